This is an optimization exercise on Yosys and OpenROAD, whose aim is small area and few clock cycles, not a production implementation.
At most, simulation tests tie the RTL to the original design; equivalence was not proved.
The runs stand in the order in which they began. Some may have run side by side, so a run need not build on the results above it, and the first need not be the original design.
The series may have gaps, and a smaller design here may also do less where the tests do not look.
Function not checked in runs 11 to 13, 23 and 25: the RTL went through the layout flow alone.

## run.sh

```bash
#!/bin/bash
# synth_recipe.tcl (not shown) runs the flow's synth.tcl, then flattens the netlist and writes it again
# the make line also repeats each setting of config.mk as NAME=value (left out here)
make -C /OpenROAD-flow-scripts/flow DESIGN_CONFIG=/design/flow/config.mk WORK_HOME=/design/flow/orfs CLKGATE_MAP_FILE= SYNTH_SCRIPT=/design/flow/synth_recipe.tcl finish
```

## config.mk

```make
export PLATFORM = sky130hd
export DESIGN_NAME = iq_fir_qpsk_slicer
export DESIGN_NICKNAME = iq_fir_qpsk_slicer
export VERILOG_FILES = /design/flow/design.v
export SDC_FILE = /design/flow/constraint.sdc
export NUM_CORES = 4
export LEC_CHECK = 0
export CAP_MARGIN = 20
export CORE_MARGIN = 2
export CORE_UTILIZATION = 40
export SLEW_MARGIN = 20
```

## constraint.sdc

```tcl
create_clock -name core_clock -period 7.5 [get_ports {clk}]
set_input_delay 1.5000 -clock core_clock [delete_from_list [all_inputs] [get_ports {clk}]]
set_output_delay 1.5000 -clock core_clock [all_outputs]
set_load 0.01 [all_outputs]
```

## design.v

```verilog
package iqfir_pkg;
  localparam int TAP_COUNT  = 5;
  localparam int HELD_COUNT = TAP_COUNT - 1;
  localparam int TAG_W      = 31;
  localparam int SAMPLE_W   = 16;
  localparam int WEIGHT_W   = 8;
  localparam int PROD_W     = SAMPLE_W + WEIGHT_W;
  localparam int SUM_W      = 26;
  localparam int QUOT_W     = 16;
  localparam int CFG_IDX_W  = 3;
  localparam int RECIP_SHIFT = 29;
  localparam int RECIP_W     = 26;
  localparam logic [RECIP_W-1:0] RECIP_MULT = 26'd59652324;
  localparam int MULT_W      = SUM_W + RECIP_W;
  localparam int IN_TDATA_W  = 64;
  localparam int OUT_TDATA_W = 152;
  typedef logic signed [WEIGHT_W-1:0] weight_t;
  typedef logic [TAP_COUNT*WEIGHT_W-1:0] taps_t;   
  typedef logic signed [SAMPLE_W-1:0] sample_t;
  localparam taps_t TAP_RESET = {8'd1, 8'd2, 8'd3, 8'd2, 8'd1};
  typedef struct packed {
    logic signed [SUM_W-1:0]  sum;
    logic signed [QUOT_W-1:0] quot;
  } lane_res_t;
  typedef struct packed {
    logic [TAG_W-1:0] tag;
    sample_t          raw_i;
    sample_t          raw_q;
    logic             fvalid;
  } side_t;
endpackage
module iqfir_lane (
  input  logic                clk,
  input  logic                rst,
  input  logic                en,
  input  logic                shift,
  input  iqfir_pkg::sample_t  sample,
  input  iqfir_pkg::taps_t    taps,
  output iqfir_pkg::lane_res_t res
);
  logic signed [iqfir_pkg::SAMPLE_W-1:0] hist [iqfir_pkg::HELD_COUNT];
  logic signed [iqfir_pkg::WEIGHT_W-1:0] w [iqfir_pkg::TAP_COUNT];
  logic signed [iqfir_pkg::PROD_W-1:0] prod [iqfir_pkg::TAP_COUNT];
  logic signed [iqfir_pkg::SUM_W-1:0]  sum_s;
  logic signed [iqfir_pkg::SUM_W-1:0]  sum_next;
  logic signed [iqfir_pkg::SUM_W-1:0]  sum_a;
  logic        [iqfir_pkg::SUM_W-1:0]  mag_a;
  logic                                neg_a;
  logic signed [iqfir_pkg::SUM_W-1:0]  sum_m;
  logic        [iqfir_pkg::MULT_W-1:0] mult_m;
  logic                                neg_m;
  logic        [iqfir_pkg::QUOT_W-1:0] quot_mag;
  always_ff @(posedge clk) begin
    if (rst) begin
      for (int k = 0; k < iqfir_pkg::HELD_COUNT; k++) hist[k] <= '0;
    end else if (shift) begin
      hist[0] <= sample;
      for (int k = 1; k < iqfir_pkg::HELD_COUNT; k++) hist[k] <= hist[k-1];
    end
  end
  always_comb begin
    for (int k = 0; k < iqfir_pkg::TAP_COUNT; k++)
      w[k] = $signed(taps[k*iqfir_pkg::WEIGHT_W +: iqfir_pkg::WEIGHT_W]);
  end
  always_ff @(posedge clk) begin
    if (en) begin
      prod[0] <= iqfir_pkg::PROD_W'(sample * w[0]);
      for (int k = 1; k < iqfir_pkg::TAP_COUNT; k++)
        prod[k] <= iqfir_pkg::PROD_W'(hist[k-1] * w[k]);
    end
  end
  always_comb begin
    sum_next = '0;
    for (int k = 0; k < iqfir_pkg::TAP_COUNT; k++)
      sum_next = sum_next + iqfir_pkg::SUM_W'(prod[k]);
  end
  always_ff @(posedge clk) begin
    if (en) begin
      sum_s  <= sum_next;
      sum_a  <= sum_s;
      neg_a  <= sum_s[iqfir_pkg::SUM_W-1];
      mag_a  <= sum_s[iqfir_pkg::SUM_W-1] ? iqfir_pkg::SUM_W'(-sum_s)
                                          : iqfir_pkg::SUM_W'(sum_s);
      sum_m  <= sum_a;
      neg_m  <= neg_a;
      mult_m <= iqfir_pkg::MULT_W'(mag_a) * iqfir_pkg::MULT_W'(iqfir_pkg::RECIP_MULT);
    end
  end
  assign quot_mag = mult_m[iqfir_pkg::RECIP_SHIFT +: iqfir_pkg::QUOT_W];
  assign res.sum  = sum_m;
  assign res.quot = neg_m ? iqfir_pkg::QUOT_W'(-quot_mag) : quot_mag;
endmodule
module iqfir_slicer (
  input  logic                 clk,
  input  logic                 load,
  input  iqfir_pkg::lane_res_t res_i,
  input  iqfir_pkg::lane_res_t res_q,
  input  iqfir_pkg::side_t     side,
  output iqfir_pkg::side_t     side_out,
  output logic signed [iqfir_pkg::SUM_W-1:0]  sum_i,
  output logic signed [iqfir_pkg::SUM_W-1:0]  sum_q,
  output logic signed [iqfir_pkg::QUOT_W-1:0] filtered_i,
  output logic signed [iqfir_pkg::QUOT_W-1:0] filtered_q,
  output logic                 symbol_msb,
  output logic                 symbol_lsb
);
  always_ff @(posedge clk) begin
    if (load) begin
      side_out <= side;
      sum_i    <= res_i.sum;
      sum_q    <= res_q.sum;
      if (side.fvalid) begin
        filtered_i <= res_i.quot;
        filtered_q <= res_q.quot;
        symbol_msb <= res_q.quot[iqfir_pkg::QUOT_W-1];
        symbol_lsb <= res_i.quot[iqfir_pkg::QUOT_W-1];
      end else begin
        filtered_i <= '0;
        filtered_q <= '0;
        symbol_msb <= 1'b0;
        symbol_lsb <= 1'b0;
      end
    end
  end
endmodule
module iq_fir_qpsk_slicer (
  input  logic                                 clk,
  input  logic                                 rst,
  input  logic                                 s_tvalid,
  output logic                                 s_tready,
  input  logic [iqfir_pkg::IN_TDATA_W-1:0]     s_tdata,
  output logic                                 m_tvalid,
  input  logic                                 m_tready,
  output logic [iqfir_pkg::OUT_TDATA_W-1:0]    m_tdata,
  output logic                                 m_tuser,
  input  logic                                 cfg_valid,
  output logic                                 cfg_ready,
  input  logic [iqfir_pkg::CFG_IDX_W-1:0]      cfg_index,
  input  logic [iqfir_pkg::WEIGHT_W-1:0]       cfg_data
);
  localparam int DEPTH = 4;
  iqfir_pkg::taps_t     taps;
  logic [2:0]           fill_count;
  logic                 en;
  logic                 accept;
  logic [DEPTH-1:0]     stage_valid;
  iqfir_pkg::side_t     side_p0, side_p1, side_p2, side_p3;
  iqfir_pkg::side_t     side_in;
  iqfir_pkg::side_t     side_out;
  iqfir_pkg::lane_res_t res_i;
  iqfir_pkg::lane_res_t res_q;
  iqfir_pkg::sample_t   in_i;
  iqfir_pkg::sample_t   in_q;
  logic signed [iqfir_pkg::SUM_W-1:0]  sum_i;
  logic signed [iqfir_pkg::SUM_W-1:0]  sum_q;
  logic signed [iqfir_pkg::QUOT_W-1:0] filtered_i;
  logic signed [iqfir_pkg::QUOT_W-1:0] filtered_q;
  logic                 symbol_msb;
  logic                 symbol_lsb;
  assign in_i     = s_tdata[iqfir_pkg::TAG_W +: iqfir_pkg::SAMPLE_W];
  assign in_q     = s_tdata[iqfir_pkg::TAG_W + iqfir_pkg::SAMPLE_W +: iqfir_pkg::SAMPLE_W];
  assign side_in  = {s_tdata[iqfir_pkg::TAG_W-1:0], in_i, in_q,
                     fill_count >= 3'(iqfir_pkg::HELD_COUNT)};
  assign en        = !m_tvalid || m_tready;
  assign s_tready  = en;
  assign accept    = s_tvalid && en;
  assign cfg_ready = 1'b1;
  always_ff @(posedge clk) begin
    if (rst) begin
      taps <= iqfir_pkg::TAP_RESET;
    end else if (cfg_valid && cfg_index < iqfir_pkg::CFG_IDX_W'(iqfir_pkg::TAP_COUNT)) begin
      taps[cfg_index*iqfir_pkg::WEIGHT_W +: iqfir_pkg::WEIGHT_W] <= cfg_data;
    end
  end
  always_ff @(posedge clk) begin
    if (rst) begin
      fill_count <= '0;
    end else if (accept && fill_count < 3'(iqfir_pkg::HELD_COUNT)) begin
      fill_count <= fill_count + 3'd1;
    end
  end
  always_ff @(posedge clk) begin
    if (rst) begin
      stage_valid <= '0;
      m_tvalid    <= 1'b0;
    end else if (en) begin
      stage_valid <= {stage_valid[DEPTH-2:0], accept};
      m_tvalid    <= stage_valid[DEPTH-1];
    end
  end
  always_ff @(posedge clk) begin
    if (en) begin
      side_p0 <= side_in;
      side_p1 <= side_p0;
      side_p2 <= side_p1;
      side_p3 <= side_p2;
    end
  end
  iqfir_lane u_lane_i (
    .clk    (clk),
    .rst    (rst),
    .en     (en),
    .shift  (accept),
    .sample (in_i),
    .taps   (taps),
    .res    (res_i)
  );
  iqfir_lane u_lane_q (
    .clk    (clk),
    .rst    (rst),
    .en     (en),
    .shift  (accept),
    .sample (in_q),
    .taps   (taps),
    .res    (res_q)
  );
  iqfir_slicer u_slicer (
    .clk        (clk),
    .load       (en && stage_valid[DEPTH-1]),
    .res_i      (res_i),
    .res_q      (res_q),
    .side       (side_p3),
    .side_out   (side_out),
    .sum_i      (sum_i),
    .sum_q      (sum_q),
    .filtered_i (filtered_i),
    .filtered_q (filtered_q),
    .symbol_msb (symbol_msb),
    .symbol_lsb (symbol_lsb)
  );
  assign m_tdata = {3'b000, symbol_lsb, symbol_msb, filtered_q, filtered_i,
                    sum_q, sum_i, side_out.raw_q, side_out.raw_i, side_out.tag};
  assign m_tuser = side_out.fvalid;
endmodule
```

==> notes.md, run 1 <==
run status timing/DRC/antenna clean; critical path arrival 7.67 ns; Final Skew ~0.044 ns; share of the synthesized area in the top cell type a little under a third; vias in the first global route approximately 65000; GRT overflow 0; Routed Antenna Nets 0; ys flop type edfxtp_1; Syn-to-layout area delta 9.76%; Post-Place Worst Slack 0.160 ns; CP Capture Type flop; Starting DRT DRC Count roughly 3400; placed inst area between 0.1 and 0.15 mm²; MaxCap Viol Count 0; initial antenna violation count 16; Max FO, Critical Path 4; crit share post-route a little over nine tenths; drt via density ~5; Worst Setup Start Kind flop; number of library cell types mapped by synthesis 72; DP HPWL 181 mm; full die area 0.251 mm²; gr usage total 18.3%; asr flop ratio synth 0%; drt drc 0; I/O pin cnt about 240; RSZ-0062 raised after global routing no; EDFF count, synth just under 900; fraction of layout instances using a drive strength above 1 under 10%; worst slew pin tran just over 1 ns; ranking of synthesized cells by area fa_1 30%, edfxtp_1 27%, ha_1 11%, inv_1 7.0%, and2_1 5.0%; Final Core Density between 40% and 50%; antenna diode count 0; dominant cell type by area after synthesis fa_1; Avg Cell Area, Syn ~11 µm²; kind of critical path flop to flop; Critical Path RT 8.05 ns; mapped cell area roughly 0.099 mm²; final WL between 200 and 250 mm; Fmax about 140 MHz; top post-synthesis cells by count 1831 x inv_1, 1501 x fa_1, 882 x edfxtp_1, 881 x ha_1, 793 x and2_1; via count about 61000; Fill cells roughly 23000; # setup viols final 0; final instance area 0.109 mm²; drt first pass iters 6; Hold Crit Class flop to flop; Post-Synthesis Cells 8939; CTS clk-pin slew, worst paths roughly 0.060 ns; WL per Instance about 18 µm; CTS tree done; GP Congestion a little under 0.9; # clock sinks 1058; worst skew pair latency around 0.8 ns; worst path bufs/invs 6; synthesis warning total 6; Setup WS post-layout 0.373 ns; Fin. Hold Viols 0; die height 501 µm; CP max stage delay 0.55 ns; core area 0.246 mm²; hold buffers post-CTS 0; Layout Nets approximately 12000; Slew Viols, Final 0; number of synthesized register bits 1058; Critical-path top delay cell edfxtp_1; crit path time final roughly 7.1 ns; IO buf count between 200 and 250; first-pass GRT wire length 360 mm; Bufs on Longest Clock Path 3; clk root buf clkbuf_16; critical path's top delay family adder cells; sequential fraction of the synthesis area between 30 and 40%; Die W between 500 and 600 µm; most frequent cell after synthesis inv_1; Row Count about 180; number of CTS-inserted buffers between 100 and 150; initial core utilization roughly two fifths; worst hold slack 0.397 ns; Slew headroom about 33%; H-tree depth 3; largest net degree at the start of global routing 172
## final cells by class
class	instances	area, µm²	share of cell area, %
tap	3220	4030	3.71
clock inverter	71	659	0.608
clock buffer	149	3110	2.86
multi-input combinational	5766	60700	55.9
timing repair buffer	330	3130	2.89
sequential	1058	30000	27.6
inverter	1831	6880	6.34
## sequential cells by signal (all words and copies together) (netlist names), 40 cells and up
signal,count
u_slicer.side_out,64
u_lane_i.hist,64
side_p2,64
side_p3,64
u_lane_q.hist,64
taps,40
u_lane_q.prod,120
side_p1,64
side_p0,64
u_lane_i.prod,120
## worst reg2reg max path: stages (launching register included)
cell,delay [ns]
edfxtp_1,0.55
inv_1,0.10
fa_1,0.48
fa_1,0.51
inv_1,0.05
ha_1,0.28
inv_1,0.06
fa_1,0.49
inv_1,0.05
fa_1,0.44
fa_1,0.53
inv_1,0.06
fa_1,0.47
inv_1,0.04
ha_1,0.31
a211oi_2,0.19
o21ai_1,0.11
o211a_1,0.26
a2111oi_4,0.48
a2111oi_2,0.20
o211ai_2,0.27
a21oi_2,0.12
a211o_1,0.30
a21o_1,0.21
a21o_1,0.19
xnor2_1,0.12
## stage by stage
step	cells	TNS (ns)
4_1_cts	12423	0
5_1_grt	12425	0
2_1_floorplan	8941	-5980.63
6_report	12425	0
3_5_place_dp	12203	0
3_3_place_gp	12203	0
## final timing paths
kind	startpoint	end	slack, ns	cells past startpoint
worst max register to register	u_lane_q.mag_a[18]	u_lane_q.mult_m[44]	0.37	25
worst max-delay path	u_lane_q.mag_a[18]	u_lane_q.mult_m[44]	0.37	25
worst min register to register	side_p1[24]	side_p2[24]	0.40	0
worst min-delay path	side_p1[24]	side_p2[24]	0.40	0
## cell families (layout without fill, tap and decap cells)
family | Yosys count | count (layout) | synth area share, %
buffers and inverters | 2117 | 2381 | 8.29
DFF | 1058 | 1058 | 30.3
adders and majority gates | 2382 | 2382 | 41.5
and+or+nand+nor | 2208 | 2208 | 11.4
other | 2 | 4 | 0.00760
xor gates and xnor gates | 381 | 381 | 3.37
muxes | 3 | 3 | 0.0304
AOI/OAI and AO/OA | 788 | 788 | 5.00
## timing repair
item,4_1_cts,5_1_grt
setup buffers,0,2
endpoints found under the setup margin,0,4
gates resized for setup,0,2
## layer usage
| metal | vias to the layer above | global-route usage (%) | wire length (µm) |
|---|---|---|---|
| li1 | 28341 | - | - |
| met1 | 30988 | 24.2 | 97900 |
| met2 | 1116 | 31.2 | 110000 |
| met3 | 322 | 2.40 | 8940 |
| met4 | 12 | 5.36 | 7210 |
| met5 | - | 0 | 72 |
## cell usage in the layout, fill, tap and decap left out, types with 21 or more instances in the layout
| cell | instances |
|---|---|
| a22oi_1 | 32 |
| nand2_1 | 760 |
| or3_1 | 23 |
| and3_1 | 29 |
| o21ai_0 | 138 |
| clkbuf_16 | 118 |
| a21oi_1 | 310 |
| clkdlybuf4s50_1 | 229 |
| inv_1 | 1830 |
| o31ai_1 | 29 |
| dfxtp_1 | 176 |
| nor2_1 | 212 |
| nor2b_1 | 38 |
| edfxtp_1 | 882 |
| clkinv_2 | 21 |
| ha_1 | 881 |
| nor3_1 | 73 |
| buf_4 | 93 |
| nand3_1 | 42 |
| xnor2_1 | 309 |
| a21o_1 | 80 |
| xor2_1 | 72 |
| nand2b_1 | 174 |
| a21boi_0 | 26 |
| o21a_1 | 36 |
| and2_1 | 791 |
| clkbuf_1 | 27 |
| fa_1 | 1501 |
Testbench counts, summed over its fixed seeds: cycles 16,424.
Power of run 1 is not shown: default switching activity piles up to over one toggle a cycle in this logic, so the estimate is an artifact.
==> run 2, diff against run 1 <==
==> design.v (replaced) <==
package iqfir_pkg;
  localparam int TAP_COUNT  = 5;
  localparam int HELD_COUNT = TAP_COUNT - 1;
  localparam int TAG_W      = 31;
  localparam int SAMPLE_W   = 16;
  localparam int WEIGHT_W   = 8;
  localparam int SUM_W      = 26;
  localparam int QUOT_W     = 16;
  localparam int CFG_IDX_W  = 3;
  localparam int IN_TDATA_W  = 64;
  localparam int OUT_TDATA_W = 152;
  typedef logic [TAP_COUNT*WEIGHT_W-1:0] taps_t;   
  localparam taps_t TAP_RESET = {8'd1, 8'd2, 8'd3, 8'd2, 8'd1};
endpackage
module iqfir_lane (
  input  logic [15:0] x0,
  input  logic [15:0] x1,
  input  logic [15:0] x2,
  input  logic [15:0] x3,
  input  logic [15:0] x4,
  input  logic [19:0] one,
  input  logic [19:0] two,
  input  logic [19:0] neg,
  output logic [25:0] sum
);
  logic pp1;
  logic pp2;
  logic pp3;
  logic pp4;
  logic pp5;
  logic pp6;
  logic pp7;
  logic pp8;
  logic pp9;
  logic pp10;
  logic pp11;
  logic pp12;
  logic pp13;
  logic pp14;
  logic pp15;
  logic pp16;
  logic pp17;
  logic pp18;
  logic pp19;
  logic pp20;
  logic pp21;
  logic pp22;
  logic pp23;
  logic pp24;
  logic pp25;
  logic pp26;
  logic pp27;
  logic pp28;
  logic pp29;
  logic pp30;
  logic pp31;
  logic pp32;
  logic pp33;
  logic pp34;
  logic pp35;
  logic pp36;
  logic pp37;
  logic pp38;
  logic pp39;
  logic pp40;
  logic pp41;
  logic pp42;
  logic pp43;
  logic pp44;
  logic pp45;
  logic pp46;
  logic pp47;
  logic pp48;
  logic pp49;
  logic pp50;
  logic pp51;
  logic pp52;
  logic pp53;
  logic pp54;
  logic pp55;
  logic pp56;
  logic pp57;
  logic pp58;
  logic pp59;
  logic pp60;
  logic pp61;
  logic pp62;
  logic pp63;
  logic pp64;
  logic pp65;
  logic pp66;
  logic pp67;
  logic pp68;
  logic pp69;
  logic pp70;
  logic pp71;
  logic pp72;
  logic pp73;
  logic pp74;
  logic pp75;
  logic pp76;
  logic pp77;
  logic pp78;
  logic pp79;
  logic pp80;
  logic pp81;
  logic pp82;
  logic pp83;
  logic pp84;
  logic pp85;
  logic pp86;
  logic pp87;
  logic pp88;
  logic pp89;
  logic pp90;
  logic pp91;
  logic pp92;
  logic pp93;
  logic pp94;
  logic pp95;
  logic pp96;
  logic pp97;
  logic pp98;
  logic pp99;
  logic pp100;
  logic pp101;
  logic pp102;
  logic pp103;
  logic pp104;
  logic pp105;
  logic pp106;
  logic pp107;
  logic pp108;
  logic pp109;
  logic pp110;
  logic pp111;
  logic pp112;
  logic pp113;
  logic pp114;
  logic pp115;
  logic pp116;
  logic pp117;
  logic pp118;
  logic pp119;
  logic pp120;
  logic pp121;
  logic pp122;
  logic pp123;
  logic pp124;
  logic pp125;
  logic pp126;
  logic pp127;
  logic pp128;
  logic pp129;
  logic pp130;
  logic pp131;
  logic pp132;
  logic pp133;
  logic pp134;
  logic pp135;
  logic pp136;
  logic pp137;
  logic pp138;
  logic pp139;
  logic pp140;
  logic pp141;
  logic pp142;
  logic pp143;
  logic pp144;
  logic pp145;
  logic pp146;
  logic pp147;
  logic pp148;
  logic pp149;
  logic pp150;
  logic pp151;
  logic pp152;
  logic pp153;
  logic pp154;
  logic pp155;
  logic pp156;
  logic pp157;
  logic pp158;
  logic pp159;
  logic pp160;
  logic pp161;
  logic pp162;
  logic pp163;
  logic pp164;
  logic pp165;
  logic pp166;
  logic pp167;
  logic pp168;
  logic pp169;
  logic pp170;
  logic pp171;
  logic pp172;
  logic pp173;
  logic pp174;
  logic pp175;
  logic pp176;
  logic pp177;
  logic pp178;
  logic pp179;
  logic pp180;
  logic pp181;
  logic pp182;
  logic pp183;
  logic pp184;
  logic pp185;
  logic pp186;
  logic pp187;
  logic pp188;
  logic pp189;
  logic pp190;
  logic pp191;
  logic pp192;
  logic pp193;
  logic pp194;
  logic pp195;
  logic pp196;
  logic pp197;
  logic pp198;
  logic pp199;
  logic pp200;
  logic pp201;
  logic pp202;
  logic pp203;
  logic pp204;
  logic pp205;
  logic pp206;
  logic pp207;
  logic pp208;
  logic pp209;
  logic pp210;
  logic pp211;
  logic pp212;
  logic pp213;
  logic pp214;
  logic pp215;
  logic pp216;
  logic pp217;
  logic pp218;
  logic pp219;
  logic pp220;
  logic pp221;
  logic pp222;
  logic pp223;
  logic pp224;
  logic pp225;
  logic pp226;
  logic pp227;
  logic pp228;
  logic pp229;
  logic pp230;
  logic pp231;
  logic pp232;
  logic pp233;
  logic pp234;
  logic pp235;
  logic pp236;
  logic pp237;
  logic pp238;
  logic pp239;
  logic pp240;
  logic pp241;
  logic pp242;
  logic pp243;
  logic pp244;
  logic pp245;
  logic pp246;
  logic pp247;
  logic pp248;
  logic pp249;
  logic pp250;
  logic pp251;
  logic pp252;
  logic pp253;
  logic pp254;
  logic pp255;
  logic pp256;
  logic pp257;
  logic pp258;
  logic pp259;
  logic pp260;
  logic pp261;
  logic pp262;
  logic pp263;
  logic pp264;
  logic pp265;
  logic pp266;
  logic pp267;
  logic pp268;
  logic pp269;
  logic pp270;
  logic pp271;
  logic pp272;
  logic pp273;
  logic pp274;
  logic pp275;
  logic pp276;
  logic pp277;
  logic pp278;
  logic pp279;
  logic pp280;
  logic pp281;
  logic pp282;
  logic pp283;
  logic pp284;
  logic pp285;
  logic pp286;
  logic pp287;
  logic pp288;
  logic pp289;
  logic pp290;
  logic pp291;
  logic pp292;
  logic pp293;
  logic pp294;
  logic pp295;
  logic pp296;
  logic pp297;
  logic pp298;
  logic pp299;
  logic pp300;
  logic pp301;
  logic pp302;
  logic pp303;
  logic pp304;
  logic pp305;
  logic pp306;
  logic pp307;
  logic pp308;
  logic pp309;
  logic pp310;
  logic pp311;
  logic pp312;
  logic pp313;
  logic pp314;
  logic pp315;
  logic pp316;
  logic pp317;
  logic pp318;
  logic pp319;
  logic pp320;
  logic pp321;
  logic pp322;
  logic pp323;
  logic pp324;
  logic pp325;
  logic pp326;
  logic pp327;
  logic pp328;
  logic pp329;
  logic pp330;
  logic pp331;
  logic pp332;
  logic pp333;
  logic pp334;
  logic pp335;
  logic pp336;
  logic pp337;
  logic pp338;
  logic pp339;
  logic pp340;
  logic s341;
  logic c342;
  logic s343;
  logic c344;
  logic s345;
  logic c346;
  logic s347;
  logic c348;
  logic s349;
  logic c350;
  logic s351;
  logic c352;
  logic s353;
  logic c354;
  logic s355;
  logic c356;
  logic s357;
  logic c358;
  logic s359;
  logic c360;
  logic s361;
  logic c362;
  logic s363;
  logic c364;
  logic s365;
  logic c366;
  logic s367;
  logic c368;
  logic s369;
  logic c370;
  logic s371;
  logic c372;
  logic s373;
  logic c374;
  logic s375;
  logic c376;
  logic s377;
  logic c378;
  logic s379;
  logic c380;
  logic s381;
  logic c382;
  logic s383;
  logic c384;
  logic s385;
  logic c386;
  logic s387;
  logic c388;
  logic s389;
  logic c390;
  logic s391;
  logic c392;
  logic s393;
  logic c394;
  logic s395;
  logic c396;
  logic s397;
  logic c398;
  logic s399;
  logic c400;
  logic s401;
  logic c402;
  logic s403;
  logic c404;
  logic s405;
  logic c406;
  logic s407;
  logic c408;
  logic s409;
  logic c410;
  logic s411;
  logic c412;
  logic s413;
  logic c414;
  logic s415;
  logic c416;
  logic s417;
  logic c418;
  logic s419;
  logic c420;
  logic s421;
  logic c422;
  logic s423;
  logic c424;
  logic s425;
  logic c426;
  logic s427;
  logic c428;
  logic s429;
  logic c430;
  logic s431;
  logic c432;
  logic s433;
  logic c434;
  logic s435;
  logic c436;
  logic s437;
  logic c438;
  logic s439;
  logic c440;
  logic s441;
  logic c442;
  logic s443;
  logic c444;
  logic s445;
  logic c446;
  logic s447;
  logic c448;
  logic s449;
  logic c450;
  logic s451;
  logic c452;
  logic s453;
  logic c454;
  logic s455;
  logic c456;
  logic s457;
  logic c458;
  logic s459;
  logic c460;
  logic s461;
  logic c462;
  logic s463;
  logic c464;
  logic s465;
  logic c466;
  logic s467;
  logic c468;
  logic s469;
  logic c470;
  logic s471;
  logic c472;
  logic s473;
  logic c474;
  logic s475;
  logic c476;
  logic s477;
  logic c478;
  logic s479;
  logic c480;
  logic s481;
  logic c482;
  logic s483;
  logic c484;
  logic s485;
  logic c486;
  logic s487;
  logic c488;
  logic s489;
  logic c490;
  logic s491;
  logic c492;
  logic s493;
  logic c494;
  logic s495;
  logic c496;
  logic s497;
  logic c498;
  logic s499;
  logic c500;
  logic s501;
  logic c502;
  logic s503;
  logic c504;
  logic s505;
  logic c506;
  logic s507;
  logic c508;
  logic s509;
  logic c510;
  logic s511;
  logic c512;
  logic s513;
  logic c514;
  logic s515;
  logic c516;
  logic s517;
  logic c518;
  logic s519;
  logic c520;
  logic s521;
  logic c522;
  logic s523;
  logic c524;
  logic s525;
  logic c526;
  logic s527;
  logic c528;
  logic s529;
  logic c530;
  logic s531;
  logic c532;
  logic s533;
  logic c534;
  logic s535;
  logic c536;
  logic s537;
  logic c538;
  logic s539;
  logic c540;
  logic s541;
  logic c542;
  logic s543;
  logic c544;
  logic s545;
  logic c546;
  logic s547;
  logic c548;
  logic s549;
  logic c550;
  logic s551;
  logic c552;
  logic s553;
  logic c554;
  logic s555;
  logic c556;
  logic s557;
  logic c558;
  logic s559;
  logic c560;
  logic s561;
  logic c562;
  logic s563;
  logic c564;
  logic s565;
  logic c566;
  logic s567;
  logic c568;
  logic s569;
  logic c570;
  logic s571;
  logic c572;
  logic s573;
  logic c574;
  logic s575;
  logic c576;
  logic s577;
  logic c578;
  logic s579;
  logic c580;
  logic s581;
  logic c582;
  logic s583;
  logic c584;
  logic s585;
  logic c586;
  logic s587;
  logic c588;
  logic s589;
  logic c590;
  logic s591;
  logic c592;
  logic s593;
  logic c594;
  logic s595;
  logic c596;
  logic s597;
  logic c598;
  logic s599;
  logic c600;
  logic s601;
  logic c602;
  logic s603;
  logic c604;
  logic s605;
  logic c606;
  logic s607;
  logic c608;
  logic s609;
  logic c610;
  logic s611;
  logic c612;
  logic s613;
  logic c614;
  logic s615;
  logic c616;
  logic s617;
  logic c618;
  logic s619;
  logic c620;
  logic s621;
  logic c622;
  logic s623;
  logic c624;
  logic s625;
  logic c626;
  logic s627;
  logic c628;
  logic s629;
  logic c630;
  logic s631;
  logic c632;
  logic s633;
  logic c634;
  logic s635;
  logic c636;
  logic s637;
  logic c638;
  logic s639;
  logic c640;
  logic s641;
  logic c642;
  logic s643;
  logic c644;
  logic s645;
  logic c646;
  logic s647;
  logic c648;
  logic s649;
  logic c650;
  logic s651;
  logic c652;
  logic s653;
  logic c654;
  logic s655;
  logic c656;
  logic s657;
  logic c658;
  logic s659;
  logic c660;
  logic s661;
  logic c662;
  logic s663;
  logic c664;
  logic s665;
  logic c666;
  logic s667;
  logic c668;
  logic s669;
  logic c670;
  logic s671;
  logic c672;
  logic s673;
  logic c674;
  logic s675;
  logic c676;
  logic s677;
  logic c678;
  logic s679;
  logic c680;
  logic s681;
  logic c682;
  logic s683;
  logic c684;
  logic s685;
  logic c686;
  logic s687;
  logic c688;
  logic s689;
  logic c690;
  logic s691;
  logic c692;
  logic s693;
  logic c694;
  logic s695;
  logic c696;
  logic s697;
  logic c698;
  logic s699;
  logic c700;
  logic s701;
  logic c702;
  logic s703;
  logic c704;
  logic s705;
  logic c706;
  logic s707;
  logic c708;
  logic s709;
  logic c710;
  logic s711;
  logic c712;
  logic s713;
  logic c714;
  logic s715;
  logic c716;
  logic s717;
  logic c718;
  logic s719;
  logic c720;
  logic s721;
  logic c722;
  logic s723;
  logic c724;
  logic s725;
  logic c726;
  logic s727;
  logic c728;
  logic s729;
  logic c730;
  logic s731;
  logic c732;
  logic s733;
  logic c734;
  logic s735;
  logic c736;
  logic s737;
  logic c738;
  logic s739;
  logic c740;
  logic s741;
  logic c742;
  logic s743;
  logic c744;
  logic s745;
  logic c746;
  logic s747;
  logic c748;
  logic s749;
  logic c750;
  logic s751;
  logic c752;
  logic s753;
  logic c754;
  logic s755;
  logic c756;
  logic s757;
  logic c758;
  logic s759;
  logic c760;
  logic s761;
  logic c762;
  logic s763;
  logic c764;
  logic s765;
  logic c766;
  logic s767;
  logic c768;
  logic s769;
  logic c770;
  logic s771;
  logic c772;
  logic s773;
  logic c774;
  logic s775;
  logic c776;
  logic s777;
  logic c778;
  logic s779;
  logic c780;
  logic s781;
  logic c782;
  logic s783;
  logic c784;
  logic s785;
  logic c786;
  logic s787;
  logic c788;
  logic s789;
  logic c790;
  logic s791;
  logic c792;
  logic s793;
  logic c794;
  logic s795;
  logic c796;
  logic s797;
  logic c798;
  logic s799;
  logic c800;
  logic s801;
  logic c802;
  logic s803;
  logic c804;
  logic s805;
  logic c806;
  logic s807;
  logic c808;
  logic s809;
  logic c810;
  logic s811;
  logic c812;
  logic s813;
  logic c814;
  logic s815;
  logic c816;
  logic s817;
  logic c818;
  logic s819;
  logic c820;
  logic s821;
  logic c822;
  logic s823;
  logic c824;
  logic s825;
  logic c826;
  logic s827;
  logic c828;
  logic s829;
  logic c830;
  logic s831;
  logic c832;
  logic s833;
  logic c834;
  logic s835;
  logic c836;
  logic s837;
  logic c838;
  logic s839;
  logic c840;
  logic s841;
  logic c842;
  logic s843;
  logic c844;
  logic s845;
  logic c846;
  logic s847;
  logic c848;
  logic s849;
  logic c850;
  logic s851;
  logic c852;
  logic s853;
  logic c854;
  logic s855;
  logic c856;
  logic s857;
  logic c858;
  logic s859;
  logic c860;
  logic s861;
  logic c862;
  logic s863;
  logic c864;
  logic s865;
  logic c866;
  logic s867;
  logic c868;
  logic s869;
  logic c870;
  logic s871;
  logic c872;
  logic s873;
  logic c874;
  logic s875;
  logic c876;
  logic s877;
  logic c878;
  logic s879;
  logic c880;
  logic s881;
  logic c882;
  logic s883;
  logic c884;
  logic s885;
  logic c886;
  logic s887;
  logic c888;
  logic s889;
  logic c890;
  logic s891;
  logic c892;
  logic s893;
  logic c894;
  logic s895;
  logic c896;
  logic s897;
  logic c898;
  logic s899;
  logic c900;
  logic s901;
  logic c902;
  logic s903;
  logic c904;
  logic s905;
  logic c906;
  logic s907;
  logic c908;
  logic s909;
  logic c910;
  logic s911;
  logic c912;
  logic s913;
  logic c914;
  logic s915;
  logic c916;
  logic s917;
  logic c918;
  logic s919;
  logic c920;
  logic s921;
  logic c922;
  logic s923;
  logic c924;
  logic s925;
  logic c926;
  logic s927;
  logic c928;
  logic s929;
  logic c930;
  logic s931;
  logic c932;
  logic s933;
  logic c934;
  logic s935;
  logic c936;
  logic s937;
  logic c938;
  logic s939;
  logic c940;
  logic s941;
  logic c942;
  logic s943;
  logic c944;
  logic s945;
  logic c946;
  logic s947;
  logic c948;
  logic s949;
  logic c950;
  logic s951;
  logic c952;
  logic s953;
  logic c954;
  logic s955;
  logic c956;
  logic s957;
  logic c958;
  logic s959;
  logic c960;
  logic s961;
  logic c962;
  logic s963;
  logic c964;
  logic s965;
  logic c966;
  logic s967;
  logic c968;
  logic s969;
  logic c970;
  logic s971;
  logic c972;
  logic s973;
  logic c974;
  logic s975;
  logic c976;
  logic s977;
  logic c978;
  logic s979;
  logic c980;
  logic s981;
  logic c982;
  logic s983;
  logic c984;
  logic s985;
  logic c986;
  logic s987;
  logic c988;
  logic s989;
  logic c990;
  logic s991;
  logic c992;
  logic s993;
  logic c994;
  logic s995;
  logic c996;
  logic s997;
  logic c998;
  logic s999;
  logic c1000;
  logic s1001;
  logic c1002;
  logic s1003;
  logic c1004;
  logic s1005;
  logic c1006;
  logic s1007;
  logic c1008;
  logic s1009;
  logic c1010;
  logic s1011;
  logic c1012;
  logic s1013;
  logic c1014;
  logic [25:0] row_a, row_b;
  assign pp1 = (one[0] & x0[0]) ^ neg[0];
  assign pp2 = ((one[0] & x0[1]) | (two[0] & x0[0])) ^ neg[0];
  assign pp3 = ((one[0] & x0[2]) | (two[0] & x0[1])) ^ neg[0];
  assign pp4 = ((one[0] & x0[3]) | (two[0] & x0[2])) ^ neg[0];
  assign pp5 = ((one[0] & x0[4]) | (two[0] & x0[3])) ^ neg[0];
  assign pp6 = ((one[0] & x0[5]) | (two[0] & x0[4])) ^ neg[0];
  assign pp7 = ((one[0] & x0[6]) | (two[0] & x0[5])) ^ neg[0];
  assign pp8 = ((one[0] & x0[7]) | (two[0] & x0[6])) ^ neg[0];
  assign pp9 = ((one[0] & x0[8]) | (two[0] & x0[7])) ^ neg[0];
  assign pp10 = ((one[0] & x0[9]) | (two[0] & x0[8])) ^ neg[0];
  assign pp11 = ((one[0] & x0[10]) | (two[0] & x0[9])) ^ neg[0];
  assign pp12 = ((one[0] & x0[11]) | (two[0] & x0[10])) ^ neg[0];
  assign pp13 = ((one[0] & x0[12]) | (two[0] & x0[11])) ^ neg[0];
  assign pp14 = ((one[0] & x0[13]) | (two[0] & x0[12])) ^ neg[0];
  assign pp15 = ((one[0] & x0[14]) | (two[0] & x0[13])) ^ neg[0];
  assign pp16 = ((one[0] & x0[15]) | (two[0] & x0[14])) ^ neg[0];
  assign pp17 = ~(((one[0] & x0[15]) | (two[0] & x0[15])) ^ neg[0]);
  assign pp18 = (one[1] & x0[0]) ^ neg[1];
  assign pp19 = ((one[1] & x0[1]) | (two[1] & x0[0])) ^ neg[1];
  assign pp20 = ((one[1] & x0[2]) | (two[1] & x0[1])) ^ neg[1];
  assign pp21 = ((one[1] & x0[3]) | (two[1] & x0[2])) ^ neg[1];
  assign pp22 = ((one[1] & x0[4]) | (two[1] & x0[3])) ^ neg[1];
  assign pp23 = ((one[1] & x0[5]) | (two[1] & x0[4])) ^ neg[1];
  assign pp24 = ((one[1] & x0[6]) | (two[1] & x0[5])) ^ neg[1];
  assign pp25 = ((one[1] & x0[7]) | (two[1] & x0[6])) ^ neg[1];
  assign pp26 = ((one[1] & x0[8]) | (two[1] & x0[7])) ^ neg[1];
  assign pp27 = ((one[1] & x0[9]) | (two[1] & x0[8])) ^ neg[1];
  assign pp28 = ((one[1] & x0[10]) | (two[1] & x0[9])) ^ neg[1];
  assign pp29 = ((one[1] & x0[11]) | (two[1] & x0[10])) ^ neg[1];
  assign pp30 = ((one[1] & x0[12]) | (two[1] & x0[11])) ^ neg[1];
  assign pp31 = ((one[1] & x0[13]) | (two[1] & x0[12])) ^ neg[1];
  assign pp32 = ((one[1] & x0[14]) | (two[1] & x0[13])) ^ neg[1];
  assign pp33 = ((one[1] & x0[15]) | (two[1] & x0[14])) ^ neg[1];
  assign pp34 = ~(((one[1] & x0[15]) | (two[1] & x0[15])) ^ neg[1]);
  assign pp35 = (one[2] & x0[0]) ^ neg[2];
  assign pp36 = ((one[2] & x0[1]) | (two[2] & x0[0])) ^ neg[2];
  assign pp37 = ((one[2] & x0[2]) | (two[2] & x0[1])) ^ neg[2];
  assign pp38 = ((one[2] & x0[3]) | (two[2] & x0[2])) ^ neg[2];
  assign pp39 = ((one[2] & x0[4]) | (two[2] & x0[3])) ^ neg[2];
  assign pp40 = ((one[2] & x0[5]) | (two[2] & x0[4])) ^ neg[2];
  assign pp41 = ((one[2] & x0[6]) | (two[2] & x0[5])) ^ neg[2];
  assign pp42 = ((one[2] & x0[7]) | (two[2] & x0[6])) ^ neg[2];
  assign pp43 = ((one[2] & x0[8]) | (two[2] & x0[7])) ^ neg[2];
  assign pp44 = ((one[2] & x0[9]) | (two[2] & x0[8])) ^ neg[2];
  assign pp45 = ((one[2] & x0[10]) | (two[2] & x0[9])) ^ neg[2];
  assign pp46 = ((one[2] & x0[11]) | (two[2] & x0[10])) ^ neg[2];
  assign pp47 = ((one[2] & x0[12]) | (two[2] & x0[11])) ^ neg[2];
  assign pp48 = ((one[2] & x0[13]) | (two[2] & x0[12])) ^ neg[2];
  assign pp49 = ((one[2] & x0[14]) | (two[2] & x0[13])) ^ neg[2];
  assign pp50 = ((one[2] & x0[15]) | (two[2] & x0[14])) ^ neg[2];
  assign pp51 = ~(((one[2] & x0[15]) | (two[2] & x0[15])) ^ neg[2]);
  assign pp52 = (one[3] & x0[0]) ^ neg[3];
  assign pp53 = ((one[3] & x0[1]) | (two[3] & x0[0])) ^ neg[3];
  assign pp54 = ((one[3] & x0[2]) | (two[3] & x0[1])) ^ neg[3];
  assign pp55 = ((one[3] & x0[3]) | (two[3] & x0[2])) ^ neg[3];
  assign pp56 = ((one[3] & x0[4]) | (two[3] & x0[3])) ^ neg[3];
  assign pp57 = ((one[3] & x0[5]) | (two[3] & x0[4])) ^ neg[3];
  assign pp58 = ((one[3] & x0[6]) | (two[3] & x0[5])) ^ neg[3];
  assign pp59 = ((one[3] & x0[7]) | (two[3] & x0[6])) ^ neg[3];
  assign pp60 = ((one[3] & x0[8]) | (two[3] & x0[7])) ^ neg[3];
  assign pp61 = ((one[3] & x0[9]) | (two[3] & x0[8])) ^ neg[3];
  assign pp62 = ((one[3] & x0[10]) | (two[3] & x0[9])) ^ neg[3];
  assign pp63 = ((one[3] & x0[11]) | (two[3] & x0[10])) ^ neg[3];
  assign pp64 = ((one[3] & x0[12]) | (two[3] & x0[11])) ^ neg[3];
  assign pp65 = ((one[3] & x0[13]) | (two[3] & x0[12])) ^ neg[3];
  assign pp66 = ((one[3] & x0[14]) | (two[3] & x0[13])) ^ neg[3];
  assign pp67 = ((one[3] & x0[15]) | (two[3] & x0[14])) ^ neg[3];
  assign pp68 = ~(((one[3] & x0[15]) | (two[3] & x0[15])) ^ neg[3]);
  assign pp69 = (one[4] & x1[0]) ^ neg[4];
  assign pp70 = ((one[4] & x1[1]) | (two[4] & x1[0])) ^ neg[4];
  assign pp71 = ((one[4] & x1[2]) | (two[4] & x1[1])) ^ neg[4];
  assign pp72 = ((one[4] & x1[3]) | (two[4] & x1[2])) ^ neg[4];
  assign pp73 = ((one[4] & x1[4]) | (two[4] & x1[3])) ^ neg[4];
  assign pp74 = ((one[4] & x1[5]) | (two[4] & x1[4])) ^ neg[4];
  assign pp75 = ((one[4] & x1[6]) | (two[4] & x1[5])) ^ neg[4];
  assign pp76 = ((one[4] & x1[7]) | (two[4] & x1[6])) ^ neg[4];
  assign pp77 = ((one[4] & x1[8]) | (two[4] & x1[7])) ^ neg[4];
  assign pp78 = ((one[4] & x1[9]) | (two[4] & x1[8])) ^ neg[4];
  assign pp79 = ((one[4] & x1[10]) | (two[4] & x1[9])) ^ neg[4];
  assign pp80 = ((one[4] & x1[11]) | (two[4] & x1[10])) ^ neg[4];
  assign pp81 = ((one[4] & x1[12]) | (two[4] & x1[11])) ^ neg[4];
  assign pp82 = ((one[4] & x1[13]) | (two[4] & x1[12])) ^ neg[4];
  assign pp83 = ((one[4] & x1[14]) | (two[4] & x1[13])) ^ neg[4];
  assign pp84 = ((one[4] & x1[15]) | (two[4] & x1[14])) ^ neg[4];
  assign pp85 = ~(((one[4] & x1[15]) | (two[4] & x1[15])) ^ neg[4]);
  assign pp86 = (one[5] & x1[0]) ^ neg[5];
  assign pp87 = ((one[5] & x1[1]) | (two[5] & x1[0])) ^ neg[5];
  assign pp88 = ((one[5] & x1[2]) | (two[5] & x1[1])) ^ neg[5];
  assign pp89 = ((one[5] & x1[3]) | (two[5] & x1[2])) ^ neg[5];
  assign pp90 = ((one[5] & x1[4]) | (two[5] & x1[3])) ^ neg[5];
  assign pp91 = ((one[5] & x1[5]) | (two[5] & x1[4])) ^ neg[5];
  assign pp92 = ((one[5] & x1[6]) | (two[5] & x1[5])) ^ neg[5];
  assign pp93 = ((one[5] & x1[7]) | (two[5] & x1[6])) ^ neg[5];
  assign pp94 = ((one[5] & x1[8]) | (two[5] & x1[7])) ^ neg[5];
  assign pp95 = ((one[5] & x1[9]) | (two[5] & x1[8])) ^ neg[5];
  assign pp96 = ((one[5] & x1[10]) | (two[5] & x1[9])) ^ neg[5];
  assign pp97 = ((one[5] & x1[11]) | (two[5] & x1[10])) ^ neg[5];
  assign pp98 = ((one[5] & x1[12]) | (two[5] & x1[11])) ^ neg[5];
  assign pp99 = ((one[5] & x1[13]) | (two[5] & x1[12])) ^ neg[5];
  assign pp100 = ((one[5] & x1[14]) | (two[5] & x1[13])) ^ neg[5];
  assign pp101 = ((one[5] & x1[15]) | (two[5] & x1[14])) ^ neg[5];
  assign pp102 = ~(((one[5] & x1[15]) | (two[5] & x1[15])) ^ neg[5]);
  assign pp103 = (one[6] & x1[0]) ^ neg[6];
  assign pp104 = ((one[6] & x1[1]) | (two[6] & x1[0])) ^ neg[6];
  assign pp105 = ((one[6] & x1[2]) | (two[6] & x1[1])) ^ neg[6];
  assign pp106 = ((one[6] & x1[3]) | (two[6] & x1[2])) ^ neg[6];
  assign pp107 = ((one[6] & x1[4]) | (two[6] & x1[3])) ^ neg[6];
  assign pp108 = ((one[6] & x1[5]) | (two[6] & x1[4])) ^ neg[6];
  assign pp109 = ((one[6] & x1[6]) | (two[6] & x1[5])) ^ neg[6];
  assign pp110 = ((one[6] & x1[7]) | (two[6] & x1[6])) ^ neg[6];
  assign pp111 = ((one[6] & x1[8]) | (two[6] & x1[7])) ^ neg[6];
  assign pp112 = ((one[6] & x1[9]) | (two[6] & x1[8])) ^ neg[6];
  assign pp113 = ((one[6] & x1[10]) | (two[6] & x1[9])) ^ neg[6];
  assign pp114 = ((one[6] & x1[11]) | (two[6] & x1[10])) ^ neg[6];
  assign pp115 = ((one[6] & x1[12]) | (two[6] & x1[11])) ^ neg[6];
  assign pp116 = ((one[6] & x1[13]) | (two[6] & x1[12])) ^ neg[6];
  assign pp117 = ((one[6] & x1[14]) | (two[6] & x1[13])) ^ neg[6];
  assign pp118 = ((one[6] & x1[15]) | (two[6] & x1[14])) ^ neg[6];
  assign pp119 = ~(((one[6] & x1[15]) | (two[6] & x1[15])) ^ neg[6]);
  assign pp120 = (one[7] & x1[0]) ^ neg[7];
  assign pp121 = ((one[7] & x1[1]) | (two[7] & x1[0])) ^ neg[7];
  assign pp122 = ((one[7] & x1[2]) | (two[7] & x1[1])) ^ neg[7];
  assign pp123 = ((one[7] & x1[3]) | (two[7] & x1[2])) ^ neg[7];
  assign pp124 = ((one[7] & x1[4]) | (two[7] & x1[3])) ^ neg[7];
  assign pp125 = ((one[7] & x1[5]) | (two[7] & x1[4])) ^ neg[7];
  assign pp126 = ((one[7] & x1[6]) | (two[7] & x1[5])) ^ neg[7];
  assign pp127 = ((one[7] & x1[7]) | (two[7] & x1[6])) ^ neg[7];
  assign pp128 = ((one[7] & x1[8]) | (two[7] & x1[7])) ^ neg[7];
  assign pp129 = ((one[7] & x1[9]) | (two[7] & x1[8])) ^ neg[7];
  assign pp130 = ((one[7] & x1[10]) | (two[7] & x1[9])) ^ neg[7];
  assign pp131 = ((one[7] & x1[11]) | (two[7] & x1[10])) ^ neg[7];
  assign pp132 = ((one[7] & x1[12]) | (two[7] & x1[11])) ^ neg[7];
  assign pp133 = ((one[7] & x1[13]) | (two[7] & x1[12])) ^ neg[7];
  assign pp134 = ((one[7] & x1[14]) | (two[7] & x1[13])) ^ neg[7];
  assign pp135 = ((one[7] & x1[15]) | (two[7] & x1[14])) ^ neg[7];
  assign pp136 = ~(((one[7] & x1[15]) | (two[7] & x1[15])) ^ neg[7]);
  assign pp137 = (one[8] & x2[0]) ^ neg[8];
  assign pp138 = ((one[8] & x2[1]) | (two[8] & x2[0])) ^ neg[8];
  assign pp139 = ((one[8] & x2[2]) | (two[8] & x2[1])) ^ neg[8];
  assign pp140 = ((one[8] & x2[3]) | (two[8] & x2[2])) ^ neg[8];
  assign pp141 = ((one[8] & x2[4]) | (two[8] & x2[3])) ^ neg[8];
  assign pp142 = ((one[8] & x2[5]) | (two[8] & x2[4])) ^ neg[8];
  assign pp143 = ((one[8] & x2[6]) | (two[8] & x2[5])) ^ neg[8];
  assign pp144 = ((one[8] & x2[7]) | (two[8] & x2[6])) ^ neg[8];
  assign pp145 = ((one[8] & x2[8]) | (two[8] & x2[7])) ^ neg[8];
  assign pp146 = ((one[8] & x2[9]) | (two[8] & x2[8])) ^ neg[8];
  assign pp147 = ((one[8] & x2[10]) | (two[8] & x2[9])) ^ neg[8];
  assign pp148 = ((one[8] & x2[11]) | (two[8] & x2[10])) ^ neg[8];
  assign pp149 = ((one[8] & x2[12]) | (two[8] & x2[11])) ^ neg[8];
  assign pp150 = ((one[8] & x2[13]) | (two[8] & x2[12])) ^ neg[8];
  assign pp151 = ((one[8] & x2[14]) | (two[8] & x2[13])) ^ neg[8];
  assign pp152 = ((one[8] & x2[15]) | (two[8] & x2[14])) ^ neg[8];
  assign pp153 = ~(((one[8] & x2[15]) | (two[8] & x2[15])) ^ neg[8]);
  assign pp154 = (one[9] & x2[0]) ^ neg[9];
  assign pp155 = ((one[9] & x2[1]) | (two[9] & x2[0])) ^ neg[9];
  assign pp156 = ((one[9] & x2[2]) | (two[9] & x2[1])) ^ neg[9];
  assign pp157 = ((one[9] & x2[3]) | (two[9] & x2[2])) ^ neg[9];
  assign pp158 = ((one[9] & x2[4]) | (two[9] & x2[3])) ^ neg[9];
  assign pp159 = ((one[9] & x2[5]) | (two[9] & x2[4])) ^ neg[9];
  assign pp160 = ((one[9] & x2[6]) | (two[9] & x2[5])) ^ neg[9];
  assign pp161 = ((one[9] & x2[7]) | (two[9] & x2[6])) ^ neg[9];
  assign pp162 = ((one[9] & x2[8]) | (two[9] & x2[7])) ^ neg[9];
  assign pp163 = ((one[9] & x2[9]) | (two[9] & x2[8])) ^ neg[9];
  assign pp164 = ((one[9] & x2[10]) | (two[9] & x2[9])) ^ neg[9];
  assign pp165 = ((one[9] & x2[11]) | (two[9] & x2[10])) ^ neg[9];
  assign pp166 = ((one[9] & x2[12]) | (two[9] & x2[11])) ^ neg[9];
  assign pp167 = ((one[9] & x2[13]) | (two[9] & x2[12])) ^ neg[9];
  assign pp168 = ((one[9] & x2[14]) | (two[9] & x2[13])) ^ neg[9];
  assign pp169 = ((one[9] & x2[15]) | (two[9] & x2[14])) ^ neg[9];
  assign pp170 = ~(((one[9] & x2[15]) | (two[9] & x2[15])) ^ neg[9]);
  assign pp171 = (one[10] & x2[0]) ^ neg[10];
  assign pp172 = ((one[10] & x2[1]) | (two[10] & x2[0])) ^ neg[10];
  assign pp173 = ((one[10] & x2[2]) | (two[10] & x2[1])) ^ neg[10];
  assign pp174 = ((one[10] & x2[3]) | (two[10] & x2[2])) ^ neg[10];
  assign pp175 = ((one[10] & x2[4]) | (two[10] & x2[3])) ^ neg[10];
  assign pp176 = ((one[10] & x2[5]) | (two[10] & x2[4])) ^ neg[10];
  assign pp177 = ((one[10] & x2[6]) | (two[10] & x2[5])) ^ neg[10];
  assign pp178 = ((one[10] & x2[7]) | (two[10] & x2[6])) ^ neg[10];
  assign pp179 = ((one[10] & x2[8]) | (two[10] & x2[7])) ^ neg[10];
  assign pp180 = ((one[10] & x2[9]) | (two[10] & x2[8])) ^ neg[10];
  assign pp181 = ((one[10] & x2[10]) | (two[10] & x2[9])) ^ neg[10];
  assign pp182 = ((one[10] & x2[11]) | (two[10] & x2[10])) ^ neg[10];
  assign pp183 = ((one[10] & x2[12]) | (two[10] & x2[11])) ^ neg[10];
  assign pp184 = ((one[10] & x2[13]) | (two[10] & x2[12])) ^ neg[10];
  assign pp185 = ((one[10] & x2[14]) | (two[10] & x2[13])) ^ neg[10];
  assign pp186 = ((one[10] & x2[15]) | (two[10] & x2[14])) ^ neg[10];
  assign pp187 = ~(((one[10] & x2[15]) | (two[10] & x2[15])) ^ neg[10]);
  assign pp188 = (one[11] & x2[0]) ^ neg[11];
  assign pp189 = ((one[11] & x2[1]) | (two[11] & x2[0])) ^ neg[11];
  assign pp190 = ((one[11] & x2[2]) | (two[11] & x2[1])) ^ neg[11];
  assign pp191 = ((one[11] & x2[3]) | (two[11] & x2[2])) ^ neg[11];
  assign pp192 = ((one[11] & x2[4]) | (two[11] & x2[3])) ^ neg[11];
  assign pp193 = ((one[11] & x2[5]) | (two[11] & x2[4])) ^ neg[11];
  assign pp194 = ((one[11] & x2[6]) | (two[11] & x2[5])) ^ neg[11];
  assign pp195 = ((one[11] & x2[7]) | (two[11] & x2[6])) ^ neg[11];
  assign pp196 = ((one[11] & x2[8]) | (two[11] & x2[7])) ^ neg[11];
  assign pp197 = ((one[11] & x2[9]) | (two[11] & x2[8])) ^ neg[11];
  assign pp198 = ((one[11] & x2[10]) | (two[11] & x2[9])) ^ neg[11];
  assign pp199 = ((one[11] & x2[11]) | (two[11] & x2[10])) ^ neg[11];
  assign pp200 = ((one[11] & x2[12]) | (two[11] & x2[11])) ^ neg[11];
  assign pp201 = ((one[11] & x2[13]) | (two[11] & x2[12])) ^ neg[11];
  assign pp202 = ((one[11] & x2[14]) | (two[11] & x2[13])) ^ neg[11];
  assign pp203 = ((one[11] & x2[15]) | (two[11] & x2[14])) ^ neg[11];
  assign pp204 = ~(((one[11] & x2[15]) | (two[11] & x2[15])) ^ neg[11]);
  assign pp205 = (one[12] & x3[0]) ^ neg[12];
  assign pp206 = ((one[12] & x3[1]) | (two[12] & x3[0])) ^ neg[12];
  assign pp207 = ((one[12] & x3[2]) | (two[12] & x3[1])) ^ neg[12];
  assign pp208 = ((one[12] & x3[3]) | (two[12] & x3[2])) ^ neg[12];
  assign pp209 = ((one[12] & x3[4]) | (two[12] & x3[3])) ^ neg[12];
  assign pp210 = ((one[12] & x3[5]) | (two[12] & x3[4])) ^ neg[12];
  assign pp211 = ((one[12] & x3[6]) | (two[12] & x3[5])) ^ neg[12];
  assign pp212 = ((one[12] & x3[7]) | (two[12] & x3[6])) ^ neg[12];
  assign pp213 = ((one[12] & x3[8]) | (two[12] & x3[7])) ^ neg[12];
  assign pp214 = ((one[12] & x3[9]) | (two[12] & x3[8])) ^ neg[12];
  assign pp215 = ((one[12] & x3[10]) | (two[12] & x3[9])) ^ neg[12];
  assign pp216 = ((one[12] & x3[11]) | (two[12] & x3[10])) ^ neg[12];
  assign pp217 = ((one[12] & x3[12]) | (two[12] & x3[11])) ^ neg[12];
  assign pp218 = ((one[12] & x3[13]) | (two[12] & x3[12])) ^ neg[12];
  assign pp219 = ((one[12] & x3[14]) | (two[12] & x3[13])) ^ neg[12];
  assign pp220 = ((one[12] & x3[15]) | (two[12] & x3[14])) ^ neg[12];
  assign pp221 = ~(((one[12] & x3[15]) | (two[12] & x3[15])) ^ neg[12]);
  assign pp222 = (one[13] & x3[0]) ^ neg[13];
  assign pp223 = ((one[13] & x3[1]) | (two[13] & x3[0])) ^ neg[13];
  assign pp224 = ((one[13] & x3[2]) | (two[13] & x3[1])) ^ neg[13];
  assign pp225 = ((one[13] & x3[3]) | (two[13] & x3[2])) ^ neg[13];
  assign pp226 = ((one[13] & x3[4]) | (two[13] & x3[3])) ^ neg[13];
  assign pp227 = ((one[13] & x3[5]) | (two[13] & x3[4])) ^ neg[13];
  assign pp228 = ((one[13] & x3[6]) | (two[13] & x3[5])) ^ neg[13];
  assign pp229 = ((one[13] & x3[7]) | (two[13] & x3[6])) ^ neg[13];
  assign pp230 = ((one[13] & x3[8]) | (two[13] & x3[7])) ^ neg[13];
  assign pp231 = ((one[13] & x3[9]) | (two[13] & x3[8])) ^ neg[13];
  assign pp232 = ((one[13] & x3[10]) | (two[13] & x3[9])) ^ neg[13];
  assign pp233 = ((one[13] & x3[11]) | (two[13] & x3[10])) ^ neg[13];
  assign pp234 = ((one[13] & x3[12]) | (two[13] & x3[11])) ^ neg[13];
  assign pp235 = ((one[13] & x3[13]) | (two[13] & x3[12])) ^ neg[13];
  assign pp236 = ((one[13] & x3[14]) | (two[13] & x3[13])) ^ neg[13];
  assign pp237 = ((one[13] & x3[15]) | (two[13] & x3[14])) ^ neg[13];
  assign pp238 = ~(((one[13] & x3[15]) | (two[13] & x3[15])) ^ neg[13]);
  assign pp239 = (one[14] & x3[0]) ^ neg[14];
  assign pp240 = ((one[14] & x3[1]) | (two[14] & x3[0])) ^ neg[14];
  assign pp241 = ((one[14] & x3[2]) | (two[14] & x3[1])) ^ neg[14];
  assign pp242 = ((one[14] & x3[3]) | (two[14] & x3[2])) ^ neg[14];
  assign pp243 = ((one[14] & x3[4]) | (two[14] & x3[3])) ^ neg[14];
  assign pp244 = ((one[14] & x3[5]) | (two[14] & x3[4])) ^ neg[14];
  assign pp245 = ((one[14] & x3[6]) | (two[14] & x3[5])) ^ neg[14];
  assign pp246 = ((one[14] & x3[7]) | (two[14] & x3[6])) ^ neg[14];
  assign pp247 = ((one[14] & x3[8]) | (two[14] & x3[7])) ^ neg[14];
  assign pp248 = ((one[14] & x3[9]) | (two[14] & x3[8])) ^ neg[14];
  assign pp249 = ((one[14] & x3[10]) | (two[14] & x3[9])) ^ neg[14];
  assign pp250 = ((one[14] & x3[11]) | (two[14] & x3[10])) ^ neg[14];
  assign pp251 = ((one[14] & x3[12]) | (two[14] & x3[11])) ^ neg[14];
  assign pp252 = ((one[14] & x3[13]) | (two[14] & x3[12])) ^ neg[14];
  assign pp253 = ((one[14] & x3[14]) | (two[14] & x3[13])) ^ neg[14];
  assign pp254 = ((one[14] & x3[15]) | (two[14] & x3[14])) ^ neg[14];
  assign pp255 = ~(((one[14] & x3[15]) | (two[14] & x3[15])) ^ neg[14]);
  assign pp256 = (one[15] & x3[0]) ^ neg[15];
  assign pp257 = ((one[15] & x3[1]) | (two[15] & x3[0])) ^ neg[15];
  assign pp258 = ((one[15] & x3[2]) | (two[15] & x3[1])) ^ neg[15];
  assign pp259 = ((one[15] & x3[3]) | (two[15] & x3[2])) ^ neg[15];
  assign pp260 = ((one[15] & x3[4]) | (two[15] & x3[3])) ^ neg[15];
  assign pp261 = ((one[15] & x3[5]) | (two[15] & x3[4])) ^ neg[15];
  assign pp262 = ((one[15] & x3[6]) | (two[15] & x3[5])) ^ neg[15];
  assign pp263 = ((one[15] & x3[7]) | (two[15] & x3[6])) ^ neg[15];
  assign pp264 = ((one[15] & x3[8]) | (two[15] & x3[7])) ^ neg[15];
  assign pp265 = ((one[15] & x3[9]) | (two[15] & x3[8])) ^ neg[15];
  assign pp266 = ((one[15] & x3[10]) | (two[15] & x3[9])) ^ neg[15];
  assign pp267 = ((one[15] & x3[11]) | (two[15] & x3[10])) ^ neg[15];
  assign pp268 = ((one[15] & x3[12]) | (two[15] & x3[11])) ^ neg[15];
  assign pp269 = ((one[15] & x3[13]) | (two[15] & x3[12])) ^ neg[15];
  assign pp270 = ((one[15] & x3[14]) | (two[15] & x3[13])) ^ neg[15];
  assign pp271 = ((one[15] & x3[15]) | (two[15] & x3[14])) ^ neg[15];
  assign pp272 = ~(((one[15] & x3[15]) | (two[15] & x3[15])) ^ neg[15]);
  assign pp273 = (one[16] & x4[0]) ^ neg[16];
  assign pp274 = ((one[16] & x4[1]) | (two[16] & x4[0])) ^ neg[16];
  assign pp275 = ((one[16] & x4[2]) | (two[16] & x4[1])) ^ neg[16];
  assign pp276 = ((one[16] & x4[3]) | (two[16] & x4[2])) ^ neg[16];
  assign pp277 = ((one[16] & x4[4]) | (two[16] & x4[3])) ^ neg[16];
  assign pp278 = ((one[16] & x4[5]) | (two[16] & x4[4])) ^ neg[16];
  assign pp279 = ((one[16] & x4[6]) | (two[16] & x4[5])) ^ neg[16];
  assign pp280 = ((one[16] & x4[7]) | (two[16] & x4[6])) ^ neg[16];
  assign pp281 = ((one[16] & x4[8]) | (two[16] & x4[7])) ^ neg[16];
  assign pp282 = ((one[16] & x4[9]) | (two[16] & x4[8])) ^ neg[16];
  assign pp283 = ((one[16] & x4[10]) | (two[16] & x4[9])) ^ neg[16];
  assign pp284 = ((one[16] & x4[11]) | (two[16] & x4[10])) ^ neg[16];
  assign pp285 = ((one[16] & x4[12]) | (two[16] & x4[11])) ^ neg[16];
  assign pp286 = ((one[16] & x4[13]) | (two[16] & x4[12])) ^ neg[16];
  assign pp287 = ((one[16] & x4[14]) | (two[16] & x4[13])) ^ neg[16];
  assign pp288 = ((one[16] & x4[15]) | (two[16] & x4[14])) ^ neg[16];
  assign pp289 = ~(((one[16] & x4[15]) | (two[16] & x4[15])) ^ neg[16]);
  assign pp290 = (one[17] & x4[0]) ^ neg[17];
  assign pp291 = ((one[17] & x4[1]) | (two[17] & x4[0])) ^ neg[17];
  assign pp292 = ((one[17] & x4[2]) | (two[17] & x4[1])) ^ neg[17];
  assign pp293 = ((one[17] & x4[3]) | (two[17] & x4[2])) ^ neg[17];
  assign pp294 = ((one[17] & x4[4]) | (two[17] & x4[3])) ^ neg[17];
  assign pp295 = ((one[17] & x4[5]) | (two[17] & x4[4])) ^ neg[17];
  assign pp296 = ((one[17] & x4[6]) | (two[17] & x4[5])) ^ neg[17];
  assign pp297 = ((one[17] & x4[7]) | (two[17] & x4[6])) ^ neg[17];
  assign pp298 = ((one[17] & x4[8]) | (two[17] & x4[7])) ^ neg[17];
  assign pp299 = ((one[17] & x4[9]) | (two[17] & x4[8])) ^ neg[17];
  assign pp300 = ((one[17] & x4[10]) | (two[17] & x4[9])) ^ neg[17];
  assign pp301 = ((one[17] & x4[11]) | (two[17] & x4[10])) ^ neg[17];
  assign pp302 = ((one[17] & x4[12]) | (two[17] & x4[11])) ^ neg[17];
  assign pp303 = ((one[17] & x4[13]) | (two[17] & x4[12])) ^ neg[17];
  assign pp304 = ((one[17] & x4[14]) | (two[17] & x4[13])) ^ neg[17];
  assign pp305 = ((one[17] & x4[15]) | (two[17] & x4[14])) ^ neg[17];
  assign pp306 = ~(((one[17] & x4[15]) | (two[17] & x4[15])) ^ neg[17]);
  assign pp307 = (one[18] & x4[0]) ^ neg[18];
  assign pp308 = ((one[18] & x4[1]) | (two[18] & x4[0])) ^ neg[18];
  assign pp309 = ((one[18] & x4[2]) | (two[18] & x4[1])) ^ neg[18];
  assign pp310 = ((one[18] & x4[3]) | (two[18] & x4[2])) ^ neg[18];
  assign pp311 = ((one[18] & x4[4]) | (two[18] & x4[3])) ^ neg[18];
  assign pp312 = ((one[18] & x4[5]) | (two[18] & x4[4])) ^ neg[18];
  assign pp313 = ((one[18] & x4[6]) | (two[18] & x4[5])) ^ neg[18];
  assign pp314 = ((one[18] & x4[7]) | (two[18] & x4[6])) ^ neg[18];
  assign pp315 = ((one[18] & x4[8]) | (two[18] & x4[7])) ^ neg[18];
  assign pp316 = ((one[18] & x4[9]) | (two[18] & x4[8])) ^ neg[18];
  assign pp317 = ((one[18] & x4[10]) | (two[18] & x4[9])) ^ neg[18];
  assign pp318 = ((one[18] & x4[11]) | (two[18] & x4[10])) ^ neg[18];
  assign pp319 = ((one[18] & x4[12]) | (two[18] & x4[11])) ^ neg[18];
  assign pp320 = ((one[18] & x4[13]) | (two[18] & x4[12])) ^ neg[18];
  assign pp321 = ((one[18] & x4[14]) | (two[18] & x4[13])) ^ neg[18];
  assign pp322 = ((one[18] & x4[15]) | (two[18] & x4[14])) ^ neg[18];
  assign pp323 = ~(((one[18] & x4[15]) | (two[18] & x4[15])) ^ neg[18]);
  assign pp324 = (one[19] & x4[0]) ^ neg[19];
  assign pp325 = ((one[19] & x4[1]) | (two[19] & x4[0])) ^ neg[19];
  assign pp326 = ((one[19] & x4[2]) | (two[19] & x4[1])) ^ neg[19];
  assign pp327 = ((one[19] & x4[3]) | (two[19] & x4[2])) ^ neg[19];
  assign pp328 = ((one[19] & x4[4]) | (two[19] & x4[3])) ^ neg[19];
  assign pp329 = ((one[19] & x4[5]) | (two[19] & x4[4])) ^ neg[19];
  assign pp330 = ((one[19] & x4[6]) | (two[19] & x4[5])) ^ neg[19];
  assign pp331 = ((one[19] & x4[7]) | (two[19] & x4[6])) ^ neg[19];
  assign pp332 = ((one[19] & x4[8]) | (two[19] & x4[7])) ^ neg[19];
  assign pp333 = ((one[19] & x4[9]) | (two[19] & x4[8])) ^ neg[19];
  assign pp334 = ((one[19] & x4[10]) | (two[19] & x4[9])) ^ neg[19];
  assign pp335 = ((one[19] & x4[11]) | (two[19] & x4[10])) ^ neg[19];
  assign pp336 = ((one[19] & x4[12]) | (two[19] & x4[11])) ^ neg[19];
  assign pp337 = ((one[19] & x4[13]) | (two[19] & x4[12])) ^ neg[19];
  assign pp338 = ((one[19] & x4[14]) | (two[19] & x4[13])) ^ neg[19];
  assign pp339 = ((one[19] & x4[15]) | (two[19] & x4[14])) ^ neg[19];
  assign pp340 = ~(((one[19] & x4[15]) | (two[19] & x4[15])) ^ neg[19]);
  assign s341 = neg[6] ^ neg[10];
  assign c342 = neg[6] & neg[10];
  assign s343 = neg[7] ^ neg[11] ^ neg[15];
  assign c344 = (neg[7] & neg[11]) | (neg[7] & neg[15]) | (neg[11] & neg[15]);
  assign s345 = neg[19] ^ pp75 ^ pp90;
  assign c346 = (neg[19] & pp75) | (neg[19] & pp90) | (pp75 & pp90);
  assign s347 = pp105 ^ pp120 ^ pp143;
  assign c348 = (pp105 & pp120) | (pp105 & pp143) | (pp120 & pp143);
  assign s349 = pp76 ^ pp91 ^ pp106;
  assign c350 = (pp76 & pp91) | (pp76 & pp106) | (pp91 & pp106);
  assign s351 = pp121 ^ pp144 ^ pp159;
  assign c352 = (pp121 & pp144) | (pp121 & pp159) | (pp144 & pp159);
  assign s353 = pp77 ^ pp92 ^ pp107;
  assign c354 = (pp77 & pp92) | (pp77 & pp107) | (pp92 & pp107);
  assign s355 = pp122 ^ pp145;
  assign c356 = pp122 & pp145;
  assign s357 = pp78 ^ pp93 ^ pp108;
  assign c358 = (pp78 & pp93) | (pp78 & pp108) | (pp93 & pp108);
  assign s359 = pp123 ^ pp146;
  assign c360 = pp123 & pp146;
  assign s361 = pp79 ^ pp94 ^ pp109;
  assign c362 = (pp79 & pp94) | (pp79 & pp109) | (pp94 & pp109);
  assign s363 = pp124 ^ pp147;
  assign c364 = pp124 & pp147;
  assign s365 = pp80 ^ pp95 ^ pp110;
  assign c366 = (pp80 & pp95) | (pp80 & pp110) | (pp95 & pp110);
  assign s367 = pp125 ^ pp148;
  assign c368 = pp125 & pp148;
  assign s369 = pp81 ^ pp96 ^ pp111;
  assign c370 = (pp81 & pp96) | (pp81 & pp111) | (pp96 & pp111);
  assign s371 = pp126 ^ pp149;
  assign c372 = pp126 & pp149;
  assign s373 = pp82 ^ pp97 ^ pp112;
  assign c374 = (pp82 & pp97) | (pp82 & pp112) | (pp97 & pp112);
  assign s375 = pp127 ^ pp150;
  assign c376 = pp127 & pp150;
  assign s377 = pp83 ^ pp98 ^ pp113;
  assign c378 = (pp83 & pp98) | (pp83 & pp113) | (pp98 & pp113);
  assign s379 = pp128 ^ pp151;
  assign c380 = pp128 & pp151;
  assign s381 = pp84 ^ pp99 ^ pp114;
  assign c382 = (pp84 & pp99) | (pp84 & pp114) | (pp99 & pp114);
  assign s383 = pp129 ^ pp152;
  assign c384 = pp129 & pp152;
  assign s385 = 1'b1 ^ pp85 ^ pp100;
  assign c386 = (1'b1 & pp85) | (1'b1 & pp100) | (pp85 & pp100);
  assign s387 = pp115 ^ pp130 ^ pp153;
  assign c388 = (pp115 & pp130) | (pp115 & pp153) | (pp130 & pp153);
  assign s389 = neg[5] ^ neg[9] ^ neg[13];
  assign c390 = (neg[5] & neg[9]) | (neg[5] & neg[13]) | (neg[9] & neg[13]);
  assign s391 = neg[14] ^ neg[18] ^ s341;
  assign c392 = (neg[14] & neg[18]) | (neg[14] & s341) | (neg[18] & s341);
  assign s393 = pp73 ^ pp88 ^ pp103;
  assign c394 = (pp73 & pp88) | (pp73 & pp103) | (pp88 & pp103);
  assign s395 = pp141 ^ pp156 ^ pp171;
  assign c396 = (pp141 & pp156) | (pp141 & pp171) | (pp156 & pp171);
  assign s397 = c342 ^ pp74 ^ pp89;
  assign c398 = (c342 & pp74) | (c342 & pp89) | (pp74 & pp89);
  assign s399 = pp104 ^ pp142 ^ pp157;
  assign c400 = (pp104 & pp142) | (pp104 & pp157) | (pp142 & pp157);
  assign s401 = pp172 ^ pp210 ^ pp225;
  assign c402 = (pp172 & pp210) | (pp172 & pp225) | (pp210 & pp225);
  assign s403 = pp158 ^ pp173 ^ pp188;
  assign c404 = (pp158 & pp173) | (pp158 & pp188) | (pp173 & pp188);
  assign s405 = pp211 ^ pp226 ^ pp241;
  assign c406 = (pp211 & pp226) | (pp211 & pp241) | (pp226 & pp241);
  assign s407 = pp256 ^ pp279 ^ pp294;
  assign c408 = (pp256 & pp279) | (pp256 & pp294) | (pp279 & pp294);
  assign s409 = pp309 ^ pp324 ^ s343;
  assign c410 = (pp309 & pp324) | (pp309 & s343) | (pp324 & s343);
  assign s411 = neg[3] ^ s345;
  assign c412 = neg[3] & s345;
  assign s413 = pp174 ^ pp189 ^ pp212;
  assign c414 = (pp174 & pp189) | (pp174 & pp212) | (pp189 & pp212);
  assign s415 = pp227 ^ pp242 ^ pp257;
  assign c416 = (pp227 & pp242) | (pp227 & pp257) | (pp242 & pp257);
  assign s417 = pp280 ^ pp295 ^ pp310;
  assign c418 = (pp280 & pp295) | (pp280 & pp310) | (pp295 & pp310);
  assign s419 = pp325 ^ c344 ^ c346;
  assign c420 = (pp325 & c344) | (pp325 & c346) | (c344 & c346);
  assign s421 = c348 ^ s349 ^ s351;
  assign c422 = (c348 & s349) | (c348 & s351) | (s349 & s351);
  assign s423 = pp8 ^ pp23;
  assign c424 = pp8 & pp23;
  assign s425 = pp160 ^ pp175 ^ pp190;
  assign c426 = (pp160 & pp175) | (pp160 & pp190) | (pp175 & pp190);
  assign s427 = pp213 ^ pp228 ^ pp243;
  assign c428 = (pp213 & pp228) | (pp213 & pp243) | (pp228 & pp243);
  assign s429 = pp258 ^ pp281 ^ pp296;
  assign c430 = (pp258 & pp281) | (pp258 & pp296) | (pp281 & pp296);
  assign s431 = pp311 ^ pp326 ^ s355;
  assign c432 = (pp311 & pp326) | (pp311 & s355) | (pp326 & s355);
  assign s433 = c350 ^ c352 ^ s353;
  assign c434 = (c350 & c352) | (c350 & s353) | (c352 & s353);
  assign s435 = pp9 ^ pp24 ^ pp39;
  assign c436 = (pp9 & pp24) | (pp9 & pp39) | (pp24 & pp39);
  assign s437 = pp161 ^ pp176 ^ pp191;
  assign c438 = (pp161 & pp176) | (pp161 & pp191) | (pp176 & pp191);
  assign s439 = pp214 ^ pp229 ^ pp244;
  assign c440 = (pp214 & pp229) | (pp214 & pp244) | (pp229 & pp244);
  assign s441 = pp259 ^ pp282 ^ pp297;
  assign c442 = (pp259 & pp282) | (pp259 & pp297) | (pp282 & pp297);
  assign s443 = pp312 ^ pp327 ^ c356;
  assign c444 = (pp312 & pp327) | (pp312 & c356) | (pp327 & c356);
  assign s445 = s359 ^ c354 ^ s357;
  assign c446 = (s359 & c354) | (s359 & s357) | (c354 & s357);
  assign s447 = pp10 ^ pp25 ^ pp40;
  assign c448 = (pp10 & pp25) | (pp10 & pp40) | (pp25 & pp40);
  assign s449 = pp162 ^ pp177 ^ pp192;
  assign c450 = (pp162 & pp177) | (pp162 & pp192) | (pp177 & pp192);
  assign s451 = pp215 ^ pp230 ^ pp245;
  assign c452 = (pp215 & pp230) | (pp215 & pp245) | (pp230 & pp245);
  assign s453 = pp260 ^ pp283 ^ pp298;
  assign c454 = (pp260 & pp283) | (pp260 & pp298) | (pp283 & pp298);
  assign s455 = pp313 ^ pp328 ^ c360;
  assign c456 = (pp313 & pp328) | (pp313 & c360) | (pp328 & c360);
  assign s457 = s363 ^ c358 ^ s361;
  assign c458 = (s363 & c358) | (s363 & s361) | (c358 & s361);
  assign s459 = pp11 ^ pp26 ^ pp41;
  assign c460 = (pp11 & pp26) | (pp11 & pp41) | (pp26 & pp41);
  assign s461 = pp163 ^ pp178 ^ pp193;
  assign c462 = (pp163 & pp178) | (pp163 & pp193) | (pp178 & pp193);
  assign s463 = pp216 ^ pp231 ^ pp246;
  assign c464 = (pp216 & pp231) | (pp216 & pp246) | (pp231 & pp246);
  assign s465 = pp261 ^ pp284 ^ pp299;
  assign c466 = (pp261 & pp284) | (pp261 & pp299) | (pp284 & pp299);
  assign s467 = pp314 ^ pp329 ^ c364;
  assign c468 = (pp314 & pp329) | (pp314 & c364) | (pp329 & c364);
  assign s469 = s367 ^ c362 ^ s365;
  assign c470 = (s367 & c362) | (s367 & s365) | (c362 & s365);
  assign s471 = pp12 ^ pp27 ^ pp42;
  assign c472 = (pp12 & pp27) | (pp12 & pp42) | (pp27 & pp42);
  assign s473 = pp164 ^ pp179 ^ pp194;
  assign c474 = (pp164 & pp179) | (pp164 & pp194) | (pp179 & pp194);
  assign s475 = pp217 ^ pp232 ^ pp247;
  assign c476 = (pp217 & pp232) | (pp217 & pp247) | (pp232 & pp247);
  assign s477 = pp262 ^ pp285 ^ pp300;
  assign c478 = (pp262 & pp285) | (pp262 & pp300) | (pp285 & pp300);
  assign s479 = pp315 ^ pp330 ^ c368;
  assign c480 = (pp315 & pp330) | (pp315 & c368) | (pp330 & c368);
  assign s481 = s371 ^ c366 ^ s369;
  assign c482 = (s371 & c366) | (s371 & s369) | (c366 & s369);
  assign s483 = pp13 ^ pp28 ^ pp43;
  assign c484 = (pp13 & pp28) | (pp13 & pp43) | (pp28 & pp43);
  assign s485 = pp165 ^ pp180 ^ pp195;
  assign c486 = (pp165 & pp180) | (pp165 & pp195) | (pp180 & pp195);
  assign s487 = pp218 ^ pp233 ^ pp248;
  assign c488 = (pp218 & pp233) | (pp218 & pp248) | (pp233 & pp248);
  assign s489 = pp263 ^ pp286 ^ pp301;
  assign c490 = (pp263 & pp286) | (pp263 & pp301) | (pp286 & pp301);
  assign s491 = pp316 ^ pp331 ^ c372;
  assign c492 = (pp316 & pp331) | (pp316 & c372) | (pp331 & c372);
  assign s493 = s375 ^ c370 ^ s373;
  assign c494 = (s375 & c370) | (s375 & s373) | (c370 & s373);
  assign s495 = pp14 ^ pp29 ^ pp44;
  assign c496 = (pp14 & pp29) | (pp14 & pp44) | (pp29 & pp44);
  assign s497 = pp166 ^ pp181 ^ pp196;
  assign c498 = (pp166 & pp181) | (pp166 & pp196) | (pp181 & pp196);
  assign s499 = pp219 ^ pp234 ^ pp249;
  assign c500 = (pp219 & pp234) | (pp219 & pp249) | (pp234 & pp249);
  assign s501 = pp264 ^ pp287 ^ pp302;
  assign c502 = (pp264 & pp287) | (pp264 & pp302) | (pp287 & pp302);
  assign s503 = pp317 ^ pp332 ^ c376;
  assign c504 = (pp317 & pp332) | (pp317 & c376) | (pp332 & c376);
  assign s505 = s379 ^ c374 ^ s377;
  assign c506 = (s379 & c374) | (s379 & s377) | (c374 & s377);
  assign s507 = pp15 ^ pp30 ^ pp45;
  assign c508 = (pp15 & pp30) | (pp15 & pp45) | (pp30 & pp45);
  assign s509 = pp167 ^ pp182 ^ pp197;
  assign c510 = (pp167 & pp182) | (pp167 & pp197) | (pp182 & pp197);
  assign s511 = pp220 ^ pp235 ^ pp250;
  assign c512 = (pp220 & pp235) | (pp220 & pp250) | (pp235 & pp250);
  assign s513 = pp265 ^ pp288 ^ pp303;
  assign c514 = (pp265 & pp288) | (pp265 & pp303) | (pp288 & pp303);
  assign s515 = pp318 ^ pp333 ^ c380;
  assign c516 = (pp318 & pp333) | (pp318 & c380) | (pp333 & c380);
  assign s517 = s383 ^ c378 ^ s381;
  assign c518 = (s383 & c378) | (s383 & s381) | (c378 & s381);
  assign s519 = pp16 ^ pp31 ^ pp46;
  assign c520 = (pp16 & pp31) | (pp16 & pp46) | (pp31 & pp46);
  assign s521 = pp168 ^ pp183 ^ pp198;
  assign c522 = (pp168 & pp183) | (pp168 & pp198) | (pp183 & pp198);
  assign s523 = pp221 ^ pp236 ^ pp251;
  assign c524 = (pp221 & pp236) | (pp221 & pp251) | (pp236 & pp251);
  assign s525 = pp266 ^ pp289 ^ pp304;
  assign c526 = (pp266 & pp289) | (pp266 & pp304) | (pp289 & pp304);
  assign s527 = pp319 ^ pp334 ^ c384;
  assign c528 = (pp319 & pp334) | (pp319 & c384) | (pp334 & c384);
  assign s529 = c382 ^ s385 ^ s387;
  assign c530 = (c382 & s385) | (c382 & s387) | (s385 & s387);
  assign s531 = pp17 ^ pp32 ^ pp47;
  assign c532 = (pp17 & pp32) | (pp17 & pp47) | (pp32 & pp47);
  assign s533 = 1'b1 ^ pp101 ^ pp116;
  assign c534 = (1'b1 & pp101) | (1'b1 & pp116) | (pp101 & pp116);
  assign s535 = pp131 ^ pp169 ^ pp184;
  assign c536 = (pp131 & pp169) | (pp131 & pp184) | (pp169 & pp184);
  assign s537 = pp199 ^ pp237 ^ pp252;
  assign c538 = (pp199 & pp237) | (pp199 & pp252) | (pp237 & pp252);
  assign s539 = pp267 ^ pp305 ^ pp320;
  assign c540 = (pp267 & pp305) | (pp267 & pp320) | (pp305 & pp320);
  assign s541 = pp335 ^ c386 ^ c388;
  assign c542 = (pp335 & c386) | (pp335 & c388) | (c386 & c388);
  assign s543 = pp33 ^ pp48;
  assign c544 = pp33 & pp48;
  assign s545 = 1'b1 ^ pp102 ^ pp117;
  assign c546 = (1'b1 & pp102) | (1'b1 & pp117) | (pp102 & pp117);
  assign s547 = pp132 ^ pp170 ^ pp185;
  assign c548 = (pp132 & pp170) | (pp132 & pp185) | (pp170 & pp185);
  assign s549 = pp200 ^ pp238 ^ pp253;
  assign c550 = (pp200 & pp238) | (pp200 & pp253) | (pp238 & pp253);
  assign s551 = pp268 ^ pp306 ^ pp321;
  assign c552 = (pp268 & pp306) | (pp268 & pp321) | (pp306 & pp321);
  assign s553 = pp336 ^ pp34;
  assign c554 = pp336 & pp34;
  assign s555 = pp118 ^ pp133 ^ pp186;
  assign c556 = (pp118 & pp133) | (pp118 & pp186) | (pp133 & pp186);
  assign s557 = neg[4] ^ neg[8];
  assign c558 = neg[4] & neg[8];
  assign s559 = neg[17] ^ pp71 ^ pp86;
  assign c560 = (neg[17] & pp71) | (neg[17] & pp86) | (pp71 & pp86);
  assign s561 = pp139 ^ pp154 ^ pp207;
  assign c562 = (pp139 & pp154) | (pp139 & pp207) | (pp154 & pp207);
  assign s563 = pp72 ^ pp87 ^ pp140;
  assign c564 = (pp72 & pp87) | (pp72 & pp140) | (pp87 & pp140);
  assign s565 = pp155 ^ pp208 ^ pp223;
  assign c566 = (pp155 & pp208) | (pp155 & pp223) | (pp208 & pp223);
  assign s567 = pp209 ^ pp224 ^ pp239;
  assign c568 = (pp209 & pp224) | (pp209 & pp239) | (pp224 & pp239);
  assign s569 = pp277 ^ pp292 ^ pp307;
  assign c570 = (pp277 & pp292) | (pp277 & pp307) | (pp292 & pp307);
  assign s571 = neg[2] ^ s391 ^ s393;
  assign c572 = (neg[2] & s391) | (neg[2] & s393) | (s391 & s393);
  assign s573 = pp240 ^ pp278 ^ pp293;
  assign c574 = (pp240 & pp278) | (pp240 & pp293) | (pp278 & pp293);
  assign s575 = pp308 ^ c392 ^ c394;
  assign c576 = (pp308 & c392) | (pp308 & c394) | (c392 & c394);
  assign s577 = c396 ^ s397 ^ s399;
  assign c578 = (c396 & s397) | (c396 & s399) | (s397 & s399);
  assign s579 = s401 ^ pp6;
  assign c580 = s401 & pp6;
  assign s581 = c398 ^ c400 ^ c402;
  assign c582 = (c398 & c400) | (c398 & c402) | (c400 & c402);
  assign s583 = s403 ^ s405 ^ s407;
  assign c584 = (s403 & s405) | (s403 & s407) | (s405 & s407);
  assign s585 = s347 ^ s409 ^ pp7;
  assign c586 = (s347 & s409) | (s347 & pp7) | (s409 & pp7);
  assign s587 = pp22 ^ pp37 ^ pp52;
  assign c588 = (pp22 & pp37) | (pp22 & pp52) | (pp37 & pp52);
  assign s589 = c404 ^ c406 ^ c408;
  assign c590 = (c404 & c406) | (c404 & c408) | (c406 & c408);
  assign s591 = s413 ^ s415 ^ s417;
  assign c592 = (s413 & s415) | (s413 & s417) | (s415 & s417);
  assign s593 = c410 ^ c412 ^ pp38;
  assign c594 = (c410 & c412) | (c410 & pp38) | (c412 & pp38);
  assign s595 = pp53 ^ s419 ^ s421;
  assign c596 = (pp53 & s419) | (pp53 & s421) | (s419 & s421);
  assign s597 = c414 ^ c416 ^ c418;
  assign c598 = (c414 & c416) | (c414 & c418) | (c416 & c418);
  assign s599 = s425 ^ s427 ^ s429;
  assign c600 = (s425 & s427) | (s425 & s429) | (s427 & s429);
  assign s601 = pp54 ^ s431 ^ c420;
  assign c602 = (pp54 & s431) | (pp54 & c420) | (s431 & c420);
  assign s603 = c422 ^ s433 ^ c424;
  assign c604 = (c422 & s433) | (c422 & c424) | (s433 & c424);
  assign s605 = c426 ^ c428 ^ c430;
  assign c606 = (c426 & c428) | (c426 & c430) | (c428 & c430);
  assign s607 = s437 ^ s439 ^ s441;
  assign c608 = (s437 & s439) | (s437 & s441) | (s439 & s441);
  assign s609 = c432 ^ s443 ^ pp55;
  assign c610 = (c432 & s443) | (c432 & pp55) | (s443 & pp55);
  assign s611 = c434 ^ s445 ^ c436;
  assign c612 = (c434 & s445) | (c434 & c436) | (s445 & c436);
  assign s613 = c438 ^ c440 ^ c442;
  assign c614 = (c438 & c440) | (c438 & c442) | (c440 & c442);
  assign s615 = s449 ^ s451 ^ s453;
  assign c616 = (s449 & s451) | (s449 & s453) | (s451 & s453);
  assign s617 = c444 ^ s455 ^ pp56;
  assign c618 = (c444 & s455) | (c444 & pp56) | (s455 & pp56);
  assign s619 = c446 ^ s457 ^ c448;
  assign c620 = (c446 & s457) | (c446 & c448) | (s457 & c448);
  assign s621 = c450 ^ c452 ^ c454;
  assign c622 = (c450 & c452) | (c450 & c454) | (c452 & c454);
  assign s623 = s461 ^ s463 ^ s465;
  assign c624 = (s461 & s463) | (s461 & s465) | (s463 & s465);
  assign s625 = c456 ^ s467 ^ pp57;
  assign c626 = (c456 & s467) | (c456 & pp57) | (s467 & pp57);
  assign s627 = c458 ^ s469 ^ c460;
  assign c628 = (c458 & s469) | (c458 & c460) | (s469 & c460);
  assign s629 = c462 ^ c464 ^ c466;
  assign c630 = (c462 & c464) | (c462 & c466) | (c464 & c466);
  assign s631 = s473 ^ s475 ^ s477;
  assign c632 = (s473 & s475) | (s473 & s477) | (s475 & s477);
  assign s633 = c468 ^ s479 ^ pp58;
  assign c634 = (c468 & s479) | (c468 & pp58) | (s479 & pp58);
  assign s635 = c470 ^ s481 ^ c472;
  assign c636 = (c470 & s481) | (c470 & c472) | (s481 & c472);
  assign s637 = c474 ^ c476 ^ c478;
  assign c638 = (c474 & c476) | (c474 & c478) | (c476 & c478);
  assign s639 = s485 ^ s487 ^ s489;
  assign c640 = (s485 & s487) | (s485 & s489) | (s487 & s489);
  assign s641 = c480 ^ s491 ^ pp59;
  assign c642 = (c480 & s491) | (c480 & pp59) | (s491 & pp59);
  assign s643 = c482 ^ s493 ^ c484;
  assign c644 = (c482 & s493) | (c482 & c484) | (s493 & c484);
  assign s645 = c486 ^ c488 ^ c490;
  assign c646 = (c486 & c488) | (c486 & c490) | (c488 & c490);
  assign s647 = s497 ^ s499 ^ s501;
  assign c648 = (s497 & s499) | (s497 & s501) | (s499 & s501);
  assign s649 = c492 ^ s503 ^ pp60;
  assign c650 = (c492 & s503) | (c492 & pp60) | (s503 & pp60);
  assign s651 = c494 ^ s505 ^ c496;
  assign c652 = (c494 & s505) | (c494 & c496) | (s505 & c496);
  assign s653 = c498 ^ c500 ^ c502;
  assign c654 = (c498 & c500) | (c498 & c502) | (c500 & c502);
  assign s655 = s509 ^ s511 ^ s513;
  assign c656 = (s509 & s511) | (s509 & s513) | (s511 & s513);
  assign s657 = c504 ^ s515 ^ pp61;
  assign c658 = (c504 & s515) | (c504 & pp61) | (s515 & pp61);
  assign s659 = c506 ^ s517 ^ c508;
  assign c660 = (c506 & s517) | (c506 & c508) | (s517 & c508);
  assign s661 = c510 ^ c512 ^ c514;
  assign c662 = (c510 & c512) | (c510 & c514) | (c512 & c514);
  assign s663 = s521 ^ s523 ^ s525;
  assign c664 = (s521 & s523) | (s521 & s525) | (s523 & s525);
  assign s665 = c516 ^ s527 ^ pp62;
  assign c666 = (c516 & s527) | (c516 & pp62) | (s527 & pp62);
  assign s667 = c518 ^ s529 ^ c520;
  assign c668 = (c518 & s529) | (c518 & c520) | (s529 & c520);
  assign s669 = c522 ^ c524 ^ c526;
  assign c670 = (c522 & c524) | (c522 & c526) | (c524 & c526);
  assign s671 = s533 ^ s535 ^ s537;
  assign c672 = (s533 & s535) | (s533 & s537) | (s535 & s537);
  assign s673 = s539 ^ c528 ^ pp63;
  assign c674 = (s539 & c528) | (s539 & pp63) | (c528 & pp63);
  assign s675 = c530 ^ s541 ^ s543;
  assign c676 = (c530 & s541) | (c530 & s543) | (s541 & s543);
  assign s677 = c534 ^ c536 ^ c538;
  assign c678 = (c534 & c536) | (c534 & c538) | (c536 & c538);
  assign s679 = c540 ^ s545 ^ s547;
  assign c680 = (c540 & s545) | (c540 & s547) | (s545 & s547);
  assign s681 = s549 ^ s551 ^ pp49;
  assign c682 = (s549 & s551) | (s549 & pp49) | (s551 & pp49);
  assign s683 = pp64 ^ c542 ^ c544;
  assign c684 = (pp64 & c542) | (pp64 & c544) | (c542 & c544);
  assign s685 = pp201 ^ pp254 ^ pp269;
  assign c686 = (pp201 & pp254) | (pp201 & pp269) | (pp254 & pp269);
  assign s687 = pp322 ^ pp337 ^ c546;
  assign c688 = (pp322 & pp337) | (pp322 & c546) | (pp337 & c546);
  assign s689 = c548 ^ c550 ^ c552;
  assign c690 = (c548 & c550) | (c548 & c552) | (c550 & c552);
  assign s691 = s555 ^ pp50 ^ pp65;
  assign c692 = (s555 & pp50) | (s555 & pp65) | (pp50 & pp65);
  assign s693 = 1'b1 ^ pp119 ^ pp134;
  assign c694 = (1'b1 & pp119) | (1'b1 & pp134) | (pp119 & pp134);
  assign s695 = pp187 ^ pp202 ^ pp255;
  assign c696 = (pp187 & pp202) | (pp187 & pp255) | (pp202 & pp255);
  assign s697 = pp270 ^ pp323 ^ pp338;
  assign c698 = (pp270 & pp323) | (pp270 & pp338) | (pp323 & pp338);
  assign s699 = c556 ^ pp51;
  assign c700 = c556 & pp51;
  assign s701 = neg[12] ^ neg[16] ^ s557;
  assign c702 = (neg[12] & neg[16]) | (neg[12] & s557) | (neg[16] & s557);
  assign s703 = pp69 ^ pp137;
  assign c704 = pp69 & pp137;
  assign s705 = c558 ^ pp70 ^ pp138;
  assign c706 = (c558 & pp70) | (c558 & pp138) | (pp70 & pp138);
  assign s707 = pp222 ^ pp275 ^ pp290;
  assign c708 = (pp222 & pp275) | (pp222 & pp290) | (pp275 & pp290);
  assign s709 = s389 ^ neg[1] ^ s559;
  assign c710 = (s389 & neg[1]) | (s389 & s559) | (neg[1] & s559);
  assign s711 = pp276 ^ pp291 ^ c390;
  assign c712 = (pp276 & pp291) | (pp276 & c390) | (pp291 & c390);
  assign s713 = c560 ^ c562 ^ s563;
  assign c714 = (c560 & c562) | (c560 & s563) | (c562 & s563);
  assign s715 = s565 ^ pp4;
  assign c716 = s565 & pp4;
  assign s717 = c564 ^ c566 ^ s567;
  assign c718 = (c564 & c566) | (c564 & s567) | (c566 & s567);
  assign s719 = s569 ^ s395 ^ pp5;
  assign c720 = (s569 & s395) | (s569 & pp5) | (s395 & pp5);
  assign s721 = pp20 ^ pp35 ^ s571;
  assign c722 = (pp20 & pp35) | (pp20 & s571) | (pp35 & s571);
  assign s723 = c568 ^ c570 ^ s573;
  assign c724 = (c568 & c570) | (c568 & s573) | (c570 & s573);
  assign s725 = pp21 ^ pp36 ^ c572;
  assign c726 = (pp21 & pp36) | (pp21 & c572) | (pp36 & c572);
  assign s727 = s575 ^ s577 ^ s579;
  assign c728 = (s575 & s577) | (s575 & s579) | (s577 & s579);
  assign s729 = c574 ^ s411 ^ c576;
  assign c730 = (c574 & s411) | (c574 & c576) | (s411 & c576);
  assign s731 = c578 ^ s581 ^ s583;
  assign c732 = (c578 & s581) | (c578 & s583) | (s581 & s583);
  assign s733 = c580 ^ s585 ^ s587;
  assign c734 = (c580 & s585) | (c580 & s587) | (s585 & s587);
  assign s735 = c582 ^ c584 ^ s589;
  assign c736 = (c582 & c584) | (c582 & s589) | (c584 & s589);
  assign s737 = s591 ^ s423 ^ c586;
  assign c738 = (s591 & s423) | (s591 & c586) | (s423 & c586);
  assign s739 = c588 ^ s593 ^ s595;
  assign c740 = (c588 & s593) | (c588 & s595) | (s593 & s595);
  assign s741 = c590 ^ c592 ^ s597;
  assign c742 = (c590 & c592) | (c590 & s597) | (c592 & s597);
  assign s743 = s599 ^ c594 ^ s435;
  assign c744 = (s599 & c594) | (s599 & s435) | (c594 & s435);
  assign s745 = s601 ^ c596 ^ s603;
  assign c746 = (s601 & c596) | (s601 & s603) | (c596 & s603);
  assign s747 = c598 ^ c600 ^ s605;
  assign c748 = (c598 & c600) | (c598 & s605) | (c600 & s605);
  assign s749 = s607 ^ s609 ^ s447;
  assign c750 = (s607 & s609) | (s607 & s447) | (s609 & s447);
  assign s751 = c602 ^ c604 ^ s611;
  assign c752 = (c602 & c604) | (c602 & s611) | (c604 & s611);
  assign s753 = c606 ^ c608 ^ s613;
  assign c754 = (c606 & c608) | (c606 & s613) | (c608 & s613);
  assign s755 = s615 ^ c610 ^ s617;
  assign c756 = (s615 & c610) | (s615 & s617) | (c610 & s617);
  assign s757 = s459 ^ c612 ^ s619;
  assign c758 = (s459 & c612) | (s459 & s619) | (c612 & s619);
  assign s759 = c614 ^ c616 ^ s621;
  assign c760 = (c614 & c616) | (c614 & s621) | (c616 & s621);
  assign s761 = s623 ^ c618 ^ s625;
  assign c762 = (s623 & c618) | (s623 & s625) | (c618 & s625);
  assign s763 = s471 ^ c620 ^ s627;
  assign c764 = (s471 & c620) | (s471 & s627) | (c620 & s627);
  assign s765 = c622 ^ c624 ^ s629;
  assign c766 = (c622 & c624) | (c622 & s629) | (c624 & s629);
  assign s767 = s631 ^ c626 ^ s633;
  assign c768 = (s631 & c626) | (s631 & s633) | (c626 & s633);
  assign s769 = s483 ^ c628 ^ s635;
  assign c770 = (s483 & c628) | (s483 & s635) | (c628 & s635);
  assign s771 = c630 ^ c632 ^ s637;
  assign c772 = (c630 & c632) | (c630 & s637) | (c632 & s637);
  assign s773 = s639 ^ c634 ^ s641;
  assign c774 = (s639 & c634) | (s639 & s641) | (c634 & s641);
  assign s775 = s495 ^ c636 ^ s643;
  assign c776 = (s495 & c636) | (s495 & s643) | (c636 & s643);
  assign s777 = c638 ^ c640 ^ s645;
  assign c778 = (c638 & c640) | (c638 & s645) | (c640 & s645);
  assign s779 = s647 ^ c642 ^ s649;
  assign c780 = (s647 & c642) | (s647 & s649) | (c642 & s649);
  assign s781 = s507 ^ c644 ^ s651;
  assign c782 = (s507 & c644) | (s507 & s651) | (c644 & s651);
  assign s783 = c646 ^ c648 ^ s653;
  assign c784 = (c646 & c648) | (c646 & s653) | (c648 & s653);
  assign s785 = s655 ^ c650 ^ s657;
  assign c786 = (s655 & c650) | (s655 & s657) | (c650 & s657);
  assign s787 = s519 ^ c652 ^ s659;
  assign c788 = (s519 & c652) | (s519 & s659) | (c652 & s659);
  assign s789 = c654 ^ c656 ^ s661;
  assign c790 = (c654 & c656) | (c654 & s661) | (c656 & s661);
  assign s791 = s663 ^ c658 ^ s665;
  assign c792 = (s663 & c658) | (s663 & s665) | (c658 & s665);
  assign s793 = s531 ^ c660 ^ s667;
  assign c794 = (s531 & c660) | (s531 & s667) | (c660 & s667);
  assign s795 = c662 ^ c664 ^ s669;
  assign c796 = (c662 & c664) | (c662 & s669) | (c664 & s669);
  assign s797 = s671 ^ c666 ^ c532;
  assign c798 = (s671 & c666) | (s671 & c532) | (c666 & c532);
  assign s799 = s673 ^ s675 ^ c668;
  assign c800 = (s673 & s675) | (s673 & c668) | (s675 & c668);
  assign s801 = c670 ^ c672 ^ s677;
  assign c802 = (c670 & c672) | (c670 & s677) | (c672 & s677);
  assign s803 = s679 ^ s553 ^ c674;
  assign c804 = (s679 & s553) | (s679 & c674) | (s553 & c674);
  assign s805 = s681 ^ c676 ^ s683;
  assign c806 = (s681 & c676) | (s681 & s683) | (c676 & s683);
  assign s807 = s685 ^ c678 ^ c680;
  assign c808 = (s685 & c678) | (s685 & c680) | (c678 & c680);
  assign s809 = s687 ^ s689 ^ c554;
  assign c810 = (s687 & s689) | (s687 & c554) | (s689 & c554);
  assign s811 = c682 ^ s691 ^ c684;
  assign c812 = (c682 & s691) | (c682 & c684) | (s691 & c684);
  assign s813 = c686 ^ s693 ^ s695;
  assign c814 = (c686 & s693) | (c686 & s695) | (s693 & s695);
  assign s815 = s697 ^ pp66 ^ c688;
  assign c816 = (s697 & pp66) | (s697 & c688) | (pp66 & c688);
  assign s817 = c690 ^ s699 ^ c692;
  assign c818 = (c690 & s699) | (c690 & c692) | (s699 & c692);
  assign s819 = pp135 ^ pp203 ^ pp271;
  assign c820 = (pp135 & pp203) | (pp135 & pp271) | (pp203 & pp271);
  assign s821 = pp339 ^ c694 ^ c696;
  assign c822 = (pp339 & c694) | (pp339 & c696) | (c694 & c696);
  assign s823 = c698 ^ pp67 ^ c700;
  assign c824 = (c698 & pp67) | (c698 & c700) | (pp67 & c700);
  assign s825 = 1'b1 ^ pp136 ^ pp204;
  assign c826 = (1'b1 & pp136) | (1'b1 & pp204) | (pp136 & pp204);
  assign s827 = pp272 ^ pp340;
  assign c828 = pp272 & pp340;
  assign s829 = pp205 ^ pp273 ^ s703;
  assign c830 = (pp205 & pp273) | (pp205 & s703) | (pp273 & s703);
  assign s831 = pp206 ^ pp274 ^ c704;
  assign c832 = (pp206 & pp274) | (pp206 & c704) | (pp274 & c704);
  assign s833 = c702 ^ s705;
  assign c834 = c702 & s705;
  assign s835 = c706 ^ s707 ^ s561;
  assign c836 = (c706 & s707) | (c706 & s561) | (s707 & s561);
  assign s837 = pp3 ^ pp18 ^ s709;
  assign c838 = (pp3 & pp18) | (pp3 & s709) | (pp18 & s709);
  assign s839 = c708 ^ s711 ^ pp19;
  assign c840 = (c708 & s711) | (c708 & pp19) | (s711 & pp19);
  assign s841 = c710 ^ s713 ^ s715;
  assign c842 = (c710 & s713) | (c710 & s715) | (s713 & s715);
  assign s843 = c712 ^ c714 ^ s717;
  assign c844 = (c712 & c714) | (c712 & s717) | (c714 & s717);
  assign s845 = c716 ^ s719 ^ s721;
  assign c846 = (c716 & s719) | (c716 & s721) | (s719 & s721);
  assign s847 = c718 ^ s723 ^ c720;
  assign c848 = (c718 & s723) | (c718 & c720) | (s723 & c720);
  assign s849 = c722 ^ s725 ^ s727;
  assign c850 = (c722 & s725) | (c722 & s727) | (s725 & s727);
  assign s851 = c724 ^ c726 ^ s729;
  assign c852 = (c724 & c726) | (c724 & s729) | (c726 & s729);
  assign s853 = s731 ^ c728 ^ s733;
  assign c854 = (s731 & c728) | (s731 & s733) | (c728 & s733);
  assign s855 = c730 ^ c732 ^ s735;
  assign c856 = (c730 & c732) | (c730 & s735) | (c732 & s735);
  assign s857 = c734 ^ s737 ^ s739;
  assign c858 = (c734 & s737) | (c734 & s739) | (s737 & s739);
  assign s859 = c736 ^ s741 ^ c738;
  assign c860 = (c736 & s741) | (c736 & c738) | (s741 & c738);
  assign s861 = s743 ^ c740 ^ s745;
  assign c862 = (s743 & c740) | (s743 & s745) | (c740 & s745);
  assign s863 = c742 ^ s747 ^ c744;
  assign c864 = (c742 & s747) | (c742 & c744) | (s747 & c744);
  assign s865 = s749 ^ c746 ^ s751;
  assign c866 = (s749 & c746) | (s749 & s751) | (c746 & s751);
  assign s867 = c748 ^ s753 ^ c750;
  assign c868 = (c748 & s753) | (c748 & c750) | (s753 & c750);
  assign s869 = s755 ^ c752 ^ s757;
  assign c870 = (s755 & c752) | (s755 & s757) | (c752 & s757);
  assign s871 = c754 ^ s759 ^ c756;
  assign c872 = (c754 & s759) | (c754 & c756) | (s759 & c756);
  assign s873 = s761 ^ c758 ^ s763;
  assign c874 = (s761 & c758) | (s761 & s763) | (c758 & s763);
  assign s875 = c760 ^ s765 ^ c762;
  assign c876 = (c760 & s765) | (c760 & c762) | (s765 & c762);
  assign s877 = s767 ^ c764 ^ s769;
  assign c878 = (s767 & c764) | (s767 & s769) | (c764 & s769);
  assign s879 = c766 ^ s771 ^ c768;
  assign c880 = (c766 & s771) | (c766 & c768) | (s771 & c768);
  assign s881 = s773 ^ c770 ^ s775;
  assign c882 = (s773 & c770) | (s773 & s775) | (c770 & s775);
  assign s883 = c772 ^ s777 ^ c774;
  assign c884 = (c772 & s777) | (c772 & c774) | (s777 & c774);
  assign s885 = s779 ^ c776 ^ s781;
  assign c886 = (s779 & c776) | (s779 & s781) | (c776 & s781);
  assign s887 = c778 ^ s783 ^ c780;
  assign c888 = (c778 & s783) | (c778 & c780) | (s783 & c780);
  assign s889 = s785 ^ c782 ^ s787;
  assign c890 = (s785 & c782) | (s785 & s787) | (c782 & s787);
  assign s891 = c784 ^ s789 ^ c786;
  assign c892 = (c784 & s789) | (c784 & c786) | (s789 & c786);
  assign s893 = s791 ^ c788 ^ s793;
  assign c894 = (s791 & c788) | (s791 & s793) | (c788 & s793);
  assign s895 = c790 ^ s795 ^ c792;
  assign c896 = (c790 & s795) | (c790 & c792) | (s795 & c792);
  assign s897 = s797 ^ c794 ^ s799;
  assign c898 = (s797 & c794) | (s797 & s799) | (c794 & s799);
  assign s899 = c796 ^ s801 ^ c798;
  assign c900 = (c796 & s801) | (c796 & c798) | (s801 & c798);
  assign s901 = s803 ^ s805 ^ c800;
  assign c902 = (s803 & s805) | (s803 & c800) | (s805 & c800);
  assign s903 = c802 ^ s807 ^ s809;
  assign c904 = (c802 & s807) | (c802 & s809) | (s807 & s809);
  assign s905 = c804 ^ c806 ^ s811;
  assign c906 = (c804 & c806) | (c804 & s811) | (c806 & s811);
  assign s907 = s813 ^ c808 ^ s815;
  assign c908 = (s813 & c808) | (s813 & s815) | (c808 & s815);
  assign s909 = c810 ^ s817 ^ c812;
  assign c910 = (c810 & s817) | (c810 & c812) | (s817 & c812);
  assign s911 = s819 ^ c814 ^ s821;
  assign c912 = (s819 & c814) | (s819 & s821) | (c814 & s821);
  assign s913 = c816 ^ s823 ^ c818;
  assign c914 = (c816 & s823) | (c816 & c818) | (s823 & c818);
  assign s915 = s827 ^ c820 ^ s825;
  assign c916 = (s827 & c820) | (s827 & s825) | (c820 & s825);
  assign s917 = pp68 ^ c822 ^ c824;
  assign c918 = (pp68 & c822) | (pp68 & c824) | (c822 & c824);
  assign s919 = neg[0] ^ s701;
  assign c920 = neg[0] & s701;
  assign s921 = c830 ^ s831 ^ pp2;
  assign c922 = (c830 & s831) | (c830 & pp2) | (s831 & pp2);
  assign s923 = c832 ^ c834 ^ s835;
  assign c924 = (c832 & c834) | (c832 & s835) | (c834 & s835);
  assign s925 = c836 ^ s839 ^ c838;
  assign c926 = (c836 & s839) | (c836 & c838) | (s839 & c838);
  assign s927 = c840 ^ s843 ^ c842;
  assign c928 = (c840 & s843) | (c840 & c842) | (s843 & c842);
  assign s929 = c844 ^ s847 ^ c846;
  assign c930 = (c844 & s847) | (c844 & c846) | (s847 & c846);
  assign s931 = c848 ^ s851 ^ c850;
  assign c932 = (c848 & s851) | (c848 & c850) | (s851 & c850);
  assign s933 = c852 ^ s855 ^ c854;
  assign c934 = (c852 & s855) | (c852 & c854) | (s855 & c854);
  assign s935 = c856 ^ s859 ^ c858;
  assign c936 = (c856 & s859) | (c856 & c858) | (s859 & c858);
  assign s937 = c860 ^ s863 ^ c862;
  assign c938 = (c860 & s863) | (c860 & c862) | (s863 & c862);
  assign s939 = c864 ^ s867 ^ c866;
  assign c940 = (c864 & s867) | (c864 & c866) | (s867 & c866);
  assign s941 = c868 ^ s871 ^ c870;
  assign c942 = (c868 & s871) | (c868 & c870) | (s871 & c870);
  assign s943 = c872 ^ s875 ^ c874;
  assign c944 = (c872 & s875) | (c872 & c874) | (s875 & c874);
  assign s945 = c876 ^ s879 ^ c878;
  assign c946 = (c876 & s879) | (c876 & c878) | (s879 & c878);
  assign s947 = c880 ^ s883 ^ c882;
  assign c948 = (c880 & s883) | (c880 & c882) | (s883 & c882);
  assign s949 = c884 ^ s887 ^ c886;
  assign c950 = (c884 & s887) | (c884 & c886) | (s887 & c886);
  assign s951 = c888 ^ s891 ^ c890;
  assign c952 = (c888 & s891) | (c888 & c890) | (s891 & c890);
  assign s953 = c892 ^ s895 ^ c894;
  assign c954 = (c892 & s895) | (c892 & c894) | (s895 & c894);
  assign s955 = c896 ^ s899 ^ c898;
  assign c956 = (c896 & s899) | (c896 & c898) | (s899 & c898);
  assign s957 = s903 ^ c900 ^ s905;
  assign c958 = (s903 & c900) | (s903 & s905) | (c900 & s905);
  assign s959 = s907 ^ c904 ^ c906;
  assign c960 = (s907 & c904) | (s907 & c906) | (c904 & c906);
  assign s961 = s911 ^ c908 ^ s913;
  assign c962 = (s911 & c908) | (s911 & s913) | (c908 & s913);
  assign s963 = s915 ^ c912 ^ s917;
  assign c964 = (s915 & c912) | (s915 & s917) | (c912 & s917);
  assign s965 = c828 ^ c826 ^ c916;
  assign c966 = (c828 & c826) | (c828 & c916) | (c826 & c916);
  assign s967 = pp1 ^ s919;
  assign c968 = pp1 & s919;
  assign s969 = c920 ^ s833 ^ s921;
  assign c970 = (c920 & s833) | (c920 & s921) | (s833 & s921);
  assign s971 = c922 ^ s923 ^ s837;
  assign c972 = (c922 & s923) | (c922 & s837) | (s923 & s837);
  assign s973 = c924 ^ s841 ^ s925;
  assign c974 = (c924 & s841) | (c924 & s925) | (s841 & s925);
  assign s975 = c926 ^ s845 ^ s927;
  assign c976 = (c926 & s845) | (c926 & s927) | (s845 & s927);
  assign s977 = c928 ^ s849 ^ s929;
  assign c978 = (c928 & s849) | (c928 & s929) | (s849 & s929);
  assign s979 = s853 ^ c930 ^ s931;
  assign c980 = (s853 & c930) | (s853 & s931) | (c930 & s931);
  assign s981 = c932 ^ s857 ^ s933;
  assign c982 = (c932 & s857) | (c932 & s933) | (s857 & s933);
  assign s983 = s861 ^ c934 ^ s935;
  assign c984 = (s861 & c934) | (s861 & s935) | (c934 & s935);
  assign s985 = s865 ^ c936 ^ s937;
  assign c986 = (s865 & c936) | (s865 & s937) | (c936 & s937);
  assign s987 = s869 ^ c938 ^ s939;
  assign c988 = (s869 & c938) | (s869 & s939) | (c938 & s939);
  assign s989 = s873 ^ c940 ^ s941;
  assign c990 = (s873 & c940) | (s873 & s941) | (c940 & s941);
  assign s991 = s877 ^ c942 ^ s943;
  assign c992 = (s877 & c942) | (s877 & s943) | (c942 & s943);
  assign s993 = s881 ^ c944 ^ s945;
  assign c994 = (s881 & c944) | (s881 & s945) | (c944 & s945);
  assign s995 = s885 ^ c946 ^ s947;
  assign c996 = (s885 & c946) | (s885 & s947) | (c946 & s947);
  assign s997 = s889 ^ c948 ^ s949;
  assign c998 = (s889 & c948) | (s889 & s949) | (c948 & s949);
  assign s999 = s893 ^ c950 ^ s951;
  assign c1000 = (s893 & c950) | (s893 & s951) | (c950 & s951);
  assign s1001 = s897 ^ c952 ^ s953;
  assign c1002 = (s897 & c952) | (s897 & s953) | (c952 & s953);
  assign s1003 = s901 ^ s955 ^ c954;
  assign c1004 = (s901 & s955) | (s901 & c954) | (s955 & c954);
  assign s1005 = c902 ^ s957 ^ c956;
  assign c1006 = (c902 & s957) | (c902 & c956) | (s957 & c956);
  assign s1007 = s909 ^ c958 ^ s959;
  assign c1008 = (s909 & c958) | (s909 & s959) | (c958 & s959);
  assign s1009 = c910 ^ s961 ^ c960;
  assign c1010 = (c910 & s961) | (c910 & c960) | (s961 & c960);
  assign s1011 = c914 ^ s963 ^ c962;
  assign c1012 = (c914 & s963) | (c914 & c962) | (s963 & c962);
  assign s1013 = s965 ^ c918 ^ c964;
  assign c1014 = (s965 & c918) | (s965 & c964) | (c918 & c964);
  assign row_a = {1'b1, c1014, c1012, c1010, c1008, c1006, c1004, c1002, c1000, c998, c996, c994, c992, c990, c988, c986, c984, c982, c980, c978, c976, c974, c972, c970, c968, s967};
  assign row_b = {1'b0, c966, s1013, s1011, s1009, s1007, s1005, s1003, s1001, s999, s997, s995, s993, s991, s989, s987, s985, s983, s981, s979, s977, s975, s973, s971, s969, s829};
  assign sum = row_a + row_b;
endmodule
module iqfir_slicer (
  input  logic [25:0] sum,
  output logic [15:0] quot
);
  logic        neg;
  logic [8:0]  t1;
  logic [6:0]  t2;
  logic [3:0]  r;
  logic [15:0] s;
  logic [15:0] corr;
  assign neg = sum[25];
  assign s   = sum[15:0];
  assign t1 = 9'(sum[5:0]) + 9'(sum[11:6]) + 9'(sum[17:12]) + 9'(sum[23:18])
            + 9'({neg, neg, sum[24]});
  assign t2 = 7'(t1[5:0]) + 7'(t1[8:6]);
  always_comb begin
    case (t2)
      7'd0: r = 4'd0;
      7'd1: r = 4'd1;
      7'd2: r = 4'd2;
      7'd3: r = 4'd3;
      7'd4: r = 4'd4;
      7'd5: r = 4'd5;
      7'd6: r = 4'd6;
      7'd7: r = 4'd7;
      7'd8: r = 4'd8;
      7'd9: r = 4'd0;
      7'd10: r = 4'd1;
      7'd11: r = 4'd2;
      7'd12: r = 4'd3;
      7'd13: r = 4'd4;
      7'd14: r = 4'd5;
      7'd15: r = 4'd6;
      7'd16: r = 4'd7;
      7'd17: r = 4'd8;
      7'd18: r = 4'd0;
      7'd19: r = 4'd1;
      7'd20: r = 4'd2;
      7'd21: r = 4'd3;
      7'd22: r = 4'd4;
      7'd23: r = 4'd5;
      7'd24: r = 4'd6;
      7'd25: r = 4'd7;
      7'd26: r = 4'd8;
      7'd27: r = 4'd0;
      7'd28: r = 4'd1;
      7'd29: r = 4'd2;
      7'd30: r = 4'd3;
      7'd31: r = 4'd4;
      7'd32: r = 4'd5;
      7'd33: r = 4'd6;
      7'd34: r = 4'd7;
      7'd35: r = 4'd8;
      7'd36: r = 4'd0;
      7'd37: r = 4'd1;
      7'd38: r = 4'd2;
      7'd39: r = 4'd3;
      7'd40: r = 4'd4;
      7'd41: r = 4'd5;
      7'd42: r = 4'd6;
      7'd43: r = 4'd7;
      7'd44: r = 4'd8;
      7'd45: r = 4'd0;
      7'd46: r = 4'd1;
      7'd47: r = 4'd2;
      7'd48: r = 4'd3;
      7'd49: r = 4'd4;
      7'd50: r = 4'd5;
      7'd51: r = 4'd6;
      7'd52: r = 4'd7;
      7'd53: r = 4'd8;
      7'd54: r = 4'd0;
      7'd55: r = 4'd1;
      7'd56: r = 4'd2;
      7'd57: r = 4'd3;
      7'd58: r = 4'd4;
      7'd59: r = 4'd5;
      7'd60: r = 4'd6;
      7'd61: r = 4'd7;
      7'd62: r = 4'd8;
      7'd63: r = 4'd0;
      7'd64: r = 4'd1;
      7'd65: r = 4'd2;
      7'd66: r = 4'd3;
      7'd67: r = 4'd4;
      default: r = 4'd0;
    endcase
  end
  always_comb begin
    case ({neg, r})
      5'd0: corr = 16'h0000;
      5'd1: corr = 16'h71C7;
      5'd2: corr = 16'hE38E;
      5'd3: corr = 16'h5555;
      5'd4: corr = 16'hC71C;
      5'd5: corr = 16'h38E3;
      5'd6: corr = 16'hAAAA;
      5'd7: corr = 16'h1C71;
      5'd8: corr = 16'h8E38;
      5'd16: corr = 16'h71C8;
      5'd17: corr = 16'hE38F;
      5'd18: corr = 16'h5556;
      5'd19: corr = 16'hC71D;
      5'd20: corr = 16'h38E4;
      5'd21: corr = 16'hAAAB;
      5'd22: corr = 16'h1C72;
      5'd23: corr = 16'h8E39;
      5'd24: corr = 16'h0000;
      default: corr = 16'h0000;
    endcase
  end
  assign quot = (s << 15) + (s << 12) - (s << 9) + (s << 6) - (s << 3) + s + corr;
endmodule
module iq_fir_qpsk_slicer (
  input  logic                                 clk,
  input  logic                                 rst,
  input  logic                                 s_tvalid,
  output logic                                 s_tready,
  input  logic [iqfir_pkg::IN_TDATA_W-1:0]     s_tdata,
  output logic                                 m_tvalid,
  input  logic                                 m_tready,
  output logic [iqfir_pkg::OUT_TDATA_W-1:0]    m_tdata,
  output logic                                 m_tuser,
  input  logic                                 cfg_valid,
  output logic                                 cfg_ready,
  input  logic [iqfir_pkg::CFG_IDX_W-1:0]      cfg_index,
  input  logic [iqfir_pkg::WEIGHT_W-1:0]       cfg_data
);
  iqfir_pkg::taps_t taps;
  iqfir_pkg::taps_t taps_m;
  logic [2:0]       fill_count;
  logic             accept;
  logic [15:0]      hi0, hi1, hi2, hi3;
  logic [15:0]      hq0, hq1, hq2, hq3;
  logic [30:0]      tag_r;
  logic             fvalid_r;
  logic [25:0]      sum_i_n, sum_q_n;
  logic [25:0]      sum_i_r, sum_q_r;
  logic [15:0]      quot_i, quot_q;
  logic [15:0]      filtered_i, filtered_q;
  logic [15:0]      in_i, in_q;
  logic [19:0]      bd_one, bd_two, bd_neg;
  assign in_i = s_tdata[46:31];
  assign in_q = s_tdata[62:47];
  assign s_tready  = !m_tvalid || m_tready;
  assign accept    = s_tvalid && s_tready;
  assign cfg_ready = 1'b1;
  always_ff @(posedge clk) begin
    if (rst) begin
      taps <= iqfir_pkg::TAP_RESET;
    end else if (cfg_valid && cfg_index < 3'd5) begin
      taps[cfg_index*8 +: 8] <= cfg_data;
    end
  end
  assign taps_m = {taps[39:32] & {8{fill_count[2]}},
                   taps[31:24] & {8{fill_count[2] | (fill_count[1] & fill_count[0])}},
                   taps[23:16] & {8{fill_count[2] | fill_count[1]}},
                   taps[15:8]  & {8{fill_count[2] | fill_count[1] | fill_count[0]}},
                   taps[7:0]};
  always_comb begin
    for (int k = 0; k < 5; k++) begin
      for (int i = 0; i < 4; i++) begin
        logic b2, b1, b0;
        b2 = taps_m[8*k + 2*i + 1];
        b1 = taps_m[8*k + 2*i];
        b0 = (i == 0) ? 1'b0 : taps_m[8*k + 2*i - 1];
        bd_one[4*k + i] = b1 ^ b0;
        bd_two[4*k + i] = (b2 & !b1 & !b0) | (!b2 & b1 & b0);
        bd_neg[4*k + i] = b2;
      end
    end
  end
  always_ff @(posedge clk) begin
    if (rst) begin
      fill_count <= '0;
    end else if (accept && !fill_count[2]) begin
      fill_count <= fill_count + 3'd1;
    end
  end
  always_ff @(posedge clk) begin
    if (rst) begin
      m_tvalid <= 1'b0;
    end else if (s_tready) begin
      m_tvalid <= s_tvalid;
    end
  end
  always_ff @(posedge clk) begin
    if (accept) begin
      hi0 <= in_i;  hi1 <= hi0;  hi2 <= hi1;  hi3 <= hi2;
      hq0 <= in_q;  hq1 <= hq0;  hq2 <= hq1;  hq3 <= hq2;
      tag_r    <= s_tdata[30:0];
      fvalid_r <= fill_count[2];
      sum_i_r  <= sum_i_n;
      sum_q_r  <= sum_q_n;
    end
  end
  iqfir_lane u_lane_i (
    .x0 (in_i), .x1 (hi0), .x2 (hi1), .x3 (hi2), .x4 (hi3),
    .one (bd_one), .two (bd_two), .neg (bd_neg), .sum (sum_i_n)
  );
  iqfir_lane u_lane_q (
    .x0 (in_q), .x1 (hq0), .x2 (hq1), .x3 (hq2), .x4 (hq3),
    .one (bd_one), .two (bd_two), .neg (bd_neg), .sum (sum_q_n)
  );
  iqfir_slicer u_div_i (.sum (sum_i_r), .quot (quot_i));
  iqfir_slicer u_div_q (.sum (sum_q_r), .quot (quot_q));
  assign filtered_i = quot_i & {16{fvalid_r}};
  assign filtered_q = quot_q & {16{fvalid_r}};
  assign m_tdata = {3'b000, filtered_i[15], filtered_q[15], filtered_q, filtered_i,
                    sum_q_r, sum_i_r, hq0, hi0, tag_r};
  assign m_tuser = fvalid_r;
endmodule
==> run 2 against run 1 <==
  * The layout now fails its checks (negative setup slack)
  * Critical endpoint is now m_tdata[148]
  * Synthesized area shrank 49%
  * Fmax shrank 37%
  * Critical path depth grew 18
  * Highest routed layer is now met4
  * Critical path type is now flop to output port
==> notes.md, run 2 <==
run status failed layout checks (was timing/DRC/antenna clean); Failed Checks negative setup slack; ranking of synthesized cells by area fa_1 28%, edfxtp_1 13%, xnor2_1 9.6%, ha_1 6.9%, inv_1 6.9% (was fa_1 30%, edfxtp_1 27%, ha_1 11%, inv_1 7.0%, and2_1 5.0%); Multi-input gate area 0.0397 mm² (was 0.0607 mm²); R2R setup slack 0.10 ns (was 0.37 ns); GP Congestion 0.947 (was 0.888); # setup viols final 34 (was 0); CP max stage delay 0.55 ns (about the same); synthesis warning total 2 (was 6); asr flop ratio synth 0% (unchanged); largest net degree at the start of global routing 130 (was 172); placed inst area 0.0594 mm² (was 0.105 mm²); number of synthesized register bits 256 (was 1058); critical path's top delay family adder cells (unchanged); Final Skew 0.0248 ns (was 0.0440 ns); RSZ-0062 raised after global routing yes (was no); number of CTS-inserted buffers 37 (was 116); max reg flops 40; MaxCap Viol Count 0 (unchanged); worst path bufs/invs 10 (was 6); WL per Instance 22.0 µm (was 18.0 µm); most frequent cell after synthesis inv_1 (unchanged); Slew Viols, Final 0 (unchanged); Starting DRT DRC Count 4236 (was 3436); final setup TNS -94.00 ns (was 0 ns); kind of critical path flop to output port (was flop to flop); Slew headroom 37.0% (was 32.5%); mapped cell area 0.0503 mm² (was 0.0989 mm²); initial antenna violation count 5 (was 16); CTS tree done (unchanged); Critical-path top delay cell or4_4 (was edfxtp_1); Fin. Hold Viols 0 (unchanged); first-pass GRT wire length 266 mm (was 360 mm); Hold Crit Class flop to flop (unchanged); Worst R2R End sum_q_r[19] (was u_lane_q.mult_m[44]); EDFF count, synth 212 (was 882); Max FO, Critical Path 7 (was 4); vias in the first global route 43514 (was 65089); most common cell after layout, fill and taps aside inv_1 (unchanged); IO buf count 230 (unchanged); Largest Register taps; fraction of layout instances using a drive strength above 1 20.2% (was 3.37%); Row Count 130 (was 182); hold path cells 0 (unchanged); worst slew pin tran 0.946 ns (was 1.01 ns); CTS clk-pin slew, worst paths 0.06 ns (about the same); Fmax 88.1 MHz (was 140 MHz); worst min-delay path endpoint hi2[15] (was side_p2[24]); number of library cell types mapped by synthesis 91 (was 72); final instance area 0.0627 mm² (was 0.109 mm²); Reg2Reg Launch Point fill_count[2] (was u_lane_q.mag_a[18]); H-tree depth 2 (was 3); Layout Nets 7366 (was 11565); clk root buf clkbuf_16 (unchanged); Fill cells 11730 (was 23038); # clock sinks 256 (was 1058); Routed Antenna Nets 0 (unchanged); core area 0.125 mm² (was 0.246 mm²); DP HPWL 141 mm (was 181 mm); final WL 176 mm (was 224 mm); Avg Cell Area, Syn 8.70 µm² (was 11.1 µm²); Critical Path RT 6.00 ns (was 8.05 ns); full die area 0.129 mm² (was 0.251 mm²); GRT overflow 0 (unchanged); CP Capture Type output port (was flop); share of the synthesized area in the top cell type 27.8% (was 30.4%); Die W 359 µm (was 501 µm); top post-synthesis cells by count 928 x inv_1, 698 x fa_1, 553 x xnor2_1, 429 x clkbuf_1, 397 x nand2_1 (was 1831 x inv_1, 1501 x fa_1, 882 x edfxtp_1, 881 x ha_1, 793 x and2_1); Setup WS post-layout -3.84 ns (was 0.373 ns); Top Registers taps x40, tag_r x31 (was u_lane_i.prod x120, u_lane_q.prod x120); die height 359 µm (was 501 µm); worst-case reg-to-reg path depth 28 (was 25); Post-Synthesis Cells 5781 (was 8939); gr usage total 27.1% (was 18.3%); Bufs on Longest Clock Path 3 (unchanged); sequential fraction of the synthesis area 14.4% (was 30.3%); min-delay src hi1[15] (was side_p1[24]); Worst Setup Start Kind flop (unchanged); crit path time final 11.34 ns (was 7.13 ns); worst skew pair latency 0.60 ns (was 0.80 ns); drt first pass iters 6 (unchanged); ys flop type edfxtp_1 (unchanged); drt drc 0 (unchanged); hold buffers post-CTS 0 (unchanged); initial core utilization 40.2% (about the same); I/O pin cnt 236 (unchanged); critical path arrival 9.84 ns (was 7.67 ns); Syn-to-layout area delta 24.7% (was 9.76%); Post-Place Worst Slack -3.86 ns (was 0.160 ns); dominant cell type by area after synthesis fa_1 (unchanged); most frequent cells in the layout 898 x inv_1, 680 x fa_1, 679 x buf_4, 537 x xnor2_1, 386 x nand2_1 (was 1830 x inv_1, 1501 x fa_1, 882 x edfxtp_1, 881 x ha_1, 791 x and2_1); Most common cell on crit path inv_2; FF/Latch Area 0.00729 mm² (was 0.0300 mm²); crit share post-route 151% (was 95.0%); drt via density 5.46 (was 4.89); Crit path depth 43 (was 25); via count 43626 (was 60779)
run 2: cell count changes in the layout (fill, tap and decap cells not counted), moves of 84 or more:
cell / change
fa_1: -821
inv_1: -932
nand2_1: -374
buf_4: +586
xnor2_1: +228
maj3_1: +84
ha_1: -677
nand2b_1: -148
dfxtp_1: -149
and2_1: -776
edfxtp_1: -670
o21ai_0: +122
a22oi_1: +344
run 2: what timing repair did:
item | 4_1_cts | 5_1_grt
pin swaps | 127 | 135
setup buffers | 44 | 35
endpoints found under the setup margin | 44 | 50
cloned | 0 | 2
resized for setup | 300 | 154
run 2: cells by family after synthesis:
group | Yosys count | synth area share [%]
buf+inv | 1448 | 10.9
other cells | 2 | 0.0149
simple gates | 967 | 8.50
compound gates | 1324 | 16.9
xor+xnor | 693 | 12.2
mux | 30 | 0.622
flops | 256 | 14.4
fa+ha+maj | 1061 | 36.4
run 2: layout make-up:
cell class                 count  area share, %
clock buffer                  43           1.59
timing repair buffer        1000           13.9
sequential                   256           11.6
multi-input combinational   4080           63.4
clock inverter                24          0.565
inverter                     934           5.61
tap                         1650           3.29
antenna                        2        0.00798
run 2: stage by stage:
step,hold WS (ns),utilization [%],instances
after global placement,0.498,47.4,7854
after floorplan,0.424,-,5783
final,0.530,50.1,7989
after CTS,0.534,49.3,7956
after detailed placement,0.514,47.4,7854
after global routing,0.576,50.1,7988
run 2: layer usage:
metal | global-route usage, % | routed length [µm]
met3 | 4.04 | 14600
met2 | 44.0 | 80100
met1 | 36.4 | 72600
met4 | 10.8 | 8530
met5 | 0 | 0
run 2: worst max path at each step:
stage	start	endpoint	slack, ns
floorplan	sum_q_r[0]	m_tdata[147]	-3.28
global placement	sum_i_r[6]	m_tdata[148]	-3.76
detailed placement	sum_q_r[6]	m_tdata[146]	-3.86
CTS	sum_q_r[0]	m_tdata[146]	-3.86
global route	sum_q_r[0]	m_tdata[146]	-4.33
finish	sum_i_r[0]	m_tdata[148]	-3.84
run 2: worst register-to-register path, delay by kind of cell (launching register included):
family                     cells  cell delay, ns
xor gates and xnor gates       2            0.22
DFF                            1            0.33
and+or+nand+nor                4            0.67
adders and majority gates      8            3.76
AOI/OAI and AO/OA              8            1.49
buffers and inverters          6            0.66
Testbench counts for the RTL of run 2, summed over its fixed seeds: cycles 16,392.
Power of run 2 is left out for the same reason.
==> run 3, diff against run 2 <==
--- a/design.v
+++ b/design.v
@@ -2063,83 +2063,217 @@
   logic        neg;
-  logic [8:0]  t1;
-  logic [6:0]  t2;
-  logic [3:0]  r;
-  logic [15:0] s;
+  logic [5:0]  ra6, rb6;
+  logic [3:0]  ra, rb;
   logic [15:0] corr;
+  logic m1;
+  logic m2;
+  logic m3;
+  logic m4;
+  logic m5;
+  logic m6;
+  logic m7;
+  logic m8;
+  logic m9;
+  logic m10;
+  logic m11;
+  logic m12;
+  logic m13;
+  logic m14;
+  logic m15;
+  logic m16;
+  logic m17;
+  logic m18;
+  logic m19;
+  logic m20;
+  logic m21;
+  logic m22;
+  logic m23;
+  logic m24;
+  logic m25;
+  logic m26;
+  logic m27;
+  logic m28;
+  logic m29;
+  logic m30;
+  logic m31;
+  logic m32;
+  logic m33;
+  logic m34;
+  logic m35;
+  logic m36;
+  logic q1;
+  logic q2;
+  logic q3;
+  logic q4;
+  logic q5;
+  logic q6;
+  logic q7;
+  logic q8;
+  logic q9;
+  logic q10;
+  logic q11;
+  logic q12;
+  logic q13;
+  logic q14;
+  logic q15;
+  logic q16;
+  logic q17;
+  logic q18;
+  logic q19;
+  logic q20;
+  logic q21;
+  logic q22;
+  logic q23;
+  logic q24;
+  logic q25;
+  logic q26;
+  logic q27;
+  logic q28;
+  logic q29;
+  logic q30;
+  logic q31;
+  logic q32;
+  logic q33;
+  logic q34;
+  logic q35;
+  logic q36;
+  logic q37;
+  logic q38;
+  logic q39;
+  logic q40;
+  logic q41;
+  logic q42;
+  logic q43;
+  logic q44;
+  logic q45;
+  logic q46;
+  logic q47;
+  logic q48;
+  logic q49;
+  logic q50;
+  logic q51;
+  logic q52;
+  logic q53;
+  logic q54;
+  logic q55;
+  logic q56;
+  logic q57;
+  logic q58;
+  logic q59;
+  logic q60;
+  logic q61;
+  logic q62;
+  logic q63;
+  logic q64;
+  logic q65;
+  logic q66;
+  logic q67;
+  logic q68;
+  logic q69;
+  logic q70;
   assign neg = sum[25];
-  assign s   = sum[15:0];
-  assign t1 = 9'(sum[5:0]) + 9'(sum[11:6]) + 9'(sum[17:12]) + 9'(sum[23:18])
-            + 9'({neg, neg, sum[24]});
-  assign t2 = 7'(t1[5:0]) + 7'(t1[8:6]);
+  assign m1 = sum[1] ^ sum[7] ^ sum[13];
+  assign m2 = (sum[1] & sum[7]) | (sum[1] & sum[13]) | (sum[7] & sum[13]);
+  assign m3 = sum[2] ^ sum[8] ^ sum[14];
+  assign m4 = (sum[2] & sum[8]) | (sum[2] & sum[14]) | (sum[8] & sum[14]);
+  assign m5 = sum[3] ^ sum[9] ^ sum[15];
+  assign m6 = (sum[3] & sum[9]) | (sum[3] & sum[15]) | (sum[9] & sum[15]);
+  assign m7 = sum[4] ^ sum[10] ^ sum[16];
+  assign m8 = (sum[4] & sum[10]) | (sum[4] & sum[16]) | (sum[10] & sum[16]);
+  assign m9 = sum[5] ^ sum[11] ^ sum[17];
+  assign m10 = (sum[5] & sum[11]) | (sum[5] & sum[17]) | (sum[11] & sum[17]);
+  assign m11 = sum[0] ^ sum[6] ^ sum[12];
+  assign m12 = (sum[0] & sum[6]) | (sum[0] & sum[12]) | (sum[6] & sum[12]);
+  assign m13 = sum[19] ^ neg ^ m12;
+  assign m14 = (sum[19] & neg) | (sum[19] & m12) | (neg & m12);
+  assign m15 = sum[20] ^ neg ^ m2;
+  assign m16 = (sum[20] & neg) | (sum[20] & m2) | (neg & m2);
+  assign m17 = sum[21] ^ m4 ^ m5;
+  assign m18 = (sum[21] & m4) | (sum[21] & m5) | (m4 & m5);
+  assign m19 = sum[22] ^ m6 ^ m7;
+  assign m20 = (sum[22] & m6) | (sum[22] & m7) | (m6 & m7);
+  assign m21 = sum[23] ^ m8 ^ m9;
+  assign m22 = (sum[23] & m8) | (sum[23] & m9) | (m8 & m9);
+  assign m23 = sum[18] ^ sum[24] ^ m10;
+  assign m24 = (sum[18] & sum[24]) | (sum[18] & m10) | (sum[24] & m10);
+  assign m25 = m1 ^ m24 ^ m13;
+  assign m26 = (m1 & m24) | (m1 & m13) | (m24 & m13);
+  assign m27 = m3 ^ m14 ^ m15;
+  assign m28 = (m3 & m14) | (m3 & m15) | (m14 & m15);
+  assign m29 = m16 ^ m17;
+  assign m30 = m16 & m17;
+  assign m31 = m18 ^ m19;
+  assign m32 = m18 & m19;
+  assign m33 = m20 ^ m21;
+  assign m34 = m20 & m21;
+  assign m35 = m11 ^ m22 ^ m23;
+  assign m36 = (m11 & m22) | (m11 & m23) | (m22 & m23);
+  assign ra6 = {m32, m30, m28, m26, m25, m34};
+  assign rb6 = {m33, m31, m29, m27, m36, m35};
   always_comb begin
-    case (t2)
-      7'd0: r = 4'd0;
-      7'd1: r = 4'd1;
-      7'd2: r = 4'd2;
-      7'd3: r = 4'd3;
-      7'd4: r = 4'd4;
-      7'd5: r = 4'd5;
-      7'd6: r = 4'd6;
-      7'd7: r = 4'd7;
-      7'd8: r = 4'd8;
-      7'd9: r = 4'd0;
-      7'd10: r = 4'd1;
-      7'd11: r = 4'd2;
-      7'd12: r = 4'd3;
-      7'd13: r = 4'd4;
-      7'd14: r = 4'd5;
-      7'd15: r = 4'd6;
-      7'd16: r = 4'd7;
-      7'd17: r = 4'd8;
-      7'd18: r = 4'd0;
-      7'd19: r = 4'd1;
-      7'd20: r = 4'd2;
-      7'd21: r = 4'd3;
-      7'd22: r = 4'd4;
-      7'd23: r = 4'd5;
-      7'd24: r = 4'd6;
-      7'd25: r = 4'd7;
-      7'd26: r = 4'd8;
-      7'd27: r = 4'd0;
-      7'd28: r = 4'd1;
-      7'd29: r = 4'd2;
-      7'd30: r = 4'd3;
-      7'd31: r = 4'd4;
-      7'd32: r = 4'd5;
-      7'd33: r = 4'd6;
-      7'd34: r = 4'd7;
-      7'd35: r = 4'd8;
-      7'd36: r = 4'd0;
-      7'd37: r = 4'd1;
-      7'd38: r = 4'd2;
-      7'd39: r = 4'd3;
-      7'd40: r = 4'd4;
-      7'd41: r = 4'd5;
-      7'd42: r = 4'd6;
-      7'd43: r = 4'd7;
-      7'd44: r = 4'd8;
-      7'd45: r = 4'd0;
-      7'd46: r = 4'd1;
-      7'd47: r = 4'd2;
-      7'd48: r = 4'd3;
-      7'd49: r = 4'd4;
-      7'd50: r = 4'd5;
-      7'd51: r = 4'd6;
-      7'd52: r = 4'd7;
-      7'd53: r = 4'd8;
-      7'd54: r = 4'd0;
-      7'd55: r = 4'd1;
-      7'd56: r = 4'd2;
-      7'd57: r = 4'd3;
-      7'd58: r = 4'd4;
-      7'd59: r = 4'd5;
-      7'd60: r = 4'd6;
-      7'd61: r = 4'd7;
-      7'd62: r = 4'd8;
-      7'd63: r = 4'd0;
-      7'd64: r = 4'd1;
-      7'd65: r = 4'd2;
-      7'd66: r = 4'd3;
-      7'd67: r = 4'd4;
-      default: r = 4'd0;
+    case (ra6)
+      6'd0: ra = 4'd0;
+      6'd1: ra = 4'd1;
+      6'd2: ra = 4'd2;
+      6'd3: ra = 4'd3;
+      6'd4: ra = 4'd4;
+      6'd5: ra = 4'd5;
+      6'd6: ra = 4'd6;
+      6'd7: ra = 4'd7;
+      6'd8: ra = 4'd8;
+      6'd9: ra = 4'd0;
+      6'd10: ra = 4'd1;
+      6'd11: ra = 4'd2;
+      6'd12: ra = 4'd3;
+      6'd13: ra = 4'd4;
+      6'd14: ra = 4'd5;
+      6'd15: ra = 4'd6;
+      6'd16: ra = 4'd7;
+      6'd17: ra = 4'd8;
+      6'd18: ra = 4'd0;
+      6'd19: ra = 4'd1;
+      6'd20: ra = 4'd2;
+      6'd21: ra = 4'd3;
+      6'd22: ra = 4'd4;
+      6'd23: ra = 4'd5;
+      6'd24: ra = 4'd6;
+      6'd25: ra = 4'd7;
+      6'd26: ra = 4'd8;
+      6'd27: ra = 4'd0;
+      6'd28: ra = 4'd1;
+      6'd29: ra = 4'd2;
+      6'd30: ra = 4'd3;
+      6'd31: ra = 4'd4;
+      6'd32: ra = 4'd5;
+      6'd33: ra = 4'd6;
+      6'd34: ra = 4'd7;
+      6'd35: ra = 4'd8;
+      6'd36: ra = 4'd0;
+      6'd37: ra = 4'd1;
+      6'd38: ra = 4'd2;
+      6'd39: ra = 4'd3;
+      6'd40: ra = 4'd4;
+      6'd41: ra = 4'd5;
+      6'd42: ra = 4'd6;
+      6'd43: ra = 4'd7;
+      6'd44: ra = 4'd8;
+      6'd45: ra = 4'd0;
+      6'd46: ra = 4'd1;
+      6'd47: ra = 4'd2;
+      6'd48: ra = 4'd3;
+      6'd49: ra = 4'd4;
+      6'd50: ra = 4'd5;
+      6'd51: ra = 4'd6;
+      6'd52: ra = 4'd7;
+      6'd53: ra = 4'd8;
+      6'd54: ra = 4'd0;
+      6'd55: ra = 4'd1;
+      6'd56: ra = 4'd2;
+      6'd57: ra = 4'd3;
+      6'd58: ra = 4'd4;
+      6'd59: ra = 4'd5;
+      6'd60: ra = 4'd6;
+      6'd61: ra = 4'd7;
+      6'd62: ra = 4'd8;
+      6'd63: ra = 4'd0;
+      default: ra = 4'd0;
     endcase
@@ -2147,21 +2281,234 @@
   always_comb begin
-    case ({neg, r})
-      5'd0: corr = 16'h0000;
-      5'd1: corr = 16'h71C7;
-      5'd2: corr = 16'hE38E;
-      5'd3: corr = 16'h5555;
-      5'd4: corr = 16'hC71C;
-      5'd5: corr = 16'h38E3;
-      5'd6: corr = 16'hAAAA;
-      5'd7: corr = 16'h1C71;
-      5'd8: corr = 16'h8E38;
-      5'd16: corr = 16'h71C8;
-      5'd17: corr = 16'hE38F;
-      5'd18: corr = 16'h5556;
-      5'd19: corr = 16'hC71D;
-      5'd20: corr = 16'h38E4;
-      5'd21: corr = 16'hAAAB;
-      5'd22: corr = 16'h1C72;
-      5'd23: corr = 16'h8E39;
-      5'd24: corr = 16'h0000;
+    case (rb6)
+      6'd0: rb = 4'd0;
+      6'd1: rb = 4'd1;
+      6'd2: rb = 4'd2;
+      6'd3: rb = 4'd3;
+      6'd4: rb = 4'd4;
+      6'd5: rb = 4'd5;
+      6'd6: rb = 4'd6;
+      6'd7: rb = 4'd7;
+      6'd8: rb = 4'd8;
+      6'd9: rb = 4'd0;
+      6'd10: rb = 4'd1;
+      6'd11: rb = 4'd2;
+      6'd12: rb = 4'd3;
+      6'd13: rb = 4'd4;
+      6'd14: rb = 4'd5;
+      6'd15: rb = 4'd6;
+      6'd16: rb = 4'd7;
+      6'd17: rb = 4'd8;
+      6'd18: rb = 4'd0;
+      6'd19: rb = 4'd1;
+      6'd20: rb = 4'd2;
+      6'd21: rb = 4'd3;
+      6'd22: rb = 4'd4;
+      6'd23: rb = 4'd5;
+      6'd24: rb = 4'd6;
+      6'd25: rb = 4'd7;
+      6'd26: rb = 4'd8;
+      6'd27: rb = 4'd0;
+      6'd28: rb = 4'd1;
+      6'd29: rb = 4'd2;
+      6'd30: rb = 4'd3;
+      6'd31: rb = 4'd4;
+      6'd32: rb = 4'd5;
+      6'd33: rb = 4'd6;
+      6'd34: rb = 4'd7;
+      6'd35: rb = 4'd8;
+      6'd36: rb = 4'd0;
+      6'd37: rb = 4'd1;
+      6'd38: rb = 4'd2;
+      6'd39: rb = 4'd3;
+      6'd40: rb = 4'd4;
+      6'd41: rb = 4'd5;
+      6'd42: rb = 4'd6;
+      6'd43: rb = 4'd7;
+      6'd44: rb = 4'd8;
+      6'd45: rb = 4'd0;
+      6'd46: rb = 4'd1;
+      6'd47: rb = 4'd2;
+      6'd48: rb = 4'd3;
+      6'd49: rb = 4'd4;
+      6'd50: rb = 4'd5;
+      6'd51: rb = 4'd6;
+      6'd52: rb = 4'd7;
+      6'd53: rb = 4'd8;
+      6'd54: rb = 4'd0;
+      6'd55: rb = 4'd1;
+      6'd56: rb = 4'd2;
+      6'd57: rb = 4'd3;
+      6'd58: rb = 4'd4;
+      6'd59: rb = 4'd5;
+      6'd60: rb = 4'd6;
+      6'd61: rb = 4'd7;
+      6'd62: rb = 4'd8;
+      6'd63: rb = 4'd0;
+      default: rb = 4'd0;
+    endcase
+  end
+  always_comb begin
+    case ({neg, ra, rb})
+      9'd0: corr = 16'h0208;
+      9'd1: corr = 16'h73CF;
+      9'd2: corr = 16'hE596;
+      9'd3: corr = 16'h575D;
+      9'd4: corr = 16'hC924;
+      9'd5: corr = 16'h3AEB;
+      9'd6: corr = 16'hACB2;
+      9'd7: corr = 16'h1E79;
+      9'd8: corr = 16'h9040;
+      9'd16: corr = 16'h73CF;
+      9'd17: corr = 16'hE596;
+      9'd18: corr = 16'h575D;
+      9'd19: corr = 16'hC924;
+      9'd20: corr = 16'h3AEB;
+      9'd21: corr = 16'hACB2;
+      9'd22: corr = 16'h1E79;
+      9'd23: corr = 16'h9040;
+      9'd24: corr = 16'h0208;
+      9'd32: corr = 16'hE596;
+      9'd33: corr = 16'h575D;
+      9'd34: corr = 16'hC924;
+      9'd35: corr = 16'h3AEB;
+      9'd36: corr = 16'hACB2;
+      9'd37: corr = 16'h1E79;
+      9'd38: corr = 16'h9040;
+      9'd39: corr = 16'h0208;
+      9'd40: corr = 16'h73CF;
+      9'd48: corr = 16'h575D;
+      9'd49: corr = 16'hC924;
+      9'd50: corr = 16'h3AEB;
+      9'd51: corr = 16'hACB2;
+      9'd52: corr = 16'h1E79;
+      9'd53: corr = 16'h9040;
+      9'd54: corr = 16'h0208;
+      9'd55: corr = 16'h73CF;
+      9'd56: corr = 16'hE596;
+      9'd64: corr = 16'hC924;
+      9'd65: corr = 16'h3AEB;
+      9'd66: corr = 16'hACB2;
+      9'd67: corr = 16'h1E79;
+      9'd68: corr = 16'h9040;
+      9'd69: corr = 16'h0208;
+      9'd70: corr = 16'h73CF;
+      9'd71: corr = 16'hE596;
+      9'd72: corr = 16'h575D;
+      9'd80: corr = 16'h3AEB;
+      9'd81: corr = 16'hACB2;
+      9'd82: corr = 16'h1E79;
+      9'd83: corr = 16'h9040;
+      9'd84: corr = 16'h0208;
+      9'd85: corr = 16'h73CF;
+      9'd86: corr = 16'hE596;
+      9'd87: corr = 16'h575D;
+      9'd88: corr = 16'hC924;
+      9'd96: corr = 16'hACB2;
+      9'd97: corr = 16'h1E79;
+      9'd98: corr = 16'h9040;
+      9'd99: corr = 16'h0208;
+      9'd100: corr = 16'h73CF;
+      9'd101: corr = 16'hE596;
+      9'd102: corr = 16'h575D;
+      9'd103: corr = 16'hC924;
+      9'd104: corr = 16'h3AEB;
+      9'd112: corr = 16'h1E79;
+      9'd113: corr = 16'h9040;
+      9'd114: corr = 16'h0208;
+      9'd115: corr = 16'h73CF;
+      9'd116: corr = 16'hE596;
+      9'd117: corr = 16'h575D;
+      9'd118: corr = 16'hC924;
+      9'd119: corr = 16'h3AEB;
+      9'd120: corr = 16'hACB2;
+      9'd128: corr = 16'h9040;
+      9'd129: corr = 16'h0208;
+      9'd130: corr = 16'h73CF;
+      9'd131: corr = 16'hE596;
+      9'd132: corr = 16'h575D;
+      9'd133: corr = 16'hC924;
+      9'd134: corr = 16'h3AEB;
+      9'd135: corr = 16'hACB2;
+      9'd136: corr = 16'h1E79;
+      9'd256: corr = 16'h73D0;
+      9'd257: corr = 16'hE597;
+      9'd258: corr = 16'h575E;
+      9'd259: corr = 16'hC925;
+      9'd260: corr = 16'h3AEC;
+      9'd261: corr = 16'hACB3;
+      9'd262: corr = 16'h1E7A;
+      9'd263: corr = 16'h9041;
+      9'd264: corr = 16'h0208;
+      9'd272: corr = 16'hE597;
+      9'd273: corr = 16'h575E;
+      9'd274: corr = 16'hC925;
+      9'd275: corr = 16'h3AEC;
+      9'd276: corr = 16'hACB3;
+      9'd277: corr = 16'h1E7A;
+      9'd278: corr = 16'h9041;
+      9'd279: corr = 16'h0208;
+      9'd280: corr = 16'h73D0;
+      9'd288: corr = 16'h575E;
+      9'd289: corr = 16'hC925;
+      9'd290: corr = 16'h3AEC;
+      9'd291: corr = 16'hACB3;
+      9'd292: corr = 16'h1E7A;
+      9'd293: corr = 16'h9041;
+      9'd294: corr = 16'h0208;
+      9'd295: corr = 16'h73D0;
+      9'd296: corr = 16'hE597;
+      9'd304: corr = 16'hC925;
+      9'd305: corr = 16'h3AEC;
+      9'd306: corr = 16'hACB3;
+      9'd307: corr = 16'h1E7A;
+      9'd308: corr = 16'h9041;
+      9'd309: corr = 16'h0208;
+      9'd310: corr = 16'h73D0;
+      9'd311: corr = 16'hE597;
+      9'd312: corr = 16'h575E;
+      9'd320: corr = 16'h3AEC;
+      9'd321: corr = 16'hACB3;
+      9'd322: corr = 16'h1E7A;
+      9'd323: corr = 16'h9041;
+      9'd324: corr = 16'h0208;
+      9'd325: corr = 16'h73D0;
+      9'd326: corr = 16'hE597;
+      9'd327: corr = 16'h575E;
+      9'd328: corr = 16'hC925;
+      9'd336: corr = 16'hACB3;
+      9'd337: corr = 16'h1E7A;
+      9'd338: corr = 16'h9041;
+      9'd339: corr = 16'h0208;
+      9'd340: corr = 16'h73D0;
+      9'd341: corr = 16'hE597;
+      9'd342: corr = 16'h575E;
+      9'd343: corr = 16'hC925;
+      9'd344: corr = 16'h3AEC;
+      9'd352: corr = 16'h1E7A;
+      9'd353: corr = 16'h9041;
+      9'd354: corr = 16'h0208;
+      9'd355: corr = 16'h73D0;
+      9'd356: corr = 16'hE597;
+      9'd357: corr = 16'h575E;
+      9'd358: corr = 16'hC925;
+      9'd359: corr = 16'h3AEC;
+      9'd360: corr = 16'hACB3;
+      9'd368: corr = 16'h9041;
+      9'd369: corr = 16'h0208;
+      9'd370: corr = 16'h73D0;
+      9'd371: corr = 16'hE597;
+      9'd372: corr = 16'h575E;
+      9'd373: corr = 16'hC925;
+      9'd374: corr = 16'h3AEC;
+      9'd375: corr = 16'hACB3;
+      9'd376: corr = 16'h1E7A;
+      9'd384: corr = 16'h0208;
+      9'd385: corr = 16'h73D0;
+      9'd386: corr = 16'hE597;
+      9'd387: corr = 16'h575E;
+      9'd388: corr = 16'hC925;
+      9'd389: corr = 16'h3AEC;
+      9'd390: corr = 16'hACB3;
+      9'd391: corr = 16'h1E7A;
+      9'd392: corr = 16'h9041;
       default: corr = 16'h0000;
@@ -2169,3 +2516,73 @@
   end
-  assign quot = (s << 15) + (s << 12) - (s << 9) + (s << 6) - (s << 3) + s + corr;
+  assign q1 = sum[15] ^ sum[9];
+  assign q2 = sum[15] & sum[9];
+  assign q3 = sum[9] ^ sum[3];
+  assign q4 = sum[9] & sum[3];
+  assign q5 = sum[10] ^ sum[4] ^ ~sum[7];
+  assign q6 = (sum[10] & sum[4]) | (sum[10] & ~sum[7]) | (sum[4] & ~sum[7]);
+  assign q7 = sum[11] ^ sum[5] ^ ~sum[8];
+  assign q8 = (sum[11] & sum[5]) | (sum[11] & ~sum[8]) | (sum[5] & ~sum[8]);
+  assign q9 = sum[12] ^ sum[6] ^ sum[0];
+  assign q10 = (sum[12] & sum[6]) | (sum[12] & sum[0]) | (sum[6] & sum[0]);
+  assign q11 = ~sum[9] ^ ~sum[3];
+  assign q12 = ~sum[9] & ~sum[3];
+  assign q13 = sum[13] ^ sum[7] ^ sum[1];
+  assign q14 = (sum[13] & sum[7]) | (sum[13] & sum[1]) | (sum[7] & sum[1]);
+  assign q15 = ~sum[10] ^ ~sum[4] ^ corr[13];
+  assign q16 = (~sum[10] & ~sum[4]) | (~sum[10] & corr[13]) | (~sum[4] & corr[13]);
+  assign q17 = sum[14] ^ sum[8] ^ sum[2];
+  assign q18 = (sum[14] & sum[8]) | (sum[14] & sum[2]) | (sum[8] & sum[2]);
+  assign q19 = ~sum[11] ^ ~sum[5] ^ corr[14];
+  assign q20 = (~sum[11] & ~sum[5]) | (~sum[11] & corr[14]) | (~sum[5] & corr[14]);
+  assign q21 = sum[3] ^ sum[0] ^ ~sum[12];
+  assign q22 = (sum[3] & sum[0]) | (sum[3] & ~sum[12]) | (sum[0] & ~sum[12]);
+  assign q23 = ~sum[6] ^ q1 ^ corr[15];
+  assign q24 = (~sum[6] & q1) | (~sum[6] & corr[15]) | (q1 & corr[15]);
+  assign q25 = sum[6] ^ sum[0];
+  assign q26 = sum[6] & sum[0];
+  assign q27 = sum[7] ^ sum[1] ^ ~sum[4];
+  assign q28 = (sum[7] & sum[1]) | (sum[7] & ~sum[4]) | (sum[1] & ~sum[4]);
+  assign q29 = sum[8] ^ sum[2] ^ ~sum[5];
+  assign q30 = (sum[8] & sum[2]) | (sum[8] & ~sum[5]) | (sum[2] & ~sum[5]);
+  assign q31 = ~sum[6] ^ ~sum[0] ^ q3;
+  assign q32 = (~sum[6] & ~sum[0]) | (~sum[6] & q3) | (~sum[0] & q3);
+  assign q33 = ~sum[1] ^ q4 ^ q5;
+  assign q34 = (~sum[1] & q4) | (~sum[1] & q5) | (q4 & q5);
+  assign q35 = ~sum[2] ^ q6 ^ q7;
+  assign q36 = (~sum[2] & q6) | (~sum[2] & q7) | (q6 & q7);
+  assign q37 = q11 ^ q9 ^ q8;
+  assign q38 = (q11 & q9) | (q11 & q8) | (q9 & q8);
+  assign q39 = q12 ^ q10 ^ q13;
+  assign q40 = (q12 & q10) | (q12 & q13) | (q10 & q13);
+  assign q41 = q14 ^ q17 ^ q16;
+  assign q42 = (q14 & q17) | (q14 & q16) | (q17 & q16);
+  assign q43 = q18 ^ q21 ^ q20;
+  assign q44 = (q18 & q21) | (q18 & q20) | (q21 & q20);
+  assign q45 = sum[3] ^ ~sum[0];
+  assign q46 = sum[3] & ~sum[0];
+  assign q47 = sum[4] ^ ~sum[1] ^ corr[4];
+  assign q48 = (sum[4] & ~sum[1]) | (sum[4] & corr[4]) | (~sum[1] & corr[4]);
+  assign q49 = sum[5] ^ ~sum[2] ^ corr[5];
+  assign q50 = (sum[5] & ~sum[2]) | (sum[5] & corr[5]) | (~sum[2] & corr[5]);
+  assign q51 = ~sum[3] ^ q25 ^ corr[6];
+  assign q52 = (~sum[3] & q25) | (~sum[3] & corr[6]) | (q25 & corr[6]);
+  assign q53 = q26 ^ q27 ^ corr[7];
+  assign q54 = (q26 & q27) | (q26 & corr[7]) | (q27 & corr[7]);
+  assign q55 = q28 ^ q29 ^ corr[8];
+  assign q56 = (q28 & q29) | (q28 & corr[8]) | (q29 & corr[8]);
+  assign q57 = q30 ^ q31 ^ corr[9];
+  assign q58 = (q30 & q31) | (q30 & corr[9]) | (q31 & corr[9]);
+  assign q59 = q32 ^ q33 ^ corr[10];
+  assign q60 = (q32 & q33) | (q32 & corr[10]) | (q33 & corr[10]);
+  assign q61 = q34 ^ q35 ^ corr[11];
+  assign q62 = (q34 & q35) | (q34 & corr[11]) | (q35 & corr[11]);
+  assign q63 = q36 ^ q37 ^ corr[12];
+  assign q64 = (q36 & q37) | (q36 & corr[12]) | (q37 & corr[12]);
+  assign q65 = q38 ^ q39 ^ q15;
+  assign q66 = (q38 & q39) | (q38 & q15) | (q39 & q15);
+  assign q67 = q40 ^ q19 ^ q41;
+  assign q68 = (q40 & q19) | (q40 & q41) | (q19 & q41);
+  assign q69 = q23 ^ q42 ^ q43;
+  assign q70 = (q23 & q42) | (q23 & q43) | (q42 & q43);
+  assign quot = {q68, q66, q64, q62, q60, q58, q56, q54, q52, q50, q48, q46, q45, sum[2], sum[1], sum[0]} + {q69, q67, q65, q63, q61, q59, q57, q55, q53, q51, q49, q47, corr[3], corr[2], corr[1], corr[0]};
 endmodule
@@ -2188,3 +2605,3 @@
   iqfir_pkg::taps_t taps_m;
-  logic [2:0]       fill_count;
+  logic [3:0]       fill;
   logic             accept;
@@ -2212,6 +2629,6 @@
   end
-  assign taps_m = {taps[39:32] & {8{fill_count[2]}},
-                   taps[31:24] & {8{fill_count[2] | (fill_count[1] & fill_count[0])}},
-                   taps[23:16] & {8{fill_count[2] | fill_count[1]}},
-                   taps[15:8]  & {8{fill_count[2] | fill_count[1] | fill_count[0]}},
+  assign taps_m = {taps[39:32] & {8{fill[3]}},
+                   taps[31:24] & {8{fill[2]}},
+                   taps[23:16] & {8{fill[1]}},
+                   taps[15:8]  & {8{fill[0]}},
                    taps[7:0]};
@@ -2232,5 +2649,5 @@
     if (rst) begin
-      fill_count <= '0;
-    end else if (accept && !fill_count[2]) begin
-      fill_count <= fill_count + 3'd1;
+      fill <= '0;
+    end else if (accept) begin
+      fill <= {fill[2:0], 1'b1};
     end
@@ -2249,3 +2666,3 @@
       tag_r    <= s_tdata[30:0];
-      fvalid_r <= fill_count[2];
+      fvalid_r <= fill[3];
       sum_i_r  <= sum_i_n;
==> run 3 against run 2 <==
  * The flow now stops in synthesis
==> notes.md, run 3 <==
run status stopped before the end (was failed layout checks); Log Error ERROR: TCL interpreter returned an error: Source files actually used in the design:; synthesis warning total 2 (unchanged); last flow stage reached synthesis
Testbench counts for the RTL of run 3, summed over its fixed seeds: cycles 16,392.
==> run 4, diff against run 3 <==
--- a/design.v
+++ b/design.v
@@ -2064,4 +2064,4 @@
   logic [5:0]  ra6, rb6;
-  logic [3:0]  ra, rb;
-  logic [15:0] corr;
+  logic [8:0]  ra, rb, r;
+  logic [15:0] corr, corr0, corr1;
   logic m1;
@@ -2211,307 +2211,62 @@
   assign rb6 = {m33, m31, m29, m27, m36, m35};
-  always_comb begin
-    case (ra6)
-      6'd0: ra = 4'd0;
-      6'd1: ra = 4'd1;
-      6'd2: ra = 4'd2;
-      6'd3: ra = 4'd3;
-      6'd4: ra = 4'd4;
-      6'd5: ra = 4'd5;
-      6'd6: ra = 4'd6;
-      6'd7: ra = 4'd7;
-      6'd8: ra = 4'd8;
-      6'd9: ra = 4'd0;
-      6'd10: ra = 4'd1;
-      6'd11: ra = 4'd2;
-      6'd12: ra = 4'd3;
-      6'd13: ra = 4'd4;
-      6'd14: ra = 4'd5;
-      6'd15: ra = 4'd6;
-      6'd16: ra = 4'd7;
-      6'd17: ra = 4'd8;
-      6'd18: ra = 4'd0;
-      6'd19: ra = 4'd1;
-      6'd20: ra = 4'd2;
-      6'd21: ra = 4'd3;
-      6'd22: ra = 4'd4;
-      6'd23: ra = 4'd5;
-      6'd24: ra = 4'd6;
-      6'd25: ra = 4'd7;
-      6'd26: ra = 4'd8;
-      6'd27: ra = 4'd0;
-      6'd28: ra = 4'd1;
-      6'd29: ra = 4'd2;
-      6'd30: ra = 4'd3;
-      6'd31: ra = 4'd4;
-      6'd32: ra = 4'd5;
-      6'd33: ra = 4'd6;
-      6'd34: ra = 4'd7;
-      6'd35: ra = 4'd8;
-      6'd36: ra = 4'd0;
-      6'd37: ra = 4'd1;
-      6'd38: ra = 4'd2;
-      6'd39: ra = 4'd3;
-      6'd40: ra = 4'd4;
-      6'd41: ra = 4'd5;
-      6'd42: ra = 4'd6;
-      6'd43: ra = 4'd7;
-      6'd44: ra = 4'd8;
-      6'd45: ra = 4'd0;
-      6'd46: ra = 4'd1;
-      6'd47: ra = 4'd2;
-      6'd48: ra = 4'd3;
-      6'd49: ra = 4'd4;
-      6'd50: ra = 4'd5;
-      6'd51: ra = 4'd6;
-      6'd52: ra = 4'd7;
-      6'd53: ra = 4'd8;
-      6'd54: ra = 4'd0;
-      6'd55: ra = 4'd1;
-      6'd56: ra = 4'd2;
-      6'd57: ra = 4'd3;
-      6'd58: ra = 4'd4;
-      6'd59: ra = 4'd5;
-      6'd60: ra = 4'd6;
-      6'd61: ra = 4'd7;
-      6'd62: ra = 4'd8;
-      6'd63: ra = 4'd0;
-      default: ra = 4'd0;
-    endcase
-  end
-  always_comb begin
-    case (rb6)
-      6'd0: rb = 4'd0;
-      6'd1: rb = 4'd1;
-      6'd2: rb = 4'd2;
-      6'd3: rb = 4'd3;
-      6'd4: rb = 4'd4;
-      6'd5: rb = 4'd5;
-      6'd6: rb = 4'd6;
-      6'd7: rb = 4'd7;
-      6'd8: rb = 4'd8;
-      6'd9: rb = 4'd0;
-      6'd10: rb = 4'd1;
-      6'd11: rb = 4'd2;
-      6'd12: rb = 4'd3;
-      6'd13: rb = 4'd4;
-      6'd14: rb = 4'd5;
-      6'd15: rb = 4'd6;
-      6'd16: rb = 4'd7;
-      6'd17: rb = 4'd8;
-      6'd18: rb = 4'd0;
-      6'd19: rb = 4'd1;
-      6'd20: rb = 4'd2;
-      6'd21: rb = 4'd3;
-      6'd22: rb = 4'd4;
-      6'd23: rb = 4'd5;
-      6'd24: rb = 4'd6;
-      6'd25: rb = 4'd7;
-      6'd26: rb = 4'd8;
-      6'd27: rb = 4'd0;
-      6'd28: rb = 4'd1;
-      6'd29: rb = 4'd2;
-      6'd30: rb = 4'd3;
-      6'd31: rb = 4'd4;
-      6'd32: rb = 4'd5;
-      6'd33: rb = 4'd6;
-      6'd34: rb = 4'd7;
-      6'd35: rb = 4'd8;
-      6'd36: rb = 4'd0;
-      6'd37: rb = 4'd1;
-      6'd38: rb = 4'd2;
-      6'd39: rb = 4'd3;
-      6'd40: rb = 4'd4;
-      6'd41: rb = 4'd5;
-      6'd42: rb = 4'd6;
-      6'd43: rb = 4'd7;
-      6'd44: rb = 4'd8;
-      6'd45: rb = 4'd0;
-      6'd46: rb = 4'd1;
-      6'd47: rb = 4'd2;
-      6'd48: rb = 4'd3;
-      6'd49: rb = 4'd4;
-      6'd50: rb = 4'd5;
-      6'd51: rb = 4'd6;
-      6'd52: rb = 4'd7;
-      6'd53: rb = 4'd8;
-      6'd54: rb = 4'd0;
-      6'd55: rb = 4'd1;
-      6'd56: rb = 4'd2;
-      6'd57: rb = 4'd3;
-      6'd58: rb = 4'd4;
-      6'd59: rb = 4'd5;
-      6'd60: rb = 4'd6;
-      6'd61: rb = 4'd7;
-      6'd62: rb = 4'd8;
-      6'd63: rb = 4'd0;
-      default: rb = 4'd0;
-    endcase
-  end
-  always_comb begin
-    case ({neg, ra, rb})
-      9'd0: corr = 16'h0208;
-      9'd1: corr = 16'h73CF;
-      9'd2: corr = 16'hE596;
-      9'd3: corr = 16'h575D;
-      9'd4: corr = 16'hC924;
-      9'd5: corr = 16'h3AEB;
-      9'd6: corr = 16'hACB2;
-      9'd7: corr = 16'h1E79;
-      9'd8: corr = 16'h9040;
-      9'd16: corr = 16'h73CF;
-      9'd17: corr = 16'hE596;
-      9'd18: corr = 16'h575D;
-      9'd19: corr = 16'hC924;
-      9'd20: corr = 16'h3AEB;
-      9'd21: corr = 16'hACB2;
-      9'd22: corr = 16'h1E79;
-      9'd23: corr = 16'h9040;
-      9'd24: corr = 16'h0208;
-      9'd32: corr = 16'hE596;
-      9'd33: corr = 16'h575D;
-      9'd34: corr = 16'hC924;
-      9'd35: corr = 16'h3AEB;
-      9'd36: corr = 16'hACB2;
-      9'd37: corr = 16'h1E79;
-      9'd38: corr = 16'h9040;
-      9'd39: corr = 16'h0208;
-      9'd40: corr = 16'h73CF;
-      9'd48: corr = 16'h575D;
-      9'd49: corr = 16'hC924;
-      9'd50: corr = 16'h3AEB;
-      9'd51: corr = 16'hACB2;
-      9'd52: corr = 16'h1E79;
-      9'd53: corr = 16'h9040;
-      9'd54: corr = 16'h0208;
-      9'd55: corr = 16'h73CF;
-      9'd56: corr = 16'hE596;
-      9'd64: corr = 16'hC924;
-      9'd65: corr = 16'h3AEB;
-      9'd66: corr = 16'hACB2;
-      9'd67: corr = 16'h1E79;
-      9'd68: corr = 16'h9040;
-      9'd69: corr = 16'h0208;
-      9'd70: corr = 16'h73CF;
-      9'd71: corr = 16'hE596;
-      9'd72: corr = 16'h575D;
-      9'd80: corr = 16'h3AEB;
-      9'd81: corr = 16'hACB2;
-      9'd82: corr = 16'h1E79;
-      9'd83: corr = 16'h9040;
-      9'd84: corr = 16'h0208;
-      9'd85: corr = 16'h73CF;
-      9'd86: corr = 16'hE596;
-      9'd87: corr = 16'h575D;
-      9'd88: corr = 16'hC924;
-      9'd96: corr = 16'hACB2;
-      9'd97: corr = 16'h1E79;
-      9'd98: corr = 16'h9040;
-      9'd99: corr = 16'h0208;
-      9'd100: corr = 16'h73CF;
-      9'd101: corr = 16'hE596;
-      9'd102: corr = 16'h575D;
-      9'd103: corr = 16'hC924;
-      9'd104: corr = 16'h3AEB;
-      9'd112: corr = 16'h1E79;
-      9'd113: corr = 16'h9040;
-      9'd114: corr = 16'h0208;
-      9'd115: corr = 16'h73CF;
-      9'd116: corr = 16'hE596;
-      9'd117: corr = 16'h575D;
-      9'd118: corr = 16'hC924;
-      9'd119: corr = 16'h3AEB;
-      9'd120: corr = 16'hACB2;
-      9'd128: corr = 16'h9040;
-      9'd129: corr = 16'h0208;
-      9'd130: corr = 16'h73CF;
-      9'd131: corr = 16'hE596;
-      9'd132: corr = 16'h575D;
-      9'd133: corr = 16'hC924;
-      9'd134: corr = 16'h3AEB;
-      9'd135: corr = 16'hACB2;
-      9'd136: corr = 16'h1E79;
-      9'd256: corr = 16'h73D0;
-      9'd257: corr = 16'hE597;
-      9'd258: corr = 16'h575E;
-      9'd259: corr = 16'hC925;
-      9'd260: corr = 16'h3AEC;
-      9'd261: corr = 16'hACB3;
-      9'd262: corr = 16'h1E7A;
-      9'd263: corr = 16'h9041;
-      9'd264: corr = 16'h0208;
-      9'd272: corr = 16'hE597;
-      9'd273: corr = 16'h575E;
-      9'd274: corr = 16'hC925;
-      9'd275: corr = 16'h3AEC;
-      9'd276: corr = 16'hACB3;
-      9'd277: corr = 16'h1E7A;
-      9'd278: corr = 16'h9041;
-      9'd279: corr = 16'h0208;
-      9'd280: corr = 16'h73D0;
-      9'd288: corr = 16'h575E;
-      9'd289: corr = 16'hC925;
-      9'd290: corr = 16'h3AEC;
-      9'd291: corr = 16'hACB3;
-      9'd292: corr = 16'h1E7A;
-      9'd293: corr = 16'h9041;
-      9'd294: corr = 16'h0208;
-      9'd295: corr = 16'h73D0;
-      9'd296: corr = 16'hE597;
-      9'd304: corr = 16'hC925;
-      9'd305: corr = 16'h3AEC;
-      9'd306: corr = 16'hACB3;
-      9'd307: corr = 16'h1E7A;
-      9'd308: corr = 16'h9041;
-      9'd309: corr = 16'h0208;
-      9'd310: corr = 16'h73D0;
-      9'd311: corr = 16'hE597;
-      9'd312: corr = 16'h575E;
-      9'd320: corr = 16'h3AEC;
-      9'd321: corr = 16'hACB3;
-      9'd322: corr = 16'h1E7A;
-      9'd323: corr = 16'h9041;
-      9'd324: corr = 16'h0208;
-      9'd325: corr = 16'h73D0;
-      9'd326: corr = 16'hE597;
-      9'd327: corr = 16'h575E;
-      9'd328: corr = 16'hC925;
-      9'd336: corr = 16'hACB3;
-      9'd337: corr = 16'h1E7A;
-      9'd338: corr = 16'h9041;
-      9'd339: corr = 16'h0208;
-      9'd340: corr = 16'h73D0;
-      9'd341: corr = 16'hE597;
-      9'd342: corr = 16'h575E;
-      9'd343: corr = 16'hC925;
-      9'd344: corr = 16'h3AEC;
-      9'd352: corr = 16'h1E7A;
-      9'd353: corr = 16'h9041;
-      9'd354: corr = 16'h0208;
-      9'd355: corr = 16'h73D0;
-      9'd356: corr = 16'hE597;
-      9'd357: corr = 16'h575E;
-      9'd358: corr = 16'hC925;
-      9'd359: corr = 16'h3AEC;
-      9'd360: corr = 16'hACB3;
-      9'd368: corr = 16'h9041;
-      9'd369: corr = 16'h0208;
-      9'd370: corr = 16'h73D0;
-      9'd371: corr = 16'hE597;
-      9'd372: corr = 16'h575E;
-      9'd373: corr = 16'hC925;
-      9'd374: corr = 16'h3AEC;
-      9'd375: corr = 16'hACB3;
-      9'd376: corr = 16'h1E7A;
-      9'd384: corr = 16'h0208;
-      9'd385: corr = 16'h73D0;
-      9'd386: corr = 16'hE597;
-      9'd387: corr = 16'h575E;
-      9'd388: corr = 16'hC925;
-      9'd389: corr = 16'h3AEC;
-      9'd390: corr = 16'hACB3;
-      9'd391: corr = 16'h1E7A;
-      9'd392: corr = 16'h9041;
-      default: corr = 16'h0000;
-    endcase
-  end
+  assign ra[0] = (ra6 == 6'd0) | (ra6 == 6'd9) | (ra6 == 6'd18) | (ra6 == 6'd27) | (ra6 == 6'd36) | (ra6 == 6'd45) | (ra6 == 6'd54) | (ra6 == 6'd63);
+  assign ra[1] = (ra6 == 6'd1) | (ra6 == 6'd10) | (ra6 == 6'd19) | (ra6 == 6'd28) | (ra6 == 6'd37) | (ra6 == 6'd46) | (ra6 == 6'd55);
+  assign ra[2] = (ra6 == 6'd2) | (ra6 == 6'd11) | (ra6 == 6'd20) | (ra6 == 6'd29) | (ra6 == 6'd38) | (ra6 == 6'd47) | (ra6 == 6'd56);
+  assign ra[3] = (ra6 == 6'd3) | (ra6 == 6'd12) | (ra6 == 6'd21) | (ra6 == 6'd30) | (ra6 == 6'd39) | (ra6 == 6'd48) | (ra6 == 6'd57);
+  assign ra[4] = (ra6 == 6'd4) | (ra6 == 6'd13) | (ra6 == 6'd22) | (ra6 == 6'd31) | (ra6 == 6'd40) | (ra6 == 6'd49) | (ra6 == 6'd58);
+  assign ra[5] = (ra6 == 6'd5) | (ra6 == 6'd14) | (ra6 == 6'd23) | (ra6 == 6'd32) | (ra6 == 6'd41) | (ra6 == 6'd50) | (ra6 == 6'd59);
+  assign ra[6] = (ra6 == 6'd6) | (ra6 == 6'd15) | (ra6 == 6'd24) | (ra6 == 6'd33) | (ra6 == 6'd42) | (ra6 == 6'd51) | (ra6 == 6'd60);
+  assign ra[7] = (ra6 == 6'd7) | (ra6 == 6'd16) | (ra6 == 6'd25) | (ra6 == 6'd34) | (ra6 == 6'd43) | (ra6 == 6'd52) | (ra6 == 6'd61);
+  assign ra[8] = (ra6 == 6'd8) | (ra6 == 6'd17) | (ra6 == 6'd26) | (ra6 == 6'd35) | (ra6 == 6'd44) | (ra6 == 6'd53) | (ra6 == 6'd62);
+  assign rb[0] = (rb6 == 6'd0) | (rb6 == 6'd9) | (rb6 == 6'd18) | (rb6 == 6'd27) | (rb6 == 6'd36) | (rb6 == 6'd45) | (rb6 == 6'd54) | (rb6 == 6'd63);
+  assign rb[1] = (rb6 == 6'd1) | (rb6 == 6'd10) | (rb6 == 6'd19) | (rb6 == 6'd28) | (rb6 == 6'd37) | (rb6 == 6'd46) | (rb6 == 6'd55);
+  assign rb[2] = (rb6 == 6'd2) | (rb6 == 6'd11) | (rb6 == 6'd20) | (rb6 == 6'd29) | (rb6 == 6'd38) | (rb6 == 6'd47) | (rb6 == 6'd56);
+  assign rb[3] = (rb6 == 6'd3) | (rb6 == 6'd12) | (rb6 == 6'd21) | (rb6 == 6'd30) | (rb6 == 6'd39) | (rb6 == 6'd48) | (rb6 == 6'd57);
+  assign rb[4] = (rb6 == 6'd4) | (rb6 == 6'd13) | (rb6 == 6'd22) | (rb6 == 6'd31) | (rb6 == 6'd40) | (rb6 == 6'd49) | (rb6 == 6'd58);
+  assign rb[5] = (rb6 == 6'd5) | (rb6 == 6'd14) | (rb6 == 6'd23) | (rb6 == 6'd32) | (rb6 == 6'd41) | (rb6 == 6'd50) | (rb6 == 6'd59);
+  assign rb[6] = (rb6 == 6'd6) | (rb6 == 6'd15) | (rb6 == 6'd24) | (rb6 == 6'd33) | (rb6 == 6'd42) | (rb6 == 6'd51) | (rb6 == 6'd60);
+  assign rb[7] = (rb6 == 6'd7) | (rb6 == 6'd16) | (rb6 == 6'd25) | (rb6 == 6'd34) | (rb6 == 6'd43) | (rb6 == 6'd52) | (rb6 == 6'd61);
+  assign rb[8] = (rb6 == 6'd8) | (rb6 == 6'd17) | (rb6 == 6'd26) | (rb6 == 6'd35) | (rb6 == 6'd44) | (rb6 == 6'd53) | (rb6 == 6'd62);
+  assign r[0] = (ra[0] & rb[0]) | (ra[1] & rb[8]) | (ra[2] & rb[7]) | (ra[3] & rb[6]) | (ra[4] & rb[5]) | (ra[5] & rb[4]) | (ra[6] & rb[3]) | (ra[7] & rb[2]) | (ra[8] & rb[1]);
+  assign r[1] = (ra[0] & rb[1]) | (ra[1] & rb[0]) | (ra[2] & rb[8]) | (ra[3] & rb[7]) | (ra[4] & rb[6]) | (ra[5] & rb[5]) | (ra[6] & rb[4]) | (ra[7] & rb[3]) | (ra[8] & rb[2]);
+  assign r[2] = (ra[0] & rb[2]) | (ra[1] & rb[1]) | (ra[2] & rb[0]) | (ra[3] & rb[8]) | (ra[4] & rb[7]) | (ra[5] & rb[6]) | (ra[6] & rb[5]) | (ra[7] & rb[4]) | (ra[8] & rb[3]);
+  assign r[3] = (ra[0] & rb[3]) | (ra[1] & rb[2]) | (ra[2] & rb[1]) | (ra[3] & rb[0]) | (ra[4] & rb[8]) | (ra[5] & rb[7]) | (ra[6] & rb[6]) | (ra[7] & rb[5]) | (ra[8] & rb[4]);
+  assign r[4] = (ra[0] & rb[4]) | (ra[1] & rb[3]) | (ra[2] & rb[2]) | (ra[3] & rb[1]) | (ra[4] & rb[0]) | (ra[5] & rb[8]) | (ra[6] & rb[7]) | (ra[7] & rb[6]) | (ra[8] & rb[5]);
+  assign r[5] = (ra[0] & rb[5]) | (ra[1] & rb[4]) | (ra[2] & rb[3]) | (ra[3] & rb[2]) | (ra[4] & rb[1]) | (ra[5] & rb[0]) | (ra[6] & rb[8]) | (ra[7] & rb[7]) | (ra[8] & rb[6]);
+  assign r[6] = (ra[0] & rb[6]) | (ra[1] & rb[5]) | (ra[2] & rb[4]) | (ra[3] & rb[3]) | (ra[4] & rb[2]) | (ra[5] & rb[1]) | (ra[6] & rb[0]) | (ra[7] & rb[8]) | (ra[8] & rb[7]);
+  assign r[7] = (ra[0] & rb[7]) | (ra[1] & rb[6]) | (ra[2] & rb[5]) | (ra[3] & rb[4]) | (ra[4] & rb[3]) | (ra[5] & rb[2]) | (ra[6] & rb[1]) | (ra[7] & rb[0]) | (ra[8] & rb[8]);
+  assign r[8] = (ra[0] & rb[8]) | (ra[1] & rb[7]) | (ra[2] & rb[6]) | (ra[3] & rb[5]) | (ra[4] & rb[4]) | (ra[5] & rb[3]) | (ra[6] & rb[2]) | (ra[7] & rb[1]) | (ra[8] & rb[0]);
+  assign corr0[0] = r[1] | r[3] | r[5] | r[7];
+  assign corr0[1] = r[1] | r[2] | r[5] | r[6];
+  assign corr0[2] = r[1] | r[2] | r[3] | r[4];
+  assign corr0[3] = r[0] | r[1] | r[3] | r[5] | r[7];
+  assign corr0[4] = r[2] | r[3] | r[6] | r[7];
+  assign corr0[5] = r[4] | r[5] | r[6] | r[7];
+  assign corr0[6] = r[1] | r[3] | r[5] | r[7] | r[8];
+  assign corr0[7] = r[1] | r[2] | r[5] | r[6];
+  assign corr0[8] = r[1] | r[2] | r[3] | r[4];
+  assign corr0[9] = r[0] | r[1] | r[3] | r[5] | r[7];
+  assign corr0[10] = r[2] | r[3] | r[6] | r[7];
+  assign corr0[11] = r[4] | r[5] | r[6] | r[7];
+  assign corr0[12] = r[1] | r[3] | r[5] | r[7] | r[8];
+  assign corr0[13] = r[1] | r[2] | r[5] | r[6];
+  assign corr0[14] = r[1] | r[2] | r[3] | r[4];
+  assign corr0[15] = r[2] | r[4] | r[6] | r[8];
+  assign corr1[0] = r[1] | r[3] | r[5] | r[7];
+  assign corr1[1] = r[1] | r[2] | r[5] | r[6];
+  assign corr1[2] = r[1] | r[2] | r[3] | r[4];
+  assign corr1[3] = r[2] | r[4] | r[6] | r[8];
+  assign corr1[4] = r[0] | r[1] | r[2] | r[5] | r[6];
+  assign corr1[5] = r[3] | r[4] | r[5] | r[6];
+  assign corr1[6] = r[0] | r[2] | r[4] | r[6] | r[7];
+  assign corr1[7] = r[0] | r[1] | r[4] | r[5];
+  assign corr1[8] = r[0] | r[1] | r[2] | r[3];
+  assign corr1[9] = r[0] | r[2] | r[4] | r[6] | r[8];
+  assign corr1[10] = r[1] | r[2] | r[5] | r[6];
+  assign corr1[11] = r[3] | r[4] | r[5] | r[6];
+  assign corr1[12] = r[0] | r[2] | r[4] | r[6] | r[7];
+  assign corr1[13] = r[0] | r[1] | r[4] | r[5];
+  assign corr1[14] = r[0] | r[1] | r[2] | r[3];
+  assign corr1[15] = r[1] | r[3] | r[5] | r[7];
+  assign corr = neg ? corr1 : corr0;
   assign q1 = sum[15] ^ sum[9];
==> run 4 against run 3 <==
  * Now fails the layout checks on negative setup slack
==> notes.md, run 4 <==
run status failed layout checks (was stopped before the end); Failed Checks negative setup slack; kind of critical path flop to output port; # clock sinks 257; ranking of synthesized cells by area fa_1 28%, edfxtp_1 13%, xnor2_1 8.9%, a22oi_1 6.2%, inv_1 6.2%; Compound-Gate Fraction of Synth Area between 15 and 20%; Metal-1 WL between 70 and 80 mm; Starting DRT DRC Count about 4400; Reg2Reg Launch Point taps[9]; share of the synthesized area in the top cell type 28.4%; top post-synthesis cells by count 810 x inv_1, 696 x fa_1, 508 x nand2_1, 497 x xnor2_1, 426 x clkbuf_1; Multi-input gate area roughly 0.038 mm²; worst skew pair latency around 0.59 ns; GP Congestion between 0.9 and 1; mux share of post-synthesis cell area less than 1%; Critical Path RT 6.00 ns; Layout Nets 7206; routed wl met2 roughly 80 mm; CP Capture Type output port; critical path arrival 6.96 ns; Critical-path top delay cell fa_2; crit share post-route 113%; drt via density about 5.6; I/O pin cnt about 240; Syn-to-layout area delta 24.2%; worst min-delay path endpoint fill[1]; worst slew pin tran between 1 and 1.5 ns; Slew headroom between 20% and 30%; crit path time final around 8.5 ns; Max FO, Critical Path 5; Largest Register taps; Routed Antenna Nets 0; sequential fraction of the synthesis area 14.8%; Post-Place Worst Slack -0.945 ns; Top Registers taps x40, tag_r x31; Post-Synthesis Cells approximately 5700; Die W between 300 and 400 µm; final WL approximately 180 mm; die height roughly 350 µm; asr flop ratio synth 0%; first-pass GRT wire length ~270 mm; fraction of layout instances using a drive strength above 1 between 10% and 20%; XOR/XNOR Fraction of Synth Area a little under an eighth; # setup viols final 24; min-delay src fill[1]; worst hold slack 0.503 ns; dominant cell type by area after synthesis fa_1; Bufs on Longest Clock Path 3; Fin. Hold Viols 0; initial core utilization between 40% and 50%; via count around 44000; largest net degree at the start of global routing roughly 100; Setup WS post-layout -0.964 ns; hold path cells 2; CTS tree done; vias in the first global route approximately 43000; final setup TNS -14.94 ns; Slew Viols, Final 0; GRT overflow 0; Final Skew approximately 0.035 ns; ys flop type edfxtp_1; mapped cell area roughly 0.05 mm²; drt first pass iters 6; Avg Cell Area, Syn approximately 8.6 µm²; Worst R2R End sum_q_r[24]; most common cell after layout, fill and taps aside inv_1; Hold Crit Class flop to flop; number of CTS-inserted buffers 34; RSZ-0062 raised after global routing yes; DP HPWL 141 mm; worst-case reg-to-reg path depth 25; H-tree depth 2; most frequent cells in the layout 788 x inv_1, 731 x buf_4, 661 x fa_1, 495 x nand2_1, 482 x xnor2_1; Fill cells ~11000; most frequent cell after synthesis inv_1; max reg flops 40; Worst Setup Start Kind flop; Adder-Cell Fraction of Synth Area about a third; clk root buf clkbuf_16; EDFF count, synth 212; DR WL met3 ~16 mm; simple-gate share of the synthesized area 10.8%; core area around 0.12 mm²; number of synthesized register bits ~260; gr usage total 28.1%; IO buf count 230; full die area roughly 0.13 mm²; R2R setup slack around 0.20 ns; number of library cell types mapped by synthesis 88; drt drc 0; CTS clk-pin slew, worst paths 0.06 ns; Row Count approximately 130; Fmax between 100 and 150 MHz; synthesis warning total 1 (was 2); CP max stage delay 0.60 ns; MaxCap Viol Count 0; largest family of logic cells by synthesized area adder cells; initial antenna violation count 5; FF/Latch Area between 0.007 and 0.008 mm²; WL per Instance 22.6 µm; top layer in use met4
[run 4: how the worst max path moves through the flow]
stage	from	endpoint	slack [ns]	cells past startpoint
after floorplan	sum_q_r[6]	m_tdata[145]	-0.21	25
after global placement	sum_q_r[12]	m_tdata[147]	-0.96	24
after detailed placement	sum_q_r[12]	m_tdata[143]	-0.95	27
after CTS	sum_i_r[1]	m_tdata[129]	-1.03	29
after global routing	sum_i_r[12]	m_tdata[148]	-1.30	29
final	sum_i_r[6]	m_tdata[130]	-0.96	29
[run 4: layout make-up]
class | instances | area share (%)
Antenna cell | 2 | 0.00821
Multi-Input combinational cell | 4106 | 62.5
Clock buffer | 39 | 1.51
Clock inverter | 23 | 0.380
Timing Repair Buffer | 1055 | 15.2
Inverter | 820 | 5.06
Tap cell | 1625 | 3.33
Sequential cell | 257 | 12.0
[run 4: worst max-delay path, delay by kind of cell (launching register included)]
kind	cells	cell delay (ns)
flops	1	0.38
compound gates	11	1.81
buf+inv	7	0.86
simple gates	4	0.88
xor+xnor	2	0.27
fa+ha+maj	5	2.16
[run 4: per-stage QoR]
stage	utilization [%]	instance area (µm²)	instances
floorplan	-	49500	5710
global placement	47.6	58000	7780
detailed placement	47.6	58000	7780
CTS	49.3	60100	7900
global route	50.0	61000	7926
finish	50.0	61000	7927
[run 4: cells by family (layout without fill, tap and decap cells)]
kind of cell	count (synthesis)	after routing
buffers and inverters	1347	1937
multiplexers	11	11
flip-flops	257	257
other	2	6
XOR/XNOR	667	667
AND/OR/NAND/NOR	1129	1129
adder cells (fa/ha/maj)	934	934
AO/OA/AOI/OAI	1361	1361
[run 4: timing repair]
item,4_1_cts,5_1_grt
pin swaps,115,120
hold buffers,0,0
endpoints found under the setup margin,41,48
gates cloned,0,0
gates resized for setup,237,180
setup buffers,64,28
[run 4: layer usage]
layer  up-vias  track usage (%)
li1      19833                -
met1     21788             37.8
met2      2053             44.0
met3       389             4.95
met4         0             13.3
met5         -                0
Testbench counts for the RTL of run 4, summed over its fixed seeds: cycles 16,392.
Power of run 4 is left out for the same reason.
==> run 5, diff against run 4 <==
--- a/design.v
+++ b/design.v
@@ -2065,3 +2065,3 @@
   logic [8:0]  ra, rb, r;
-  logic [15:0] corr, corr0, corr1;
+  logic [15:0] corr, p;
   logic m1;
@@ -2238,106 +2238,90 @@
   assign r[8] = (ra[0] & rb[8]) | (ra[1] & rb[7]) | (ra[2] & rb[6]) | (ra[3] & rb[5]) | (ra[4] & rb[4]) | (ra[5] & rb[3]) | (ra[6] & rb[2]) | (ra[7] & rb[1]) | (ra[8] & rb[0]);
-  assign corr0[0] = r[1] | r[3] | r[5] | r[7];
-  assign corr0[1] = r[1] | r[2] | r[5] | r[6];
-  assign corr0[2] = r[1] | r[2] | r[3] | r[4];
-  assign corr0[3] = r[0] | r[1] | r[3] | r[5] | r[7];
-  assign corr0[4] = r[2] | r[3] | r[6] | r[7];
-  assign corr0[5] = r[4] | r[5] | r[6] | r[7];
-  assign corr0[6] = r[1] | r[3] | r[5] | r[7] | r[8];
-  assign corr0[7] = r[1] | r[2] | r[5] | r[6];
-  assign corr0[8] = r[1] | r[2] | r[3] | r[4];
-  assign corr0[9] = r[0] | r[1] | r[3] | r[5] | r[7];
-  assign corr0[10] = r[2] | r[3] | r[6] | r[7];
-  assign corr0[11] = r[4] | r[5] | r[6] | r[7];
-  assign corr0[12] = r[1] | r[3] | r[5] | r[7] | r[8];
-  assign corr0[13] = r[1] | r[2] | r[5] | r[6];
-  assign corr0[14] = r[1] | r[2] | r[3] | r[4];
-  assign corr0[15] = r[2] | r[4] | r[6] | r[8];
-  assign corr1[0] = r[1] | r[3] | r[5] | r[7];
-  assign corr1[1] = r[1] | r[2] | r[5] | r[6];
-  assign corr1[2] = r[1] | r[2] | r[3] | r[4];
-  assign corr1[3] = r[2] | r[4] | r[6] | r[8];
-  assign corr1[4] = r[0] | r[1] | r[2] | r[5] | r[6];
-  assign corr1[5] = r[3] | r[4] | r[5] | r[6];
-  assign corr1[6] = r[0] | r[2] | r[4] | r[6] | r[7];
-  assign corr1[7] = r[0] | r[1] | r[4] | r[5];
-  assign corr1[8] = r[0] | r[1] | r[2] | r[3];
-  assign corr1[9] = r[0] | r[2] | r[4] | r[6] | r[8];
-  assign corr1[10] = r[1] | r[2] | r[5] | r[6];
-  assign corr1[11] = r[3] | r[4] | r[5] | r[6];
-  assign corr1[12] = r[0] | r[2] | r[4] | r[6] | r[7];
-  assign corr1[13] = r[0] | r[1] | r[4] | r[5];
-  assign corr1[14] = r[0] | r[1] | r[2] | r[3];
-  assign corr1[15] = r[1] | r[3] | r[5] | r[7];
-  assign corr = neg ? corr1 : corr0;
-  assign q1 = sum[15] ^ sum[9];
-  assign q2 = sum[15] & sum[9];
-  assign q3 = sum[9] ^ sum[3];
-  assign q4 = sum[9] & sum[3];
-  assign q5 = sum[10] ^ sum[4] ^ ~sum[7];
-  assign q6 = (sum[10] & sum[4]) | (sum[10] & ~sum[7]) | (sum[4] & ~sum[7]);
-  assign q7 = sum[11] ^ sum[5] ^ ~sum[8];
-  assign q8 = (sum[11] & sum[5]) | (sum[11] & ~sum[8]) | (sum[5] & ~sum[8]);
-  assign q9 = sum[12] ^ sum[6] ^ sum[0];
-  assign q10 = (sum[12] & sum[6]) | (sum[12] & sum[0]) | (sum[6] & sum[0]);
-  assign q11 = ~sum[9] ^ ~sum[3];
-  assign q12 = ~sum[9] & ~sum[3];
-  assign q13 = sum[13] ^ sum[7] ^ sum[1];
-  assign q14 = (sum[13] & sum[7]) | (sum[13] & sum[1]) | (sum[7] & sum[1]);
-  assign q15 = ~sum[10] ^ ~sum[4] ^ corr[13];
-  assign q16 = (~sum[10] & ~sum[4]) | (~sum[10] & corr[13]) | (~sum[4] & corr[13]);
-  assign q17 = sum[14] ^ sum[8] ^ sum[2];
-  assign q18 = (sum[14] & sum[8]) | (sum[14] & sum[2]) | (sum[8] & sum[2]);
-  assign q19 = ~sum[11] ^ ~sum[5] ^ corr[14];
-  assign q20 = (~sum[11] & ~sum[5]) | (~sum[11] & corr[14]) | (~sum[5] & corr[14]);
-  assign q21 = sum[3] ^ sum[0] ^ ~sum[12];
-  assign q22 = (sum[3] & sum[0]) | (sum[3] & ~sum[12]) | (sum[0] & ~sum[12]);
-  assign q23 = ~sum[6] ^ q1 ^ corr[15];
-  assign q24 = (~sum[6] & q1) | (~sum[6] & corr[15]) | (q1 & corr[15]);
+  assign corr[0] = r[1] | r[3] | r[5] | r[7];
+  assign corr[1] = r[1] | r[2] | r[5] | r[6];
+  assign corr[2] = r[1] | r[2] | r[3] | r[4];
+  assign corr[3] = r[2] | r[4] | r[6] | r[8];
+  assign corr[4] = r[3] | r[4] | r[7] | r[8];
+  assign corr[5] = r[5] | r[6] | r[7] | r[8];
+  assign corr[6] = r[1] | r[3] | r[5] | r[7];
+  assign corr[7] = r[1] | r[2] | r[5] | r[6];
+  assign corr[8] = r[1] | r[2] | r[3] | r[4];
+  assign corr[9] = r[2] | r[4] | r[6] | r[8];
+  assign corr[10] = r[3] | r[4] | r[7] | r[8];
+  assign corr[11] = r[5] | r[6] | r[7] | r[8];
+  assign corr[12] = r[1] | r[3] | r[5] | r[7];
+  assign corr[13] = r[1] | r[2] | r[5] | r[6];
+  assign corr[14] = r[1] | r[2] | r[3] | r[4];
+  assign corr[15] = r[2] | r[4] | r[6] | r[8];
+  assign q1 = 1'b1 ^ sum[9];
+  assign q2 = 1'b1 & sum[9];
+  assign q3 = sum[10] ^ sum[4];
+  assign q4 = sum[10] & sum[4];
+  assign q5 = sum[11] ^ sum[5];
+  assign q6 = sum[11] & sum[5];
+  assign q7 = sum[12] ^ sum[6] ^ sum[0];
+  assign q8 = (sum[12] & sum[6]) | (sum[12] & sum[0]) | (sum[6] & sum[0]);
+  assign q9 = neg ^ ~sum[9];
+  assign q10 = neg & ~sum[9];
+  assign q11 = sum[13] ^ sum[7] ^ sum[1];
+  assign q12 = (sum[13] & sum[7]) | (sum[13] & sum[1]) | (sum[7] & sum[1]);
+  assign q13 = neg ^ ~sum[10] ^ ~sum[4];
+  assign q14 = (neg & ~sum[10]) | (neg & ~sum[4]) | (~sum[10] & ~sum[4]);
+  assign q15 = sum[14] ^ sum[8] ^ sum[2];
+  assign q16 = (sum[14] & sum[8]) | (sum[14] & sum[2]) | (sum[8] & sum[2]);
+  assign q17 = neg ^ ~sum[11] ^ ~sum[5];
+  assign q18 = (neg & ~sum[11]) | (neg & ~sum[5]) | (~sum[11] & ~sum[5]);
+  assign q19 = sum[15] ^ sum[9] ^ sum[3];
+  assign q20 = (sum[15] & sum[9]) | (sum[15] & sum[3]) | (sum[9] & sum[3]);
+  assign q21 = sum[0] ^ ~sum[12] ^ ~sum[6];
+  assign q22 = (sum[0] & ~sum[12]) | (sum[0] & ~sum[6]) | (~sum[12] & ~sum[6]);
+  assign q23 = 1'b1 ^ sum[3];
+  assign q24 = 1'b1 & sum[3];
   assign q25 = sum[6] ^ sum[0];
   assign q26 = sum[6] & sum[0];
-  assign q27 = sum[7] ^ sum[1] ^ ~sum[4];
-  assign q28 = (sum[7] & sum[1]) | (sum[7] & ~sum[4]) | (sum[1] & ~sum[4]);
-  assign q29 = sum[8] ^ sum[2] ^ ~sum[5];
-  assign q30 = (sum[8] & sum[2]) | (sum[8] & ~sum[5]) | (sum[2] & ~sum[5]);
-  assign q31 = ~sum[6] ^ ~sum[0] ^ q3;
-  assign q32 = (~sum[6] & ~sum[0]) | (~sum[6] & q3) | (~sum[0] & q3);
-  assign q33 = ~sum[1] ^ q4 ^ q5;
-  assign q34 = (~sum[1] & q4) | (~sum[1] & q5) | (q4 & q5);
-  assign q35 = ~sum[2] ^ q6 ^ q7;
-  assign q36 = (~sum[2] & q6) | (~sum[2] & q7) | (q6 & q7);
-  assign q37 = q11 ^ q9 ^ q8;
-  assign q38 = (q11 & q9) | (q11 & q8) | (q9 & q8);
-  assign q39 = q12 ^ q10 ^ q13;
-  assign q40 = (q12 & q10) | (q12 & q13) | (q10 & q13);
-  assign q41 = q14 ^ q17 ^ q16;
-  assign q42 = (q14 & q17) | (q14 & q16) | (q17 & q16);
-  assign q43 = q18 ^ q21 ^ q20;
-  assign q44 = (q18 & q21) | (q18 & q20) | (q21 & q20);
-  assign q45 = sum[3] ^ ~sum[0];
-  assign q46 = sum[3] & ~sum[0];
-  assign q47 = sum[4] ^ ~sum[1] ^ corr[4];
-  assign q48 = (sum[4] & ~sum[1]) | (sum[4] & corr[4]) | (~sum[1] & corr[4]);
-  assign q49 = sum[5] ^ ~sum[2] ^ corr[5];
-  assign q50 = (sum[5] & ~sum[2]) | (sum[5] & corr[5]) | (~sum[2] & corr[5]);
-  assign q51 = ~sum[3] ^ q25 ^ corr[6];
-  assign q52 = (~sum[3] & q25) | (~sum[3] & corr[6]) | (q25 & corr[6]);
-  assign q53 = q26 ^ q27 ^ corr[7];
-  assign q54 = (q26 & q27) | (q26 & corr[7]) | (q27 & corr[7]);
-  assign q55 = q28 ^ q29 ^ corr[8];
-  assign q56 = (q28 & q29) | (q28 & corr[8]) | (q29 & corr[8]);
-  assign q57 = q30 ^ q31 ^ corr[9];
-  assign q58 = (q30 & q31) | (q30 & corr[9]) | (q31 & corr[9]);
-  assign q59 = q32 ^ q33 ^ corr[10];
-  assign q60 = (q32 & q33) | (q32 & corr[10]) | (q33 & corr[10]);
-  assign q61 = q34 ^ q35 ^ corr[11];
-  assign q62 = (q34 & q35) | (q34 & corr[11]) | (q35 & corr[11]);
-  assign q63 = q36 ^ q37 ^ corr[12];
-  assign q64 = (q36 & q37) | (q36 & corr[12]) | (q37 & corr[12]);
-  assign q65 = q38 ^ q39 ^ q15;
-  assign q66 = (q38 & q39) | (q38 & q15) | (q39 & q15);
-  assign q67 = q40 ^ q19 ^ q41;
-  assign q68 = (q40 & q19) | (q40 & q41) | (q19 & q41);
-  assign q69 = q23 ^ q42 ^ q43;
-  assign q70 = (q23 & q42) | (q23 & q43) | (q42 & q43);
-  assign quot = {q68, q66, q64, q62, q60, q58, q56, q54, q52, q50, q48, q46, q45, sum[2], sum[1], sum[0]} + {q69, q67, q65, q63, q61, q59, q57, q55, q53, q51, q49, q47, corr[3], corr[2], corr[1], corr[0]};
+  assign q27 = sum[7] ^ sum[1] ^ neg;
+  assign q28 = (sum[7] & sum[1]) | (sum[7] & neg) | (sum[1] & neg);
+  assign q29 = sum[8] ^ sum[2] ^ neg;
+  assign q30 = (sum[8] & sum[2]) | (sum[8] & neg) | (sum[2] & neg);
+  assign q31 = sum[3] ^ ~sum[6] ^ ~sum[0];
+  assign q32 = (sum[3] & ~sum[6]) | (sum[3] & ~sum[0]) | (~sum[6] & ~sum[0]);
+  assign q33 = ~sum[7] ^ ~sum[1] ^ q2;
+  assign q34 = (~sum[7] & ~sum[1]) | (~sum[7] & q2) | (~sum[1] & q2);
+  assign q35 = ~sum[8] ^ ~sum[2] ^ q4;
+  assign q36 = (~sum[8] & ~sum[2]) | (~sum[8] & q4) | (~sum[2] & q4);
+  assign q37 = ~sum[3] ^ q6 ^ q9;
+  assign q38 = (~sum[3] & q6) | (~sum[3] & q9) | (q6 & q9);
+  assign q39 = q10 ^ q8 ^ q11;
+  assign q40 = (q10 & q8) | (q10 & q11) | (q8 & q11);
+  assign q41 = q12 ^ q15 ^ q14;
+  assign q42 = (q12 & q15) | (q12 & q14) | (q15 & q14);
+  assign q43 = q16 ^ q19 ^ q18;
+  assign q44 = (q16 & q19) | (q16 & q18) | (q19 & q18);
+  assign q45 = neg ^ ~sum[0];
+  assign q46 = neg & ~sum[0];
+  assign q47 = sum[4] ^ ~sum[1] ^ q24;
+  assign q48 = (sum[4] & ~sum[1]) | (sum[4] & q24) | (~sum[1] & q24);
+  assign q49 = sum[5] ^ ~sum[2];
+  assign q50 = sum[5] & ~sum[2];
+  assign q51 = neg ^ ~sum[3] ^ q25;
+  assign q52 = (neg & ~sum[3]) | (neg & q25) | (~sum[3] & q25);
+  assign q53 = ~sum[4] ^ q26 ^ q27;
+  assign q54 = (~sum[4] & q26) | (~sum[4] & q27) | (q26 & q27);
+  assign q55 = ~sum[5] ^ q28 ^ q29;
+  assign q56 = (~sum[5] & q28) | (~sum[5] & q29) | (q28 & q29);
+  assign q57 = q1 ^ q30 ^ q31;
+  assign q58 = (q1 & q30) | (q1 & q31) | (q30 & q31);
+  assign q59 = q3 ^ q32 ^ q33;
+  assign q60 = (q3 & q32) | (q3 & q33) | (q32 & q33);
+  assign q61 = q5 ^ q34 ^ q35;
+  assign q62 = (q5 & q34) | (q5 & q35) | (q34 & q35);
+  assign q63 = q7 ^ q36 ^ q37;
+  assign q64 = (q7 & q36) | (q7 & q37) | (q36 & q37);
+  assign q65 = q13 ^ q38 ^ q39;
+  assign q66 = (q13 & q38) | (q13 & q39) | (q38 & q39);
+  assign q67 = q17 ^ q40 ^ q41;
+  assign q68 = (q17 & q40) | (q17 & q41) | (q40 & q41);
+  assign q69 = q21 ^ q42 ^ q43;
+  assign q70 = (q21 & q42) | (q21 & q43) | (q42 & q43);
+  assign p = {q68, q66, q64, q62, q60, q58, q56, q54, q52, q50, q48, q46, q45, sum[2], sum[1], sum[0]} + {q69, q67, q65, q63, q61, q59, q57, q55, q53, q51, q49, q47, q23, 1'b0, 1'b0, 1'b0};
+  assign quot = p + corr;
 endmodule
==> run 5 against run 4 <==
  * Still fails the layout checks on negative setup slack
  * Die area grew 1.2%
  * Synthesized area grew 1.2%
  * Sequential share of layout area shrank 0.15 points
  * Hold slack gained 0.029 ns
  * Wire length grew 2.4%
  * Non-clock buffer count grew 9
  * Synthesized cell count grew 1.0%
  * First-iteration DRC count grew 2.5%
  * Fmax shrank 0.78%
  * Worst setup slack lost 0.067 ns
  * Highest routed layer is now met5
==> notes.md, run 5 <==
Failed Checks negative setup slack (unchanged); CP Capture Type output port (unchanged); worst-case reg-to-reg path depth 30 (was 25); Hold Crit Class flop to flop (unchanged); most frequent cell after synthesis inv_1 (unchanged); asr flop ratio synth 0% (unchanged); largest net degree at the start of global routing 94 (was 104); gr usage total 28.6% (was 28.1%); number of CTS-inserted buffers 37 (was 34); most common cell after layout, fill and taps aside inv_1 (unchanged); Slew Viols, Final 0 (unchanged); R2R setup slack 0.11 ns (was 0.20 ns); routed wl met2 84.3 mm (was 80.5 mm); WL per Instance 23.0 µm (was 22.6 µm); Worst R2R End sum_q_r[24] (unchanged); final WL 184 mm (was 180 mm); Starting DRT DRC Count 4519 (was 4409); worst slew pin tran 0.888 ns (was 1.07 ns); Largest Register taps (unchanged); core area 0.123 mm² (was 0.122 mm²); hold path cells 2 (unchanged); Critical Path RT 6.00 ns (about the same); worst skew pair latency 0.61 ns (was 0.59 ns); I/O pin cnt 236 (unchanged); Fill cells 11599 (was 11445); CP endpoint m_tdata[130] (unchanged); Max FO, Critical Path 5 (unchanged); fraction of layout instances using a drive strength above 1 19.7% (was 19.6%); crit path time final 8.53 ns (was 8.46 ns); Die W 356 µm (was 354 µm); Row Count 129 (was 128); Reg2Reg Launch Point taps[11] (was taps[9]); sequential fraction of the synthesis area 14.6% (was 14.8%); CTS clk-pin slew, worst paths 0.06 ns (about the same); EDFF count, synth 212 (unchanged); RSZ-0062 raised after global routing yes (unchanged); die height 356 µm (was 354 µm); most frequent cells in the layout 800 x inv_1, 750 x buf_4, 687 x fa_1, 517 x nand2_1, 479 x xnor2_1 (was 788 x inv_1, 731 x buf_4, 661 x fa_1, 495 x nand2_1, 482 x xnor2_1); H-tree depth 2 (unchanged); synthesis warning total 1 (unchanged); IO buf count 230 (unchanged); Avg Cell Area, Syn 8.62 µm² (was 8.60 µm²); DP HPWL 145 mm (was 141 mm); dominant cell type by area after synthesis fa_1 (unchanged); ys flop type edfxtp_1 (unchanged); crit path from sum_i_r[11] (was sum_i_r[6]); Bufs on Longest Clock Path 3 (unchanged); Final Skew 0.0341 ns (was 0.0349 ns); CTS tree done (unchanged); Fmax 117 MHz (was 118 MHz); Worst Setup Start Kind flop (unchanged); via count 44580 (was 44063); critical path arrival 7.03 ns (was 6.96 ns); MaxCap Viol Count 0 (unchanged); GP Congestion 0.937 (was 0.953); initial antenna violation count 6 (was 5); GRT overflow 0 (unchanged); Metal-1 WL 75.4 mm (was 72.8 mm); final setup TNS -14.11 ns (was -14.94 ns); Fin. Hold Viols 0 (unchanged); DR WL met3 15.5 mm (was 16.1 mm); kind of critical path flop to output port (unchanged); drt via density 5.58 (was 5.56); Layout Nets 7285 (was 7206); # setup viols final 25 (was 24); Setup WS post-layout -1.03 ns (was -0.964 ns); Post-Synthesis Cells 5766 (was 5708); vias in the first global route 44044 (was 43310); mapped cell area 0.0497 mm² (was 0.0491 mm²); crit share post-route 114% (was 113%); top layer in use met5 (was met4); top post-synthesis cells by count 818 x inv_1, 714 x fa_1, 533 x nand2_1, 481 x xnor2_1, 440 x clkbuf_1 (was 810 x inv_1, 696 x fa_1, 508 x nand2_1, 497 x xnor2_1, 426 x clkbuf_1); max reg flops 40 (unchanged); number of synthesized register bits 257 (unchanged); Routed Antenna Nets 0 (unchanged); number of library cell types mapped by synthesis 105 (was 88); run status failed layout checks (unchanged); clk root buf clkbuf_16 (unchanged); drt first pass iters 6 (unchanged); Slew headroom 40.8% (was 28.6%); initial core utilization 40.2% (was 40.3%); drt drc 0 (unchanged); Syn-to-layout area delta 24.3% (was 24.2%); # clock sinks 257 (unchanged); Top Registers taps x40, tag_r x31 (unchanged); share of the synthesized area in the top cell type 28.8% (was 28.4%); full die area 0.127 mm² (was 0.126 mm²); ranking of synthesized cells by area fa_1 29%, edfxtp_1 13%, xnor2_1 8.5%, inv_1 6.2%, a22oi_1 6.1% (was fa_1 28%, edfxtp_1 13%, xnor2_1 8.9%, a22oi_1 6.2%, inv_1 6.2%); first-pass GRT wire length 275 mm (was 270 mm)
run 5: changes by cell type after synthesis, sizes merged, moves of 12 or more:
cell | previous run | this run
xnor2 | 500 | 482
and3 | 8 | 22
fa | 696 | 714
nand2 | 508 | 533
nor3 | 21 | 35
nand2b | 36 | 21
o31ai | 2 | 18
a21oi | 263 | 242
clkbuf | 427 | 441
nand3 | 56 | 68
nor2b | 71 | 45
run 5: area by class of cell:
| type | instances | area [µm²] | share of cell area (%) |
|---|---|---|---|
| Timing Repair Buffer | 1064 | 9200 | 14.9 |
| Inverter | 825 | 3110 | 5.03 |
| Sequential cell | 257 | 7310 | 11.8 |
| Antenna cell | 2 | 5.00 | 0.00810 |
| Clock inverter | 21 | 140 | 0.227 |
| Multi-Input combinational cell | 4143 | 38900 | 63.0 |
| Clock buffer | 44 | 1020 | 1.66 |
| Tap cell | 1637 | 2050 | 3.32 |
run 5: repair_timing:
action                                  4_1_cts  5_1_grt
cloned                                        1        0
setup buffers                                38       35
gates resized for setup                     275      201
endpoints found under the setup margin       43       47
hold buffers                                  0        0
pin swaps                                    91      112
run 5: worst max-delay path, cell delays in order (launching register included):
cell	delay [ns]
edfxtp_1	0.42
fa_2	0.40
inv_2	0.06
fa_1	0.45
fa_2	0.55
buf_6	0.16
and2_4	0.16
a32oi_4	0.27
o31ai_4	0.12
buf_6	0.15
a32oi_2	0.22
o221ai_2	0.14
or4_4	0.55
or2_4	0.26
fa_1	0.53
ha_4	0.22
a211oi_2	0.20
o21a_1	0.25
o21ai_2	0.11
a211oi_2	0.31
buf_4	0.18
o41ai_4	0.06
nand2_1	0.08
nor3_1	0.04
a2111o_1	0.37
buf_2	0.16
run 5: cells by family after synthesis:
kind of cell | after synthesis | share of synthesized area, %
xor+xnor | 660 | 11.6
flops | 257 | 14.6
buf+inv | 1368 | 10.5
mux | 9 | 0.191
compound gates | 1375 | 18.0
other cells | 2 | 0.0151
fa+ha+maj | 960 | 34.5
simple gates | 1135 | 10.5
run 5: how the worst min path moves through the flow:
| stage | from | end | slack (ns) |
|---|---|---|---|
| 2_1_floorplan | fill[3] | fvalid_r | 0.41 |
| 3_3_place_gp | m_tvalid | m_tvalid | 0.51 |
| 3_5_place_dp | m_tvalid | m_tvalid | 0.53 |
| 4_1_cts | m_tvalid | m_tvalid | 0.53 |
| 5_1_grt | m_tvalid | m_tvalid | 0.58 |
| 6_report | m_tvalid | m_tvalid | 0.53 |
run 5: layer usage:
layer,global-route usage (%),vias to the layer above
met4,11.9,6
met1,38.3,22072
met5,0,-
met2,45.9,2069
met3,4.74,345
li1,-,20088
run 5: per-stage QoR:
stage | hold WS, ns | util (%) | setup slack [ns] | std cells | cell area, µm²
2_1_floorplan | 0.406 | - | -0.0306 | 5768 | 49900
3_3_place_gp | 0.510 | 47.3 | -1.06 | 7859 | 58500
3_5_place_dp | 0.529 | 47.3 | -1.03 | 7859 | 58500
4_1_cts | 0.535 | 49.1 | -0.947 | 7958 | 60600
5_1_grt | 0.575 | 50.0 | -1.25 | 7993 | 61800
6_report | 0.532 | 50.0 | -1.03 | 7993 | 61800
Testbench counts for the RTL of run 5, summed over its fixed seeds: cycles 16,392.
Power of run 5 is left out for the same reason.
==> run 6, diff against run 5 <==
--- a/config.mk
+++ b/config.mk
@@ -10,2 +10,3 @@
 export CORE_UTILIZATION = 40
+export GPL_TIMING_DRIVEN = 0
 export SLEW_MARGIN = 20
==> run 6 against run 5 <==
  * Still fails the layout checks on negative setup slack
  * Global-route usage grew 9.0 points
  * Via count rose by 4.5%
  * Sequential cell count unchanged
  * Sequential share of layout area rose by 0.42 points
  * Design area is 3.8% lower
  * Synthesized area unchanged
  * Count of clock-buffer cells in the layout unchanged
  * Hold slack worse by 0.098 ns
  * Critical path type unchanged
  * Wire length is 32% higher
  * Synthesized cell count unchanged
  * Core utilization fell by 1.9 points
  * Clock skew fell by 0.0093 ns
==> notes.md, run 6 <==
run status failed layout checks (unchanged); Failed Checks negative setup slack (unchanged); final WL 243 mm (was 184 mm); crit path time final 8.64 ns (was 8.53 ns); share of the synthesized area in the top cell type 28.8% (unchanged); gr usage total 37.6% (was 28.6%); IO buf count 229 (was 230); via count 46592 (was 44580); FF/Latch Area 0.00729 mm² (was 0.00731 mm²); asr flop ratio synth 0% (unchanged); Final Skew 0.0248 ns (was 0.0341 ns); Hold Crit Class flop to flop (unchanged); CTS tree done (unchanged); drt first pass iters 6 (unchanged); worst skew pair latency 0.64 ns (was 0.61 ns); critical path's top delay family adder cells (unchanged); WL per Instance 31.0 µm (was 23.0 µm); H-tree depth 2 (unchanged); Max FO, Critical Path 10 (was 5); CTS clk-pin slew, worst paths 0.07 ns (was 0.06 ns); fraction of layout instances using a drive strength above 1 15.3% (was 19.7%); Critical Path RT 6.00 ns (about the same); GRT overflow 0 (unchanged); # setup viols final 28 (was 25); core area 0.123 mm² (unchanged); Syn-to-layout area delta 19.7% (was 24.3%); # clock sinks 257 (unchanged); mapped cell area 0.0497 mm² (unchanged); Bufs on Longest Clock Path 3 (unchanged); Fill cells 12031 (was 11599); first-pass GRT wire length 338 mm (was 275 mm); clk root buf clkbuf_16 (unchanged); placed cell count 7636 (was 7859); EDFF count, synth 212 (unchanged); drt via density 5.95 (was 5.58); Multi-input gate area 0.0392 mm² (was 0.0389 mm²); MaxCap Viol Count 0 (unchanged); critical path arrival 7.14 ns (was 7.03 ns); hold buffers post-CTS 0 (unchanged); vias in the first global route 44564 (was 44044); Fmax 116 MHz (was 117 MHz); Worst Setup Start Kind flop (unchanged); sequential fraction of the synthesis area 14.6% (unchanged); worst path bufs/invs 6 (was 5); DP HPWL 198 mm (was 145 mm); most frequent cells in the layout 802 x inv_1, 666 x fa_1, 514 x nand2_1, 468 x xnor2_1, 390 x a22oi_1 (was 800 x inv_1, 750 x buf_4, 687 x fa_1, 517 x nand2_1, 479 x xnor2_1); I/O pin cnt 236 (unchanged); max reg flops 40 (unchanged); top post-synthesis cells by count 818 x inv_1, 714 x fa_1, 533 x nand2_1, 481 x xnor2_1, 440 x clkbuf_1 (unchanged); RSZ-0062 raised after global routing yes (unchanged); worst hold slack 0.434 ns (was 0.532 ns); die height 356 µm (unchanged); GP Congestion 1.06 (was 0.937); number of CTS-inserted buffers 38 (was 37); Setup WS post-layout -1.14 ns (was -1.03 ns); initial antenna violation count 4 (was 6); ys flop type edfxtp_1 (unchanged); crit share post-route 115% (was 114%); Row Count 129 (unchanged); largest net degree at the start of global routing 83 (was 94); Avg Cell Area, Syn 8.62 µm² (unchanged); placed inst area 0.0543 mm² (was 0.0585 mm²); final instance area 0.0594 mm² (was 0.0618 mm²); most common cell after layout, fill and taps aside inv_1 (unchanged); Non-Filler Instances 7835 (was 7993); ranking of synthesized cells by area fa_1 29%, edfxtp_1 13%, xnor2_1 8.5%, inv_1 6.2%, a22oi_1 6.1% (unchanged); Starting DRT DRC Count 6630 (was 4519); Top Registers taps x40, tag_r x31 (unchanged); Largest Register taps (unchanged); Post-Synthesis Cells 5766 (unchanged); synthesis warning total 1 (unchanged); Die W 356 µm (unchanged); kind of critical path flop to output port (unchanged); initial core utilization 40.2% (unchanged); Routed Antenna Nets 0 (unchanged); full die area 0.127 mm² (unchanged); number of library cell types mapped by synthesis 105 (unchanged); Slew Viols, Final 0 (unchanged); worst slew pin tran 1.22 ns (was 0.888 ns); drt drc 0 (unchanged); number of synthesized register bits 257 (unchanged); CP max stage delay 0.49 ns (was 0.55 ns); Slew headroom 17.8% (was 40.8%); dominant cell type by area after synthesis fa_1 (unchanged); Layout Nets 7123 (was 7285); most frequent cell after synthesis inv_1 (unchanged); Fin. Hold Viols 0 (unchanged); Critical-path top delay cell fa_1 (was fa_2); CP Capture Type output port (unchanged)
[run 6: worst reg2reg max path, delay by kind of cell, from the launching register on]
family / cells / cell delay, ns
AO/OA/AOI/OAI: 6 / 1.32
AND/OR/NAND/NOR: 2 / 0.58
buffers and inverters: 5 / 1.76
XOR/XNOR: 1 / 0.29
adder cells (fa/ha/maj): 6 / 2.73
flip-flops: 1 / 0.68
[run 6: path summary, 6_finish.rpt]
kind / cells past startpoint / slack (ns) / to / from
worst max-delay path: 27 / -1.14 / m_tdata[148] / sum_i_r[0]
worst min-delay path: 0 / 0.43 / hq2[7] / hq1[7]
worst max register to register: 20 / -0.11 / sum_q_r[24] / taps[7]
worst min register to register: 0 / 0.43 / hq2[7] / hq1[7]
[run 6: routing by layer]
metal / wire [µm] / share of wire [%] / up-vias / track usage (%)
li1: - / - / 19784 / -
met1: 96000 / 40 / 23348 / 50.5
met2: 103000 / 42 / 2915 / 55.6
met3: 26600 / 11 / 545 / 8.68
met4: 17400 / 7.2 / 0 / 21.2
met5: 0 / 0 / - / 0
[run 6: repair_timing]
action / 4_1_cts / 5_1_grt
setup buffers: 121 / 61
gates resized for setup: 786 / 272
gates cloned: 1 / 0
endpoints found under the setup margin: 66 / 48
pin swaps: 116 / 133
[run 6: cells by family (layout without fill, tap and decap cells)]
logic type / Yosys count / count (layout) / synth area share, %
AOI/OAI and AO/OA: 1375 / 1375 / 18.0
buffers and inverters: 1368 / 1796 / 10.5
and+or+nand+nor: 1135 / 1135 / 10.5
adders and majority gates: 960 / 960 / 34.5
xor gates and xnor gates: 660 / 660 / 11.6
DFF: 257 / 257 / 14.6
muxes: 9 / 9 / 0.191
other: 2 / 6 / 0.0151
[run 6: through the flow]
step | utilization, % | worst slack [ns] | TNS (ns)
5_1_grt | 48.1 | -1.37 | -24.01
2_1_floorplan | - | -0.0306 | -0.0581
4_1_cts | 47.3 | -1.22 | -17.61
6_report | 48.1 | -1.14 | -17.66
3_5_place_dp | 44.0 | -2.37 | -66.34
3_3_place_gp | 43.9 | -2.38 | -563.58
[run 6: layout make-up]
type | instances | share of cell area [%]
inverters | 825 | 5.23
repair buffers | 408 | 6.26
well taps | 1637 | 3.45
flip-flops and latches | 257 | 12.3
clock inverters | 26 | 0.490
diodes | 2 | 0.00842
multi-input cells | 4143 | 65.9
plain buffers | 493 | 4.70
clock buffers | 44 | 1.74
Power of run 6 is left out for the same reason.
==> run 7, diff against run 6 <==
--- a/design.v
+++ b/design.v
@@ -2060,2 +2060,3 @@
   input  logic [25:0] sum,
+  input  logic        valid,
   output logic [15:0] quot
@@ -2064,4 +2065,5 @@
   logic [5:0]  ra6, rb6;
-  logic [8:0]  ra, rb, r;
-  logic [15:0] corr, p;
+  logic [6:0]  v;
+  logic [5:0]  c6, c6m;
+  logic [15:0] corr, p, pm;
   logic m1;
@@ -2211,45 +2213,11 @@
   assign rb6 = {m33, m31, m29, m27, m36, m35};
-  assign ra[0] = (ra6 == 6'd0) | (ra6 == 6'd9) | (ra6 == 6'd18) | (ra6 == 6'd27) | (ra6 == 6'd36) | (ra6 == 6'd45) | (ra6 == 6'd54) | (ra6 == 6'd63);
-  assign ra[1] = (ra6 == 6'd1) | (ra6 == 6'd10) | (ra6 == 6'd19) | (ra6 == 6'd28) | (ra6 == 6'd37) | (ra6 == 6'd46) | (ra6 == 6'd55);
-  assign ra[2] = (ra6 == 6'd2) | (ra6 == 6'd11) | (ra6 == 6'd20) | (ra6 == 6'd29) | (ra6 == 6'd38) | (ra6 == 6'd47) | (ra6 == 6'd56);
-  assign ra[3] = (ra6 == 6'd3) | (ra6 == 6'd12) | (ra6 == 6'd21) | (ra6 == 6'd30) | (ra6 == 6'd39) | (ra6 == 6'd48) | (ra6 == 6'd57);
-  assign ra[4] = (ra6 == 6'd4) | (ra6 == 6'd13) | (ra6 == 6'd22) | (ra6 == 6'd31) | (ra6 == 6'd40) | (ra6 == 6'd49) | (ra6 == 6'd58);
-  assign ra[5] = (ra6 == 6'd5) | (ra6 == 6'd14) | (ra6 == 6'd23) | (ra6 == 6'd32) | (ra6 == 6'd41) | (ra6 == 6'd50) | (ra6 == 6'd59);
-  assign ra[6] = (ra6 == 6'd6) | (ra6 == 6'd15) | (ra6 == 6'd24) | (ra6 == 6'd33) | (ra6 == 6'd42) | (ra6 == 6'd51) | (ra6 == 6'd60);
-  assign ra[7] = (ra6 == 6'd7) | (ra6 == 6'd16) | (ra6 == 6'd25) | (ra6 == 6'd34) | (ra6 == 6'd43) | (ra6 == 6'd52) | (ra6 == 6'd61);
-  assign ra[8] = (ra6 == 6'd8) | (ra6 == 6'd17) | (ra6 == 6'd26) | (ra6 == 6'd35) | (ra6 == 6'd44) | (ra6 == 6'd53) | (ra6 == 6'd62);
-  assign rb[0] = (rb6 == 6'd0) | (rb6 == 6'd9) | (rb6 == 6'd18) | (rb6 == 6'd27) | (rb6 == 6'd36) | (rb6 == 6'd45) | (rb6 == 6'd54) | (rb6 == 6'd63);
-  assign rb[1] = (rb6 == 6'd1) | (rb6 == 6'd10) | (rb6 == 6'd19) | (rb6 == 6'd28) | (rb6 == 6'd37) | (rb6 == 6'd46) | (rb6 == 6'd55);
-  assign rb[2] = (rb6 == 6'd2) | (rb6 == 6'd11) | (rb6 == 6'd20) | (rb6 == 6'd29) | (rb6 == 6'd38) | (rb6 == 6'd47) | (rb6 == 6'd56);
-  assign rb[3] = (rb6 == 6'd3) | (rb6 == 6'd12) | (rb6 == 6'd21) | (rb6 == 6'd30) | (rb6 == 6'd39) | (rb6 == 6'd48) | (rb6 == 6'd57);
-  assign rb[4] = (rb6 == 6'd4) | (rb6 == 6'd13) | (rb6 == 6'd22) | (rb6 == 6'd31) | (rb6 == 6'd40) | (rb6 == 6'd49) | (rb6 == 6'd58);
-  assign rb[5] = (rb6 == 6'd5) | (rb6 == 6'd14) | (rb6 == 6'd23) | (rb6 == 6'd32) | (rb6 == 6'd41) | (rb6 == 6'd50) | (rb6 == 6'd59);
-  assign rb[6] = (rb6 == 6'd6) | (rb6 == 6'd15) | (rb6 == 6'd24) | (rb6 == 6'd33) | (rb6 == 6'd42) | (rb6 == 6'd51) | (rb6 == 6'd60);
-  assign rb[7] = (rb6 == 6'd7) | (rb6 == 6'd16) | (rb6 == 6'd25) | (rb6 == 6'd34) | (rb6 == 6'd43) | (rb6 == 6'd52) | (rb6 == 6'd61);
-  assign rb[8] = (rb6 == 6'd8) | (rb6 == 6'd17) | (rb6 == 6'd26) | (rb6 == 6'd35) | (rb6 == 6'd44) | (rb6 == 6'd53) | (rb6 == 6'd62);
-  assign r[0] = (ra[0] & rb[0]) | (ra[1] & rb[8]) | (ra[2] & rb[7]) | (ra[3] & rb[6]) | (ra[4] & rb[5]) | (ra[5] & rb[4]) | (ra[6] & rb[3]) | (ra[7] & rb[2]) | (ra[8] & rb[1]);
-  assign r[1] = (ra[0] & rb[1]) | (ra[1] & rb[0]) | (ra[2] & rb[8]) | (ra[3] & rb[7]) | (ra[4] & rb[6]) | (ra[5] & rb[5]) | (ra[6] & rb[4]) | (ra[7] & rb[3]) | (ra[8] & rb[2]);
-  assign r[2] = (ra[0] & rb[2]) | (ra[1] & rb[1]) | (ra[2] & rb[0]) | (ra[3] & rb[8]) | (ra[4] & rb[7]) | (ra[5] & rb[6]) | (ra[6] & rb[5]) | (ra[7] & rb[4]) | (ra[8] & rb[3]);
-  assign r[3] = (ra[0] & rb[3]) | (ra[1] & rb[2]) | (ra[2] & rb[1]) | (ra[3] & rb[0]) | (ra[4] & rb[8]) | (ra[5] & rb[7]) | (ra[6] & rb[6]) | (ra[7] & rb[5]) | (ra[8] & rb[4]);
-  assign r[4] = (ra[0] & rb[4]) | (ra[1] & rb[3]) | (ra[2] & rb[2]) | (ra[3] & rb[1]) | (ra[4] & rb[0]) | (ra[5] & rb[8]) | (ra[6] & rb[7]) | (ra[7] & rb[6]) | (ra[8] & rb[5]);
-  assign r[5] = (ra[0] & rb[5]) | (ra[1] & rb[4]) | (ra[2] & rb[3]) | (ra[3] & rb[2]) | (ra[4] & rb[1]) | (ra[5] & rb[0]) | (ra[6] & rb[8]) | (ra[7] & rb[7]) | (ra[8] & rb[6]);
-  assign r[6] = (ra[0] & rb[6]) | (ra[1] & rb[5]) | (ra[2] & rb[4]) | (ra[3] & rb[3]) | (ra[4] & rb[2]) | (ra[5] & rb[1]) | (ra[6] & rb[0]) | (ra[7] & rb[8]) | (ra[8] & rb[7]);
-  assign r[7] = (ra[0] & rb[7]) | (ra[1] & rb[6]) | (ra[2] & rb[5]) | (ra[3] & rb[4]) | (ra[4] & rb[3]) | (ra[5] & rb[2]) | (ra[6] & rb[1]) | (ra[7] & rb[0]) | (ra[8] & rb[8]);
-  assign r[8] = (ra[0] & rb[8]) | (ra[1] & rb[7]) | (ra[2] & rb[6]) | (ra[3] & rb[5]) | (ra[4] & rb[4]) | (ra[5] & rb[3]) | (ra[6] & rb[2]) | (ra[7] & rb[1]) | (ra[8] & rb[0]);
-  assign corr[0] = r[1] | r[3] | r[5] | r[7];
-  assign corr[1] = r[1] | r[2] | r[5] | r[6];
-  assign corr[2] = r[1] | r[2] | r[3] | r[4];
-  assign corr[3] = r[2] | r[4] | r[6] | r[8];
-  assign corr[4] = r[3] | r[4] | r[7] | r[8];
-  assign corr[5] = r[5] | r[6] | r[7] | r[8];
-  assign corr[6] = r[1] | r[3] | r[5] | r[7];
-  assign corr[7] = r[1] | r[2] | r[5] | r[6];
-  assign corr[8] = r[1] | r[2] | r[3] | r[4];
-  assign corr[9] = r[2] | r[4] | r[6] | r[8];
-  assign corr[10] = r[3] | r[4] | r[7] | r[8];
-  assign corr[11] = r[5] | r[6] | r[7] | r[8];
-  assign corr[12] = r[1] | r[3] | r[5] | r[7];
-  assign corr[13] = r[1] | r[2] | r[5] | r[6];
-  assign corr[14] = r[1] | r[2] | r[3] | r[4];
-  assign corr[15] = r[2] | r[4] | r[6] | r[8];
+  assign v = 7'(ra6) + 7'(rb6);
+  assign c6[0] = (v == 7'd1) | (v == 7'd3) | (v == 7'd5) | (v == 7'd7) | (v == 7'd10) | (v == 7'd12) | (v == 7'd14) | (v == 7'd16) | (v == 7'd19) | (v == 7'd21) | (v == 7'd23) | (v == 7'd25) | (v == 7'd28) | (v == 7'd30) | (v == 7'd32) | (v == 7'd34) | (v == 7'd37) | (v == 7'd39) | (v == 7'd41) | (v == 7'd43) | (v == 7'd46) | (v == 7'd48) | (v == 7'd50) | (v == 7'd52) | (v == 7'd55) | (v == 7'd57) | (v == 7'd59) | (v == 7'd61) | (v == 7'd64) | (v == 7'd66) | (v == 7'd68) | (v == 7'd70) | (v == 7'd73) | (v == 7'd75) | (v == 7'd77) | (v == 7'd79) | (v == 7'd82) | (v == 7'd84) | (v == 7'd86) | (v == 7'd88) | (v == 7'd91) | (v == 7'd93) | (v == 7'd95) | (v == 7'd97) | (v == 7'd100) | (v == 7'd102) | (v == 7'd104) | (v == 7'd106) | (v == 7'd109) | (v == 7'd111) | (v == 7'd113) | (v == 7'd115) | (v == 7'd118) | (v == 7'd120) | (v == 7'd122) | (v == 7'd124);
+  assign c6[1] = (v == 7'd1) | (v == 7'd2) | (v == 7'd5) | (v == 7'd6) | (v == 7'd10) | (v == 7'd11) | (v == 7'd14) | (v == 7'd15) | (v == 7'd19) | (v == 7'd20) | (v == 7'd23) | (v == 7'd24) | (v == 7'd28) | (v == 7'd29) | (v == 7'd32) | (v == 7'd33) | (v == 7'd37) | (v == 7'd38) | (v == 7'd41) | (v == 7'd42) | (v == 7'd46) | (v == 7'd47) | (v == 7'd50) | (v == 7'd51) | (v == 7'd55) | (v == 7'd56) | (v == 7'd59) | (v == 7'd60) | (v == 7'd64) | (v == 7'd65) | (v == 7'd68) | (v == 7'd69) | (v == 7'd73) | (v == 7'd74) | (v == 7'd77) | (v == 7'd78) | (v == 7'd82) | (v == 7'd83) | (v == 7'd86) | (v == 7'd87) | (v == 7'd91) | (v == 7'd92) | (v == 7'd95) | (v == 7'd96) | (v == 7'd100) | (v == 7'd101) | (v == 7'd104) | (v == 7'd105) | (v == 7'd109) | (v == 7'd110) | (v == 7'd113) | (v == 7'd114) | (v == 7'd118) | (v == 7'd119) | (v == 7'd122) | (v == 7'd123);
+  assign c6[2] = (v == 7'd1) | (v == 7'd2) | (v == 7'd3) | (v == 7'd4) | (v == 7'd10) | (v == 7'd11) | (v == 7'd12) | (v == 7'd13) | (v == 7'd19) | (v == 7'd20) | (v == 7'd21) | (v == 7'd22) | (v == 7'd28) | (v == 7'd29) | (v == 7'd30) | (v == 7'd31) | (v == 7'd37) | (v == 7'd38) | (v == 7'd39) | (v == 7'd40) | (v == 7'd46) | (v == 7'd47) | (v == 7'd48) | (v == 7'd49) | (v == 7'd55) | (v == 7'd56) | (v == 7'd57) | (v == 7'd58) | (v == 7'd64) | (v == 7'd65) | (v == 7'd66) | (v == 7'd67) | (v == 7'd73) | (v == 7'd74) | (v == 7'd75) | (v == 7'd76) | (v == 7'd82) | (v == 7'd83) | (v == 7'd84) | (v == 7'd85) | (v == 7'd91) | (v == 7'd92) | (v == 7'd93) | (v == 7'd94) | (v == 7'd100) | (v == 7'd101) | (v == 7'd102) | (v == 7'd103) | (v == 7'd109) | (v == 7'd110) | (v == 7'd111) | (v == 7'd112) | (v == 7'd118) | (v == 7'd119) | (v == 7'd120) | (v == 7'd121);
+  assign c6[3] = (v == 7'd2) | (v == 7'd4) | (v == 7'd6) | (v == 7'd8) | (v == 7'd11) | (v == 7'd13) | (v == 7'd15) | (v == 7'd17) | (v == 7'd20) | (v == 7'd22) | (v == 7'd24) | (v == 7'd26) | (v == 7'd29) | (v == 7'd31) | (v == 7'd33) | (v == 7'd35) | (v == 7'd38) | (v == 7'd40) | (v == 7'd42) | (v == 7'd44) | (v == 7'd47) | (v == 7'd49) | (v == 7'd51) | (v == 7'd53) | (v == 7'd56) | (v == 7'd58) | (v == 7'd60) | (v == 7'd62) | (v == 7'd65) | (v == 7'd67) | (v == 7'd69) | (v == 7'd71) | (v == 7'd74) | (v == 7'd76) | (v == 7'd78) | (v == 7'd80) | (v == 7'd83) | (v == 7'd85) | (v == 7'd87) | (v == 7'd89) | (v == 7'd92) | (v == 7'd94) | (v == 7'd96) | (v == 7'd98) | (v == 7'd101) | (v == 7'd103) | (v == 7'd105) | (v == 7'd107) | (v == 7'd110) | (v == 7'd112) | (v == 7'd114) | (v == 7'd116) | (v == 7'd119) | (v == 7'd121) | (v == 7'd123) | (v == 7'd125);
+  assign c6[4] = (v == 7'd3) | (v == 7'd4) | (v == 7'd7) | (v == 7'd8) | (v == 7'd12) | (v == 7'd13) | (v == 7'd16) | (v == 7'd17) | (v == 7'd21) | (v == 7'd22) | (v == 7'd25) | (v == 7'd26) | (v == 7'd30) | (v == 7'd31) | (v == 7'd34) | (v == 7'd35) | (v == 7'd39) | (v == 7'd40) | (v == 7'd43) | (v == 7'd44) | (v == 7'd48) | (v == 7'd49) | (v == 7'd52) | (v == 7'd53) | (v == 7'd57) | (v == 7'd58) | (v == 7'd61) | (v == 7'd62) | (v == 7'd66) | (v == 7'd67) | (v == 7'd70) | (v == 7'd71) | (v == 7'd75) | (v == 7'd76) | (v == 7'd79) | (v == 7'd80) | (v == 7'd84) | (v == 7'd85) | (v == 7'd88) | (v == 7'd89) | (v == 7'd93) | (v == 7'd94) | (v == 7'd97) | (v == 7'd98) | (v == 7'd102) | (v == 7'd103) | (v == 7'd106) | (v == 7'd107) | (v == 7'd111) | (v == 7'd112) | (v == 7'd115) | (v == 7'd116) | (v == 7'd120) | (v == 7'd121) | (v == 7'd124) | (v == 7'd125);
+  assign c6[5] = (v == 7'd5) | (v == 7'd6) | (v == 7'd7) | (v == 7'd8) | (v == 7'd14) | (v == 7'd15) | (v == 7'd16) | (v == 7'd17) | (v == 7'd23) | (v == 7'd24) | (v == 7'd25) | (v == 7'd26) | (v == 7'd32) | (v == 7'd33) | (v == 7'd34) | (v == 7'd35) | (v == 7'd41) | (v == 7'd42) | (v == 7'd43) | (v == 7'd44) | (v == 7'd50) | (v == 7'd51) | (v == 7'd52) | (v == 7'd53) | (v == 7'd59) | (v == 7'd60) | (v == 7'd61) | (v == 7'd62) | (v == 7'd68) | (v == 7'd69) | (v == 7'd70) | (v == 7'd71) | (v == 7'd77) | (v == 7'd78) | (v == 7'd79) | (v == 7'd80) | (v == 7'd86) | (v == 7'd87) | (v == 7'd88) | (v == 7'd89) | (v == 7'd95) | (v == 7'd96) | (v == 7'd97) | (v == 7'd98) | (v == 7'd104) | (v == 7'd105) | (v == 7'd106) | (v == 7'd107) | (v == 7'd113) | (v == 7'd114) | (v == 7'd115) | (v == 7'd116) | (v == 7'd122) | (v == 7'd123) | (v == 7'd124) | (v == 7'd125);
+  assign c6m  = c6 & {6{valid}};
+  assign corr = {c6m[3:0], c6m, c6m};
   assign q1 = 1'b1 ^ sum[9];
@@ -2325,3 +2293,4 @@
   assign p = {q68, q66, q64, q62, q60, q58, q56, q54, q52, q50, q48, q46, q45, sum[2], sum[1], sum[0]} + {q69, q67, q65, q63, q61, q59, q57, q55, q53, q51, q49, q47, q23, 1'b0, 1'b0, 1'b0};
-  assign quot = p + corr;
+  assign pm = p & {16{valid}};
+  assign quot = pm + corr;
 endmodule
@@ -2352,3 +2321,2 @@
   logic [25:0]      sum_i_r, sum_q_r;
-  logic [15:0]      quot_i, quot_q;
   logic [15:0]      filtered_i, filtered_q;
@@ -2418,6 +2386,4 @@
   );
-  iqfir_slicer u_div_i (.sum (sum_i_r), .quot (quot_i));
-  iqfir_slicer u_div_q (.sum (sum_q_r), .quot (quot_q));
-  assign filtered_i = quot_i & {16{fvalid_r}};
-  assign filtered_q = quot_q & {16{fvalid_r}};
+  iqfir_slicer u_div_i (.sum (sum_i_r), .valid (fvalid_r), .quot (filtered_i));
+  iqfir_slicer u_div_q (.sum (sum_q_r), .valid (fvalid_r), .quot (filtered_q));
   assign m_tdata = {3'b000, filtered_i[15], filtered_q[15], filtered_q, filtered_i,
--- a/config.mk
+++ b/config.mk
@@ -10,3 +10,2 @@
 export CORE_UTILIZATION = 40
-export GPL_TIMING_DRIVEN = 0
 export SLEW_MARGIN = 20
==> run 7 against run 6 <==
  * The layout still fails its checks (negative setup slack)
  * Global-route usage decreased by 8.7 points
  * First-iteration DRC count decreased by 29%
  * Non-clock buffer count increased by 205
  * Critical path type unchanged
  * Cell count grew 4.9%
  * Sequential cell count unchanged
  * Wire length down 23%
  * Via count shrank 2.4%
==> notes.md, run 7 <==
Layout Nets 7519 (was 7123); largest net degree at the start of global routing 148 (was 83); crit share post-route 122% (was 115%); worst-case reg-to-reg path depth 24 (was 20); via count 45487 (was 46592); synthesis warning total 1 (unchanged); critical path arrival 7.66 ns (was 7.14 ns); Slew headroom 20.6% (was 17.8%); Hold Crit Class flop to flop (unchanged); asr flop ratio synth 0% (unchanged); Reg2Reg Launch Point fill[1] (was taps[7]); gr usage total 28.8% (was 37.6%); Avg Cell Area, Syn 8.43 µm² (was 8.62 µm²); Row Count 129 (unchanged); Fin. Hold Viols 0 (unchanged); GRT overflow 0 (unchanged); number of CTS-inserted buffers 39 (was 38); most frequent cell after synthesis inv_1 (unchanged); initial core utilization 40.4% (was 40.2%); EDFF count, synth 212 (unchanged); # clock sinks 257 (unchanged); Largest Register taps (unchanged); CP endpoint m_tdata[147] (was m_tdata[148]); sequential fraction of the synthesis area 14.5% (was 14.6%); most frequent cells in the layout 901 x inv_1, 779 x buf_4, 670 x fa_1, 554 x xnor2_1, 484 x nand2_1 (was 802 x inv_1, 666 x fa_1, 514 x nand2_1, 468 x xnor2_1, 390 x a22oi_1); Setup WS post-layout -1.66 ns (was -1.14 ns); antenna diode count 0 (was 2); first-pass GRT wire length 280 mm (was 338 mm); Worst Setup Start Kind flop (unchanged); crit path time final 9.16 ns (was 8.64 ns); crit path from sum_q_r[17] (was sum_i_r[0]); ranking of synthesized cells by area fa_1 28%, edfxtp_1 13%, xnor2_1 10%, inv_1 6.9%, a22oi_1 6.0% (was fa_1 29%, edfxtp_1 13%, xnor2_1 8.5%, inv_1 6.2%, a22oi_1 6.1%); drt first pass iters 6 (unchanged); worst skew pair latency 0.62 ns (was 0.64 ns); kind of critical path flop to output port (unchanged); Syn-to-layout area delta 24.2% (was 19.7%); number of synthesized register bits 257 (unchanged); vias in the first global route 45067 (was 44564); Slew Viols, Final 0 (unchanged); # setup viols final 31 (was 28); Fill cells 11710 (was 12031); Final Core Density 50.2% (was 48.1%); worst slew pin tran 1.19 ns (was 1.22 ns); GP Congestion 0.950 (was 1.06); top post-synthesis cells by count 917 x inv_1, 694 x fa_1, 576 x xnor2_1, 493 x nand2_1, 456 x clkbuf_1 (was 818 x inv_1, 714 x fa_1, 533 x nand2_1, 481 x xnor2_1, 440 x clkbuf_1); RSZ-0062 raised after global routing yes (unchanged); ys flop type edfxtp_1 (unchanged); Routed Antenna Nets 0 (unchanged); run status failed layout checks (unchanged); WL per Instance 22.7 µm (was 31.0 µm); min-delay src taps[9] (was hq1[7]); fraction of layout instances using a drive strength above 1 19.1% (was 15.3%); Bufs on Longest Clock Path 3 (unchanged); DP HPWL 149 mm (was 198 mm); Max FO, Critical Path 7 (was 10); final setup TNS -27.90 ns (was -17.66 ns); Final Skew 0.0327 ns (was 0.0248 ns); Post-Synthesis Cells 5955 (was 5766); number of library cell types mapped by synthesis 84 (was 105); Die W 358 µm (was 356 µm); CTS tree done (unchanged); max reg flops 40 (unchanged); CP Capture Type output port (unchanged); I/O pin cnt 236 (unchanged); full die area 0.128 mm² (was 0.127 mm²); hold buffers post-CTS 0 (unchanged); MaxCap Viol Count 0 (unchanged); CP max stage delay 0.59 ns (was 0.49 ns); Critical Path RT 6.00 ns (about the same); Top Registers taps x40, tag_r x31 (unchanged); IO buf count 230 (was 229); Post-Place Worst Slack -1.52 ns (was -2.37 ns); Failed Checks negative setup slack (unchanged); mapped cell area 0.0502 mm² (was 0.0497 mm²); Starting DRT DRC Count 4737 (was 6630); Worst R2R End sum_i_r[22] (was sum_q_r[24]); R2R setup slack 0.16 ns (was -0.11 ns); final WL 187 mm (was 243 mm); H-tree depth 2 (unchanged); drt via density 5.53 (was 5.95); dominant cell type by area after synthesis fa_1 (unchanged); initial antenna violation count 5 (was 4); Most common cell on crit path a21oi_2; clk root buf clkbuf_16 (unchanged); core area 0.124 mm² (was 0.123 mm²); Fmax 109 MHz (was 116 MHz); drt drc 0 (unchanged); CTS clk-pin slew, worst paths 0.06 ns (was 0.07 ns); die height 358 µm (was 356 µm); share of the synthesized area in the top cell type 27.7% (was 28.8%); most common cell after layout, fill and taps aside inv_1 (unchanged); worst hold slack 0.493 ns (was 0.434 ns); Critical-path top delay cell fa_2 (was fa_1)
==> run 7: routing by layer <==
metal / wire length (µm) / global-route usage [%]
met1: 75400 / 38.2
met5: 28 / 0
met2: 83800 / 45.4
met4: 11400 / 14.4
met3: 16300 / 4.96
==> run 7: logic make-up (layout without fill, tap and decap cells) <==
| kind of cell | after synthesis | in the layout | synth area share [%] |
|---|---|---|---|
| and+or+nand+nor | 1121 | 1121 | 9.73 |
| xor gates and xnor gates | 690 | 690 | 12.1 |
| adders and majority gates | 976 | 976 | 34.3 |
| other | 2 | 4 | 0.0150 |
| muxes | 13 | 13 | 0.267 |
| DFF | 257 | 257 | 14.5 |
| buffers and inverters | 1480 | 2106 | 11.2 |
| AOI/OAI and AO/OA | 1416 | 1416 | 18.0 |
==> run 7: critical path: cells and delay by family (launching register included) <==
kind | cells | cell delay [ns]
buf+inv | 7 | 0.80
flops | 1 | 0.42
compound gates | 19 | 3.13
xor+xnor | 2 | 0.30
fa+ha+maj | 6 | 2.12
simple gates | 2 | 0.27
==> run 7: metrics by stage <==
step / std cells / cell area [µm²]
after floorplan: 5957 / 50600
after global placement: 8100 / 59800
after detailed placement: 8100 / 59800
after CTS: 8198 / 61500
after global routing: 8220 / 62300
final: 8220 / 62300
==> run 7: what timing repair did <==
item	CTS	global route
setup endpoints to repair	44	49
endpoints found under the hold margin	0	0
resized for setup	163	215
setup buffers	32	29
pin swaps	70	117
cloned	1	1
==> run 7: area by class of cell <==
| type | count | area, µm² | share of cell area (%) |
|---|---|---|---|
| Inverter | 928 | 3490 | 5.60 |
| Sequential cell | 257 | 7330 | 11.8 |
| Timing Repair Buffer | 1106 | 9630 | 15.5 |
| Clock buffer | 46 | 1050 | 1.68 |
| Clock inverter | 26 | 231 | 0.371 |
| Tap cell | 1637 | 2050 | 3.29 |
| Multi-Input combinational cell | 4220 | 38600 | 61.8 |
==> run 7: how the worst min path moves through the flow <==
| stage | endpoint | slack [ns] | cells after the start |
|---|---|---|---|
| finish | taps[9] | 0.49 | 2 |
| global placement | taps[17] | 0.47 | 2 |
| detailed placement | taps[9] | 0.47 | 2 |
| global route | taps[17] | 0.52 | 2 |
| floorplan | fvalid_r | 0.41 | 0 |
| CTS | taps[9] | 0.48 | 2 |
Testbench counts for the RTL of run 7, summed over its fixed seeds: cycles 16,392.
Power of run 7 is left out for the same reason.
==> run 8, diff against run 7 <==
--- a/design.v
+++ b/design.v
@@ -2314,2 +2314,3 @@
   logic [3:0]       fill;
+  logic             en;
   logic             accept;
@@ -2317,13 +2318,20 @@
   logic [15:0]      hq0, hq1, hq2, hq3;
-  logic [30:0]      tag_r;
-  logic             fvalid_r;
-  logic [25:0]      sum_i_n, sum_q_n;
-  logic [25:0]      sum_i_r, sum_q_r;
-  logic [15:0]      filtered_i, filtered_q;
   logic [15:0]      in_i, in_q;
   logic [19:0]      bd_one, bd_two, bd_neg;
+  logic [25:0]      sum_i_n, sum_q_n;
+  logic             s1_valid;
+  logic [30:0]      s1_tag;
+  logic             s1_fvalid;
+  logic [25:0]      s1_sum_i, s1_sum_q;
+  logic [30:0]      o_tag;
+  logic             o_fvalid;
+  logic [25:0]      o_sum_i, o_sum_q;
+  logic [15:0]      o_filt_i, o_filt_q;
+  logic [15:0]      quot_i, quot_q;
+  logic [15:0]      raw_i, raw_q;
   assign in_i = s_tdata[46:31];
   assign in_q = s_tdata[62:47];
-  assign s_tready  = !m_tvalid || m_tready;
-  assign accept    = s_tvalid && s_tready;
+  assign en        = !m_tvalid || m_tready;
+  assign s_tready  = en;
+  assign accept    = s_tvalid && en;
   assign cfg_ready = 1'b1;
@@ -2362,9 +2370,2 @@
   always_ff @(posedge clk) begin
-    if (rst) begin
-      m_tvalid <= 1'b0;
-    end else if (s_tready) begin
-      m_tvalid <= s_tvalid;
-    end
-  end
-  always_ff @(posedge clk) begin
     if (accept) begin
@@ -2372,6 +2373,2 @@
       hq0 <= in_q;  hq1 <= hq0;  hq2 <= hq1;  hq3 <= hq2;
-      tag_r    <= s_tdata[30:0];
-      fvalid_r <= fill[3];
-      sum_i_r  <= sum_i_n;
-      sum_q_r  <= sum_q_n;
     end
@@ -2386,7 +2383,36 @@
   );
-  iqfir_slicer u_div_i (.sum (sum_i_r), .valid (fvalid_r), .quot (filtered_i));
-  iqfir_slicer u_div_q (.sum (sum_q_r), .valid (fvalid_r), .quot (filtered_q));
-  assign m_tdata = {3'b000, filtered_i[15], filtered_q[15], filtered_q, filtered_i,
-                    sum_q_r, sum_i_r, hq0, hi0, tag_r};
-  assign m_tuser = fvalid_r;
+  always_ff @(posedge clk) begin
+    if (rst) begin
+      s1_valid <= 1'b0;
+      m_tvalid <= 1'b0;
+    end else if (en) begin
+      s1_valid <= s_tvalid;
+      m_tvalid <= s1_valid;
+    end
+  end
+  always_ff @(posedge clk) begin
+    if (en) begin
+      s1_tag    <= s_tdata[30:0];
+      s1_fvalid <= fill[3];
+      s1_sum_i  <= sum_i_n;
+      s1_sum_q  <= sum_q_n;
+    end
+  end
+  iqfir_slicer u_div_i (.sum (s1_sum_i), .valid (s1_fvalid), .quot (quot_i));
+  iqfir_slicer u_div_q (.sum (s1_sum_q), .valid (s1_fvalid), .quot (quot_q));
+  always_ff @(posedge clk) begin
+    if (en) begin
+      o_tag    <= s1_tag;
+      o_fvalid <= s1_fvalid;
+      o_sum_i  <= s1_sum_i;
+      o_sum_q  <= s1_sum_q;
+      o_filt_i <= quot_i;
+      o_filt_q <= quot_q;
+    end
+  end
+  assign raw_i = s1_valid ? hi1 : hi0;
+  assign raw_q = s1_valid ? hq1 : hq0;
+  assign m_tdata = {3'b000, o_filt_i[15], o_filt_q[15], o_filt_q, o_filt_i,
+                    o_sum_q, o_sum_i, raw_q, raw_i, o_tag};
+  assign m_tuser = o_fvalid;
 endmodule
==> run 8 against run 7 <==
  * The run now finishes clean
  * Critical path type is now flop to flop
  * Count of clock-buffer cells in the layout increased by 22
  * Via count decreased by 3.9%
  * Design area decreased by 0.44%
  * Synthesized cell count decreased by 4.2%
  * Register-to-register slack improved by 0.02 ns
==> notes.md, run 8 <==
Slew Viols, Final 0 (unchanged); DP HPWL 142 mm (was 149 mm); vias in the first global route 42675 (was 45067); GRT overflow 0 (unchanged); Bufs on Longest Clock Path 3 (unchanged); ys flop type edfxtp_1 (unchanged); crit path time final 7.32 ns (was 9.16 ns); worst path bufs/invs 6 (was 7); CTS clk-pin slew, worst paths 0.06 ns (about the same); run status timing/DRC/antenna clean (was failed layout checks); most frequent cells in the layout 915 x inv_1, 676 x fa_1, 520 x buf_4, 514 x xnor2_1, 430 x a22oi_1 (was 901 x inv_1, 779 x buf_4, 670 x fa_1, 554 x xnor2_1, 484 x nand2_1); ranking of synthesized cells by area fa_1 26%, edfxtp_1 19%, xnor2_1 8.7%, inv_1 6.6%, a22oi_1 6.2% (was fa_1 28%, edfxtp_1 13%, xnor2_1 10%, inv_1 6.9%, a22oi_1 6.0%); mapped cell area 0.0526 mm² (was 0.0502 mm²); Slew headroom 32.0% (was 20.6%); top post-synthesis cells by count 919 x inv_1, 694 x fa_1, 520 x xnor2_1, 438 x a22oi_1, 431 x clkbuf_1 (was 917 x inv_1, 694 x fa_1, 576 x xnor2_1, 493 x nand2_1, 456 x clkbuf_1); critical path's top delay family adder cells (was compound AO/OA/AOI/OAI gates); max reg flops 40 (unchanged); final setup TNS 0 ns (was -27.90 ns); drt first pass iters 8 (was 6); worst skew pair latency 0.68 ns (was 0.62 ns); most common cell after layout, fill and taps aside inv_1 (unchanged); CTS tree done (unchanged); Final Skew 0.0610 ns (was 0.0327 ns); # clock sinks 374 (was 257); number of CTS-inserted buffers 50 (was 39); sequential fraction of the synthesis area 20.5% (was 14.5%); core area 0.131 mm² (was 0.124 mm²); Die W 367 µm (was 358 µm); worst slew pin tran 1.02 ns (was 1.19 ns); largest net degree at the start of global routing 89 (was 148); Avg Cell Area, Syn 9.23 µm² (was 8.43 µm²); first-pass GRT wire length 272 mm (was 280 mm); die height 367 µm (was 358 µm); number of library cell types mapped by synthesis 90 (was 84); final WL 180 mm (was 187 mm); EDFF count, synth 328 (was 212); Worst Setup Start Kind flop (unchanged); critical path arrival 7.72 ns (was 7.66 ns); dominant cell type by area after synthesis fa_1 (unchanged); Critical Path RT 7.90 ns (was 6.00 ns); WL per Instance 23.0 µm (was 22.7 µm); asr flop ratio synth 0% (unchanged); Post-Synthesis Cells 5704 (was 5955); CP max stage delay 0.55 ns (was 0.59 ns); Syn-to-layout area delta 17.9% (was 24.2%); synthesis warning total 1 (unchanged); CP Capture Type flop (was output port); H-tree depth 2 (unchanged); Crit path depth 25 (was 36); Max FO, Critical Path 34 (was 7); fraction of layout instances using a drive strength above 1 14.3% (was 19.1%); Fin. Hold Viols 0 (unchanged); kind of critical path flop to flop (was flop to output port); antenna diode count 0 (unchanged); full die area 0.134 mm² (was 0.128 mm²); drt drc 0 (unchanged); initial core utilization 40.2% (was 40.4%); Row Count 133 (was 129); Layout Nets 6996 (was 7519); R2R setup slack 0.18 ns (was 0.16 ns); crit share post-route 97.7% (was 122%); GP Congestion 0.946 (was 0.950); Largest Register taps (unchanged); MaxCap Viol Count 0 (unchanged); drt via density 5.59 (was 5.53); # setup viols final 0 (was 31); Top Registers taps x40, o_tag x31, s1_tag x31 (was taps x40, tag_r x31); clk root buf clkbuf_16 (unchanged); worst-case reg-to-reg path depth 25 (was 24); Critical-path top delay cell fa_1 (was fa_2); Starting DRT DRC Count 5254 (was 4737); hold path cells 0 (was 2); IO buf count 230 (unchanged); I/O pin cnt 236 (unchanged); share of the synthesized area in the top cell type 26.4% (was 27.7%); Fmax 137 MHz (was 109 MHz); Hold Crit Class flop to flop (unchanged); gr usage total 26.4% (was 28.8%); number of synthesized register bits 374 (was 257); Routed Antenna Nets 0 (unchanged); via count 43729 (was 45487); most frequent cell after synthesis inv_1 (unchanged); initial antenna violation count 1 (was 5)
run 8: cell count changes after synthesis, sizes merged, moves of 66 or more:
cell,delta
nand2,-182
nor2,-71
o211ai,-66
edfxtp,+116
o21ai,-161
maj3,-75
run 8: timing repair:
action,4_1_cts,5_1_grt
gates resized for setup,29,149
pin swaps,14,85
endpoints found under the hold margin,0,0
setup buffers,5,21
hold buffers,0,0
endpoints found under the setup margin,12,27
run 8: final cells by class:
type                       count  area, µm²
fill                       12497      68900
multi-input combinational   3887      36900
sequential                   374      10800
timing repair buffer         789       6840
inverter                     927       3490
tap                         1755       2200
clock buffer                  68       1420
clock inverter                26        350
run 8: path summary, 6_finish.rpt:
| kind | start | end |
|---|---|---|
| hold reg to reg | s1_tag[20] | o_tag[20] |
| setup reg to reg | taps[25] | s1_sum_q[23] |
| setup / recovery | taps[25] | s1_sum_q[23] |
| hold / removal | s1_tag[20] | o_tag[20] |
run 8: stage by stage:
| step | instance area (µm²) | cells | hold WS (ns) | utilization (%) | worst slack [ns] |
|---|---|---|---|---|---|
| final | 62100 | 7826 | 0.415 | 47.4 | 0.176 |
| after global routing | 62100 | 7826 | 0.422 | 47.4 | -0.119 |
| after CTS | 61300 | 7805 | 0.408 | 46.8 | 0.000224 |
| after detailed placement | 59400 | 7706 | 0.405 | 45.4 | -0.638 |
| after floorplan | 52700 | 5706 | 0.400 | - | 0.00481 |
| after global placement | 59400 | 7706 | 0.401 | 45.4 | -0.563 |
run 8: logic make-up (layout without fill, tap and decap cells):
family	count (synthesis)	in the layout	synth area share, %
compound gates	1352	1352	17.4
xor+xnor	636	636	10.6
fa+ha+maj	901	901	31.3
buf+inv	1445	1810	10.4
flops	374	374	20.5
mux	104	104	2.07
other cells	2	4	0.0143
simple gates	890	890	7.78
run 8: metal layers:
metal | vias up | GRT usage, % | wire (µm)
li1 | 19558 | - | -
met1 | 21618 | 37.5 | 77000
met2 | 2256 | 39.3 | 77500
met3 | 295 | 7.00 | 19800
met4 | 2 | 7.46 | 5970
met5 | - | 0 | 13
Testbench counts for the RTL of run 8, summed over its fixed seeds: cycles 16,400.
Power of run 8 is left out for the same reason.
==> run 9, diff against run 8 <==
==> flow/run.sh (new file) <==
#!/bin/bash
# Layout flow: the standard synthesis, then an inverter cleanup around the full adders
# (flow/polfix.py, checked equivalent with ABC's cec before it is used), then the standard
# layout steps. Each tool writes its full output to its own log file here.
set -euo pipefail
RES=$PWD/orfs/results/$FLOW_PLATFORM/iq_fir_qpsk_slicer/base
LIB=$FLOW_HOME/platforms/$FLOW_PLATFORM/lib/sky130_fd_sc_hd__tt_025C_1v80.lib

bash standard.sh "$RES/1_2_yosys.v" > std_synth.log 2>&1

cp "$RES/1_2_yosys.v" yosys_orig.v
if python3 flow/polfix.py yosys_orig.v yosys_pol.v > polfix.log 2>&1; then
  for n in orig pol; do
    yosys -q -p "read_liberty -ignore_miss_func $LIB; read_verilog yosys_$n.v; hierarchy -top $FLOW_TOP; flatten; proc; opt_clean; techmap; opt -fast; dffunmap; write_blif -gates $n.blif" > yosys_blif_$n.log 2>&1
  done
  yosys-abc -c "cec orig.blif pol.blif" > cec.log 2>&1 || true
  if grep -q "Networks are equivalent" cec.log; then
    cp yosys_pol.v "$RES/1_2_yosys.v"
    echo "using the cleaned netlist" >> polfix.log
  else
    echo "cec did not prove equivalence; keeping the standard netlist" >> polfix.log
  fi
  rm -f orig.blif pol.blif
fi

bash standard.sh > std_layout.log 2>&1
==> flow/polfix.py (new file) <==
#!/usr/bin/env python3
"""Inverter cleanup around full adders in a flat gate-level netlist (Yosys output).

A full adder is self-dual: FA(~a, ~b, ~c) = (~sum, ~cout). Synthesis leaves inverters between
chained sky130 fa cells; this script chooses for each fa cell whether to implement it on
complemented signals so that as few inverters as possible are needed, then rebuilds the
inverters: at most one per signal and polarity.  Usage: polfix.py IN.v OUT.v"""
import re
import sys
import random

OUT_PINS = {"X", "Y", "Q", "Q_N", "SUM", "COUT", "HI", "LO"}
INV_RE = re.compile(r"^sky130_fd_sc_hd__(inv|clkinv)_\d+$")
FA_RE = re.compile(r"^sky130_fd_sc_hd__fa_\d+$")
FA_IN = ("A", "B", "CIN")
FA_OUT = ("SUM", "COUT")

src = open(sys.argv[1]).read()
m = re.search(r"\bmodule\b.*?;", src, re.S)
body_start = m.end()
end = src.rindex("endmodule")

# ports
ports = set()
for d in re.finditer(r"^\s*(input|output|inout)\s+(?:wire\s+)?(\[[^\]]*\]\s*)?([^;]+);", src, re.M):
    for nm in d.group(3).split(","):
        nm = nm.strip()
        if d.group(2):
            a, b = [int(x) for x in d.group(2).strip()[1:-1].split(":")]
            for i in range(min(a, b), max(a, b) + 1):
                ports.add(f"{nm}[{i}]")
        ports.add(nm)
out_ports = set()
for d in re.finditer(r"^\s*output\s+(?:wire\s+)?(\[[^\]]*\]\s*)?([^;]+);", src, re.M):
    for nm in d.group(2).split(","):
        nm = nm.strip()
        if d.group(1):
            a, b = [int(x) for x in d.group(1).strip()[1:-1].split(":")]
            for i in range(min(a, b), max(a, b) + 1):
                out_ports.add(f"{nm}[{i}]")
        out_ports.add(nm)

if re.search(r"^\s*assign\b", src, re.M):
    sys.exit("netlist has assign statements; not handled")

inst_re = re.compile(r"^\s*(sky130_fd_sc_hd__\w+)\s+(\S+)\s*\((.*?)\);\s*$", re.S | re.M)
pin_re = re.compile(r"\.(\w+)\(\s*(.*?)\s*\)(?=\s*[,)]|\s*$)", re.S)
insts = []
for mm in inst_re.finditer(src, body_start, end):
    typ, name, body = mm.group(1), mm.group(2), mm.group(3)
    pins = {}
    for p in re.finditer(r"\.(\w+)\((.*?)\)\s*(,|$)", body, re.S):
        pins[p.group(1)] = p.group(2).strip()
    insts.append({"type": typ, "name": name, "pins": pins, "span": mm.span()})

def norm(n):
    return n.strip()

driver = {}
for i, it in enumerate(insts):
    for p, n in it["pins"].items():
        if p in OUT_PINS:
            driver[norm(n)] = (i, p)

is_inv = [bool(INV_RE.match(it["type"])) for it in insts]
is_fa = [bool(FA_RE.match(it["type"])) for it in insts]
# inverters that drive a port, or whose input is a constant, stay as ordinary gates
for i, it in enumerate(insts):
    if is_inv[i]:
        y = norm(it["pins"]["Y"]); a = norm(it["pins"]["A"])
        if y in ports or "'" in a:
            is_inv[i] = False

def root(n):
    """(root net, parity) of net n, following removable inverters."""
    par = 0
    seen = 0
    while n in driver and is_inv[driver[n][0]]:
        n = norm(insts[driver[n][0]]["pins"]["A"])
        par ^= 1
        seen += 1
        if seen > 1000:
            raise SystemExit("inverter loop")
    return n, par

# loads: every input pin of a non-removable cell, plus output ports
loads = []   # (inst index or -1 for port, pin, root, parity)
for i, it in enumerate(insts):
    if is_inv[i]:
        continue
    for p, n in it["pins"].items():
        if p in OUT_PINS:
            continue
        n = norm(n)
        if "'" in n:
            continue
        r, par = root(n)
        loads.append((i, p, r, par))
for n in out_ports:
    if n in driver and is_inv[driver[n][0]]:
        pass  # cannot happen (port-driving inverters are kept)

# root -> driving fa (if any)
root_fa = {}
for i, it in enumerate(insts):
    if is_fa[i]:
        for p in FA_OUT:
            root_fa[norm(it["pins"][p])] = i
loads_of = {}
for k, (i, p, r, par) in enumerate(loads):
    loads_of.setdefault(r, []).append(k)
# port nets that are roots need their true value
port_need = {r for r in out_ports if r in driver}

o = [0] * len(insts)

def cost_root(r):
    phys = o[root_fa[r]] if r in root_fa else 0
    need = set()
    for k in loads_of.get(r, []):
        i, p, _, par = loads[k]
        need.add(par ^ (o[i] if is_fa[i] else 0))
    if r in port_need:
        need.add(0)
    return 1 if (need - {phys}) else 0

roots = set(loads_of) | set(root_fa)
total = sum(cost_root(r) for r in roots)
fa_roots = {}
for i, it in enumerate(insts):
    if is_fa[i]:
        rs = set(norm(it["pins"][p]) for p in FA_OUT)
        for p in FA_IN:
            n = norm(it["pins"][p])
            if "'" not in n:
                rs.add(root(n)[0])
        fa_roots[i] = rs
start = total
improved = True
rnd = random.Random(1)
order = list(fa_roots)
while improved:
    improved = False
    rnd.shuffle(order)
    for i in order:
        before = sum(cost_root(r) for r in fa_roots[i])
        o[i] ^= 1
        after = sum(cost_root(r) for r in fa_roots[i])
        if after < before:
            total += after - before
            improved = True
        else:
            o[i] ^= 1

# rebuild
cnt = [0]
def newnet(base):
    cnt[0] += 1
    return f"_pol{cnt[0]}_"
new_wires = []
new_insts = []
net_of = {}   # (root, parity) -> net name
for r in roots:
    phys = o[root_fa[r]] if r in root_fa else 0
    need = set()
    for k in loads_of.get(r, []):
        i, p, _, par = loads[k]
        need.add(par ^ (o[i] if is_fa[i] else 0))
    if r in port_need:
        need.add(0)
    if phys == 0:
        net_of[(r, 0)] = r
        if 1 in need:
            nn = newnet(r); new_wires.append(nn)
            new_insts.append(("sky130_fd_sc_hd__inv_1", r, nn))
            net_of[(r, 1)] = nn
    else:
        pn = newnet(r); new_wires.append(pn)
        net_of[(r, 1)] = pn
        if 0 in need:
            new_insts.append(("sky130_fd_sc_hd__inv_1", pn, r))
            net_of[(r, 0)] = r

def esc(v):
    return v + " " if v.startswith("\\") else v

pos = 0
body_text = src
pieces = []
last = 0
for i, it in enumerate(insts):
    s, e = it["span"]
    pieces.append(src[last:s])
    last = e
    if is_inv[i]:
        continue
    pins = dict(it["pins"])
    for p, n in it["pins"].items():
        nn = norm(n)
        if p in OUT_PINS:
            if is_fa[i] and o[i]:
                pins[p] = net_of[(nn, 1)]
            continue
        if "'" in nn:
            continue
        r, par = root(nn)
        need = par ^ (o[i] if is_fa[i] else 0)
        pins[p] = net_of[(r, need)]
    txt = f"  {it['type']} {it['name']} (\n" + ",\n".join(f"    .{p}({esc(v)})" for p, v in pins.items()) + "\n  );"
    pieces.append(txt)
pieces.append(src[last:end])
decl = "".join(f"  wire {w};\n" for w in new_wires)
invs = "".join(f"  sky130_fd_sc_hd__inv_1 _polinv{k}_ (\n    .A({esc(a)}),\n    .Y({esc(y)})\n  );\n"
               for k, (t, a, y) in enumerate(new_insts))
res = src[:body_start] + "\n" + decl + "".join(pieces)[len(src[:body_start]):] + invs + src[end:]
open(sys.argv[2], "w").write(res)
ninv_before = sum(1 for i, it in enumerate(insts) if INV_RE.match(it["type"]))
ninv_kept = sum(1 for i, it in enumerate(insts) if INV_RE.match(it["type"]) and not is_inv[i])
print(f"polfix: fa {sum(is_fa)}, flipped {sum(o)}, inverters {ninv_before} -> {ninv_kept + len(new_insts)} (cost {start} -> {total})")
==> standard.sh (new file) <==
#!/bin/bash
# synth_recipe.tcl (not shown) runs the flow's synth.tcl, then flattens the netlist and writes it again
# the make line also repeats each setting of config.mk as NAME=value (left out here)
make -C /OpenROAD-flow-scripts/flow DESIGN_CONFIG=/design/flow/config.mk WORK_HOME=/design/flow/orfs CLKGATE_MAP_FILE= SYNTH_SCRIPT=/design/flow/synth_recipe.tcl "${@:-finish}"
removed: run.sh
==> run 9 against run 8 <==
  * First-iteration DRC count is 17% lower
  * Critical path depth is 2 lower
  * Count of clock-buffer cells in the layout decreased by 12
  * Worst setup slack improved by 0.091 ns
  * Critical path type unchanged
  * Highest routed layer is now met4
==> notes.md, run 9 <==
Syn-to-layout area delta 17.0% (was 17.9%); CTS tree done (unchanged); top layer in use met4 (was met5); Metal-1 WL 74.7 mm (was 77.0 mm); synthesis warning total 1 (unchanged); WL per Instance 24.4 µm (was 23.0 µm); CP Capture Type flop (unchanged); DP HPWL 139 mm (was 142 mm); routed wl met2 74.5 mm (was 77.5 mm); Worst Setup Start Kind flop (unchanged); most common cell after layout, fill and taps aside fa_1 (was inv_1); Layout Nets 6422 (was 6996); critical path arrival 7.61 ns (was 7.72 ns); core area 0.126 mm² (was 0.131 mm²); # setup viols final 0 (unchanged); I/O pin cnt 236 (unchanged); vias in the first global route 41168 (was 42675); drt first pass iters 6 (was 8); largest net degree at the start of global routing 170 (was 89); Die W 360 µm (was 367 µm); most frequent cells in the layout 685 x fa_1, 518 x xnor2_1, 481 x buf_4, 435 x a22oi_1, 397 x inv_1 (was 915 x inv_1, 676 x fa_1, 520 x buf_4, 514 x xnor2_1, 430 x a22oi_1); GRT overflow 0 (unchanged); H-tree depth 2 (unchanged); number of CTS-inserted buffers 47 (was 50); worst skew pair latency 0.64 ns (was 0.68 ns); min-delay src s1_tag[11] (was s1_tag[20]); gr usage total 26.5% (was 26.4%); Final Core Density 47.2% (was 47.4%); worst slew pin tran 1.06 ns (was 1.02 ns); kind of critical path flop to flop (unchanged); Post-Synthesis Cells 5176 (was 5704); Critical Path RT 7.88 ns (was 7.90 ns); via count 41631 (was 43729); Fmax 138 MHz (was 137 MHz); mapped cell area 0.0506 mm² (was 0.0526 mm²); first-pass GRT wire length 264 mm (was 272 mm); Avg Cell Area, Syn 9.79 µm² (was 9.23 µm²); placed cell count 7048 (was 7706); Starting DRT DRC Count 4349 (was 5254); # clock sinks 374 (unchanged); drt drc 0 (unchanged); Max FO, Critical Path 12 (was 34); IO buf count 230 (unchanged); GP Congestion 0.953 (was 0.946); run status timing/DRC/antenna clean (unchanged); FF/Latch Area 0.0108 mm² (about the same); Fill cells 11636 (was 12497); crit path time final 7.23 ns (was 7.32 ns); crit share post-route 96.4% (was 97.7%); CTS clk-pin slew, worst paths 0.06 ns (about the same); Reg2Reg Launch Point taps[19] (was taps[25]); final WL 174 mm (was 180 mm); initial core utilization 40.3% (was 40.2%); die height 360 µm (was 367 µm); initial antenna violation count 0 (was 1); hold buffers post-CTS 0 (unchanged); Final Skew 0.0509 ns (was 0.0610 ns); Hold Crit Class flop to flop (unchanged); crit path from taps[19] (was taps[25]); Slew Viols, Final 0 (unchanged); Slew headroom 29.6% (was 32.0%); max reg flops 40 (unchanged); Routed Antenna Nets 0 (unchanged); DR WL met3 18.0 mm (was 19.8 mm); Top Registers taps x40, o_tag x31, s1_tag x31 (unchanged); worst hold slack 0.418 ns (was 0.415 ns); Fin. Hold Viols 0 (unchanged); antenna diode count 0 (unchanged); MaxCap Viol Count 0 (unchanged); Multi-input gate area 0.0368 mm² (was 0.0369 mm²); Non-Filler Instances 7139 (was 7826); fraction of layout instances using a drive strength above 1 13.8% (was 14.3%); drt via density 5.83 (was 5.59); Row Count 130 (was 133); Largest Register taps (unchanged); Bufs on Longest Clock Path 3 (unchanged); full die area 0.129 mm² (was 0.134 mm²); clk root buf clkbuf_16 (unchanged)
==> run 9: what timing repair did <==
item / CTS / global route
setup endpoints to repair: 8 / 23
gates resized for setup: 15 / 83
cloned: 0 / 1
pin swaps: 2 / 24
setup buffers: 2 / 5
==> run 9: worst paths after layout <==
path | slack, ns | depth (start not counted) | to
worst min-delay path | 0.42 | 0 | o_tag[11]
worst max register to register | 0.27 | 23 | s1_sum_q[24]
worst min register to register | 0.42 | 0 | o_tag[11]
worst max-delay path | 0.27 | 23 | s1_sum_q[24]
==> run 9: per-layer routing <==
metal	GRT usage (%)	vias to the layer above
met5	0	-
met4	8.93	0
met3	6.55	306
met2	39.6	2035
met1	37.6	20872
li1	-	18418
==> run 9: metrics by stage <==
step | setup slack [ns] | cell area (µm²) | TNS, ns
floorplan | 0.00770 | 50700 | 0
global placement | -0.405 | 57200 | -3.37
detailed placement | -0.473 | 57200 | -3.93
CTS | 0.000929 | 58800 | 0
global route | -0.0150 | 59200 | -0.0154
finish | 0.267 | 59200 | 0
==> run 9: critical path: stages, from the launching register on <==
cell and delay (ns):
dfxtp_2 0.38, buf_4 0.16, or3b_2 0.47, a21boi_4 0.19, buf_12 0.18, buf_6 0.19, a22oi_1 0.11, xnor2_1 0.21
fa_1 0.47, fa_1 0.57, fa_1 0.56, inv_1 0.06, fa_1 0.46, fa_1 0.52, fa_1 0.47, ha_1 0.38
o21ai_0 0.09, o21ai_0 0.15, o41a_1 0.37, a21o_1 0.20, a31o_2 0.27, a41o_1 0.24, a21oi_1 0.17, xnor2_1 0.08
==> run 9: final cells by class <==
type	count	area share [%]
Clock buffer	56	2.16
Clock inverter	27	0.448
Inverter	399	2.54
Multi-Input combinational cell	3887	62.0
Sequential cell	374	18.3
Tap cell	1650	3.48
Timing Repair Buffer	746	11.1
Power of run 9 is left out for the same reason.
==> run 10, diff against run 9 <==
--- a/flow/run.sh
+++ b/flow/run.sh
@@ -25,2 +25,4 @@
 
+# smallest buffer on each port (the standard flow picks a larger delay cell)
+export BUFFER_PORTS_ARGS="-buffer_cell sky130_fd_sc_hd__buf_1"
 bash standard.sh > std_layout.log 2>&1
==> run 10 against run 9 <==
  * Fmax fell by 1.0%
  * Global-route usage fell by 0.24 points
  * Wire length fell by 1.2%
  * Still clean on timing, DRC and antenna
  * Largest cell class unchanged
  * Register-to-register slack got worse by 0.07 ns
  * Critical path type unchanged
  * Sequential cell count did not move
  * Design area fell by 2.9%
  * Worst setup slack got worse by 0.074 ns
  * Clock skew fell by 0.0013 ns
  * Critical path depth fell by 2
  * Cell count fell by 0.32%
==> notes.md, run 10 <==
worst skew pair latency 0.66 ns (was 0.64 ns); GP Congestion 0.940 (was 0.953); via count 41279 (was 41631); H-tree depth 2 (unchanged); max reg flops 40 (unchanged); GRT overflow 0 (unchanged); die height 360 µm (unchanged); crit path cell chain or3b_2 > a21boi_2 > buf_12 > a22oi_1 > xnor2_1 > fa_1 > fa_1 > fa_1 > fa_1 > fa_1 > inv_1 > fa_1 > ha_1 > a21oi_2 > o22ai_1 > or4_1 > a31oi_2 > o21ai_1 > a41o_1 > o41a_1 > xor2_1 (was buf_4 > or3b_2 > a21boi_4 > buf_12 > buf_6 > a22oi_1 > xnor2_1 > fa_1 > fa_1 > fa_1 > inv_1 > fa_1 > fa_1 > fa_1 > ha_1 > o21ai_0 > o21ai_0 > o41a_1 > a21o_1 > a31o_2 > a41o_1 > a21oi_1 > xnor2_1); Critical-path top delay cell fa_1 (unchanged); Worst Setup Start Kind flop (unchanged); Critical Path RT 7.90 ns (was 7.88 ns); Non-Filler Instances 7116 (was 7139); run status timing/DRC/antenna clean (unchanged); # clock sinks 374 (unchanged); Max FO, Critical Path 24 (was 12); vias in the first global route 40938 (was 41168); final setup TNS 0 ns (unchanged); placed cell count 7017 (was 7048); MaxCap Viol Count 0 (unchanged); Hold Crit Class flop to flop (unchanged); Die W 360 µm (unchanged); Bufs on Longest Clock Path 3 (unchanged); Post-Synthesis Cells 5176 (unchanged); most frequent cells in the layout 687 x fa_1, 516 x xnor2_1, 469 x buf_4, 432 x a22oi_1, 397 x inv_1 (was 685 x fa_1, 518 x xnor2_1, 481 x buf_4, 435 x a22oi_1, 397 x inv_1); WL per Instance 24.1 µm (was 24.4 µm); Post-Place Worst Slack -0.241 ns (was -0.473 ns); Slew headroom 32.4% (was 29.6%); Layout Nets 6398 (was 6422); full die area 0.129 mm² (unchanged); Slew Viols, Final 0 (unchanged); R2R setup slack 0.19 ns (was 0.27 ns); worst slew pin tran 1.01 ns (was 1.06 ns); number of CTS-inserted buffers 46 (was 47); gr usage total 26.3% (was 26.5%); core area 0.126 mm² (unchanged); fraction of layout instances using a drive strength above 1 13.6% (was 13.8%); Largest Register taps (unchanged); hold buffers post-CTS 0 (unchanged); most common cell after layout, fill and taps aside fa_1 (unchanged); Most common cell on crit path fa_1 (unchanged); hold path cells 0 (unchanged); CTS tree done (unchanged); Routed Antenna Nets 0 (unchanged); Avg Cell Area, Syn 9.79 µm² (unchanged); # setup viols final 0 (unchanged); initial antenna violation count 1 (was 0); final WL 172 mm (was 174 mm); Fin. Hold Viols 0 (unchanged); I/O pin cnt 236 (unchanged); initial core utilization 40.3% (unchanged); kind of critical path flop to flop (unchanged); Starting DRT DRC Count 4894 (was 4349); Top Registers taps x40, o_tag x31, s1_tag x31 (unchanged); mapped cell area 0.0506 mm² (unchanged); RSZ-0062 raised after global routing yes; IO buf count 230 (unchanged); largest net degree at the start of global routing 81 (was 170); crit path time final 7.31 ns (was 7.23 ns); min-delay src s1_tag[3] (was s1_tag[11]); antenna diode count 0 (unchanged); worst hold slack 0.416 ns (was 0.418 ns); clk root buf clkbuf_16 (unchanged); first-pass GRT wire length 261 mm (was 264 mm); worst-case reg-to-reg path depth 21 (was 23); Final Skew 0.0496 ns (was 0.0509 ns); Syn-to-layout area delta 13.5% (was 17.0%); Worst R2R End s1_sum_q[23] (was s1_sum_q[24]); CP Capture Type flop (unchanged); Row Count 130 (unchanged); crit share post-route 97.4% (was 96.4%); Reg2Reg Launch Point taps[37] (was taps[19]); synthesis warning total 1 (unchanged); drt drc 0 (unchanged); CP max stage delay 0.64 ns (was 0.57 ns); worst min-delay path endpoint o_tag[3] (was o_tag[11]); drt first pass iters 6 (unchanged); Fmax 137 MHz (was 138 MHz); drt via density 5.80 (was 5.83); critical path arrival 7.71 ns (was 7.61 ns); DP HPWL 138 mm (was 139 mm); CTS clk-pin slew, worst paths 0.06 ns (about the same); Setup WS post-layout 0.193 ns (was 0.267 ns)
[run 10: changes by cell type in the layout (fill, tap and decap cells not counted), moves of 4 or more]
cell	before	now
clkinv_1	10	2
buf_1	0	229
clkinvlp_4	2	8
clkdlybuf4s50_1	229	0
clkinv_2	7	3
buf_4	481	469
buf_6	7	0
o21ai_1	12	8
[run 10: worst max-delay path by stage]
stage                 start  depth (start not counted)           end
2_1_floorplan   s1_sum_q[0]                         31  o_filt_q[15]
3_3_place_gp    s1_sum_q[5]                         32  o_filt_q[15]
3_5_place_dp    s1_sum_q[5]                         32  o_filt_q[15]
4_1_cts         s1_sum_q[5]                         32  o_filt_q[15]
5_1_grt        s1_sum_q[17]                         32  o_filt_q[15]
6_report           taps[37]                         21  s1_sum_q[23]
[run 10: metrics by stage]
| stage | utilization, % | area [µm²] |
|---|---|---|
| 2_1_floorplan | - | 50700 |
| 3_3_place_gp | 44.2 | 55500 |
| 3_5_place_dp | 44.2 | 55500 |
| 4_1_cts | 45.5 | 57100 |
| 5_1_grt | 45.8 | 57500 |
| 6_report | 45.8 | 57500 |
[run 10: cell type report]
type                       count  area (µm²)
clock buffer                  57        1280
fill                       11970       68100
tap                         1650        2060
inverter                     399        1510
timing repair buffer         723        4870
sequential                   374       10800
multi-input combinational   3887       36700
clock inverter                26         240
[run 10: worst max-delay path, delay by kind of cell, from the launching register on]
| family | cells | cell delay (ns) |
|---|---|---|
| fa+ha+maj | 7 | 3.40 |
| compound gates | 8 | 1.57 |
| simple gates | 2 | 0.90 |
| xor+xnor | 2 | 0.47 |
| flops | 1 | 0.40 |
| buf+inv | 2 | 0.26 |
[run 10: per-layer routing]
| layer | global-route usage [%] | vias to the layer above | part of all wire (%) | wire, µm |
|---|---|---|---|---|
| li1 | - | 18323 | - | - |
| met1 | 36.7 | 20625 | 43 | 73000 |
| met2 | 40.1 | 2072 | 44 | 75100 |
| met3 | 7.07 | 259 | 11 | 18000 |
| met4 | 7.33 | 0 | 3.2 | 5550 |
| met5 | 0 | - | 0 | 0 |
[run 10: what timing repair did]
item,CTS,global route
endpoints found under the setup margin,5,22
pin swaps,7,26
gates resized for setup,11,75
setup buffers,4,13
Power of run 10 is left out for the same reason.
==> run 11, diff against run 10 <==
--- a/design.v
+++ b/design.v
@@ -2067,3 +2067,6 @@
   logic [5:0]  c6, c6m;
-  logic [15:0] corr, p, pm;
+  logic [15:0] p, pm;
+  logic [5:0]  q0, q1a, q1b;
+  logic [3:0]  q2a, q2b;
+  logic        k0, k1a, k1b, k1;
   logic m1;
@@ -2221,3 +2224,2 @@
   assign c6m  = c6 & {6{valid}};
-  assign corr = {c6m[3:0], c6m, c6m};
   assign q1 = 1'b1 ^ sum[9];
@@ -2294,3 +2296,9 @@
   assign pm = p & {16{valid}};
-  assign quot = pm + corr;
+  assign {k0, q0} = 7'(pm[5:0]) + 7'(c6m);
+  assign {k1a, q1a} = 7'(pm[11:6]) + 7'(c6m);
+  assign {k1b, q1b} = 7'(pm[11:6]) + 7'(c6m) + 7'd1;
+  assign q2a = pm[15:12] + c6m[3:0];
+  assign q2b = pm[15:12] + c6m[3:0] + 4'd1;
+  assign k1 = k0 ? k1b : k1a;
+  assign quot = {k1 ? q2b : q2a, k0 ? q1b : q1a, q0};
 endmodule
@@ -2311,4 +2319,3 @@
 );
-  iqfir_pkg::taps_t taps;
-  iqfir_pkg::taps_t taps_m;
+  logic [59:0]      digits;
   logic [3:0]       fill;
@@ -2337,25 +2344,29 @@
   assign cfg_ready = 1'b1;
+  function automatic logic [11:0] booth(input logic [7:0] w);
+    logic [3:0] one, two, neg;
+    for (int i = 0; i < 4; i++) begin
+      logic b2, b1, b0;
+      b2 = w[2*i + 1];
+      b1 = w[2*i];
+      b0 = (i == 0) ? 1'b0 : w[2*i - 1];
+      one[i] = b1 ^ b0;
+      two[i] = (b2 & !b1 & !b0) | (!b2 & b1 & b0);
+      neg[i] = b2;
+    end
+    booth = {neg, two, one};
+  endfunction
   always_ff @(posedge clk) begin
     if (rst) begin
-      taps <= iqfir_pkg::TAP_RESET;
+      digits <= {booth(8'd1), booth(8'd2), booth(8'd3), booth(8'd2), booth(8'd1)};
     end else if (cfg_valid && cfg_index < 3'd5) begin
-      taps[cfg_index*8 +: 8] <= cfg_data;
+      digits[cfg_index*12 +: 12] <= booth(cfg_data);
     end
   end
-  assign taps_m = {taps[39:32] & {8{fill[3]}},
-                   taps[31:24] & {8{fill[2]}},
-                   taps[23:16] & {8{fill[1]}},
-                   taps[15:8]  & {8{fill[0]}},
-                   taps[7:0]};
   always_comb begin
     for (int k = 0; k < 5; k++) begin
-      for (int i = 0; i < 4; i++) begin
-        logic b2, b1, b0;
-        b2 = taps_m[8*k + 2*i + 1];
-        b1 = taps_m[8*k + 2*i];
-        b0 = (i == 0) ? 1'b0 : taps_m[8*k + 2*i - 1];
-        bd_one[4*k + i] = b1 ^ b0;
-        bd_two[4*k + i] = (b2 & !b1 & !b0) | (!b2 & b1 & b0);
-        bd_neg[4*k + i] = b2;
-      end
+      logic m;
+      m = (k == 0) ? 1'b1 : fill[k - 1];
+      bd_one[4*k +: 4] = digits[12*k +: 4] & {4{m}};
+      bd_two[4*k +: 4] = digits[12*k + 4 +: 4] & {4{m}};
+      bd_neg[4*k +: 4] = digits[12*k + 8 +: 4];
     end
==> run 11 against run 10 <==
  * Critical path type unchanged
  * Critical endpoint is now o_filt_q[13]
  * Fmax down 0.29%
  * Synthesized cell count decreased by 9.8%
  * Synthesized area down 3.0%
  * Largest cell class unchanged
==> notes.md, run 11 <==
critical path's top delay family compound AO/OA/AOI/OAI gates (was adder cells); most common cell after layout, fill and taps aside fa_1 (unchanged); min-delay src s1_tag[17] (was s1_tag[3]); Largest Register digits (was taps); initial core utilization 40.3% (about the same); Fin. Hold Viols 0 (unchanged); Max FO, Critical Path 3 (was 24); Non-Filler Instances 6554 (was 7116); gr usage total 25.9% (was 26.3%); Reg2Reg Launch Point s1_sum_q[12] (was taps[37]); MaxCap Viol Count 0 (unchanged); crit path time final 7.33 ns (was 7.31 ns); initial antenna violation count 3 (was 1); critical path arrival 7.71 ns (about the same); largest net degree at the start of global routing 86 (was 81); Syn-to-layout area delta 13.1% (was 13.5%); placed cell count 6445 (was 7017); DP HPWL 131 mm (was 138 mm); hold path cells 0 (unchanged); R2R setup slack 0.17 ns (was 0.19 ns); kind of critical path flop to flop (unchanged); H-tree depth 2 (unchanged); CP Capture Type flop (unchanged); synthesis warning total 1 (unchanged); max reg flops 60 (was 40); worst min-delay path endpoint o_tag[17] (was o_tag[3]); drt first pass iters 6 (unchanged); # clock sinks 394 (was 374); Row Count 128 (was 130); Worst Setup Start Kind flop (unchanged); Slew headroom 19.4% (was 32.4%); drt drc 0 (unchanged); Die W 354 µm (was 360 µm); worst skew pair latency 0.67 ns (was 0.66 ns); run status timing/DRC/antenna clean (unchanged); Post-Synthesis Cells 4667 (was 5176); WL per Instance 25.1 µm (was 24.1 µm); GP Congestion 0.940 (about the same); Fmax 136 MHz (was 137 MHz); Layout Nets 5863 (was 6398); # setup viols final 0 (unchanged); Avg Cell Area, Syn 10.5 µm² (was 9.79 µm²); CTS tree done (unchanged); Critical-path top delay cell fa_1 (unchanged); Top Registers digits x60, o_tag x31, s1_tag x31 (was taps x40, o_tag x31, s1_tag x31); die height 354 µm (was 360 µm); crit share post-route 97.7% (was 97.4%); final WL 164 mm (was 172 mm); Worst R2R End o_filt_q[13] (was s1_sum_q[23]); worst slew pin tran 1.20 ns (was 1.01 ns); drt via density 5.78 (was 5.80); Routed Antenna Nets 0 (unchanged); first-pass GRT wire length 247 mm (was 261 mm); clk root buf clkbuf_16 (unchanged); GRT overflow 0 (unchanged); I/O pin cnt 236 (unchanged); Hold Crit Class flop to flop (unchanged); CTS clk-pin slew, worst paths 0.05 ns (was 0.06 ns); number of CTS-inserted buffers 51 (was 46); worst path bufs/invs 2 (unchanged); Starting DRT DRC Count 4472 (was 4894); vias in the first global route 38517 (was 40938); hold buffers post-CTS 0 (unchanged); fraction of layout instances using a drive strength above 1 12.8% (was 13.6%); Fill cells 11411 (was 11970); mapped cell area 0.0491 mm² (was 0.0506 mm²); full die area 0.126 mm² (was 0.129 mm²); Final Skew 0.0519 ns (was 0.0496 ns); via count 37860 (was 41279); worst-case reg-to-reg path depth 28 (was 21); FF/Latch Area 0.0112 mm² (was 0.0108 mm²); Bufs on Longest Clock Path 3 (unchanged); CP max stage delay 0.52 ns (was 0.64 ns); Multi-input gate area 0.0351 mm² (was 0.0367 mm²); Critical Path RT 7.88 ns (was 7.90 ns); Slew Viols, Final 0 (unchanged); IO buf count 230 (unchanged); most frequent cells in the layout 690 x fa_1, 635 x a22oi_1, 474 x xnor2_1, 374 x buf_4, 369 x inv_1 (was 687 x fa_1, 516 x xnor2_1, 469 x buf_4, 432 x a22oi_1, 397 x inv_1); core area 0.122 mm² (was 0.126 mm²)
[run 11: through the flow]
| step | worst slack [ns] | hold WS (ns) | area (µm²) | util, % | setup TNS (ns) |
|---|---|---|---|---|---|
| 2_1_floorplan | 0.0475 | 0.400 | 49100 | - | 0 |
| 6_report | 0.172 | 0.414 | 55600 | 45.6 | 0 |
| 3_5_place_dp | -0.332 | 0.405 | 53300 | 43.7 | -1.10 |
| 3_3_place_gp | -0.176 | 0.400 | 53300 | 43.7 | -0.454 |
| 4_1_cts | 0.00658 | 0.415 | 55100 | 45.2 | 0 |
| 5_1_grt | -0.0507 | 0.422 | 55600 | 45.6 | -0.0908 |
[run 11: area by class of cell]
class | count | share of cell area, %
diodes | 1 | 0.00450
inverters | 373 | 2.54
well taps | 1625 | 3.66
flip-flops and latches | 394 | 20.1
multi-input cells | 3442 | 63.1
clock inverters | 33 | 0.804
repair buffers | 624 | 7.30
clock buffers | 62 | 2.43
[run 11: repair_timing]
action                     CTS  global route
setup endpoints to repair    6            23
hold endpoints to repair     0             0
pin swaps                    0            35
resized for setup            6            83
setup buffers                0            13
[run 11: worst max path at each step]
| stage | start | endpoint | slack, ns | depth (start not counted) |
|---|---|---|---|---|
| 6_report | s1_sum_q[12] | o_filt_q[13] | 0.17 | 28 |
| 5_1_grt | s1_sum_q[12] | o_filt_q[13] | -0.05 | 28 |
| 3_3_place_gp | s1_sum_i[5] | o_filt_i[15] | -0.18 | 28 |
| 3_5_place_dp | s1_sum_i[5] | o_filt_i[15] | -0.33 | 28 |
| 2_1_floorplan | s1_sum_q[1] | o_filt_q[13] | 0.05 | 28 |
| 4_1_cts | s1_sum_i[5] | o_filt_i[15] | 0.007 | 28 |
[run 11: routing by layer]
metal  routed length [µm]  vias to the layer above  part of all wire [%]  track usage (%)
li1                     -                    16441                     -                -
met4                 5540                        2                   3.4             7.73
met5                   13                        -                0.0079                0
met1                68200                    19016                    42             36.0
met3                17200                      314                    10             6.24
met2                73300                     2087                    45             40.0
Power of run 11 is left out for the same reason.
==> run 12, diff against run 11 <==
--- a/config.mk
+++ b/config.mk
@@ -9,3 +9,3 @@
 export CORE_MARGIN = 2
-export CORE_UTILIZATION = 40
+export CORE_UTILIZATION = 60
 export SLEW_MARGIN = 20
==> run 12 against run 11 <==
  * Sequential cell count is the same
  * Worst setup slack gained 0.025 ns
  * Fmax is 0.34% higher
  * Highest routed layer unchanged
==> notes.md, run 12 <==
run status timing/DRC/antenna clean (unchanged); Starting DRT DRC Count 4435 (was 4472); largest net degree at the start of global routing 80 (was 86); most frequent cells in the layout 692 x fa_1, 630 x a22oi_1, 474 x xnor2_1, 369 x inv_1, 367 x buf_4 (was 690 x fa_1, 635 x a22oi_1, 474 x xnor2_1, 374 x buf_4, 369 x inv_1); routed wl met2 69.1 mm (was 73.3 mm); I/O pin cnt 236 (unchanged); placed inst area 0.0525 mm² (was 0.0533 mm²); Hold Crit Class flop to flop (unchanged); Crit path depth 25 (was 28); IO buf count 230 (unchanged); synthesis warning total 1 (unchanged); full die area 0.0842 mm² (was 0.126 mm²); mapped cell area 0.0491 mm² (unchanged); final WL 157 mm (was 164 mm); Top Registers digits x60, o_tag x31, s1_tag x31 (unchanged); Max FO, Critical Path 30 (was 3); critical path's top delay family adder cells (was compound AO/OA/AOI/OAI gates); Critical-path top delay cell fa_1 (unchanged); Worst Setup Start Kind flop (unchanged); worst skew pair latency 0.64 ns (was 0.67 ns); DP HPWL 125 mm (was 131 mm); top layer in use met5 (unchanged); Fmax 137 MHz (was 136 MHz); drt via density 6.34 (was 5.78); worst-case reg-to-reg path depth 25 (was 28); Setup WS post-layout 0.197 ns (was 0.172 ns); via count 37880 (was 37860); Slew headroom 23.7% (was 19.4%); CTS clk-pin slew, worst paths 0.06 ns (was 0.05 ns); Slew Viols, Final 0 (unchanged); Bufs on Longest Clock Path 3 (unchanged); die height 290 µm (was 354 µm); core area 0.0808 mm² (was 0.122 mm²); CTS tree done (unchanged); CP max stage delay 0.59 ns (was 0.52 ns); max reg flops 60 (unchanged); crit path time final 7.30 ns (was 7.33 ns); kind of critical path flop to flop (unchanged); DR WL met3 20.6 mm (was 17.2 mm); drt first pass iters 6 (unchanged); R2R setup slack 0.20 ns (was 0.17 ns); most common cell after layout, fill and taps aside fa_1 (unchanged); vias in the first global route 38387 (was 38517); final instance area 0.0545 mm² (was 0.0556 mm²); GRT overflow 0 (unchanged); critical path arrival 7.67 ns (was 7.71 ns); GP Congestion 0.971 (was 0.940); Layout Nets 5854 (was 5863); MaxCap Viol Count 0 (unchanged); # setup viols final 0 (unchanged); Fin. Hold Viols 0 (unchanged); drt drc 0 (unchanged); FF/Latch Area 0.0112 mm² (about the same); H-tree depth 2 (unchanged); Avg Cell Area, Syn 10.5 µm² (unchanged); Metal-1 WL 62.3 mm (was 68.2 mm); fraction of layout instances using a drive strength above 1 12.6% (was 12.8%); first-pass GRT wire length 237 mm (was 247 mm); Row Count 104 (was 128); Largest Register digits (unchanged); Fill cells 6334 (was 11411); initial core utilization 60.8% (was 40.3%); Syn-to-layout area delta 11.0% (was 13.1%); hold buffers post-CTS 0 (unchanged); # clock sinks 394 (unchanged); Final Skew 0.0267 ns (was 0.0519 ns); Post-Synthesis Cells 4667 (unchanged); Routed Antenna Nets 0 (unchanged); CP Capture Type flop (unchanged); worst slew pin tran 1.14 ns (was 1.20 ns); gr usage total 37.1% (was 25.9%); clk root buf clkbuf_16 (unchanged); worst path bufs/invs 3 (was 2); Most common cell on crit path fa_1; crit share post-route 97.4% (was 97.7%); Post-Place Worst Slack -0.273 ns (was -0.332 ns); Die W 290 µm (was 354 µm); number of CTS-inserted buffers 49 (was 51); RSZ-0062 raised after global routing yes; initial antenna violation count 3 (unchanged); hold path cells 0 (unchanged); Critical Path RT 7.86 ns (was 7.88 ns); WL per Instance 26.2 µm (was 25.1 µm); Multi-input gate area 0.0351 mm² (about the same)
run 12: what timing repair did:
item / 4_1_cts / 5_1_grt
setup buffers: 1 / 9
setup endpoints to repair: 8 / 21
gates resized for setup: 18 / 83
pin swaps: 1 / 42
run 12: path summary, 6_finish.rpt:
path	startpoint	to
worst min-delay path	s1_tag[26]	o_tag[26]
worst max-delay path	fill[1]	s1_sum_q[24]
worst min register to register	s1_tag[26]	o_tag[26]
worst max register to register	fill[1]	s1_sum_q[24]
run 12: layout make-up:
class / instances / share of cell area, %
Multi-Input combinational cell: 3442 / 64.3
Sequential cell: 394 / 20.5
Timing Repair Buffer: 617 / 7.22
Inverter: 373 / 2.58
Tap cell: 1060 / 2.43
Clock buffer: 60 / 2.42
Clock inverter: 30 / 0.466
Antenna cell: 1 / 0.00459
run 12: worst register-to-register path, cell delays in order (launching register included):
cell and delay [ns]:
dfxtp_1 0.42, and2_1 0.27, buf_6 0.34, a22oi_1 0.19
xor2_1 0.19, fa_1 0.47, fa_1 0.49, fa_1 0.59
fa_1 0.45, fa_1 0.49, fa_1 0.55, inv_1 0.06
ha_1 0.31, a21o_1 0.18, a21oi_2 0.13, nor2b_1 0.06
or2_2 0.26, a31o_2 0.23, a21o_1 0.20, o41ai_2 0.34
buf_4 0.19, o21ai_0 0.10, a21oi_2 0.18, o21bai_1 0.10
a21oi_2 0.16, xnor2_1 0.09
run 12: metal layers:
metal / vias up / GRT usage (%)
met4: 6 / 10.8
met5: - / 0
met3: 281 / 12.9
li1: 16422 / -
met2: 2222 / 56.1
met1: 18949 / 50.8
run 12: metrics by stage:
stage	cells	util, %	TNS (ns)	hold slack [ns]
after global placement	5876	64.9	-0.321	0.400
after detailed placement	5876	64.9	-0.895	0.405
after global routing	5976	67.5	-0.199	0.426
after CTS	5967	67.0	0	0.415
after floorplan	4669	-	0	0.400
final	5977	67.5	0	0.417
Power of run 12 is left out for the same reason.
==> run 13, diff against run 12 <==
--- a/config.mk
+++ b/config.mk
@@ -9,3 +9,4 @@
 export CORE_MARGIN = 2
-export CORE_UTILIZATION = 60
+export CORE_UTILIZATION = 40
+export CTS_BUF_LIST = sky130_fd_sc_hd__clkbuf_4 sky130_fd_sc_hd__clkbuf_8
 export SLEW_MARGIN = 20
==> run 13 against run 12 <==
  * Synthesized area is the same
  * Wire length rose by 3.3%
  * Hold slack about the same
  * Still clean on timing, DRC and antenna
  * Sequential share of layout area decreased by 0.25 points
  * Highest routed layer unchanged
  * Sequential cell count did not move
  * Clock skew rose by 0.026 ns
  * Cell count up 10%
  * Critical path depth rose by 2
  * Fmax rose by 0.33%
  * Register-to-register slack improved by 0.02 ns
  * Core utilization is 22 points lower
  * Design area grew 1.2%
  * Critical endpoint is now o_filt_q[13]
==> notes.md, run 13 <==
Setup WS post-layout 0.221 ns (was 0.197 ns); Avg Cell Area, Syn 10.5 µm² (unchanged); worst slew pin tran 1.20 ns (was 1.14 ns); Critical Path RT 8.00 ns (was 7.86 ns); Routed Antenna Nets 0 (unchanged); Syn-to-layout area delta 12.3% (was 11.0%); first-pass GRT wire length 244 mm (was 237 mm); DP HPWL 128 mm (was 125 mm); most common cell after layout, fill and taps aside fa_1 (unchanged); hold buffers post-CTS 0 (unchanged); vias in the first global route 38321 (was 38387); number of CTS-inserted buffers 78 (was 49); Hold Crit Class flop to flop (unchanged); worst-case reg-to-reg path depth 27 (was 25); I/O pin cnt 236 (unchanged); MaxCap Viol Count 0 (unchanged); die height 354 µm (was 290 µm); core area 0.122 mm² (was 0.0808 mm²); Layout Nets 5876 (was 5854); WL per Instance 24.6 µm (was 26.2 µm); Fin. Hold Viols 0 (unchanged); placed cell count 6418 (was 5876); # setup viols final 0 (unchanged); most frequent cells in the layout 690 x fa_1, 635 x a22oi_1, 475 x xnor2_1, 369 x inv_1, 364 x buf_4 (was 692 x fa_1, 630 x a22oi_1, 474 x xnor2_1, 369 x inv_1, 367 x buf_4); Slew headroom 20.2% (was 23.7%); Starting DRT DRC Count 4543 (was 4435); Largest Register digits (unchanged); gr usage total 25.6% (was 37.1%); Max FO, Critical Path 4 (was 30); clk root buf clkbuf_8 (was clkbuf_16); mapped cell area 0.0491 mm² (unchanged); crit path time final 7.28 ns (was 7.30 ns); largest net degree at the start of global routing 88 (was 80); initial core utilization 40.3% (was 60.8%); H-tree depth 3 (was 2); fraction of layout instances using a drive strength above 1 13.2% (was 12.6%); kind of critical path flop to flop (unchanged); Bufs on Longest Clock Path 3 (unchanged); drt via density 5.72 (was 6.34); drt drc 0 (unchanged); CTS clk-pin slew, worst paths 0.06 ns (about the same); run status timing/DRC/antenna clean (unchanged); IO buf count 230 (unchanged); GP Congestion 0.934 (was 0.971); Top Registers digits x60, o_tag x31, s1_tag x31 (unchanged); Fmax 137 MHz (about the same); max reg flops 60 (unchanged); # clock sinks 394 (unchanged); Post-Synthesis Cells 4667 (unchanged); via count 37683 (was 37880); Fill cells 11575 (was 6334); full die area 0.126 mm² (was 0.0842 mm²); worst skew pair latency 0.79 ns (was 0.64 ns); final WL 162 mm (was 157 mm); synthesis warning total 1 (unchanged); critical path arrival 7.78 ns (was 7.67 ns); hold path cells 0 (unchanged); Non-Filler Instances 6584 (was 5977); Row Count 128 (was 104); Die W 354 µm (was 290 µm); drt first pass iters 8 (was 6); Final Skew 0.0525 ns (was 0.0267 ns); CP Capture Type flop (unchanged); Worst Setup Start Kind flop (unchanged); GRT overflow 0 (unchanged); Slew Viols, Final 0 (unchanged); crit share post-route 97.1% (was 97.4%); Post-Place Worst Slack -0.232 ns (was -0.273 ns); initial antenna violation count 4 (was 3); CTS tree done (unchanged)
==> run 13: final timing paths <==
path                      from            to  slack [ns]
setup / recovery  s1_sum_q[12]  o_filt_q[13]        0.22
hold / removal      s1_tag[12]     o_tag[12]        0.42
setup reg to reg  s1_sum_q[12]  o_filt_q[13]        0.22
hold reg to reg     s1_tag[12]     o_tag[12]        0.42
==> run 13: critical path: stages (launching register included) <==
cell	delay, ns
edfxtp_1	0.44
fa_2	0.45
fa_1	0.52
fa_1	0.61
ha_4	0.22
a211o_4	0.36
and4_4	0.19
or3_4	0.35
nand2_2	0.08
o21ai_1	0.07
nand2_1	0.12
o31ai_4	0.11
a32o_2	0.28
a221oi_4	0.30
a21oi_2	0.07
or2_4	0.26
o21ai_4	0.14
inv_2	0.06
fa_2	0.38
or2_2	0.29
a31oi_2	0.19
a31oi_1	0.07
maj3_2	0.30
a311o_1	0.33
nor3b_4	0.17
a31o_1	0.27
nand2_2	0.10
mux2_4	0.30
==> run 13: area by class of cell <==
| type | count | area (µm²) | area share (%) |
|---|---|---|---|
| Multi-Input combinational cell | 3442 | 35000 | 63.5 |
| Sequential cell | 394 | 11200 | 20.3 |
| Clock buffer | 105 | 1300 | 2.36 |
| Clock inverter | 32 | 333 | 0.604 |
| Antenna cell | 3 | 7.51 | 0.0136 |
| Timing Repair Buffer | 610 | 3860 | 7.01 |
| Tap cell | 1625 | 2030 | 3.69 |
| Inverter | 373 | 1410 | 2.55 |
==> run 13: metal layers <==
| layer | track usage [%] | wire, µm | part of all wire (%) |
|---|---|---|---|
| met2 | 39.3 | 71900 | 44 |
| met5 | 0 | 12 | 0.0074 |
| met1 | 35.7 | 68400 | 42 |
| met3 | 5.77 | 16200 | 10 |
| met4 | 8.51 | 5440 | 3.4 |
==> run 13: what timing repair did <==
action / 4_1_cts / 5_1_grt
endpoints found under the setup margin: 5 / 29
gates resized for setup: 11 / 71
setup buffers: 2 / 24
pin swaps: 1 / 30
==> run 13: metrics by stage <==
stage | TNS (ns) | cell area [µm²] | hold WS (ns) | util [%]
floorplan | 0 | 49100 | 0.400 | -
global route | -0.0332 | 55100 | 0.426 | 45.2
finish | 0 | 55100 | 0.417 | 45.2
global placement | -0.278 | 53000 | 0.400 | 43.5
CTS | 0 | 54700 | 0.418 | 44.9
detailed placement | -0.543 | 53000 | 0.405 | 43.5
Power of run 13 is left out for the same reason.
==> run 14, diff against run 13 <==
--- a/design.v
+++ b/design.v
@@ -2058,15 +2058,10 @@
 endmodule
-module iqfir_slicer (
+module iqfir_resid (
   input  logic [25:0] sum,
   input  logic        valid,
-  output logic [15:0] quot
+  output logic [5:0]  c6
 );
-  logic        neg;
   logic [5:0]  ra6, rb6;
   logic [6:0]  v;
-  logic [5:0]  c6, c6m;
-  logic [15:0] p, pm;
-  logic [5:0]  q0, q1a, q1b;
-  logic [3:0]  q2a, q2b;
-  logic        k0, k1a, k1b, k1;
+  logic [5:0]  c6u;
   logic m1;
@@ -2107,2 +2102,57 @@
   logic m36;
+  assign m1 = sum[1] ^ sum[7] ^ sum[13];
+  assign m2 = (sum[1] & sum[7]) | (sum[1] & sum[13]) | (sum[7] & sum[13]);
+  assign m3 = sum[2] ^ sum[8] ^ sum[14];
+  assign m4 = (sum[2] & sum[8]) | (sum[2] & sum[14]) | (sum[8] & sum[14]);
+  assign m5 = sum[3] ^ sum[9] ^ sum[15];
+  assign m6 = (sum[3] & sum[9]) | (sum[3] & sum[15]) | (sum[9] & sum[15]);
+  assign m7 = sum[4] ^ sum[10] ^ sum[16];
+  assign m8 = (sum[4] & sum[10]) | (sum[4] & sum[16]) | (sum[10] & sum[16]);
+  assign m9 = sum[5] ^ sum[11] ^ sum[17];
+  assign m10 = (sum[5] & sum[11]) | (sum[5] & sum[17]) | (sum[11] & sum[17]);
+  assign m11 = sum[0] ^ sum[6] ^ sum[12];
+  assign m12 = (sum[0] & sum[6]) | (sum[0] & sum[12]) | (sum[6] & sum[12]);
+  assign m13 = sum[19] ^ sum[25] ^ m12;
+  assign m14 = (sum[19] & sum[25]) | (sum[19] & m12) | (sum[25] & m12);
+  assign m15 = sum[20] ^ sum[25] ^ m2;
+  assign m16 = (sum[20] & sum[25]) | (sum[20] & m2) | (sum[25] & m2);
+  assign m17 = sum[21] ^ m4 ^ m5;
+  assign m18 = (sum[21] & m4) | (sum[21] & m5) | (m4 & m5);
+  assign m19 = sum[22] ^ m6 ^ m7;
+  assign m20 = (sum[22] & m6) | (sum[22] & m7) | (m6 & m7);
+  assign m21 = sum[23] ^ m8 ^ m9;
+  assign m22 = (sum[23] & m8) | (sum[23] & m9) | (m8 & m9);
+  assign m23 = sum[18] ^ sum[24] ^ m10;
+  assign m24 = (sum[18] & sum[24]) | (sum[18] & m10) | (sum[24] & m10);
+  assign m25 = m1 ^ m24 ^ m13;
+  assign m26 = (m1 & m24) | (m1 & m13) | (m24 & m13);
+  assign m27 = m3 ^ m14 ^ m15;
+  assign m28 = (m3 & m14) | (m3 & m15) | (m14 & m15);
+  assign m29 = m16 ^ m17;
+  assign m30 = m16 & m17;
+  assign m31 = m18 ^ m19;
+  assign m32 = m18 & m19;
+  assign m33 = m20 ^ m21;
+  assign m34 = m20 & m21;
+  assign m35 = m11 ^ m22 ^ m23;
+  assign m36 = (m11 & m22) | (m11 & m23) | (m22 & m23);
+  assign ra6 = {m32, m30, m28, m26, m25, m34};
+  assign rb6 = {m33, m31, m29, m27, m36, m35};
+  assign v = 7'(ra6) + 7'(rb6);
+  assign c6u[0] = (v == 7'd1) | (v == 7'd3) | (v == 7'd5) | (v == 7'd7) | (v == 7'd10) | (v == 7'd12) | (v == 7'd14) | (v == 7'd16) | (v == 7'd19) | (v == 7'd21) | (v == 7'd23) | (v == 7'd25) | (v == 7'd28) | (v == 7'd30) | (v == 7'd32) | (v == 7'd34) | (v == 7'd37) | (v == 7'd39) | (v == 7'd41) | (v == 7'd43) | (v == 7'd46) | (v == 7'd48) | (v == 7'd50) | (v == 7'd52) | (v == 7'd55) | (v == 7'd57) | (v == 7'd59) | (v == 7'd61) | (v == 7'd64) | (v == 7'd66) | (v == 7'd68) | (v == 7'd70) | (v == 7'd73) | (v == 7'd75) | (v == 7'd77) | (v == 7'd79) | (v == 7'd82) | (v == 7'd84) | (v == 7'd86) | (v == 7'd88) | (v == 7'd91) | (v == 7'd93) | (v == 7'd95) | (v == 7'd97) | (v == 7'd100) | (v == 7'd102) | (v == 7'd104) | (v == 7'd106) | (v == 7'd109) | (v == 7'd111) | (v == 7'd113) | (v == 7'd115) | (v == 7'd118) | (v == 7'd120) | (v == 7'd122) | (v == 7'd124);
+  assign c6u[1] = (v == 7'd1) | (v == 7'd2) | (v == 7'd5) | (v == 7'd6) | (v == 7'd10) | (v == 7'd11) | (v == 7'd14) | (v == 7'd15) | (v == 7'd19) | (v == 7'd20) | (v == 7'd23) | (v == 7'd24) | (v == 7'd28) | (v == 7'd29) | (v == 7'd32) | (v == 7'd33) | (v == 7'd37) | (v == 7'd38) | (v == 7'd41) | (v == 7'd42) | (v == 7'd46) | (v == 7'd47) | (v == 7'd50) | (v == 7'd51) | (v == 7'd55) | (v == 7'd56) | (v == 7'd59) | (v == 7'd60) | (v == 7'd64) | (v == 7'd65) | (v == 7'd68) | (v == 7'd69) | (v == 7'd73) | (v == 7'd74) | (v == 7'd77) | (v == 7'd78) | (v == 7'd82) | (v == 7'd83) | (v == 7'd86) | (v == 7'd87) | (v == 7'd91) | (v == 7'd92) | (v == 7'd95) | (v == 7'd96) | (v == 7'd100) | (v == 7'd101) | (v == 7'd104) | (v == 7'd105) | (v == 7'd109) | (v == 7'd110) | (v == 7'd113) | (v == 7'd114) | (v == 7'd118) | (v == 7'd119) | (v == 7'd122) | (v == 7'd123);
+  assign c6u[2] = (v == 7'd1) | (v == 7'd2) | (v == 7'd3) | (v == 7'd4) | (v == 7'd10) | (v == 7'd11) | (v == 7'd12) | (v == 7'd13) | (v == 7'd19) | (v == 7'd20) | (v == 7'd21) | (v == 7'd22) | (v == 7'd28) | (v == 7'd29) | (v == 7'd30) | (v == 7'd31) | (v == 7'd37) | (v == 7'd38) | (v == 7'd39) | (v == 7'd40) | (v == 7'd46) | (v == 7'd47) | (v == 7'd48) | (v == 7'd49) | (v == 7'd55) | (v == 7'd56) | (v == 7'd57) | (v == 7'd58) | (v == 7'd64) | (v == 7'd65) | (v == 7'd66) | (v == 7'd67) | (v == 7'd73) | (v == 7'd74) | (v == 7'd75) | (v == 7'd76) | (v == 7'd82) | (v == 7'd83) | (v == 7'd84) | (v == 7'd85) | (v == 7'd91) | (v == 7'd92) | (v == 7'd93) | (v == 7'd94) | (v == 7'd100) | (v == 7'd101) | (v == 7'd102) | (v == 7'd103) | (v == 7'd109) | (v == 7'd110) | (v == 7'd111) | (v == 7'd112) | (v == 7'd118) | (v == 7'd119) | (v == 7'd120) | (v == 7'd121);
+  assign c6u[3] = (v == 7'd2) | (v == 7'd4) | (v == 7'd6) | (v == 7'd8) | (v == 7'd11) | (v == 7'd13) | (v == 7'd15) | (v == 7'd17) | (v == 7'd20) | (v == 7'd22) | (v == 7'd24) | (v == 7'd26) | (v == 7'd29) | (v == 7'd31) | (v == 7'd33) | (v == 7'd35) | (v == 7'd38) | (v == 7'd40) | (v == 7'd42) | (v == 7'd44) | (v == 7'd47) | (v == 7'd49) | (v == 7'd51) | (v == 7'd53) | (v == 7'd56) | (v == 7'd58) | (v == 7'd60) | (v == 7'd62) | (v == 7'd65) | (v == 7'd67) | (v == 7'd69) | (v == 7'd71) | (v == 7'd74) | (v == 7'd76) | (v == 7'd78) | (v == 7'd80) | (v == 7'd83) | (v == 7'd85) | (v == 7'd87) | (v == 7'd89) | (v == 7'd92) | (v == 7'd94) | (v == 7'd96) | (v == 7'd98) | (v == 7'd101) | (v == 7'd103) | (v == 7'd105) | (v == 7'd107) | (v == 7'd110) | (v == 7'd112) | (v == 7'd114) | (v == 7'd116) | (v == 7'd119) | (v == 7'd121) | (v == 7'd123) | (v == 7'd125);
+  assign c6u[4] = (v == 7'd3) | (v == 7'd4) | (v == 7'd7) | (v == 7'd8) | (v == 7'd12) | (v == 7'd13) | (v == 7'd16) | (v == 7'd17) | (v == 7'd21) | (v == 7'd22) | (v == 7'd25) | (v == 7'd26) | (v == 7'd30) | (v == 7'd31) | (v == 7'd34) | (v == 7'd35) | (v == 7'd39) | (v == 7'd40) | (v == 7'd43) | (v == 7'd44) | (v == 7'd48) | (v == 7'd49) | (v == 7'd52) | (v == 7'd53) | (v == 7'd57) | (v == 7'd58) | (v == 7'd61) | (v == 7'd62) | (v == 7'd66) | (v == 7'd67) | (v == 7'd70) | (v == 7'd71) | (v == 7'd75) | (v == 7'd76) | (v == 7'd79) | (v == 7'd80) | (v == 7'd84) | (v == 7'd85) | (v == 7'd88) | (v == 7'd89) | (v == 7'd93) | (v == 7'd94) | (v == 7'd97) | (v == 7'd98) | (v == 7'd102) | (v == 7'd103) | (v == 7'd106) | (v == 7'd107) | (v == 7'd111) | (v == 7'd112) | (v == 7'd115) | (v == 7'd116) | (v == 7'd120) | (v == 7'd121) | (v == 7'd124) | (v == 7'd125);
+  assign c6u[5] = (v == 7'd5) | (v == 7'd6) | (v == 7'd7) | (v == 7'd8) | (v == 7'd14) | (v == 7'd15) | (v == 7'd16) | (v == 7'd17) | (v == 7'd23) | (v == 7'd24) | (v == 7'd25) | (v == 7'd26) | (v == 7'd32) | (v == 7'd33) | (v == 7'd34) | (v == 7'd35) | (v == 7'd41) | (v == 7'd42) | (v == 7'd43) | (v == 7'd44) | (v == 7'd50) | (v == 7'd51) | (v == 7'd52) | (v == 7'd53) | (v == 7'd59) | (v == 7'd60) | (v == 7'd61) | (v == 7'd62) | (v == 7'd68) | (v == 7'd69) | (v == 7'd70) | (v == 7'd71) | (v == 7'd77) | (v == 7'd78) | (v == 7'd79) | (v == 7'd80) | (v == 7'd86) | (v == 7'd87) | (v == 7'd88) | (v == 7'd89) | (v == 7'd95) | (v == 7'd96) | (v == 7'd97) | (v == 7'd98) | (v == 7'd104) | (v == 7'd105) | (v == 7'd106) | (v == 7'd107) | (v == 7'd113) | (v == 7'd114) | (v == 7'd115) | (v == 7'd116) | (v == 7'd122) | (v == 7'd123) | (v == 7'd124) | (v == 7'd125);
+  assign c6 = c6u & {6{valid}};
+endmodule
+module iqfir_slicer (
+  input  logic [25:0] sum,
+  input  logic        valid,
+  input  logic [5:0]  c6,
+  output logic [15:0] quot
+);
+  logic [15:0] sm, smn;
+  logic        negm;
   logic q1;
@@ -2177,128 +2227,128 @@
   logic q70;
-  assign neg = sum[25];
-  assign m1 = sum[1] ^ sum[7] ^ sum[13];
-  assign m2 = (sum[1] & sum[7]) | (sum[1] & sum[13]) | (sum[7] & sum[13]);
-  assign m3 = sum[2] ^ sum[8] ^ sum[14];
-  assign m4 = (sum[2] & sum[8]) | (sum[2] & sum[14]) | (sum[8] & sum[14]);
-  assign m5 = sum[3] ^ sum[9] ^ sum[15];
-  assign m6 = (sum[3] & sum[9]) | (sum[3] & sum[15]) | (sum[9] & sum[15]);
-  assign m7 = sum[4] ^ sum[10] ^ sum[16];
-  assign m8 = (sum[4] & sum[10]) | (sum[4] & sum[16]) | (sum[10] & sum[16]);
-  assign m9 = sum[5] ^ sum[11] ^ sum[17];
-  assign m10 = (sum[5] & sum[11]) | (sum[5] & sum[17]) | (sum[11] & sum[17]);
-  assign m11 = sum[0] ^ sum[6] ^ sum[12];
-  assign m12 = (sum[0] & sum[6]) | (sum[0] & sum[12]) | (sum[6] & sum[12]);
-  assign m13 = sum[19] ^ neg ^ m12;
-  assign m14 = (sum[19] & neg) | (sum[19] & m12) | (neg & m12);
-  assign m15 = sum[20] ^ neg ^ m2;
-  assign m16 = (sum[20] & neg) | (sum[20] & m2) | (neg & m2);
-  assign m17 = sum[21] ^ m4 ^ m5;
-  assign m18 = (sum[21] & m4) | (sum[21] & m5) | (m4 & m5);
-  assign m19 = sum[22] ^ m6 ^ m7;
-  assign m20 = (sum[22] & m6) | (sum[22] & m7) | (m6 & m7);
-  assign m21 = sum[23] ^ m8 ^ m9;
-  assign m22 = (sum[23] & m8) | (sum[23] & m9) | (m8 & m9);
-  assign m23 = sum[18] ^ sum[24] ^ m10;
-  assign m24 = (sum[18] & sum[24]) | (sum[18] & m10) | (sum[24] & m10);
-  assign m25 = m1 ^ m24 ^ m13;
-  assign m26 = (m1 & m24) | (m1 & m13) | (m24 & m13);
-  assign m27 = m3 ^ m14 ^ m15;
-  assign m28 = (m3 & m14) | (m3 & m15) | (m14 & m15);
-  assign m29 = m16 ^ m17;
-  assign m30 = m16 & m17;
-  assign m31 = m18 ^ m19;
-  assign m32 = m18 & m19;
-  assign m33 = m20 ^ m21;
-  assign m34 = m20 & m21;
-  assign m35 = m11 ^ m22 ^ m23;
-  assign m36 = (m11 & m22) | (m11 & m23) | (m22 & m23);
-  assign ra6 = {m32, m30, m28, m26, m25, m34};
-  assign rb6 = {m33, m31, m29, m27, m36, m35};
-  assign v = 7'(ra6) + 7'(rb6);
-  assign c6[0] = (v == 7'd1) | (v == 7'd3) | (v == 7'd5) | (v == 7'd7) | (v == 7'd10) | (v == 7'd12) | (v == 7'd14) | (v == 7'd16) | (v == 7'd19) | (v == 7'd21) | (v == 7'd23) | (v == 7'd25) | (v == 7'd28) | (v == 7'd30) | (v == 7'd32) | (v == 7'd34) | (v == 7'd37) | (v == 7'd39) | (v == 7'd41) | (v == 7'd43) | (v == 7'd46) | (v == 7'd48) | (v == 7'd50) | (v == 7'd52) | (v == 7'd55) | (v == 7'd57) | (v == 7'd59) | (v == 7'd61) | (v == 7'd64) | (v == 7'd66) | (v == 7'd68) | (v == 7'd70) | (v == 7'd73) | (v == 7'd75) | (v == 7'd77) | (v == 7'd79) | (v == 7'd82) | (v == 7'd84) | (v == 7'd86) | (v == 7'd88) | (v == 7'd91) | (v == 7'd93) | (v == 7'd95) | (v == 7'd97) | (v == 7'd100) | (v == 7'd102) | (v == 7'd104) | (v == 7'd106) | (v == 7'd109) | (v == 7'd111) | (v == 7'd113) | (v == 7'd115) | (v == 7'd118) | (v == 7'd120) | (v == 7'd122) | (v == 7'd124);
-  assign c6[1] = (v == 7'd1) | (v == 7'd2) | (v == 7'd5) | (v == 7'd6) | (v == 7'd10) | (v == 7'd11) | (v == 7'd14) | (v == 7'd15) | (v == 7'd19) | (v == 7'd20) | (v == 7'd23) | (v == 7'd24) | (v == 7'd28) | (v == 7'd29) | (v == 7'd32) | (v == 7'd33) | (v == 7'd37) | (v == 7'd38) | (v == 7'd41) | (v == 7'd42) | (v == 7'd46) | (v == 7'd47) | (v == 7'd50) | (v == 7'd51) | (v == 7'd55) | (v == 7'd56) | (v == 7'd59) | (v == 7'd60) | (v == 7'd64) | (v == 7'd65) | (v == 7'd68) | (v == 7'd69) | (v == 7'd73) | (v == 7'd74) | (v == 7'd77) | (v == 7'd78) | (v == 7'd82) | (v == 7'd83) | (v == 7'd86) | (v == 7'd87) | (v == 7'd91) | (v == 7'd92) | (v == 7'd95) | (v == 7'd96) | (v == 7'd100) | (v == 7'd101) | (v == 7'd104) | (v == 7'd105) | (v == 7'd109) | (v == 7'd110) | (v == 7'd113) | (v == 7'd114) | (v == 7'd118) | (v == 7'd119) | (v == 7'd122) | (v == 7'd123);
-  assign c6[2] = (v == 7'd1) | (v == 7'd2) | (v == 7'd3) | (v == 7'd4) | (v == 7'd10) | (v == 7'd11) | (v == 7'd12) | (v == 7'd13) | (v == 7'd19) | (v == 7'd20) | (v == 7'd21) | (v == 7'd22) | (v == 7'd28) | (v == 7'd29) | (v == 7'd30) | (v == 7'd31) | (v == 7'd37) | (v == 7'd38) | (v == 7'd39) | (v == 7'd40) | (v == 7'd46) | (v == 7'd47) | (v == 7'd48) | (v == 7'd49) | (v == 7'd55) | (v == 7'd56) | (v == 7'd57) | (v == 7'd58) | (v == 7'd64) | (v == 7'd65) | (v == 7'd66) | (v == 7'd67) | (v == 7'd73) | (v == 7'd74) | (v == 7'd75) | (v == 7'd76) | (v == 7'd82) | (v == 7'd83) | (v == 7'd84) | (v == 7'd85) | (v == 7'd91) | (v == 7'd92) | (v == 7'd93) | (v == 7'd94) | (v == 7'd100) | (v == 7'd101) | (v == 7'd102) | (v == 7'd103) | (v == 7'd109) | (v == 7'd110) | (v == 7'd111) | (v == 7'd112) | (v == 7'd118) | (v == 7'd119) | (v == 7'd120) | (v == 7'd121);
-  assign c6[3] = (v == 7'd2) | (v == 7'd4) | (v == 7'd6) | (v == 7'd8) | (v == 7'd11) | (v == 7'd13) | (v == 7'd15) | (v == 7'd17) | (v == 7'd20) | (v == 7'd22) | (v == 7'd24) | (v == 7'd26) | (v == 7'd29) | (v == 7'd31) | (v == 7'd33) | (v == 7'd35) | (v == 7'd38) | (v == 7'd40) | (v == 7'd42) | (v == 7'd44) | (v == 7'd47) | (v == 7'd49) | (v == 7'd51) | (v == 7'd53) | (v == 7'd56) | (v == 7'd58) | (v == 7'd60) | (v == 7'd62) | (v == 7'd65) | (v == 7'd67) | (v == 7'd69) | (v == 7'd71) | (v == 7'd74) | (v == 7'd76) | (v == 7'd78) | (v == 7'd80) | (v == 7'd83) | (v == 7'd85) | (v == 7'd87) | (v == 7'd89) | (v == 7'd92) | (v == 7'd94) | (v == 7'd96) | (v == 7'd98) | (v == 7'd101) | (v == 7'd103) | (v == 7'd105) | (v == 7'd107) | (v == 7'd110) | (v == 7'd112) | (v == 7'd114) | (v == 7'd116) | (v == 7'd119) | (v == 7'd121) | (v == 7'd123) | (v == 7'd125);
-  assign c6[4] = (v == 7'd3) | (v == 7'd4) | (v == 7'd7) | (v == 7'd8) | (v == 7'd12) | (v == 7'd13) | (v == 7'd16) | (v == 7'd17) | (v == 7'd21) | (v == 7'd22) | (v == 7'd25) | (v == 7'd26) | (v == 7'd30) | (v == 7'd31) | (v == 7'd34) | (v == 7'd35) | (v == 7'd39) | (v == 7'd40) | (v == 7'd43) | (v == 7'd44) | (v == 7'd48) | (v == 7'd49) | (v == 7'd52) | (v == 7'd53) | (v == 7'd57) | (v == 7'd58) | (v == 7'd61) | (v == 7'd62) | (v == 7'd66) | (v == 7'd67) | (v == 7'd70) | (v == 7'd71) | (v == 7'd75) | (v == 7'd76) | (v == 7'd79) | (v == 7'd80) | (v == 7'd84) | (v == 7'd85) | (v == 7'd88) | (v == 7'd89) | (v == 7'd93) | (v == 7'd94) | (v == 7'd97) | (v == 7'd98) | (v == 7'd102) | (v == 7'd103) | (v == 7'd106) | (v == 7'd107) | (v == 7'd111) | (v == 7'd112) | (v == 7'd115) | (v == 7'd116) | (v == 7'd120) | (v == 7'd121) | (v == 7'd124) | (v == 7'd125);
-  assign c6[5] = (v == 7'd5) | (v == 7'd6) | (v == 7'd7) | (v == 7'd8) | (v == 7'd14) | (v == 7'd15) | (v == 7'd16) | (v == 7'd17) | (v == 7'd23) | (v == 7'd24) | (v == 7'd25) | (v == 7'd26) | (v == 7'd32) | (v == 7'd33) | (v == 7'd34) | (v == 7'd35) | (v == 7'd41) | (v == 7'd42) | (v == 7'd43) | (v == 7'd44) | (v == 7'd50) | (v == 7'd51) | (v == 7'd52) | (v == 7'd53) | (v == 7'd59) | (v == 7'd60) | (v == 7'd61) | (v == 7'd62) | (v == 7'd68) | (v == 7'd69) | (v == 7'd70) | (v == 7'd71) | (v == 7'd77) | (v == 7'd78) | (v == 7'd79) | (v == 7'd80) | (v == 7'd86) | (v == 7'd87) | (v == 7'd88) | (v == 7'd89) | (v == 7'd95) | (v == 7'd96) | (v == 7'd97) | (v == 7'd98) | (v == 7'd104) | (v == 7'd105) | (v == 7'd106) | (v == 7'd107) | (v == 7'd113) | (v == 7'd114) | (v == 7'd115) | (v == 7'd116) | (v == 7'd122) | (v == 7'd123) | (v == 7'd124) | (v == 7'd125);
-  assign c6m  = c6 & {6{valid}};
-  assign q1 = 1'b1 ^ sum[9];
-  assign q2 = 1'b1 & sum[9];
-  assign q3 = sum[10] ^ sum[4];
-  assign q4 = sum[10] & sum[4];
-  assign q5 = sum[11] ^ sum[5];
-  assign q6 = sum[11] & sum[5];
-  assign q7 = sum[12] ^ sum[6] ^ sum[0];
-  assign q8 = (sum[12] & sum[6]) | (sum[12] & sum[0]) | (sum[6] & sum[0]);
-  assign q9 = neg ^ ~sum[9];
-  assign q10 = neg & ~sum[9];
-  assign q11 = sum[13] ^ sum[7] ^ sum[1];
-  assign q12 = (sum[13] & sum[7]) | (sum[13] & sum[1]) | (sum[7] & sum[1]);
-  assign q13 = neg ^ ~sum[10] ^ ~sum[4];
-  assign q14 = (neg & ~sum[10]) | (neg & ~sum[4]) | (~sum[10] & ~sum[4]);
-  assign q15 = sum[14] ^ sum[8] ^ sum[2];
-  assign q16 = (sum[14] & sum[8]) | (sum[14] & sum[2]) | (sum[8] & sum[2]);
-  assign q17 = neg ^ ~sum[11] ^ ~sum[5];
-  assign q18 = (neg & ~sum[11]) | (neg & ~sum[5]) | (~sum[11] & ~sum[5]);
-  assign q19 = sum[15] ^ sum[9] ^ sum[3];
-  assign q20 = (sum[15] & sum[9]) | (sum[15] & sum[3]) | (sum[9] & sum[3]);
-  assign q21 = sum[0] ^ ~sum[12] ^ ~sum[6];
-  assign q22 = (sum[0] & ~sum[12]) | (sum[0] & ~sum[6]) | (~sum[12] & ~sum[6]);
-  assign q23 = 1'b1 ^ sum[3];
-  assign q24 = 1'b1 & sum[3];
-  assign q25 = sum[6] ^ sum[0];
-  assign q26 = sum[6] & sum[0];
-  assign q27 = sum[7] ^ sum[1] ^ neg;
-  assign q28 = (sum[7] & sum[1]) | (sum[7] & neg) | (sum[1] & neg);
-  assign q29 = sum[8] ^ sum[2] ^ neg;
-  assign q30 = (sum[8] & sum[2]) | (sum[8] & neg) | (sum[2] & neg);
-  assign q31 = sum[3] ^ ~sum[6] ^ ~sum[0];
-  assign q32 = (sum[3] & ~sum[6]) | (sum[3] & ~sum[0]) | (~sum[6] & ~sum[0]);
-  assign q33 = ~sum[7] ^ ~sum[1] ^ q2;
-  assign q34 = (~sum[7] & ~sum[1]) | (~sum[7] & q2) | (~sum[1] & q2);
-  assign q35 = ~sum[8] ^ ~sum[2] ^ q4;
-  assign q36 = (~sum[8] & ~sum[2]) | (~sum[8] & q4) | (~sum[2] & q4);
-  assign q37 = ~sum[3] ^ q6 ^ q9;
-  assign q38 = (~sum[3] & q6) | (~sum[3] & q9) | (q6 & q9);
-  assign q39 = q10 ^ q8 ^ q11;
-  assign q40 = (q10 & q8) | (q10 & q11) | (q8 & q11);
-  assign q41 = q12 ^ q15 ^ q14;
-  assign q42 = (q12 & q15) | (q12 & q14) | (q15 & q14);
-  assign q43 = q16 ^ q19 ^ q18;
-  assign q44 = (q16 & q19) | (q16 & q18) | (q19 & q18);
-  assign q45 = neg ^ ~sum[0];
-  assign q46 = neg & ~sum[0];
-  assign q47 = sum[4] ^ ~sum[1] ^ q24;
-  assign q48 = (sum[4] & ~sum[1]) | (sum[4] & q24) | (~sum[1] & q24);
-  assign q49 = sum[5] ^ ~sum[2];
-  assign q50 = sum[5] & ~sum[2];
-  assign q51 = neg ^ ~sum[3] ^ q25;
-  assign q52 = (neg & ~sum[3]) | (neg & q25) | (~sum[3] & q25);
-  assign q53 = ~sum[4] ^ q26 ^ q27;
-  assign q54 = (~sum[4] & q26) | (~sum[4] & q27) | (q26 & q27);
-  assign q55 = ~sum[5] ^ q28 ^ q29;
-  assign q56 = (~sum[5] & q28) | (~sum[5] & q29) | (q28 & q29);
-  assign q57 = q1 ^ q30 ^ q31;
-  assign q58 = (q1 & q30) | (q1 & q31) | (q30 & q31);
-  assign q59 = q3 ^ q32 ^ q33;
-  assign q60 = (q3 & q32) | (q3 & q33) | (q32 & q33);
-  assign q61 = q5 ^ q34 ^ q35;
-  assign q62 = (q5 & q34) | (q5 & q35) | (q34 & q35);
-  assign q63 = q7 ^ q36 ^ q37;
-  assign q64 = (q7 & q36) | (q7 & q37) | (q36 & q37);
-  assign q65 = q13 ^ q38 ^ q39;
-  assign q66 = (q13 & q38) | (q13 & q39) | (q38 & q39);
-  assign q67 = q17 ^ q40 ^ q41;
-  assign q68 = (q17 & q40) | (q17 & q41) | (q40 & q41);
-  assign q69 = q21 ^ q42 ^ q43;
-  assign q70 = (q21 & q42) | (q21 & q43) | (q42 & q43);
-  assign p = {q68, q66, q64, q62, q60, q58, q56, q54, q52, q50, q48, q46, q45, sum[2], sum[1], sum[0]} + {q69, q67, q65, q63, q61, q59, q57, q55, q53, q51, q49, q47, q23, 1'b0, 1'b0, 1'b0};
-  assign pm = p & {16{valid}};
-  assign {k0, q0} = 7'(pm[5:0]) + 7'(c6m);
-  assign {k1a, q1a} = 7'(pm[11:6]) + 7'(c6m);
-  assign {k1b, q1b} = 7'(pm[11:6]) + 7'(c6m) + 7'd1;
-  assign q2a = pm[15:12] + c6m[3:0];
-  assign q2b = pm[15:12] + c6m[3:0] + 4'd1;
-  assign k1 = k0 ? k1b : k1a;
-  assign quot = {k1 ? q2b : q2a, k0 ? q1b : q1a, q0};
+  logic q71;
+  logic q72;
+  logic q73;
+  logic q74;
+  logic q75;
+  logic q76;
+  logic q77;
+  logic q78;
+  logic q79;
+  logic q80;
+  logic q81;
+  logic q82;
+  logic q83;
+  logic q84;
+  logic q85;
+  logic q86;
+  logic q87;
+  logic q88;
+  logic q89;
+  logic q90;
+  logic q91;
+  logic q92;
+  logic q93;
+  logic q94;
+  logic q95;
+  logic q96;
+  assign sm   = sum[15:0] & {16{valid}};
+  assign smn  = ~sum[15:0] & {16{valid}};
+  assign negm = sum[25] & valid;
+  assign q1 = sm[12] ^ smn[9];
+  assign q2 = sm[12] & smn[9];
+  assign q3 = sm[13] ^ smn[10] ^ sm[7];
+  assign q4 = (sm[13] & smn[10]) | (sm[13] & sm[7]) | (smn[10] & sm[7]);
+  assign q5 = sm[14] ^ smn[11] ^ sm[8];
+  assign q6 = (sm[14] & smn[11]) | (sm[14] & sm[8]) | (smn[11] & sm[8]);
+  assign q7 = sm[15] ^ smn[12] ^ sm[9];
+  assign q8 = (sm[15] & smn[12]) | (sm[15] & sm[9]) | (smn[12] & sm[9]);
+  assign q9 = valid ^ sm[3];
+  assign q10 = valid & sm[3];
+  assign q11 = sm[6] ^ smn[3];
+  assign q12 = sm[6] & smn[3];
+  assign q13 = sm[7] ^ smn[4] ^ sm[1];
+  assign q14 = (sm[7] & smn[4]) | (sm[7] & sm[1]) | (smn[4] & sm[1]);
+  assign q15 = sm[8] ^ smn[5] ^ sm[2];
+  assign q16 = (sm[8] & smn[5]) | (sm[8] & sm[2]) | (smn[5] & sm[2]);
+  assign q17 = valid ^ sm[9] ^ smn[6];
+  assign q18 = (valid & sm[9]) | (valid & smn[6]) | (sm[9] & smn[6]);
+  assign q19 = sm[3] ^ smn[0];
+  assign q20 = sm[3] & smn[0];
+  assign q21 = sm[10] ^ smn[7] ^ sm[4];
+  assign q22 = (sm[10] & smn[7]) | (sm[10] & sm[4]) | (smn[7] & sm[4]);
+  assign q23 = smn[1] ^ c6[4];
+  assign q24 = smn[1] & c6[4];
+  assign q25 = sm[11] ^ smn[8] ^ sm[5];
+  assign q26 = (sm[11] & smn[8]) | (sm[11] & sm[5]) | (smn[8] & sm[5]);
+  assign q27 = smn[2] ^ c6[5];
+  assign q28 = smn[2] & c6[5];
+  assign q29 = sm[6] ^ smn[3] ^ sm[0];
+  assign q30 = (sm[6] & smn[3]) | (sm[6] & sm[0]) | (smn[3] & sm[0]);
+  assign q31 = negm ^ c6[0] ^ q1;
+  assign q32 = (negm & c6[0]) | (negm & q1) | (c6[0] & q1);
+  assign q33 = smn[4] ^ sm[1] ^ negm;
+  assign q34 = (smn[4] & sm[1]) | (smn[4] & negm) | (sm[1] & negm);
+  assign q35 = c6[1] ^ q2 ^ q3;
+  assign q36 = (c6[1] & q2) | (c6[1] & q3) | (q2 & q3);
+  assign q37 = smn[5] ^ sm[2] ^ negm;
+  assign q38 = (smn[5] & sm[2]) | (smn[5] & negm) | (sm[2] & negm);
+  assign q39 = c6[2] ^ q4 ^ q5;
+  assign q40 = (c6[2] & q4) | (c6[2] & q5) | (q4 & q5);
+  assign q41 = smn[6] ^ sm[3] ^ sm[0];
+  assign q42 = (smn[6] & sm[3]) | (smn[6] & sm[0]) | (sm[3] & sm[0]);
+  assign q43 = c6[3] ^ q6 ^ q7;
+  assign q44 = (c6[3] & q6) | (c6[3] & q7) | (q6 & q7);
+  assign q45 = smn[0] ^ negm;
+  assign q46 = smn[0] & negm;
+  assign q47 = sm[4] ^ smn[1] ^ c6[4];
+  assign q48 = (sm[4] & smn[1]) | (sm[4] & c6[4]) | (smn[1] & c6[4]);
+  assign q49 = sm[5] ^ smn[2];
+  assign q50 = sm[5] & smn[2];
+  assign q51 = sm[0] ^ negm ^ c6[0];
+  assign q52 = (sm[0] & negm) | (sm[0] & c6[0]) | (negm & c6[0]);
+  assign q53 = negm ^ c6[1] ^ q12;
+  assign q54 = (negm & c6[1]) | (negm & q12) | (c6[1] & q12);
+  assign q55 = negm ^ c6[2] ^ q14;
+  assign q56 = (negm & c6[2]) | (negm & q14) | (c6[2] & q14);
+  assign q57 = c6[3] ^ q19 ^ q16;
+  assign q58 = (c6[3] & q19) | (c6[3] & q16) | (q19 & q16);
+  assign q59 = q20 ^ q23 ^ q18;
+  assign q60 = (q20 & q23) | (q20 & q18) | (q23 & q18);
+  assign q61 = q24 ^ q27 ^ q22;
+  assign q62 = (q24 & q27) | (q24 & q22) | (q27 & q22);
+  assign q63 = q28 ^ q26 ^ q29;
+  assign q64 = (q28 & q26) | (q28 & q29) | (q26 & q29);
+  assign q65 = q30 ^ q33 ^ q32;
+  assign q66 = (q30 & q33) | (q30 & q32) | (q33 & q32);
+  assign q67 = q34 ^ q37 ^ q36;
+  assign q68 = (q34 & q37) | (q34 & q36) | (q37 & q36);
+  assign q69 = q38 ^ q41 ^ q40;
+  assign q70 = (q38 & q41) | (q38 & q40) | (q41 & q40);
+  assign q71 = c6[3] ^ q45;
+  assign q72 = c6[3] & q45;
+  assign q73 = q46 ^ q10 ^ q47;
+  assign q74 = (q46 & q10) | (q46 & q47) | (q10 & q47);
+  assign q75 = c6[5] ^ q49 ^ q48;
+  assign q76 = (c6[5] & q49) | (c6[5] & q48) | (q49 & q48);
+  assign q77 = q50 ^ q11 ^ q51;
+  assign q78 = (q50 & q11) | (q50 & q51) | (q11 & q51);
+  assign q79 = q52 ^ q13 ^ q53;
+  assign q80 = (q52 & q13) | (q52 & q53) | (q13 & q53);
+  assign q81 = q15 ^ q54 ^ q55;
+  assign q82 = (q15 & q54) | (q15 & q55) | (q54 & q55);
+  assign q83 = q17 ^ q56 ^ q57;
+  assign q84 = (q17 & q56) | (q17 & q57) | (q56 & q57);
+  assign q85 = q21 ^ q58 ^ q59;
+  assign q86 = (q21 & q58) | (q21 & q59) | (q58 & q59);
+  assign q87 = q25 ^ q60 ^ q61;
+  assign q88 = (q25 & q60) | (q25 & q61) | (q60 & q61);
+  assign q89 = q31 ^ q62 ^ q63;
+  assign q90 = (q31 & q62) | (q31 & q63) | (q62 & q63);
+  assign q91 = q64 ^ q35 ^ q65;
+  assign q92 = (q64 & q35) | (q64 & q65) | (q35 & q65);
+  assign q93 = q39 ^ q66 ^ q67;
+  assign q94 = (q39 & q66) | (q39 & q67) | (q66 & q67);
+  assign q95 = q43 ^ q68 ^ q69;
+  assign q96 = (q43 & q68) | (q43 & q69) | (q68 & q69);
+  assign quot = {q94, q92, q90, q88, q86, q84, q82, q80, q78, q76, q74, q72, q71, sm[2], sm[1], sm[0]} + {q95, q93, q91, q89, q87, q85, q83, q81, q79, q77, q75, q73, q9, c6[2], c6[1], c6[0]};
 endmodule
@@ -2336,3 +2386,4 @@
   logic [15:0]      o_filt_i, o_filt_q;
-  logic [15:0]      quot_i, quot_q;
+  logic [5:0]       c6_i, c6_q;
+  logic [5:0]       o_c6_i, o_c6_q;
   logic [15:0]      raw_i, raw_q;
@@ -2411,4 +2462,4 @@
   end
-  iqfir_slicer u_div_i (.sum (s1_sum_i), .valid (s1_fvalid), .quot (quot_i));
-  iqfir_slicer u_div_q (.sum (s1_sum_q), .valid (s1_fvalid), .quot (quot_q));
+  iqfir_resid u_res_i (.sum (s1_sum_i), .valid (s1_fvalid), .c6 (c6_i));
+  iqfir_resid u_res_q (.sum (s1_sum_q), .valid (s1_fvalid), .c6 (c6_q));
   always_ff @(posedge clk) begin
@@ -2419,6 +2470,8 @@
       o_sum_q  <= s1_sum_q;
-      o_filt_i <= quot_i;
-      o_filt_q <= quot_q;
+      o_c6_i   <= c6_i;
+      o_c6_q   <= c6_q;
     end
   end
+  iqfir_slicer u_div_i (.sum (o_sum_i), .valid (o_fvalid), .c6 (o_c6_i), .quot (o_filt_i));
+  iqfir_slicer u_div_q (.sum (o_sum_q), .valid (o_fvalid), .c6 (o_c6_q), .quot (o_filt_q));
   assign raw_i = s1_valid ? hi1 : hi0;
--- a/config.mk
+++ b/config.mk
@@ -9,3 +9,3 @@
 export CORE_MARGIN = 2
-export CORE_UTILIZATION = 40
+export CORE_UTILIZATION = 60
 export CTS_BUF_LIST = sky130_fd_sc_hd__clkbuf_4 sky130_fd_sc_hd__clkbuf_8
==> run 14 against run 13 <==
  * Die area shrank 33%
  * Critical endpoint is now s1_sum_q[22]
  * Via count grew 0.99%
  * Count of clock-buffer cells in the layout shrank 10
  * Still clean
  * Synthesized area is essentially flat
  * Global-route usage grew 12 points
  * Critical path type unchanged
  * Worst setup slack gained 0.025 ns
  * Largest cell class unchanged
  * Synthesized cell count grew 1.0%
==> notes.md, run 14 <==
Fill cells 6662 (was 11575); Final Skew 0.0684 ns (was 0.0525 ns); Slew headroom 26.7% (was 20.2%); clk root buf clkbuf_8 (unchanged); Top Registers digits x60, o_tag x31, s1_tag x31 (unchanged); top layer in use met5 (unchanged); Hold Crit Class flop to flop (unchanged); gr usage total 37.8% (was 25.6%); routed wl met2 69.6 mm (was 71.9 mm); postcts setup bufs 0 (was 2); worst skew pair latency 0.74 ns (was 0.79 ns); worst slew pin tran 1.09 ns (was 1.20 ns); Avg Cell Area, Syn 10.4 µm² (was 10.5 µm²); Bufs on Longest Clock Path 3 (unchanged); drt drc 0 (unchanged); CTS clk-pin slew, worst paths 0.06 ns (about the same); RSZ-0062 raised after global routing no; CP Capture Type flop (unchanged); crit path cell chain and2_1 > buf_12 > a22oi_2 > xor2_1 > fa_1 > fa_1 > inv_1 > fa_1 > fa_1 > fa_1 > fa_1 > fa_1 > ha_4 > nand4_1 > nor2_1 > a2111oi_0 > buf_4 > or4_1 > a211o_1 > and3_1 > a311o_1; I/O pin cnt 236 (unchanged); synthesis warning total 1 (unchanged); mapped cell area 0.0491 mm² (about the same); CTS tree done (unchanged); # clock sinks 374 (was 394); final instance area 0.0530 mm² (was 0.0551 mm²); Post-Place Worst Slack -0.259 ns (was -0.232 ns); Max FO, Critical Path 32 (was 4); full die area 0.0842 mm² (was 0.126 mm²); Final Core Density 65.6% (was 45.2%); Slew Viols, Final 0 (unchanged); die height 290 µm (was 354 µm); number of CTS-inserted buffers 73 (was 78); Routed Antenna Nets 0 (unchanged); Metal-1 WL 62.6 mm (was 68.4 mm); largest net degree at the start of global routing 171 (was 88); WL per Instance 27.0 µm (was 24.6 µm); Die W 290 µm (was 354 µm); CP max stage delay 0.60 ns (was 0.61 ns); critical path arrival 7.70 ns (was 7.78 ns); Multi-input gate area 0.0353 mm² (was 0.0350 mm²); Syn-to-layout area delta 7.93% (was 12.3%); initial antenna violation count 7 (was 4); Post-Synthesis Cells 4715 (was 4667); H-tree depth 3 (unchanged); # setup viols final 0 (unchanged); crit path time final 7.25 ns (was 7.28 ns); most common cell after layout, fill and taps aside fa_1 (unchanged); GRT overflow 0 (unchanged); MaxCap Viol Count 0 (unchanged); drt via density 6.45 (was 5.72); Most common cell on crit path fa_1; DR WL met3 20.8 mm (was 16.2 mm); Largest Register digits (unchanged); initial core utilization 60.8% (was 40.3%); core area 0.0808 mm² (was 0.122 mm²); final WL 159 mm (was 162 mm); Row Count 104 (was 128); DP HPWL 124 mm (was 128 mm); hold buffers post-CTS 0 (unchanged); placed inst area 0.0514 mm² (was 0.0530 mm²); fraction of layout instances using a drive strength above 1 9.37% (was 13.2%); first-pass GRT wire length 240 mm (was 244 mm); Layout Nets 5749 (was 5876); run status timing/DRC/antenna clean (unchanged); placed cell count 5762 (was 6418); Critical-path top delay cell or4_1 (was fa_1); FF/Latch Area 0.0106 mm² (was 0.0112 mm²); GP Congestion 0.973 (was 0.934); Non-Filler Instances 5900 (was 6584); Fin. Hold Viols 0 (unchanged); most frequent cells in the layout 717 x fa_1, 637 x a22oi_1, 457 x xnor2_1, 367 x inv_1, 326 x xor2_1 (was 690 x fa_1, 635 x a22oi_1, 475 x xnor2_1, 369 x inv_1, 364 x buf_4); Starting DRT DRC Count 4208 (was 4543); Critical Path RT 7.95 ns (was 8.00 ns); crit share post-route 96.7% (was 97.1%); vias in the first global route 38094 (was 38321); max reg flops 60 (unchanged); IO buf count 230 (unchanged); Setup WS post-layout 0.245 ns (was 0.221 ns); Worst Setup Start Kind flop (unchanged); via count 38057 (was 37683); drt first pass iters 8 (unchanged); Fmax 138 MHz (was 137 MHz); kind of critical path flop to flop (unchanged)
## run 14: cell types whose count changed in the layout (fill, tap and decap cells not counted), moves of 16 or more
| cell | change |
|---|---|
| xnor2_1 | -18 |
| edfxtp_1 | -20 |
| fa_1 | +27 |
| buf_4 | -157 |
| nand2_1 | +27 |
| o21bai_1 | -16 |
| ha_1 | -25 |
| nor2b_1 | +16 |
| nand2b_1 | +21 |
## run 14: final cells by class
type / count / area share (%)
Multi-Input combinational cell: 3501 / 66.5
Sequential cell: 374 / 20.0
Timing Repair Buffer: 456 / 5.28
Inverter: 371 / 2.64
Tap cell: 1060 / 2.50
Clock buffer: 95 / 2.22
Clock inverter: 39 / 0.854
Antenna cell: 4 / 0.0189
## run 14: repair_timing
item | in CTS | in global routing
hold endpoints to repair | 0 | 0
resized for setup | 0 | 12
setup endpoints to repair | 0 | 8
## run 14: worst paths after layout
kind	from	endpoint	slack, ns	depth (start not counted)
min reg2reg	s1_tag[21]	o_tag[21]	0.42	0
max reg2reg	fill[0]	s1_sum_q[22]	0.25	21
min	s1_tag[21]	o_tag[21]	0.42	0
max	fill[0]	s1_sum_q[22]	0.25	21
## run 14: critical path: cells and delay by family, from the launching register on
kind	cells	cell delay, ns
adders and majority gates	8	3.76
and+or+nand+nor	5	1.22
AOI/OAI and AO/OA	4	0.98
buffers and inverters	3	0.39
DFF	1	0.38
xor gates and xnor gates	1	0.22
## run 14: metrics by stage
step | hold slack (ns) | TNS, ns
after floorplan | 0.400 | 0
after global placement | 0.401 | -0.744
after detailed placement | 0.405 | -0.654
after CTS | 0.421 | 0
after global routing | 0.421 | 0
final | 0.419 | 0
## run 14: metal layers
| metal | vias up | GRT usage [%] |
|---|---|---|
| li1 | 16330 | - |
| met1 | 18901 | 51.6 |
| met2 | 2448 | 56.5 |
| met3 | 370 | 12.9 |
| met4 | 8 | 12.8 |
| met5 | - | 0.454 |
Testbench counts for the RTL of run 14, summed over its fixed seeds: cycles 16,400.
Power of run 14 is left out for the same reason.
==> run 15, diff against run 14 <==
--- a/config.mk
+++ b/config.mk
@@ -9,4 +9,3 @@
 export CORE_MARGIN = 2
-export CORE_UTILIZATION = 60
-export CTS_BUF_LIST = sky130_fd_sc_hd__clkbuf_4 sky130_fd_sc_hd__clkbuf_8
+export CORE_UTILIZATION = 40
 export SLEW_MARGIN = 20
==> run 15 against run 14 <==
  * Sequential cell count did not move
  * Design area rose by 1.3%
  * Cell count rose by 8.6%
  * Clock skew fell by 0.025 ns
  * First-iteration DRC count fell by 2.9%
  * Fmax fell by 0.19%
  * Global-route usage fell by 12 points
  * Via count fell by 1.7%
  * Register-to-register slack barely moved
  * Sequential share of layout area fell by 0.25 points
  * Core utilization fell by 22 points
  * Wire length rose by 3.2%
  * Highest routed layer is now met4
==> notes.md, run 15 <==
run status timing/DRC/antenna clean (unchanged); Bufs on Longest Clock Path 3 (unchanged); Top Registers digits x60, o_tag x31, s1_tag x31 (unchanged); crit share post-route 96.9% (was 96.7%); Final Skew 0.0436 ns (was 0.0684 ns); I/O pin cnt 236 (unchanged); Fin. Hold Viols 0 (unchanged); drt drc 0 (unchanged); die height 355 µm (was 290 µm); WL per Instance 25.6 µm (was 27.0 µm); Worst Setup Start Kind flop (unchanged); GP Congestion 0.942 (was 0.973); CTS tree done (unchanged); Non-Filler Instances 6405 (was 5900); Max FO, Critical Path 19 (was 32); R2R setup slack 0.23 ns (was 0.25 ns); crit path time final 7.27 ns (was 7.25 ns); initial antenna violation count 2 (was 7); GRT overflow 0 (unchanged); via count 37416 (was 38057); Avg Cell Area, Syn 10.4 µm² (unchanged); most frequent cells in the layout 714 x fa_1, 638 x a22oi_1, 457 x xnor2_1, 368 x inv_1, 326 x xor2_1 (was 717 x fa_1, 637 x a22oi_1, 457 x xnor2_1, 367 x inv_1, 326 x xor2_1); full die area 0.126 mm² (was 0.0842 mm²); Syn-to-layout area delta 9.30% (was 7.93%); most common cell after layout, fill and taps aside fa_1 (unchanged); # clock sinks 374 (unchanged); CTS clk-pin slew, worst paths 0.06 ns (about the same); Slew headroom 31.3% (was 26.7%); kind of critical path flop to flop (unchanged); final WL 164 mm (was 159 mm); Post-Synthesis Cells 4715 (unchanged); RSZ-0062 raised after global routing no (unchanged); final instance area 0.0537 mm² (was 0.0530 mm²); drt via density 5.84 (was 6.45); placed cell count 6314 (was 5762); DP HPWL 128 mm (was 124 mm); worst skew pair latency 0.65 ns (was 0.74 ns); synthesis warning total 1 (unchanged); Starting DRT DRC Count 4088 (was 4208); Die W 355 µm (was 290 µm); max reg flops 60 (unchanged); MaxCap Viol Count 0 (unchanged); Largest Register digits (unchanged); placed inst area 0.0521 mm² (was 0.0514 mm²); critical path arrival 7.62 ns (was 7.70 ns); initial core utilization 40.3% (was 60.8%); # setup viols final 0 (unchanged); largest net degree at the start of global routing 147 (was 171); number of CTS-inserted buffers 49 (was 73); drt first pass iters 6 (was 8); core area 0.122 mm² (was 0.0808 mm²); postcts setup bufs 0 (unchanged); IO buf count 230 (unchanged); fraction of layout instances using a drive strength above 1 8.20% (was 9.37%); first-pass GRT wire length 247 mm (was 240 mm); mapped cell area 0.0491 mm² (unchanged); clk root buf clkbuf_16 (was clkbuf_8); Fmax 138 MHz (about the same); Layout Nets 5713 (was 5749); gr usage total 25.8% (was 37.8%); vias in the first global route 37949 (was 38094); Routed Antenna Nets 0 (unchanged); Hold Crit Class flop to flop (unchanged); Row Count 128 (was 104); CP Capture Type flop (unchanged); Critical Path RT 7.85 ns (was 7.95 ns); H-tree depth 2 (was 3); Slew Viols, Final 0 (unchanged); worst slew pin tran 1.03 ns (was 1.09 ns)
## run 15: path summary, 6_finish.rpt
kind                                  from           end  cells past startpoint
worst min register to register  s1_tag[25]     o_tag[25]                      0
worst max register to register     fill[0]  s1_sum_q[22]                     20
worst min-delay path            s1_tag[25]     o_tag[25]                      0
worst max-delay path               fill[0]  s1_sum_q[22]                     20
## run 15: layout make-up
type | instances | area (µm²)
Multi-Input combinational cell | 3501 | 35200
Antenna cell | 1 | 2.50
Sequential cell | 374 | 10600
Clock buffer | 62 | 1400
Tap cell | 1625 | 2030
Fill cell | 11558 | 68200
Inverter | 371 | 1400
Timing Repair Buffer | 444 | 2840
Clock inverter | 27 | 203
## run 15: routing by layer
layer	vias up	GRT usage (%)	wire length [µm]	share of wire, %
met5	-	0	0	0
met4	0	7.00	4780	2.9
met3	268	6.70	17500	11
met2	1974	39.9	73600	45
met1	18928	35.8	68200	42
li1	16246	-	-	-
## run 15: per-stage QoR
step	util (%)	TNS [ns]	worst slack [ns]	hold slack [ns]
final	44.1	0	0.231	0.417
after global placement	42.7	-0.523	-0.236	0.400
after CTS	44.0	0	0.0412	0.419
after floorplan	-	0	0.409	0.400
after global routing	44.1	0	0.0105	0.421
after detailed placement	42.7	-0.391	-0.193	0.405
## run 15: repair_timing
item,in CTS,in global routing
endpoints found under the setup margin,0,9
hold buffers,0,0
gates resized for setup,0,13
## run 15: critical path, cell delays in order, from the launching register on
cell       delay, ns
dfxtp_4         0.37
and2_2          0.28
buf_12          0.18
a22oi_1         0.21
xor2_1          0.20
fa_1            0.47
fa_2            0.63
fa_1            0.44
inv_1           0.08
fa_1            0.43
fa_1            0.40
fa_1            0.51
fa_1            0.42
ha_1            0.38
nand4_1         0.17
nor2_1          0.17
a2111oi_0       0.16
or4_1           0.66
a211o_1         0.34
and3_1          0.16
a311o_1         0.31
Power of run 15 is left out for the same reason.
==> run 16, diff against run 15 <==
--- a/config.mk
+++ b/config.mk
@@ -7,5 +7,5 @@
 export LEC_CHECK = 0
-export CAP_MARGIN = 20
+export CAP_MARGIN = 0
 export CORE_MARGIN = 2
 export CORE_UTILIZATION = 40
-export SLEW_MARGIN = 20
+export SLEW_MARGIN = 0
==> run 16 against run 15 <==
  * Fmax up 0.44%
  * Hold slack about the same
  * Clock skew up 0.028 ns
  * Largest cell class unchanged
==> notes.md, run 16 <==
Avg Cell Area, Syn 10.4 µm² (unchanged); crit path cell chain and2_2 > buf_4 > a22oi_1 > xor2_1 > fa_1 > fa_1 > fa_1 > fa_1 > fa_1 > fa_1 > inv_1 > fa_1 > ha_1 > and4_1 > o211ai_1 > o211ai_1 > a2111oi_2 > buf_4 > o211ai_1 > and3_1 > a221o_1 > a21oi_1 (was and2_2 > buf_12 > a22oi_1 > xor2_1 > fa_1 > fa_2 > fa_1 > inv_1 > fa_1 > fa_1 > fa_1 > fa_1 > ha_1 > nand4_1 > nor2_1 > a2111oi_0 > or4_1 > a211o_1 > and3_1 > a311o_1); Routed Antenna Nets 0 (unchanged); synthesis warning total 1 (unchanged); max reg flops 60 (unchanged); final instance area 0.0538 mm² (was 0.0537 mm²); most frequent cells in the layout 716 x fa_1, 638 x a22oi_1, 458 x xnor2_1, 368 x inv_1, 326 x xor2_1 (was 714 x fa_1, 638 x a22oi_1, 457 x xnor2_1, 368 x inv_1, 326 x xor2_1); Worst R2R End s1_sum_i[25] (was s1_sum_q[22]); critical path arrival 7.75 ns (was 7.62 ns); crit path time final 7.24 ns (was 7.27 ns); Largest Register digits (unchanged); drt via density 5.83 (was 5.84); H-tree depth 2 (unchanged); MaxCap Viol Count 0 (unchanged); CTS tree done (unchanged); WL per Instance 25.3 µm (was 25.6 µm); worst-case reg-to-reg path depth 22 (was 20); full die area 0.126 mm² (unchanged); initial antenna violation count 4 (was 2); gr usage total 25.3% (was 25.8%); Layout Nets 5719 (was 5713); placed cell count 6318 (was 6314); Non-Filler Instances 6414 (was 6405); IO buf count 230 (unchanged); Slew headroom 18.3% (was 31.3%); vias in the first global route 37728 (was 37949); Reg2Reg Launch Point fill[0] (unchanged); Final Skew 0.0714 ns (was 0.0436 ns); core area 0.122 mm² (unchanged); die height 355 µm (unchanged); Die W 355 µm (unchanged); initial core utilization 40.3% (unchanged); worst path bufs/invs 3 (was 2); drt first pass iters 6 (unchanged); Max FO, Critical Path 10 (was 19); final WL 162 mm (was 164 mm); kind of critical path flop to flop (unchanged); GP Congestion 0.930 (was 0.942); # setup viols final 0 (unchanged); Setup WS post-layout 0.263 ns (was 0.231 ns); I/O pin cnt 236 (unchanged); run status timing/DRC/antenna clean (unchanged); met3 Use GR 6.64% (was 6.70%); Fmax 138 MHz (about the same); Most common cell on crit path fa_1 (unchanged); Starting DRT DRC Count 4037 (was 4088); drt drc 0 (unchanged); worst skew pair latency 0.70 ns (was 0.65 ns); Slew Viols, Final 0 (unchanged); critical path's top delay family adder cells (unchanged); CP Capture Type flop (unchanged); Fill cells 11608 (was 11558); Bufs on Longest Clock Path 3 (unchanged); hold path cells 0 (unchanged); CP max stage delay 0.61 ns (was 0.66 ns); Hold Crit Class flop to flop (unchanged); worst min-delay path endpoint o_tag[25] (unchanged); Post-Synthesis Cells 4715 (unchanged); via count 37401 (was 37416); # clock sinks 374 (unchanged); GR Layer Usage met2 38.7% (was 39.9%); met1 GRT Util 35.5% (was 35.8%); GRT overflow 0 (unchanged); largest net degree at the start of global routing 148 (was 147); Critical-path top delay cell fa_1 (was or4_1); Row Count 128 (unchanged); most common cell after layout, fill and taps aside fa_1 (unchanged); placed inst area 0.0520 mm² (was 0.0521 mm²); R2R setup slack 0.26 ns (was 0.23 ns); DP HPWL 127 mm (was 128 mm); CTS clk-pin slew, worst paths 0.06 ns (about the same); min-delay src s1_tag[25] (unchanged); crit path from fill[0] (unchanged); worst hold slack 0.416 ns (was 0.417 ns); Syn-to-layout area delta 9.50% (was 9.30%); global routing's busiest layer met2 (unchanged); Worst Setup Start Kind flop (unchanged); Post-Place Worst Slack -0.240 ns (was -0.193 ns); Critical Path RT 8.01 ns (was 7.85 ns); fraction of layout instances using a drive strength above 1 8.29% (was 8.20%); Top Registers digits x60, o_tag x31, s1_tag x31 (unchanged); mapped cell area 0.0491 mm² (unchanged); clk root buf clkbuf_16 (unchanged); first-pass GRT wire length 243 mm (was 247 mm); crit share post-route 96.5% (was 96.9%); number of CTS-inserted buffers 49 (unchanged); worst slew pin tran 1.22 ns (was 1.03 ns); Fin. Hold Viols 0 (unchanged)
==> run 16: layout make-up <==
type | instances | area [µm²] | area share [%]
tap | 1625 | 2030 | 3.78
multi-input combinational | 3501 | 35300 | 65.5
clock buffer | 57 | 1340 | 2.49
inverter | 371 | 1400 | 2.60
antenna | 1 | 2.50 | 0.00465
sequential | 374 | 10600 | 19.7
clock inverter | 35 | 332 | 0.616
timing repair buffer | 450 | 2840 | 5.28
==> run 16: worst max-delay path by stage <==
stage / cells after the start / to / slack (ns)
after detailed placement: 20 / s1_sum_i[25] / -0.24
after CTS: 23 / s1_sum_q[25] / 0.005
after floorplan: 4 / hi0[0] / 0.41
final: 22 / s1_sum_i[25] / 0.26
after global routing: 22 / s1_sum_i[25] / -0.005
after global placement: 20 / s1_sum_i[25] / -0.33
==> run 16: routing by layer <==
| metal | vias to the layer above | share of wire (%) |
|---|---|---|
| li1 | 16242 | - |
| met1 | 18978 | 42 |
| met2 | 1938 | 44 |
| met3 | 243 | 11 |
| met4 | 0 | 3.1 |
| met5 | - | 0 |
==> run 16: timing repair <==
item                                    CTS  global route
cloned                                    0             3
hold endpoints to repair                  0             0
resized for setup                         2            18
hold buffers                              0             0
setup buffers                             0             0
pin swaps                                 0             1
endpoints found under the setup margin    2             7
==> run 16: stage by stage <==
stage	util, %	TNS [ns]
2_1_floorplan	-	0
3_3_place_gp	42.7	-0.760
3_5_place_dp	42.7	-0.565
4_1_cts	44.1	0
5_1_grt	44.2	-0.00451
6_report	44.2	0
Power of run 16 is left out for the same reason.
==> run 17, diff against run 16 <==
--- a/config.mk
+++ b/config.mk
@@ -7,5 +7,6 @@
 export LEC_CHECK = 0
-export CAP_MARGIN = 0
+export ABC_AREA = 1
+export CAP_MARGIN = 20
 export CORE_MARGIN = 2
 export CORE_UTILIZATION = 40
-export SLEW_MARGIN = 0
+export SLEW_MARGIN = 20
==> run 17 against run 16 <==
  * Global-route usage increased by 2.8 points
  * Count of clock-buffer cells in the layout increased by 5
  * Synthesized cell count increased by 15%
  * Highest routed layer is now met5
  * Wire length increased by 11%
  * Non-clock buffer count decreased by 80
  * Critical path depth unchanged
  * Via count increased by 11%
  * Worst setup slack improved by 0.17 ns
==> notes.md, run 17 <==
Slew headroom 27.9% (was 18.3%); antenna diode count 0 (was 1); CTS clk-pin slew, worst paths 0.07 ns (was 0.06 ns); GP Congestion 0.957 (was 0.930); gr usage total 28.2% (was 25.3%); Routed Antenna Nets 0 (unchanged); final setup TNS 0 ns (unchanged); drt first pass iters 6 (unchanged); CP max stage delay 0.53 ns (was 0.61 ns); core area 0.123 mm² (was 0.122 mm²); initial core utilization 40.1% (was 40.3%); WL per Instance 24.8 µm (was 25.3 µm); worst hold slack 0.407 ns (was 0.416 ns); synthesis warning total 1 (unchanged); Crit path depth 22 (unchanged); largest net degree at the start of global routing 181 (was 148); fraction of layout instances using a drive strength above 1 5.18% (was 8.29%); # clock sinks 374 (unchanged); Largest Register digits (unchanged); most frequent cells in the layout 748 x xor2_1, 719 x fa_1, 712 x nand2_1, 702 x inv_1, 603 x o22ai_1 (was 716 x fa_1, 638 x a22oi_1, 458 x xnor2_1, 368 x inv_1, 326 x xor2_1); MaxCap Viol Count 0 (unchanged); drt via density 5.71 (was 5.83); hold path cells 0 (unchanged); Critical-path top delay cell fa_1 (unchanged); IO buf count 230 (unchanged); CP Capture Type flop (unchanged); Avg Cell Area, Syn 9.13 µm² (was 10.4 µm²); # setup viols final 0 (unchanged); Post-Synthesis Cells 5425 (was 4715); crit path cell chain nand2_1 > buf_12 > o22ai_1 > xor2_1 > fa_1 > fa_1 > inv_1 > fa_1 > fa_1 > fa_1 > fa_1 > fa_1 > ha_1 > nand2_1 > inv_1 > a21oi_1 > a21boi_0 > o21ai_0 > nand2_1 > nand2_1 > nand2_1 > nand2_1 (was and2_2 > buf_4 > a22oi_1 > xor2_1 > fa_1 > fa_1 > fa_1 > fa_1 > fa_1 > fa_1 > inv_1 > fa_1 > ha_1 > and4_1 > o211ai_1 > o211ai_1 > a2111oi_2 > buf_4 > o211ai_1 > and3_1 > a221o_1 > a21oi_1); Syn-to-layout area delta 9.51% (was 9.50%); H-tree depth 2 (unchanged); die height 356 µm (was 355 µm); worst path bufs/invs 3 (unchanged); kind of critical path flop to flop (unchanged); full die area 0.127 mm² (was 0.126 mm²); Final Skew 0.0420 ns (was 0.0714 ns); worst slew pin tran 1.08 ns (was 1.22 ns); Row Count 129 (was 128); hold buffers post-CTS 0 (unchanged); most common cell after layout, fill and taps aside xor2_1 (was fa_1); Bufs on Longest Clock Path 3 (unchanged); Post-Place Worst Slack 0.533 ns (was -0.240 ns); Most common cell on crit path fa_1 (unchanged); RSZ-0062 raised after global routing no; Starting DRT DRC Count 4703 (was 4037); Fmax 142 MHz (was 138 MHz); final instance area 0.0542 mm² (was 0.0538 mm²); first-pass GRT wire length 267 mm (was 243 mm); worst-case reg-to-reg path depth 22 (unchanged); Fin. Hold Viols 0 (unchanged); Layout Nets 6573 (was 5719); worst skew pair latency 0.65 ns (was 0.70 ns); postcts setup bufs 0 (unchanged); Die W 356 µm (was 355 µm); final WL 180 mm (was 162 mm); crit path time final 7.06 ns (was 7.24 ns); CTS resizes 0 (was 2); initial antenna violation count 1 (was 4); GRT overflow 0 (unchanged); run status timing/DRC/antenna clean (unchanged); Top Registers digits x60, o_tag x31, s1_tag x31 (unchanged); Hold Crit Class flop to flop (unchanged); number of CTS-inserted buffers 49 (unchanged); Setup WS post-layout 0.436 ns (was 0.263 ns); via count 41571 (was 37401); crit share post-route 94.2% (was 96.5%); max reg flops 60 (unchanged); Worst Setup Start Kind flop (unchanged); critical path's top delay family adder cells (unchanged); Slew Viols, Final 0 (unchanged); vias in the first global route 41513 (was 37728); clk root buf clkbuf_16 (unchanged); Critical Path RT 7.88 ns (was 8.01 ns); R2R setup slack 0.44 ns (was 0.26 ns); CTS tree done (unchanged); drt drc 0 (unchanged); mapped cell area 0.0495 mm² (was 0.0491 mm²); I/O pin cnt 236 (unchanged); Max FO, Critical Path 20 (was 10); DP HPWL 140 mm (was 127 mm); placed inst area 0.0526 mm² (was 0.0520 mm²); critical path arrival 7.44 ns (was 7.75 ns)
==> run 17: changes by cell type in the layout (fill, tap and decap cells not counted), sizes merged, moves of 259 or more <==
cell	change
xnor2	-431
xor2	+423
nand2	+533
a22oi	-638
inv	+336
nor2	+259
o22ai	+584
==> run 17: per-layer routing <==
| metal | part of all wire [%] | global-route usage [%] |
|---|---|---|
| met2 | 44 | 43.1 |
| met3 | 11 | 6.55 |
| met1 | 40 | 37.8 |
| met4 | 5.5 | 13.1 |
| met5 | 0.0061 | 0 |
==> run 17: final cells by class <==
cell class | instances | area, µm²
timing repair buffer | 370 | 2050
tap | 1637 | 2050
clock buffer | 62 | 1350
clock inverter | 27 | 225
inverter | 708 | 2670
fill | 12154 | 69100
sequential | 374 | 10600
multi-input combinational | 4098 | 35300
==> run 17: path summary, 6_finish.rpt <==
kind	start	endpoint
worst max-delay path	fill[0]	s1_sum_q[19]
worst min-delay path	s1_tag[15]	o_tag[15]
worst max register to register	fill[0]	s1_sum_q[19]
worst min register to register	s1_tag[15]	o_tag[15]
==> run 17: metrics by stage <==
stage          util (%)  cells
6_report           44.0   7276
4_1_cts            44.0   7276
5_1_grt            44.0   7276
3_3_place_gp       42.7   7187
3_5_place_dp       42.7   7187
2_1_floorplan         -   5427
==> run 17: worst reg2reg max path: cells and delay by family, from the launching register on <==
family          cells  cell delay [ns]
compound gates      4             0.96
buf+inv             3             0.49
flops               1             0.52
simple gates        6             0.94
fa+ha+maj           8             3.67
xor+xnor            1             0.22
Power of run 17 is left out for the same reason.
==> run 18, diff against run 17 <==
--- a/config.mk
+++ b/config.mk
@@ -7,3 +7,3 @@
 export LEC_CHECK = 0
-export ABC_AREA = 1
+export ABC_CLOCK_PERIOD_IN_PS = 2000
 export CAP_MARGIN = 20
==> run 18 against run 17 <==
  * Wire length is 11% lower
  * Still clean on timing, DRC and antenna
  * Highest routed layer is now met4
  * Via count shrank 10%
  * Critical endpoint is now s1_sum_q[22]
  * Synthesized area down 0.73%
  * Hold slack gained 0.0094 ns
  * Fmax decreased by 2.3%
  * Global-route usage down 3.2 points
  * Count of clock-buffer cells in the layout rose by 1
  * Critical path type unchanged
==> notes.md, run 18 <==
first-pass GRT wire length 240 mm (was 267 mm); crit path time final 7.23 ns (was 7.06 ns); kind of critical path flop to flop (unchanged); Hold Crit Class flop to flop (unchanged); worst skew pair latency 0.68 ns (was 0.65 ns); full die area 0.126 mm² (was 0.127 mm²); largest net degree at the start of global routing 154 (was 181); CTS tree done (unchanged); hold path cells 0 (unchanged); Layout Nets 5706 (was 6573); DP HPWL 126 mm (was 140 mm); CTS resizes 0 (unchanged); most frequent cells in the layout 716 x fa_1, 638 x a22oi_1, 457 x xnor2_1, 368 x inv_1, 326 x xor2_1 (was 748 x xor2_1, 719 x fa_1, 712 x nand2_1, 702 x inv_1, 603 x o22ai_1); Critical Path RT 7.88 ns (about the same); crit path cell chain and2_1 > buf_12 > a22oi_1 > xor2_1 > fa_1 > fa_1 > fa_1 > inv_1 > fa_1 > fa_1 > fa_1 > fa_1 > ha_1 > nand4_1 > nor2_1 > a2111oi_0 > or4_1 > a211o_1 > and3_1 > a311o_1 (was nand2_1 > buf_12 > o22ai_1 > xor2_1 > fa_1 > fa_1 > inv_1 > fa_1 > fa_1 > fa_1 > fa_1 > fa_1 > ha_1 > nand2_1 > inv_1 > a21oi_1 > a21boi_0 > o21ai_0 > nand2_1 > nand2_1 > nand2_1 > nand2_1); min-delay src s1_tag[9] (was s1_tag[15]); drt first pass iters 6 (unchanged); placed cell count 6308 (was 7187); Final Skew 0.0674 ns (was 0.0420 ns); Most common cell on crit path fa_1 (unchanged); # setup viols final 0 (unchanged); via count 37421 (was 41571); Slew Viols, Final 0 (unchanged); hold buffers post-CTS 0 (unchanged); CP max stage delay 0.66 ns (was 0.53 ns); IO buf count 230 (unchanged); # clock sinks 374 (unchanged); final setup TNS 0 ns (unchanged); worst slew pin tran 1.14 ns (was 1.08 ns); initial antenna violation count 1 (unchanged); Routed Antenna Nets 0 (unchanged); Fmax 138 MHz (was 142 MHz); postcts setup bufs 0 (unchanged); GP Congestion 0.920 (was 0.957); Worst R2R End s1_sum_q[22] (was s1_sum_q[19]); MaxCap Viol Count 0 (unchanged); CTS clk-pin slew, worst paths 0.06 ns (was 0.07 ns); synthesis warning total 1 (unchanged); Syn-to-layout area delta 9.31% (was 9.51%); core area 0.122 mm² (was 0.123 mm²); Critical-path top delay cell fa_1 (unchanged); run status timing/DRC/antenna clean (unchanged); final WL 159 mm (was 180 mm); worst-case reg-to-reg path depth 20 (was 22); clk root buf clkbuf_16 (unchanged); Worst Setup Start Kind flop (unchanged); max reg flops 60 (unchanged); initial core utilization 40.3% (was 40.1%); critical path arrival 7.60 ns (was 7.44 ns); Avg Cell Area, Syn 10.4 µm² (was 9.13 µm²); I/O pin cnt 236 (unchanged); Bufs on Longest Clock Path 3 (unchanged); Non-Filler Instances 6398 (was 7276); most common cell after layout, fill and taps aside fa_1 (was xor2_1); fraction of layout instances using a drive strength above 1 7.97% (was 5.18%); Post-Synthesis Cells 4715 (was 5425); worst min-delay path endpoint o_tag[9] (was o_tag[15]); number of CTS-inserted buffers 49 (unchanged); final instance area 0.0537 mm² (was 0.0542 mm²); H-tree depth 2 (unchanged); Die W 355 µm (was 356 µm); mapped cell area 0.0491 mm² (was 0.0495 mm²); drt drc 0 (unchanged); crit share post-route 96.4% (was 94.2%); Max FO, Critical Path 32 (was 20); Starting DRT DRC Count 4282 (was 4703); vias in the first global route 37343 (was 41513); drt via density 5.85 (was 5.71); RSZ-0062 raised after global routing no (unchanged); placed inst area 0.0520 mm² (was 0.0526 mm²); Top Registers digits x60, o_tag x31, s1_tag x31 (unchanged); Fin. Hold Viols 0 (unchanged); Row Count 128 (was 129); GRT overflow 0 (unchanged); Largest Register digits (unchanged); die height 355 µm (was 356 µm); Reg2Reg Launch Point fill[1] (was fill[0]); WL per Instance 24.9 µm (was 24.8 µm); CP Capture Type flop (unchanged); Slew headroom 23.4% (was 27.9%); R2R setup slack 0.27 ns (was 0.44 ns); gr usage total 25.0% (was 28.2%)
==> run 18: cell type report <==
cell class,count,area [µm²]
tap,1625,2030
inverter,371,1400
fill,11535,68200
sequential,374,10600
clock buffer,63,1420
timing repair buffer,437,2740
clock inverter,24,277
antenna,3,7.51
multi-input combinational,3501,35300
==> run 18: worst max path at each step <==
stage,to,from,slack [ns]
finish,s1_sum_q[22],fill[1],0.27
detailed placement,s1_sum_i[25],s_tdata[37],-0.17
floorplan,hi0[0],m_tready,0.41
global route,s1_sum_q[25],fill[1],0.02
global placement,s1_sum_i[25],s_tdata[37],-0.18
CTS,s1_sum_i[25],fill[0],0.09
==> run 18: critical path, delay by kind of cell (launching register included) <==
kind                       cells  cell delay [ns]
buffers and inverters          2             0.30
adders and majority gates      8             3.70
DFF                            1             0.46
AOI/OAI and AO/OA              4             0.94
xor gates and xnor gates       1             0.21
and+or+nand+nor                5             1.29
==> run 18: stage by stage <==
stage	utilization (%)	hold slack (ns)	setup slack (ns)
2_1_floorplan	-	0.400	0.409
3_3_place_gp	42.7	0.400	-0.176
3_5_place_dp	42.7	0.405	-0.173
4_1_cts	44.1	0.403	0.0928
5_1_grt	44.1	0.404	0.0202
6_report	44.1	0.416	0.272
==> run 18: routing by layer <==
metal,global-route usage [%],vias to the layer above,routed length [µm]
met3,6.37,214,17700
met4,5.68,0,3620
li1,-,16225,-
met2,38.0,1990,70400
met1,35.7,18992,67700
met5,0,-,0
Power of run 18 is left out for the same reason.
==> run 19, diff against run 18 <==
--- a/flow/polfix.py
+++ b/flow/polfix.py
@@ -5,4 +5,6 @@
 chained sky130 fa cells; this script chooses for each fa cell whether to implement it on
-complemented signals so that as few inverters as possible are needed, then rebuilds the
-inverters: at most one per signal and polarity.  Usage: polfix.py IN.v OUT.v"""
+complemented signals so that as few inverters as possible are needed (simulated annealing,
+then a greedy pass); an xor2/xnor2 that drives such a signal may swap to the other kind
+instead of needing an inverter. It then rebuilds the inverters: at most one per signal and
+polarity.  Usage: polfix.py IN.v OUT.v"""
 import re
@@ -14,2 +16,3 @@
 FA_RE = re.compile(r"^sky130_fd_sc_hd__fa_\d+$")
+XOR_RE = re.compile(r"^sky130_fd_sc_hd__(xor2|xnor2)_(\d+)$")
 FA_IN = ("A", "B", "CIN")
@@ -108,2 +111,8 @@
             root_fa[norm(it["pins"][p])] = i
+root_xor = {}
+for i, it in enumerate(insts):
+    if XOR_RE.match(it["type"]):
+        n = norm(it["pins"].get("X", it["pins"].get("Y", "")))
+        if n and n not in out_ports:
+            root_xor[n] = i
 loads_of = {}
@@ -116,4 +125,3 @@
 
-def cost_root(r):
-    phys = o[root_fa[r]] if r in root_fa else 0
+def need_of(r):
     need = set()
@@ -124,3 +132,14 @@
         need.add(0)
-    return 1 if (need - {phys}) else 0
+    return need
+
+def phys_of(r, need):
+    if r in root_fa:
+        return o[root_fa[r]]
+    if r in root_xor:
+        return 1 if need == {1} else 0
+    return 0
+
+def cost_root(r):
+    need = need_of(r)
+    return 1 if (need - {phys_of(r, need)}) else 0
 
@@ -138,8 +157,28 @@
 start = total
-improved = True
+import math
 rnd = random.Random(1)
 order = list(fa_roots)
+best = total
+best_o = list(o)
+steps = 200 * max(1, len(order))
+T0, T1 = 2.0, 0.05
+for step in range(steps):
+    T = T0 * (T1 / T0) ** (step / steps)
+    i = order[rnd.randrange(len(order))]
+    before = sum(cost_root(r) for r in fa_roots[i])
+    o[i] ^= 1
+    after = sum(cost_root(r) for r in fa_roots[i])
+    d = after - before
+    if d <= 0 or rnd.random() < math.exp(-d / T):
+        total += d
+        if total < best:
+            best = total
+            best_o = list(o)
+    else:
+        o[i] ^= 1
+o = best_o
+total = best
+improved = True
 while improved:
     improved = False
-    rnd.shuffle(order)
     for i in order:
@@ -162,10 +201,8 @@
 net_of = {}   # (root, parity) -> net name
+xor_flip = set()
 for r in roots:
-    phys = o[root_fa[r]] if r in root_fa else 0
-    need = set()
-    for k in loads_of.get(r, []):
-        i, p, _, par = loads[k]
-        need.add(par ^ (o[i] if is_fa[i] else 0))
-    if r in port_need:
-        need.add(0)
+    need = need_of(r)
+    phys = phys_of(r, need)
+    if r in root_xor and phys == 1:
+        xor_flip.add(root_xor[r])
     if phys == 0:
@@ -200,3 +237,3 @@
         if p in OUT_PINS:
-            if is_fa[i] and o[i]:
+            if (is_fa[i] and o[i]) or i in xor_flip:
                 pins[p] = net_of[(nn, 1)]
@@ -208,3 +245,8 @@
         pins[p] = net_of[(r, need)]
-    txt = f"  {it['type']} {it['name']} (\n" + ",\n".join(f"    .{p}({esc(v)})" for p, v in pins.items()) + "\n  );"
+    typ = it["type"]
+    if i in xor_flip:
+        mm = XOR_RE.match(typ)
+        typ = f"sky130_fd_sc_hd__{'xnor2' if mm.group(1) == 'xor2' else 'xor2'}_{mm.group(2)}"
+        pins = {("Y" if k == "X" else "X" if k == "Y" else k): v for k, v in pins.items()}
+    txt = f"  {typ} {it['name']} (\n" + ",\n".join(f"    .{p}({esc(v)})" for p, v in pins.items()) + "\n  );"
     pieces.append(txt)
--- a/config.mk
+++ b/config.mk
@@ -7,6 +7,6 @@
 export LEC_CHECK = 0
-export ABC_CLOCK_PERIOD_IN_PS = 2000
 export CAP_MARGIN = 20
 export CORE_MARGIN = 2
-export CORE_UTILIZATION = 40
+export CORE_UTILIZATION = 60
+export CTS_BUF_LIST = sky130_fd_sc_hd__clkbuf_4 sky130_fd_sc_hd__clkbuf_8
 export SLEW_MARGIN = 20
==> run 19 against run 18 <==
  * Critical endpoint unchanged
  * Global-route usage increased by 14 points
  * First-iteration DRC count increased by 9.6%
  * Fmax decreased by 0.56%
  * Count of clock-buffer cells in the layout increased by 29
  * Cell count decreased by 12%
  * Highest routed layer is now met5
  * Via count about the same
  * Non-clock buffer count increased by 7
  * Critical path depth decreased by 2
  * Clock skew increased by 0.0069 ns
  * Synthesized area decreased by 2.0%
==> notes.md, run 19 <==
# clock sinks 374 (unchanged); critical path arrival 7.72 ns (was 7.60 ns); CP Capture Type flop (unchanged); Critical Path RT 7.95 ns (was 7.88 ns); Reg2Reg Launch Point fill[1] (unchanged); Worst Setup Start Kind flop (unchanged); Hold Crit Class flop to flop (unchanged); H-tree depth 3 (was 2); IO buf count 230 (unchanged); kind of critical path flop to flop (unchanged); min-delay src s1_tag[12] (was s1_tag[9]); Largest Register digits (unchanged); Post-Synthesis Cells 4457 (was 4715); Routed Antenna Nets 0 (unchanged); drt drc 0 (unchanged); Top Registers digits x60, o_tag x31, s1_tag x31 (unchanged); Row Count 103 (was 128); mapped cell area 0.0482 mm² (was 0.0491 mm²); full die area 0.0826 mm² (was 0.126 mm²); crit share post-route 96.9% (was 96.4%); Setup WS post-layout 0.232 ns (was 0.272 ns); Slew headroom 30.4% (was 23.4%); run status timing/DRC/antenna clean (unchanged); DP HPWL 122 mm (was 126 mm); synthesis warning total 1 (unchanged); worst slew pin tran 1.04 ns (was 1.14 ns); vias in the first global route 37041 (was 37343); Max FO, Critical Path 10 (was 32); initial core utilization 60.8% (was 40.3%); # setup viols final 0 (unchanged); Bufs on Longest Clock Path 3 (unchanged); RSZ-0062 raised after global routing no (unchanged); Layout Nets 5480 (was 5706); Starting DRT DRC Count 4692 (was 4282); gr usage total 38.5% (was 25.0%); crit path from fill[1] (unchanged); crit path time final 7.27 ns (was 7.23 ns); fraction of layout instances using a drive strength above 1 9.36% (was 7.97%); worst skew pair latency 0.75 ns (was 0.68 ns); core area 0.0793 mm² (was 0.122 mm²); WL per Instance 28.1 µm (was 24.9 µm); largest net degree at the start of global routing 169 (was 154); CTS clk-pin slew, worst paths 0.07 ns (was 0.06 ns); GP Congestion 0.980 (was 0.920); most frequent cells in the layout 718 x fa_1, 638 x a22oi_1, 586 x xnor2_1, 308 x edfxtp_1, 229 x buf_1 (was 716 x fa_1, 638 x a22oi_1, 457 x xnor2_1, 368 x inv_1, 326 x xor2_1); Die W 287 µm (was 355 µm); via count 37391 (was 37421); GRT overflow 0 (unchanged); Fmax 138 MHz (about the same); Avg Cell Area, Syn 10.8 µm² (was 10.4 µm²); MaxCap Viol Count 0 (unchanged); Fin. Hold Viols 0 (unchanged); clk root buf clkbuf_8 (was clkbuf_16); drt first pass iters 7 (was 6); most common cell after layout, fill and taps aside fa_1 (unchanged); number of CTS-inserted buffers 74 (was 49); Syn-to-layout area delta 7.97% (was 9.31%); Post-Place Worst Slack -0.134 ns (was -0.173 ns); initial antenna violation count 5 (was 1); max reg flops 60 (unchanged); first-pass GRT wire length 237 mm (was 240 mm); Final Skew 0.0743 ns (was 0.0674 ns); final WL 158 mm (was 159 mm); CTS tree done (unchanged); Slew Viols, Final 0 (unchanged); die height 287 µm (was 355 µm); drt via density 6.66 (was 5.85); I/O pin cnt 236 (unchanged)
-- run 19: layout make-up --
class	instances	area, µm²
multi-input combinational	3501	35200
fill	6426	27200
sequential	374	10600
timing repair buffer	444	2850
tap	1050	1310
clock buffer	92	1170
inverter	113	433
clock inverter	38	413
antenna	6	15.0
-- run 19: worst max-delay path: stages (launching register included) --
cell and delay, ns:
dfxtp_2 0.44, and2_1 0.43, buf_4 0.20, a22oi_1 0.12, xnor2_2 0.31, fa_1 0.48, fa_1 0.60, fa_1 0.54
fa_1 0.57, fa_1 0.44, fa_1 0.54, ha_1 0.40, nand4_1 0.16, nor2_1 0.17, a2111oi_0 0.16, or4_1 0.62
a211o_1 0.35, and3_1 0.17, a311o_1 0.31
-- run 19: worst paths after layout --
| kind | to | slack, ns | depth (start not counted) |
|---|---|---|---|
| worst max register to register | s1_sum_q[22] | 0.23 | 18 |
| worst min-delay path | o_tag[12] | 0.41 | 0 |
| worst min register to register | o_tag[12] | 0.41 | 0 |
| worst max-delay path | s1_sum_q[22] | 0.23 | 18 |
-- run 19: stage by stage --
stage               hold WS (ns)  TNS (ns)  area (µm²)  utilization [%]  std cells
global placement           0.400    -0.442       50400             63.6       5482
floorplan                  0.400         0       48200                -       4459
finish                     0.414         0       52000             65.6       5618
CTS                        0.412         0       52000             65.6       5612
detailed placement         0.405    -0.279       50400             63.6       5482
global route               0.406         0       52000             65.6       5617
-- run 19: timing repair --
action | in CTS | in global routing
gates resized for setup | 0 | 7
endpoints found under the setup margin | 0 | 9
setup buffers | 0 | 0
hold buffers | 0 | 0
-- run 19: per-layer routing --
layer,up-vias,share of wire (%),wire (µm),GRT usage (%)
li1,15791,-,-,-
met1,18567,39,62000,54.9
met2,2638,43,67400,55.2
met3,391,14,22100,12.5
met4,4,3.9,6210,14.0
met5,-,0.015,24,0
Power of run 19 is left out for the same reason.
==> run 20, diff against run 19 <==
--- a/config.mk
+++ b/config.mk
@@ -9,4 +9,3 @@
 export CORE_MARGIN = 2
-export CORE_UTILIZATION = 60
-export CTS_BUF_LIST = sky130_fd_sc_hd__clkbuf_4 sky130_fd_sc_hd__clkbuf_8
+export CORE_UTILIZATION = 40
 export SLEW_MARGIN = 20
==> run 20 against run 19 <==
  * Still clean
  * Core utilization is 22 points lower
  * Design area increased by 1.4%
  * Cell count increased by 9.2%
  * First-iteration DRC count decreased by 9.4%
  * Synthesized area is the same
  * Fmax up 0.17%
  * Global-route usage down 13 points
  * Wire length up 2.1%
  * Critical endpoint unchanged
==> notes.md, run 20 <==
gr usage total 25.8% (was 38.5%); hold path cells 0 (unchanged); IO buf count 230 (unchanged); via count 36800 (was 37391); # clock sinks 374 (unchanged); Worst Setup Start Kind flop (unchanged); Fin. Hold Viols 0 (unchanged); Critical Path RT 7.87 ns (was 7.95 ns); Slew headroom 26.9% (was 30.4%); initial antenna violation count 4 (was 5); Bufs on Longest Clock Path 3 (unchanged); run status timing/DRC/antenna clean (unchanged); Syn-to-layout area delta 9.50% (was 7.97%); CTS tree done (unchanged); core area 0.120 mm² (was 0.0793 mm²); mapped cell area 0.0482 mm² (unchanged); drt via density 6.00 (was 6.66); worst slew pin tran 1.10 ns (was 1.04 ns); FF/Latch Area 0.0106 mm² (unchanged); I/O pin cnt 236 (unchanged); Largest Register digits (unchanged); initial core utilization 40.3% (was 60.8%); most common cell after layout, fill and taps aside fa_1 (unchanged); Final Skew 0.0440 ns (was 0.0743 ns); synthesis warning total 1 (unchanged); Fill cells 11267 (was 6426); GP Congestion 0.938 (was 0.980); most frequent cells in the layout 719 x fa_1, 638 x a22oi_1, 586 x xnor2_1, 308 x edfxtp_1, 229 x buf_1 (was 718 x fa_1, 638 x a22oi_1, 586 x xnor2_1, 308 x edfxtp_1, 229 x buf_1); CP Capture Type flop (unchanged); Max FO, Critical Path 29 (was 10); worst skew pair latency 0.66 ns (was 0.75 ns); crit path time final 7.26 ns (was 7.27 ns); Layout Nets 5457 (was 5480); MaxCap Viol Count 0 (unchanged); drt drc 0 (unchanged); Avg Cell Area, Syn 10.8 µm² (unchanged); worst-case reg-to-reg path depth 18 (unchanged); Starting DRT DRC Count 4250 (was 4692); Multi-input gate area 0.0352 mm² (about the same); critical path arrival 7.63 ns (was 7.72 ns); Post-Place Worst Slack -0.194 ns (was -0.134 ns); DP HPWL 125 mm (was 122 mm); Top Registers digits x60, o_tag x31, s1_tag x31 (unchanged); drt first pass iters 7 (unchanged); CTS resizes 0 (unchanged); Die W 351 µm (was 287 µm); full die area 0.123 mm² (was 0.0826 mm²); vias in the first global route 37076 (was 37041); max reg flops 60 (unchanged); fraction of layout instances using a drive strength above 1 8.62% (was 9.36%); H-tree depth 2 (was 3); Setup WS post-layout 0.244 ns (was 0.232 ns); postcts setup bufs 0 (unchanged); Fmax 138 MHz (about the same); die height 351 µm (was 287 µm); Slew Viols, Final 0 (unchanged); GRT overflow 0 (unchanged); Row Count 127 (was 103); WL per Instance 26.2 µm (was 28.1 µm); RSZ-0062 raised after global routing no (unchanged); number of CTS-inserted buffers 47 (was 74); # setup viols final 0 (unchanged); final WL 161 mm (was 158 mm); kind of critical path flop to flop (unchanged); CTS clk-pin slew, worst paths 0.06 ns (was 0.07 ns); Post-Synthesis Cells 4457 (unchanged); crit share post-route 96.7% (was 96.9%); largest net degree at the start of global routing 121 (was 169); Hold Crit Class flop to flop (unchanged); clk root buf clkbuf_16 (was clkbuf_8); Routed Antenna Nets 0 (unchanged); first-pass GRT wire length 239 mm (was 237 mm); hold buffers post-CTS 0 (unchanged)
==> run 20: cell count changes in the layout (fill, tap and decap cells not counted), sizes merged <==
cell | before | now
diode | 6 | 2
buf | 443 | 445
clkbuf | 93 | 60
clkinvlp | 3 | 5
bufinv | 6 | 3
inv | 118 | 121
clkinv | 24 | 13
==> run 20: worst paths after layout <==
path	slack [ns]	startpoint	end
worst max-delay path	0.24	fill[1]	s1_sum_q[22]
worst min-delay path	0.41	s1_tag[18]	o_tag[18]
worst max register to register	0.24	fill[1]	s1_sum_q[22]
worst min register to register	0.41	s1_tag[18]	o_tag[18]
==> run 20: area by class of cell <==
cell class              instances  share of cell area (%)
repair buffers                448                    5.33
inverters                     113                   0.821
clock inverters                29                   0.583
multi-input cells            3501                    66.8
clock buffers                  57                    2.54
well taps                    1612                    3.82
flip-flops and latches        374                    20.1
diodes                          2                 0.00949
==> run 20: metal layers <==
layer | GRT usage [%] | vias up | part of all wire [%]
met2 | 40.1 | 2118 | 45
met3 | 6.16 | 321 | 11
met1 | 35.5 | 18620 | 41
met5 | 0 | - | 0.014
li1 | - | 15737 | -
met4 | 7.96 | 4 | 3.2
==> run 20: critical path: stages, from the launching register on <==
cell	delay, ns
dfxtp_1	0.45
and2_1	0.36
buf_4	0.47
a22oi_1	0.18
xnor2_1	0.18
fa_1	0.54
fa_1	0.56
fa_1	0.45
fa_1	0.48
fa_1	0.51
fa_1	0.41
ha_1	0.39
nand4_1	0.17
nor2_1	0.17
a2111oi_0	0.15
or4_1	0.65
a211o_1	0.36
and3_1	0.16
a311o_1	0.31
==> run 20: stage by stage <==
step	hold slack, ns	setup TNS, ns	area [µm²]	std cells	utilization [%]
6_report	0.413	0	52800	6136	44.1
5_1_grt	0.418	0	52800	6136	44.1
4_1_cts	0.410	0	52700	6132	44.0
3_5_place_dp	0.405	-0.466	51000	6046	42.6
3_3_place_gp	0.400	-0.642	51000	6046	42.6
2_1_floorplan	0.400	0	48200	4459	-
Power of run 20 is left out for the same reason.
==> run 21, diff against run 20 <==
--- a/flow/run.sh
+++ b/flow/run.sh
@@ -27,2 +27,3 @@
 export BUFFER_PORTS_ARGS="-buffer_cell sky130_fd_sc_hd__buf_1"
+export CTS_ARGS="-sink_clustering_enable -repair_clock_nets -dont_use_dummy_load"
 bash standard.sh > std_layout.log 2>&1
==> run 21 against run 20 <==
  * Still clean
  * Hold slack better by 0.00077 ns
  * Wire length down 1.8%
  * Via count is 1.3% lower
  * Fmax grew 0.64%
  * Non-clock buffer count is the same
  * Clock skew grew 0.012 ns
  * Sequential share of layout area grew 0.19 points
  * Count of clock-buffer cells in the layout fell by 9
  * Synthesized area did not move
  * Cell count fell by 0.64%
  * Worst setup slack improved by 0.046 ns
  * Core utilization fell by 0.42 points
  * Highest routed layer unchanged
==> notes.md, run 21 <==
run status timing/DRC/antenna clean (unchanged); RSZ-0062 raised after global routing no (unchanged); # setup viols final 0 (unchanged); GP Congestion 0.957 (was 0.938); CP Capture Type flop (unchanged); Fmax 139 MHz (was 138 MHz); mapped cell area 0.0482 mm² (unchanged); die height 351 µm (unchanged); worst hold slack 0.414 ns (was 0.413 ns); Layout Nets 5458 (was 5457); Critical-path top delay cell or4_1 (unchanged); initial antenna violation count 2 (was 4); core area 0.120 mm² (unchanged); Final Skew 0.0558 ns (was 0.0440 ns); Largest Register digits (unchanged); Top Registers digits x60, o_tag x31, s1_tag x31 (unchanged); DP HPWL 125 mm (about the same); CTS clk-pin slew, worst paths 0.06 ns (about the same); CTS tree done (unchanged); WL per Instance 25.9 µm (was 26.2 µm); critical path arrival 7.61 ns (was 7.63 ns); # clock sinks 374 (unchanged); vias in the first global route 36985 (was 37076); full die area 0.123 mm² (unchanged); gr usage total 25.5% (was 25.8%); IO buf count 230 (unchanged); GRT overflow 0 (unchanged); synthesis warning total 1 (unchanged); most common cell after layout, fill and taps aside fa_1 (unchanged); drt drc 0 (unchanged); drt via density 5.96 (was 6.00); Fill cells 11343 (was 11267); Setup WS post-layout 0.290 ns (was 0.244 ns); Slew Viols, Final 0 (unchanged); Starting DRT DRC Count 4134 (was 4250); max reg flops 60 (unchanged); Worst Setup Start Kind flop (unchanged); worst path bufs/invs 1 (unchanged); Row Count 127 (unchanged); MaxCap Viol Count 0 (unchanged); final WL 158 mm (was 161 mm); Fin. Hold Viols 0 (unchanged); Critical Path RT 7.90 ns (was 7.87 ns); fraction of layout instances using a drive strength above 1 8.01% (was 8.62%); Hold Crit Class flop to flop (unchanged); via count 36310 (was 36800); crit path cell chain and2_1 > buf_12 > a22oi_1 > xnor2_1 > fa_1 > fa_1 > fa_1 > fa_1 > fa_1 > fa_1 > fa_1 > ha_1 > nand4_1 > nor2_1 > a2111oi_0 > or4_1 > a211o_1 > and3_1 > a311o_1 (was and2_1 > buf_4 > a22oi_1 > xnor2_1 > fa_1 > fa_1 > fa_1 > fa_1 > fa_1 > fa_1 > ha_1 > nand4_1 > nor2_1 > a2111oi_0 > or4_1 > a211o_1 > and3_1 > a311o_1); worst skew pair latency 0.65 ns (was 0.66 ns); first-pass GRT wire length 238 mm (was 239 mm); initial core utilization 40.3% (unchanged); clk root buf clkbuf_16 (unchanged); Bufs on Longest Clock Path 3 (unchanged); Die W 351 µm (unchanged); most frequent cells in the layout 719 x fa_1, 638 x a22oi_1, 588 x xnor2_1, 308 x edfxtp_1, 229 x buf_1 (was 719 x fa_1, 638 x a22oi_1, 586 x xnor2_1, 308 x edfxtp_1, 229 x buf_1); Syn-to-layout area delta 8.46% (was 9.50%); drt first pass iters 6 (was 7); Most common cell on crit path fa_1 (unchanged); worst slew pin tran 1.09 ns (was 1.10 ns); largest net degree at the start of global routing 81 (was 121); Post-Place Worst Slack -0.207 ns (was -0.194 ns); kind of critical path flop to flop (unchanged); Post-Synthesis Cells 4457 (unchanged); CP max stage delay 0.64 ns (was 0.65 ns); FF/Latch Area 0.0106 mm² (about the same); Avg Cell Area, Syn 10.8 µm² (unchanged); Slew headroom 27.2% (was 26.9%); Routed Antenna Nets 0 (unchanged); crit share post-route 96.1% (was 96.7%); I/O pin cnt 236 (unchanged); crit path time final 7.21 ns (was 7.26 ns); H-tree depth 2 (unchanged); Multi-input gate area 0.0352 mm² (about the same); number of CTS-inserted buffers 48 (was 47); Max FO, Critical Path 32 (was 29); critical path's top delay family adder cells (unchanged)
[run 21: layout make-up]
class	count	share of cell area, %
inverters	113	0.828
diodes	1	0.00479
flip-flops and latches	374	20.3
clock buffers	48	2.30
multi-input cells	3501	67.4
repair buffers	448	5.32
well taps	1612	3.86
[run 21: worst reg2reg max path: stages, from the launching register on]
cell and delay (ns):
dfxtp_2 0.43, and2_1 0.20, buf_12 0.22, a22oi_1 0.16, xnor2_1 0.17, fa_1 0.60
fa_1 0.46, fa_1 0.54, fa_1 0.43, fa_1 0.45, fa_1 0.52, fa_1 0.46
ha_1 0.38, nand4_1 0.16, nor2_1 0.18, a2111oi_0 0.15, or4_1 0.64, a211o_1 0.35
and3_1 0.16, a311o_1 0.31
[run 21: per-stage QoR]
| step | TNS, ns | cell area [µm²] | std cells | utilization (%) |
|---|---|---|---|---|
| 2_1_floorplan | 0 | 48200 | 4459 | - |
| 3_3_place_gp | -0.677 | 51000 | 6046 | 42.6 |
| 3_5_place_dp | -0.493 | 51000 | 6046 | 42.6 |
| 4_1_cts | 0 | 52200 | 6094 | 43.6 |
| 5_1_grt | 0 | 52300 | 6097 | 43.7 |
| 6_report | 0 | 52300 | 6097 | 43.7 |
[run 21: worst paths after layout]
| path | cells past startpoint | from | slack (ns) | endpoint |
|---|---|---|---|---|
| worst max-delay path | 19 | fill[0] | 0.29 | s1_sum_q[22] |
| worst max register to register | 19 | fill[0] | 0.29 | s1_sum_q[22] |
| worst min-delay path | 0 | s1_tag[12] | 0.41 | o_tag[12] |
| worst min register to register | 0 | s1_tag[12] | 0.41 | o_tag[12] |
[run 21: what timing repair did]
item	in CTS	in global routing
setup endpoints to repair	0	4
hold buffers	0	0
gates resized for setup	0	10
setup buffers	0	0
[run 21: routing by layer]
layer	vias to the layer above	share of wire, %	GRT usage (%)
li1	15693	-	-
met2	1968	45	39.9
met5	-	0.0089	0
met4	2	3.0	7.23
met3	290	10	6.12
met1	18357	42	35.2
Power of run 21 is left out for the same reason.
==> run 22, diff against run 21 <==
--- a/flow/run.sh
+++ b/flow/run.sh
@@ -27,3 +27,3 @@
 export BUFFER_PORTS_ARGS="-buffer_cell sky130_fd_sc_hd__buf_1"
-export CTS_ARGS="-sink_clustering_enable -repair_clock_nets -dont_use_dummy_load"
+export CTS_ARGS="-sink_clustering_enable -repair_clock_nets -dont_use_dummy_load -buf_list {sky130_fd_sc_hd__clkbuf_4 sky130_fd_sc_hd__clkbuf_8}"
 bash standard.sh > std_layout.log 2>&1
==> run 22 against run 21 <==
  * Global-route usage grew 0.20 points
  * Sequential cell count is the same
  * Synthesized cell count is the same
  * Sequential share of layout area grew 0.052 points
==> notes.md, run 22 <==
crit path cell chain and2_1 > buf_12 > a22oi_1 > xnor2_1 > fa_1 > fa_1 > fa_1 > fa_1 > fa_1 > fa_1 > fa_1 > ha_1 > nand4_1 > nor2_1 > a2111oi_0 > or4_1 > a211o_1 > and3_1 > a311o_1 (unchanged); Starting DRT DRC Count 3902 (was 4134); mapped cell area 0.0482 mm² (unchanged); final setup TNS 0 ns (unchanged); crit path time final 7.26 ns (was 7.21 ns); Layout Nets 5492 (was 5458); R2R setup slack 0.24 ns (was 0.29 ns); DP HPWL 125 mm (about the same); core area 0.120 mm² (unchanged); min-delay src s1_tag[13] (was s1_tag[12]); worst-case reg-to-reg path depth 19 (unchanged); Slew Viols, Final 0 (unchanged); Max FO, Critical Path 32 (unchanged); Critical Path RT 7.97 ns (was 7.90 ns); Fmax 138 MHz (was 139 MHz); kind of critical path flop to flop (unchanged); Top Registers digits x60, o_tag x31, s1_tag x31 (unchanged); crit path from fill[0] (unchanged); gr usage total 25.7% (was 25.5%); Largest Register digits (unchanged); Syn-to-layout area delta 8.16% (was 8.46%); CP endpoint s1_sum_q[22] (unchanged); CTS clk-pin slew, worst paths 0.05 ns (was 0.06 ns); GRT overflow 0 (unchanged); max reg flops 60 (unchanged); I/O pin cnt 236 (unchanged); RSZ-0062 raised after global routing no (unchanged); most common cell after layout, fill and taps aside fa_1 (unchanged); drt via density 5.96 (about the same); fraction of layout instances using a drive strength above 1 8.65% (was 8.01%); number of CTS-inserted buffers 71 (was 48); GP Congestion 0.943 (was 0.957); Fin. Hold Viols 0 (unchanged); # clock sinks 374 (unchanged); worst skew pair latency 0.73 ns (was 0.65 ns); Slew headroom 28.3% (was 27.2%); initial antenna violation count 2 (unchanged); critical path arrival 7.73 ns (was 7.61 ns); CTS tree done (unchanged); largest net degree at the start of global routing 179 (was 81); Row Count 127 (unchanged); WL per Instance 25.9 µm (about the same); Most common cell on crit path fa_1 (unchanged); initial core utilization 40.3% (unchanged); Bufs on Longest Clock Path 3 (unchanged); H-tree depth 3 (was 2); worst slew pin tran 1.07 ns (was 1.09 ns); Hold Crit Class flop to flop (unchanged); worst hold slack 0.417 ns (was 0.414 ns); full die area 0.123 mm² (unchanged); Routed Antenna Nets 0 (unchanged); placed cell count 6059 (was 6046); Critical-path top delay cell or4_1 (unchanged); synthesis warning total 1 (unchanged); clk root buf clkbuf_8 (was clkbuf_16); most frequent cells in the layout 718 x fa_1, 638 x a22oi_1, 588 x xnor2_1, 308 x edfxtp_1, 229 x buf_1 (was 719 x fa_1, 638 x a22oi_1, 588 x xnor2_1, 308 x edfxtp_1, 229 x buf_1); CP max stage delay 0.65 ns (was 0.64 ns); IO buf count 230 (unchanged); Fill cells 11354 (was 11343); drt first pass iters 9 (was 6); Die W 351 µm (unchanged); drt drc 0 (unchanged); Non-Filler Instances 6132 (was 6097); Post-Synthesis Cells 4457 (unchanged); postcts setup bufs 0 (unchanged); Worst R2R End s1_sum_q[22] (unchanged); final WL 159 mm (was 158 mm); Final Skew 0.0799 ns (was 0.0558 ns); via count 36521 (was 36310); # setup viols final 0 (unchanged); first-pass GRT wire length 238 mm (about the same); MaxCap Viol Count 0 (unchanged); vias in the first global route 37310 (was 36985); crit share post-route 96.8% (was 96.1%); Avg Cell Area, Syn 10.8 µm² (unchanged); Worst Setup Start Kind flop (unchanged); CP Capture Type flop (unchanged); run status timing/DRC/antenna clean (unchanged); die height 351 µm (unchanged); Reg2Reg Launch Point fill[0] (unchanged)
[run 22: cell count changes in the layout (fill, tap and decap cells not counted)]
cell	delta
a2111oi_0	-1
a2111oi_1	+1
and2_1	+2
and2_2	-2
buf_12	+3
buf_4	+11
buf_6	-1
clkbuf_16	-50
clkbuf_8	+71
dfxtp_1	+1
dfxtp_2	-1
diode_2	+1
fa_1	-1
fa_2	+1
[run 22: cell type report]
class	instances	area, µm²	share of cell area (%)
Antenna cell	2	5.00	0.00960
Clock buffer	71	977	1.88
Inverter	113	433	0.831
Multi-Input combinational cell	3501	35200	67.6
Sequential cell	374	10600	20.3
Tap cell	1612	2020	3.87
Timing Repair Buffer	459	2860	5.49
[run 22: stage by stage]
stage,instance area (µm²),setup WS [ns],util (%)
floorplan,48200,0.409,-
global placement,51100,-0.121,42.7
detailed placement,51100,-0.133,42.7
CTS,52100,0.145,43.5
global route,52100,0.00282,43.6
finish,52100,0.239,43.6
[run 22: worst min path at each step]
stage	to	slack, ns	cells after the start
3_5_place_dp	o_tag[10]	0.40	0
2_1_floorplan	o_tag[0]	0.40	0
5_1_grt	o_tag[2]	0.42	0
4_1_cts	o_tag[28]	0.41	0
6_report	o_tag[13]	0.42	0
3_3_place_gp	o_tag[17]	0.40	0
[run 22: repair_timing]
item,CTS,global route
setup endpoints to repair,0,4
gates resized for setup,0,8
hold buffers,0,0
[run 22: layer usage]
metal	part of all wire [%]	vias up	global-route usage (%)	routed length, µm
li1	-	15732	-	-
met1	41	18437	35.1	65900
met2	45	2031	39.9	71200
met3	11	319	7.01	17100
met4	3.0	2	7.72	4690
met5	0.0063	-	0	10
[run 22: critical path, delay by kind of cell (launching register included)]
kind,cells,cell delay (ns)
AO/OA/AOI/OAI,4,0.96
XOR/XNOR,1,0.19
adder cells (fa/ha/maj),8,3.84
buffers and inverters,1,0.22
flip-flops,1,0.43
AND/OR/NAND/NOR,5,1.39
Power of run 22 is left out for the same reason.
==> run 23, diff against run 22 <==
--- a/design.v
+++ b/design.v
@@ -2061,3 +2061,4 @@
   input  logic        valid,
-  output logic [5:0]  c6
+  output logic [5:0]  c6,
+  output logic        e
 );
@@ -2141,8 +2142,9 @@
   assign v = 7'(ra6) + 7'(rb6);
-  assign c6u[0] = (v == 7'd1) | (v == 7'd3) | (v == 7'd5) | (v == 7'd7) | (v == 7'd10) | (v == 7'd12) | (v == 7'd14) | (v == 7'd16) | (v == 7'd19) | (v == 7'd21) | (v == 7'd23) | (v == 7'd25) | (v == 7'd28) | (v == 7'd30) | (v == 7'd32) | (v == 7'd34) | (v == 7'd37) | (v == 7'd39) | (v == 7'd41) | (v == 7'd43) | (v == 7'd46) | (v == 7'd48) | (v == 7'd50) | (v == 7'd52) | (v == 7'd55) | (v == 7'd57) | (v == 7'd59) | (v == 7'd61) | (v == 7'd64) | (v == 7'd66) | (v == 7'd68) | (v == 7'd70) | (v == 7'd73) | (v == 7'd75) | (v == 7'd77) | (v == 7'd79) | (v == 7'd82) | (v == 7'd84) | (v == 7'd86) | (v == 7'd88) | (v == 7'd91) | (v == 7'd93) | (v == 7'd95) | (v == 7'd97) | (v == 7'd100) | (v == 7'd102) | (v == 7'd104) | (v == 7'd106) | (v == 7'd109) | (v == 7'd111) | (v == 7'd113) | (v == 7'd115) | (v == 7'd118) | (v == 7'd120) | (v == 7'd122) | (v == 7'd124);
-  assign c6u[1] = (v == 7'd1) | (v == 7'd2) | (v == 7'd5) | (v == 7'd6) | (v == 7'd10) | (v == 7'd11) | (v == 7'd14) | (v == 7'd15) | (v == 7'd19) | (v == 7'd20) | (v == 7'd23) | (v == 7'd24) | (v == 7'd28) | (v == 7'd29) | (v == 7'd32) | (v == 7'd33) | (v == 7'd37) | (v == 7'd38) | (v == 7'd41) | (v == 7'd42) | (v == 7'd46) | (v == 7'd47) | (v == 7'd50) | (v == 7'd51) | (v == 7'd55) | (v == 7'd56) | (v == 7'd59) | (v == 7'd60) | (v == 7'd64) | (v == 7'd65) | (v == 7'd68) | (v == 7'd69) | (v == 7'd73) | (v == 7'd74) | (v == 7'd77) | (v == 7'd78) | (v == 7'd82) | (v == 7'd83) | (v == 7'd86) | (v == 7'd87) | (v == 7'd91) | (v == 7'd92) | (v == 7'd95) | (v == 7'd96) | (v == 7'd100) | (v == 7'd101) | (v == 7'd104) | (v == 7'd105) | (v == 7'd109) | (v == 7'd110) | (v == 7'd113) | (v == 7'd114) | (v == 7'd118) | (v == 7'd119) | (v == 7'd122) | (v == 7'd123);
-  assign c6u[2] = (v == 7'd1) | (v == 7'd2) | (v == 7'd3) | (v == 7'd4) | (v == 7'd10) | (v == 7'd11) | (v == 7'd12) | (v == 7'd13) | (v == 7'd19) | (v == 7'd20) | (v == 7'd21) | (v == 7'd22) | (v == 7'd28) | (v == 7'd29) | (v == 7'd30) | (v == 7'd31) | (v == 7'd37) | (v == 7'd38) | (v == 7'd39) | (v == 7'd40) | (v == 7'd46) | (v == 7'd47) | (v == 7'd48) | (v == 7'd49) | (v == 7'd55) | (v == 7'd56) | (v == 7'd57) | (v == 7'd58) | (v == 7'd64) | (v == 7'd65) | (v == 7'd66) | (v == 7'd67) | (v == 7'd73) | (v == 7'd74) | (v == 7'd75) | (v == 7'd76) | (v == 7'd82) | (v == 7'd83) | (v == 7'd84) | (v == 7'd85) | (v == 7'd91) | (v == 7'd92) | (v == 7'd93) | (v == 7'd94) | (v == 7'd100) | (v == 7'd101) | (v == 7'd102) | (v == 7'd103) | (v == 7'd109) | (v == 7'd110) | (v == 7'd111) | (v == 7'd112) | (v == 7'd118) | (v == 7'd119) | (v == 7'd120) | (v == 7'd121);
-  assign c6u[3] = (v == 7'd2) | (v == 7'd4) | (v == 7'd6) | (v == 7'd8) | (v == 7'd11) | (v == 7'd13) | (v == 7'd15) | (v == 7'd17) | (v == 7'd20) | (v == 7'd22) | (v == 7'd24) | (v == 7'd26) | (v == 7'd29) | (v == 7'd31) | (v == 7'd33) | (v == 7'd35) | (v == 7'd38) | (v == 7'd40) | (v == 7'd42) | (v == 7'd44) | (v == 7'd47) | (v == 7'd49) | (v == 7'd51) | (v == 7'd53) | (v == 7'd56) | (v == 7'd58) | (v == 7'd60) | (v == 7'd62) | (v == 7'd65) | (v == 7'd67) | (v == 7'd69) | (v == 7'd71) | (v == 7'd74) | (v == 7'd76) | (v == 7'd78) | (v == 7'd80) | (v == 7'd83) | (v == 7'd85) | (v == 7'd87) | (v == 7'd89) | (v == 7'd92) | (v == 7'd94) | (v == 7'd96) | (v == 7'd98) | (v == 7'd101) | (v == 7'd103) | (v == 7'd105) | (v == 7'd107) | (v == 7'd110) | (v == 7'd112) | (v == 7'd114) | (v == 7'd116) | (v == 7'd119) | (v == 7'd121) | (v == 7'd123) | (v == 7'd125);
-  assign c6u[4] = (v == 7'd3) | (v == 7'd4) | (v == 7'd7) | (v == 7'd8) | (v == 7'd12) | (v == 7'd13) | (v == 7'd16) | (v == 7'd17) | (v == 7'd21) | (v == 7'd22) | (v == 7'd25) | (v == 7'd26) | (v == 7'd30) | (v == 7'd31) | (v == 7'd34) | (v == 7'd35) | (v == 7'd39) | (v == 7'd40) | (v == 7'd43) | (v == 7'd44) | (v == 7'd48) | (v == 7'd49) | (v == 7'd52) | (v == 7'd53) | (v == 7'd57) | (v == 7'd58) | (v == 7'd61) | (v == 7'd62) | (v == 7'd66) | (v == 7'd67) | (v == 7'd70) | (v == 7'd71) | (v == 7'd75) | (v == 7'd76) | (v == 7'd79) | (v == 7'd80) | (v == 7'd84) | (v == 7'd85) | (v == 7'd88) | (v == 7'd89) | (v == 7'd93) | (v == 7'd94) | (v == 7'd97) | (v == 7'd98) | (v == 7'd102) | (v == 7'd103) | (v == 7'd106) | (v == 7'd107) | (v == 7'd111) | (v == 7'd112) | (v == 7'd115) | (v == 7'd116) | (v == 7'd120) | (v == 7'd121) | (v == 7'd124) | (v == 7'd125);
-  assign c6u[5] = (v == 7'd5) | (v == 7'd6) | (v == 7'd7) | (v == 7'd8) | (v == 7'd14) | (v == 7'd15) | (v == 7'd16) | (v == 7'd17) | (v == 7'd23) | (v == 7'd24) | (v == 7'd25) | (v == 7'd26) | (v == 7'd32) | (v == 7'd33) | (v == 7'd34) | (v == 7'd35) | (v == 7'd41) | (v == 7'd42) | (v == 7'd43) | (v == 7'd44) | (v == 7'd50) | (v == 7'd51) | (v == 7'd52) | (v == 7'd53) | (v == 7'd59) | (v == 7'd60) | (v == 7'd61) | (v == 7'd62) | (v == 7'd68) | (v == 7'd69) | (v == 7'd70) | (v == 7'd71) | (v == 7'd77) | (v == 7'd78) | (v == 7'd79) | (v == 7'd80) | (v == 7'd86) | (v == 7'd87) | (v == 7'd88) | (v == 7'd89) | (v == 7'd95) | (v == 7'd96) | (v == 7'd97) | (v == 7'd98) | (v == 7'd104) | (v == 7'd105) | (v == 7'd106) | (v == 7'd107) | (v == 7'd113) | (v == 7'd114) | (v == 7'd115) | (v == 7'd116) | (v == 7'd122) | (v == 7'd123) | (v == 7'd124) | (v == 7'd125);
+  assign c6u[0] = (!sum[25] & ((v == 7'd1) | (v == 7'd3) | (v == 7'd5) | (v == 7'd7) | (v == 7'd10) | (v == 7'd12) | (v == 7'd14) | (v == 7'd16) | (v == 7'd19) | (v == 7'd21) | (v == 7'd23) | (v == 7'd25) | (v == 7'd28) | (v == 7'd30) | (v == 7'd32) | (v == 7'd34) | (v == 7'd37) | (v == 7'd39) | (v == 7'd41) | (v == 7'd43) | (v == 7'd46) | (v == 7'd48) | (v == 7'd50) | (v == 7'd52) | (v == 7'd55) | (v == 7'd57) | (v == 7'd59) | (v == 7'd61) | (v == 7'd64) | (v == 7'd66) | (v == 7'd68) | (v == 7'd70) | (v == 7'd73) | (v == 7'd75) | (v == 7'd77) | (v == 7'd79) | (v == 7'd82) | (v == 7'd84) | (v == 7'd86) | (v == 7'd88) | (v == 7'd91) | (v == 7'd93) | (v == 7'd95) | (v == 7'd97) | (v == 7'd100) | (v == 7'd102) | (v == 7'd104) | (v == 7'd106) | (v == 7'd109) | (v == 7'd111) | (v == 7'd113) | (v == 7'd115) | (v == 7'd118) | (v == 7'd120) | (v == 7'd122) | (v == 7'd124))) | (sum[25] & ((v == 7'd0) | (v == 7'd2) | (v == 7'd4) | (v == 7'd6) | (v == 7'd9) | (v == 7'd11) | (v == 7'd13) | (v == 7'd15) | (v == 7'd18) | (v == 7'd20) | (v == 7'd22) | (v == 7'd24) | (v == 7'd27) | (v == 7'd29) | (v == 7'd31) | (v == 7'd33) | (v == 7'd36) | (v == 7'd38) | (v == 7'd40) | (v == 7'd42) | (v == 7'd45) | (v == 7'd47) | (v == 7'd49) | (v == 7'd51) | (v == 7'd54) | (v == 7'd56) | (v == 7'd58) | (v == 7'd60) | (v == 7'd63) | (v == 7'd65) | (v == 7'd67) | (v == 7'd69) | (v == 7'd72) | (v == 7'd74) | (v == 7'd76) | (v == 7'd78) | (v == 7'd81) | (v == 7'd83) | (v == 7'd85) | (v == 7'd87) | (v == 7'd90) | (v == 7'd92) | (v == 7'd94) | (v == 7'd96) | (v == 7'd99) | (v == 7'd101) | (v == 7'd103) | (v == 7'd105) | (v == 7'd108) | (v == 7'd110) | (v == 7'd112) | (v == 7'd114) | (v == 7'd117) | (v == 7'd119) | (v == 7'd121) | (v == 7'd123) | (v == 7'd126)));
+  assign c6u[1] = (!sum[25] & ((v == 7'd1) | (v == 7'd2) | (v == 7'd5) | (v == 7'd6) | (v == 7'd10) | (v == 7'd11) | (v == 7'd14) | (v == 7'd15) | (v == 7'd19) | (v == 7'd20) | (v == 7'd23) | (v == 7'd24) | (v == 7'd28) | (v == 7'd29) | (v == 7'd32) | (v == 7'd33) | (v == 7'd37) | (v == 7'd38) | (v == 7'd41) | (v == 7'd42) | (v == 7'd46) | (v == 7'd47) | (v == 7'd50) | (v == 7'd51) | (v == 7'd55) | (v == 7'd56) | (v == 7'd59) | (v == 7'd60) | (v == 7'd64) | (v == 7'd65) | (v == 7'd68) | (v == 7'd69) | (v == 7'd73) | (v == 7'd74) | (v == 7'd77) | (v == 7'd78) | (v == 7'd82) | (v == 7'd83) | (v == 7'd86) | (v == 7'd87) | (v == 7'd91) | (v == 7'd92) | (v == 7'd95) | (v == 7'd96) | (v == 7'd100) | (v == 7'd101) | (v == 7'd104) | (v == 7'd105) | (v == 7'd109) | (v == 7'd110) | (v == 7'd113) | (v == 7'd114) | (v == 7'd118) | (v == 7'd119) | (v == 7'd122) | (v == 7'd123))) | (sum[25] & ((v == 7'd0) | (v == 7'd1) | (v == 7'd4) | (v == 7'd5) | (v == 7'd9) | (v == 7'd10) | (v == 7'd13) | (v == 7'd14) | (v == 7'd18) | (v == 7'd19) | (v == 7'd22) | (v == 7'd23) | (v == 7'd27) | (v == 7'd28) | (v == 7'd31) | (v == 7'd32) | (v == 7'd36) | (v == 7'd37) | (v == 7'd40) | (v == 7'd41) | (v == 7'd45) | (v == 7'd46) | (v == 7'd49) | (v == 7'd50) | (v == 7'd54) | (v == 7'd55) | (v == 7'd58) | (v == 7'd59) | (v == 7'd63) | (v == 7'd64) | (v == 7'd67) | (v == 7'd68) | (v == 7'd72) | (v == 7'd73) | (v == 7'd76) | (v == 7'd77) | (v == 7'd81) | (v == 7'd82) | (v == 7'd85) | (v == 7'd86) | (v == 7'd90) | (v == 7'd91) | (v == 7'd94) | (v == 7'd95) | (v == 7'd99) | (v == 7'd100) | (v == 7'd103) | (v == 7'd104) | (v == 7'd108) | (v == 7'd109) | (v == 7'd112) | (v == 7'd113) | (v == 7'd117) | (v == 7'd118) | (v == 7'd121) | (v == 7'd122) | (v == 7'd126)));
+  assign c6u[2] = (!sum[25] & ((v == 7'd1) | (v == 7'd2) | (v == 7'd3) | (v == 7'd4) | (v == 7'd10) | (v == 7'd11) | (v == 7'd12) | (v == 7'd13) | (v == 7'd19) | (v == 7'd20) | (v == 7'd21) | (v == 7'd22) | (v == 7'd28) | (v == 7'd29) | (v == 7'd30) | (v == 7'd31) | (v == 7'd37) | (v == 7'd38) | (v == 7'd39) | (v == 7'd40) | (v == 7'd46) | (v == 7'd47) | (v == 7'd48) | (v == 7'd49) | (v == 7'd55) | (v == 7'd56) | (v == 7'd57) | (v == 7'd58) | (v == 7'd64) | (v == 7'd65) | (v == 7'd66) | (v == 7'd67) | (v == 7'd73) | (v == 7'd74) | (v == 7'd75) | (v == 7'd76) | (v == 7'd82) | (v == 7'd83) | (v == 7'd84) | (v == 7'd85) | (v == 7'd91) | (v == 7'd92) | (v == 7'd93) | (v == 7'd94) | (v == 7'd100) | (v == 7'd101) | (v == 7'd102) | (v == 7'd103) | (v == 7'd109) | (v == 7'd110) | (v == 7'd111) | (v == 7'd112) | (v == 7'd118) | (v == 7'd119) | (v == 7'd120) | (v == 7'd121))) | (sum[25] & ((v == 7'd0) | (v == 7'd1) | (v == 7'd2) | (v == 7'd3) | (v == 7'd9) | (v == 7'd10) | (v == 7'd11) | (v == 7'd12) | (v == 7'd18) | (v == 7'd19) | (v == 7'd20) | (v == 7'd21) | (v == 7'd27) | (v == 7'd28) | (v == 7'd29) | (v == 7'd30) | (v == 7'd36) | (v == 7'd37) | (v == 7'd38) | (v == 7'd39) | (v == 7'd45) | (v == 7'd46) | (v == 7'd47) | (v == 7'd48) | (v == 7'd54) | (v == 7'd55) | (v == 7'd56) | (v == 7'd57) | (v == 7'd63) | (v == 7'd64) | (v == 7'd65) | (v == 7'd66) | (v == 7'd72) | (v == 7'd73) | (v == 7'd74) | (v == 7'd75) | (v == 7'd81) | (v == 7'd82) | (v == 7'd83) | (v == 7'd84) | (v == 7'd90) | (v == 7'd91) | (v == 7'd92) | (v == 7'd93) | (v == 7'd99) | (v == 7'd100) | (v == 7'd101) | (v == 7'd102) | (v == 7'd108) | (v == 7'd109) | (v == 7'd110) | (v == 7'd111) | (v == 7'd117) | (v == 7'd118) | (v == 7'd119) | (v == 7'd120) | (v == 7'd126)));
+  assign c6u[3] = (!sum[25] & ((v == 7'd2) | (v == 7'd4) | (v == 7'd6) | (v == 7'd8) | (v == 7'd11) | (v == 7'd13) | (v == 7'd15) | (v == 7'd17) | (v == 7'd20) | (v == 7'd22) | (v == 7'd24) | (v == 7'd26) | (v == 7'd29) | (v == 7'd31) | (v == 7'd33) | (v == 7'd35) | (v == 7'd38) | (v == 7'd40) | (v == 7'd42) | (v == 7'd44) | (v == 7'd47) | (v == 7'd49) | (v == 7'd51) | (v == 7'd53) | (v == 7'd56) | (v == 7'd58) | (v == 7'd60) | (v == 7'd62) | (v == 7'd65) | (v == 7'd67) | (v == 7'd69) | (v == 7'd71) | (v == 7'd74) | (v == 7'd76) | (v == 7'd78) | (v == 7'd80) | (v == 7'd83) | (v == 7'd85) | (v == 7'd87) | (v == 7'd89) | (v == 7'd92) | (v == 7'd94) | (v == 7'd96) | (v == 7'd98) | (v == 7'd101) | (v == 7'd103) | (v == 7'd105) | (v == 7'd107) | (v == 7'd110) | (v == 7'd112) | (v == 7'd114) | (v == 7'd116) | (v == 7'd119) | (v == 7'd121) | (v == 7'd123) | (v == 7'd125))) | (sum[25] & ((v == 7'd1) | (v == 7'd3) | (v == 7'd5) | (v == 7'd7) | (v == 7'd10) | (v == 7'd12) | (v == 7'd14) | (v == 7'd16) | (v == 7'd19) | (v == 7'd21) | (v == 7'd23) | (v == 7'd25) | (v == 7'd28) | (v == 7'd30) | (v == 7'd32) | (v == 7'd34) | (v == 7'd37) | (v == 7'd39) | (v == 7'd41) | (v == 7'd43) | (v == 7'd46) | (v == 7'd48) | (v == 7'd50) | (v == 7'd52) | (v == 7'd55) | (v == 7'd57) | (v == 7'd59) | (v == 7'd61) | (v == 7'd64) | (v == 7'd66) | (v == 7'd68) | (v == 7'd70) | (v == 7'd73) | (v == 7'd75) | (v == 7'd77) | (v == 7'd79) | (v == 7'd82) | (v == 7'd84) | (v == 7'd86) | (v == 7'd88) | (v == 7'd91) | (v == 7'd93) | (v == 7'd95) | (v == 7'd97) | (v == 7'd100) | (v == 7'd102) | (v == 7'd104) | (v == 7'd106) | (v == 7'd109) | (v == 7'd111) | (v == 7'd113) | (v == 7'd115) | (v == 7'd118) | (v == 7'd120) | (v == 7'd122) | (v == 7'd124)));
+  assign c6u[4] = (!sum[25] & ((v == 7'd3) | (v == 7'd4) | (v == 7'd7) | (v == 7'd8) | (v == 7'd12) | (v == 7'd13) | (v == 7'd16) | (v == 7'd17) | (v == 7'd21) | (v == 7'd22) | (v == 7'd25) | (v == 7'd26) | (v == 7'd30) | (v == 7'd31) | (v == 7'd34) | (v == 7'd35) | (v == 7'd39) | (v == 7'd40) | (v == 7'd43) | (v == 7'd44) | (v == 7'd48) | (v == 7'd49) | (v == 7'd52) | (v == 7'd53) | (v == 7'd57) | (v == 7'd58) | (v == 7'd61) | (v == 7'd62) | (v == 7'd66) | (v == 7'd67) | (v == 7'd70) | (v == 7'd71) | (v == 7'd75) | (v == 7'd76) | (v == 7'd79) | (v == 7'd80) | (v == 7'd84) | (v == 7'd85) | (v == 7'd88) | (v == 7'd89) | (v == 7'd93) | (v == 7'd94) | (v == 7'd97) | (v == 7'd98) | (v == 7'd102) | (v == 7'd103) | (v == 7'd106) | (v == 7'd107) | (v == 7'd111) | (v == 7'd112) | (v == 7'd115) | (v == 7'd116) | (v == 7'd120) | (v == 7'd121) | (v == 7'd124) | (v == 7'd125))) | (sum[25] & ((v == 7'd2) | (v == 7'd3) | (v == 7'd6) | (v == 7'd7) | (v == 7'd11) | (v == 7'd12) | (v == 7'd15) | (v == 7'd16) | (v == 7'd20) | (v == 7'd21) | (v == 7'd24) | (v == 7'd25) | (v == 7'd29) | (v == 7'd30) | (v == 7'd33) | (v == 7'd34) | (v == 7'd38) | (v == 7'd39) | (v == 7'd42) | (v == 7'd43) | (v == 7'd47) | (v == 7'd48) | (v == 7'd51) | (v == 7'd52) | (v == 7'd56) | (v == 7'd57) | (v == 7'd60) | (v == 7'd61) | (v == 7'd65) | (v == 7'd66) | (v == 7'd69) | (v == 7'd70) | (v == 7'd74) | (v == 7'd75) | (v == 7'd78) | (v == 7'd79) | (v == 7'd83) | (v == 7'd84) | (v == 7'd87) | (v == 7'd88) | (v == 7'd92) | (v == 7'd93) | (v == 7'd96) | (v == 7'd97) | (v == 7'd101) | (v == 7'd102) | (v == 7'd105) | (v == 7'd106) | (v == 7'd110) | (v == 7'd111) | (v == 7'd114) | (v == 7'd115) | (v == 7'd119) | (v == 7'd120) | (v == 7'd123) | (v == 7'd124)));
+  assign c6u[5] = (!sum[25] & ((v == 7'd5) | (v == 7'd6) | (v == 7'd7) | (v == 7'd8) | (v == 7'd14) | (v == 7'd15) | (v == 7'd16) | (v == 7'd17) | (v == 7'd23) | (v == 7'd24) | (v == 7'd25) | (v == 7'd26) | (v == 7'd32) | (v == 7'd33) | (v == 7'd34) | (v == 7'd35) | (v == 7'd41) | (v == 7'd42) | (v == 7'd43) | (v == 7'd44) | (v == 7'd50) | (v == 7'd51) | (v == 7'd52) | (v == 7'd53) | (v == 7'd59) | (v == 7'd60) | (v == 7'd61) | (v == 7'd62) | (v == 7'd68) | (v == 7'd69) | (v == 7'd70) | (v == 7'd71) | (v == 7'd77) | (v == 7'd78) | (v == 7'd79) | (v == 7'd80) | (v == 7'd86) | (v == 7'd87) | (v == 7'd88) | (v == 7'd89) | (v == 7'd95) | (v == 7'd96) | (v == 7'd97) | (v == 7'd98) | (v == 7'd104) | (v == 7'd105) | (v == 7'd106) | (v == 7'd107) | (v == 7'd113) | (v == 7'd114) | (v == 7'd115) | (v == 7'd116) | (v == 7'd122) | (v == 7'd123) | (v == 7'd124) | (v == 7'd125))) | (sum[25] & ((v == 7'd4) | (v == 7'd5) | (v == 7'd6) | (v == 7'd7) | (v == 7'd13) | (v == 7'd14) | (v == 7'd15) | (v == 7'd16) | (v == 7'd22) | (v == 7'd23) | (v == 7'd24) | (v == 7'd25) | (v == 7'd31) | (v == 7'd32) | (v == 7'd33) | (v == 7'd34) | (v == 7'd40) | (v == 7'd41) | (v == 7'd42) | (v == 7'd43) | (v == 7'd49) | (v == 7'd50) | (v == 7'd51) | (v == 7'd52) | (v == 7'd58) | (v == 7'd59) | (v == 7'd60) | (v == 7'd61) | (v == 7'd67) | (v == 7'd68) | (v == 7'd69) | (v == 7'd70) | (v == 7'd76) | (v == 7'd77) | (v == 7'd78) | (v == 7'd79) | (v == 7'd85) | (v == 7'd86) | (v == 7'd87) | (v == 7'd88) | (v == 7'd94) | (v == 7'd95) | (v == 7'd96) | (v == 7'd97) | (v == 7'd103) | (v == 7'd104) | (v == 7'd105) | (v == 7'd106) | (v == 7'd112) | (v == 7'd113) | (v == 7'd114) | (v == 7'd115) | (v == 7'd121) | (v == 7'd122) | (v == 7'd123) | (v == 7'd124)));
+  assign e = valid & sum[25] & !((v == 7'd8) | (v == 7'd17) | (v == 7'd26) | (v == 7'd35) | (v == 7'd44) | (v == 7'd53) | (v == 7'd62) | (v == 7'd71) | (v == 7'd80) | (v == 7'd89) | (v == 7'd98) | (v == 7'd107) | (v == 7'd116) | (v == 7'd125));
   assign c6 = c6u & {6{valid}};
@@ -2153,2 +2155,3 @@
   input  logic [5:0]  c6,
+  input  logic        e,
   output logic [15:0] quot
@@ -2156,3 +2159,2 @@
   logic [15:0] sm, smn;
-  logic        negm;
   logic q1;
@@ -2239,116 +2241,87 @@
   logic q82;
-  logic q83;
-  logic q84;
-  logic q85;
-  logic q86;
-  logic q87;
-  logic q88;
-  logic q89;
-  logic q90;
-  logic q91;
-  logic q92;
-  logic q93;
-  logic q94;
-  logic q95;
-  logic q96;
   assign sm   = sum[15:0] & {16{valid}};
   assign smn  = ~sum[15:0] & {16{valid}};
-  assign negm = sum[25] & valid;
-  assign q1 = sm[12] ^ smn[9];
-  assign q2 = sm[12] & smn[9];
-  assign q3 = sm[13] ^ smn[10] ^ sm[7];
-  assign q4 = (sm[13] & smn[10]) | (sm[13] & sm[7]) | (smn[10] & sm[7]);
-  assign q5 = sm[14] ^ smn[11] ^ sm[8];
-  assign q6 = (sm[14] & smn[11]) | (sm[14] & sm[8]) | (smn[11] & sm[8]);
-  assign q7 = sm[15] ^ smn[12] ^ sm[9];
-  assign q8 = (sm[15] & smn[12]) | (sm[15] & sm[9]) | (smn[12] & sm[9]);
-  assign q9 = valid ^ sm[3];
-  assign q10 = valid & sm[3];
-  assign q11 = sm[6] ^ smn[3];
-  assign q12 = sm[6] & smn[3];
-  assign q13 = sm[7] ^ smn[4] ^ sm[1];
-  assign q14 = (sm[7] & smn[4]) | (sm[7] & sm[1]) | (smn[4] & sm[1]);
-  assign q15 = sm[8] ^ smn[5] ^ sm[2];
-  assign q16 = (sm[8] & smn[5]) | (sm[8] & sm[2]) | (smn[5] & sm[2]);
-  assign q17 = valid ^ sm[9] ^ smn[6];
-  assign q18 = (valid & sm[9]) | (valid & smn[6]) | (sm[9] & smn[6]);
-  assign q19 = sm[3] ^ smn[0];
-  assign q20 = sm[3] & smn[0];
-  assign q21 = sm[10] ^ smn[7] ^ sm[4];
-  assign q22 = (sm[10] & smn[7]) | (sm[10] & sm[4]) | (smn[7] & sm[4]);
-  assign q23 = smn[1] ^ c6[4];
-  assign q24 = smn[1] & c6[4];
-  assign q25 = sm[11] ^ smn[8] ^ sm[5];
-  assign q26 = (sm[11] & smn[8]) | (sm[11] & sm[5]) | (smn[8] & sm[5]);
-  assign q27 = smn[2] ^ c6[5];
-  assign q28 = smn[2] & c6[5];
-  assign q29 = sm[6] ^ smn[3] ^ sm[0];
-  assign q30 = (sm[6] & smn[3]) | (sm[6] & sm[0]) | (smn[3] & sm[0]);
-  assign q31 = negm ^ c6[0] ^ q1;
-  assign q32 = (negm & c6[0]) | (negm & q1) | (c6[0] & q1);
-  assign q33 = smn[4] ^ sm[1] ^ negm;
-  assign q34 = (smn[4] & sm[1]) | (smn[4] & negm) | (sm[1] & negm);
-  assign q35 = c6[1] ^ q2 ^ q3;
-  assign q36 = (c6[1] & q2) | (c6[1] & q3) | (q2 & q3);
-  assign q37 = smn[5] ^ sm[2] ^ negm;
-  assign q38 = (smn[5] & sm[2]) | (smn[5] & negm) | (sm[2] & negm);
-  assign q39 = c6[2] ^ q4 ^ q5;
-  assign q40 = (c6[2] & q4) | (c6[2] & q5) | (q4 & q5);
-  assign q41 = smn[6] ^ sm[3] ^ sm[0];
-  assign q42 = (smn[6] & sm[3]) | (smn[6] & sm[0]) | (sm[3] & sm[0]);
-  assign q43 = c6[3] ^ q6 ^ q7;
-  assign q44 = (c6[3] & q6) | (c6[3] & q7) | (q6 & q7);
-  assign q45 = smn[0] ^ negm;
-  assign q46 = smn[0] & negm;
-  assign q47 = sm[4] ^ smn[1] ^ c6[4];
-  assign q48 = (sm[4] & smn[1]) | (sm[4] & c6[4]) | (smn[1] & c6[4]);
-  assign q49 = sm[5] ^ smn[2];
-  assign q50 = sm[5] & smn[2];
-  assign q51 = sm[0] ^ negm ^ c6[0];
-  assign q52 = (sm[0] & negm) | (sm[0] & c6[0]) | (negm & c6[0]);
-  assign q53 = negm ^ c6[1] ^ q12;
-  assign q54 = (negm & c6[1]) | (negm & q12) | (c6[1] & q12);
-  assign q55 = negm ^ c6[2] ^ q14;
-  assign q56 = (negm & c6[2]) | (negm & q14) | (c6[2] & q14);
-  assign q57 = c6[3] ^ q19 ^ q16;
-  assign q58 = (c6[3] & q19) | (c6[3] & q16) | (q19 & q16);
-  assign q59 = q20 ^ q23 ^ q18;
-  assign q60 = (q20 & q23) | (q20 & q18) | (q23 & q18);
-  assign q61 = q24 ^ q27 ^ q22;
-  assign q62 = (q24 & q27) | (q24 & q22) | (q27 & q22);
-  assign q63 = q28 ^ q26 ^ q29;
-  assign q64 = (q28 & q26) | (q28 & q29) | (q26 & q29);
-  assign q65 = q30 ^ q33 ^ q32;
-  assign q66 = (q30 & q33) | (q30 & q32) | (q33 & q32);
-  assign q67 = q34 ^ q37 ^ q36;
-  assign q68 = (q34 & q37) | (q34 & q36) | (q37 & q36);
-  assign q69 = q38 ^ q41 ^ q40;
-  assign q70 = (q38 & q41) | (q38 & q40) | (q41 & q40);
-  assign q71 = c6[3] ^ q45;
-  assign q72 = c6[3] & q45;
-  assign q73 = q46 ^ q10 ^ q47;
-  assign q74 = (q46 & q10) | (q46 & q47) | (q10 & q47);
-  assign q75 = c6[5] ^ q49 ^ q48;
-  assign q76 = (c6[5] & q49) | (c6[5] & q48) | (q49 & q48);
-  assign q77 = q50 ^ q11 ^ q51;
-  assign q78 = (q50 & q11) | (q50 & q51) | (q11 & q51);
-  assign q79 = q52 ^ q13 ^ q53;
-  assign q80 = (q52 & q13) | (q52 & q53) | (q13 & q53);
-  assign q81 = q15 ^ q54 ^ q55;
-  assign q82 = (q15 & q54) | (q15 & q55) | (q54 & q55);
-  assign q83 = q17 ^ q56 ^ q57;
-  assign q84 = (q17 & q56) | (q17 & q57) | (q56 & q57);
-  assign q85 = q21 ^ q58 ^ q59;
-  assign q86 = (q21 & q58) | (q21 & q59) | (q58 & q59);
-  assign q87 = q25 ^ q60 ^ q61;
-  assign q88 = (q25 & q60) | (q25 & q61) | (q60 & q61);
-  assign q89 = q31 ^ q62 ^ q63;
-  assign q90 = (q31 & q62) | (q31 & q63) | (q62 & q63);
-  assign q91 = q64 ^ q35 ^ q65;
-  assign q92 = (q64 & q35) | (q64 & q65) | (q35 & q65);
-  assign q93 = q39 ^ q66 ^ q67;
-  assign q94 = (q39 & q66) | (q39 & q67) | (q66 & q67);
-  assign q95 = q43 ^ q68 ^ q69;
-  assign q96 = (q43 & q68) | (q43 & q69) | (q68 & q69);
-  assign quot = {q94, q92, q90, q88, q86, q84, q82, q80, q78, q76, q74, q72, q71, sm[2], sm[1], sm[0]} + {q95, q93, q91, q89, q87, q85, q83, q81, q79, q77, q75, q73, q9, c6[2], c6[1], c6[0]};
+  assign q1 = sm[15] ^ smn[12];
+  assign q2 = sm[15] & smn[12];
+  assign q3 = valid ^ sm[9] ^ smn[6];
+  assign q4 = (valid & sm[9]) | (valid & smn[6]) | (sm[9] & smn[6]);
+  assign q5 = sm[10] ^ smn[7] ^ sm[4];
+  assign q6 = (sm[10] & smn[7]) | (sm[10] & sm[4]) | (smn[7] & sm[4]);
+  assign q7 = sm[11] ^ smn[8] ^ sm[5];
+  assign q8 = (sm[11] & smn[8]) | (sm[11] & sm[5]) | (smn[8] & sm[5]);
+  assign q9 = sm[12] ^ smn[9] ^ sm[6];
+  assign q10 = (sm[12] & smn[9]) | (sm[12] & sm[6]) | (smn[9] & sm[6]);
+  assign q11 = smn[3] ^ sm[0];
+  assign q12 = smn[3] & sm[0];
+  assign q13 = sm[13] ^ smn[10] ^ sm[7];
+  assign q14 = (sm[13] & smn[10]) | (sm[13] & sm[7]) | (smn[10] & sm[7]);
+  assign q15 = smn[4] ^ sm[1] ^ c6[1];
+  assign q16 = (smn[4] & sm[1]) | (smn[4] & c6[1]) | (sm[1] & c6[1]);
+  assign q17 = sm[14] ^ smn[11] ^ sm[8];
+  assign q18 = (sm[14] & smn[11]) | (sm[14] & sm[8]) | (smn[11] & sm[8]);
+  assign q19 = smn[5] ^ sm[2] ^ c6[2];
+  assign q20 = (smn[5] & sm[2]) | (smn[5] & c6[2]) | (sm[2] & c6[2]);
+  assign q21 = sm[9] ^ smn[6] ^ sm[3];
+  assign q22 = (sm[9] & smn[6]) | (sm[9] & sm[3]) | (smn[6] & sm[3]);
+  assign q23 = sm[0] ^ c6[3] ^ q1;
+  assign q24 = (sm[0] & c6[3]) | (sm[0] & q1) | (c6[3] & q1);
+  assign q25 = valid ^ sm[3];
+  assign q26 = valid & sm[3];
+  assign q27 = sm[4] ^ smn[1];
+  assign q28 = sm[4] & smn[1];
+  assign q29 = sm[5] ^ smn[2];
+  assign q30 = sm[5] & smn[2];
+  assign q31 = sm[6] ^ smn[3] ^ sm[0];
+  assign q32 = (sm[6] & smn[3]) | (sm[6] & sm[0]) | (smn[3] & sm[0]);
+  assign q33 = sm[7] ^ smn[4] ^ sm[1];
+  assign q34 = (sm[7] & smn[4]) | (sm[7] & sm[1]) | (smn[4] & sm[1]);
+  assign q35 = sm[8] ^ smn[5] ^ sm[2];
+  assign q36 = (sm[8] & smn[5]) | (sm[8] & sm[2]) | (smn[5] & sm[2]);
+  assign q37 = sm[3] ^ smn[0] ^ c6[3];
+  assign q38 = (sm[3] & smn[0]) | (sm[3] & c6[3]) | (smn[0] & c6[3]);
+  assign q39 = smn[1] ^ c6[4] ^ q4;
+  assign q40 = (smn[1] & c6[4]) | (smn[1] & q4) | (c6[4] & q4);
+  assign q41 = smn[2] ^ c6[5] ^ q6;
+  assign q42 = (smn[2] & c6[5]) | (smn[2] & q6) | (c6[5] & q6);
+  assign q43 = c6[0] ^ q11 ^ q8;
+  assign q44 = (c6[0] & q11) | (c6[0] & q8) | (q11 & q8);
+  assign q45 = q12 ^ q10 ^ q13;
+  assign q46 = (q12 & q10) | (q12 & q13) | (q10 & q13);
+  assign q47 = q14 ^ q16 ^ q17;
+  assign q48 = (q14 & q16) | (q14 & q17) | (q16 & q17);
+  assign q49 = q18 ^ q20 ^ q21;
+  assign q50 = (q18 & q20) | (q18 & q21) | (q20 & q21);
+  assign q51 = sm[0] ^ e;
+  assign q52 = sm[0] & e;
+  assign q53 = sm[1] ^ c6[1];
+  assign q54 = sm[1] & c6[1];
+  assign q55 = sm[2] ^ c6[2];
+  assign q56 = sm[2] & c6[2];
+  assign q57 = smn[0] ^ c6[3] ^ q25;
+  assign q58 = (smn[0] & c6[3]) | (smn[0] & q25) | (c6[3] & q25);
+  assign q59 = c6[4] ^ q26 ^ q27;
+  assign q60 = (c6[4] & q26) | (c6[4] & q27) | (q26 & q27);
+  assign q61 = c6[5] ^ q28 ^ q29;
+  assign q62 = (c6[5] & q28) | (c6[5] & q29) | (q28 & q29);
+  assign q63 = c6[0] ^ q30 ^ q31;
+  assign q64 = (c6[0] & q30) | (c6[0] & q31) | (q30 & q31);
+  assign q65 = c6[1] ^ q32 ^ q33;
+  assign q66 = (c6[1] & q32) | (c6[1] & q33) | (q32 & q33);
+  assign q67 = c6[2] ^ q34 ^ q35;
+  assign q68 = (c6[2] & q34) | (c6[2] & q35) | (q34 & q35);
+  assign q69 = q36 ^ q37 ^ q3;
+  assign q70 = (q36 & q37) | (q36 & q3) | (q37 & q3);
+  assign q71 = q38 ^ q5 ^ q39;
+  assign q72 = (q38 & q5) | (q38 & q39) | (q5 & q39);
+  assign q73 = q7 ^ q40 ^ q41;
+  assign q74 = (q7 & q40) | (q7 & q41) | (q40 & q41);
+  assign q75 = q9 ^ q42 ^ q43;
+  assign q76 = (q9 & q42) | (q9 & q43) | (q42 & q43);
+  assign q77 = q15 ^ q44 ^ q45;
+  assign q78 = (q15 & q44) | (q15 & q45) | (q44 & q45);
+  assign q79 = q19 ^ q46 ^ q47;
+  assign q80 = (q19 & q46) | (q19 & q47) | (q46 & q47);
+  assign q81 = q23 ^ q48 ^ q49;
+  assign q82 = (q23 & q48) | (q23 & q49) | (q48 & q49);
+  assign quot = {q80, q78, q76, q74, q72, q70, q68, q66, q64, q62, q60, q58, q56, q54, q52, q51} + {q81, q79, q77, q75, q73, q71, q69, q67, q65, q63, q61, q59, q57, q55, q53, c6[0]};
 endmodule
@@ -2388,2 +2361,3 @@
   logic [5:0]       o_c6_i, o_c6_q;
+  logic             e_i, e_q, o_e_i, o_e_q;
   logic [15:0]      raw_i, raw_q;
@@ -2462,4 +2436,4 @@
   end
-  iqfir_resid u_res_i (.sum (s1_sum_i), .valid (s1_fvalid), .c6 (c6_i));
-  iqfir_resid u_res_q (.sum (s1_sum_q), .valid (s1_fvalid), .c6 (c6_q));
+  iqfir_resid u_res_i (.sum (s1_sum_i), .valid (s1_fvalid), .c6 (c6_i), .e (e_i));
+  iqfir_resid u_res_q (.sum (s1_sum_q), .valid (s1_fvalid), .c6 (c6_q), .e (e_q));
   always_ff @(posedge clk) begin
@@ -2472,6 +2446,10 @@
       o_c6_q   <= c6_q;
+      o_e_i    <= e_i;
+      o_e_q    <= e_q;
     end
   end
-  iqfir_slicer u_div_i (.sum (o_sum_i), .valid (o_fvalid), .c6 (o_c6_i), .quot (o_filt_i));
-  iqfir_slicer u_div_q (.sum (o_sum_q), .valid (o_fvalid), .c6 (o_c6_q), .quot (o_filt_q));
+  iqfir_slicer u_div_i (.sum (o_sum_i), .valid (o_fvalid), .c6 (o_c6_i), .e (o_e_i),
+                        .quot (o_filt_i));
+  iqfir_slicer u_div_q (.sum (o_sum_q), .valid (o_fvalid), .c6 (o_c6_q), .e (o_e_q),
+                        .quot (o_filt_q));
   assign raw_i = s1_valid ? hi1 : hi0;
--- a/flow/run.sh
+++ b/flow/run.sh
@@ -25,3 +25,4 @@
 
-# smallest buffer on each port (the standard flow picks a larger delay cell)
+# smallest buffer on each port (the standard flow picks a larger delay cell); clock tree
+# from small clock buffers, without the dummy loads CTS adds for balancing
 export BUFFER_PORTS_ARGS="-buffer_cell sky130_fd_sc_hd__buf_1"
==> run 23 against run 22 <==
  * Critical path depth is the same
  * Fmax grew 0.35%
  * Wire length grew 5.4%
  * Via count grew 2.5%
  * Non-clock buffer count shrank 20
  * Highest routed layer unchanged
  * Hold slack lost 0.011 ns
  * Design area grew 0.48%
  * Still clean
  * Global-route usage grew 0.99 points
==> notes.md, run 23 <==
Final Skew 0.105 ns (was 0.0799 ns); CTS clk-pin slew, worst paths 0.06 ns (was 0.05 ns); met1 GRT Util 35.0% (was 35.1%); drt first pass iters 6 (was 9); worst path bufs/invs 0 (was 1); via count 37447 (was 36521); final setup TNS 0 ns (unchanged); Critical-path top delay cell dfxtp_1 (was or4_1); Fmax 138 MHz (about the same); global routing's busiest layer met2 (unchanged); worst slew pin tran 1.09 ns (was 1.07 ns); Worst R2R End s1_sum_i[24] (was s1_sum_q[22]); core area 0.120 mm² (about the same); hold buffers post-CTS 0 (unchanged); Reg2Reg Launch Point fill[1] (was fill[0]); Post-Synthesis Cells 4550 (was 4457); Largest Register digits (unchanged); worst skew pair latency 0.75 ns (was 0.73 ns); Slew headroom 27.5% (was 28.3%); H-tree depth 3 (unchanged); number of CTS-inserted buffers 75 (was 71); Critical Path RT 7.92 ns (was 7.97 ns); min-delay src s1_tag[17] (was s1_tag[13]); crit share post-route 96.5% (was 96.8%); Bufs on Longest Clock Path 3 (unchanged); die height 353 µm (was 351 µm); vias in the first global route 38282 (was 37310); RSZ-0062 raised after global routing no (unchanged); initial core utilization 40.4% (was 40.3%); Max FO, Critical Path 10 (was 32); run status timing/DRC/antenna clean (unchanged); crit path time final 7.24 ns (was 7.26 ns); gr usage total 26.7% (was 25.7%); critical path arrival 7.65 ns (was 7.73 ns); IO buf count 230 (unchanged); full die area 0.124 mm² (was 0.123 mm²); # setup viols final 0 (unchanged); Hold Crit Class flop to flop (unchanged); crit path cell chain and2_1 > a22oi_1 > xnor2_1 > fa_1 > fa_1 > fa_1 > fa_1 > fa_1 > fa_1 > fa_1 > ha_1 > a21o_1 > a221oi_1 > o31ai_1 > o41ai_1 > nor2b_1 > o21a_1 > a221o_1 > xor2_1 (was and2_1 > buf_12 > a22oi_1 > xnor2_1 > fa_1 > fa_1 > fa_1 > fa_1 > fa_1 > fa_1 > fa_1 > ha_1 > nand4_1 > nor2_1 > a2111oi_0 > or4_1 > a211o_1 > and3_1 > a311o_1); R2R setup slack 0.26 ns (was 0.24 ns); Crit path depth 19 (unchanged); clk root buf clkbuf_8 (unchanged); I/O pin cnt 236 (unchanged); MaxCap Viol Count 0 (unchanged); Syn-to-layout area delta 7.77% (was 8.16%); Layout Nets 5548 (was 5492); CP max stage delay 0.54 ns (was 0.65 ns); Avg Cell Area, Syn 10.7 µm² (was 10.8 µm²); WL per Instance 27.0 µm (was 25.9 µm); Top Registers digits x60, o_tag x31, s1_tag x31 (unchanged); Worst Setup Start Kind flop (unchanged); drt drc 0 (unchanged); met3 Use GR 7.19% (was 7.01%); CTS tree done (unchanged); worst-case reg-to-reg path depth 19 (unchanged); most common cell after layout, fill and taps aside fa_1 (unchanged); most frequent cells in the layout 709 x fa_1, 640 x a22oi_1, 590 x xnor2_1, 310 x edfxtp_1, 229 x buf_1 (was 718 x fa_1, 638 x a22oi_1, 588 x xnor2_1, 308 x edfxtp_1, 229 x buf_1); Slew Viols, Final 0 (unchanged); max reg flops 60 (unchanged); GRT overflow 0 (unchanged); crit path from fill[1] (was fill[0]); largest net degree at the start of global routing 88 (was 179); kind of critical path flop to flop (unchanged); CP Capture Type flop (unchanged); Starting DRT DRC Count 4312 (was 3902); Die W 353 µm (was 351 µm); mapped cell area 0.0486 mm² (was 0.0482 mm²); DP HPWL 130 mm (was 125 mm); critical path's top delay family adder cells (unchanged); # clock sinks 376 (was 374); synthesis warning total 1 (unchanged); fraction of layout instances using a drive strength above 1 8.18% (was 8.65%); Fin. Hold Viols 0 (unchanged); GP Congestion 0.956 (was 0.943); final WL 167 mm (was 159 mm); drt via density 6.04 (was 5.96); first-pass GRT wire length 251 mm (was 238 mm); Routed Antenna Nets 0 (unchanged); Most common cell on crit path fa_1 (unchanged); initial antenna violation count 6 (was 2); Row Count 127 (unchanged); GR Layer Usage met2 41.0% (was 39.9%); hold path cells 0 (unchanged); worst min-delay path endpoint o_tag[17] (was o_tag[13])
[run 23: metal layers]
metal | part of all wire, % | up-vias | wire (µm)
li1 | - | 16114 | -
met1 | 40 | 18817 | 66700
met2 | 44 | 2113 | 74400
met3 | 10 | 393 | 17400
met4 | 5.2 | 10 | 8740
met5 | 0.042 | - | 70
[run 23: worst max path at each step]
stage,endpoint,slack (ns)
2_1_floorplan,hi0[0],0.38
3_3_place_gp,s1_sum_i[23],0.12
3_5_place_dp,s1_sum_i[23],0.05
4_1_cts,s1_sum_i[23],0.1
5_1_grt,s1_sum_i[24],0.02
6_report,s1_sum_i[24],0.26
[run 23: final cells by class]
type                    count  area [µm²]
flip-flops and latches    376       10700
multi-input cells        3591       35600
inverters                 105         403
well taps                1612        2020
fillers                 11442       67900
repair buffers            439        2610
diodes                      2        5.00
clock buffers              75        1030
[run 23: repair_timing]
| action | 4_1_cts | 5_1_grt |
|---|---|---|
| resized for setup | 0 | 10 |
| setup buffers | 0 | 0 |
| endpoints found under the setup margin | 0 | 9 |
[run 23: metrics by stage]
step | setup slack, ns | cells | area (µm²) | util [%] | hold WS [ns]
final | 0.264 | 6200 | 52400 | 43.5 | 0.406
after floorplan | 0.380 | 4552 | 48600 | - | 0.400
after CTS | 0.0982 | 6198 | 52300 | 43.5 | 0.406
after detailed placement | 0.0512 | 6123 | 51300 | 42.6 | 0.405
after global routing | 0.0197 | 6200 | 52400 | 43.5 | 0.417
after global placement | 0.122 | 6123 | 51300 | 42.6 | 0.400
Power of run 23 is left out for the same reason.
==> run 24, diff against run 23 <==
==> design.v: back to that of run 14 <==
==> run 24 against run 23 <==
  * Critical path depth increased by 2
  * Count of clock-buffer cells in the layout is 2 higher
  * Wire length decreased by 5.9%
  * Synthesized cell count down 2.0%
  * Core utilization hardly changed
==> notes.md, run 24 <==
run status timing/DRC/antenna clean (unchanged); Row Count 127 (unchanged); IO buf count 230 (unchanged); Largest Register digits (unchanged); synthesis warning total 1 (unchanged); number of CTS-inserted buffers 77 (was 75); Routed Antenna Nets 0 (unchanged); mapped cell area 0.0482 mm² (was 0.0486 mm²); first-pass GRT wire length 236 mm (was 251 mm); clk root buf clkbuf_8 (unchanged); largest net degree at the start of global routing 159 (was 88); Starting DRT DRC Count 3933 (was 4312); Layout Nets 5494 (was 5548); CTS tree done (unchanged); Top Registers digits x60, o_tag x31, s1_tag x31 (unchanged); critical path arrival 7.80 ns (was 7.65 ns); WL per Instance 25.7 µm (was 27.0 µm); drt via density 5.94 (was 6.04); crit share post-route 96.2% (was 96.5%); H-tree depth 3 (unchanged); Post-Synthesis Cells 4457 (was 4550); vias in the first global route 37158 (was 38282); final instance area 0.0521 mm² (was 0.0524 mm²); Avg Cell Area, Syn 10.8 µm² (was 10.7 µm²); placed inst area 0.0511 mm² (was 0.0513 mm²); Slew headroom 27.2% (was 27.5%); Final Skew 0.0555 ns (was 0.105 ns); Max FO, Critical Path 11 (was 10); GRT overflow 0 (unchanged); DP HPWL 124 mm (was 130 mm); drt first pass iters 6 (unchanged); Bufs on Longest Clock Path 3 (unchanged); worst hold slack 0.402 ns (was 0.406 ns); Slew Viols, Final 0 (unchanged); fraction of layout instances using a drive strength above 1 8.61% (was 8.18%); worst slew pin tran 1.08 ns (was 1.09 ns); Fin. Hold Viols 0 (unchanged); most common cell after layout, fill and taps aside fa_1 (unchanged); # clock sinks 374 (was 376); gr usage total 25.5% (was 26.7%); initial core utilization 40.3% (was 40.4%); CTS clk-pin slew, worst paths 0.05 ns (was 0.06 ns); drt drc 0 (unchanged); Fmax 139 MHz (was 138 MHz); hold buffers post-CTS 0 (unchanged); via count 36462 (was 37447); final WL 158 mm (was 167 mm); crit path time final 7.22 ns (was 7.24 ns); initial antenna violation count 2 (was 6); most frequent cells in the layout 718 x fa_1, 638 x a22oi_1, 588 x xnor2_1, 308 x edfxtp_1, 229 x buf_1 (was 709 x fa_1, 640 x a22oi_1, 590 x xnor2_1, 310 x edfxtp_1, 229 x buf_1); Die W 351 µm (was 353 µm); core area 0.120 mm² (about the same); Critical Path RT 8.08 ns (was 7.92 ns); I/O pin cnt 236 (unchanged); Syn-to-layout area delta 8.20% (was 7.77%); RSZ-0062 raised after global routing no (unchanged); Hold Crit Class flop to flop (unchanged); MaxCap Viol Count 0 (unchanged); kind of critical path flop to flop (unchanged); max reg flops 60 (unchanged); GP Congestion 0.944 (was 0.956); Worst Setup Start Kind flop (unchanged); full die area 0.123 mm² (was 0.124 mm²); worst skew pair latency 0.77 ns (was 0.75 ns); Final Core Density 43.6% (was 43.5%); die height 351 µm (was 353 µm); CP Capture Type flop (unchanged); final setup TNS 0 ns (unchanged); # setup viols final 0 (unchanged)
==> run 24: metrics by stage <==
stage          setup WS [ns]  std cells
2_1_floorplan          0.409       4459
3_3_place_gp          -0.173       6055
3_5_place_dp          -0.131       6055
4_1_cts               0.0998       6132
5_1_grt               0.0113       6134
6_report               0.284       6135
==> run 24: final timing paths <==
kind / from / endpoint / slack (ns) / cells past startpoint
max: fill[1] / s1_sum_i[25] / 0.28 / 21
min: s1_tag[10] / o_tag[10] / 0.40 / 0
max reg2reg: fill[1] / s1_sum_i[25] / 0.28 / 21
min reg2reg: s1_tag[10] / o_tag[10] / 0.40 / 0
==> run 24: timing repair <==
| item | in CTS | in global routing |
|---|---|---|
| setup buffers | 0 | 0 |
| setup endpoints to repair | 0 | 5 |
| gates resized for setup | 0 | 5 |
==> run 24: metal layers <==
metal	wire length (µm)	vias to the layer above	global-route usage (%)
li1	-	15757	-
met1	66400	18576	35.1
met2	70800	1853	39.7
met3	15200	276	5.58
met4	5220	0	8.79
met5	0	-	0
==> run 24: worst max-delay path, cell delays in order (launching register included) <==
cell,delay (ns)
dfxtp_1,0.39
and2_1,0.36
buf_4,0.27
a22oi_1,0.10
xnor2_1,0.23
fa_1,0.47
fa_1,0.60
fa_1,0.46
fa_1,0.47
fa_1,0.45
fa_1,0.52
fa_1,0.46
ha_1,0.39
and4_1,0.25
o211ai_1,0.09
o211ai_1,0.15
a2111oi_1,0.38
buf_4,0.18
o211ai_1,0.12
and3_1,0.22
a221o_1,0.32
a21oi_1,0.17
==> run 24: layout make-up <==
cell class,instances,area [µm²]
diodes,3,7.51
clock buffers,77,1060
fillers,11389,67500
inverters,113,433
multi-input cells,3501,35200
flip-flops and latches,374,10600
well taps,1612,2020
repair buffers,455,2800
Testbench counts for the RTL of run 24, summed over its fixed seeds: cycles 16,400.
Power of run 24 is left out for the same reason.
==> run 25: too many edits to list; what changed since run 24 <==
design.v: 2482 -> 2452 lines; modules unchanged: 1
  iqfir_resid: edited, 91 -> 93 lines, shown in part
  iqfir_slicer: edited, 205 -> 176 lines, not shown
  iq_fir_qpsk_slicer: edited, 128 -> 125 lines, not shown
==> module iqfir_resid as of run 25, first 65 of 93 lines <==
module iqfir_resid (
  input  logic [25:0] sum,
  input  logic        valid,
  output logic [5:0]  c6,
  output logic        e
);
  logic [5:0]  ra6, rb6;
  logic [6:0]  v;
  logic [5:0]  c6u;
  logic m1;
  logic m2;
  logic m3;
  logic m4;
  logic m5;
  logic m6;
  logic m7;
  logic m8;
  logic m9;
  logic m10;
  logic m11;
  logic m12;
  logic m13;
  logic m14;
  logic m15;
  logic m16;
  logic m17;
  logic m18;
  logic m19;
  logic m20;
  logic m21;
  logic m22;
  logic m23;
  logic m24;
  logic m25;
  logic m26;
  logic m27;
  logic m28;
  logic m29;
  logic m30;
  logic m31;
  logic m32;
  logic m33;
  logic m34;
  logic m35;
  logic m36;
  assign m1 = sum[1] ^ sum[7] ^ sum[13];
  assign m2 = (sum[1] & sum[7]) | (sum[1] & sum[13]) | (sum[7] & sum[13]);
  assign m3 = sum[2] ^ sum[8] ^ sum[14];
  assign m4 = (sum[2] & sum[8]) | (sum[2] & sum[14]) | (sum[8] & sum[14]);
  assign m5 = sum[3] ^ sum[9] ^ sum[15];
  assign m6 = (sum[3] & sum[9]) | (sum[3] & sum[15]) | (sum[9] & sum[15]);
  assign m7 = sum[4] ^ sum[10] ^ sum[16];
  assign m8 = (sum[4] & sum[10]) | (sum[4] & sum[16]) | (sum[10] & sum[16]);
  assign m9 = sum[5] ^ sum[11] ^ sum[17];
  assign m10 = (sum[5] & sum[11]) | (sum[5] & sum[17]) | (sum[11] & sum[17]);
  assign m11 = sum[0] ^ sum[6] ^ sum[12];
  assign m12 = (sum[0] & sum[6]) | (sum[0] & sum[12]) | (sum[6] & sum[12]);
  assign m13 = sum[19] ^ sum[25] ^ m12;
  assign m14 = (sum[19] & sum[25]) | (sum[19] & m12) | (sum[25] & m12);
  assign m15 = sum[20] ^ sum[25] ^ m2;
  assign m16 = (sum[20] & sum[25]) | (sum[20] & m2) | (sum[25] & m2);
  assign m17 = sum[21] ^ m4 ^ m5;
  assign m18 = (sum[21] & m4) | (sum[21] & m5) | (m4 & m5);
  assign m19 = sum[22] ^ m6 ^ m7;
  assign m20 = (sum[22] & m6) | (sum[22] & m7) | (m6 & m7);
==> run 25 against run 24 <==
  * Global-route usage up 0.99 points
  * Register-to-register slack about the same
  * Synthesized area up 7.6%
  * Sequential share of layout area down 1.8 points
  * Via count up 19%
  * Worst setup slack about the same
  * First-iteration DRC count up 37%
  * Count of clock-buffer cells in the layout down 4
==> notes.md, run 25 <==
vias in the first global route 41614 (was 37158); most frequent cells in the layout 708 x fa_1, 512 x a22oi_1, 410 x xnor2_1, 315 x a21oi_1, 310 x edfxtp_1 (was 718 x fa_1, 638 x a22oi_1, 588 x xnor2_1, 308 x edfxtp_1, 229 x buf_1); drt first pass iters 6 (unchanged); Slew Viols, Final 0 (unchanged); first-pass GRT wire length 269 mm (was 236 mm); Worst Setup Start Kind flop (unchanged); worst path bufs/invs 1 (was 2); full die area 0.132 mm² (was 0.123 mm²); DP HPWL 139 mm (was 124 mm); Fill cells 12380 (was 11389); Avg Cell Area, Syn 9.65 µm² (was 10.8 µm²); fraction of layout instances using a drive strength above 1 8.46% (was 8.61%); Final Skew 0.0996 ns (was 0.0555 ns); crit path cell chain or3b_2 > a21boi_4 > buf_12 > a22oi_1 > xnor2_1 > fa_1 > fa_1 > fa_1 > fa_1 > fa_1 > fa_1 > fa_1 > ha_1 > nand3_1 > nor2_1 > a21o_1 > o31a_1 > a31oi_2 > o311a_1 > o21bai_1 > a21oi_1 > xnor2_1 (was and2_1 > buf_4 > a22oi_1 > xnor2_1 > fa_1 > fa_1 > fa_1 > fa_1 > fa_1 > fa_1 > fa_1 > ha_1 > and4_1 > o211ai_1 > o211ai_1 > a2111oi_1 > buf_4 > o211ai_1 > and3_1 > a221o_1 > a21oi_1); Slew headroom 21.4% (was 27.2%); drt via density 6.13 (was 5.94); critical path's top delay family adder cells (unchanged); critical path arrival 7.73 ns (was 7.80 ns); Hold Crit Class flop to flop (unchanged); number of CTS-inserted buffers 73 (was 77); CP max stage delay 0.57 ns (was 0.60 ns); clk root buf clkbuf_8 (unchanged); CTS tree done (unchanged); max reg flops 40 (was 60); initial antenna violation count 2 (unchanged); Critical Path RT 8.01 ns (was 8.08 ns); Row Count 132 (was 127); Post-Synthesis Cells 5369 (was 4457); via count 43214 (was 36462); initial core utilization 40.2% (was 40.3%); Layout Nets 6262 (was 5494); Most common cell on crit path fa_1 (unchanged); CTS clk-pin slew, worst paths 0.05 ns (about the same); synthesis warning total 1 (unchanged); GRT overflow 0 (unchanged); IO buf count 230 (unchanged); largest net degree at the start of global routing 133 (was 159); GP Congestion 0.954 (was 0.944); I/O pin cnt 236 (unchanged); gr usage total 26.5% (was 25.5%); drt drc 0 (unchanged); Critical-path top delay cell fa_1 (unchanged); H-tree depth 3 (unchanged); final WL 177 mm (was 158 mm); Bufs on Longest Clock Path 3 (unchanged); final setup TNS 0 ns (unchanged); Fin. Hold Viols 0 (unchanged); # clock sinks 356 (was 374); # setup viols final 0 (unchanged); Syn-to-layout area delta 7.22% (was 8.20%); Starting DRT DRC Count 5392 (was 3933); Top Registers taps x40, o_tag x31, s1_tag x31 (was digits x60, o_tag x31, s1_tag x31); crit share post-route 96.2% (about the same); worst skew pair latency 0.77 ns (about the same); kind of critical path flop to flop (unchanged); MaxCap Viol Count 0 (unchanged); crit path time final 7.22 ns (about the same); core area 0.129 mm² (was 0.120 mm²); worst slew pin tran 1.18 ns (was 1.08 ns); WL per Instance 25.1 µm (was 25.7 µm); most common cell after layout, fill and taps aside fa_1 (unchanged); CP Capture Type flop (unchanged); Max FO, Critical Path 16 (was 11); Fmax 139 MHz (about the same); Routed Antenna Nets 0 (unchanged); run status timing/DRC/antenna clean (unchanged); Die W 364 µm (was 351 µm); mapped cell area 0.0518 mm² (was 0.0482 mm²); Largest Register taps (was digits); die height 364 µm (was 351 µm)
==> run 25: through the flow <==
| step | instance area [µm²] | hold slack [ns] | setup slack [ns] | cells | utilization (%) |
|---|---|---|---|---|---|
| 2_1_floorplan | 51800 | 0.400 | 0.374 | 5371 | - |
| 3_3_place_gp | 54500 | 0.401 | -0.0980 | 6972 | 42.2 |
| 3_5_place_dp | 54500 | 0.405 | -0.141 | 6972 | 42.2 |
| 4_1_cts | 55500 | 0.387 | 0.0708 | 7045 | 43.0 |
| 5_1_grt | 55600 | 0.392 | -0.0135 | 7048 | 43.1 |
| 6_report | 55600 | 0.387 | 0.284 | 7050 | 43.1 |
==> run 25: what timing repair did <==
| action | CTS | global route |
|---|---|---|
| pin swaps | 0 | 2 |
| setup buffers | 0 | 1 |
| hold buffers | 0 | 0 |
| setup endpoints to repair | 4 | 13 |
| resized for setup | 1 | 12 |
| gates cloned | 0 | 1 |
==> run 25: area by class of cell <==
class	count	area, µm²	share of cell area [%]
Sequential cell	356	10300	18.5
Tap cell	1742	2180	3.92
Antenna cell	3	7.51	0.0135
Inverter	241	913	1.64
Clock buffer	73	1000	1.81
Timing Repair Buffer	456	2760	4.97
Multi-Input combinational cell	4179	38400	69.1
==> run 25: path summary, 6_finish.rpt <==
check	slack, ns	start	endpoint	cells after the start
min	0.39	s1_tag[4]	o_tag[4]	0
max	0.28	taps[13]	s1_sum_q[24]	22
min reg2reg	0.39	s1_tag[4]	o_tag[4]	0
max reg2reg	0.28	taps[13]	s1_sum_q[24]	22
==> run 25: per-layer routing <==
layer  track usage [%]  up-vias  part of all wire [%]
met5                 0        -                     0
met4              6.44        0                   2.7
met3              6.26      244                    11
met2              40.0     2356                    44
met1              38.3    21661                    43
li1                  -    18953                     -
Power of run 25 is left out for the same reason.
==> run 26: too many edits to list; what changed since run 25 <==
design.v: 2452 -> 2482 lines; modules unchanged: 0
  iqfir_lane: edited, 2044 -> 2044 lines, shown in part
  iqfir_resid: edited, 93 -> 91 lines, not shown
  iqfir_slicer: edited, 176 -> 205 lines, not shown
  iq_fir_qpsk_slicer: edited, 125 -> 128 lines, not shown
==> module iqfir_lane, changes in run 26, first 31 of 768 lines <==
@@ -1370,6 +1370,6 @@
   assign c344 = (neg[7] & neg[11]) | (neg[7] & neg[15]) | (neg[11] & neg[15]);
-  assign s345 = neg[19] ^ pp75 ^ pp90;
-  assign c346 = (neg[19] & pp75) | (neg[19] & pp90) | (pp75 & pp90);
-  assign s347 = pp105 ^ pp120 ^ pp143;
-  assign c348 = (pp105 & pp120) | (pp105 & pp143) | (pp120 & pp143);
+  assign s345 = neg[19] ^ neg[3] ^ pp75;
+  assign c346 = (neg[19] & neg[3]) | (neg[19] & pp75) | (neg[3] & pp75);
+  assign s347 = pp90 ^ pp105 ^ pp120;
+  assign c348 = (pp90 & pp105) | (pp90 & pp120) | (pp105 & pp120);
   assign s349 = pp76 ^ pp91 ^ pp106;
@@ -1418,6 +1418,6 @@
   assign c392 = (neg[14] & neg[18]) | (neg[14] & s341) | (neg[18] & s341);
-  assign s393 = pp73 ^ pp88 ^ pp103;
-  assign c394 = (pp73 & pp88) | (pp73 & pp103) | (pp88 & pp103);
-  assign s395 = pp141 ^ pp156 ^ pp171;
-  assign c396 = (pp141 & pp156) | (pp141 & pp171) | (pp156 & pp171);
+  assign s393 = neg[2] ^ pp73 ^ pp88;
+  assign c394 = (neg[2] & pp73) | (neg[2] & pp88) | (pp73 & pp88);
+  assign s395 = pp103 ^ pp141 ^ pp156;
+  assign c396 = (pp103 & pp141) | (pp103 & pp156) | (pp141 & pp156);
   assign s397 = c342 ^ pp74 ^ pp89;
@@ -1428,12 +1428,12 @@
   assign c402 = (pp172 & pp210) | (pp172 & pp225) | (pp210 & pp225);
-  assign s403 = pp158 ^ pp173 ^ pp188;
-  assign c404 = (pp158 & pp173) | (pp158 & pp188) | (pp173 & pp188);
-  assign s405 = pp211 ^ pp226 ^ pp241;
-  assign c406 = (pp211 & pp226) | (pp211 & pp241) | (pp226 & pp241);
-  assign s407 = pp256 ^ pp279 ^ pp294;
-  assign c408 = (pp256 & pp279) | (pp256 & pp294) | (pp279 & pp294);
-  assign s409 = pp309 ^ pp324 ^ s343;
--- a/flow/run.sh
+++ b/flow/run.sh
@@ -28,3 +28,3 @@
 export BUFFER_PORTS_ARGS="-buffer_cell sky130_fd_sc_hd__buf_1"
-export CTS_ARGS="-sink_clustering_enable -repair_clock_nets -dont_use_dummy_load -buf_list {sky130_fd_sc_hd__clkbuf_4 sky130_fd_sc_hd__clkbuf_8}"
+export CTS_ARGS="-sink_clustering_enable -repair_clock_nets -dont_use_dummy_load -sink_clustering_size 30 -buf_list {sky130_fd_sc_hd__clkbuf_4 sky130_fd_sc_hd__clkbuf_8}"
 bash standard.sh > std_layout.log 2>&1
==> run 26 against run 25 <==
  * Via count is 15% lower
  * Fmax increased by 1.0%
  * Still clean on timing, DRC and antenna
  * Synthesized area shrank 7.5%
  * Highest routed layer is now met5
  * Critical path depth fell by 1
==> notes.md, run 26 <==
Post-Synthesis Cells 4442 (was 5369); final WL 167 mm (was 177 mm); Largest Register digits (was taps); Slew headroom 37.8% (was 21.4%); run status timing/DRC/antenna clean (unchanged); CTS clk-pin slew, worst paths 0.06 ns (was 0.05 ns); final instance area 0.0521 mm² (was 0.0556 mm²); Avg Cell Area, Syn 10.8 µm² (was 9.65 µm²); worst hold slack 0.375 ns (was 0.387 ns); Hold Crit Class flop to flop (unchanged); # clock sinks 374 (was 356); crit path time final 7.14 ns (was 7.22 ns); GRT overflow 0 (unchanged); I/O pin cnt 236 (unchanged); most frequent cells in the layout 719 x fa_1, 630 x a22oi_1, 477 x xnor2_1, 310 x xor2_1, 308 x edfxtp_1 (was 708 x fa_1, 512 x a22oi_1, 410 x xnor2_1, 315 x a21oi_1, 310 x edfxtp_1); Row Count 127 (was 132); Max FO, Critical Path 14 (was 16); initial core utilization 40.2% (about the same); Fmax 140 MHz (was 139 MHz); Fin. Hold Viols 0 (unchanged); vias in the first global route 37641 (was 41614); WL per Instance 27.3 µm (was 25.1 µm); critical path arrival 7.57 ns (was 7.73 ns); worst slew pin tran 0.929 ns (was 1.18 ns); GP Congestion 0.941 (was 0.954); # setup viols final 0 (unchanged); drt drc 0 (unchanged); DP HPWL 129 mm (was 139 mm); crit share post-route 95.3% (was 96.2%); initial antenna violation count 6 (was 2); Slew Viols, Final 0 (unchanged); mapped cell area 0.0479 mm² (was 0.0518 mm²); synthesis warning total 1 (unchanged); drt via density 6.01 (was 6.13); Metal-1 WL 68.5 mm (was 75.9 mm); Fill cells 11349 (was 12380); RSZ-0062 raised after global routing no; Routed Antenna Nets 0 (unchanged); placed inst area 0.0510 mm² (was 0.0545 mm²); CTS tree done (unchanged); routed wl met2 75.3 mm (was 77.4 mm); via count 36868 (was 43214); max reg flops 60 (was 40); Syn-to-layout area delta 8.68% (was 7.22%); IO buf count 230 (unchanged); fraction of layout instances using a drive strength above 1 8.68% (was 8.46%); Final Skew 0.0672 ns (was 0.0996 ns); drt first pass iters 7 (was 6); die height 350 µm (was 364 µm); CP Capture Type flop (unchanged); Top Registers digits x60, o_tag x31, s1_tag x31 (was taps x40, o_tag x31, s1_tag x31); core area 0.119 mm² (was 0.129 mm²); Die W 350 µm (was 364 µm); DR WL met3 16.5 mm (was 19.2 mm); Layout Nets 5489 (was 6262); worst skew pair latency 0.76 ns (was 0.77 ns); clk root buf clkbuf_8 (unchanged); first-pass GRT wire length 250 mm (was 269 mm); kind of critical path flop to flop (unchanged); MaxCap Viol Count 0 (unchanged); largest net degree at the start of global routing 121 (was 133); full die area 0.123 mm² (was 0.132 mm²); Bufs on Longest Clock Path 3 (unchanged); most common cell after layout, fill and taps aside fa_1 (unchanged); Worst Setup Start Kind flop (unchanged); top layer in use met5 (was met4); Critical Path RT 7.92 ns (was 8.01 ns); H-tree depth 3 (unchanged); gr usage total 27.4% (was 26.5%); number of CTS-inserted buffers 75 (was 73); Starting DRT DRC Count 4747 (was 5392)
## run 26: path summary, 6_finish.rpt
| kind | from | endpoint | slack, ns | cells past startpoint |
|---|---|---|---|---|
| max | fill[0] | s1_sum_i[24] | 0.36 | 21 |
| min reg2reg | s1_tag[24] | o_tag[24] | 0.37 | 0 |
| min | s1_tag[24] | o_tag[24] | 0.37 | 0 |
| max reg2reg | fill[0] | s1_sum_i[24] | 0.36 | 21 |
## run 26: timing repair
action	in CTS	in global routing
hold buffers	0	0
resized for setup	0	1
endpoints found under the setup margin	0	3
setup buffers	0	1
## run 26: critical path, stage by stage (launching register included)
cell and delay, ns:
dfxtp_1 0.53, and2_1 0.23, buf_12 0.22, a22oi_1 0.14
xnor2_1 0.19, fa_1 0.47, fa_1 0.49, fa_1 0.53
fa_1 0.52, fa_1 0.46, fa_1 0.51, fa_1 0.52
ha_1 0.32, and4_1 0.23, buf_4 0.14, nor2b_1 0.12
o21a_1 0.23, o2111ai_1 0.21, nand2_1 0.11, a41oi_1 0.31
a221oi_1 0.14, xor2_1 0.19
## run 26: final cells by class
type / count / area (µm²) / area share [%]
Tap cell: 1612 / 2020 / 3.87
Sequential cell: 374 / 10600 / 20.3
Clock buffer: 75 / 1030 / 1.98
Antenna cell: 4 / 10.0 / 0.0192
Multi-Input combinational cell: 3476 / 35000 / 67.2
Timing Repair Buffer: 470 / 2970 / 5.69
Inverter: 119 / 455 / 0.874
## run 26: through the flow
stage | setup slack (ns) | cells | utilization, % | setup TNS (ns)
2_1_floorplan | 0.365 | 4444 | - | 0
3_3_place_gp | -0.124 | 6049 | 42.8 | -0.184
3_5_place_dp | -0.203 | 6050 | 42.8 | -0.249
4_1_cts | 0.206 | 6125 | 43.6 | 0
5_1_grt | 0.0162 | 6128 | 43.7 | 0
6_report | 0.355 | 6130 | 43.7 | 0
## run 26: layer usage
metal	up-vias	GRT usage, %
met5	-	0
met4	6	11.3
met3	320	6.35
met2	2008	42.1
met1	18809	37.3
li1	15725	-
Testbench counts for the RTL of run 26, summed over its fixed seeds: cycles 16,400.
Power of run 26 is left out for the same reason.
==> run 27, diff against run 26 <==
--- a/flow/run.sh
+++ b/flow/run.sh
@@ -28,3 +28,3 @@
 export BUFFER_PORTS_ARGS="-buffer_cell sky130_fd_sc_hd__buf_1"
-export CTS_ARGS="-sink_clustering_enable -repair_clock_nets -dont_use_dummy_load -sink_clustering_size 30 -buf_list {sky130_fd_sc_hd__clkbuf_4 sky130_fd_sc_hd__clkbuf_8}"
+export CTS_ARGS="-sink_clustering_enable -repair_clock_nets -dont_use_dummy_load -buf_list {sky130_fd_sc_hd__clkbuf_4 sky130_fd_sc_hd__clkbuf_8}"
 bash standard.sh > std_layout.log 2>&1
==> run 27 against run 26 <==
  * Still clean on timing, DRC and antenna
  * Core utilization about the same
  * Clock skew is 0.011 ns higher
  * Hold slack better by 0.030 ns
  * Worst setup slack better by 0.013 ns
  * Critical endpoint is now s1_sum_q[23]
  * Highest routed layer unchanged
==> notes.md, run 27 <==
run status timing/DRC/antenna clean (unchanged); worst slew pin tran 1.03 ns (was 0.929 ns); MaxCap Viol Count 0 (unchanged); Die W 350 µm (unchanged); crit path cell chain and2_1 > buf_12 > buf_4 > a22oi_1 > xnor2_1 > fa_1 > ha_1 > fa_1 > fa_1 > fa_1 > fa_1 > fa_1 > ha_1 > nand4_1 > nor4_1 > or2_1 > o311a_1 > a41o_1 > o221a_2 > o41ai_1 > buf_4 > xnor2_1 (was and2_1 > buf_12 > a22oi_1 > xnor2_1 > fa_1 > fa_1 > fa_1 > fa_1 > fa_1 > fa_1 > fa_1 > ha_1 > and4_1 > buf_4 > nor2b_1 > o21a_1 > o2111ai_1 > nand2_1 > a41oi_1 > a221oi_1 > xor2_1); initial antenna violation count 3 (was 6); core area 0.119 mm² (unchanged); H-tree depth 3 (unchanged); WL per Instance 27.2 µm (was 27.3 µm); gr usage total 27.1% (was 27.4%); Syn-to-layout area delta 8.70% (was 8.68%); critical path's top delay family adder cells (unchanged); final WL 166 mm (was 167 mm); Fmax 140 MHz (about the same); drt via density 5.99 (was 6.01); Fin. Hold Viols 0 (unchanged); Bufs on Longest Clock Path 3 (unchanged); GP Congestion 0.933 (was 0.941); drt drc 0 (unchanged); Critical Path RT 7.97 ns (was 7.92 ns); RSZ-0062 raised after global routing no (unchanged); worst skew pair latency 0.74 ns (was 0.76 ns); crit share post-route 95.1% (was 95.3%); mapped cell area 0.0479 mm² (unchanged); Final Skew 0.0779 ns (was 0.0672 ns); max reg flops 60 (unchanged); IO buf count 230 (unchanged); crit path time final 7.13 ns (was 7.14 ns); full die area 0.123 mm² (unchanged); postcts setup bufs 0 (unchanged); critical path arrival 7.60 ns (was 7.57 ns); largest net degree at the start of global routing 108 (was 121); hold buffers post-CTS 0 (unchanged); CTS tree done (unchanged); # setup viols final 0 (unchanged); Hold Crit Class flop to flop (unchanged); worst path bufs/invs 3 (was 2); CP max stage delay 0.52 ns (was 0.53 ns); Final Core Density 43.7% (about the same); vias in the first global route 37353 (was 37641); Max FO, Critical Path 24 (was 14); CP Capture Type flop (unchanged); Most common cell on crit path fa_1 (unchanged); number of CTS-inserted buffers 75 (unchanged); first-pass GRT wire length 247 mm (was 250 mm); CTS clk-pin slew, worst paths 0.06 ns (about the same); Layout Nets 5483 (was 5489); Slew Viols, Final 0 (unchanged); most common cell after layout, fill and taps aside fa_1 (unchanged); GRT overflow 0 (unchanged); Slew headroom 30.9% (was 37.8%); fraction of layout instances using a drive strength above 1 8.61% (was 8.68%); Critical-path top delay cell fa_1 (was dfxtp_1); synthesis warning total 1 (unchanged); Post-Synthesis Cells 4442 (unchanged); Largest Register digits (unchanged); initial core utilization 40.2% (unchanged); Top Registers digits x60, o_tag x31, s1_tag x31 (unchanged); clk root buf clkbuf_8 (unchanged); I/O pin cnt 236 (unchanged); worst hold slack 0.405 ns (was 0.375 ns); most frequent cells in the layout 719 x fa_1, 630 x a22oi_1, 477 x xnor2_1, 309 x xor2_1, 308 x edfxtp_1 (was 719 x fa_1, 630 x a22oi_1, 477 x xnor2_1, 310 x xor2_1, 308 x edfxtp_1); drt first pass iters 6 (was 7); kind of critical path flop to flop (unchanged); die height 350 µm (unchanged); Worst Setup Start Kind flop (unchanged); Routed Antenna Nets 0 (unchanged); Row Count 127 (unchanged); Starting DRT DRC Count 4337 (was 4747); Avg Cell Area, Syn 10.8 µm² (unchanged); # clock sinks 374 (unchanged); DP HPWL 127 mm (was 129 mm); via count 36680 (was 36868)
==> run 27: metrics by stage <==
stage | instances | setup TNS (ns) | area [µm²] | setup WS (ns)
after floorplan | 4444 | 0 | 48000 | 0.365
after global placement | 6045 | -0.176 | 51100 | -0.112
after CTS | 6120 | 0 | 52100 | 0.287
final | 6125 | 0 | 52100 | 0.369
after detailed placement | 6045 | -0.304 | 51100 | -0.178
after global routing | 6121 | 0 | 52100 | 0.0513
==> run 27: worst register-to-register path: stages, from the launching register on <==
cell and delay (ns):
dfxtp_1 0.48, and2_1 0.22, buf_12 0.25, buf_4 0.28, a22oi_1 0.13, xnor2_1 0.19
fa_1 0.43, ha_1 0.31, fa_1 0.52, fa_1 0.42, fa_1 0.41, fa_1 0.51
fa_1 0.42, ha_1 0.32, nand4_1 0.13, nor4_1 0.07, or2_1 0.28, o311a_1 0.42
a41o_1 0.26, o221a_2 0.30, o41ai_1 0.28, buf_4 0.18, xnor2_1 0.07
==> run 27: final cells by class <==
| type | count | area, µm² |
|---|---|---|
| Antenna cell | 5 | 12.5 |
| Clock buffer | 75 | 1030 |
| Fill cell | 11344 | 67200 |
| Inverter | 119 | 455 |
| Multi-Input combinational cell | 3476 | 35000 |
| Sequential cell | 374 | 10600 |
| Tap cell | 1612 | 2020 |
| Timing Repair Buffer | 464 | 2960 |
==> run 27: final timing paths <==
| kind | start | slack [ns] | cells after the start | to |
|---|---|---|---|---|
| setup / recovery | fill[0] | 0.37 | 22 | s1_sum_q[23] |
| hold / removal | s1_tag[23] | 0.41 | 0 | o_tag[23] |
| setup reg to reg | fill[0] | 0.37 | 22 | s1_sum_q[23] |
| hold reg to reg | s1_tag[23] | 0.41 | 0 | o_tag[23] |
==> run 27: repair_timing <==
item,in CTS,in global routing
gates resized for setup,0,1
setup endpoints to repair,0,1
endpoints found under the hold margin,0,0
==> run 27: routing by layer <==
layer,global-route usage (%),wire length (µm),vias up
met3,6.25,17500,333
li1,-,-,15735
met5,0,13,-
met1,36.7,67000,18573
met2,41.5,74300,2037
met4,11.5,7540,2
Power of run 27 is left out for the same reason.

## separate check: timing with driven ports
How much do the figures lean on ideal ports? The routed layouts below were timed once more, with nothing changed but the port constraints.
Step 1 sets driving cells, clkbuf_16 on the clock port and buf_2 on the other inputs (assumed; they add their load-dependent delay and slew).
Step 2 moves the port delays by t, midway between the first and last clock arrival at a register: inputs arrive t later, outputs are due t later. That takes back most of the time a late clock gives input paths.
a / b / c = no drivers / after step 1 / after step 2; a / b = the first two.
run | shift t [ns] | slack for setup (ns) | worst hold slack (ns) | clock arrival spread, ns | slew at the worst register clock pin (ns)
run 1 | 0.867 | 0.373 / 0.373 / 0.101 | 0.397 / 0.397 / 0.397 | 0.049 / 0.049 | 0.07 / 0.07
run 2 | 0.656 | -3.844 / -3.917 / -3.261 | 0.530 / 0.530 / 0.530 | 0.025 / 0.024 | 0.07 / 0.07
run 4 | 0.641 | -0.964 / -1.027 / -0.410 | 0.503 / 0.503 / 0.503 | 0.040 / 0.040 | 0.07 / 0.07
run 5 | 0.664 | -1.031 / -1.100 / -0.586 | 0.532 / 0.532 / 0.532 | 0.034 / 0.034 | 0.07 / 0.07
run 6 | 0.700 | -1.144 / -1.219 / -0.713 | 0.434 / 0.434 / 0.434 | 0.028 / 0.028 | 0.07 / 0.07
run 7 | 0.669 | -1.665 / -1.735 / -1.067 | 0.493 / 0.493 / 0.493 | 0.037 / 0.037 | 0.07 / 0.07
run 8 | 0.732 | 0.176 / 0.176 / -0.428 | 0.415 / 0.415 / 0.415 | 0.063 / 0.063 | 0.07 / 0.07
run 9 | 0.686 | 0.267 / 0.267 / -0.322 | 0.418 / 0.418 / 0.418 | 0.051 / 0.051 | 0.06 / 0.06
run 10 | 0.709 | 0.193 / 0.193 / -0.064 | 0.416 / 0.416 / 0.416 | 0.050 / 0.050 | 0.07 / 0.07
run 11 | 0.727 | 0.172 / 0.172 / -0.025 | 0.414 / 0.414 / 0.414 | 0.060 / 0.060 | 0.07 / 0.07
run 12 | 0.697 | 0.197 / 0.197 / -0.142 | 0.417 / 0.417 / 0.417 | 0.026 / 0.026 | 0.07 / 0.07
run 13 | 0.847 | 0.221 / 0.221 / 0.013 | 0.417 / 0.417 / 0.417 | 0.067 / 0.068 | 0.08 / 0.08
run 14 | 0.781 | 0.245 / 0.245 / -0.240 | 0.419 / 0.419 / 0.419 | 0.068 / 0.068 | 0.07 / 0.07
run 15 | 0.708 | 0.231 / 0.231 / -0.076 | 0.417 / 0.417 / 0.417 | 0.048 / 0.048 | 0.07 / 0.07
run 16 | 0.742 | 0.263 / 0.263 / -0.095 | 0.416 / 0.416 / 0.416 | 0.075 / 0.075 | 0.07 / 0.07
run 17 | 0.712 | 0.436 / 0.436 / 0.436 | 0.407 / 0.407 / 0.407 | 0.053 / 0.053 | 0.07 / 0.07
run 18 | 0.719 | 0.272 / 0.272 / -0.101 | 0.416 / 0.416 / 0.416 | 0.069 / 0.070 | 0.08 / 0.08
run 19 | 0.779 | 0.232 / 0.232 / -0.163 | 0.414 / 0.414 / 0.414 | 0.074 / 0.074 | 0.08 / 0.08
run 20 | 0.715 | 0.244 / 0.244 / -0.172 | 0.413 / 0.413 / 0.413 | 0.044 / 0.044 | 0.08 / 0.08
run 21 | 0.701 | 0.290 / 0.290 / -0.178 | 0.414 / 0.414 / 0.414 | 0.063 / 0.063 | 0.07 / 0.07
run 22 | 0.760 | 0.239 / 0.239 / -0.175 | 0.417 / 0.417 / 0.417 | 0.083 / 0.083 | 0.06 / 0.06
run 23 | 0.773 | 0.264 / 0.264 / 0.048 | 0.406 / 0.406 / 0.406 | 0.122 / 0.122 | 0.06 / 0.06
run 24 | 0.816 | 0.284 / 0.284 / -0.131 | 0.402 / 0.402 / 0.402 | 0.061 / 0.061 | 0.07 / 0.07
run 25 | 0.782 | 0.284 / 0.284 / 0.093 | 0.387 / 0.387 / 0.387 | 0.106 / 0.107 | 0.07 / 0.07
run 26 | 0.803 | 0.355 / 0.355 / -0.111 | 0.375 / 0.375 / 0.375 | 0.093 / 0.093 | 0.06 / 0.06
run 27 | 0.772 | 0.369 / 0.369 / -0.152 | 0.405 / 0.405 / 0.405 | 0.092 / 0.093 | 0.07 / 0.07
Met with ideal ports but missed after step 2: setup timing in 16 of these runs. The setup slack of run 8, which loses most, moves by 0.000 ns with the drivers and by -0.604 ns with both steps.
